Source: an optimization exercise on an open RTL-to-GDS flow (aim: small area, a short achievable clock period and few clock cycles per item). Production flows keep margins and buffers that such runs may drop.
RTL that was checked went through simulation tests only; none was proved equivalent to the original.
The runs stand in the order in which they began. Some may have run side by side, so a run need not build on the results above it, and the first need not be the original design.
Some runs may be left out. An edit can pass the tests and still lose a function that they never use.
The RTL of runs 2 to 9, 14 to 16, 25 to 27 and 32 was laid out without a check of its function.
The clock cells of runs 8 to 32 come from the design's own scripts or RTL, not from TritonCTS.
The flow treats the clock pin as an ideal source. Dropping or thinning the clock tree relies on that and would not hold on a real chip.
No activity file was given, so power comes from the tool's default toggle rates.

--- run.sh ---
#!/bin/bash
# synth_recipe.tcl (not shown) runs the flow's synth.tcl, then flattens the netlist and writes it again
# the make line also repeats each setting of config.mk as NAME=value (left out here)
make -C /OpenROAD-flow-scripts/flow DESIGN_CONFIG=/design/flow/config.mk WORK_HOME=/design/flow/orfs CLKGATE_MAP_FILE= SYNTH_SCRIPT=/design/flow/synth_recipe.tcl finish
--- config.mk ---
export PLATFORM = sky130hd
export DESIGN_NAME = lzss_top
export DESIGN_NICKNAME = lzss_top
export VERILOG_FILES = /design/flow/design.v
export SDC_FILE = /design/flow/constraint.sdc
export NUM_CORES = 8
export LEC_CHECK = 0
export CAP_MARGIN = 40
export CORE_MARGIN = 2
export CORE_UTILIZATION = 40
export SLEW_MARGIN = 20
--- constraint.sdc ---
create_clock -name core_clock -period 7.0 [get_ports {clk}]
set_input_delay 1.4000 -clock core_clock [delete_from_list [all_inputs] [get_ports {clk}]]
set_output_delay 1.4000 -clock core_clock [all_outputs]
set_load 0.01 [all_outputs]
--- design.v ---
package lzss_pkg;
    localparam int WINDOW_SIZE = 256;
    localparam int MAX_MATCH   = 5;
    localparam int MIN_MATCH   = 2;
    localparam int NUM_LENGTHS = MAX_MATCH - MIN_MATCH + 1;
    localparam int COUNT_WIDTH = 12;
    localparam int NUM_SLOTS = MAX_MATCH;
    typedef struct packed {
        logic       is_match;
        logic [7:0] field;
        logic [1:0] len_code;
    } codeword_t;
endpackage
`timescale 1ns/1ps
module lookahead_buffer (
    input  logic        clk,
    input  logic        reset,
    input  logic        in_valid,
    input  logic [7:0]  in_data,
    input  logic        in_last,
    output logic        in_ready,
    input  logic        pop,
    output logic        head_valid,
    output logic [7:0]  head_data,
    output logic        head_last
);
    logic [1:0] count;
    logic [1:0] count_next;
    logic       accept;
    logic [7:0] data1;
    logic       last1;
    assign accept     = in_valid && in_ready;
    assign count_next = count + 2'(accept) - 2'(pop);
    assign head_valid = (count != 2'd0);
    always_ff @(posedge clk or posedge reset) begin
        if (reset) begin
            count    <= 2'd0;
            in_ready <= 1'b1;
        end else begin
            count    <= count_next;
            in_ready <= (count_next != 2'd2);
        end
    end
    always_ff @(posedge clk) begin
        if (count == 2'd0 || pop) begin
            if (count == 2'd2) begin
                head_data <= data1;
                head_last <= last1;
            end else begin
                head_data <= in_data;
                head_last <= in_last;
            end
        end
        if (accept && (count == 2'd2 || (count == 2'd1 && !pop))) begin
            data1 <= in_data;
            last1 <= in_last;
        end
    end
endmodule
`timescale 1ns/1ps
module history_window (
    input  logic                    clk,
    input  logic                    reset,
    input  logic                    adv,
    input  logic                    real_byte,
    input  logic [7:0]              new_byte,
    output logic [lzss_pkg::NUM_SLOTS-1:0][lzss_pkg::WINDOW_SIZE-1:0] slots,
    output logic [7:0]              lit_byte
);
    localparam int W  = lzss_pkg::WINDOW_SIZE;
    localparam int NS = lzss_pkg::NUM_SLOTS;
    logic [7:0]   hist [W];
    logic [7:0]   fill;
    logic         full;
    logic [W-1:0] older;
    logic [W-1:0] e_new;
    logic [15:0]  hi_gt, hi_eq, lo_gt;
    always_ff @(posedge clk) begin
        if (adv) begin
            hist[0] <= new_byte;
            for (int i = 1; i < W; i++) begin
                hist[i] <= hist[i-1];
            end
        end
    end
    always_ff @(posedge clk or posedge reset) begin
        if (reset) begin
            fill <= '0;
            full <= 1'b0;
        end else if (adv && !full) begin
            fill <= fill + 1'b1;
            if (fill == 8'd255) begin
                full <= 1'b1;
            end
        end
    end
    always_comb begin
        for (int v = 0; v < 16; v++) begin
            hi_gt[v] = (fill[7:4] > 4'(v));
            hi_eq[v] = (fill[7:4] == 4'(v));
            lo_gt[v] = (fill[3:0] > 4'(v));
        end
        for (int j = 0; j < W; j++) begin
            older[j] = full || hi_gt[j / 16] || (hi_eq[j / 16] && lo_gt[j % 16]);
        end
    end
    always_comb begin
        e_new[0] = 1'b0;
        for (int j = 1; j < W; j++) begin
            e_new[j] = (new_byte == hist[j]) && older[j] && real_byte;
        end
    end
    always_ff @(posedge clk) begin
        if (adv) begin
            slots[0] <= e_new;
            for (int k = 1; k < NS; k++) begin
                slots[k] <= slots[k-1];
            end
        end
    end
    assign lit_byte = hist[NS - 1];
endmodule
`timescale 1ns/1ps
module match_select (
    input  logic [lzss_pkg::NUM_SLOTS-1:0][lzss_pkg::WINDOW_SIZE-1:0] slots,
    input  logic [7:0]               lit_byte,
    output lzss_pkg::codeword_t      cand,
    output logic [2:0]               cand_len
);
    localparam int W  = lzss_pkg::WINDOW_SIZE;
    localparam int NS = lzss_pkg::NUM_SLOTS;
    localparam int NL = lzss_pkg::NUM_LENGTHS;
    logic [W-1:0]          run [lzss_pkg::MAX_MATCH];
    logic [NL-1:0][W-1:0]  by_off;
    logic [NL-1:0]         hit;
    logic [NL-1:0][7:0]    nearest;
    always_comb begin
        run[0] = slots[NS-1];
        for (int k = 1; k < lzss_pkg::MAX_MATCH; k++) begin
            run[k] = run[k-1] & slots[NS-1-k];
        end
    end
    always_comb begin
        for (int l = 0; l < NL; l++) begin
            by_off[l] = '0;
            for (int d = 0; d + l + 1 < W; d++) begin
                by_off[l][d] = run[l + 1][d + l + 1];
            end
        end
    end
    genvar g;
    generate
        for (g = 0; g < NL; g++) begin : g_pe
            prio_enc256 u_pe (
                .v   (by_off[g]),
                .any (hit[g]),
                .idx (nearest[g])
            );
        end
    endgenerate
    always_comb begin
        cand.is_match = 1'b0;
        cand.field    = lit_byte;
        cand.len_code = 2'd0;
        cand_len      = 3'd1;
        for (int l = 0; l < NL; l++) begin
            if (hit[l]) begin
                cand.is_match = 1'b1;
                cand.field    = nearest[l];
                cand.len_code = 2'(l);
                cand_len      = 3'(l + lzss_pkg::MIN_MATCH);
            end
        end
    end
endmodule
module prio_enc256 (
    input  logic [255:0] v,
    output logic         any,
    output logic [7:0]   idx
);
    logic [255:0]      a [9];
    logic [255:0][7:0] x [9];
    always_comb begin
        for (int i = 0; i < 256; i++) begin
            a[0][i] = v[i];
            x[0][i] = '0;
        end
        for (int s = 1; s <= 8; s++) begin
            for (int i = 0; i < 256; i++) begin
                a[s][i] = 1'b0;
                x[s][i] = '0;
            end
            for (int i = 0; i < (256 >> s); i++) begin
                a[s][i] = a[s-1][2*i] | a[s-1][2*i+1];
                x[s][i] = x[s-1][2*i];
                if (!a[s-1][2*i]) begin
                    x[s][i] = x[s-1][2*i+1];
                    x[s][i][s-1] = 1'b1;
                end
            end
        end
        any = a[8][0];
        idx = x[8][0];
    end
endmodule
`timescale 1ns/1ps
module encode_control (
    input  logic                                clk,
    input  logic                                reset,
    input  logic                                head_valid,
    input  logic                                head_last,
    output logic                                adv,
    output logic                                real_byte,
    input  lzss_pkg::codeword_t                 cand,
    input  logic [2:0]                          cand_len,
    output logic                                out_valid,
    input  logic                                out_ready,
    output lzss_pkg::codeword_t                 out_codeword,
    output logic [lzss_pkg::COUNT_WIDTH-1:0]    enc_num,
    output logic                                finish
);
    localparam int NS = lzss_pkg::NUM_SLOTS;
    logic           seen_last;
    logic [2:0]     pad_cnt;
    logic           flushing;
    logic           flushed;
    logic [NS-1:0]  slot_real;
    logic                 r_valid;
    lzss_pkg::codeword_t  r_cw;
    logic [2:0]           r_len;
    logic [2:0]           skip;
    logic                 need_emit;
    logic                 consume;
    logic                 push;
    logic [1:0]           ocount;
    logic [1:0]           ocount_next;
    lzss_pkg::codeword_t  o1;
    logic                 pop;
    assign flushing  = seen_last && (pad_cnt != 3'(NS));
    assign flushed   = seen_last && (pad_cnt == 3'(NS));
    assign real_byte = head_valid;
    assign need_emit = r_valid && (skip == 3'd0);
    assign consume   = r_valid && ((skip != 3'd0) || (ocount != 2'd2));
    assign push      = consume && (skip == 3'd0);
    assign adv       = (head_valid || flushing) && (!r_valid || consume);
    assign pop         = out_valid && out_ready;
    assign ocount_next = ocount + 2'(push) - 2'(pop);
    always_ff @(posedge clk or posedge reset) begin
        if (reset) begin
            seen_last <= 1'b0;
            pad_cnt   <= '0;
            slot_real <= '0;
            r_valid   <= 1'b0;
            skip      <= '0;
            ocount    <= '0;
            out_valid <= 1'b0;
            enc_num   <= '0;
            finish    <= 1'b0;
        end else begin
            if (adv) begin
                slot_real <= {slot_real[NS-2:0], head_valid};
                if (head_valid && head_last) begin
                    seen_last <= 1'b1;
                end
                if (flushing) begin
                    pad_cnt <= pad_cnt + 1'b1;
                end
            end
            if (adv) begin
                r_valid <= slot_real[NS-1];
            end else if (consume) begin
                r_valid <= 1'b0;
            end
            if (consume) begin
                if (skip != 3'd0) begin
                    skip <= skip - 1'b1;
                end else begin
                    skip <= r_len - 1'b1;
                end
            end
            ocount    <= ocount_next;
            out_valid <= (ocount_next != 2'd0);
            if (pop) begin
                enc_num <= enc_num + 1'b1;
            end
            if (flushed && !r_valid && ocount_next == 2'd0) begin
                finish <= 1'b1;
            end
        end
    end
    always_ff @(posedge clk) begin
        if (adv) begin
            r_cw  <= cand;
            r_len <= cand_len;
        end
        if (push && (ocount == 2'd0 || (ocount == 2'd1 && pop))) begin
            out_codeword <= r_cw;
        end else if (pop && ocount == 2'd2) begin
            out_codeword <= o1;
        end
        if (push && ocount == 2'd1 && !pop) begin
            o1 <= r_cw;
        end
    end
endmodule
`timescale 1ns/1ps
module lzss_encoder (
    input  logic                                clk,
    input  logic                                reset,
    input  logic                                in_valid,
    input  logic [7:0]                          in_data,
    input  logic                                in_last,
    output logic                                in_ready,
    output logic                                out_valid,
    input  logic                                out_ready,
    output lzss_pkg::codeword_t                 out_codeword,
    output logic [lzss_pkg::COUNT_WIDTH-1:0]    enc_num,
    output logic                                finish
);
    logic                 head_valid;
    logic [7:0]           head_data;
    logic                 head_last;
    logic                 adv;
    logic                 real_byte;
    logic [lzss_pkg::NUM_SLOTS-1:0][lzss_pkg::WINDOW_SIZE-1:0] slots;
    logic [7:0]           lit_byte;
    lzss_pkg::codeword_t  cand;
    logic [2:0]           cand_len;
    lookahead_buffer u_lookahead (
        .clk        (clk),
        .reset      (reset),
        .in_valid   (in_valid),
        .in_data    (in_data),
        .in_last    (in_last),
        .in_ready   (in_ready),
        .pop        (adv && head_valid),
        .head_valid (head_valid),
        .head_data  (head_data),
        .head_last  (head_last)
    );
    history_window u_history (
        .clk       (clk),
        .reset     (reset),
        .adv       (adv),
        .real_byte (real_byte),
        .new_byte  (head_data),
        .slots     (slots),
        .lit_byte  (lit_byte)
    );
    match_select u_select (
        .slots    (slots),
        .lit_byte (lit_byte),
        .cand     (cand),
        .cand_len (cand_len)
    );
    encode_control u_control (
        .clk          (clk),
        .reset        (reset),
        .head_valid   (head_valid),
        .head_last    (head_last),
        .adv          (adv),
        .real_byte    (real_byte),
        .cand         (cand),
        .cand_len     (cand_len),
        .out_valid    (out_valid),
        .out_ready    (out_ready),
        .out_codeword (out_codeword),
        .enc_num      (enc_num),
        .finish       (finish)
    );
endmodule
`timescale 1ns/1ps
module lzss_top (
    input  logic        clk,
    input  logic        reset,
    input  logic        in_valid,
    input  logic [7:0]  in_data,
    input  logic        in_last,
    output logic        in_ready,
    output logic        out_valid,
    input  logic        out_ready,
    output logic        out_is_match,
    output logic [7:0]  out_field,
    output logic [1:0]  out_len_code,
    output logic [11:0] enc_num,
    output logic        finish
);
    lzss_pkg::codeword_t  out_codeword;
    lzss_encoder u_enc (
        .clk          (clk),
        .reset        (reset),
        .in_valid     (in_valid),
        .in_data      (in_data),
        .in_last      (in_last),
        .in_ready     (in_ready),
        .out_valid    (out_valid),
        .out_ready    (out_ready),
        .out_codeword (out_codeword),
        .enc_num      (enc_num),
        .finish       (finish)
    );
    assign out_is_match = out_codeword.is_match;
    assign out_field    = out_codeword.field;
    assign out_len_code = out_codeword.len_code;
endmodule
==> impl_summary.log, run 1 <==
[metrics] Cell Area, Synth: 0.146 sq mm
[metrics] total of hold buffers inserted after clock tree synthesis: 0
[metrics] Synth cell types: 101
[metrics] required time reported for the critical path endpoint: 7.82 ns
[metrics] global placement routability congestion: 0.961
[metrics] Total Routing Usage GR: 22.2%
[metrics] Yosys Warn Count: 9
[metrics] most frequent standard cell in the layout excluding fill and tap cells: sky130_fd_sc_hd__edfxtp_1
[metrics] FF-to-FF setup slack: 2.12 ns
[metrics] Via-to-Cell Ratio: 5.84
[metrics] cell-by-cell trace of the critical path: and4_1, a2111oi_0, and4bb_1, and2_1, nand3_1, or4_1, o21ai_0, o41ai_1, a41o_1, nand4_1
[metrics] TritonCTS clock tree: built
[metrics] DR pass1 iterations: 8
[metrics] class of the tightest hold or removal check: flop to flop
[metrics] Syn Inst Count: 9851
[metrics] global routing met3 resource utilization: 3.68%
[metrics] start-to-end type of the worst setup path: flop to flop
[metrics] RSZ-0062 raised after global routing: false
[metrics] Clock Path Buffers: 4
[metrics] CTS H-Tree Depth: 5
[metrics] # resized after CTS: 0
[metrics] number of vias after detailed routing: 89.5k
[metrics] Routed Antenna Nets: 0
[metrics] pre-CTS WS: 2.15 ns
[metrics] detailed placement HPWL: 293 mm
[metrics] buffers inserted during post-CTS setup optimization: 0
[metrics] clock-pin slew reported for the worst setup and hold paths after clock tree synthesis: 0.07 ns
[metrics] startpoint of the worst-slack reg-to-reg timing path: u_enc.u_history.slots[673]
[metrics] die boundary width: 609 um
[metrics] number of antenna violations at the first check in global routing: 25
[metrics] static leakage: 54.5 nW
[metrics] fraction of final layout cells sized beyond drive strength 1: 8.71%
[metrics] worst-path cell with the longest stage delay: sky130_fd_sc_hd__or4_1
[metrics] Row Count: 222
[metrics] number of synthesized flops with an enable pin: 3376
[metrics] clk latency of the worst-skew pair: 0.96 ns
[metrics] Period Utilization, post-route: 69.7%
[metrics] power density normalized to cell area: 440 mW/mm^2
[metrics] Achievable Freq: 205 MHz
[metrics] met2 demand-to-capacity share in global routing: 34.5%
[metrics] hold wc startpoint: u_enc.u_history.slots[366]
[metrics] Port-buffer cells: 38
[metrics] highest-count cells in the layout ignoring fill and taps: sky130_fd_sc_hd__edfxtp_1 (3376), sky130_fd_sc_hd__xnor2_1 (1188), sky130_fd_sc_hd__xor2_1 (855), sky130_fd_sc_hd__nand4_1 (527), sky130_fd_sc_hd__nand2_1 (506)
[metrics] initial standard-cell utilization of the core: 40.1%
[metrics] Area growth, synth to finish: 13.8%
[metrics] pin count of the biggest net entering global routing: 164
[metrics] Remaining Overflow, GRT: 0
[metrics] reported max-cap violation count: 0
[metrics] worst r2r dst: u_enc.u_control.r_cw[4]
[metrics] buffer type at the clock tree root: sky130_fd_sc_hd__clkbuf_16
[metrics] smallest setup slack after layout: 2.12 ns
[metrics] sequential element share of the synthesized area: 70.0%
[metrics] flop and latch count out of synthesis: 3417
[metrics] number of sinks on the clock net: 3417
[metrics] Worst path max stage delay: 0.97 ns
[metrics] average cell area after synthesis: 14.9 sq um
[metrics] DRC violations left: 0
[metrics] largest voltage drop on the vdd net: 0.300 mV
[metrics] worst clock skew on the final layout: 0.0644 ns
[metrics] accumulated negative setup slack: 0 ns
[metrics] die boundary height: 609 um
[metrics] final count of hold timing violations: 0
[metrics] global routing met1 resource utilization: 31.7%
[metrics] Core ar.: 0.365 sq mm
[metrics] crit path launch type: flop
[metrics] status: complete, no violations
[metrics] CP endpoint kind: flop
[metrics] sum of routed wire length over all layers: 424 mm
[metrics] Post-synth ARST share: 1.20%
[metrics] CTS Buf Count: 366
[metrics] Die Area: 0.371 sq mm
[metrics] clock period minus final worst setup slack: 4.88 ns
[metrics] via count of the first global-routing pass: 87.0k
[metrics] peak fanout along the critical path: 11
[metrics] final routed wire length divided by cell count: 27.7 um
[metrics] count of final setup violators: 0
[metrics] Mapped Nets: 9876
[metrics] number of slew-limit violations in the final report: 0
[metrics] signal arrival time at the worst endpoint: 5.71 ns
[metrics] worst slew margin relative to its limit: 30.5%
[metrics] sink of the worst hold path: u_enc.u_history.slots[622]
[metrics] most utilized layer in the global route result: met2
[metrics] actual slew at the worst max-slew pin: 1.04 ns
[metrics] logic depth of the worst register-to-register path: 10
[metrics] first-pass GRT wire length: 613 mm
[metrics] DRT iter0 DRCs: 10.9k
[metrics] Nets: 10.2k
[metrics] leading register cell type out of synthesis: sky130_fd_sc_hd__edfxtp_1
[metrics] hold path cells: 0
[metrics] I/O pin total: 39
layout make-up:
type,instances,area (sq um)
Clock inverter,217,2260
Clock buffer,446,9630
Multi-Input combinational cell,6041,42800
Timing Repair Buffer,290,3080
Inverter,76,288
Sequential cell,3417,102000
Antenna cell,21,52.6
Tap cell,4816,6030
Fill cell,31989,198000
where the power goes:
group | internal [W] | switching [W] | total (W)
Combinational | 0.00636 | 0.0142 | 0.0206
Sequential | 0.0293 | 0.00392 | 0.0332
Clock | 0.0112 | 0.00829 | 0.0195
kinds of logic after synthesis:
family	after synthesis	synth area share, %
and+or+nand+nor	2604	10.2
adders and majority gates	12	0.103
xor gates and xnor gates	2043	12.2
buffers and inverters	393	1.02
DFF	3417	70.0
AOI/OAI and AO/OA	1356	6.33
muxes	26	0.198
flip-flops by register name, summed over array words and instances, names as in the netlist, 2 cells and up:
name	count
u_enc.u_control.slot_real	5
u_enc.u_control.enc_num	12
u_enc.u_lookahead.count	2
u_enc.u_control.r_len	2
u_enc.u_lookahead.data1	8
u_enc.u_history.hist	2048
u_enc.u_control.r_cw	11
u_enc.u_history.fill	8
u_enc.u_history.slots	1275
u_enc.u_control.o1	11
u_enc.u_control.skip	3
u_enc.u_control.out_codeword	11
u_enc.u_lookahead.head_data	8
u_enc.u_control.pad_cnt	3
u_enc.u_control.ocount	2
how the worst max path moves through the flow:
stage                                 from  slack [ns]                      endpoint
5_1_grt         u_enc.u_history.slots[927]        1.99       u_enc.u_control.r_cw[4]
6_report        u_enc.u_history.slots[673]        2.12       u_enc.u_control.r_cw[4]
3_5_place_dp   u_enc.u_history.slots[1159]        2.15       u_enc.u_control.r_cw[4]
2_1_floorplan   u_enc.u_control.pad_cnt[0]      -46.55  u_enc.u_control.slot_real[1]
3_3_place_gp    u_enc.u_history.slots[897]        1.91       u_enc.u_control.r_cw[4]
4_1_cts         u_enc.u_history.slots[903]        2.16       u_enc.u_control.r_cw[4]
metal layers:
layer	up-vias	part of all wire (%)
met3	614	7.1
met1	46124	44
li1	39271	-
met5	-	0.0097
met4	6	3.2
met2	3469	46
critical path: cells and delay by family, from the launching register on:
kind,cells,cell delay (ns)
flops,1,0.42
compound gates,4,1.43
simple gates,6,2.87
metrics by stage:
step / std cells / util (%) / hold slack (ns) / power [W] / instance area, sq um
2_1_floorplan: 9851 / - / 0.400 / 0.0416 / 146000
3_3_place_gp: 14584 / 42.2 / 0.401 / 0.0534 / 154000
3_5_place_dp: 14629 / 42.3 / 0.405 / 0.0540 / 154000
4_1_cts: 15292 / 45.6 / 0.417 / 0.0735 / 166000
5_1_grt: 15306 / 45.6 / 0.419 / 0.0761 / 166000
6_report: 15324 / 45.6 / 0.411 / 0.0733 / 166000
synthesized netlist by cell type (34+ instances only):
| library cell | instances | area [sq um] |
|---|---|---|
| sky130_fd_sc_hd__nor2b_1 | 42 | 263 |
| sky130_fd_sc_hd__dfrtp_1 | 40 | 1000 |
| sky130_fd_sc_hd__a2111oi_0 | 34 | 298 |
| sky130_fd_sc_hd__xor2_1 | 855 | 7490 |
| sky130_fd_sc_hd__nor4_1 | 405 | 2530 |
| sky130_fd_sc_hd__a21oi_1 | 286 | 1430 |
| sky130_fd_sc_hd__a32oi_1 | 55 | 482 |
| sky130_fd_sc_hd__a211oi_1 | 42 | 315 |
| sky130_fd_sc_hd__or4_1 | 34 | 255 |
| sky130_fd_sc_hd__and3_1 | 96 | 601 |
| sky130_fd_sc_hd__edfxtp_1 | 3376 | 101000 |
| sky130_fd_sc_hd__nand2_1 | 508 | 1910 |
| sky130_fd_sc_hd__nand2b_1 | 41 | 257 |
| sky130_fd_sc_hd__nor3_1 | 67 | 335 |
| sky130_fd_sc_hd__and2_1 | 35 | 219 |
| sky130_fd_sc_hd__nor2_1 | 191 | 717 |
| sky130_fd_sc_hd__xnor2_1 | 1188 | 10400 |
| sky130_fd_sc_hd__inv_1 | 74 | 278 |
| sky130_fd_sc_hd__a22o_1 | 43 | 377 |
| sky130_fd_sc_hd__clkbuf_1 | 187 | 702 |
| sky130_fd_sc_hd__nand3_1 | 335 | 1680 |
| sky130_fd_sc_hd__o211ai_1 | 59 | 443 |
| sky130_fd_sc_hd__buf_1 | 120 | 450 |
| sky130_fd_sc_hd__a22oi_1 | 179 | 1340 |
| sky130_fd_sc_hd__a31oi_1 | 59 | 369 |
| sky130_fd_sc_hd__and4_1 | 219 | 1920 |
| sky130_fd_sc_hd__o21ai_0 | 262 | 1310 |
| sky130_fd_sc_hd__nand4_1 | 527 | 3300 |
Testbench counts, summed over its fixed seeds: cycles 8,810, bytes 8,594.
==> run 2, diff against run 1 <==
--- a/design.v
+++ b/design.v
@@ -5,6 +5,12 @@
     localparam int NUM_LENGTHS = MAX_MATCH - MIN_MATCH + 1;
     localparam int COUNT_WIDTH = 12;
     localparam int NUM_SLOTS = MAX_MATCH;
+    localparam int NUM_GROUPS = 16;
+    typedef struct packed {
+        logic [NUM_LENGTHS-1:0]           hit;
+        logic [NUM_GROUPS-1:0]            g_any;
+        logic [NUM_GROUPS-1:0][3:0]       g_idx;
+    } match_part_t;
     typedef struct packed {
         logic       is_match;
         logic [7:0] field;
@@ -123,17 +129,18 @@
 `timescale 1ns/1ps
 module match_select (
     input  logic [lzss_pkg::NUM_SLOTS-1:0][lzss_pkg::WINDOW_SIZE-1:0] slots,
-    input  logic [7:0]               lit_byte,
-    output lzss_pkg::codeword_t      cand,
-    output logic [2:0]               cand_len
+    output lzss_pkg::match_part_t    part
 );
     localparam int W  = lzss_pkg::WINDOW_SIZE;
     localparam int NS = lzss_pkg::NUM_SLOTS;
     localparam int NL = lzss_pkg::NUM_LENGTHS;
-    logic [W-1:0]          run [lzss_pkg::MAX_MATCH];
-    logic [NL-1:0][W-1:0]  by_off;
-    logic [NL-1:0]         hit;
-    logic [NL-1:0][7:0]    nearest;
+    localparam int NG = lzss_pkg::NUM_GROUPS;
+    localparam int GS = W / NG;
+    logic [W-1:0]              run [lzss_pkg::MAX_MATCH];
+    logic [NL-1:0][W-1:0]      by_off;
+    logic [NL-1:0][NG-1:0]     g_any;
+    logic [NL-1:0][NG-1:0][3:0] g_idx;
+    logic [NL-1:0]             hit;
     always_comb begin
         run[0] = slots[NS-1];
         for (int k = 1; k < lzss_pkg::MAX_MATCH; k++) begin
@@ -148,59 +155,60 @@
             end
         end
     end
-    genvar g;
-    generate
-        for (g = 0; g < NL; g++) begin : g_pe
-            prio_enc256 u_pe (
-                .v   (by_off[g]),
-                .any (hit[g]),
-                .idx (nearest[g])
-            );
-        end
-    endgenerate
     always_comb begin
-        cand.is_match = 1'b0;
-        cand.field    = lit_byte;
-        cand.len_code = 2'd0;
-        cand_len      = 3'd1;
         for (int l = 0; l < NL; l++) begin
+            for (int g = 0; g < NG; g++) begin
+                g_any[l][g] = |by_off[l][g*GS +: GS];
+                g_idx[l][g] = '0;
+                for (int i = GS - 1; i >= 0; i--) begin
+                    if (by_off[l][g*GS + i]) begin
+                        g_idx[l][g] = 4'(i);
+                    end
+                end
+            end
+            hit[l] = |g_any[l];
+        end
+    end
+    always_comb begin
+        part.hit   = hit;
+        part.g_any = g_any[0];
+        part.g_idx = g_idx[0];
+        for (int l = 1; l < NL; l++) begin
             if (hit[l]) begin
-                cand.is_match = 1'b1;
-                cand.field    = nearest[l];
-                cand.len_code = 2'(l);
-                cand_len      = 3'(l + lzss_pkg::MIN_MATCH);
+                part.g_any = g_any[l];
+                part.g_idx = g_idx[l];
             end
         end
     end
 endmodule
-module prio_enc256 (
-    input  logic [255:0] v,
-    output logic         any,
-    output logic [7:0]   idx
+module match_finish (
+    input  lzss_pkg::match_part_t    part,
+    input  logic [7:0]               lit_byte,
+    output lzss_pkg::codeword_t      cand,
+    output logic [2:0]               cand_len
 );
-    logic [255:0]      a [9];
-    logic [255:0][7:0] x [9];
+    localparam int NG = lzss_pkg::NUM_GROUPS;
+    logic [3:0] grp;
+    logic [3:0] low;
     always_comb begin
-        for (int i = 0; i < 256; i++) begin
-            a[0][i] = v[i];
-            x[0][i] = '0;
-        end
-        for (int s = 1; s <= 8; s++) begin
-            for (int i = 0; i < 256; i++) begin
-                a[s][i] = 1'b0;
-                x[s][i] = '0;
-            end
-            for (int i = 0; i < (256 >> s); i++) begin
-                a[s][i] = a[s-1][2*i] | a[s-1][2*i+1];
-                x[s][i] = x[s-1][2*i];
-                if (!a[s-1][2*i]) begin
-                    x[s][i] = x[s-1][2*i+1];
-                    x[s][i][s-1] = 1'b1;
-                end
+        grp = '0;
+        for (int g = NG - 1; g >= 0; g--) begin
+            if (part.g_any[g]) begin
+                grp = 4'(g);
             end
         end
-        any = a[8][0];
-        idx = x[8][0];
+        low = part.g_idx[grp];
+    end
+    always_comb begin
+        cand.is_match = part.hit[0];
+        cand.field    = part.hit[0] ? {grp, low} : lit_byte;
+        cand.len_code = part.hit[3] ? 2'd3 :
+                        part.hit[2] ? 2'd2 :
+                        part.hit[1] ? 2'd1 : 2'd0;
+        cand_len      = part.hit[3] ? 3'd5 :
+                        part.hit[2] ? 3'd4 :
+                        part.hit[1] ? 3'd3 :
+                        part.hit[0] ? 3'd2 : 3'd1;
     end
 endmodule
 `timescale 1ns/1ps
@@ -211,8 +219,8 @@
     input  logic                                head_last,
     output logic                                adv,
     output logic                                real_byte,
-    input  lzss_pkg::codeword_t                 cand,
-    input  logic [2:0]                          cand_len,
+    input  lzss_pkg::match_part_t               part,
+    input  logic [7:0]                          lit_byte,
     output logic                                out_valid,
     input  logic                                out_ready,
     output lzss_pkg::codeword_t                 out_codeword,
@@ -225,9 +233,11 @@
     logic           flushing;
     logic           flushed;
     logic [NS-1:0]  slot_real;
-    logic                 r_valid;
-    lzss_pkg::codeword_t  r_cw;
-    logic [2:0]           r_len;
+    logic                   r_valid;
+    lzss_pkg::match_part_t  r_part;
+    logic [7:0]             r_lit;
+    lzss_pkg::codeword_t    r_cw;
+    logic [2:0]             r_len;
     logic [2:0]           skip;
     logic                 need_emit;
     logic                 consume;
@@ -236,6 +246,12 @@
     logic [1:0]           ocount_next;
     lzss_pkg::codeword_t  o1;
     logic                 pop;
+    match_finish u_finish (
+        .part     (r_part),
+        .lit_byte (r_lit),
+        .cand     (r_cw),
+        .cand_len (r_len)
+    );
     assign flushing  = seen_last && (pad_cnt != 3'(NS));
     assign flushed   = seen_last && (pad_cnt == 3'(NS));
     assign real_byte = head_valid;
@@ -290,8 +306,8 @@
     end
     always_ff @(posedge clk) begin
         if (adv) begin
-            r_cw  <= cand;
-            r_len <= cand_len;
+            r_part <= part;
+            r_lit  <= lit_byte;
         end
         if (push && (ocount == 2'd0 || (ocount == 2'd1 && pop))) begin
             out_codeword <= r_cw;
@@ -324,8 +340,7 @@
     logic                 real_byte;
     logic [lzss_pkg::NUM_SLOTS-1:0][lzss_pkg::WINDOW_SIZE-1:0] slots;
     logic [7:0]           lit_byte;
-    lzss_pkg::codeword_t  cand;
-    logic [2:0]           cand_len;
+    lzss_pkg::match_part_t part;
     lookahead_buffer u_lookahead (
         .clk        (clk),
         .reset      (reset),
@@ -349,9 +364,7 @@
     );
     match_select u_select (
         .slots    (slots),
-        .lit_byte (lit_byte),
-        .cand     (cand),
-        .cand_len (cand_len)
+        .part     (part)
     );
     encode_control u_control (
         .clk          (clk),
@@ -360,8 +373,8 @@
         .head_last    (head_last),
         .adv          (adv),
         .real_byte    (real_byte),
-        .cand         (cand),
-        .cand_len     (cand_len),
+        .part         (part),
+        .lit_byte     (lit_byte),
         .out_valid    (out_valid),
         .out_ready    (out_ready),
         .out_codeword (out_codeword),
--- a/config.mk
+++ b/config.mk
@@ -5,7 +5,9 @@
 export SDC_FILE = /design/flow/constraint.sdc
 export NUM_CORES = 8
 export LEC_CHECK = 0
+export ABC_CLOCK_PERIOD_IN_PS = 3000
 export CAP_MARGIN = 40
 export CORE_MARGIN = 2
 export CORE_UTILIZATION = 40
+export SETUP_SLACK_MARGIN = 4.0
 export SLEW_MARGIN = 20
==> impl_summary.log, run 2 <==
[metrics] detailed placement HPWL: 292 mm (was 293 mm)
[metrics] start-to-end type of the worst setup path: flop to flop (unchanged)
[metrics] pin count of the biggest net entering global routing: 122 (was 164)
[metrics] count of final setup violators: 0 (unchanged)
[metrics] die boundary height: 616 um (was 609 um)
[metrics] Routed Antenna Nets: 0 (unchanged)
[metrics] Via-to-Cell Ratio: 5.86 (was 5.84)
[metrics] RSZ-0062 raised after global routing: true (was false)
[metrics] sequential cell area in the final layout: 0.105 sq mm (was 0.102 sq mm)
[metrics] number of vias after detailed routing: 94.9k (was 89.5k)
[metrics] worst clock skew on the final layout: 0.0519 ns (was 0.0644 ns)
[metrics] class of the tightest hold or removal check: flop to flop (unchanged)
[metrics] DRC violations left: 0 (unchanged)
[metrics] area share of and/or/nand/nor cells after synthesis: 10.9% (was 10.2%)
[metrics] startpoint of the worst-slack reg-to-reg timing path: u_enc.u_history.slots[911] (was u_enc.u_history.slots[673])
[metrics] CTS H-Tree Depth: 5 (unchanged)
[metrics] combined buffer and inverter count along the critical path: 4 (was 0)
[metrics] flop and latch count out of synthesis: 3488 (was 3417)
[metrics] Die Area: 0.380 sq mm (was 0.371 sq mm)
[metrics] area leader, netlist: sky130_fd_sc_hd__edfxtp_1 (unchanged)
[metrics] Post-synth ARST share: 1.18% (was 1.20%)
[metrics] number of synthesized flops with an enable pin: 3447 (was 3376)
[metrics] final routed wire length divided by cell count: 27.5 um (was 27.7 um)
[metrics] Nets: 10.9k (was 10.2k)
[metrics] worst-path cell with the longest stage delay: sky130_fd_sc_hd__or4b_4 (was sky130_fd_sc_hd__or4_1)
[metrics] die boundary width: 616 um (was 609 um)
[metrics] average cell area after synthesis: 14.5 sq um (was 14.9 sq um)
[metrics] area of the multi-input gates: 0.0458 sq mm (was 0.0428 sq mm)
[metrics] endpoint of the most critical setup path: u_enc.u_control.r_part[43] (was u_enc.u_control.r_cw[4])
[metrics] TritonCTS clock tree: built (unchanged)
[metrics] accumulated negative setup slack: 0 ns (unchanged)
[metrics] initial standard-cell utilization of the core: 40.2% (was 40.1%)
[metrics] number of sinks on the clock net: 3488 (was 3417)
[metrics] largest voltage drop on the vdd net: 0.479 mV (was 0.300 mV)
[metrics] worst slew margin relative to its limit: 39.6% (was 30.5%)
[metrics] global placement routability congestion: 0.916 (was 0.961)
[metrics] required time reported for the critical path endpoint: 7.68 ns (was 7.82 ns)
[metrics] most common library cells after synthesis: sky130_fd_sc_hd__edfxtp_1 (3447), sky130_fd_sc_hd__xnor2_1 (1139), sky130_fd_sc_hd__xor2_1 (915) (was sky130_fd_sc_hd__edfxtp_1 (3376), sky130_fd_sc_hd__xnor2_1 (1188), sky130_fd_sc_hd__xor2_1 (855))
[metrics] count leader, synth: sky130_fd_sc_hd__edfxtp_1 (unchanged)
[metrics] Regs by FF count: u_enc.u_history.hist x2048, u_enc.u_history.slots x1275, u_enc.u_control.r_part x84 (was u_enc.u_history.hist x2048, u_enc.u_history.slots x1275, u_enc.u_control.enc_num x12)
[metrics] peak fanout along the critical path: 7 (was 11)
[metrics] Cell Area, Synth: 0.150 sq mm (was 0.146 sq mm)
[metrics] Synth cell types: 92 (was 101)
[metrics] signal arrival time at the worst endpoint: 4.12 ns (was 5.71 ns)
[metrics] fraction of synthesized cell area in xor and xnor cells: 12.0% (was 12.2%)
[metrics] reported max-cap violation count: 0 (unchanged)
[metrics] clk latency of the worst-skew pair: 0.99 ns (was 0.96 ns)
[metrics] Port-buffer cells: 38 (unchanged)
[metrics] I/O pin total: 39 (unchanged)
[metrics] Critical Path Start: u_enc.u_history.slots[911] (was u_enc.u_history.slots[673])
[metrics] power density normalized to cell area: 445 mW/mm^2 (was 440 mW/mm^2)
[metrics] area share of the largest cell type after synthesis: 69.0% (was 69.3%)
[metrics] highest-count cells in the layout ignoring fill and taps: sky130_fd_sc_hd__edfxtp_1 (3447), sky130_fd_sc_hd__xnor2_1 (1139), sky130_fd_sc_hd__xor2_1 (915), sky130_fd_sc_hd__nand2_1 (713), sky130_fd_sc_hd__nand4_1 (656) (was sky130_fd_sc_hd__edfxtp_1 (3376), sky130_fd_sc_hd__xnor2_1 (1188), sky130_fd_sc_hd__xor2_1 (855), sky130_fd_sc_hd__nand4_1 (527), sky130_fd_sc_hd__nand2_1 (506))
[metrics] Row Count: 224 (was 222)
[metrics] dominant combinational cell family by area after synthesis: XOR/XNOR gates (unchanged)
[metrics] crit path launch type: flop (unchanged)
[metrics] clock-pin slew reported for the worst setup and hold paths after clock tree synthesis: 0.06 ns (was 0.07 ns)
[metrics] DR pass1 iterations: 8 (unchanged)
[metrics] Syn Inst Count: 10.3k (was 9851)
[metrics] via count of the first global-routing pass: 91.6k (was 87.0k)
[metrics] sum of routed wire length over all layers: 446 mm (was 424 mm)
[metrics] Achievable Freq: 291 MHz (was 205 MHz)
[metrics] Remaining Overflow, GRT: 0 (unchanged)
[metrics] sequential element share of the synthesized area: 69.7% (was 70.0%)
[metrics] Period Utilization, post-route: 49.0% (was 69.7%)
[metrics] hold slack: 0.416 ns (was 0.411 ns)
[metrics] buffer type at the clock tree root: sky130_fd_sc_hd__clkbuf_16 (unchanged)
[metrics] leading cell types by total area after synthesis: sky130_fd_sc_hd__edfxtp_1 (69%), sky130_fd_sc_hd__xnor2_1 (6.7%), sky130_fd_sc_hd__xor2_1 (5.3%) (was sky130_fd_sc_hd__edfxtp_1 (69%), sky130_fd_sc_hd__xnor2_1 (7.1%), sky130_fd_sc_hd__xor2_1 (5.1%))
[metrics] clock period minus final worst setup slack: 3.43 ns (was 4.88 ns)
[metrics] Largest register FFs: 2048 (unchanged)
[metrics] Mapped Nets: 10.3k (was 9876)
[metrics] CTS Buf Count: 374 (was 366)
[metrics] number of slew-limit violations in the final report: 0 (unchanged)
[metrics] Core ar.: 0.373 sq mm (was 0.365 sq mm)
[metrics] Yosys Warn Count: 7 (was 9)
[metrics] critical path depth in cells: 12 (was 10)
[metrics] final count of hold timing violations: 0 (unchanged)
[metrics] leading register cell type out of synthesis: sky130_fd_sc_hd__edfxtp_1 (unchanged)
[metrics] fill cell instance count of the final layout: 32.2k (was 32.0k)
[metrics] number of antenna violations at the first check in global routing: 28 (was 25)
[metrics] portion of netlist area occupied by mux cells: 0.238% (was 0.198%)
[metrics] fraction of final layout cells sized beyond drive strength 1: 13.0% (was 8.71%)
[metrics] CP endpoint kind: flop (unchanged)
[metrics] first-pass GRT wire length: 640 mm (was 613 mm)
[metrics] Largest Register: u_enc.u_history.hist (unchanged)
[metrics] compound-gate portion of the synthesized area: 5.86% (was 6.33%)
[metrics] Worst path max stage delay: 0.55 ns (was 0.97 ns)
[metrics] logic depth of the worst register-to-register path: 12 (was 10)
[metrics] cell-by-cell trace of the critical path: and4_4, or4b_4, nor4_4, buf_4, nand4_1, nor4_4, and2_4, inv_12, buf_12, nand2_8, buf_12, o311ai_0 (was and4_1, a2111oi_0, and4bb_1, and2_1, nand3_1, or4_1, o21ai_0, o41ai_1, a41o_1, nand4_1)
[metrics] most frequent standard cell in the layout excluding fill and tap cells: sky130_fd_sc_hd__edfxtp_1 (unchanged)
[metrics] Area growth, synth to finish: 16.9% (was 13.8%)
[metrics] worst r2r dst: u_enc.u_control.r_part[43] (was u_enc.u_control.r_cw[4])
[metrics] Total Routing Usage GR: 22.6% (was 22.2%)
[metrics] status: complete, no violations (unchanged)
[metrics] static leakage: 59.2 nW (was 54.5 nW)
[metrics] FF-to-FF setup slack: 3.57 ns (was 2.12 ns)
[metrics] top cell family by delay on the critical path: simple AND/OR/NAND/NOR gates (unchanged)
[metrics] adder-cell share of the synthesized area: 0.100% (was 0.103%)
[metrics] DRT iter0 DRCs: 11.3k (was 10.9k)
[metrics] Clock Path Buffers: 4 (unchanged)
[metrics] actual slew at the worst max-slew pin: 0.898 ns (was 1.04 ns)
[run 2: cell count changes in the layout (fill, tap and decap cells not counted), moves of 32 or more]
cell,previous run,this run
sky130_fd_sc_hd__xor2_1,855,915
sky130_fd_sc_hd__a22oi_1,179,81
sky130_fd_sc_hd__nand2_1,506,713
sky130_fd_sc_hd__buf_4,158,347
sky130_fd_sc_hd__a211oi_1,42,10
sky130_fd_sc_hd__buf_16,7,42
sky130_fd_sc_hd__nor4_1,397,365
sky130_fd_sc_hd__nand3_1,334,403
sky130_fd_sc_hd__buf_6,2,43
sky130_fd_sc_hd__xnor2_1,1188,1139
sky130_fd_sc_hd__and4_1,219,169
sky130_fd_sc_hd__edfxtp_1,3376,3447
sky130_fd_sc_hd__a31oi_1,58,113
sky130_fd_sc_hd__nand4_1,527,656
[run 2: routing by layer]
| metal | vias up | GRT usage [%] | part of all wire, % |
|---|---|---|---|
| met1 | 48921 | 32.2 | 43 |
| met2 | 3818 | 35.1 | 45 |
| met3 | 727 | 3.75 | 7.5 |
| met5 | - | 0 | 0.010 |
| li1 | 41449 | - | - |
| met4 | 6 | 7.97 | 3.6 |
[run 2: how the worst min path moves through the flow]
stage                     depth (start not counted)                       start  slack [ns]                    endpoint
final                                             0  u_enc.u_history.hist[0][1]        0.42  u_enc.u_history.hist[1][1]
after global routing                              0  u_enc.u_history.hist[0][1]        0.42  u_enc.u_history.hist[1][1]
after CTS                                         0  u_enc.u_history.hist[0][1]        0.41  u_enc.u_history.hist[1][1]
after detailed placement                          0  u_enc.u_history.hist[0][3]        0.40  u_enc.u_history.hist[1][3]
after global placement                            0  u_enc.u_history.hist[0][0]        0.40  u_enc.u_history.hist[1][0]
after floorplan                                   0  u_enc.u_history.hist[0][0]        0.40  u_enc.u_history.hist[1][0]
[run 2: cells by family (layout without fill, tap and decap cells)]
family	Yosys count	in the layout
DFF	3488	3488
and+or+nand+nor	2972	2973
xor gates and xnor gates	2054	2054
AOI/OAI and AO/OA	1304	1304
buffers and inverters	448	1344
muxes	33	33
adders and majority gates	12	12
other	0	26
[run 2: what timing repair did]
| action | in CTS | in global routing |
|---|---|---|
| pin swaps | 74 | 58 |
| hold buffers | 0 | 0 |
| resized for setup | 496 | 152 |
| gates cloned | 23 | 2 |
| endpoints found under the setup margin | 2749 | 1454 |
| setup buffers | 174 | 85 |
[run 2: power by group]
part           internal, W  switching (W)
clock               0.0112        0.00850
sequential          0.0297        0.00398
combinational      0.00868         0.0159
total               0.0496         0.0283
[run 2: per-stage QoR]
step                      instance area, sq um  cells  worst slack, ns  power, W  util [%]
after CTS                               174000  16090             3.60    0.0769      46.6
after detailed placement                158000  15218             2.02    0.0535      42.4
after global placement                  157000  15183            0.884    0.0529      42.2
after floorplan                         150000  10311           -45.68    0.0416         -
after global routing                    175000  16188             3.51    0.0808      47.0
final                                   175000  16206             3.57    0.0779      47.0
[run 2: final cells by class]
cell class,count,share of cell area [%]
Clock inverter,217,1.26
Multi-Input combinational cell,6376,26.1
Tap cell,4972,3.55
Timing Repair Buffer,565,3.59
Clock buffer,458,5.56
Antenna cell,26,0.0371
Inverter,103,0.241
Timing Repair inverter,1,0.00928
Sequential cell,3488,59.6
==> run 3, diff against run 2 <==
--- a/config.mk
+++ b/config.mk
@@ -8,6 +8,7 @@
 export ABC_CLOCK_PERIOD_IN_PS = 3000
 export CAP_MARGIN = 40
 export CORE_MARGIN = 2
-export CORE_UTILIZATION = 40
+export CORE_UTILIZATION = 55
+export CTS_BUF_LIST = sky130_fd_sc_hd__clkbuf_8
 export SETUP_SLACK_MARGIN = 4.0
 export SLEW_MARGIN = 20
==> impl_summary.log, run 3 <==
[metrics] DRT iter0 DRCs: 11.4k (was 11.3k)
[metrics] most common library cells after synthesis: sky130_fd_sc_hd__edfxtp_1 (3447), sky130_fd_sc_hd__xnor2_1 (1139), sky130_fd_sc_hd__xor2_1 (915) (unchanged)
[metrics] startpoint of the worst-slack reg-to-reg timing path: u_enc.u_history.slots[300] (was u_enc.u_history.slots[911])
[metrics] Total Routing Usage GR: 31.5% (was 22.6%)
[metrics] Die Area: 0.277 sq mm (was 0.380 sq mm)
[metrics] Via-to-Cell Ratio: 6.39 (was 5.86)
[metrics] buffer type at the clock tree root: sky130_fd_sc_hd__clkbuf_8 (was sky130_fd_sc_hd__clkbuf_16)
[metrics] Yosys Warn Count: 7 (unchanged)
[metrics] crit path launch type: flop (unchanged)
[metrics] first-pass GRT wire length: 642 mm (was 640 mm)
[metrics] number of vias after detailed routing: 97.2k (was 94.9k)
[metrics] static leakage: 59.8 nW (was 59.2 nW)
[metrics] number of slew-limit violations in the final report: 0 (unchanged)
[metrics] most frequent standard cell in the layout excluding fill and tap cells: sky130_fd_sc_hd__edfxtp_1 (unchanged)
[metrics] Area growth, synth to finish: 15.3% (was 16.9%)
[metrics] Syn Inst Count: 10.3k (unchanged)
[metrics] Cell Area, Synth: 0.150 sq mm (unchanged)
[metrics] Achievable Freq: 270 MHz (was 291 MHz)
[metrics] Port-buffer cells: 38 (unchanged)
[metrics] Routed Antenna Nets: 0 (unchanged)
[metrics] Regs by FF count: u_enc.u_history.hist x2048, u_enc.u_history.slots x1275, u_enc.u_control.r_part x84 (unchanged)
[metrics] FF-to-FF setup slack: 3.29 ns (was 3.57 ns)
[metrics] DR pass1 iterations: 9 (was 8)
[metrics] clock-pin slew reported for the worst setup and hold paths after clock tree synthesis: 0.06 ns (about the same)
[metrics] area share of the largest cell type after synthesis: 69.0% (unchanged)
[metrics] I/O pin total: 39 (unchanged)
[metrics] total of hold buffers inserted after clock tree synthesis: 0 (unchanged)
[metrics] Clock Path Buffers: 4 (unchanged)
[metrics] accumulated negative setup slack: 0 ns (unchanged)
[metrics] Core ar.: 0.271 sq mm (was 0.373 sq mm)
[metrics] die boundary width: 526 um (was 616 um)
[metrics] total power: 0.0747 W (was 0.0779 W)
[metrics] class of the tightest hold or removal check: flop to flop (unchanged)
[metrics] fill cell instance count of the final layout: 20.1k (was 32.2k)
[metrics] pin count of the biggest net entering global routing: 149 (was 122)
[metrics] highest-count cells in the layout ignoring fill and taps: sky130_fd_sc_hd__edfxtp_1 (3447), sky130_fd_sc_hd__xnor2_1 (1139), sky130_fd_sc_hd__xor2_1 (915), sky130_fd_sc_hd__nand2_1 (717), sky130_fd_sc_hd__nand4_1 (656) (was sky130_fd_sc_hd__edfxtp_1 (3447), sky130_fd_sc_hd__xnor2_1 (1139), sky130_fd_sc_hd__xor2_1 (915), sky130_fd_sc_hd__nand2_1 (713), sky130_fd_sc_hd__nand4_1 (656))
[metrics] area leader, netlist: sky130_fd_sc_hd__edfxtp_1 (unchanged)
[metrics] number of synthesized flops with an enable pin: 3447 (unchanged)
[metrics] detailed placement HPWL: 288 mm (was 292 mm)
[metrics] Post-synth ARST share: 1.18% (unchanged)
[metrics] signal arrival time at the worst endpoint: 4.74 ns (was 4.12 ns)
[metrics] count leader, synth: sky130_fd_sc_hd__edfxtp_1 (unchanged)
[metrics] CP endpoint kind: flop (unchanged)
[metrics] leading cell types by total area after synthesis: sky130_fd_sc_hd__edfxtp_1 (69%), sky130_fd_sc_hd__xnor2_1 (6.7%), sky130_fd_sc_hd__xor2_1 (5.3%) (unchanged)
[metrics] number of antenna violations at the first check in global routing: 26 (was 28)
[metrics] largest voltage drop on the vdd net: 0.580 mV (was 0.479 mV)
[metrics] combined buffer and inverter count along the critical path: 12 (was 4)
[metrics] reported max-cap violation count: 0 (unchanged)
[metrics] CTS Buf Count: 587 (was 374)
[metrics] library cell appearing most often on the critical path: sky130_fd_sc_hd__buf_6
[metrics] clock period minus final worst setup slack: 3.71 ns (was 3.43 ns)
[metrics] via count of the first global-routing pass: 93.8k (was 91.6k)
[metrics] start-to-end type of the worst setup path: flop to flop (unchanged)
[metrics] hold wc startpoint: u_enc.u_history.slots[513] (was u_enc.u_history.hist[0][1])
[metrics] flop and latch count out of synthesis: 3488 (unchanged)
[metrics] worst clock skew on the final layout: 0.0616 ns (was 0.0519 ns)
[metrics] Period Utilization, post-route: 53.0% (was 49.0%)
[metrics] Worst path max stage delay: 0.57 ns (was 0.55 ns)
[metrics] peak fanout along the critical path: 5 (was 7)
[metrics] Nets: 11.2k (was 10.9k)
[metrics] required time reported for the critical path endpoint: 8.04 ns (was 7.68 ns)
[metrics] global placement routability congestion: 0.950 (was 0.916)
[metrics] fraction of the core area covered by cells at the end of the flow: 63.8% (was 47.0%)
[metrics] Synth cell types: 92 (unchanged)
[metrics] Largest Register: u_enc.u_history.hist (unchanged)
[metrics] TritonCTS clock tree: built (unchanged)
[metrics] final count of hold timing violations: 0 (unchanged)
[metrics] average cell area after synthesis: 14.5 sq um (unchanged)
[metrics] number of sinks on the clock net: 3488 (unchanged)
[metrics] CTS H-Tree Depth: 6 (was 5)
[metrics] top cell family by delay on the critical path: simple AND/OR/NAND/NOR gates (unchanged)
[metrics] clk latency of the worst-skew pair: 1.19 ns (was 0.99 ns)
[metrics] worst slew margin relative to its limit: 33.0% (was 39.6%)
[metrics] final routed wire length divided by cell count: 29.7 um (was 27.5 um)
[metrics] Mapped Nets: 10.3k (unchanged)
[metrics] cell-by-cell trace of the critical path: and4_4, or4_4, nor4_4, nand4_1, nor4_2, buf_4, buf_6, buf_6, buf_6, buf_6, buf_6, buf_6, buf_6, buf_6, buf_6, buf_6, buf_6, nand4_1, o211ai_1, a31o_2 (was and4_4, or4b_4, nor4_4, buf_4, nand4_1, nor4_4, and2_4, inv_12, buf_12, nand2_8, buf_12, o311ai_0)
[metrics] sequential element share of the synthesized area: 69.7% (unchanged)
[metrics] Remaining Overflow, GRT: 0 (unchanged)
[metrics] sum of routed wire length over all layers: 452 mm (was 446 mm)
[metrics] actual slew at the worst max-slew pin: 1.00 ns (was 0.898 ns)
[metrics] power density normalized to cell area: 432 mW/mm^2 (was 445 mW/mm^2)
[metrics] die boundary height: 526 um (was 616 um)
[metrics] worst r2r dst: u_enc.u_control.r_part[48] (was u_enc.u_control.r_part[43])
[metrics] worst-path cell with the longest stage delay: sky130_fd_sc_hd__or4_4 (was sky130_fd_sc_hd__or4b_4)
[metrics] logic depth of the worst register-to-register path: 20 (was 12)
[metrics] RSZ-0062 raised after global routing: true (unchanged)
[metrics] DRC violations left: 0 (unchanged)
[metrics] count of final setup violators: 0 (unchanged)
[metrics] hold path cells: 0 (unchanged)
[metrics] Row Count: 191 (was 224)
[metrics] leading register cell type out of synthesis: sky130_fd_sc_hd__edfxtp_1 (unchanged)
[metrics] initial standard-cell utilization of the core: 55.3% (was 40.2%)
[metrics] fraction of final layout cells sized beyond drive strength 1: 14.6% (was 13.0%)
[metrics] sink of the worst hold path: u_enc.u_history.slots[769] (was u_enc.u_history.hist[1][1])
[metrics] Largest register FFs: 2048 (unchanged)
[metrics] status: complete, no violations (unchanged)
[run 3: cell counts after synthesis]
No cell type changed its count.
[run 3: worst max-delay path by stage]
stage | startpoint | end | slack [ns] | depth (start not counted)
2_1_floorplan | u_enc.u_control.skip[0] | u_enc.u_control.r_part[0] | -45.68 | 4
3_3_place_gp | u_enc.u_history.slots[562] | u_enc.u_control.r_part[24] | 1.84 | 11
3_5_place_dp | u_enc.u_history.slots[562] | u_enc.u_control.r_part[24] | 1.77 | 11
4_1_cts | u_enc.u_history.slots[1096] | u_enc.u_control.r_part[48] | 3.40 | 21
5_1_grt | u_enc.u_history.slots[719] | u_enc.u_control.r_part[48] | 3.23 | 20
6_report | u_enc.u_history.slots[300] | u_enc.u_control.r_part[48] | 3.29 | 20
[run 3: layer usage]
metal	up-vias	GRT usage, %	routed length (um)
met5	-	0	59
met4	8	13.2	20200
met3	889	5.60	38100
met2	4543	47.9	204000
met1	49700	45.1	189000
li1	42020	-	-
[run 3: final cells by class]
class / instances / area, sq um / share of cell area [%]
Clock inverter: 428 / 2060 / 1.19
Timing Repair inverter: 1 / 11.3 / 0.00651
Tap cell: 3570 / 4470 / 2.58
Sequential cell: 3488 / 105000 / 60.5
Antenna cell: 25 / 62.6 / 0.0362
Inverter: 103 / 423 / 0.245
Clock buffer: 608 / 8370 / 4.84
Timing Repair Buffer: 596 / 6950 / 4.02
Multi-Input combinational cell: 6375 / 46000 / 26.6
[run 3: timing repair]
item                       in CTS  in global routing
pin swaps                      90                 83
setup endpoints to repair    2945               1554
setup buffers                 181                101
resized for setup             549                216
gates cloned                   30                 12
[run 3: cells by family after synthesis]
group | synth area share (%)
XOR/XNOR | 12.0
AND/OR/NAND/NOR | 10.9
flip-flops | 69.7
buffers and inverters | 1.15
multiplexers | 0.238
AO/OA/AOI/OAI | 5.86
adder cells (fa/ha/maj) | 0.100
[run 3: metrics by stage]
| stage | std cells | hold WS (ns) | cell area, sq um | setup slack (ns) |
|---|---|---|---|---|
| floorplan | 10311 | 0.400 | 150000 | -45.68 |
| global placement | 13767 | 0.401 | 156000 | 1.84 |
| detailed placement | 13806 | 0.405 | 156000 | 1.77 |
| CTS | 15053 | 0.414 | 171000 | 3.40 |
| global route | 15173 | 0.423 | 173000 | 3.23 |
| finish | 15194 | 0.415 | 173000 | 3.29 |
[run 3: power by group]
| group | internal [W] | switching, W |
|---|---|---|
| sequential | 0.0297 | 0.00401 |
| combinational | 0.00854 | 0.0158 |
| clock | 0.00834 | 0.00834 |
==> run 4, diff against run 3 <==
--- a/design.v
+++ b/design.v
@@ -4,12 +4,12 @@
     localparam int MIN_MATCH   = 2;
     localparam int NUM_LENGTHS = MAX_MATCH - MIN_MATCH + 1;
     localparam int COUNT_WIDTH = 12;
-    localparam int NUM_SLOTS = MAX_MATCH;
+    localparam int NUM_SLOTS = MAX_MATCH - 1;
     localparam int NUM_GROUPS = 16;
     typedef struct packed {
-        logic [NUM_LENGTHS-1:0]           hit;
-        logic [NUM_GROUPS-1:0]            g_any;
-        logic [NUM_GROUPS-1:0][3:0]       g_idx;
+        logic [NUM_LENGTHS-2:0]                      hit;
+        logic [NUM_LENGTHS-1:0][NUM_GROUPS-1:0]      g_any;
+        logic [NUM_LENGTHS-1:0][NUM_GROUPS-1:0][3:0] g_idx;
     } match_part_t;
     typedef struct packed {
         logic       is_match;
@@ -71,6 +71,7 @@
     input  logic                    real_byte,
     input  logic [7:0]              new_byte,
     output logic [lzss_pkg::NUM_SLOTS-1:0][lzss_pkg::WINDOW_SIZE-1:0] slots,
+    output logic [lzss_pkg::WINDOW_SIZE-1:0] e_new,
     output logic [7:0]              lit_byte
 );
     localparam int W  = lzss_pkg::WINDOW_SIZE;
@@ -79,7 +80,6 @@
     logic [7:0]   fill;
     logic         full;
     logic [W-1:0] older;
-    logic [W-1:0] e_new;
     logic [15:0]  hi_gt, hi_eq, lo_gt;
     always_ff @(posedge clk) begin
         if (adv) begin
@@ -129,6 +129,7 @@
 `timescale 1ns/1ps
 module match_select (
     input  logic [lzss_pkg::NUM_SLOTS-1:0][lzss_pkg::WINDOW_SIZE-1:0] slots,
+    input  logic [lzss_pkg::WINDOW_SIZE-1:0] e_new,
     output lzss_pkg::match_part_t    part
 );
     localparam int W  = lzss_pkg::WINDOW_SIZE;
@@ -136,16 +137,17 @@
     localparam int NL = lzss_pkg::NUM_LENGTHS;
     localparam int NG = lzss_pkg::NUM_GROUPS;
     localparam int GS = W / NG;
-    logic [W-1:0]              run [lzss_pkg::MAX_MATCH];
-    logic [NL-1:0][W-1:0]      by_off;
-    logic [NL-1:0][NG-1:0]     g_any;
+    logic [W-1:0]               run [lzss_pkg::MAX_MATCH];
+    logic [NL-1:0][W-1:0]       by_off;
+    logic [NL-1:0][NG-1:0]      g_any;
     logic [NL-1:0][NG-1:0][3:0] g_idx;
-    logic [NL-1:0]             hit;
+    logic [NL-1:0]              hit;
     always_comb begin
         run[0] = slots[NS-1];
-        for (int k = 1; k < lzss_pkg::MAX_MATCH; k++) begin
+        for (int k = 1; k < NS; k++) begin
             run[k] = run[k-1] & slots[NS-1-k];
         end
+        run[NS] = run[NS-1] & e_new;
     end
     always_comb begin
         for (int l = 0; l < NL; l++) begin
@@ -169,17 +171,9 @@
             hit[l] = |g_any[l];
         end
     end
-    always_comb begin
-        part.hit   = hit;
-        part.g_any = g_any[0];
-        part.g_idx = g_idx[0];
-        for (int l = 1; l < NL; l++) begin
-            if (hit[l]) begin
-                part.g_any = g_any[l];
-                part.g_idx = g_idx[l];
-            end
-        end
-    end
+    assign part.hit   = hit[NL-2:0];
+    assign part.g_any = g_any;
+    assign part.g_idx = g_idx;
 endmodule
 module match_finish (
     input  lzss_pkg::match_part_t    part,
@@ -187,25 +181,33 @@
     output lzss_pkg::codeword_t      cand,
     output logic [2:0]               cand_len
 );
+    localparam int NL = lzss_pkg::NUM_LENGTHS;
     localparam int NG = lzss_pkg::NUM_GROUPS;
-    logic [3:0] grp;
-    logic [3:0] low;
+    logic                 hit5;
+    logic [NL-1:0][3:0]   grp;
+    logic [NL-1:0][7:0]   off;
+    assign hit5 = |part.g_any[NL-1];
     always_comb begin
-        grp = '0;
-        for (int g = NG - 1; g >= 0; g--) begin
-            if (part.g_any[g]) begin
-                grp = 4'(g);
+        for (int l = 0; l < NL; l++) begin
+            grp[l] = '0;
+            for (int g = NG - 1; g >= 0; g--) begin
+                if (part.g_any[l][g]) begin
+                    grp[l] = 4'(g);
+                end
             end
+            off[l] = {grp[l], part.g_idx[l][grp[l]]};
         end
-        low = part.g_idx[grp];
     end
     always_comb begin
         cand.is_match = part.hit[0];
-        cand.field    = part.hit[0] ? {grp, low} : lit_byte;
-        cand.len_code = part.hit[3] ? 2'd3 :
+        cand.field    = hit5        ? off[3] :
+                        part.hit[2] ? off[2] :
+                        part.hit[1] ? off[1] :
+                        part.hit[0] ? off[0] : lit_byte;
+        cand.len_code = hit5        ? 2'd3 :
                         part.hit[2] ? 2'd2 :
                         part.hit[1] ? 2'd1 : 2'd0;
-        cand_len      = part.hit[3] ? 3'd5 :
+        cand_len      = hit5        ? 3'd5 :
                         part.hit[2] ? 3'd4 :
                         part.hit[1] ? 3'd3 :
                         part.hit[0] ? 3'd2 : 3'd1;
@@ -339,6 +341,7 @@
     logic                 adv;
     logic                 real_byte;
     logic [lzss_pkg::NUM_SLOTS-1:0][lzss_pkg::WINDOW_SIZE-1:0] slots;
+    logic [lzss_pkg::WINDOW_SIZE-1:0] e_new;
     logic [7:0]           lit_byte;
     lzss_pkg::match_part_t part;
     lookahead_buffer u_lookahead (
@@ -360,10 +363,12 @@
         .real_byte (real_byte),
         .new_byte  (head_data),
         .slots     (slots),
+        .e_new     (e_new),
         .lit_byte  (lit_byte)
     );
     match_select u_select (
         .slots    (slots),
+        .e_new    (e_new),
         .part     (part)
     );
     encode_control u_control (
==> config.mk (replaced) <==
export PLATFORM = sky130hd
export DESIGN_NAME = lzss_top
export DESIGN_NICKNAME = lzss_top
export VERILOG_FILES = /design/flow/design.v
export SDC_FILE = /design/flow/constraint.sdc
export NUM_CORES = 8
export LEC_CHECK = 0
export CAP_MARGIN = 40
export CORE_MARGIN = 2
export CORE_UTILIZATION = 40
export CTS_CLUSTER_DIAMETER = 100
export CTS_CLUSTER_SIZE = 25
export SETUP_SLACK_MARGIN = 4.0
export SLEW_MARGIN = 20
==> impl_summary.log, run 4 <==
[metrics] status: complete, no violations (unchanged)
[metrics] Synth cell types: 82 (was 92)
[metrics] clock period minus final worst setup slack: 3.83 ns (was 3.71 ns)
[metrics] DRC violations left: 0 (unchanged)
[metrics] detailed placement HPWL: 312 mm (was 288 mm)
[metrics] Cell Area, Synth: 0.150 sq mm (about the same)
[metrics] power density normalized to cell area: 418 mW/mm^2 (was 432 mW/mm^2)
[metrics] count leader, synth: sky130_fd_sc_hd__edfxtp_1 (unchanged)
[metrics] area leader, netlist: sky130_fd_sc_hd__edfxtp_1 (unchanged)
[metrics] Die Area: 0.379 sq mm (was 0.277 sq mm)
[metrics] Area growth, synth to finish: 19.3% (was 15.3%)
[metrics] I/O pin total: 39 (unchanged)
[metrics] CTS H-Tree Depth: 4 (was 6)
[metrics] peak fanout along the critical path: 25 (was 5)
[metrics] switching pwr: 0.0299 W (was 0.0281 W)
[metrics] Via-to-Cell Ratio: 5.87 (was 6.39)
[metrics] Regs by FF count: u_enc.u_history.hist x2048, u_enc.u_history.slots x1020, u_enc.u_control.r_part x323 (was u_enc.u_history.hist x2048, u_enc.u_history.slots x1275, u_enc.u_control.r_part x84)
[metrics] relative contribution of the clock network to total power: 14.9% (was 22.3%)
[metrics] most common library cells after synthesis: sky130_fd_sc_hd__edfxtp_1 (3431), sky130_fd_sc_hd__xnor2_1 (1082), sky130_fd_sc_hd__xor2_1 (983) (was sky130_fd_sc_hd__edfxtp_1 (3447), sky130_fd_sc_hd__xnor2_1 (1139), sky130_fd_sc_hd__xor2_1 (915))
[metrics] proportion of total power due to net switching: 40.0% (was 37.6%)
[metrics] Syn Inst Count: 10.6k (was 10.3k)
[metrics] Pint: 0.0447 W (was 0.0466 W)
[metrics] RSZ-0062 raised after global routing: true (unchanged)
[metrics] initial standard-cell utilization of the core: 40.2% (was 55.3%)
[metrics] final routed wire length divided by cell count: 30.5 um (was 29.7 um)
[metrics] Total Routing Usage GR: 25.0% (was 31.5%)
[metrics] count of final setup violators: 0 (unchanged)
[metrics] final count of hold timing violations: 0 (unchanged)
[metrics] startpoint of the worst-slack reg-to-reg timing path: u_enc.u_control.r_part[298] (was u_enc.u_history.slots[300])
[metrics] area share of the largest cell type after synthesis: 68.9% (was 69.0%)
[metrics] worst slew margin relative to its limit: 25.4% (was 33.0%)
[metrics] die boundary height: 615 um (was 526 um)
[metrics] worst clock skew on the final layout: 0.0417 ns (was 0.0616 ns)
[metrics] Port-buffer cells: 38 (unchanged)
[metrics] number of antenna violations at the first check in global routing: 20 (was 26)
[metrics] worst r2r dst: u_enc.u_control.out_codeword[2] (was u_enc.u_control.r_part[48])
[metrics] number of sinks on the clock net: 3471 (was 3488)
[metrics] reported max-cap violation count: 0 (unchanged)
[metrics] clk latency of the worst-skew pair: 0.93 ns (was 1.19 ns)
[metrics] fraction of final layout cells sized beyond drive strength 1: 19.1% (was 14.6%)
[metrics] crit path launch type: flop (unchanged)
[metrics] number of synthesized flops with an enable pin: 3431 (was 3447)
[metrics] sink of the worst hold path: u_enc.u_history.hist[1][2] (was u_enc.u_history.slots[769])
[metrics] static leakage: 61.2 nW (was 59.8 nW)
[metrics] CP endpoint kind: flop (unchanged)
[metrics] die boundary width: 615 um (was 526 um)
[metrics] fraction of the core area covered by cells at the end of the flow: 47.9% (was 63.8%)
[metrics] via count of the first global-routing pass: 91.4k (was 93.8k)
[metrics] Routed Antenna Nets: 0 (unchanged)
[metrics] CTS Buf Count: 164 (was 587)
[metrics] hold path cells: 0 (unchanged)
[metrics] sequential element share of the synthesized area: 69.6% (was 69.7%)
[metrics] Period Utilization, post-route: 54.8% (was 53.0%)
[metrics] start-to-end type of the worst setup path: flop to flop (unchanged)
[metrics] buffer type at the clock tree root: sky130_fd_sc_hd__clkbuf_16 (was sky130_fd_sc_hd__clkbuf_8)
[metrics] Mapped Nets: 10.6k (was 10.3k)
[metrics] signal arrival time at the worst endpoint: 4.51 ns (was 4.74 ns)
[metrics] average cell area after synthesis: 14.2 sq um (was 14.5 sq um)
[metrics] flop and latch count out of synthesis: 3471 (was 3488)
[metrics] accumulated negative setup slack: 0 ns (unchanged)
[metrics] class of the tightest hold or removal check: flop to flop (unchanged)
[metrics] logic depth of the worst register-to-register path: 12 (was 20)
[metrics] combinational power share: 41.3% (was 32.6%)
[metrics] Largest register FFs: 2048 (unchanged)
[metrics] Clock Path Buffers: 4 (unchanged)
[metrics] fraction of power consumed by sequential logic: 43.8% (was 45.1%)
[metrics] DR pass1 iterations: 6 (was 9)
[metrics] largest voltage drop on the vdd net: 0.484 mV (was 0.580 mV)
[metrics] Remaining Overflow, GRT: 0 (unchanged)
[metrics] Achievable Freq: 261 MHz (was 270 MHz)
[metrics] sum of routed wire length over all layers: 502 mm (was 452 mm)
[metrics] number of vias after detailed routing: 96.6k (was 97.2k)
[metrics] sequential cell area in the final layout: 0.104 sq mm (was 0.105 sq mm)
[metrics] global placement routability congestion: 0.973 (was 0.950)
[metrics] actual slew at the worst max-slew pin: 1.12 ns (was 1.00 ns)
[metrics] Largest Register: u_enc.u_history.hist (unchanged)
[metrics] TritonCTS clock tree: built (unchanged)
[metrics] FF-to-FF setup slack: 3.17 ns (was 3.29 ns)
[metrics] leading cell types by total area after synthesis: sky130_fd_sc_hd__edfxtp_1 (69%), sky130_fd_sc_hd__xnor2_1 (6.3%), sky130_fd_sc_hd__xor2_1 (5.8%) (was sky130_fd_sc_hd__edfxtp_1 (69%), sky130_fd_sc_hd__xnor2_1 (6.7%), sky130_fd_sc_hd__xor2_1 (5.3%))
[metrics] required time reported for the critical path endpoint: 7.68 ns (was 8.04 ns)
[metrics] clock-pin slew reported for the worst setup and hold paths after clock tree synthesis: 0.10 ns (was 0.06 ns)
[metrics] highest-count cells in the layout ignoring fill and taps: sky130_fd_sc_hd__edfxtp_1 (3431), sky130_fd_sc_hd__xnor2_1 (1043), sky130_fd_sc_hd__xor2_1 (956), sky130_fd_sc_hd__nand2_1 (738), sky130_fd_sc_hd__buf_4 (595) (was sky130_fd_sc_hd__edfxtp_1 (3447), sky130_fd_sc_hd__xnor2_1 (1139), sky130_fd_sc_hd__xor2_1 (915), sky130_fd_sc_hd__nand2_1 (717), sky130_fd_sc_hd__nand4_1 (656))
[metrics] fill cell instance count of the final layout: 32.0k (was 20.1k)
[metrics] first-pass GRT wire length: 683 mm (was 642 mm)
[metrics] Nets: 11.5k (was 11.2k)
[metrics] hold wc startpoint: u_enc.u_history.hist[0][2] (was u_enc.u_history.slots[513])
[metrics] Post-synth ARST share: 1.15% (was 1.18%)
[metrics] most frequent standard cell in the layout excluding fill and tap cells: sky130_fd_sc_hd__edfxtp_1 (unchanged)
[metrics] Core ar.: 0.372 sq mm (was 0.271 sq mm)
[metrics] area of the multi-input gates: 0.0497 sq mm (was 0.0460 sq mm)
[metrics] DRT iter0 DRCs: 13.5k (was 11.4k)
[metrics] pin count of the biggest net entering global routing: 175 (was 149)
[metrics] number of slew-limit violations in the final report: 0 (unchanged)
[metrics] Row Count: 224 (was 191)
[metrics] leading register cell type out of synthesis: sky130_fd_sc_hd__edfxtp_1 (unchanged)
[metrics] Yosys Warn Count: 7 (unchanged)
## run 4: changes by cell type after synthesis, moves of 64 or more
| cell | delta |
|---|---|
| sky130_fd_sc_hd__buf_1 | -109 |
| sky130_fd_sc_hd__nor2_1 | +263 |
| sky130_fd_sc_hd__buf_2 | +189 |
| sky130_fd_sc_hd__nor3_1 | +64 |
| sky130_fd_sc_hd__a21oi_1 | +253 |
| sky130_fd_sc_hd__and3_1 | +155 |
| sky130_fd_sc_hd__nand3_1 | -74 |
| sky130_fd_sc_hd__nand4_1 | -309 |
| sky130_fd_sc_hd__xor2_1 | +68 |
| sky130_fd_sc_hd__and2_1 | +78 |
| sky130_fd_sc_hd__clkbuf_1 | -107 |
| sky130_fd_sc_hd__and4_1 | -187 |
## run 4: timing repair
item | in CTS | in global routing
pin swaps | 385 | 450
resized for setup | 1130 | 640
hold endpoints to repair | 0 | 0
hold buffers | 0 | 0
gates cloned | 66 | 16
setup endpoints to repair | 2521 | 106
setup buffers | 436 | 239
## run 4: final cells by class
cell class	count	area share [%]
well taps	4972	3.49
flip-flops and latches	3471	58.3
clock buffers	200	2.42
repair buffers	1085	7.47
multi-input cells	6576	27.9
clock inverters	23	0.133
inverters	139	0.302
diodes	6	0.00842
## run 4: worst max-delay path, stage by stage (launching register included)
cell and delay (ns):
sky130_fd_sc_hd__edfxtp_1 0.43, sky130_fd_sc_hd__nor2_1 0.25, sky130_fd_sc_hd__o31a_1 0.22, sky130_fd_sc_hd__o31ai_1 0.10, sky130_fd_sc_hd__a211oi_2 0.45, sky130_fd_sc_hd__nor3_2 0.12, sky130_fd_sc_hd__buf_8 0.23, sky130_fd_sc_hd__a211oi_1 0.50
sky130_fd_sc_hd__a21oi_1 0.25, sky130_fd_sc_hd__o22ai_1 0.45, sky130_fd_sc_hd__o31ai_1 0.12, sky130_fd_sc_hd__buf_4 0.16, sky130_fd_sc_hd__mux2_4 0.27
## run 4: power groups by stage
stage / logic [W] / clock network (W) / registers (W)
finish: 0.0308 / 0.0112 / 0.0327
global route: 0.0317 / 0.0119 / 0.0330
CTS: 0.0281 / 0.0113 / 0.0324
detailed placement: 0.0216 / 0 / 0.0329
global placement: 0.0211 / 0 / 0.0328
floorplan: 0.0104 / 0 / 0.0314
## run 4: stage by stage
| step | hold WS [ns] | std cells | setup WS, ns | total power [W] | cell area [sq um] |
|---|---|---|---|---|---|
| global placement | 0.401 | 15420 | 1.62 | 0.0539 | 157000 |
| floorplan | 0.400 | 10552 | -47.72 | 0.0417 | 150000 |
| global route | 0.423 | 16467 | 3.26 | 0.0766 | 178000 |
| CTS | 0.420 | 16209 | 3.36 | 0.0719 | 173000 |
| finish | 0.426 | 16472 | 3.17 | 0.0746 | 178000 |
| detailed placement | 0.405 | 15484 | 2.56 | 0.0545 | 158000 |
## run 4: how the worst max path moves through the flow
stage                     slack, ns                      startpoint                               to  depth (start not counted)
after global placement         1.62  u_enc.u_lookahead.head_data[7]      u_enc.u_control.r_part[205]                         11
after CTS                      3.36     u_enc.u_control.r_part[274]  u_enc.u_control.out_codeword[2]                         13
after global routing           3.26     u_enc.u_control.r_part[274]  u_enc.u_control.out_codeword[2]                         13
after detailed placement       2.56         u_enc.u_history.fill[7]      u_enc.u_control.r_part[241]                         11
final                          3.17     u_enc.u_control.r_part[298]  u_enc.u_control.out_codeword[2]                         12
after floorplan              -47.72      u_enc.u_lookahead.count[1]     u_enc.u_control.slot_real[1]                          8
## run 4: logic make-up after synthesis
logic type | synth area share (%)
flops | 69.6
simple gates | 10.6
xor+xnor | 12.1
compound gates | 5.43
buf+inv | 1.59
mux | 0.608
fa+ha+maj | 0.109
## run 4: metal layers
metal / track usage (%) / share of wire, %
met1: 34.6 / 41
met2: 39.1 / 45
met3: 4.02 / 8.8
met4: 11.0 / 5.3
met5: 0 / 0.014
==> run 5, diff against run 4 <==
--- a/design.v
+++ b/design.v
@@ -4,12 +4,11 @@
     localparam int MIN_MATCH   = 2;
     localparam int NUM_LENGTHS = MAX_MATCH - MIN_MATCH + 1;
     localparam int COUNT_WIDTH = 12;
-    localparam int NUM_SLOTS = MAX_MATCH - 1;
+    localparam int NUM_SLOTS = MAX_MATCH;
     localparam int NUM_GROUPS = 16;
     typedef struct packed {
-        logic [NUM_LENGTHS-2:0]                      hit;
-        logic [NUM_LENGTHS-1:0][NUM_GROUPS-1:0]      g_any;
-        logic [NUM_LENGTHS-1:0][NUM_GROUPS-1:0][3:0] g_idx;
+        logic [NUM_LENGTHS-1:0]         hit;
+        logic [NUM_LENGTHS-1:0][7:0]    off;
     } match_part_t;
     typedef struct packed {
         logic       is_match;
@@ -71,7 +70,6 @@
     input  logic                    real_byte,
     input  logic [7:0]              new_byte,
     output logic [lzss_pkg::NUM_SLOTS-1:0][lzss_pkg::WINDOW_SIZE-1:0] slots,
-    output logic [lzss_pkg::WINDOW_SIZE-1:0] e_new,
     output logic [7:0]              lit_byte
 );
     localparam int W  = lzss_pkg::WINDOW_SIZE;
@@ -80,6 +78,7 @@
     logic [7:0]   fill;
     logic         full;
     logic [W-1:0] older;
+    logic [W-1:0] e_new;
     logic [15:0]  hi_gt, hi_eq, lo_gt;
     always_ff @(posedge clk) begin
         if (adv) begin
@@ -129,25 +128,18 @@
 `timescale 1ns/1ps
 module match_select (
     input  logic [lzss_pkg::NUM_SLOTS-1:0][lzss_pkg::WINDOW_SIZE-1:0] slots,
-    input  logic [lzss_pkg::WINDOW_SIZE-1:0] e_new,
     output lzss_pkg::match_part_t    part
 );
     localparam int W  = lzss_pkg::WINDOW_SIZE;
     localparam int NS = lzss_pkg::NUM_SLOTS;
     localparam int NL = lzss_pkg::NUM_LENGTHS;
-    localparam int NG = lzss_pkg::NUM_GROUPS;
-    localparam int GS = W / NG;
-    logic [W-1:0]               run [lzss_pkg::MAX_MATCH];
-    logic [NL-1:0][W-1:0]       by_off;
-    logic [NL-1:0][NG-1:0]      g_any;
-    logic [NL-1:0][NG-1:0][3:0] g_idx;
-    logic [NL-1:0]              hit;
+    logic [W-1:0]          run [lzss_pkg::MAX_MATCH];
+    logic [NL-1:0][W-1:0]  by_off;
     always_comb begin
         run[0] = slots[NS-1];
-        for (int k = 1; k < NS; k++) begin
+        for (int k = 1; k < lzss_pkg::MAX_MATCH; k++) begin
             run[k] = run[k-1] & slots[NS-1-k];
         end
-        run[NS] = run[NS-1] & e_new;
     end
     always_comb begin
         for (int l = 0; l < NL; l++) begin
@@ -157,23 +149,49 @@
             end
         end
     end
+    genvar g;
+    generate
+        for (g = 0; g < NL; g++) begin : g_pe
+            lowest_set u_pe (
+                .v   (by_off[g]),
+                .any (part.hit[g]),
+                .idx (part.off[g])
+            );
+        end
+    endgenerate
+endmodule
+module lowest_set (
+    input  logic [255:0] v,
+    output logic         any,
+    output logic [7:0]   idx
+);
+    localparam int NG = lzss_pkg::NUM_GROUPS;
+    localparam int GS = 256 / NG;
+    logic [NG-1:0]      g_any;
+    logic [NG-1:0][3:0] g_idx;
+    logic [NG-1:0]      below;
+    logic [NG-1:0]      first;
     always_comb begin
-        for (int l = 0; l < NL; l++) begin
-            for (int g = 0; g < NG; g++) begin
-                g_any[l][g] = |by_off[l][g*GS +: GS];
-                g_idx[l][g] = '0;
-                for (int i = GS - 1; i >= 0; i--) begin
-                    if (by_off[l][g*GS + i]) begin
-                        g_idx[l][g] = 4'(i);
-                    end
+        for (int g = 0; g < NG; g++) begin
+            g_any[g] = |v[g*GS +: GS];
+            g_idx[g] = '0;
+            for (int i = GS - 1; i >= 0; i--) begin
+                if (v[g*GS + i]) begin
+                    g_idx[g] = 4'(i);
                 end
             end
-            hit[l] = |g_any[l];
+        end
+        below[0] = 1'b0;
+        for (int g = 1; g < NG; g++) begin
+            below[g] = below[g-1] | g_any[g-1];
+        end
+        first = g_any & ~below;
+        any   = |g_any;
+        idx   = '0;
+        for (int g = 0; g < NG; g++) begin
+            idx = idx | ({8{first[g]}} & {4'(g), g_idx[g]});
         end
     end
-    assign part.hit   = hit[NL-2:0];
-    assign part.g_any = g_any;
-    assign part.g_idx = g_idx;
 endmodule
 module match_finish (
     input  lzss_pkg::match_part_t    part,
@@ -181,33 +199,16 @@
     output lzss_pkg::codeword_t      cand,
     output logic [2:0]               cand_len
 );
-    localparam int NL = lzss_pkg::NUM_LENGTHS;
-    localparam int NG = lzss_pkg::NUM_GROUPS;
-    logic                 hit5;
-    logic [NL-1:0][3:0]   grp;
-    logic [NL-1:0][7:0]   off;
-    assign hit5 = |part.g_any[NL-1];
-    always_comb begin
-        for (int l = 0; l < NL; l++) begin
-            grp[l] = '0;
-            for (int g = NG - 1; g >= 0; g--) begin
-                if (part.g_any[l][g]) begin
-                    grp[l] = 4'(g);
-                end
-            end
-            off[l] = {grp[l], part.g_idx[l][grp[l]]};
-        end
-    end
     always_comb begin
         cand.is_match = part.hit[0];
-        cand.field    = hit5        ? off[3] :
-                        part.hit[2] ? off[2] :
-                        part.hit[1] ? off[1] :
-                        part.hit[0] ? off[0] : lit_byte;
-        cand.len_code = hit5        ? 2'd3 :
+        cand.field    = part.hit[3] ? part.off[3] :
+                        part.hit[2] ? part.off[2] :
+                        part.hit[1] ? part.off[1] :
+                        part.hit[0] ? part.off[0] : lit_byte;
+        cand.len_code = part.hit[3] ? 2'd3 :
                         part.hit[2] ? 2'd2 :
                         part.hit[1] ? 2'd1 : 2'd0;
-        cand_len      = hit5        ? 3'd5 :
+        cand_len      = part.hit[3] ? 3'd5 :
                         part.hit[2] ? 3'd4 :
                         part.hit[1] ? 3'd3 :
                         part.hit[0] ? 3'd2 : 3'd1;
@@ -341,7 +342,6 @@
     logic                 adv;
     logic                 real_byte;
     logic [lzss_pkg::NUM_SLOTS-1:0][lzss_pkg::WINDOW_SIZE-1:0] slots;
-    logic [lzss_pkg::WINDOW_SIZE-1:0] e_new;
     logic [7:0]           lit_byte;
     lzss_pkg::match_part_t part;
     lookahead_buffer u_lookahead (
@@ -363,12 +363,10 @@
         .real_byte (real_byte),
         .new_byte  (head_data),
         .slots     (slots),
-        .e_new     (e_new),
         .lit_byte  (lit_byte)
     );
     match_select u_select (
         .slots    (slots),
-        .e_new    (e_new),
         .part     (part)
     );
     encode_control u_control (
==> impl_summary.log, run 5 <==
[metrics] die boundary width: 614 um (was 615 um)
[metrics] leading register cell type out of synthesis: sky130_fd_sc_hd__edfxtp_1 (unchanged)
[metrics] worst clock skew on the final layout: 0.0763 ns (was 0.0417 ns)
[metrics] leading cell types by total area after synthesis: sky130_fd_sc_hd__edfxtp_1 (69%), sky130_fd_sc_hd__xnor2_1 (6.5%), sky130_fd_sc_hd__xor2_1 (5.5%) (was sky130_fd_sc_hd__edfxtp_1 (69%), sky130_fd_sc_hd__xnor2_1 (6.3%), sky130_fd_sc_hd__xor2_1 (5.8%))
[metrics] CP endpoint kind: flop (unchanged)
[metrics] highest layer used for signal routing: met5 (unchanged)
[metrics] Period Utilization, post-route: 50.8% (was 54.8%)
[metrics] die boundary height: 614 um (was 615 um)
[metrics] Routed Antenna Nets: 0 (unchanged)
[metrics] Yosys Warn Count: 8 (was 7)
[metrics] most common library cells after synthesis: sky130_fd_sc_hd__edfxtp_1 (3399), sky130_fd_sc_hd__xnor2_1 (1103), sky130_fd_sc_hd__xor2_1 (938) (was sky130_fd_sc_hd__edfxtp_1 (3431), sky130_fd_sc_hd__xnor2_1 (1082), sky130_fd_sc_hd__xor2_1 (983))
[metrics] start-to-end type of the worst setup path: flop to flop (unchanged)
[metrics] flop and latch count out of synthesis: 3440 (was 3471)
[metrics] DRT iter0 DRCs: 12.8k (was 13.5k)
[metrics] CTS H-Tree Depth: 4 (unchanged)
[metrics] Post-synth ARST share: 1.19% (was 1.15%)
[metrics] buffer type at the clock tree root: sky130_fd_sc_hd__clkbuf_16 (unchanged)
[metrics] highest-count cells in the layout ignoring fill and taps: sky130_fd_sc_hd__edfxtp_1 (3399), sky130_fd_sc_hd__xnor2_1 (1103), sky130_fd_sc_hd__xor2_1 (938), sky130_fd_sc_hd__nand4_1 (591), sky130_fd_sc_hd__nand2_1 (554) (was sky130_fd_sc_hd__edfxtp_1 (3431), sky130_fd_sc_hd__xnor2_1 (1043), sky130_fd_sc_hd__xor2_1 (956), sky130_fd_sc_hd__nand2_1 (738), sky130_fd_sc_hd__buf_4 (595))
[metrics] worst slew margin relative to its limit: 27.9% (was 25.4%)
[metrics] Total Routing Usage GR: 24.8% (was 25.0%)
[metrics] Area growth, synth to finish: 13.3% (was 19.3%)
[metrics] Die Area: 0.377 sq mm (was 0.379 sq mm)
[metrics] count leader, synth: sky130_fd_sc_hd__edfxtp_1 (unchanged)
[metrics] DRC violations left: 0 (unchanged)
[metrics] TritonCTS clock tree: built (unchanged)
[metrics] crit path launch type: flop (unchanged)
[metrics] number of sinks on the clock net: 3440 (was 3471)
[metrics] Syn Inst Count: 10.2k (was 10.6k)
[metrics] peak fanout along the critical path: 6 (was 25)
[metrics] sum of routed wire length over all layers: 483 mm (was 502 mm)
[metrics] Clock Path Buffers: 4 (unchanged)
[metrics] Via-to-Cell Ratio: 6.04 (was 5.87)
[metrics] static leakage: 55.8 nW (was 61.2 nW)
[metrics] wire length on met2: 215 mm (was 228 mm)
[metrics] final count of hold timing violations: 0 (unchanged)
[metrics] area share of the largest cell type after synthesis: 68.6% (was 68.9%)
[metrics] largest voltage drop on the vdd net: 0.330 mV (was 0.484 mV)
[metrics] class of the tightest hold or removal check: flop to flop (unchanged)
[metrics] Cell Area, Synth: 0.149 sq mm (was 0.150 sq mm)
[metrics] first-pass GRT wire length: 676 mm (was 683 mm)
[metrics] sequential element share of the synthesized area: 69.3% (was 69.6%)
[metrics] most frequent standard cell in the layout excluding fill and tap cells: sky130_fd_sc_hd__edfxtp_1 (unchanged)
[metrics] Port-buffer cells: 38 (unchanged)
[metrics] Row Count: 223 (was 224)
[metrics] RSZ-0062 raised after global routing: true (unchanged)
[metrics] hold wc startpoint: u_enc.u_history.hist[222][1] (was u_enc.u_history.hist[0][2])
[metrics] detailed placement HPWL: 339 mm (was 312 mm)
[metrics] reported max-cap violation count: 0 (unchanged)
[metrics] CTS Buf Count: 168 (was 164)
[metrics] Synth cell types: 93 (was 82)
[metrics] fraction of final layout cells sized beyond drive strength 1: 13.7% (was 19.1%)
[metrics] Mapped Nets: 10.3k (was 10.6k)
[metrics] Nets: 10.8k (was 11.5k)
[metrics] average cell area after synthesis: 14.5 sq um (was 14.2 sq um)
[metrics] actual slew at the worst max-slew pin: 1.07 ns (was 1.12 ns)
[metrics] global placement routability congestion: 1.06 (was 0.973)
[metrics] startpoint of the worst-slack reg-to-reg timing path: u_enc.u_history.slots[1049] (was u_enc.u_control.r_part[298])
[metrics] pin count of the biggest net entering global routing: 185 (was 175)
[metrics] Largest Register: u_enc.u_history.hist (unchanged)
[metrics] initial standard-cell utilization of the core: 40.3% (was 40.2%)
[metrics] clock period minus final worst setup slack: 3.55 ns (was 3.83 ns)
[metrics] power density normalized to cell area: 393 mW/mm^2 (was 418 mW/mm^2)
[metrics] fill cell instance count of the final layout: 32.3k (was 32.0k)
[metrics] required time reported for the critical path endpoint: 7.80 ns (was 7.68 ns)
[metrics] Largest register FFs: 2048 (unchanged)
[metrics] area leader, netlist: sky130_fd_sc_hd__edfxtp_1 (unchanged)
[metrics] Regs by FF count: u_enc.u_history.hist x2048, u_enc.u_history.slots x1275, u_enc.u_control.r_part x36 (was u_enc.u_history.hist x2048, u_enc.u_history.slots x1020, u_enc.u_control.r_part x323)
[metrics] number of vias after detailed routing: 95.8k (was 96.6k)
[metrics] status: complete, no violations (unchanged)
[metrics] number of synthesized flops with an enable pin: 3399 (was 3431)
[metrics] clock-pin slew reported for the worst setup and hold paths after clock tree synthesis: 0.10 ns (about the same)
[metrics] number of antenna violations at the first check in global routing: 37 (was 20)
[metrics] fraction of the core area covered by cells at the end of the flow: 45.6% (was 47.9%)
[metrics] Achievable Freq: 281 MHz (was 261 MHz)
[metrics] Core ar.: 0.370 sq mm (was 0.372 sq mm)
[metrics] met3 WL: 40.9 mm (was 44.3 mm)
[metrics] Remaining Overflow, GRT: 0 (unchanged)
[metrics] wire length the detailed router placed on met1: 204 mm (was 203 mm)
[metrics] count of final setup violators: 0 (unchanged)
[metrics] signal arrival time at the worst endpoint: 4.36 ns (was 4.51 ns)
[metrics] final routed wire length divided by cell count: 30.4 um (was 30.5 um)
[metrics] hold slack: 0.428 ns (was 0.426 ns)
[metrics] accumulated negative setup slack: 0 ns (unchanged)
[metrics] clk latency of the worst-skew pair: 0.96 ns (was 0.93 ns)
[metrics] DR pass1 iterations: 7 (was 6)
[metrics] total of hold buffers inserted after clock tree synthesis: 0 (unchanged)
[metrics] number of slew-limit violations in the final report: 0 (unchanged)
[metrics] Critical Path Start: u_enc.u_history.slots[1049] (was u_enc.u_control.r_part[298])
[metrics] via count of the first global-routing pass: 91.1k (was 91.4k)
[metrics] I/O pin total: 39 (unchanged)
run 5: kinds of logic (layout without fill, tap and decap cells):
family	Yosys count	after routing	synth area share, %
and+or+nand+nor	2939	2939	11.1
AOI/OAI and AO/OA	1347	1347	6.17
buffers and inverters	424	1085	1.08
xor gates and xnor gates	2041	2041	12.0
muxes	32	32	0.235
DFF	3440	3440	69.3
other	0	17	0
adders and majority gates	12	12	0.101
run 5: path summary, 6_finish.rpt:
kind / slack [ns] / depth (start not counted) / endpoint
worst min-delay path: 0.43 / 0 / u_enc.u_history.hist[223][1]
max in group asynchronous: 5.55 / 4 / u_enc.u_control.enc_num[3]
worst min register to register: 0.43 / 0 / u_enc.u_history.hist[223][1]
worst max-delay path: 3.45 / 13 / u_enc.u_control.r_part[1]
worst max register to register: 3.45 / 13 / u_enc.u_control.r_part[1]
min in group asynchronous: 0.88 / 3 / u_enc.u_history.fill[7]
run 5: per-stage QoR:
| stage | instances | worst slack, ns | power [W] | cell area, sq um |
|---|---|---|---|---|
| 2_1_floorplan | 10235 | -46.90 | 0.0416 | 149000 |
| 3_3_place_gp | 15101 | 0.830 | 0.0515 | 157000 |
| 3_5_place_dp | 15151 | 2.44 | 0.0521 | 157000 |
| 4_1_cts | 15704 | 3.53 | 0.0653 | 167000 |
| 5_1_grt | 15849 | 3.40 | 0.0684 | 169000 |
| 6_report | 15863 | 3.45 | 0.0662 | 169000 |
run 5: area by class of cell:
type	instances	area, sq um	share of cell area, %
Multi-Input combinational cell	6371	46900	27.8
Inverter	83	325	0.193
Clock inverter	34	454	0.269
Tap cell	4950	6190	3.67
Clock buffer	208	4430	2.63
Sequential cell	3440	103000	61.2
Timing Repair Buffer	760	7190	4.26
Antenna cell	17	42.5	0.0252
run 5: critical path, cell delays in order (launching register included):
cell and delay, ns:
sky130_fd_sc_hd__edfxtp_1 0.44, sky130_fd_sc_hd__buf_6 0.15, sky130_fd_sc_hd__a22o_4 0.26, sky130_fd_sc_hd__or4_4 0.55
sky130_fd_sc_hd__nor4_4 0.27, sky130_fd_sc_hd__buf_6 0.18, sky130_fd_sc_hd__nand4_1 0.11, sky130_fd_sc_hd__buf_6 0.18
sky130_fd_sc_hd__buf_6 0.11, sky130_fd_sc_hd__or2_4 0.31, sky130_fd_sc_hd__a21oi_1 0.38, sky130_fd_sc_hd__nor4_2 0.10
sky130_fd_sc_hd__nand4_1 0.21, sky130_fd_sc_hd__a211o_1 0.14
run 5: power by group:
| part | internal (W) | switching (W) | leakage (nW) | total (W) |
|---|---|---|---|---|
| logic | 0.00719 | 0.0142 | 20.0 | 0.0214 |
| registers | 0.0291 | 0.00429 | 33.5 | 0.0334 |
| clock network | 0.00465 | 0.00679 | 2.36 | 0.0114 |
run 5: routing by layer:
metal | GRT usage [%] | up-vias
met1 | 35.3 | 49358
met2 | 37.9 | 4595
met4 | 10.0 | 14
met5 | 0 | -
met3 | 3.84 | 813
li1 | - | 40980
run 5: what timing repair did:
action	4_1_cts	5_1_grt
endpoints found under the setup margin	1089	595
pin swaps	120	89
gates cloned	5	5
setup buffers	306	134
resized for setup	597	189
==> run 6, diff against run 5 <==
--- a/design.v
+++ b/design.v
@@ -5,10 +5,11 @@
     localparam int NUM_LENGTHS = MAX_MATCH - MIN_MATCH + 1;
     localparam int COUNT_WIDTH = 12;
     localparam int NUM_SLOTS = MAX_MATCH;
-    localparam int NUM_GROUPS = 16;
+    localparam int PART_LEVEL  = 5;
+    localparam int PART_BLOCKS = WINDOW_SIZE >> PART_LEVEL;
     typedef struct packed {
-        logic [NUM_LENGTHS-1:0]         hit;
-        logic [NUM_LENGTHS-1:0][7:0]    off;
+        logic [NUM_LENGTHS-1:0][PART_BLOCKS-1:0]                 any;
+        logic [NUM_LENGTHS-1:0][PART_BLOCKS-1:0][PART_LEVEL-1:0] idx;
     } match_part_t;
     typedef struct packed {
         logic       is_match;
@@ -133,6 +134,7 @@
     localparam int W  = lzss_pkg::WINDOW_SIZE;
     localparam int NS = lzss_pkg::NUM_SLOTS;
     localparam int NL = lzss_pkg::NUM_LENGTHS;
+    localparam int PL = lzss_pkg::PART_LEVEL;
     logic [W-1:0]          run [lzss_pkg::MAX_MATCH];
     logic [NL-1:0][W-1:0]  by_off;
     always_comb begin
@@ -152,44 +154,50 @@
     genvar g;
     generate
         for (g = 0; g < NL; g++) begin : g_pe
-            lowest_set u_pe (
-                .v   (by_off[g]),
-                .any (part.hit[g]),
-                .idx (part.off[g])
+            lowest_set #(.LO(0), .HI(PL)) u_low (
+                .any_i (by_off[g]),
+                .idx_i ('0),
+                .any_o (part.any[g]),
+                .idx_o (part.idx[g])
             );
         end
     endgenerate
 endmodule
-module lowest_set (
-    input  logic [255:0] v,
-    output logic         any,
-    output logic [7:0]   idx
+module lowest_set #(
+    parameter int LO = 0,
+    parameter int HI = 8
+) (
+    input  logic [(256>>LO)-1:0]               any_i,
+    input  logic [(256>>LO)-1:0][LO > 0 ? LO-1 : 0:0] idx_i,
+    output logic [(256>>HI)-1:0]               any_o,
+    output logic [(256>>HI)-1:0][HI-1:0]       idx_o
 );
-    localparam int NG = lzss_pkg::NUM_GROUPS;
-    localparam int GS = 256 / NG;
-    logic [NG-1:0]      g_any;
-    logic [NG-1:0][3:0] g_idx;
-    logic [NG-1:0]      below;
-    logic [NG-1:0]      first;
+    logic [255:0]      a [9];
+    logic [255:0][7:0] x [9];
     always_comb begin
-        for (int g = 0; g < NG; g++) begin
-            g_any[g] = |v[g*GS +: GS];
-            g_idx[g] = '0;
-            for (int i = GS - 1; i >= 0; i--) begin
-                if (v[g*GS + i]) begin
-                    g_idx[g] = 4'(i);
+        for (int s = 0; s <= 8; s++) begin
+            for (int i = 0; i < 256; i++) begin
+                a[s][i] = 1'b0;
+                x[s][i] = '0;
+            end
+        end
+        for (int i = 0; i < (256 >> LO); i++) begin
+            a[LO][i] = any_i[i];
+            x[LO][i] = (LO > 0) ? 8'(idx_i[i]) : 8'd0;
+        end
+        for (int s = LO + 1; s <= HI; s++) begin
+            for (int i = 0; i < (256 >> s); i++) begin
+                a[s][i] = a[s-1][2*i] | a[s-1][2*i+1];
+                x[s][i] = x[s-1][2*i];
+                if (!a[s-1][2*i]) begin
+                    x[s][i] = x[s-1][2*i+1];
+                    x[s][i][s-1] = 1'b1;
                 end
             end
         end
-        below[0] = 1'b0;
-        for (int g = 1; g < NG; g++) begin
-            below[g] = below[g-1] | g_any[g-1];
-        end
-        first = g_any & ~below;
-        any   = |g_any;
-        idx   = '0;
-        for (int g = 0; g < NG; g++) begin
-            idx = idx | ({8{first[g]}} & {4'(g), g_idx[g]});
+        for (int i = 0; i < (256 >> HI); i++) begin
+            any_o[i] = a[HI][i];
+            idx_o[i] = x[HI][i][HI-1:0];
         end
     end
 endmodule
@@ -199,19 +207,34 @@
     output lzss_pkg::codeword_t      cand,
     output logic [2:0]               cand_len
 );
+    localparam int NL = lzss_pkg::NUM_LENGTHS;
+    localparam int PL = lzss_pkg::PART_LEVEL;
+    logic [NL-1:0]        hit;
+    logic [NL-1:0][7:0]   off;
+    genvar g;
+    generate
+        for (g = 0; g < NL; g++) begin : g_top
+            lowest_set #(.LO(PL), .HI(8)) u_top (
+                .any_i (part.any[g]),
+                .idx_i (part.idx[g]),
+                .any_o (hit[g]),
+                .idx_o (off[g])
+            );
+        end
+    endgenerate
     always_comb begin
-        cand.is_match = part.hit[0];
-        cand.field    = part.hit[3] ? part.off[3] :
-                        part.hit[2] ? part.off[2] :
-                        part.hit[1] ? part.off[1] :
-                        part.hit[0] ? part.off[0] : lit_byte;
-        cand.len_code = part.hit[3] ? 2'd3 :
-                        part.hit[2] ? 2'd2 :
-                        part.hit[1] ? 2'd1 : 2'd0;
-        cand_len      = part.hit[3] ? 3'd5 :
-                        part.hit[2] ? 3'd4 :
-                        part.hit[1] ? 3'd3 :
-                        part.hit[0] ? 3'd2 : 3'd1;
+        cand.is_match = hit[0];
+        cand.field    = hit[3] ? off[3] :
+                        hit[2] ? off[2] :
+                        hit[1] ? off[1] :
+                        hit[0] ? off[0] : lit_byte;
+        cand.len_code = hit[3] ? 2'd3 :
+                        hit[2] ? 2'd2 :
+                        hit[1] ? 2'd1 : 2'd0;
+        cand_len      = hit[3] ? 3'd5 :
+                        hit[2] ? 3'd4 :
+                        hit[1] ? 3'd3 :
+                        hit[0] ? 3'd2 : 3'd1;
     end
 endmodule
 `timescale 1ns/1ps
@@ -236,12 +259,18 @@
     logic           flushing;
     logic           flushed;
     logic [NS-1:0]  slot_real;
+    logic [NS-1:0]  slot_real_next;
+    logic           seen_last_next;
+    logic [2:0]     pending_next;
+    logic           covered_next;
     logic                   r_valid;
+    logic                   r_valid_next;
     lzss_pkg::match_part_t  r_part;
     logic [7:0]             r_lit;
     lzss_pkg::codeword_t    r_cw;
     logic [2:0]             r_len;
     logic [2:0]           skip;
+    logic [2:0]           skip_next;
     logic                 need_emit;
     logic                 consume;
     logic                 push;
@@ -264,6 +293,35 @@
     assign adv       = (head_valid || flushing) && (!r_valid || consume);
     assign pop         = out_valid && out_ready;
     assign ocount_next = ocount + 2'(push) - 2'(pop);
+    always_comb begin
+        slot_real_next = slot_real;
+        seen_last_next = seen_last;
+        r_valid_next   = r_valid;
+        skip_next      = skip;
+        if (adv) begin
+            slot_real_next = {slot_real[NS-2:0], head_valid};
+            if (head_valid && head_last) begin
+                seen_last_next = 1'b1;
+            end
+            r_valid_next = slot_real[NS-1];
+        end else if (consume) begin
+            r_valid_next = 1'b0;
+        end
+        if (consume) begin
+            if (skip != 3'd0) begin
+                skip_next = skip - 1'b1;
+            end else begin
+                skip_next = r_len - 1'b1;
+            end
+        end
+    end
+    always_comb begin
+        pending_next = 3'(r_valid_next);
+        for (int k = 0; k < NS; k++) begin
+            pending_next = pending_next + 3'(slot_real_next[k]);
+        end
+    end
+    assign covered_next = (skip_next >= pending_next);
     always_ff @(posedge clk or posedge reset) begin
         if (reset) begin
             seen_last <= 1'b0;
@@ -276,33 +334,19 @@
             enc_num   <= '0;
             finish    <= 1'b0;
         end else begin
-            if (adv) begin
-                slot_real <= {slot_real[NS-2:0], head_valid};
-                if (head_valid && head_last) begin
-                    seen_last <= 1'b1;
-                end
-                if (flushing) begin
-                    pad_cnt <= pad_cnt + 1'b1;
-                end
-            end
-            if (adv) begin
-                r_valid <= slot_real[NS-1];
-            end else if (consume) begin
-                r_valid <= 1'b0;
-            end
-            if (consume) begin
-                if (skip != 3'd0) begin
-                    skip <= skip - 1'b1;
-                end else begin
-                    skip <= r_len - 1'b1;
-                end
+            slot_real <= slot_real_next;
+            seen_last <= seen_last_next;
+            r_valid   <= r_valid_next;
+            skip      <= skip_next;
+            if (adv && flushing) begin
+                pad_cnt <= pad_cnt + 1'b1;
             end
             ocount    <= ocount_next;
             out_valid <= (ocount_next != 2'd0);
             if (pop) begin
                 enc_num <= enc_num + 1'b1;
             end
-            if (flushed && !r_valid && ocount_next == 2'd0) begin
+            if (seen_last_next && covered_next && ocount_next == 2'd0) begin
                 finish <= 1'b1;
             end
         end
--- a/config.mk
+++ b/config.mk
@@ -9,6 +9,6 @@
 export CORE_MARGIN = 2
 export CORE_UTILIZATION = 40
 export CTS_CLUSTER_DIAMETER = 100
-export CTS_CLUSTER_SIZE = 25
-export SETUP_SLACK_MARGIN = 4.0
+export CTS_CLUSTER_SIZE = 20
+export SETUP_SLACK_MARGIN = 3.9
 export SLEW_MARGIN = 20
==> impl_summary.log, run 6 <==
[metrics] Remaining Overflow, GRT: 0 (unchanged)
[metrics] Worst path max stage delay: 0.47 ns (was 0.55 ns)
[metrics] most frequent standard cell in the layout excluding fill and tap cells: sky130_fd_sc_hd__edfxtp_1 (unchanged)
[metrics] start-to-end type of the worst setup path: flop to flop (unchanged)
[metrics] portion of netlist area occupied by mux cells: 0.533% (was 0.235%)
[metrics] CTS H-Tree Depth: 4 (unchanged)
[metrics] Row Count: 225 (was 223)
[metrics] Clock Path Buffers: 4 (unchanged)
[metrics] startpoint of the worst-slack reg-to-reg timing path: u_enc.u_control.skip[2] (was u_enc.u_history.slots[1049])
[metrics] top cell family by delay on the critical path: adder cells (was simple AND/OR/NAND/NOR gates)
[metrics] power density normalized to cell area: 396 mW/mm^2 (was 393 mW/mm^2)
[metrics] number of sinks on the clock net: 3596 (was 3440)
[metrics] Largest Register: u_enc.u_history.hist (unchanged)
[metrics] highest-count cells in the layout ignoring fill and taps: sky130_fd_sc_hd__edfxtp_1 (3555), sky130_fd_sc_hd__xnor2_1 (1203), sky130_fd_sc_hd__xor2_1 (849), sky130_fd_sc_hd__nand2_1 (669), sky130_fd_sc_hd__nand4_1 (425) (was sky130_fd_sc_hd__edfxtp_1 (3399), sky130_fd_sc_hd__xnor2_1 (1103), sky130_fd_sc_hd__xor2_1 (938), sky130_fd_sc_hd__nand4_1 (591), sky130_fd_sc_hd__nand2_1 (554))
[metrics] final routed wire length divided by cell count: 27.7 um (was 30.4 um)
[metrics] flop and latch count out of synthesis: 3596 (was 3440)
[metrics] initial standard-cell utilization of the core: 40.2% (was 40.3%)
[metrics] final count of hold timing violations: 0 (unchanged)
[metrics] detailed placement HPWL: 291 mm (was 339 mm)
[metrics] number of vias after detailed routing: 89.7k (was 95.8k)
[metrics] number of slew-limit violations in the final report: 0 (unchanged)
[metrics] actual slew at the worst max-slew pin: 1.06 ns (was 1.07 ns)
[metrics] Total Routing Usage GR: 21.5% (was 24.8%)
[metrics] adder-cell share of the synthesized area: 0.172% (was 0.101%)
[metrics] hold wc startpoint: u_enc.u_history.slots[513] (was u_enc.u_history.hist[222][1])
[metrics] Die Area: 0.383 sq mm (was 0.377 sq mm)
[metrics] required time reported for the critical path endpoint: 7.86 ns (was 7.80 ns)
[metrics] hold path cells: 0 (unchanged)
[metrics] Yosys Warn Count: 14 (was 8)
[metrics] worst-path cell with the longest stage delay: sky130_fd_sc_hd__fa_1 (was sky130_fd_sc_hd__or4_4)
[metrics] count leader, synth: sky130_fd_sc_hd__edfxtp_1 (unchanged)
[metrics] logic depth of the worst register-to-register path: 15 (was 13)
[metrics] class of the tightest hold or removal check: flop to flop (unchanged)
[metrics] fraction of final layout cells sized beyond drive strength 1: 6.49% (was 13.7%)
[metrics] worst clock skew on the final layout: 0.0835 ns (was 0.0763 ns)
[metrics] DRT iter0 DRCs: 11.3k (was 12.8k)
[metrics] Port-buffer cells: 38 (unchanged)
[metrics] area share of the largest cell type after synthesis: 70.6% (was 68.6%)
[metrics] compound-gate portion of the synthesized area: 5.50% (was 6.17%)
[metrics] leading cell types by total area after synthesis: sky130_fd_sc_hd__edfxtp_1 (71%), sky130_fd_sc_hd__xnor2_1 (7.0%), sky130_fd_sc_hd__xor2_1 (4.9%) (was sky130_fd_sc_hd__edfxtp_1 (69%), sky130_fd_sc_hd__xnor2_1 (6.5%), sky130_fd_sc_hd__xor2_1 (5.5%))
[metrics] Nets: 10.4k (was 10.8k)
[metrics] Largest register FFs: 2048 (unchanged)
[metrics] crit path launch type: flop (unchanged)
[metrics] Routed Antenna Nets: 0 (unchanged)
[metrics] TritonCTS clock tree: built (unchanged)
[metrics] area share of and/or/nand/nor cells after synthesis: 9.54% (was 11.1%)
[metrics] clk latency of the worst-skew pair: 0.99 ns (was 0.96 ns)
[metrics] clock-pin slew reported for the worst setup and hold paths after clock tree synthesis: 0.09 ns (was 0.10 ns)
[metrics] fraction of synthesized cell area in xor and xnor cells: 11.9% (was 12.0%)
[metrics] pin count of the biggest net entering global routing: 162 (was 185)
[metrics] Period Utilization, post-route: 56.4% (was 50.8%)
[metrics] reported max-cap violation count: 0 (unchanged)
[metrics] peak fanout along the critical path: 5 (was 6)
[metrics] Post-synth ARST share: 1.14% (was 1.19%)
[metrics] clock period minus final worst setup slack: 3.95 ns (was 3.55 ns)
[metrics] count of final setup violators: 0 (unchanged)
[metrics] Achievable Freq: 253 MHz (was 281 MHz)
[metrics] combined buffer and inverter count along the critical path: 2 (was 4)
[metrics] sum of routed wire length over all layers: 427 mm (was 483 mm)
[metrics] sink of the worst hold path: u_enc.u_history.slots[769] (was u_enc.u_history.hist[223][1])
[metrics] Critical Path Start: u_enc.u_control.skip[2] (was u_enc.u_history.slots[1049])
[metrics] accumulated negative setup slack: 0 ns (unchanged)
[metrics] Synth cell types: 91 (was 93)
[metrics] leading register cell type out of synthesis: sky130_fd_sc_hd__edfxtp_1 (unchanged)
[metrics] library cell appearing most often on the critical path: sky130_fd_sc_hd__fa_1 (was sky130_fd_sc_hd__buf_6)
[metrics] fraction of the core area covered by cells at the end of the flow: 44.2% (was 45.6%)
[metrics] die boundary height: 619 um (was 614 um)
[metrics] area leader, netlist: sky130_fd_sc_hd__edfxtp_1 (unchanged)
[metrics] CTS Buf Count: 205 (was 168)
[metrics] RSZ-0062 raised after global routing: true (unchanged)
[metrics] global placement routability congestion: 0.936 (was 1.06)
[metrics] Via-to-Cell Ratio: 5.81 (was 6.04)
[metrics] number of synthesized flops with an enable pin: 3555 (was 3399)
[metrics] buffer type at the clock tree root: sky130_fd_sc_hd__clkbuf_16 (unchanged)
[metrics] Area growth, synth to finish: 9.93% (was 13.3%)
[metrics] signal arrival time at the worst endpoint: 4.81 ns (was 4.36 ns)
[metrics] static leakage: 54.6 nW (was 55.8 nW)
[metrics] Regs by FF count: u_enc.u_history.hist x2048, u_enc.u_history.slots x1275, u_enc.u_control.r_part x192 (was u_enc.u_history.hist x2048, u_enc.u_history.slots x1275, u_enc.u_control.r_part x36)
[metrics] CP endpoint kind: flop (unchanged)
[metrics] largest voltage drop on the vdd net: 0.327 mV (was 0.330 mV)
[metrics] via count of the first global-routing pass: 86.0k (was 91.1k)
[metrics] Core ar.: 0.376 sq mm (was 0.370 sq mm)
[metrics] number of antenna violations at the first check in global routing: 30 (was 37)
[metrics] most common library cells after synthesis: sky130_fd_sc_hd__edfxtp_1 (3555), sky130_fd_sc_hd__xnor2_1 (1203), sky130_fd_sc_hd__xor2_1 (849) (was sky130_fd_sc_hd__edfxtp_1 (3399), sky130_fd_sc_hd__xnor2_1 (1103), sky130_fd_sc_hd__xor2_1 (938))
[metrics] DRC violations left: 0 (unchanged)
[metrics] Cell Area, Synth: 0.151 sq mm (was 0.149 sq mm)
[metrics] average cell area after synthesis: 14.9 sq um (was 14.5 sq um)
[metrics] Syn Inst Count: 10.2k (about the same)
[metrics] cell-by-cell trace of the critical path: nor3_2, and4_4, nand2b_4, mux2i_4, fa_1, fa_1, inv_1, ha_2, inv_2, fa_1, ha_1, a21o_1, a21oi_2, nor2_1, a21o_1 (was buf_6, a22o_4, or4_4, nor4_4, buf_6, nand4_1, buf_6, buf_6, or2_4, a21oi_1, nor4_2, nand4_1, a211o_1)
[metrics] Mapped Nets: 10.2k (was 10.3k)
[metrics] first-pass GRT wire length: 609 mm (was 676 mm)
[metrics] worst r2r dst: u_enc.u_control.finish (was u_enc.u_control.r_part[1])
[metrics] DR pass1 iterations: 6 (was 7)
[metrics] FF-to-FF setup slack: 3.05 ns (was 3.45 ns)
[metrics] worst slew margin relative to its limit: 29.0% (was 27.9%)
[metrics] sequential element share of the synthesized area: 71.2% (was 69.3%)
[metrics] total of hold buffers inserted after clock tree synthesis: 0 (unchanged)
[metrics] die boundary width: 619 um (was 614 um)
[metrics] status: complete, no violations (unchanged)
[metrics] dominant combinational cell family by area after synthesis: XOR/XNOR gates (unchanged)
[metrics] I/O pin total: 39 (unchanged)
run 6: cell count changes in the layout (fill, tap and decap cells not counted), sizes merged, moves of 53 or more:
cell	before	now
nor4	446	389
a21oi	296	388
nand2	579	672
xnor2	1103	1203
xor2	938	849
nand4	592	425
nand3	405	352
and4	215	113
a22oi	182	78
and3	97	161
edfxtp	3399	3555
buf	733	280
run 6: what timing repair did:
item                                    4_1_cts  5_1_grt
endpoints found under the setup margin     3276     1513
gates cloned                                 14       14
resized for setup                           161       51
endpoints found under the hold margin         0        0
setup buffers                                51        7
pin swaps                                    15        2
run 6: stage by stage:
stage	hold slack [ns]	instance area, sq um	instances	setup slack [ns]	power [W]
CTS	0.392	166000	15390	3.07	0.0658
global route	0.387	166000	15419	2.85	0.0686
global placement	0.401	158000	15009	2.31	0.0523
detailed placement	0.405	159000	15056	2.44	0.0528
finish	0.392	166000	15429	3.05	0.0659
floorplan	0.400	151000	10164	-47.64	0.0418
run 6: routing by layer:
| metal | vias up | part of all wire (%) | GRT usage [%] |
|---|---|---|---|
| met4 | 2 | 3.5 | 6.81 |
| met2 | 3720 | 46 | 33.8 |
| met1 | 46257 | 44 | 31.2 |
| met5 | - | 0.0030 | 0 |
| met3 | 575 | 7.1 | 2.61 |
| li1 | 39113 | - | - |
run 6: power breakdown:
group          internal (W)  switching [W]
Sequential           0.0305        0.00397
Clock               0.00540        0.00709
Combinational       0.00619         0.0127
Total                0.0421         0.0238
run 6: logic make-up (layout without fill, tap and decap cells):
group,count (synthesis),after routing
AO/OA/AOI/OAI,1288,1288
XOR/XNOR,2052,2052
adder cells (fa/ha/maj),19,19
buffers and inverters,436,696
flip-flops,3596,3596
multiplexers,77,77
other,0,11
AND/OR/NAND/NOR,2696,2696
run 6: final cells by class:
| type | count | area [sq um] |
|---|---|---|
| Multi-Input combinational cell | 6132 | 42100 |
| Timing Repair Buffer | 326 | 4160 |
| Sequential cell | 3596 | 108000 |
| Inverter | 101 | 383 |
| Tap cell | 4994 | 6250 |
| Antenna cell | 11 | 27.5 |
| Fill cell | 33161 | 210000 |
| Clock buffer | 246 | 5290 |
| Clock inverter | 23 | 348 |
run 6: how the worst max path moves through the flow:
stage                                           end  cells after the start
after floorplan           u_enc.u_control.r_part[0]                      6
after global placement       u_enc.u_control.finish                     15
after detailed placement     u_enc.u_control.finish                     15
after CTS                    u_enc.u_control.finish                     15
after global routing         u_enc.u_control.finish                     17
final                        u_enc.u_control.finish                     15
==> run 7, diff against run 6 <==
--- a/design.v
+++ b/design.v
@@ -37,14 +37,15 @@
     logic       last1;
     assign accept     = in_valid && in_ready;
     assign count_next = count + 2'(accept) - 2'(pop);
-    assign head_valid = (count != 2'd0);
     always_ff @(posedge clk or posedge reset) begin
         if (reset) begin
-            count    <= 2'd0;
-            in_ready <= 1'b1;
+            count      <= 2'd0;
+            head_valid <= 1'b0;
+            in_ready   <= 1'b1;
         end else begin
-            count    <= count_next;
-            in_ready <= (count_next != 2'd2);
+            count      <= count_next;
+            head_valid <= (count_next != 2'd0);
+            in_ready   <= (count_next != 2'd2);
         end
     end
     always_ff @(posedge clk) begin
@@ -257,25 +258,22 @@
     logic           seen_last;
     logic [2:0]     pad_cnt;
     logic           flushing;
-    logic           flushed;
     logic [NS-1:0]  slot_real;
-    logic [NS-1:0]  slot_real_next;
-    logic           seen_last_next;
-    logic [2:0]     pending_next;
-    logic           covered_next;
+    logic [2:0]     pend;
+    logic [2:0]     pend_next;
     logic                   r_valid;
-    logic                   r_valid_next;
     lzss_pkg::match_part_t  r_part;
     logic [7:0]             r_lit;
     lzss_pkg::codeword_t    r_cw;
     logic [2:0]             r_len;
-    logic [2:0]           skip;
-    logic [2:0]           skip_next;
-    logic                 need_emit;
-    logic                 consume;
-    logic                 push;
+    logic [2:0]             skip;
+    logic [2:0]             skip_next;
+    logic                   skip_nz;
+    logic                   consume;
+    logic                   push;
     logic [1:0]           ocount;
     logic [1:0]           ocount_next;
+    logic                 ofull;
     lzss_pkg::codeword_t  o1;
     logic                 pop;
     match_finish u_finish (
@@ -284,69 +282,61 @@
         .cand     (r_cw),
         .cand_len (r_len)
     );
-    assign flushing  = seen_last && (pad_cnt != 3'(NS));
-    assign flushed   = seen_last && (pad_cnt == 3'(NS));
     assign real_byte = head_valid;
-    assign need_emit = r_valid && (skip == 3'd0);
-    assign consume   = r_valid && ((skip != 3'd0) || (ocount != 2'd2));
-    assign push      = consume && (skip == 3'd0);
-    assign adv       = (head_valid || flushing) && (!r_valid || consume);
+    assign consume   = r_valid && (skip_nz || !ofull);
+    assign push      = r_valid && !skip_nz && !ofull;
+    assign adv       = (head_valid || flushing) && (!r_valid || skip_nz || !ofull);
     assign pop         = out_valid && out_ready;
     assign ocount_next = ocount + 2'(push) - 2'(pop);
     always_comb begin
-        slot_real_next = slot_real;
-        seen_last_next = seen_last;
-        r_valid_next   = r_valid;
-        skip_next      = skip;
-        if (adv) begin
-            slot_real_next = {slot_real[NS-2:0], head_valid};
-            if (head_valid && head_last) begin
-                seen_last_next = 1'b1;
-            end
-            r_valid_next = slot_real[NS-1];
-        end else if (consume) begin
-            r_valid_next = 1'b0;
-        end
+        skip_next = skip;
         if (consume) begin
-            if (skip != 3'd0) begin
-                skip_next = skip - 1'b1;
-            end else begin
-                skip_next = r_len - 1'b1;
-            end
-        end
-    end
-    always_comb begin
-        pending_next = 3'(r_valid_next);
-        for (int k = 0; k < NS; k++) begin
-            pending_next = pending_next + 3'(slot_real_next[k]);
+            skip_next = skip_nz ? skip - 1'b1 : r_len - 1'b1;
         end
+        pend_next = pend + 3'(adv && head_valid) - 3'(consume);
     end
-    assign covered_next = (skip_next >= pending_next);
     always_ff @(posedge clk or posedge reset) begin
         if (reset) begin
             seen_last <= 1'b0;
+            flushing  <= 1'b0;
             pad_cnt   <= '0;
             slot_real <= '0;
+            pend      <= '0;
             r_valid   <= 1'b0;
             skip      <= '0;
+            skip_nz   <= 1'b0;
             ocount    <= '0;
+            ofull     <= 1'b0;
             out_valid <= 1'b0;
             enc_num   <= '0;
             finish    <= 1'b0;
         end else begin
-            slot_real <= slot_real_next;
-            seen_last <= seen_last_next;
-            r_valid   <= r_valid_next;
-            skip      <= skip_next;
-            if (adv && flushing) begin
-                pad_cnt <= pad_cnt + 1'b1;
+            if (adv) begin
+                slot_real <= {slot_real[NS-2:0], head_valid};
+                r_valid   <= slot_real[NS-1];
+                if (head_valid && head_last) begin
+                    seen_last <= 1'b1;
+                    flushing  <= 1'b1;
+                end
+                if (flushing) begin
+                    pad_cnt <= pad_cnt + 1'b1;
+                    if (pad_cnt == 3'(NS - 1)) begin
+                        flushing <= 1'b0;
+                    end
+                end
+            end else if (consume) begin
+                r_valid <= 1'b0;
             end
+            pend      <= pend_next;
+            skip      <= skip_next;
+            skip_nz   <= (skip_next != 3'd0);
             ocount    <= ocount_next;
+            ofull     <= (ocount_next == 2'd2);
             out_valid <= (ocount_next != 2'd0);
             if (pop) begin
                 enc_num <= enc_num + 1'b1;
             end
-            if (seen_last_next && covered_next && ocount_next == 2'd0) begin
+            if (seen_last && (skip_next >= pend_next) && ocount_next == 2'd0) begin
                 finish <= 1'b1;
             end
         end
==> impl_summary.log, run 7 <==
[metrics] proportion of total power due to net switching: 37.2% (was 36.1%)
[metrics] most common library cells after synthesis: sky130_fd_sc_hd__edfxtp_1 (3555), sky130_fd_sc_hd__xor2_1 (1169), sky130_fd_sc_hd__xnor2_1 (898) (was sky130_fd_sc_hd__edfxtp_1 (3555), sky130_fd_sc_hd__xnor2_1 (1203), sky130_fd_sc_hd__xor2_1 (849))
[metrics] Nets: 10.5k (was 10.4k)
[metrics] compound-gate portion of the synthesized area: 5.31% (was 5.50%)
[metrics] combinational power share: 31.7% (was 28.7%)
[metrics] required time reported for the critical path endpoint: 7.68 ns (was 7.86 ns)
[metrics] static leakage: 54.0 nW (was 54.6 nW)
[metrics] endpoint of the most critical setup path: u_enc.u_control.out_codeword[3] (was u_enc.u_control.finish)
[metrics] Worst path max stage delay: 0.49 ns (was 0.47 ns)
[metrics] TritonCTS clock tree: built (unchanged)
[metrics] worst-path cell with the longest stage delay: sky130_fd_sc_hd__edfxtp_1 (was sky130_fd_sc_hd__fa_1)
[metrics] count leader, synth: sky130_fd_sc_hd__edfxtp_1 (unchanged)
[metrics] sum of routed wire length over all layers: 405 mm (was 427 mm)
[metrics] switching pwr: 0.0259 W (was 0.0238 W)
[metrics] top cell family by delay on the critical path: multiplexers (was adder cells)
[metrics] highest-count cells in the layout ignoring fill and taps: sky130_fd_sc_hd__edfxtp_1 (3555), sky130_fd_sc_hd__xor2_1 (1169), sky130_fd_sc_hd__xnor2_1 (897), sky130_fd_sc_hd__nand2_1 (692), sky130_fd_sc_hd__nand3_1 (555) (was sky130_fd_sc_hd__edfxtp_1 (3555), sky130_fd_sc_hd__xnor2_1 (1203), sky130_fd_sc_hd__xor2_1 (849), sky130_fd_sc_hd__nand2_1 (669), sky130_fd_sc_hd__nand4_1 (425))
[metrics] Critical Path Start: u_enc.u_control.r_part[182] (was u_enc.u_control.skip[2])
[metrics] Mapped Nets: 10.4k (was 10.2k)
[metrics] fraction of final layout cells sized beyond drive strength 1: 5.84% (was 6.49%)
[metrics] area of the multi-input gates: 0.0425 sq mm (was 0.0421 sq mm)
[metrics] largest voltage drop on the vdd net: 0.349 mV (was 0.327 mV)
[metrics] leading cell types by total area after synthesis: sky130_fd_sc_hd__edfxtp_1 (70%), sky130_fd_sc_hd__xor2_1 (6.7%), sky130_fd_sc_hd__xnor2_1 (5.2%) (was sky130_fd_sc_hd__edfxtp_1 (71%), sky130_fd_sc_hd__xnor2_1 (7.0%), sky130_fd_sc_hd__xor2_1 (4.9%))
[metrics] first-pass GRT wire length: 585 mm (was 609 mm)
[metrics] clock period minus final worst setup slack: 3.24 ns (was 3.95 ns)
[metrics] most frequent standard cell in the layout excluding fill and tap cells: sky130_fd_sc_hd__edfxtp_1 (unchanged)
[metrics] detailed placement HPWL: 271 mm (was 291 mm)
[metrics] RSZ-0062 raised after global routing: true (unchanged)
[metrics] Core ar.: 0.378 sq mm (was 0.376 sq mm)
[metrics] Period Utilization, post-route: 46.3% (was 56.4%)
[metrics] smallest setup slack after layout: 3.76 ns (was 3.05 ns)
[metrics] fraction of synthesized cell area in xor and xnor cells: 11.9% (about the same)
[metrics] Post-synth ARST share: 1.33% (was 1.14%)
[metrics] cell-by-cell trace of the critical path: buf_4, mux2i_1, o21ai_0, mux2i_1, nand2_1, a31oi_1, o21ai_0, mux2_2 (was nor3_2, and4_4, nand2b_4, mux2i_4, fa_1, fa_1, inv_1, ha_2, inv_2, fa_1, ha_1, a21o_1, a21oi_2, nor2_1, a21o_1)
[metrics] hold path cells: 0 (unchanged)
[metrics] power density normalized to cell area: 419 mW/mm^2 (was 396 mW/mm^2)
[metrics] global placement routability congestion: 0.926 (was 0.936)
[metrics] CTS H-Tree Depth: 4 (unchanged)
[metrics] Syn Inst Count: 10.4k (was 10.2k)
[metrics] DR pass1 iterations: 8 (was 6)
[metrics] Total Routing Usage GR: 20.4% (was 21.5%)
[metrics] hold slack: 0.422 ns (was 0.392 ns)
[metrics] sequential cell area in the final layout: 0.108 sq mm (about the same)
[metrics] Regs by FF count: u_enc.u_history.hist x2048, u_enc.u_history.slots x1275, u_enc.u_control.r_part x192 (unchanged)
[metrics] worst slew margin relative to its limit: 24.7% (was 29.0%)
[metrics] number of slew-limit violations in the final report: 0 (unchanged)
[metrics] CP endpoint kind: flop (unchanged)
[metrics] signal arrival time at the worst endpoint: 3.93 ns (was 4.81 ns)
[metrics] average cell area after synthesis: 14.7 sq um (was 14.9 sq um)
[metrics] Area growth, synth to finish: 9.20% (was 9.93%)
[metrics] flop and latch count out of synthesis: 3603 (was 3596)
[metrics] dominant combinational cell family by area after synthesis: XOR/XNOR gates (unchanged)
[metrics] worst r2r dst: u_enc.u_control.out_codeword[3] (was u_enc.u_control.finish)
[metrics] count of final setup violators: 0 (unchanged)
[metrics] die boundary height: 620 um (was 619 um)
[metrics] peak fanout along the critical path: 6 (was 5)
[metrics] final routed wire length divided by cell count: 26.0 um (was 27.7 um)
[metrics] status: complete, no violations (unchanged)
[metrics] actual slew at the worst max-slew pin: 1.13 ns (was 1.06 ns)
[metrics] Cell Area, Synth: 0.152 sq mm (was 0.151 sq mm)
[metrics] combined buffer and inverter count along the critical path: 1 (was 2)
[metrics] Via-to-Cell Ratio: 5.70 (was 5.81)
[metrics] clock-pin slew reported for the worst setup and hold paths after clock tree synthesis: 0.09 ns (about the same)
[metrics] I/O pin total: 39 (unchanged)
[metrics] start-to-end type of the worst setup path: flop to flop (unchanged)
[metrics] hold wc startpoint: u_enc.u_history.slots[429] (was u_enc.u_history.slots[513])
[metrics] DRT iter0 DRCs: 10.4k (was 11.3k)
[metrics] die boundary width: 620 um (was 619 um)
[metrics] FF-to-FF setup slack: 3.76 ns (was 3.05 ns)
[metrics] portion of netlist area occupied by mux cells: 0.562% (was 0.533%)
[metrics] class of the tightest hold or removal check: flop to flop (unchanged)
[metrics] relative contribution of the clock network to total power: 17.8% (was 18.9%)
[metrics] Yosys Warn Count: 14 (unchanged)
[metrics] critical path depth in cells: 8 (was 15)
[metrics] Clock Path Buffers: 4 (unchanged)
[metrics] via count of the first global-routing pass: 85.3k (was 86.0k)
[metrics] pre-CTS WS: 3.07 ns (was 2.44 ns)
[metrics] Remaining Overflow, GRT: 0 (unchanged)
[metrics] adder-cell share of the synthesized area: 0.153% (was 0.172%)
[metrics] number of sinks on the clock net: 3603 (was 3596)
[metrics] Synth cell types: 88 (was 91)
[metrics] Pint: 0.0437 W (was 0.0421 W)
[metrics] number of antenna violations at the first check in global routing: 21 (was 30)
[metrics] accumulated negative setup slack: 0 ns (unchanged)
[metrics] area share of and/or/nand/nor cells after synthesis: 9.81% (was 9.54%)
[metrics] sequential element share of the synthesized area: 71.1% (was 71.2%)
[metrics] Port-buffer cells: 38 (unchanged)
[metrics] Largest register FFs: 2048 (unchanged)
[metrics] crit path launch type: flop (unchanged)
[metrics] fraction of power consumed by sequential logic: 50.4% (was 52.4%)
[metrics] fill cell instance count of the final layout: 33.5k (was 33.2k)
[metrics] clk latency of the worst-skew pair: 0.95 ns (was 0.99 ns)
[metrics] DRC violations left: 0 (unchanged)
[metrics] number of synthesized flops with an enable pin: 3555 (unchanged)
[metrics] Die Area: 0.385 sq mm (was 0.383 sq mm)
[metrics] leading register cell type out of synthesis: sky130_fd_sc_hd__edfxtp_1 (unchanged)
[metrics] initial standard-cell utilization of the core: 40.1% (was 40.2%)
[metrics] number of vias after detailed routing: 88.8k (was 89.7k)
[metrics] pin count of the biggest net entering global routing: 165 (was 162)
[metrics] Largest Register: u_enc.u_history.hist (unchanged)
[metrics] reported max-cap violation count: 0 (unchanged)
[metrics] buffer type at the clock tree root: sky130_fd_sc_hd__clkbuf_16 (unchanged)
[metrics] Row Count: 226 (was 225)
[metrics] Routed Antenna Nets: 0 (unchanged)
[metrics] area leader, netlist: sky130_fd_sc_hd__edfxtp_1 (unchanged)
[metrics] Achievable Freq: 308 MHz (was 253 MHz)
[metrics] logic depth of the worst register-to-register path: 8 (was 15)
[metrics] startpoint of the worst-slack reg-to-reg timing path: u_enc.u_control.r_part[182] (was u_enc.u_control.skip[2])
[metrics] final count of hold timing violations: 0 (unchanged)
[metrics] worst clock skew on the final layout: 0.0614 ns (was 0.0835 ns)
[metrics] CTS Buf Count: 203 (was 205)
[metrics] area share of the largest cell type after synthesis: 70.3% (was 70.6%)
## run 7: changes by cell type after synthesis, sizes merged, moves of 26 or more
cell and change:
xnor2 -305, nand4 -157, o21ai -81, nor3 +212
nor2 +29, a21oi +56, nor4 -102, nand3 +208
nand2 +26, xor2 +320
## run 7: what timing repair did
item                       in CTS  in global routing
setup buffers                  39                 19
hold buffers                    0                  0
setup endpoints to repair    1970               1761
gates cloned                    4                  2
pin swaps                       9                 18
gates resized for setup        64                 32
## run 7: worst min path at each step
stage / end / slack [ns]
floorplan: u_enc.u_history.hist[1][0] / 0.40
global placement: u_enc.u_history.hist[1][1] / 0.40
detailed placement: u_enc.u_history.slots[258] / 0.40
CTS: u_enc.u_history.slots[875] / 0.42
global route: u_enc.u_history.slots[514] / 0.44
finish: u_enc.u_history.slots[685] / 0.42
## run 7: logic make-up after synthesis
logic type	Yosys count
flip-flops	3603
AND/OR/NAND/NOR	2889
XOR/XNOR	2067
AO/OA/AOI/OAI	1253
buffers and inverters	456
multiplexers	81
adder cells (fa/ha/maj)	18
## run 7: layout make-up
class	count	share of cell area (%)
clock buffer	251	3.26
timing repair buffer	282	1.92
antenna	11	0.0166
sequential	3603	65.1
clock inverter	11	0.0860
inverter	97	0.220
multi-input combinational	6309	25.6
tap	5016	3.78
## run 7: routing by layer
layer  wire [um]  track usage, %  part of all wire [%]
met4       11700            5.57                   2.9
met3       29900            3.08                   7.4
met2      184000            31.5                    45
met1      180000            29.8                    44
met5          46               0                 0.011
## run 7: power groups by stage
stage / logic (W) / registers [W] / clock network [W]
after floorplan: 0.0136 / 0.0355 / 0
after global placement: 0.0210 / 0.0353 / 0
after detailed placement: 0.0214 / 0.0354 / 0
after CTS: 0.0219 / 0.0349 / 0.0127
after global routing: 0.0236 / 0.0356 / 0.0133
final: 0.0221 / 0.0351 / 0.0124
## run 7: through the flow
step	instances	total power (W)	area (sq um)	util [%]
2_1_floorplan	10367	0.0491	152000	-
3_3_place_gp	15205	0.0563	159000	42.0
3_5_place_dp	15239	0.0568	159000	42.1
4_1_cts	15544	0.0695	166000	43.7
5_1_grt	15570	0.0726	166000	43.8
6_report	15580	0.0696	166000	43.8
==> run 8, diff against run 7 <==
==> flow/run.sh (new file) <==
#!/bin/bash
# The standard layout, except that the clock tree is built by flow/mycts.tcl
# (a three-level tree of clkbuf_16 over recursive bisection clusters) in
# place of TritonCTS. mycts.tcl is sourced by ORFS's cts step through its
# PRE_CTS_TCL hook and stands in for the clock_tree_synthesis command; the
# rest of the cts step (placement legalisation, timing repair) is unchanged.
set -o pipefail
export PRE_CTS_TCL="$PWD/flow/mycts.tcl"
export MYCTS_LEAF=20
export MYCTS_MID=4
bash standard.sh finish > standard.log 2>&1
==> flow/mycts.tcl (new file) <==
# Clock tree built here in place of TritonCTS: the sinks are split recursively
# (alternating on the longer side, by count) into leaf clusters of at most
# MYCTS_LEAF sinks; each leaf cluster gets a clkbuf_16 at its centroid, each
# group of leaves at split depth MYCTS_MID a middle clkbuf_16, and each of
# the 4 groups at split depth 2 a root clkbuf_16 driven by the clock port.

proc mycts_centroid {items} {
  set sx 0; set sy 0
  foreach it $items { set sx [expr {$sx + [lindex $it 1]}]; set sy [expr {$sy + [lindex $it 2]}] }
  set n [llength $items]
  return [list [expr {$sx / $n}] [expr {$sy / $n}]]
}

# items: {name x y ...}; k: leaves wanted; returns list of {path items}
proc mycts_split {items k path} {
  if {$k <= 1} { return [list [list $path $items]] }
  set xs {}; set ys {}
  foreach it $items { lappend xs [lindex $it 1]; lappend ys [lindex $it 2] }
  set xs [lsort -integer $xs]; set ys [lsort -integer $ys]
  set ax [expr {([lindex $xs end] - [lindex $xs 0]) >= ([lindex $ys end] - [lindex $ys 0]) ? 1 : 2}]
  set items [lsort -integer -index $ax $items]
  set k1 [expr {$k / 2}]
  set k2 [expr {$k - $k1}]
  set n [llength $items]
  set n1 [expr {int(round(double($n) * $k1 / $k))}]
  set a [lrange $items 0 [expr {$n1 - 1}]]
  set b [lrange $items $n1 end]
  return [concat [mycts_split $a $k1 ${path}0] [mycts_split $b $k2 ${path}1]]
}

proc mycts_build {} {
  set block [ord::get_db_block]
  set db [ord::get_db]
  set master [$db findMaster sky130_fd_sc_hd__clkbuf_16]
  set leafmax [expr {[info exists ::env(MYCTS_LEAF)] ? $::env(MYCTS_LEAF) : 24}]
  set middepth [expr {[info exists ::env(MYCTS_MID)] ? $::env(MYCTS_MID) : 4}]
  set src [lindex [get_property [lindex [all_clocks] 0] sources] 0]
  set clknet [[$block findBTerm [get_name $src]] getNet]
  set sinks {}
  foreach it [$clknet getITerms] {
    set inst [$it getInst]
    set bb [$inst getBBox]
    lappend sinks [list $it [expr {([$bb xMin] + [$bb xMax]) / 2}] [expr {([$bb yMin] + [$bb yMax]) / 2}]]
  }
  set n [llength $sinks]
  set k [expr {($n + $leafmax - 1) / $leafmax}]
  # whole groups below the root and middle levels
  set p 1
  while {$p < $k} { set p [expr {$p * 2}] }
  set leaves [mycts_split $sinks $k ""]
  puts "mycts: $n sinks, [llength $leaves] leaf clusters"
  set nb 0
  array set kids {}
  foreach leaf $leaves {
    lassign $leaf path items
    lassign [mycts_centroid $items] x y
    set b [odb::dbInst_create $block $master "clkbuf_leaf_$path"]
    $b setLocation $x $y
    $b setPlacementStatus PLACED
    set net [odb::dbNet_create $block "clknet_leaf_$path"]
    $net setSigType CLOCK
    [$b findITerm X] connect $net
    foreach it $items {
      set iterm [lindex $it 0]
      $iterm disconnect
      $iterm connect $net
    }
    incr nb
    set up [string range $path 0 [expr {$middepth - 1}]]
    lappend kids(m$up) [list $b $x $y]
  }
  foreach key [lsort [array names kids m*]] {
    set up [string range $key 1 end]
    lassign [mycts_centroid $kids($key)] x y
    set b [odb::dbInst_create $block $master "clkbuf_mid_$up"]
    $b setLocation $x $y
    $b setPlacementStatus PLACED
    set net [odb::dbNet_create $block "clknet_mid_$up"]
    $net setSigType CLOCK
    [$b findITerm X] connect $net
    foreach c $kids($key) { [[lindex $c 0] findITerm A] connect $net }
    incr nb
    lappend kids(r[string range $up 0 1]) [list $b $x $y]
  }
  foreach key [lsort [array names kids r*]] {
    set up [string range $key 1 end]
    lassign [mycts_centroid $kids($key)] x y
    set b [odb::dbInst_create $block $master "clkbuf_root_$up"]
    $b setLocation $x $y
    $b setPlacementStatus PLACED
    set net [odb::dbNet_create $block "clknet_root_$up"]
    $net setSigType CLOCK
    [$b findITerm X] connect $net
    foreach c $kids($key) { [[lindex $c 0] findITerm A] connect $net }
    [$b findITerm A] connect $clknet
    incr nb
  }
  $clknet setSigType CLOCK
  puts "mycts: inserted $nb clock buffers"
  set_propagated_clock [all_clocks]
}

if {[info commands clock_tree_synthesis] ne ""} {
  rename clock_tree_synthesis mycts_tritoncts
}
proc clock_tree_synthesis {args} {
  mycts_build
}
==> standard.sh (new file) <==
#!/bin/bash
# synth_recipe.tcl (not shown) runs the flow's synth.tcl, then flattens the netlist and writes it again
# the make line also repeats each setting of config.mk as NAME=value (left out here)
make -C /OpenROAD-flow-scripts/flow DESIGN_CONFIG=/design/flow/config.mk WORK_HOME=/design/flow/orfs CLKGATE_MAP_FILE= SYNTH_SCRIPT=/design/flow/synth_recipe.tcl "${@:-finish}"
removed: run.sh
==> impl_summary.log, run 8 <==
[metrics] status: complete, no violations (unchanged)
[metrics] largest voltage drop on the vdd net: 0.350 mV (was 0.349 mV)
[metrics] final routed wire length divided by cell count: 25.9 um (was 26.0 um)
[metrics] Nets: 10.5k (about the same)
[metrics] endpoint of the most critical setup path: u_enc.u_control.finish (was u_enc.u_control.out_codeword[3])
[metrics] actual slew at the worst max-slew pin: 1.04 ns (was 1.13 ns)
[metrics] first-pass GRT wire length: 581 mm (was 585 mm)
[metrics] Cell Area, Synth: 0.152 sq mm (unchanged)
[metrics] Remaining Overflow, GRT: 0 (unchanged)
[metrics] Post-synth ARST share: 1.33% (unchanged)
[metrics] initial standard-cell utilization of the core: 40.1% (unchanged)
[metrics] area leader, netlist: sky130_fd_sc_hd__edfxtp_1 (unchanged)
[metrics] Via-to-Cell Ratio: 5.71 (was 5.70)
[metrics] highest-count cells in the layout ignoring fill and taps: sky130_fd_sc_hd__edfxtp_1 (3555), sky130_fd_sc_hd__xor2_1 (1169), sky130_fd_sc_hd__xnor2_1 (898), sky130_fd_sc_hd__nand2_1 (692), sky130_fd_sc_hd__nand3_1 (556) (was sky130_fd_sc_hd__edfxtp_1 (3555), sky130_fd_sc_hd__xor2_1 (1169), sky130_fd_sc_hd__xnor2_1 (897), sky130_fd_sc_hd__nand2_1 (692), sky130_fd_sc_hd__nand3_1 (555))
[metrics] crit path launch type: flop (unchanged)
[metrics] Largest register FFs: 2048 (unchanged)
[metrics] detailed placement HPWL: 271 mm (unchanged)
[metrics] Core ar.: 0.378 sq mm (unchanged)
[metrics] total of hold buffers inserted after clock tree synthesis: 0 (unchanged)
[metrics] RSZ-0062 raised after global routing: true (unchanged)
[metrics] reported max-cap violation count: 0 (unchanged)
[metrics] Port-buffer cells: 38 (unchanged)
[metrics] Row Count: 226 (unchanged)
[metrics] pin count of the biggest net entering global routing: 165 (unchanged)
[metrics] power density normalized to cell area: 416 mW/mm^2 (was 419 mW/mm^2)
[metrics] Critical Path Start: u_enc.u_control.r_part[160] (was u_enc.u_control.r_part[182])
[metrics] flop and latch count out of synthesis: 3603 (unchanged)
[metrics] class of the tightest hold or removal check: flop to flop (unchanged)
[metrics] worst slew margin relative to its limit: 30.4% (was 24.7%)
[metrics] start-to-end type of the worst setup path: flop to flop (unchanged)
[metrics] clk latency of the worst-skew pair: 0.67 ns (was 0.95 ns)
[metrics] FF-to-FF setup slack: 3.79 ns (was 3.76 ns)
[metrics] Regs by FF count: u_enc.u_history.hist x2048, u_enc.u_history.slots x1275, u_enc.u_control.r_part x192 (unchanged)
[metrics] post-route standard cell area excluding fillers: 0.165 sq mm (was 0.166 sq mm)
[metrics] DRC violations left: 0 (unchanged)
[metrics] Syn Inst Count: 10.4k (unchanged)
[metrics] signal arrival time at the worst endpoint: 3.77 ns (was 3.93 ns)
[metrics] count of final setup violators: 0 (unchanged)
[metrics] # placed instances: 15.2k (unchanged)
[metrics] via count of the first global-routing pass: 84.9k (was 85.3k)
[metrics] static leakage: 53.8 nW (was 54.0 nW)
[metrics] number of synthesized flops with an enable pin: 3555 (unchanged)
[metrics] most common library cells after synthesis: sky130_fd_sc_hd__edfxtp_1 (3555), sky130_fd_sc_hd__xor2_1 (1169), sky130_fd_sc_hd__xnor2_1 (898) (unchanged)
[metrics] Mapped Nets: 10.4k (unchanged)
[metrics] sum of routed wire length over all layers: 402 mm (was 405 mm)
[metrics] die boundary height: 620 um (unchanged)
[metrics] Total Routing Usage GR: 20.0% (was 20.4%)
[metrics] Largest Register: u_enc.u_history.hist (unchanged)
[metrics] die boundary width: 620 um (unchanged)
[metrics] DR pass1 iterations: 7 (was 8)
[metrics] worst clock skew on the final layout: 0.0363 ns (was 0.0614 ns)
[metrics] CP endpoint kind: flop (unchanged)
[metrics] required time reported for the critical path endpoint: 7.57 ns (was 7.68 ns)
[metrics] I/O pin total: 39 (unchanged)
[metrics] Yosys Warn Count: 14 (unchanged)
[metrics] number of vias after detailed routing: 88.6k (was 88.8k)
[metrics] Synth cell types: 88 (unchanged)
[metrics] leading cell types by total area after synthesis: sky130_fd_sc_hd__edfxtp_1 (70%), sky130_fd_sc_hd__xor2_1 (6.7%), sky130_fd_sc_hd__xnor2_1 (5.2%) (unchanged)
[metrics] Area growth, synth to finish: 8.87% (was 9.20%)
[metrics] peak fanout along the critical path: 3 (was 6)
[metrics] Period Utilization, post-route: 45.8% (was 46.3%)
[metrics] clock-pin slew reported for the worst setup and hold paths after clock tree synthesis: 0.09 ns (about the same)
[metrics] startpoint of the worst-slack reg-to-reg timing path: u_enc.u_control.r_part[160] (was u_enc.u_control.r_part[182])
[metrics] logic depth of the worst register-to-register path: 13 (was 8)
[metrics] number of slew-limit violations in the final report: 0 (unchanged)
[metrics] post-placement cell area: 0.159 sq mm (unchanged)
[metrics] sequential element share of the synthesized area: 71.1% (unchanged)
[metrics] number of antenna violations at the first check in global routing: 24 (was 21)
[metrics] worst r2r dst: u_enc.u_control.finish (was u_enc.u_control.out_codeword[3])
[metrics] final count of hold timing violations: 0 (unchanged)
[metrics] clock period minus final worst setup slack: 3.21 ns (was 3.24 ns)
[metrics] area share of the largest cell type after synthesis: 70.3% (unchanged)
[metrics] Routed Antenna Nets: 0 (unchanged)
[metrics] Final Non-Filler Cells: 15.5k (was 15.6k)
[metrics] DRT iter0 DRCs: 10.6k (was 10.4k)
[metrics] average cell area after synthesis: 14.7 sq um (unchanged)
[metrics] fraction of the core area covered by cells at the end of the flow: 43.7% (was 43.8%)
[metrics] count leader, synth: sky130_fd_sc_hd__edfxtp_1 (unchanged)
[metrics] global placement routability congestion: 0.926 (unchanged)
[metrics] most frequent standard cell in the layout excluding fill and tap cells: sky130_fd_sc_hd__edfxtp_1 (unchanged)
[metrics] Achievable Freq: 312 MHz (was 308 MHz)
[metrics] fraction of final layout cells sized beyond drive strength 1: 5.63% (was 5.84%)
[metrics] Die Area: 0.385 sq mm (unchanged)
[metrics] leading register cell type out of synthesis: sky130_fd_sc_hd__edfxtp_1 (unchanged)
run 8: worst min path at each step:
stage / to / startpoint / depth (start not counted)
floorplan: u_enc.u_history.hist[1][0] / u_enc.u_history.hist[0][0] / 0
global placement: u_enc.u_history.hist[1][1] / u_enc.u_history.hist[0][1] / 0
detailed placement: u_enc.u_history.slots[258] / u_enc.u_history.slots[2] / 0
CTS: u_enc.u_history.slots[258] / u_enc.u_history.slots[2] / 0
global route: u_enc.u_history.slots[258] / u_enc.u_history.slots[2] / 0
finish: u_enc.u_history.slots[258] / u_enc.u_history.slots[2] / 0
run 8: kinds of logic (layout without fill, tap and decap cells):
logic type	after synthesis	in the layout	synth area share [%]
xor+xnor	2067	2067	11.9
fa+ha+maj	18	18	0.153
buf+inv	456	575	1.16
flops	3603	3603	71.1
compound gates	1253	1254	5.31
simple gates	2889	2889	9.81
mux	81	81	0.562
other cells	0	19	0
run 8: metrics by stage:
step | total power, W | hold slack [ns] | TNS (ns) | setup WS, ns
final | 0.0688 | 0.419 | 0 | 3.79
after global routing | 0.0718 | 0.432 | 0 | 3.72
after CTS | 0.0687 | 0.415 | 0 | 3.69
after global placement | 0.0563 | 0.401 | 0 | 2.90
after detailed placement | 0.0568 | 0.405 | 0 | 3.07
after floorplan | 0.0491 | 0.400 | -9709.23 | -3.28
run 8: critical path, cell delays in order, from the launching register on:
cell and delay (ns):
sky130_fd_sc_hd__edfxtp_1 0.45, sky130_fd_sc_hd__or4_4 0.58, sky130_fd_sc_hd__or2_4 0.29, sky130_fd_sc_hd__nor2_4 0.21
sky130_fd_sc_hd__nor3_4 0.07, sky130_fd_sc_hd__a21oi_2 0.11, sky130_fd_sc_hd__ha_2 0.20, sky130_fd_sc_hd__xnor2_1 0.07
sky130_fd_sc_hd__a311oi_1 0.31, sky130_fd_sc_hd__o22a_1 0.23, sky130_fd_sc_hd__ha_4 0.22, sky130_fd_sc_hd__a21oi_2 0.14
sky130_fd_sc_hd__nor2_1 0.06, sky130_fd_sc_hd__a21o_1 0.18
run 8: report_power, final:
| part | switching [W] | internal (W) |
|---|---|---|
| combinational | 0.0148 | 0.00721 |
| clock | 0.00655 | 0.00510 |
| sequential | 0.00405 | 0.0310 |
run 8: repair_timing:
item / CTS / global route
cloned: 4 / 2
endpoints found under the setup margin: 1961 / 1777
setup buffers: 30 / 23
resized for setup: 32 / 29
endpoints found under the hold margin: 0 / 0
pin swaps: 10 / 14
run 8: layout make-up:
cell class	count	area [sq um]
Inverter	97	364
Buffer	201	5030
Antenna cell	19	47.5
Timing Repair Buffer	277	3190
Fill cell	33525	213000
Tap cell	5016	6280
Multi-Input combinational cell	6309	42500
Sequential cell	3603	108000
run 8: routing by layer:
layer / wire length, um / GRT usage (%) / up-vias
met5: 54 / 0 / -
met4: 11600 / 5.31 / 8
met3: 28500 / 2.36 / 453
met2: 182000 / 31.1 / 3285
met1: 179000 / 29.8 / 45660
li1: - / - / 39184
==> run 9, diff against run 8 <==
--- a/design.v
+++ b/design.v
@@ -8,6 +8,7 @@
     localparam int PART_LEVEL  = 5;
     localparam int PART_BLOCKS = WINDOW_SIZE >> PART_LEVEL;
     typedef struct packed {
+        logic [NUM_LENGTHS-1:0]                                  hit;
         logic [NUM_LENGTHS-1:0][PART_BLOCKS-1:0]                 any;
         logic [NUM_LENGTHS-1:0][PART_BLOCKS-1:0][PART_LEVEL-1:0] idx;
     } match_part_t;
@@ -161,6 +162,7 @@
                 .any_o (part.any[g]),
                 .idx_o (part.idx[g])
             );
+            assign part.hit[g] = |by_off[g];
         end
     endgenerate
 endmodule
@@ -211,14 +213,16 @@
     localparam int NL = lzss_pkg::NUM_LENGTHS;
     localparam int PL = lzss_pkg::PART_LEVEL;
     logic [NL-1:0]        hit;
+    logic [NL-1:0]        top_any;
     logic [NL-1:0][7:0]   off;
+    assign hit = part.hit;
     genvar g;
     generate
         for (g = 0; g < NL; g++) begin : g_top
             lowest_set #(.LO(PL), .HI(8)) u_top (
                 .any_i (part.any[g]),
                 .idx_i (part.idx[g]),
-                .any_o (hit[g]),
+                .any_o (top_any[g]),
                 .idx_o (off[g])
             );
         end
@@ -259,8 +263,10 @@
     logic [2:0]     pad_cnt;
     logic           flushing;
     logic [NS-1:0]  slot_real;
-    logic [2:0]     pend;
-    logic [2:0]     pend_next;
+    logic signed [3:0] uncov;
+    logic signed [3:0] uncov_in;
+    logic signed [3:0] uncov_next;
+    logic              done_next;
     logic                   r_valid;
     lzss_pkg::match_part_t  r_part;
     logic [7:0]             r_lit;
@@ -269,12 +275,12 @@
     logic [2:0]             skip;
     logic [2:0]             skip_next;
     logic                   skip_nz;
-    logic                   consume;
     logic                   push;
+    logic                   room;
     logic [1:0]           ocount;
     logic [1:0]           ocount_next;
-    logic                 ofull;
     lzss_pkg::codeword_t  o1;
+    lzss_pkg::codeword_t  o2;
     logic                 pop;
     match_finish u_finish (
         .part     (r_part),
@@ -283,17 +289,36 @@
         .cand_len (r_len)
     );
     assign real_byte = head_valid;
-    assign consume   = r_valid && (skip_nz || !ofull);
-    assign push      = r_valid && !skip_nz && !ofull;
-    assign adv       = (head_valid || flushing) && (!r_valid || skip_nz || !ofull);
+    assign push = r_valid && !skip_nz;
+    assign room = (ocount == 2'd0) || (ocount == 2'd1) || (ocount == 2'd2 && !push);
+    assign adv  = (head_valid || flushing) && room;
     assign pop         = out_valid && out_ready;
     assign ocount_next = ocount + 2'(push) - 2'(pop);
     always_comb begin
         skip_next = skip;
-        if (consume) begin
-            skip_next = skip_nz ? skip - 1'b1 : r_len - 1'b1;
+        if (r_valid) begin
+            if (skip_nz) begin
+                skip_next = skip - 1'b1;
+            end else begin
+                skip_next = r_part.hit[3] ? 3'd4 :
+                            r_part.hit[2] ? 3'd3 :
+                            r_part.hit[1] ? 3'd2 :
+                            r_part.hit[0] ? 3'd1 : 3'd0;
+            end
+        end
+    end
+    always_comb begin
+        uncov_in   = uncov + 4'(adv && head_valid);
+        uncov_next = uncov_in;
+        done_next  = (uncov_in <= 4'sd0);
+        if (push) begin
+            uncov_next = uncov_in - 4'(r_len);
+            done_next  = (uncov_in <= 4'sd1) ||
+                         (uncov_in == 4'sd2 && r_part.hit[0]) ||
+                         (uncov_in == 4'sd3 && r_part.hit[1]) ||
+                         (uncov_in == 4'sd4 && r_part.hit[2]) ||
+                         (uncov_in == 4'sd5 && r_part.hit[3]);
         end
-        pend_next = pend + 3'(adv && head_valid) - 3'(consume);
     end
     always_ff @(posedge clk or posedge reset) begin
         if (reset) begin
@@ -301,19 +326,18 @@
             flushing  <= 1'b0;
             pad_cnt   <= '0;
             slot_real <= '0;
-            pend      <= '0;
+            uncov     <= '0;
             r_valid   <= 1'b0;
             skip      <= '0;
             skip_nz   <= 1'b0;
             ocount    <= '0;
-            ofull     <= 1'b0;
             out_valid <= 1'b0;
             enc_num   <= '0;
             finish    <= 1'b0;
         end else begin
+            r_valid <= adv && slot_real[NS-1];
             if (adv) begin
                 slot_real <= {slot_real[NS-2:0], head_valid};
-                r_valid   <= slot_real[NS-1];
                 if (head_valid && head_last) begin
                     seen_last <= 1'b1;
                     flushing  <= 1'b1;
@@ -324,35 +348,33 @@
                         flushing <= 1'b0;
                     end
                 end
-            end else if (consume) begin
-                r_valid <= 1'b0;
             end
-            pend      <= pend_next;
+            uncov     <= uncov_next;
             skip      <= skip_next;
             skip_nz   <= (skip_next != 3'd0);
             ocount    <= ocount_next;
-            ofull     <= (ocount_next == 2'd2);
             out_valid <= (ocount_next != 2'd0);
             if (pop) begin
                 enc_num <= enc_num + 1'b1;
             end
-            if (seen_last && (skip_next >= pend_next) && ocount_next == 2'd0) begin
+            if (seen_last && done_next && ocount_next == 2'd0) begin
                 finish <= 1'b1;
             end
         end
     end
     always_ff @(posedge clk) begin
-        if (adv) begin
-            r_part <= part;
-            r_lit  <= lit_byte;
+        r_part <= part;
+        r_lit  <= lit_byte;
+        if (pop || ocount == 2'd0) begin
+            out_codeword <= (ocount == 2'd0 || (ocount == 2'd1 && push)) ? r_cw : o1;
         end
-        if (push && (ocount == 2'd0 || (ocount == 2'd1 && pop))) begin
-            out_codeword <= r_cw;
-        end else if (pop && ocount == 2'd2) begin
-            out_codeword <= o1;
-        end
-        if (push && ocount == 2'd1 && !pop) begin
+        if ((pop && ocount == 2'd2 && push) || (!pop && ocount == 2'd1 && push)) begin
             o1 <= r_cw;
+        end else if (pop && ocount == 2'd3) begin
+            o1 <= o2;
+        end
+        if ((pop && ocount == 2'd3 && push) || (!pop && ocount == 2'd2 && push)) begin
+            o2 <= r_cw;
         end
     end
 endmodule
--- a/config.mk
+++ b/config.mk
@@ -8,7 +8,5 @@
 export CAP_MARGIN = 40
 export CORE_MARGIN = 2
 export CORE_UTILIZATION = 40
-export CTS_CLUSTER_DIAMETER = 100
-export CTS_CLUSTER_SIZE = 20
-export SETUP_SLACK_MARGIN = 3.9
+export SETUP_SLACK_MARGIN = 4.3
 export SLEW_MARGIN = 20
==> impl_summary.log, run 9 <==
[metrics] status: complete, no violations (unchanged)
[metrics] RSZ-0062 raised after global routing: true (unchanged)
[metrics] Synth cell types: 91 (was 88)
[metrics] detailed placement HPWL: 270 mm (was 271 mm)
[metrics] actual slew at the worst max-slew pin: 0.924 ns (was 1.04 ns)
[metrics] Period Utilization, post-route: 44.8% (was 45.8%)
[metrics] Row Count: 225 (was 226)
[metrics] power density normalized to cell area: 492 mW/mm^2 (was 416 mW/mm^2)
[metrics] Worst path max stage delay: 0.65 ns (was 0.58 ns)
[metrics] number of synthesized flops with an enable pin: 3374 (was 3555)
[metrics] Via-to-Cell Ratio: 5.75 (was 5.71)
[metrics] Largest Register: u_enc.u_history.hist (unchanged)
[metrics] Total Routing Usage GR: 20.3% (was 20.0%)
[metrics] Remaining Overflow, GRT: 0 (unchanged)
[metrics] top cell family by delay on the critical path: simple AND/OR/NAND/NOR gates (unchanged)
[metrics] leading register cell type out of synthesis: sky130_fd_sc_hd__edfxtp_1 (unchanged)
[metrics] Final Non-Filler Cells: 15.7k (was 15.5k)
[metrics] static leakage: 53.0 nW (was 53.8 nW)
[metrics] Die Area: 0.382 sq mm (was 0.385 sq mm)
[metrics] Syn Inst Count: 10.4k (about the same)
[metrics] start-to-end type of the worst setup path: flop to flop (unchanged)
[metrics] Cell Area, Synth: 0.151 sq mm (was 0.152 sq mm)
[metrics] sequential element share of the synthesized area: 70.6% (was 71.1%)
[metrics] flop and latch count out of synthesis: 3622 (was 3603)
[metrics] Core ar.: 0.376 sq mm (was 0.378 sq mm)
[metrics] initial standard-cell utilization of the core: 40.2% (was 40.1%)
[metrics] proportion of total power due to net switching: 39.6% (was 37.0%)
[metrics] Mapped Nets: 10.4k (about the same)
[metrics] reported max-cap violation count: 0 (unchanged)
[metrics] worst slew margin relative to its limit: 38.2% (was 30.4%)
[metrics] via count of the first global-routing pass: 86.6k (was 84.9k)
[metrics] first-pass GRT wire length: 588 mm (was 581 mm)
[metrics] leading cell types by total area after synthesis: sky130_fd_sc_hd__edfxtp_1 (67%), sky130_fd_sc_hd__xor2_1 (6.9%), sky130_fd_sc_hd__xnor2_1 (5.1%) (was sky130_fd_sc_hd__edfxtp_1 (70%), sky130_fd_sc_hd__xor2_1 (6.7%), sky130_fd_sc_hd__xnor2_1 (5.2%))
[metrics] number of vias after detailed routing: 90.1k (was 88.6k)
[metrics] worst-path cell with the longest stage delay: sky130_fd_sc_hd__or4_4 (unchanged)
[metrics] Yosys Warn Count: 14 (unchanged)
[metrics] largest voltage drop on the vdd net: 0.342 mV (was 0.350 mV)
[metrics] smallest setup slack after layout: 3.86 ns (was 3.79 ns)
[metrics] crit path launch type: flop (unchanged)
[metrics] most frequent standard cell in the layout excluding fill and tap cells: sky130_fd_sc_hd__edfxtp_1 (unchanged)
[metrics] # placed instances: 15.3k (was 15.2k)
[metrics] final count of hold timing violations: 0 (unchanged)
[metrics] required time reported for the critical path endpoint: 7.53 ns (was 7.57 ns)
[metrics] area leader, netlist: sky130_fd_sc_hd__edfxtp_1 (unchanged)
[metrics] fraction of power consumed by sequential logic: 47.2% (was 51.0%)
[metrics] pre-CTS WS: 2.68 ns (was 3.07 ns)
[metrics] final routed wire length divided by cell count: 26.2 um (was 25.9 um)
[metrics] area of the multi-input gates: 0.0439 sq mm (was 0.0425 sq mm)
[metrics] cell-by-cell trace of the critical path: and4_2, or4b_4, nor2_4, nand2_2, or4_4, or4_1, or4_1 (was or4_4, or2_4, nor2_4, nor3_4, a21oi_2, ha_2, xnor2_1, a311oi_1, o22a_1, ha_4, a21oi_2, nor2_1, a21o_1)
[metrics] total of hold buffers inserted after clock tree synthesis: 0 (unchanged)
[metrics] Largest register FFs: 2048 (unchanged)
[metrics] number of antenna violations at the first check in global routing: 24 (unchanged)
[metrics] switching pwr: 0.0326 W (was 0.0254 W)
[metrics] hold slack: 0.400 ns (was 0.419 ns)
[metrics] number of slew-limit violations in the final report: 0 (unchanged)
[metrics] library cell appearing most often on the critical path: sky130_fd_sc_hd__or4_1 (was sky130_fd_sc_hd__a21oi_2)
[metrics] sum of routed wire length over all layers: 412 mm (was 402 mm)
[metrics] I/O pin total: 39 (unchanged)
[metrics] clock period minus final worst setup slack: 3.14 ns (was 3.21 ns)
[metrics] count of final setup violators: 0 (unchanged)
[metrics] area share of the largest cell type after synthesis: 67.1% (was 70.3%)
[metrics] signal arrival time at the worst endpoint: 3.66 ns (was 3.77 ns)
[metrics] sequential cell area in the final layout: 0.107 sq mm (was 0.108 sq mm)
[metrics] DRC violations left: 0 (unchanged)
[metrics] Area growth, synth to finish: 10.9% (was 8.87%)
[metrics] peak fanout along the critical path: 5 (was 3)
[metrics] Post-synth ARST share: 1.33% (about the same)
[metrics] relative contribution of the clock network to total power: 14.2% (was 16.9%)
[metrics] fill cell instance count of the final layout: 33.1k (was 33.5k)
[metrics] average cell area after synthesis: 14.5 sq um (was 14.7 sq um)
[metrics] total power: 0.0824 W (was 0.0688 W)
[metrics] highest-count cells in the layout ignoring fill and taps: sky130_fd_sc_hd__edfxtp_1 (3374), sky130_fd_sc_hd__xor2_1 (1193), sky130_fd_sc_hd__xnor2_1 (872), sky130_fd_sc_hd__nand2_1 (666), sky130_fd_sc_hd__nand3_1 (546) (was sky130_fd_sc_hd__edfxtp_1 (3555), sky130_fd_sc_hd__xor2_1 (1169), sky130_fd_sc_hd__xnor2_1 (898), sky130_fd_sc_hd__nand2_1 (692), sky130_fd_sc_hd__nand3_1 (556))
[metrics] Achievable Freq: 319 MHz (was 312 MHz)
[metrics] clk latency of the worst-skew pair: 0.67 ns (about the same)
[metrics] Pint: 0.0498 W (was 0.0434 W)
[metrics] worst clock skew on the final layout: 0.0477 ns (was 0.0363 ns)
[metrics] count leader, synth: sky130_fd_sc_hd__edfxtp_1 (unchanged)
[metrics] DRT iter0 DRCs: 10.6k (about the same)
[metrics] Regs by FF count: u_enc.u_history.hist x2048, u_enc.u_history.slots x1275, u_enc.u_control.r_part x192 (unchanged)
[metrics] fraction of final layout cells sized beyond drive strength 1: 8.79% (was 5.63%)
[metrics] die boundary height: 618 um (was 620 um)
[metrics] clock-pin slew reported for the worst setup and hold paths after clock tree synthesis: 0.08 ns (was 0.09 ns)
[metrics] class of the tightest hold or removal check: flop to flop (unchanged)
[metrics] combinational power share: 38.6% (was 32.0%)
[metrics] fraction of the core area covered by cells at the end of the flow: 44.6% (was 43.7%)
[metrics] pin count of the biggest net entering global routing: 176 (was 165)
[metrics] Nets: 10.7k (was 10.5k)
[metrics] combined buffer and inverter count along the critical path: 0 (unchanged)
[metrics] most common library cells after synthesis: sky130_fd_sc_hd__edfxtp_1 (3374), sky130_fd_sc_hd__xor2_1 (1195), sky130_fd_sc_hd__xnor2_1 (873) (was sky130_fd_sc_hd__edfxtp_1 (3555), sky130_fd_sc_hd__xor2_1 (1169), sky130_fd_sc_hd__xnor2_1 (898))
[metrics] Routed Antenna Nets: 0 (unchanged)
[metrics] Port-buffer cells: 38 (unchanged)
[metrics] CP endpoint kind: flop (unchanged)
[metrics] global placement routability congestion: 0.939 (was 0.926)
[metrics] DR pass1 iterations: 6 (was 7)
[metrics] die boundary width: 618 um (was 620 um)
run 9: cell types whose count changed in the layout (fill, tap and decap cells not counted), sizes merged, moves of 14 or more:
cell | before | now
and4 | 99 | 133
nor2 | 305 | 251
buf | 234 | 400
xor2 | 1169 | 1195
nand2 | 698 | 680
clkdlybuf4s50 | 33 | 11
dfxtp | 0 | 200
edfxtp | 3555 | 3374
nand2b | 68 | 54
xnor2 | 898 | 873
mux2i | 50 | 64
a21oi | 444 | 405
clkbuf | 202 | 219
nand4 | 268 | 322
run 9: logic make-up (layout without fill, tap and decap cells):
group / Yosys count / in the layout / synth area share (%)
flip-flops: 3622 / 3622 / 70.6
AND/OR/NAND/NOR: 2905 / 2905 / 10.1
XOR/XNOR: 2068 / 2068 / 12.0
AO/OA/AOI/OAI: 1223 / 1224 / 5.27
buffers and inverters: 473 / 750 / 1.18
multiplexers: 100 / 100 / 0.693
adder cells (fa/ha/maj): 18 / 18 / 0.154
other: 0 / 7 / 0
run 9: path summary, 6_finish.rpt:
path,startpoint,to,slack (ns),cells past startpoint
setup reg to reg,u_enc.u_history.slots[998],u_enc.u_control.r_part[194],3.86,7
hold / removal,u_enc.u_history.slots[257],u_enc.u_history.slots[513],0.40,0
hold reg to reg,u_enc.u_history.slots[257],u_enc.u_history.slots[513],0.40,0
setup / recovery,u_enc.u_history.slots[998],u_enc.u_control.r_part[194],3.86,7
max in group asynchronous,reset,u_enc.u_history.full,5.42,4
min in group asynchronous,reset,u_enc.u_lookahead.count[1],1.02,3
run 9: per-stage QoR:
step	TNS (ns)	instance area, sq um
finish	0	167000
global placement	0	158000
floorplan	-8372.50	151000
detailed placement	0	158000
CTS	0	166000
global route	0	167000
run 9: routing by layer:
| metal | GRT usage, % | wire length (um) | up-vias |
|---|---|---|---|
| met4 | 5.11 | 12400 | 4 |
| met2 | 32.7 | 191000 | 3456 |
| met5 | 0 | 26 | - |
| met3 | 2.40 | 29300 | 532 |
| met1 | 29.3 | 179000 | 46457 |
| li1 | - | - | 39690 |
run 9: power by group through the flow:
stage / combinational, W / sequential (W) / clock, W
floorplan: 0.0168 / 0.0381 / 0
global placement: 0.0275 / 0.0390 / 0
detailed placement: 0.0281 / 0.0393 / 0
CTS: 0.0307 / 0.0387 / 0.0120
global route: 0.0339 / 0.0396 / 0.0126
finish: 0.0318 / 0.0389 / 0.0117
run 9: cell type report:
| cell class | instances | area share (%) |
|---|---|---|
| sequential | 3622 | 63.6 |
| buffer | 202 | 3.02 |
| timing repair buffer | 449 | 3.17 |
| inverter | 99 | 0.226 |
| multi-input combinational | 6315 | 26.2 |
| tap | 4994 | 3.73 |
| antenna | 7 | 0.0105 |
run 9: repair_timing:
action                                  in CTS  in global routing
cloned                                      21                 10
setup buffers                              136                 43
endpoints found under the setup margin    3321                516
pin swaps                                   46                 35
hold endpoints to repair                     0                  0
resized for setup                          328                142
==> run 10, diff against run 9 <==
--- a/design.v
+++ b/design.v
@@ -70,7 +70,7 @@
     input  logic                    clk,
     input  logic                    reset,
     input  logic                    adv,
-    input  logic                    real_byte,
+    input  logic                    last_byte,
     input  logic [7:0]              new_byte,
     output logic [lzss_pkg::NUM_SLOTS-1:0][lzss_pkg::WINDOW_SIZE-1:0] slots,
     output logic [7:0]              lit_byte
@@ -95,6 +95,9 @@
         if (reset) begin
             fill <= '0;
             full <= 1'b0;
+        end else if (adv && last_byte) begin
+            fill <= '0;
+            full <= 1'b0;
         end else if (adv && !full) begin
             fill <= fill + 1'b1;
             if (fill == 8'd255) begin
@@ -115,7 +118,7 @@
     always_comb begin
         e_new[0] = 1'b0;
         for (int j = 1; j < W; j++) begin
-            e_new[j] = (new_byte == hist[j]) && older[j] && real_byte;
+            e_new[j] = (new_byte == hist[j]) && older[j];
         end
     end
     always_ff @(posedge clk) begin
@@ -249,7 +252,7 @@
     input  logic                                head_valid,
     input  logic                                head_last,
     output logic                                adv,
-    output logic                                real_byte,
+    output logic                                last_byte,
     input  lzss_pkg::match_part_t               part,
     input  logic [7:0]                          lit_byte,
     output logic                                out_valid,
@@ -288,7 +291,7 @@
         .cand     (r_cw),
         .cand_len (r_len)
     );
-    assign real_byte = head_valid;
+    assign last_byte = head_valid && head_last;
     assign push = r_valid && !skip_nz;
     assign room = (ocount == 2'd0) || (ocount == 2'd1) || (ocount == 2'd2 && !push);
     assign adv  = (head_valid || flushing) && room;
@@ -396,7 +399,7 @@
     logic [7:0]           head_data;
     logic                 head_last;
     logic                 adv;
-    logic                 real_byte;
+    logic                 last_byte;
     logic [lzss_pkg::NUM_SLOTS-1:0][lzss_pkg::WINDOW_SIZE-1:0] slots;
     logic [7:0]           lit_byte;
     lzss_pkg::match_part_t part;
@@ -416,7 +419,7 @@
         .clk       (clk),
         .reset     (reset),
         .adv       (adv),
-        .real_byte (real_byte),
+        .last_byte (last_byte),
         .new_byte  (head_data),
         .slots     (slots),
         .lit_byte  (lit_byte)
@@ -431,7 +434,7 @@
         .head_valid   (head_valid),
         .head_last    (head_last),
         .adv          (adv),
-        .real_byte    (real_byte),
+        .last_byte    (last_byte),
         .part         (part),
         .lit_byte     (lit_byte),
         .out_valid    (out_valid),
==> flow/run.sh (replaced) <==
#!/bin/bash
# The standard layout, except in the cts step: flow/mycts.tcl, sourced there
# through ORFS's PRE_CTS_TCL hook, stands in for the clock_tree_synthesis
# command. It builds a three-level clock tree of clkbuf_16 over recursive
# bisection clusters of the flip-flops, and rebuilds the buffer tree of the
# history's advance enable the same way (flow/myfanout.tcl). The rest of the
# cts step (legalisation, timing repair) and all other steps are unchanged.
set -o pipefail
export PRE_CTS_TCL="$PWD/flow/mycts.tcl"
export MYCTS_LEAF=20
export MYCTS_MID=4
bash standard.sh finish > standard.log 2>&1
--- a/flow/mycts.tcl
+++ b/flow/mycts.tcl
@@ -3,6 +3,7 @@
 # MYCTS_LEAF sinks; each leaf cluster gets a clkbuf_16 at its centroid, each
 # group of leaves at split depth MYCTS_MID a middle clkbuf_16, and each of
 # the 4 groups at split depth 2 a root clkbuf_16 driven by the clock port.
+# The buffer tree of the history's advance enable is rebuilt the same way.
 
 proc mycts_centroid {items} {
   set sx 0; set sy 0
@@ -103,6 +104,14 @@
 if {[info commands clock_tree_synthesis] ne ""} {
   rename clock_tree_synthesis mycts_tritoncts
 }
+source [file join [file dirname [info script]] myfanout.tcl]
+
 proc clock_tree_synthesis {args} {
   mycts_build
+  # The history's advance enable reaches every history and slot register
+  set pin [lindex [get_pins -hierarchical {u_enc.u_history.hist*/DE}] 0]
+  if {$pin ne ""} {
+    set net [[ord::get_db_block] findNet [get_full_name [get_nets -of_objects $pin]]]
+    mft_rebuild $net adv 24 8 4
+  }
 }
==> flow/myfanout.tcl (new file) <==
# Rebuilds the buffer tree of a high-fanout signal net: the buffers already on
# it are removed, its sinks are split recursively into clusters, and a tree of
# buffers is built bottom-up from the cluster centroids.

proc mft_is_buf {inst} {
  return [regexp {^sky130_fd_sc_hd__(buf|clkbuf)_[0-9]+$} [[$inst getMaster] getName]]
}

proc mft_out_net {inst} {
  foreach it [$inst getITerms] {
    if {[$it isOutputSignal]} { return [$it getNet] }
  }
  return ""
}

proc mft_in_iterm {inst} {
  foreach it [$inst getITerms] {
    if {[$it isInputSignal]} { return $it }
  }
  return ""
}

# Net at the root of the buffer tree that net belongs to
proc mft_root {net} {
  while {1} {
    set drv ""
    foreach it [$net getITerms] {
      if {[$it isOutputSignal]} { set drv [$it getInst] }
    }
    if {$drv eq "" || ![mft_is_buf $drv]} { return $net }
    set net [[mft_in_iterm $drv] getNet]
  }
}

proc mft_collect {net} {
  set sinks {}
  set bufs {}
  foreach it [$net getITerms] {
    if {[$it isOutputSignal]} { continue }
    set inst [$it getInst]
    if {[mft_is_buf $inst]} {
      lappend bufs $inst
      lassign [mft_collect [mft_out_net $inst]] s b
      set sinks [concat $sinks $s]
      set bufs [concat $bufs $b]
    } else {
      lappend sinks $it
    }
  }
  return [list $sinks $bufs]
}

proc mft_rebuild {net tag leafn upn topn} {
  set block [ord::get_db_block]
  set db [ord::get_db]
  set root [mft_root $net]
  lassign [mft_collect $root] sinks bufs
  foreach b $bufs {
    set on [mft_out_net $b]
    foreach it [$b getITerms] { if {[$it getNet] ne ""} { $it disconnect } }
    odb::dbInst_destroy $b
    if {$on ne "" && $on ne $root} { odb::dbNet_destroy $on }
  }
  set items {}
  foreach it $sinks {
    if {[$it getNet] ne ""} { $it disconnect }
    set bb [[$it getInst] getBBox]
    lappend items [list $it [expr {([$bb xMin] + [$bb xMax]) / 2}] [expr {([$bb yMin] + [$bb yMax]) / 2}]]
  }
  puts "myfanout: net [$root getName]: [llength $sinks] sinks, removed [llength $bufs] buffers"
  set level 0
  set groupn $leafn
  set nb 0
  while {[llength $items] > $topn} {
    set k [expr {([llength $items] + $groupn - 1) / $groupn}]
    set next {}
    set master [$db findMaster [expr {$level == 0 ? "sky130_fd_sc_hd__buf_4" : "sky130_fd_sc_hd__buf_8"}]]
    foreach grp [mycts_split $items $k ""] {
      lassign $grp path members
      lassign [mycts_centroid $members] x y
      set name "mft_${tag}_${level}_$path"
      set b [odb::dbInst_create $block $master $name]
      $b setLocation $x $y
      $b setPlacementStatus PLACED
      set n [odb::dbNet_create $block "${name}_net"]
      [$b findITerm X] connect $n
      foreach m $members { [lindex $m 0] connect $n }
      lappend next [list [$b findITerm A] $x $y]
      incr nb
    }
    set items $next
    set groupn $upn
    incr level
  }
  foreach m $items { [lindex $m 0] connect $root }
  puts "myfanout: inserted $nb buffers in $level levels"
}
==> impl_summary.log, run 10 <==
[metrics] via count of the first global-routing pass: 86.1k (was 86.6k)
[metrics] Yosys Warn Count: 14 (unchanged)
[metrics] pin count of the biggest net entering global routing: 83 (was 176)
[metrics] most frequent standard cell in the layout excluding fill and tap cells: sky130_fd_sc_hd__edfxtp_1 (unchanged)
[metrics] worst clock skew on the final layout: 0.0401 ns (was 0.0477 ns)
[metrics] accumulated negative setup slack: 0 ns (unchanged)
[metrics] Worst path max stage delay: 0.50 ns (was 0.65 ns)
[metrics] final count of hold timing violations: 0 (unchanged)
[metrics] required time reported for the critical path endpoint: 7.54 ns (was 7.53 ns)
[metrics] Critical Path Start: u_enc.u_history.slots[1061] (was u_enc.u_history.slots[998])
[metrics] area leader, netlist: sky130_fd_sc_hd__edfxtp_1 (unchanged)
[metrics] worst-path cell with the longest stage delay: sky130_fd_sc_hd__or4_1 (was sky130_fd_sc_hd__or4_4)
[metrics] Area growth, synth to finish: 10.5% (was 10.9%)
[metrics] first-pass GRT wire length: 587 mm (was 588 mm)
[metrics] peak fanout along the critical path: 6 (was 5)
[metrics] cell-by-cell trace of the critical path: and4_2, a2bb2oi_2, nand4_1, nor3b_2, buf_4, nand4_1, or4_1, or4_1 (was and4_2, or4b_4, nor2_4, nand2_2, or4_4, or4_1, or4_1)
[metrics] Largest Register: u_enc.u_history.hist (unchanged)
[metrics] Die Area: 0.380 sq mm (was 0.382 sq mm)
[metrics] status: complete, no violations (unchanged)
[metrics] crit path launch type: flop (unchanged)
[metrics] clock period minus final worst setup slack: 3.01 ns (was 3.14 ns)
[metrics] RSZ-0062 raised after global routing: true (unchanged)
[metrics] sequential cell area in the final layout: 0.107 sq mm (about the same)
[metrics] signal arrival time at the worst endpoint: 3.54 ns (was 3.66 ns)
[metrics] Period Utilization, post-route: 43.0% (was 44.8%)
[metrics] actual slew at the worst max-slew pin: 1.03 ns (was 0.924 ns)
[metrics] count leader, synth: sky130_fd_sc_hd__edfxtp_1 (unchanged)
[metrics] Routed Antenna Nets: 0 (unchanged)
[metrics] highest-count cells in the layout ignoring fill and taps: sky130_fd_sc_hd__edfxtp_1 (3374), sky130_fd_sc_hd__xnor2_1 (1909), sky130_fd_sc_hd__nand4_1 (629), sky130_fd_sc_hd__nand2_1 (602), sky130_fd_sc_hd__a21oi_1 (453) (was sky130_fd_sc_hd__edfxtp_1 (3374), sky130_fd_sc_hd__xor2_1 (1193), sky130_fd_sc_hd__xnor2_1 (872), sky130_fd_sc_hd__nand2_1 (666), sky130_fd_sc_hd__nand3_1 (546))
[metrics] total power: 0.0808 W (was 0.0824 W)
[metrics] clock-pin slew reported for the worst setup and hold paths after clock tree synthesis: 0.08 ns (about the same)
[metrics] leading cell types by total area after synthesis: sky130_fd_sc_hd__edfxtp_1 (68%), sky130_fd_sc_hd__xnor2_1 (11%), sky130_fd_sc_hd__dfxtp_1 (2.7%) (was sky130_fd_sc_hd__edfxtp_1 (67%), sky130_fd_sc_hd__xor2_1 (6.9%), sky130_fd_sc_hd__xnor2_1 (5.1%))
[metrics] static leakage: 51.8 nW (was 53.0 nW)
[metrics] hold path cells: 0 (unchanged)
[metrics] Port-buffer cells: 38 (unchanged)
[metrics] Synth cell types: 92 (was 91)
[metrics] Total Routing Usage GR: 20.4% (was 20.3%)
[metrics] number of synthesized flops with an enable pin: 3374 (unchanged)
[metrics] sum of routed wire length over all layers: 404 mm (was 412 mm)
[metrics] worst slew margin relative to its limit: 31.5% (was 38.2%)
[metrics] DRT iter0 DRCs: 10.6k (about the same)
[metrics] final routed wire length divided by cell count: 26.1 um (was 26.2 um)
[metrics] average cell area after synthesis: 14.7 sq um (was 14.5 sq um)
[metrics] area of the multi-input gates: 0.0429 sq mm (was 0.0439 sq mm)
[metrics] proportion of total power due to net switching: 38.7% (was 39.6%)
[metrics] global placement routability congestion: 0.943 (was 0.939)
[metrics] Cell Area, Synth: 0.150 sq mm (was 0.151 sq mm)
[metrics] fill cell instance count of the final layout: 32.9k (was 33.1k)
[metrics] FF-to-FF setup slack: 3.99 ns (was 3.86 ns)
[metrics] class of the tightest hold or removal check: flop to flop (unchanged)
[metrics] hold wc startpoint: u_enc.u_history.hist[0][6] (was u_enc.u_history.slots[257])
[metrics] area share of the largest cell type after synthesis: 67.5% (was 67.1%)
[metrics] Row Count: 224 (was 225)
[metrics] relative contribution of the clock network to total power: 14.5% (was 14.2%)
[metrics] clk latency of the worst-skew pair: 0.67 ns (about the same)
[metrics] most common library cells after synthesis: sky130_fd_sc_hd__edfxtp_1 (3374), sky130_fd_sc_hd__xnor2_1 (1910), sky130_fd_sc_hd__nand4_1 (629) (was sky130_fd_sc_hd__edfxtp_1 (3374), sky130_fd_sc_hd__xor2_1 (1195), sky130_fd_sc_hd__xnor2_1 (873))
[metrics] Mapped Nets: 10.2k (was 10.4k)
[metrics] DR pass1 iterations: 8 (was 6)
[metrics] count of final setup violators: 0 (unchanged)
[metrics] combinational power share: 37.4% (was 38.6%)
[metrics] Core ar.: 0.373 sq mm (was 0.376 sq mm)
[metrics] flop and latch count out of synthesis: 3622 (unchanged)
[metrics] I/O pin total: 39 (unchanged)
[metrics] detailed placement HPWL: 267 mm (was 270 mm)
[metrics] Pint: 0.0495 W (was 0.0498 W)
[metrics] initial standard-cell utilization of the core: 40.3% (was 40.2%)
[metrics] number of slew-limit violations in the final report: 0 (unchanged)
[metrics] die boundary width: 617 um (was 618 um)
[metrics] Via-to-Cell Ratio: 5.73 (was 5.75)
[metrics] Remaining Overflow, GRT: 0 (unchanged)
[metrics] start-to-end type of the worst setup path: flop to flop (unchanged)
[metrics] Post-synth ARST share: 1.33% (unchanged)
[metrics] logic depth of the worst register-to-register path: 8 (was 7)
[metrics] largest voltage drop on the vdd net: 0.348 mV (was 0.342 mV)
[metrics] fraction of power consumed by sequential logic: 48.1% (was 47.2%)
[metrics] CP endpoint kind: flop (unchanged)
[metrics] sequential element share of the synthesized area: 71.0% (was 70.6%)
[metrics] Largest register FFs: 2048 (unchanged)
[metrics] switching pwr: 0.0313 W (was 0.0326 W)
[metrics] Regs by FF count: u_enc.u_history.hist x2048, u_enc.u_history.slots x1275, u_enc.u_control.r_part x192 (unchanged)
[metrics] reported max-cap violation count: 0 (unchanged)
[metrics] Nets: 10.5k (was 10.7k)
[metrics] startpoint of the worst-slack reg-to-reg timing path: u_enc.u_history.slots[1061] (was u_enc.u_history.slots[998])
[metrics] leading register cell type out of synthesis: sky130_fd_sc_hd__edfxtp_1 (unchanged)
[metrics] number of antenna violations at the first check in global routing: 19 (was 24)
[metrics] number of vias after detailed routing: 88.8k (was 90.1k)
[metrics] die boundary height: 617 um (was 618 um)
[metrics] Achievable Freq: 332 MHz (was 319 MHz)
[metrics] DRC violations left: 0 (unchanged)
[metrics] power density normalized to cell area: 487 mW/mm^2 (was 492 mW/mm^2)
[metrics] fraction of final layout cells sized beyond drive strength 1: 8.53% (was 8.79%)
[metrics] Syn Inst Count: 10.2k (was 10.4k)
[run 10: power groups by stage]
| stage | Sequential, W | Clock [W] | Combinational (W) |
|---|---|---|---|
| floorplan | 0.0298 | 0 | 0.0106 |
| global placement | 0.0391 | 0 | 0.0270 |
| detailed placement | 0.0393 | 0 | 0.0276 |
| CTS | 0.0387 | 0.0119 | 0.0298 |
| global route | 0.0396 | 0.0126 | 0.0323 |
| finish | 0.0389 | 0.0117 | 0.0302 |
[run 10: per-stage QoR]
| step | hold WS (ns) | utilization [%] | area, sq um | setup WS (ns) | std cells |
|---|---|---|---|---|---|
| floorplan | 0.385 | - | 150000 | -44.46 | 10185 |
| global placement | 0.400 | 42.2 | 157000 | 2.66 | 15008 |
| detailed placement | 0.405 | 42.3 | 158000 | 3.42 | 15043 |
| CTS | 0.424 | 44.3 | 165000 | 3.90 | 15427 |
| global route | 0.430 | 44.5 | 166000 | 3.95 | 15473 |
| finish | 0.421 | 44.5 | 166000 | 3.99 | 15485 |
[run 10: cell type report]
cell class / instances / share of cell area (%)
sequential: 3622 / 64.2
timing repair buffer: 296 / 1.76
inverter: 91 / 0.215
tap: 4972 / 3.75
buffer: 362 / 4.17
multi-input combinational: 6130 / 25.9
antenna: 12 / 0.0181
[run 10: worst paths after layout]
path / endpoint
worst max-delay path: u_enc.u_control.r_part[195]
worst min-delay path: u_enc.u_history.hist[1][6]
worst max register to register: u_enc.u_control.r_part[195]
worst min register to register: u_enc.u_history.hist[1][6]
max in group asynchronous: u_enc.u_history.fill[3]
min in group asynchronous: u_enc.u_control.enc_num[4]
[run 10: critical path: cells and delay by family (launching register included)]
kind	cells	cell delay (ns)
AO/OA/AOI/OAI	1	0.20
buffers and inverters	1	0.20
flip-flops	1	0.45
AND/OR/NAND/NOR	6	2.05
[run 10: per-layer routing]
| metal | GRT usage, % | part of all wire (%) |
|---|---|---|
| met1 | 30.0 | 45 |
| met5 | 0 | 0.0032 |
| met3 | 2.50 | 7.1 |
| met4 | 5.26 | 3.1 |
| met2 | 32.1 | 45 |
[run 10: cell families after synthesis]
logic type,share of synthesized area [%]
flops,71.0
simple gates,9.72
xor+xnor,12.1
compound gates,5.30
buf+inv,1.09
mux,0.685
fa+ha+maj,0.155
[run 10: repair_timing]
| action | CTS | global route |
|---|---|---|
| hold endpoints to repair | 0 | 0 |
| setup buffers | 70 | 43 |
| gates cloned | 2 | 1 |
| resized for setup | 355 | 97 |
| hold buffers | 0 | 0 |
| pin swaps | 27 | 33 |
| setup endpoints to repair | 3560 | 56 |
Testbench counts for the RTL of run 10, summed over its fixed seeds: cycles 8,778, bytes 8,594.
==> run 11, diff against run 10 <==
--- a/design.v
+++ b/design.v
@@ -8,7 +8,6 @@
     localparam int PART_LEVEL  = 5;
     localparam int PART_BLOCKS = WINDOW_SIZE >> PART_LEVEL;
     typedef struct packed {
-        logic [NUM_LENGTHS-1:0]                                  hit;
         logic [NUM_LENGTHS-1:0][PART_BLOCKS-1:0]                 any;
         logic [NUM_LENGTHS-1:0][PART_BLOCKS-1:0][PART_LEVEL-1:0] idx;
     } match_part_t;
@@ -165,7 +164,6 @@
                 .any_o (part.any[g]),
                 .idx_o (part.idx[g])
             );
-            assign part.hit[g] = |by_off[g];
         end
     endgenerate
 endmodule
@@ -218,7 +216,11 @@
     logic [NL-1:0]        hit;
     logic [NL-1:0]        top_any;
     logic [NL-1:0][7:0]   off;
-    assign hit = part.hit;
+    always_comb begin
+        for (int l = 0; l < NL; l++) begin
+            hit[l] = |part.any[l];
+        end
+    end
     genvar g;
     generate
         for (g = 0; g < NL; g++) begin : g_top
@@ -280,6 +282,7 @@
     logic                   skip_nz;
     logic                   push;
     logic                   room;
+    logic [3:0]             r_hit;
     logic [1:0]           ocount;
     logic [1:0]           ocount_next;
     lzss_pkg::codeword_t  o1;
@@ -292,6 +295,11 @@
         .cand_len (r_len)
     );
     assign last_byte = head_valid && head_last;
+    always_comb begin
+        for (int l = 0; l < 4; l++) begin
+            r_hit[l] = |r_part.any[l];
+        end
+    end
     assign push = r_valid && !skip_nz;
     assign room = (ocount == 2'd0) || (ocount == 2'd1) || (ocount == 2'd2 && !push);
     assign adv  = (head_valid || flushing) && room;
@@ -303,10 +311,10 @@
             if (skip_nz) begin
                 skip_next = skip - 1'b1;
             end else begin
-                skip_next = r_part.hit[3] ? 3'd4 :
-                            r_part.hit[2] ? 3'd3 :
-                            r_part.hit[1] ? 3'd2 :
-                            r_part.hit[0] ? 3'd1 : 3'd0;
+                skip_next = r_hit[3] ? 3'd4 :
+                            r_hit[2] ? 3'd3 :
+                            r_hit[1] ? 3'd2 :
+                            r_hit[0] ? 3'd1 : 3'd0;
             end
         end
     end
@@ -317,10 +325,10 @@
         if (push) begin
             uncov_next = uncov_in - 4'(r_len);
             done_next  = (uncov_in <= 4'sd1) ||
-                         (uncov_in == 4'sd2 && r_part.hit[0]) ||
-                         (uncov_in == 4'sd3 && r_part.hit[1]) ||
-                         (uncov_in == 4'sd4 && r_part.hit[2]) ||
-                         (uncov_in == 4'sd5 && r_part.hit[3]);
+                         (uncov_in == 4'sd2 && r_hit[0]) ||
+                         (uncov_in == 4'sd3 && r_hit[1]) ||
+                         (uncov_in == 4'sd4 && r_hit[2]) ||
+                         (uncov_in == 4'sd5 && r_hit[3]);
         end
     end
     always_ff @(posedge clk or posedge reset) begin
--- a/config.mk
+++ b/config.mk
@@ -7,6 +7,6 @@
 export LEC_CHECK = 0
 export CAP_MARGIN = 40
 export CORE_MARGIN = 2
-export CORE_UTILIZATION = 40
+export CORE_UTILIZATION = 55
 export SETUP_SLACK_MARGIN = 4.3
 export SLEW_MARGIN = 20
==> impl_summary.log, run 11 <==
[metrics] status: complete, no violations (unchanged)
[metrics] flop and latch count out of synthesis: 3622 (unchanged)
[metrics] global placement routability congestion: 0.940 (was 0.943)
[metrics] CP endpoint kind: output port (was flop)
[metrics] Achievable Freq: 351 MHz (was 332 MHz)
[metrics] accumulated negative setup slack: 0 ns (unchanged)
[metrics] post-placement cell area: 0.156 sq mm (was 0.158 sq mm)
[metrics] die boundary width: 528 um (was 617 um)
[metrics] Die Area: 0.278 sq mm (was 0.380 sq mm)
[metrics] required time reported for the critical path endpoint: 5.60 ns (was 7.54 ns)
[metrics] final count of hold timing violations: 0 (unchanged)
[metrics] signal arrival time at the worst endpoint: 1.45 ns (was 3.54 ns)
[metrics] pin count of the biggest net entering global routing: 83 (unchanged)
[metrics] worst slew margin relative to its limit: 31.6% (was 31.5%)
[metrics] area share of the largest cell type after synthesis: 67.2% (was 67.5%)
[metrics] RSZ-0062 raised after global routing: true (unchanged)
[metrics] most frequent standard cell in the layout excluding fill and tap cells: sky130_fd_sc_hd__edfxtp_1 (unchanged)
[metrics] DRT iter0 DRCs: 10.6k (about the same)
[metrics] Period Utilization, post-route: 40.7% (was 43.0%)
[metrics] Core ar.: 0.273 sq mm (was 0.373 sq mm)
[metrics] leading cell types by total area after synthesis: sky130_fd_sc_hd__edfxtp_1 (67%), sky130_fd_sc_hd__xnor2_1 (11%), sky130_fd_sc_hd__dfxtp_1 (2.7%) (was sky130_fd_sc_hd__edfxtp_1 (68%), sky130_fd_sc_hd__xnor2_1 (11%), sky130_fd_sc_hd__dfxtp_1 (2.7%))
[metrics] power density normalized to cell area: 487 mW/mm^2 (about the same)
[metrics] fill cell instance count of the final layout: 20.8k (was 32.9k)
[metrics] start-to-end type of the worst setup path: flop to output port (was flop to flop)
[metrics] count of final setup violators: 0 (unchanged)
[metrics] reported max-cap violation count: 0 (unchanged)
[metrics] Row Count: 192 (was 224)
[metrics] clock period minus final worst setup slack: 2.85 ns (was 3.01 ns)
[metrics] first-pass GRT wire length: 585 mm (was 587 mm)
[metrics] highest-count cells in the layout ignoring fill and taps: sky130_fd_sc_hd__edfxtp_1 (3374), sky130_fd_sc_hd__xnor2_1 (1927), sky130_fd_sc_hd__nand4_1 (638), sky130_fd_sc_hd__nand2_1 (575), sky130_fd_sc_hd__a21oi_1 (402) (was sky130_fd_sc_hd__edfxtp_1 (3374), sky130_fd_sc_hd__xnor2_1 (1909), sky130_fd_sc_hd__nand4_1 (629), sky130_fd_sc_hd__nand2_1 (602), sky130_fd_sc_hd__a21oi_1 (453))
[metrics] DR pass1 iterations: 9 (was 8)
[metrics] top cell family by delay on the critical path: flip-flops (was simple AND/OR/NAND/NOR gates)
[metrics] post-route standard cell area excluding fillers: 0.163 sq mm (was 0.166 sq mm)
[metrics] clk latency of the worst-skew pair: 0.68 ns (was 0.67 ns)
[metrics] Largest register FFs: 2048 (unchanged)
[metrics] Largest Register: u_enc.u_history.hist (unchanged)
[metrics] largest voltage drop on the vdd net: 0.395 mV (was 0.348 mV)
[metrics] Total Routing Usage GR: 28.3% (was 20.4%)
[metrics] worst-path cell with the longest stage delay: sky130_fd_sc_hd__dfstp_2 (was sky130_fd_sc_hd__or4_1)
[metrics] Synth cell types: 100 (was 92)
[metrics] combined buffer and inverter count along the critical path: 1 (unchanged)
[metrics] Yosys Warn Count: 14 (unchanged)
[metrics] leading register cell type out of synthesis: sky130_fd_sc_hd__edfxtp_1 (unchanged)
[metrics] Port-buffer cells: 38 (unchanged)
[metrics] Post-synth ARST share: 1.33% (unchanged)
[metrics] average cell area after synthesis: 14.8 sq um (was 14.7 sq um)
[metrics] actual slew at the worst max-slew pin: 1.02 ns (was 1.03 ns)
[metrics] DRC violations left: 0 (unchanged)
[metrics] peak fanout along the critical path: 2 (was 6)
[metrics] number of slew-limit violations in the final report: 0 (unchanged)
[metrics] smallest setup slack after layout: 4.15 ns (was 3.99 ns)
[metrics] fraction of final layout cells sized beyond drive strength 1: 7.46% (was 8.53%)
[metrics] worst clock skew on the final layout: 0.0582 ns (was 0.0401 ns)
[metrics] sum of routed wire length over all layers: 411 mm (was 404 mm)
[metrics] final routed wire length divided by cell count: 29.3 um (was 26.1 um)
[metrics] detailed placement HPWL: 269 mm (was 267 mm)
[metrics] number of synthesized flops with an enable pin: 3374 (unchanged)
[metrics] Mapped Nets: 10.2k (about the same)
[metrics] Nets: 10.5k (about the same)
[metrics] number of vias after detailed routing: 89.0k (was 88.8k)
[metrics] clock-pin slew reported for the worst setup and hold paths after clock tree synthesis: 0.09 ns (was 0.08 ns)
[metrics] count leader, synth: sky130_fd_sc_hd__edfxtp_1 (unchanged)
[metrics] pre-CTS WS: 3.24 ns (was 3.42 ns)
[metrics] sequential element share of the synthesized area: 70.6% (was 71.0%)
[metrics] Remaining Overflow, GRT: 0 (unchanged)
[metrics] Regs by FF count: u_enc.u_history.hist x2048, u_enc.u_history.slots x1275, u_enc.u_control.r_part x192 (unchanged)
[metrics] initial standard-cell utilization of the core: 55.2% (was 40.3%)
[metrics] Syn Inst Count: 10.2k (about the same)
[metrics] number of antenna violations at the first check in global routing: 26 (was 19)
[metrics] via count of the first global-routing pass: 85.0k (was 86.1k)
[metrics] Cell Area, Synth: 0.151 sq mm (was 0.150 sq mm)
[metrics] cell-by-cell trace of the critical path: buf_6 (was and4_2, a2bb2oi_2, nand4_1, nor3b_2, buf_4, nand4_1, or4_1, or4_1)
[metrics] area leader, netlist: sky130_fd_sc_hd__edfxtp_1 (unchanged)
[metrics] Worst path max stage delay: 0.64 ns (was 0.50 ns)
[metrics] class of the tightest hold or removal check: flop to flop (unchanged)
[metrics] crit path launch type: flop (unchanged)
[metrics] Via-to-Cell Ratio: 6.33 (was 5.73)
[metrics] most common library cells after synthesis: sky130_fd_sc_hd__edfxtp_1 (3374), sky130_fd_sc_hd__xnor2_1 (1927), sky130_fd_sc_hd__nand4_1 (638) (was sky130_fd_sc_hd__edfxtp_1 (3374), sky130_fd_sc_hd__xnor2_1 (1910), sky130_fd_sc_hd__nand4_1 (629))
[metrics] die boundary height: 528 um (was 617 um)
[metrics] Routed Antenna Nets: 0 (unchanged)
[metrics] Area growth, synth to finish: 8.31% (was 10.5%)
[metrics] I/O pin total: 39 (unchanged)
[metrics] static leakage: 51.2 nW (was 51.8 nW)
==> run 11: changes by cell type in the layout (fill, tap and decap cells not counted), moves of 16 or more <==
cell                       change
sky130_fd_sc_hd__buf_6       -121
sky130_fd_sc_hd__buf_4        +58
sky130_fd_sc_hd__a21oi_1      -51
sky130_fd_sc_hd__mux2i_1      -28
sky130_fd_sc_hd__nand2_1      -27
sky130_fd_sc_hd__o21ai_0      -19
sky130_fd_sc_hd__nor2_1       -18
sky130_fd_sc_hd__xnor2_1      +18
sky130_fd_sc_hd__xor2_1       -18
sky130_fd_sc_hd__a21boi_0     +17
sky130_fd_sc_hd__nand2b_1     +16
==> run 11: worst paths after layout <==
kind                                             startpoint  cells after the start  slack [ns]                          end
worst max-delay path             u_enc.u_lookahead.in_ready                      1        4.15                     in_ready
worst min-delay path             u_enc.u_history.hist[0][5]                      0        0.42   u_enc.u_history.hist[1][5]
worst max register to register  u_enc.u_history.slots[1170]                      7        4.30  u_enc.u_control.r_part[101]
worst min register to register   u_enc.u_history.hist[0][5]                      0        0.42   u_enc.u_history.hist[1][5]
max in group asynchronous                             reset                      3        5.23      u_enc.u_history.fill[5]
min in group asynchronous                             reset                      3        1.23  u_enc.u_control.enc_num[11]
==> run 11: layout make-up <==
class,instances,area (sq um),area share (%)
flip-flops and latches,3622,107000,65.2
multi-input cells,6137,43000,26.3
repair buffers,235,2500,1.53
well taps,3589,4490,2.75
plain buffers,362,6410,3.93
diodes,13,32.5,0.0199
inverters,98,372,0.227
==> run 11: per-stage QoR <==
stage / util (%) / hold WS, ns / power, W / cells
finish: 59.8 / 0.420 / 0.0795 / 14056
global route: 59.8 / 0.431 / 0.0831 / 14043
CTS: 59.6 / 0.423 / 0.0790 / 14017
detailed placement: 57.3 / 0.405 / 0.0665 / 13663
global placement: 57.1 / 0.401 / 0.0660 / 13624
floorplan: - / 0.386 / 0.0414 / 10207
==> run 11: repair_timing <==
item	4_1_cts	5_1_grt
hold buffers	0	0
cloned	1	8
endpoints found under the hold margin	0	0
gates resized for setup	180	59
setup buffers	31	16
setup endpoints to repair	3540	77
pin swaps	6	10
==> run 11: logic make-up after synthesis <==
family	after synthesis	share of synthesized area (%)
buffers and inverters	448	1.16
AO/OA/AOI/OAI	1298	5.82
adder cells (fa/ha/maj)	18	0.154
flip-flops	3622	70.6
AND/OR/NAND/NOR	2674	9.66
XOR/XNOR	2068	12.0
multiplexers	79	0.558
==> run 11: power breakdown <==
part	switching, W	internal, W
logic	0.0190	0.00979
clock network	0.00652	0.00513
registers	0.00531	0.0338
==> run 11: per-layer routing <==
layer  track usage (%)  share of wire [%]  up-vias
met2              43.0                 45     3282
met1              43.4                 45    45956
met4              7.31                2.8        6
met5                 0              0.011        -
met3              3.55                7.2      505
li1                  -                  -    39294
Testbench counts for the RTL of run 11, summed over its fixed seeds: cycles 8,778, bytes 8,594.
==> run 12, diff against run 11 <==
--- a/config.mk
+++ b/config.mk
@@ -7,6 +7,7 @@
 export LEC_CHECK = 0
 export CAP_MARGIN = 40
 export CORE_MARGIN = 2
-export CORE_UTILIZATION = 55
+export CORE_UTILIZATION = 40
+export PLACE_DENSITY = 0.75
 export SETUP_SLACK_MARGIN = 4.3
 export SLEW_MARGIN = 20
==> impl_summary.log, run 12 <==
[metrics] first-pass GRT wire length: 560 mm (was 585 mm)
[metrics] count of final setup violators: 0 (unchanged)
[metrics] Die Area: 0.382 sq mm (was 0.278 sq mm)
[metrics] signal arrival time at the worst endpoint: 1.42 ns (was 1.45 ns)
[metrics] DR pass1 iterations: 8 (was 9)
[metrics] average cell area after synthesis: 14.8 sq um (unchanged)
[metrics] flop and latch count out of synthesis: 3622 (unchanged)
[metrics] Nets: 10.5k (about the same)
[metrics] Period Utilization, post-route: 40.3% (was 40.7%)
[metrics] relative contribution of the clock network to total power: 14.7% (was 14.6%)
[metrics] critical path depth in cells: 1 (unchanged)
[metrics] highest-count cells in the layout ignoring fill and taps: sky130_fd_sc_hd__edfxtp_1 (3374), sky130_fd_sc_hd__xnor2_1 (1927), sky130_fd_sc_hd__nand4_1 (638), sky130_fd_sc_hd__nand2_1 (574), sky130_fd_sc_hd__a21oi_1 (408) (was sky130_fd_sc_hd__edfxtp_1 (3374), sky130_fd_sc_hd__xnor2_1 (1927), sky130_fd_sc_hd__nand4_1 (638), sky130_fd_sc_hd__nand2_1 (575), sky130_fd_sc_hd__a21oi_1 (402))
[metrics] required time reported for the critical path endpoint: 5.60 ns (about the same)
[metrics] status: complete, no violations (unchanged)
[metrics] # placed instances: 15.1k (was 13.7k)
[metrics] Routed Antenna Nets: 0 (unchanged)
[metrics] detailed placement HPWL: 256 mm (was 269 mm)
[metrics] actual slew at the worst max-slew pin: 0.952 ns (was 1.02 ns)
[metrics] Yosys Warn Count: 14 (unchanged)
[metrics] combinational power share: 35.2% (was 36.2%)
[metrics] Row Count: 225 (was 192)
[metrics] Port-buffer cells: 38 (unchanged)
[metrics] fraction of final layout cells sized beyond drive strength 1: 7.16% (was 7.46%)
[metrics] cell-by-cell trace of the critical path: buf_2 (was buf_6)
[metrics] clk latency of the worst-skew pair: 0.65 ns (was 0.68 ns)
[metrics] Via-to-Cell Ratio: 5.82 (was 6.33)
[metrics] most common library cells after synthesis: sky130_fd_sc_hd__edfxtp_1 (3374), sky130_fd_sc_hd__xnor2_1 (1927), sky130_fd_sc_hd__nand4_1 (638) (unchanged)
[metrics] top cell family by delay on the critical path: flip-flops (unchanged)
[metrics] start-to-end type of the worst setup path: flop to output port (unchanged)
[metrics] number of antenna violations at the first check in global routing: 24 (was 26)
[metrics] most frequent standard cell in the layout excluding fill and tap cells: sky130_fd_sc_hd__edfxtp_1 (unchanged)
[metrics] CP endpoint kind: output port (unchanged)
[metrics] crit path launch type: flop (unchanged)
[metrics] Area growth, synth to finish: 9.25% (was 8.31%)
[metrics] number of synthesized flops with an enable pin: 3374 (unchanged)
[metrics] I/O pin total: 39 (unchanged)
[metrics] final count of hold timing violations: 0 (unchanged)
[metrics] reported max-cap violation count: 0 (unchanged)
[metrics] count leader, synth: sky130_fd_sc_hd__edfxtp_1 (unchanged)
[metrics] proportion of total power due to net switching: 38.1% (was 38.8%)
[metrics] worst slew margin relative to its limit: 36.5% (was 31.6%)
[metrics] number of slew-limit violations in the final report: 0 (unchanged)
[metrics] Synth cell types: 100 (unchanged)
[metrics] fraction of power consumed by sequential logic: 50.0% (was 49.1%)
[metrics] sum of routed wire length over all layers: 386 mm (was 411 mm)
[metrics] class of the tightest hold or removal check: flop to flop (unchanged)
[metrics] worst clock skew on the final layout: 0.0380 ns (was 0.0582 ns)
[metrics] Largest Register: u_enc.u_history.hist (unchanged)
[metrics] worst-path cell with the longest stage delay: sky130_fd_sc_hd__edfxtp_1 (was sky130_fd_sc_hd__dfstp_2)
[metrics] pre-CTS WS: 3.40 ns (was 3.24 ns)
[metrics] endpoint of the most critical setup path: out_field[4] (was in_ready)
[metrics] pin count of the biggest net entering global routing: 86 (was 83)
[metrics] Core ar.: 0.376 sq mm (was 0.273 sq mm)
[metrics] DRT iter0 DRCs: 12.5k (was 10.6k)
[metrics] Largest register FFs: 2048 (unchanged)
[metrics] DRC violations left: 0 (unchanged)
[metrics] Worst path max stage delay: 0.56 ns (was 0.64 ns)
[metrics] RSZ-0062 raised after global routing: true (unchanged)
[metrics] logic depth of the worst register-to-register path: 6 (was 7)
[metrics] initial standard-cell utilization of the core: 40.2% (was 55.2%)
[metrics] Remaining Overflow, GRT: 0 (unchanged)
[metrics] global placement routability congestion: 0.949 (was 0.940)
[metrics] static leakage: 51.1 nW (was 51.2 nW)
[metrics] leading cell types by total area after synthesis: sky130_fd_sc_hd__edfxtp_1 (67%), sky130_fd_sc_hd__xnor2_1 (11%), sky130_fd_sc_hd__dfxtp_1 (2.7%) (unchanged)
[metrics] clock period minus final worst setup slack: 2.82 ns (was 2.85 ns)
[metrics] worst r2r dst: u_enc.u_history.slots[217] (was u_enc.u_control.r_part[101])
[metrics] die boundary height: 618 um (was 528 um)
[metrics] hold slack: 0.416 ns (was 0.420 ns)
[metrics] largest voltage drop on the vdd net: 0.507 mV (was 0.395 mV)
[metrics] Pint: 0.0485 W (was 0.0487 W)
[metrics] leading register cell type out of synthesis: sky130_fd_sc_hd__edfxtp_1 (unchanged)
[metrics] Achievable Freq: 354 MHz (was 351 MHz)
[metrics] die boundary width: 618 um (was 528 um)
[metrics] switching pwr: 0.0298 W (was 0.0308 W)
[metrics] Total Routing Usage GR: 19.2% (was 28.3%)
[metrics] via count of the first global-routing pass: 84.2k (was 85.0k)
[metrics] startpoint of the worst-slack reg-to-reg timing path: u_enc.u_history.fill[3] (was u_enc.u_history.slots[1170])
[metrics] Cell Area, Synth: 0.151 sq mm (unchanged)
[metrics] combined buffer and inverter count along the critical path: 1 (unchanged)
[metrics] peak fanout along the critical path: 2 (unchanged)
[metrics] Syn Inst Count: 10.2k (unchanged)
[metrics] number of vias after detailed routing: 89.8k (was 89.0k)
[metrics] total power: 0.0783 W (was 0.0795 W)
[metrics] Critical Path Start: u_enc.u_control.out_codeword[6] (was u_enc.u_lookahead.in_ready)
[metrics] sequential element share of the synthesized area: 70.6% (unchanged)
[metrics] FF-to-FF setup slack: 4.22 ns (was 4.30 ns)
[metrics] Mapped Nets: 10.2k (unchanged)
[metrics] power density normalized to cell area: 475 mW/mm^2 (was 487 mW/mm^2)
[metrics] total of hold buffers inserted after clock tree synthesis: 0 (unchanged)
[metrics] Final Non-Filler Cells: 15.4k (was 14.1k)
[metrics] final routed wire length divided by cell count: 25.0 um (was 29.3 um)
[metrics] smallest setup slack after layout: 4.18 ns (was 4.15 ns)
[metrics] area leader, netlist: sky130_fd_sc_hd__edfxtp_1 (unchanged)
[metrics] Regs by FF count: u_enc.u_history.hist x2048, u_enc.u_history.slots x1275, u_enc.u_control.r_part x192 (unchanged)
[metrics] Post-synth ARST share: 1.33% (unchanged)
[metrics] area share of the largest cell type after synthesis: 67.2% (unchanged)
[metrics] clock-pin slew reported for the worst setup and hold paths after clock tree synthesis: 0.09 ns (about the same)
[metrics] accumulated negative setup slack: 0 ns (unchanged)
==> run 12: cell type report <==
type,instances,area (sq um)
diodes,10,25.0
plain buffers,362,6410
fillers,32742,211000
inverters,98,370
multi-input cells,6137,43000
flip-flops and latches,3622,107000
well taps,4994,6250
repair buffers,210,2210
==> run 12: how the worst min path moves through the flow <==
stage,cells after the start,startpoint,end,slack [ns]
floorplan,0,u_enc.u_history.hist[4][0],u_enc.u_control.r_lit[0],0.39
global placement,0,u_enc.u_history.slots[513],u_enc.u_history.slots[769],0.40
detailed placement,0,u_enc.u_history.hist[0][2],u_enc.u_history.hist[1][2],0.40
CTS,0,u_enc.u_history.hist[0][2],u_enc.u_history.hist[1][2],0.42
global route,0,u_enc.u_history.hist[0][0],u_enc.u_history.hist[1][0],0.42
finish,0,u_enc.u_history.hist[0][0],u_enc.u_history.hist[1][0],0.42
==> run 12: worst reg2reg max path: cells and delay by family, from the launching register on <==
| family | cells | cell delay, ns |
|---|---|---|
| flip-flops | 1 | 0.37 |
| AND/OR/NAND/NOR | 2 | 0.66 |
| AO/OA/AOI/OAI | 2 | 0.68 |
| buffers and inverters | 2 | 0.92 |
==> run 12: per-stage QoR <==
stage / cell area (sq um) / util (%)
after floorplan: 151000 / -
after global placement: 158000 / 42.0
after detailed placement: 158000 / 42.1
after CTS: 164000 / 43.8
after global routing: 165000 / 43.9
final: 165000 / 43.9
==> run 12: cells by family (layout without fill, tap and decap cells) <==
kind of cell,after synthesis,count (layout),share of synthesized area (%)
buf+inv,448,670,1.16
other cells,0,10,0
fa+ha+maj,18,18,0.154
xor+xnor,2068,2068,12.0
flops,3622,3622,70.6
mux,79,79,0.558
compound gates,1298,1298,5.82
simple gates,2674,2674,9.66
==> run 12: power by group through the flow <==
stage / sequential [W] / combinational, W / clock (W)
2_1_floorplan: 0.0304 / 0.0111 / 0
3_3_place_gp: 0.0393 / 0.0255 / 0
3_5_place_dp: 0.0394 / 0.0260 / 0
4_1_cts: 0.0390 / 0.0272 / 0.0117
5_1_grt: 0.0398 / 0.0295 / 0.0124
6_report: 0.0392 / 0.0276 / 0.0116
==> run 12: timing repair <==
action | CTS | global route
endpoints found under the setup margin | 3436 | 82
gates cloned | 3 | 2
pin swaps | 3 | 8
setup buffers | 28 | 13
hold endpoints to repair | 0 | 0
resized for setup | 143 | 55
==> run 12: layer usage <==
layer  vias up  GRT usage (%)  routed length (um)
li1      39265              -                   -
met1     45558           28.0              164000
met2      4365           30.2              175000
met3       557           2.64               34700
met4        16           5.33               12400
met5         -              0                 124
==> run 13, diff against run 12 <==
--- a/config.mk
+++ b/config.mk
@@ -8,6 +8,5 @@
 export CAP_MARGIN = 40
 export CORE_MARGIN = 2
 export CORE_UTILIZATION = 40
-export PLACE_DENSITY = 0.75
 export SETUP_SLACK_MARGIN = 4.3
 export SLEW_MARGIN = 20
==> impl_summary.log, run 13 <==
[metrics] flop and latch count out of synthesis: 3622 (unchanged)
[metrics] FF-to-FF setup slack: 4.25 ns (was 4.22 ns)
[metrics] sum of routed wire length over all layers: 402 mm (was 386 mm)
[metrics] Cell Area, Synth: 0.151 sq mm (unchanged)
[metrics] number of slew-limit violations in the final report: 0 (unchanged)
[metrics] fill cell instance count of the final layout: 33.4k (was 32.7k)
[metrics] fraction of the core area covered by cells at the end of the flow: 43.8% (was 43.9%)
[metrics] most common library cells after synthesis: sky130_fd_sc_hd__edfxtp_1 (3374), sky130_fd_sc_hd__xnor2_1 (1927), sky130_fd_sc_hd__nand4_1 (638) (unchanged)
[metrics] Syn Inst Count: 10.2k (unchanged)
[metrics] fraction of final layout cells sized beyond drive strength 1: 7.05% (was 7.16%)
[metrics] Synth cell types: 100 (unchanged)
[metrics] class of the tightest hold or removal check: flop to flop (unchanged)
[metrics] relative contribution of the clock network to total power: 14.8% (was 14.7%)
[metrics] area share of the largest cell type after synthesis: 67.2% (unchanged)
[metrics] Worst path max stage delay: 0.63 ns (was 0.56 ns)
[metrics] Nets: 10.5k (about the same)
[metrics] worst clock skew on the final layout: 0.0384 ns (was 0.0380 ns)
[metrics] DR pass1 iterations: 8 (unchanged)
[metrics] top cell family by delay on the critical path: flip-flops (unchanged)
[metrics] leading cell types by total area after synthesis: sky130_fd_sc_hd__edfxtp_1 (67%), sky130_fd_sc_hd__xnor2_1 (11%), sky130_fd_sc_hd__dfxtp_1 (2.7%) (unchanged)
[metrics] combinational power share: 35.8% (was 35.2%)
[metrics] hold wc startpoint: u_enc.u_history.slots[405] (was u_enc.u_history.hist[0][0])
[metrics] cell-by-cell trace of the critical path: buf_6 (was buf_2)
[metrics] reported max-cap violation count: 0 (unchanged)
[metrics] Row Count: 225 (unchanged)
[metrics] clock-pin slew reported for the worst setup and hold paths after clock tree synthesis: 0.09 ns (about the same)
[metrics] fraction of power consumed by sequential logic: 49.4% (was 50.0%)
[metrics] number of synthesized flops with an enable pin: 3374 (unchanged)
[metrics] detailed placement HPWL: 264 mm (was 256 mm)
[metrics] Remaining Overflow, GRT: 0 (unchanged)
[metrics] DRT iter0 DRCs: 9971 (was 12.5k)
[metrics] largest voltage drop on the vdd net: 0.312 mV (was 0.507 mV)
[metrics] start-to-end type of the worst setup path: flop to output port (unchanged)
[metrics] Post-synth ARST share: 1.33% (unchanged)
[metrics] first-pass GRT wire length: 582 mm (was 560 mm)
[metrics] count leader, synth: sky130_fd_sc_hd__edfxtp_1 (unchanged)
[metrics] Largest Register: u_enc.u_history.hist (unchanged)
[metrics] Routed Antenna Nets: 0 (unchanged)
[metrics] worst r2r dst: u_enc.u_history.slots[243] (was u_enc.u_history.slots[217])
[metrics] highest-count cells in the layout ignoring fill and taps: sky130_fd_sc_hd__edfxtp_1 (3374), sky130_fd_sc_hd__xnor2_1 (1926), sky130_fd_sc_hd__nand4_1 (638), sky130_fd_sc_hd__nand2_1 (578), sky130_fd_sc_hd__a21oi_1 (409) (was sky130_fd_sc_hd__edfxtp_1 (3374), sky130_fd_sc_hd__xnor2_1 (1927), sky130_fd_sc_hd__nand4_1 (638), sky130_fd_sc_hd__nand2_1 (574), sky130_fd_sc_hd__a21oi_1 (408))
[metrics] static leakage: 51.0 nW (was 51.1 nW)
[metrics] global placement routability congestion: 0.956 (was 0.949)
[metrics] Yosys Warn Count: 14 (unchanged)
[metrics] I/O pin total: 39 (unchanged)
[metrics] proportion of total power due to net switching: 38.5% (was 38.1%)
[metrics] clk latency of the worst-skew pair: 0.66 ns (was 0.65 ns)
[metrics] post-placement cell area: 0.158 sq mm (about the same)
[metrics] Period Utilization, post-route: 40.1% (was 40.3%)
[metrics] Regs by FF count: u_enc.u_history.hist x2048, u_enc.u_history.slots x1275, u_enc.u_control.r_part x192 (unchanged)
[metrics] worst slew margin relative to its limit: 20.6% (was 36.5%)
[metrics] sink of the worst hold path: u_enc.u_history.slots[661] (was u_enc.u_history.hist[1][0])
[metrics] Total Routing Usage GR: 20.1% (was 19.2%)
[metrics] Port-buffer cells: 38 (unchanged)
[metrics] CP endpoint kind: output port (unchanged)
[metrics] Pint: 0.0485 W (about the same)
[metrics] required time reported for the critical path endpoint: 5.60 ns (about the same)
[metrics] Via-to-Cell Ratio: 5.72 (was 5.82)
[metrics] final count of hold timing violations: 0 (unchanged)
[metrics] status: complete, no violations (unchanged)
[metrics] count of final setup violators: 0 (unchanged)
[metrics] Core ar.: 0.376 sq mm (unchanged)
[metrics] power density normalized to cell area: 479 mW/mm^2 (was 475 mW/mm^2)
[metrics] startpoint of the worst-slack reg-to-reg timing path: u_enc.u_history.fill[3] (unchanged)
[metrics] combined buffer and inverter count along the critical path: 1 (unchanged)
[metrics] actual slew at the worst max-slew pin: 1.19 ns (was 0.952 ns)
[metrics] initial standard-cell utilization of the core: 40.2% (unchanged)
[metrics] peak fanout along the critical path: 2 (unchanged)
[metrics] crit path launch type: flop (unchanged)
[metrics] final routed wire length divided by cell count: 26.1 um (was 25.0 um)
[metrics] via count of the first global-routing pass: 85.7k (was 84.2k)
[metrics] DRC violations left: 0 (unchanged)
[metrics] post-route standard cell area excluding fillers: 0.165 sq mm (about the same)
[metrics] total power: 0.0788 W (was 0.0783 W)
[metrics] worst-path cell with the longest stage delay: sky130_fd_sc_hd__dfstp_2 (was sky130_fd_sc_hd__edfxtp_1)
[metrics] Die Area: 0.382 sq mm (unchanged)
[metrics] average cell area after synthesis: 14.8 sq um (unchanged)
[metrics] Area growth, synth to finish: 9.13% (was 9.25%)
[metrics] hold path cells: 0 (unchanged)
[metrics] die boundary width: 618 um (unchanged)
[metrics] Achievable Freq: 356 MHz (was 354 MHz)
[metrics] Largest register FFs: 2048 (unchanged)
[metrics] sequential element share of the synthesized area: 70.6% (unchanged)
[metrics] leading register cell type out of synthesis: sky130_fd_sc_hd__edfxtp_1 (unchanged)
[metrics] pin count of the biggest net entering global routing: 93 (was 86)
[metrics] die boundary height: 618 um (unchanged)
[metrics] area of the multi-input gates: 0.0429 sq mm (was 0.0430 sq mm)
[metrics] number of antenna violations at the first check in global routing: 20 (was 24)
[metrics] most frequent standard cell in the layout excluding fill and tap cells: sky130_fd_sc_hd__edfxtp_1 (unchanged)
[metrics] RSZ-0062 raised after global routing: true (unchanged)
[metrics] clock period minus final worst setup slack: 2.81 ns (was 2.82 ns)
[metrics] Mapped Nets: 10.2k (unchanged)
[metrics] switching pwr: 0.0304 W (was 0.0298 W)
[metrics] area leader, netlist: sky130_fd_sc_hd__edfxtp_1 (unchanged)
[metrics] signal arrival time at the worst endpoint: 1.41 ns (was 1.42 ns)
[metrics] accumulated negative setup slack: 0 ns (unchanged)
[metrics] sequential cell area in the final layout: 0.107 sq mm (about the same)
[metrics] Critical Path Start: u_enc.u_lookahead.in_ready (was u_enc.u_control.out_codeword[6])
[metrics] number of vias after detailed routing: 88.3k (was 89.8k)
[metrics] logic depth of the worst register-to-register path: 6 (unchanged)
-- run 13: cell counts after synthesis --
No cell type changed its count.
-- run 13: logic make-up after synthesis --
family                   Yosys count  synth area share [%]
XOR/XNOR                        2068                  12.0
multiplexers                      79                 0.558
adder cells (fa/ha/maj)           18                 0.154
buffers and inverters            448                  1.16
flip-flops                      3622                  70.6
AO/OA/AOI/OAI                   1298                  5.82
AND/OR/NAND/NOR                 2674                  9.66
-- run 13: timing repair --
item,4_1_cts,5_1_grt
hold buffers,0,0
setup buffers,21,13
gates cloned,1,3
endpoints found under the setup margin,3509,94
resized for setup,144,47
pin swaps,3,1
-- run 13: routing by layer --
metal | track usage, % | share of wire (%) | up-vias
met3 | 2.38 | 6.4 | 515
li1 | - | - | 39197
met4 | 4.96 | 3.0 | 8
met5 | 0 | 0.013 | -
met2 | 31.7 | 45 | 3027
met1 | 29.7 | 45 | 45503
-- run 13: how the worst max path moves through the flow --
stage / endpoint / slack [ns] / depth (start not counted)
after floorplan: u_enc.u_control.slot_real[1] / -46.40 / 4
after global placement: u_enc.u_control.finish / 3.03 / 10
after detailed placement: u_enc.u_control.finish / 3.19 / 10
after CTS: out_field[6] / 4.10 / 1
after global routing: out_field[6] / 4.16 / 1
final: in_ready / 4.19 / 1
-- run 13: area by class of cell --
type                    count  share of cell area [%]
flip-flops and latches   3622                    64.7
inverters                  98                   0.225
well taps                4994                    3.80
diodes                      2                 0.00304
repair buffers            206                    1.28
multi-input cells        6137                    26.1
plain buffers             362                    3.90
-- run 13: power by group through the flow --
stage | logic [W] | registers (W) | clock network [W]
after floorplan | 0.0111 | 0.0304 | 0
after global placement | 0.0264 | 0.0392 | 0
after detailed placement | 0.0269 | 0.0393 | 0
after CTS | 0.0279 | 0.0388 | 0.0119
after global routing | 0.0303 | 0.0397 | 0.0126
final | 0.0282 | 0.0390 | 0.0117
-- run 13: metrics by stage --
stage                     hold slack, ns  worst slack [ns]  instances
after global placement             0.401              3.03      15034
after floorplan                    0.386            -46.40      10207
after detailed placement           0.406              3.19      15057
after global routing               0.432              4.16      15419
after CTS                          0.417              4.10      15397
final                              0.425              4.19      15421
==> run 14, diff against run 13 <==
--- a/design.v
+++ b/design.v
@@ -35,17 +35,19 @@
     logic       accept;
     logic [7:0] data1;
     logic       last1;
+    logic       full;
+    assign in_ready = !full;
     assign accept     = in_valid && in_ready;
     assign count_next = count + 2'(accept) - 2'(pop);
     always_ff @(posedge clk or posedge reset) begin
         if (reset) begin
             count      <= 2'd0;
             head_valid <= 1'b0;
-            in_ready   <= 1'b1;
+            full       <= 1'b0;
         end else begin
             count      <= count_next;
             head_valid <= (count_next != 2'd0);
-            in_ready   <= (count_next != 2'd2);
+            full       <= (count_next == 2'd2);
         end
     end
     always_ff @(posedge clk) begin
@@ -90,26 +92,39 @@
             end
         end
     end
-    always_ff @(posedge clk or posedge reset) begin
-        if (reset) begin
-            fill <= '0;
-            full <= 1'b0;
-        end else if (adv && last_byte) begin
-            fill <= '0;
-            full <= 1'b0;
+    logic [7:0]   fill_next;
+    logic         full_next;
+    always_comb begin
+        fill_next = fill;
+        full_next = full;
+        if (adv && last_byte) begin
+            fill_next = '0;
+            full_next = 1'b0;
         end else if (adv && !full) begin
-            fill <= fill + 1'b1;
+            fill_next = fill + 1'b1;
             if (fill == 8'd255) begin
-                full <= 1'b1;
+                full_next = 1'b1;
             end
         end
     end
-    always_comb begin
-        for (int v = 0; v < 16; v++) begin
-            hi_gt[v] = (fill[7:4] > 4'(v));
-            hi_eq[v] = (fill[7:4] == 4'(v));
-            lo_gt[v] = (fill[3:0] > 4'(v));
+    always_ff @(posedge clk or posedge reset) begin
+        if (reset) begin
+            fill  <= '0;
+            full  <= 1'b0;
+            hi_gt <= '0;
+            hi_eq <= 16'd1;
+            lo_gt <= '0;
+        end else begin
+            fill <= fill_next;
+            full <= full_next;
+            for (int v = 0; v < 16; v++) begin
+                hi_gt[v] <= (fill_next[7:4] > 4'(v));
+                hi_eq[v] <= (fill_next[7:4] == 4'(v));
+                lo_gt[v] <= (fill_next[3:0] > 4'(v));
+            end
         end
+    end
+    always_comb begin
         for (int j = 0; j < W; j++) begin
             older[j] = full || hi_gt[j / 16] || (hi_eq[j / 16] && lo_gt[j % 16]);
         end
--- a/flow/run.sh
+++ b/flow/run.sh
@@ -7,6 +7,6 @@
 # cts step (legalisation, timing repair) and all other steps are unchanged.
 set -o pipefail
 export PRE_CTS_TCL="$PWD/flow/mycts.tcl"
-export MYCTS_LEAF=20
+export MYCTS_LEAF=24
 export MYCTS_MID=4
 bash standard.sh finish > standard.log 2>&1
==> impl_summary.log, run 14 <==
[metrics] reported max-cap violation count: 0 (unchanged)
[metrics] sum of routed wire length over all layers: 399 mm (was 402 mm)
[metrics] most frequent standard cell in the layout excluding fill and tap cells: sky130_fd_sc_hd__edfxtp_1 (unchanged)
[metrics] count of final setup violators: 0 (unchanged)
[metrics] clock-pin slew reported for the worst setup and hold paths after clock tree synthesis: 0.09 ns (about the same)
[metrics] global placement routability congestion: 0.938 (was 0.956)
[metrics] average cell area after synthesis: 14.7 sq um (was 14.8 sq um)
[metrics] Yosys Warn Count: 14 (unchanged)
[metrics] compound-gate portion of the synthesized area: 5.47% (was 5.82%)
[metrics] area share of and/or/nand/nor cells after synthesis: 9.52% (was 9.66%)
[metrics] most common library cells after synthesis: sky130_fd_sc_hd__edfxtp_1 (3374), sky130_fd_sc_hd__xor2_1 (1408), sky130_fd_sc_hd__xnor2_1 (661) (was sky130_fd_sc_hd__edfxtp_1 (3374), sky130_fd_sc_hd__xnor2_1 (1927), sky130_fd_sc_hd__nand4_1 (638))
[metrics] Period Utilization, post-route: 40.8% (was 40.1%)
[metrics] signal arrival time at the worst endpoint: 1.45 ns (was 1.41 ns)
[metrics] count leader, synth: sky130_fd_sc_hd__edfxtp_1 (unchanged)
[metrics] Routed Antenna Nets: 0 (unchanged)
[metrics] total of hold buffers inserted after clock tree synthesis: 0 (unchanged)
[metrics] via count of the first global-routing pass: 85.1k (was 85.7k)
[metrics] worst-path cell with the longest stage delay: sky130_fd_sc_hd__dfrtp_1 (was sky130_fd_sc_hd__dfstp_2)
[metrics] clk latency of the worst-skew pair: 0.67 ns (was 0.66 ns)
[metrics] DR pass1 iterations: 8 (unchanged)
[metrics] Synth cell types: 105 (was 100)
[metrics] Total Routing Usage GR: 19.8% (was 20.1%)
[metrics] required time reported for the critical path endpoint: 5.60 ns (about the same)
[metrics] accumulated negative setup slack: 0 ns (unchanged)
[metrics] DRT iter0 DRCs: 10.1k (was 9971)
[metrics] flop and latch count out of synthesis: 3667 (was 3622)
[metrics] Nets: 10.5k (about the same)
[metrics] fill cell instance count of the final layout: 33.5k (was 33.4k)
[metrics] Mapped Nets: 10.3k (was 10.2k)
[metrics] die boundary height: 619 um (was 618 um)
[metrics] portion of netlist area occupied by mux cells: 0.559% (was 0.558%)
[metrics] clock period minus final worst setup slack: 2.85 ns (was 2.81 ns)
[metrics] largest voltage drop on the vdd net: 0.364 mV (was 0.312 mV)
[metrics] start-to-end type of the worst setup path: flop to output port (unchanged)
[metrics] pin count of the biggest net entering global routing: 92 (was 93)
[metrics] number of slew-limit violations in the final report: 0 (unchanged)
[metrics] Remaining Overflow, GRT: 0 (unchanged)
[metrics] class of the tightest hold or removal check: flop to flop (unchanged)
[metrics] Port-buffer cells: 38 (unchanged)
[metrics] cell-by-cell trace of the critical path: clkinvlp_4, buf_6 (was buf_6)
[metrics] total power: 0.0770 W (was 0.0788 W)
[metrics] Largest Register: u_enc.u_history.hist (unchanged)
[metrics] number of antenna violations at the first check in global routing: 21 (was 20)
[metrics] adder-cell share of the synthesized area: 0.129% (was 0.154%)
[metrics] worst clock skew on the final layout: 0.0601 ns (was 0.0384 ns)
[metrics] highest-count cells in the layout ignoring fill and taps: sky130_fd_sc_hd__edfxtp_1 (3374), sky130_fd_sc_hd__xor2_1 (1407), sky130_fd_sc_hd__xnor2_1 (661), sky130_fd_sc_hd__nand2_1 (652), sky130_fd_sc_hd__nand3_1 (579) (was sky130_fd_sc_hd__edfxtp_1 (3374), sky130_fd_sc_hd__xnor2_1 (1926), sky130_fd_sc_hd__nand4_1 (638), sky130_fd_sc_hd__nand2_1 (578), sky130_fd_sc_hd__a21oi_1 (409))
[metrics] number of vias after detailed routing: 87.8k (was 88.3k)
[metrics] static leakage: 52.3 nW (was 51.0 nW)
[metrics] Area growth, synth to finish: 8.78% (was 9.13%)
[metrics] Die Area: 0.383 sq mm (was 0.382 sq mm)
[metrics] RSZ-0062 raised after global routing: true (unchanged)
[metrics] fraction of synthesized cell area in xor and xnor cells: 12.0% (about the same)
[metrics] detailed placement HPWL: 258 mm (was 264 mm)
[metrics] actual slew at the worst max-slew pin: 0.971 ns (was 1.19 ns)
[metrics] DRC violations left: 0 (unchanged)
[metrics] Post-synth ARST share: 2.54% (was 1.33%)
[metrics] crit path launch type: flop (unchanged)
[metrics] Achievable Freq: 350 MHz (was 356 MHz)
[metrics] area share of the largest cell type after synthesis: 66.9% (was 67.2%)
[metrics] first-pass GRT wire length: 573 mm (was 582 mm)
[metrics] Largest register FFs: 2048 (unchanged)
[metrics] Worst path max stage delay: 0.39 ns (was 0.63 ns)
[metrics] Via-to-Cell Ratio: 5.68 (was 5.72)
[metrics] final count of hold timing violations: 0 (unchanged)
[metrics] status: complete, no violations (unchanged)
[metrics] final routed wire length divided by cell count: 25.8 um (was 26.1 um)
[metrics] fraction of final layout cells sized beyond drive strength 1: 6.93% (was 7.05%)
[metrics] die boundary width: 619 um (was 618 um)
[metrics] leading cell types by total area after synthesis: sky130_fd_sc_hd__edfxtp_1 (67%), sky130_fd_sc_hd__xor2_1 (8.1%), sky130_fd_sc_hd__xnor2_1 (3.8%) (was sky130_fd_sc_hd__edfxtp_1 (67%), sky130_fd_sc_hd__xnor2_1 (11%), sky130_fd_sc_hd__dfxtp_1 (2.7%))
[metrics] leading register cell type out of synthesis: sky130_fd_sc_hd__edfxtp_1 (unchanged)
[metrics] dominant combinational cell family by area after synthesis: XOR/XNOR gates (unchanged)
[metrics] CP endpoint kind: output port (unchanged)
[metrics] Row Count: 225 (unchanged)
[metrics] Syn Inst Count: 10.3k (was 10.2k)
[metrics] peak fanout along the critical path: 2 (unchanged)
[metrics] worst slew margin relative to its limit: 35.3% (was 20.6%)
[metrics] I/O pin total: 39 (unchanged)
[metrics] combined buffer and inverter count along the critical path: 2 (was 1)
[metrics] initial standard-cell utilization of the core: 40.2% (about the same)
[metrics] Core ar.: 0.376 sq mm (about the same)
[metrics] Regs by FF count: u_enc.u_history.hist x2048, u_enc.u_history.slots x1275, u_enc.u_control.r_part x192 (unchanged)
[metrics] top cell family by delay on the critical path: buffers and inverters (was flip-flops)
[metrics] Cell Area, Synth: 0.151 sq mm (about the same)
[metrics] area leader, netlist: sky130_fd_sc_hd__edfxtp_1 (unchanged)
[metrics] power density normalized to cell area: 468 mW/mm^2 (was 479 mW/mm^2)
[metrics] number of synthesized flops with an enable pin: 3374 (unchanged)
[metrics] sequential element share of the synthesized area: 71.1% (was 70.6%)
## run 14: per-stage QoR
step	worst slack (ns)	util (%)	std cells	cell area [sq um]	hold slack, ns
after floorplan	-46.50	-	10281	151000	0.385
after global placement	2.53	42.0	15079	158000	0.401
after detailed placement	2.70	42.1	15094	158000	0.406
after CTS	4.07	43.6	15426	164000	0.423
after global routing	4.10	43.8	15452	165000	0.432
final	4.15	43.8	15463	165000	0.419
## run 14: logic make-up after synthesis
family,count (synthesis)
AND/OR/NAND/NOR,2704
AO/OA/AOI/OAI,1280
adder cells (fa/ha/maj),15
XOR/XNOR,2069
multiplexers,80
flip-flops,3667
buffers and inverters,466
## run 14: area by class of cell
| cell class | count | area [sq um] | share of cell area (%) |
|---|---|---|---|
| Sequential cell | 3667 | 108000 | 65.4 |
| Inverter | 100 | 403 | 0.245 |
| Tap cell | 4994 | 6250 | 3.80 |
| Timing Repair Buffer | 208 | 2410 | 1.46 |
| Multi-Input combinational cell | 6148 | 42100 | 25.6 |
| Buffer | 333 | 5690 | 3.46 |
| Antenna cell | 13 | 32.5 | 0.0198 |
## run 14: per-layer routing
metal  vias up  GRT usage, %  wire [um]
met5         -             0         34
met4         6          6.09      14700
met3       545          2.22      25200
met2      3062          32.4     187000
met1     45315          27.7     172000
li1      38904             -          -
## run 14: where the power goes
group	switching [W]	internal, W	leakage [nW]
combinational	0.0182	0.00873	17.3
clock	0.00644	0.00444	2.13
sequential	0.00522	0.0340	32.8
total	0.0298	0.0472	52.3
## run 14: final timing paths
kind	from	end	slack [ns]	cells past startpoint
min in group asynchronous	reset	u_enc.u_control.finish	1.06	2
max reg2reg	u_enc.u_history.slots[1033]	u_enc.u_control.r_part[123]	4.28	7
min reg2reg	u_enc.u_history.slots[1]	u_enc.u_history.slots[257]	0.42	0
max in group asynchronous	reset	u_enc.u_history.hi_eq[0]	4.84	4
min	u_enc.u_history.slots[1]	u_enc.u_history.slots[257]	0.42	0
max	u_enc.u_lookahead.full	in_ready	4.15	2
## run 14: what timing repair did
item                                    4_1_cts  5_1_grt
gates cloned                                  6        4
pin swaps                                     5       10
setup buffers                                33       16
endpoints found under the setup margin     3382      123
resized for setup                           181       64
## run 14: worst reg2reg max path, stage by stage, from the launching register on
cell	delay, ns
sky130_fd_sc_hd__edfxtp_1	0.43
sky130_fd_sc_hd__and2_1	0.21
sky130_fd_sc_hd__and4_1	0.22
sky130_fd_sc_hd__a21oi_1	0.23
sky130_fd_sc_hd__and3_1	0.28
sky130_fd_sc_hd__nand3_1	0.17
sky130_fd_sc_hd__a311oi_2	0.63
sky130_fd_sc_hd__mux2i_1	0.42
==> run 15, diff against run 14 <==
--- a/design.v
+++ b/design.v
@@ -35,19 +35,17 @@
     logic       accept;
     logic [7:0] data1;
     logic       last1;
-    logic       full;
-    assign in_ready = !full;
     assign accept     = in_valid && in_ready;
     assign count_next = count + 2'(accept) - 2'(pop);
     always_ff @(posedge clk or posedge reset) begin
         if (reset) begin
             count      <= 2'd0;
             head_valid <= 1'b0;
-            full       <= 1'b0;
+            in_ready   <= 1'b1;
         end else begin
             count      <= count_next;
             head_valid <= (count_next != 2'd0);
-            full       <= (count_next == 2'd2);
+            in_ready   <= (count_next != 2'd2);
         end
     end
     always_ff @(posedge clk) begin
@@ -92,39 +90,26 @@
             end
         end
     end
-    logic [7:0]   fill_next;
-    logic         full_next;
-    always_comb begin
-        fill_next = fill;
-        full_next = full;
-        if (adv && last_byte) begin
-            fill_next = '0;
-            full_next = 1'b0;
-        end else if (adv && !full) begin
-            fill_next = fill + 1'b1;
-            if (fill == 8'd255) begin
-                full_next = 1'b1;
-            end
-        end
-    end
     always_ff @(posedge clk or posedge reset) begin
         if (reset) begin
-            fill  <= '0;
-            full  <= 1'b0;
-            hi_gt <= '0;
-            hi_eq <= 16'd1;
-            lo_gt <= '0;
-        end else begin
-            fill <= fill_next;
-            full <= full_next;
-            for (int v = 0; v < 16; v++) begin
-                hi_gt[v] <= (fill_next[7:4] > 4'(v));
-                hi_eq[v] <= (fill_next[7:4] == 4'(v));
-                lo_gt[v] <= (fill_next[3:0] > 4'(v));
+            fill <= '0;
+            full <= 1'b0;
+        end else if (adv && last_byte) begin
+            fill <= '0;
+            full <= 1'b0;
+        end else if (adv && !full) begin
+            fill <= fill + 1'b1;
+            if (fill == 8'd255) begin
+                full <= 1'b1;
             end
         end
     end
     always_comb begin
+        for (int v = 0; v < 16; v++) begin
+            hi_gt[v] = (fill[7:4] > 4'(v));
+            hi_eq[v] = (fill[7:4] == 4'(v));
+            lo_gt[v] = (fill[3:0] > 4'(v));
+        end
         for (int j = 0; j < W; j++) begin
             older[j] = full || hi_gt[j / 16] || (hi_eq[j / 16] && lo_gt[j % 16]);
         end
@@ -284,7 +269,6 @@
     logic           flushing;
     logic [NS-1:0]  slot_real;
     logic signed [3:0] uncov;
-    logic signed [3:0] uncov_in;
     logic signed [3:0] uncov_next;
     logic              done_next;
     logic                   r_valid;
@@ -333,18 +317,26 @@
             end
         end
     end
-    always_comb begin
-        uncov_in   = uncov + 4'(adv && head_valid);
-        uncov_next = uncov_in;
-        done_next  = (uncov_in <= 4'sd0);
-        if (push) begin
-            uncov_next = uncov_in - 4'(r_len);
-            done_next  = (uncov_in <= 4'sd1) ||
-                         (uncov_in == 4'sd2 && r_hit[0]) ||
-                         (uncov_in == 4'sd3 && r_hit[1]) ||
-                         (uncov_in == 4'sd4 && r_hit[2]) ||
-                         (uncov_in == 4'sd5 && r_hit[3]);
+    logic signed [3:0] u_minus [6];
+    logic signed [3:0] u_plus1;
+    logic [2:0]        nhits;
+    always_comb begin
+        for (int k = 0; k < 6; k++) begin
+            u_minus[k] = uncov - 4'(k);
+        end
+        u_plus1 = uncov + 4'sd1;
+        nhits   = r_hit[3] ? 3'd4 :
+                  r_hit[2] ? 3'd3 :
+                  r_hit[1] ? 3'd2 :
+                  r_hit[0] ? 3'd1 : 3'd0;
+        if (!push) begin
+            uncov_next = (adv && head_valid) ? u_plus1 : uncov;
+        end else if (adv && head_valid) begin
+            uncov_next = u_minus[nhits];
+        end else begin
+            uncov_next = u_minus[nhits + 3'd1];
         end
+        done_next = (uncov_next <= 4'sd0);
     end
     always_ff @(posedge clk or posedge reset) begin
         if (reset) begin
==> flow/run.sh (replaced) <==
#!/bin/bash
# The standard layout, except in the cts step: flow/mycts.tcl, sourced there
# through ORFS's PRE_CTS_TCL hook, stands in for the clock_tree_synthesis
# command. It builds a three-level clock tree of clkbuf_16 over recursive
# bisection clusters of the flip-flops, and rebuilds the buffer tree of the
# history's advance enable the same way (flow/myfanout.tcl). Before that it
# moves each register that drives an output port next to the port's buffer
# (flow/pullout.tcl). The rest of the
# cts step (legalisation, timing repair) and all other steps are unchanged.
set -o pipefail
export PRE_CTS_TCL="$PWD/flow/mycts.tcl"
export MYCTS_LEAF=20
export MYCTS_MID=4
bash standard.sh finish > standard.log 2>&1
--- a/flow/mycts.tcl
+++ b/flow/mycts.tcl
@@ -4,6 +4,8 @@
 # group of leaves at split depth MYCTS_MID a middle clkbuf_16, and each of
 # the 4 groups at split depth 2 a root clkbuf_16 driven by the clock port.
 # The buffer tree of the history's advance enable is rebuilt the same way.
+# Before that, each register driving an output port's buffer is moved next to
+# the buffer (pullout.tcl); the cts step's legalisation then places it.
 
 proc mycts_centroid {items} {
   set sx 0; set sy 0
@@ -105,8 +107,11 @@
   rename clock_tree_synthesis mycts_tritoncts
 }
 source [file join [file dirname [info script]] myfanout.tcl]
+source [file join [file dirname [info script]] pullout.tcl]
 
 proc clock_tree_synthesis {args} {
+  # Registers that drive output ports sit next to their port buffers
+  pull_out_regs
   mycts_build
   # The history's advance enable reaches every history and slot register
   set pin [lindex [get_pins -hierarchical {u_enc.u_history.hist*/DE}] 0]
==> flow/pullout.tcl (new file) <==
# Moves each register that drives an output port's buffer next to that buffer.
proc pull_out_regs {} {
  set block [ord::get_db_block]
  set moved 0
  foreach bt [$block getBTerms] {
    if {[$bt getIoType] ne "OUTPUT"} { continue }
    set pnet [$bt getNet]
    if {$pnet eq "NULL" || $pnet eq ""} { continue }
    # driver of the port net: the output buffer
    set buf ""
    foreach it [$pnet getITerms] { if {[$it isOutputSignal]} { set buf [$it getInst] } }
    if {$buf eq ""} { continue }
    set a ""
    foreach it [$buf getITerms] { if {[$it isInputSignal]} { set a $it } }
    if {$a eq ""} { continue }
    set inet [$a getNet]
    set ff ""
    foreach it [$inet getITerms] { if {[$it isOutputSignal]} { set ff [$it getInst] } }
    if {$ff eq "" || ![string match "*df*" [[$ff getMaster] getName]]} { continue }
    set bb [$buf getBBox]
    $ff setLocation [$bb xMin] [$bb yMin]
    incr moved
  }
  puts "pull_out_regs: moved $moved registers"
}
==> impl_summary.log, run 15 <==
[metrics] wire length on met2: 185 mm (was 187 mm)
[metrics] Routed Antenna Nets: 0 (unchanged)
[metrics] fraction of the core area covered by cells at the end of the flow: 44.4% (was 43.8%)
[metrics] DR pass1 iterations: 6 (was 8)
[metrics] initial standard-cell utilization of the core: 40.2% (about the same)
[metrics] count of final setup violators: 0 (unchanged)
[metrics] start-to-end type of the worst setup path: flop to flop (was flop to output port)
[metrics] Synth cell types: 82 (was 105)
[metrics] Yosys Warn Count: 15 (was 14)
[metrics] actual slew at the worst max-slew pin: 1.23 ns (was 0.971 ns)
[metrics] library cell appearing most often on the critical path: sky130_fd_sc_hd__nor4_4
[metrics] clk latency of the worst-skew pair: 0.68 ns (was 0.67 ns)
[metrics] clock-pin slew reported for the worst setup and hold paths after clock tree synthesis: 0.08 ns (was 0.09 ns)
[metrics] RSZ-0062 raised after global routing: true (unchanged)
[metrics] die boundary height: 616 um (was 619 um)
[metrics] sum of routed wire length over all layers: 403 mm (was 399 mm)
[metrics] pin count of the biggest net entering global routing: 83 (was 92)
[metrics] number of antenna violations at the first check in global routing: 32 (was 21)
[metrics] highest layer used for signal routing: met5 (unchanged)
[metrics] Core ar.: 0.372 sq mm (was 0.376 sq mm)
[metrics] signal arrival time at the worst endpoint: 3.57 ns (was 1.45 ns)
[metrics] clock period minus final worst setup slack: 3.06 ns (was 2.85 ns)
[metrics] most common library cells after synthesis: sky130_fd_sc_hd__edfxtp_1 (3374), sky130_fd_sc_hd__xnor2_1 (1890), sky130_fd_sc_hd__nand2_1 (639) (was sky130_fd_sc_hd__edfxtp_1 (3374), sky130_fd_sc_hd__xor2_1 (1408), sky130_fd_sc_hd__xnor2_1 (661))
[metrics] Syn Inst Count: 10.3k (about the same)
[metrics] most frequent standard cell in the layout excluding fill and tap cells: sky130_fd_sc_hd__edfxtp_1 (unchanged)
[metrics] Cell Area, Synth: 0.150 sq mm (was 0.151 sq mm)
[metrics] required time reported for the critical path endpoint: 7.50 ns (was 5.60 ns)
[metrics] Area growth, synth to finish: 10.4% (was 8.78%)
[metrics] Period Utilization, post-route: 43.7% (was 40.8%)
[metrics] Worst path max stage delay: 0.79 ns (was 0.39 ns)
[metrics] global placement routability congestion: 0.928 (was 0.938)
[metrics] static leakage: 51.6 nW (was 52.3 nW)
[metrics] Largest register FFs: 2048 (unchanged)
[metrics] Via-to-Cell Ratio: 5.65 (was 5.68)
[metrics] largest voltage drop on the vdd net: 0.422 mV (was 0.364 mV)
[metrics] die boundary width: 616 um (was 619 um)
[metrics] peak fanout along the critical path: 14 (was 2)
[metrics] fill cell instance count of the final layout: 32.7k (was 33.5k)
[metrics] number of slew-limit violations in the final report: 0 (unchanged)
[metrics] reported max-cap violation count: 0 (unchanged)
[metrics] leading register cell type out of synthesis: sky130_fd_sc_hd__edfxtp_1 (unchanged)
[metrics] I/O pin total: 39 (unchanged)
[metrics] Row Count: 224 (was 225)
[metrics] Mapped Nets: 10.3k (about the same)
[metrics] Largest Register: u_enc.u_history.hist (unchanged)
[metrics] DRT iter0 DRCs: 10.1k (about the same)
[metrics] met3 WL: 23.1 mm (was 25.2 mm)
[metrics] sequential element share of the synthesized area: 71.1% (about the same)
[metrics] first-pass GRT wire length: 581 mm (was 573 mm)
[metrics] Total Routing Usage GR: 20.3% (was 19.8%)
[metrics] status: complete, no violations (unchanged)
[metrics] Port-buffer cells: 38 (unchanged)
[metrics] FF-to-FF setup slack: 3.94 ns (was 4.28 ns)
[metrics] number of vias after detailed routing: 88.0k (was 87.8k)
[metrics] class of the tightest hold or removal check: flop to flop (unchanged)
[metrics] detailed placement HPWL: 266 mm (was 258 mm)
[metrics] worst slew margin relative to its limit: 18.1% (was 35.3%)
[metrics] wire length the detailed router placed on met1: 181 mm (was 172 mm)
[metrics] highest-count cells in the layout ignoring fill and taps: sky130_fd_sc_hd__edfxtp_1 (3374), sky130_fd_sc_hd__xnor2_1 (1888), sky130_fd_sc_hd__nand2_1 (632), sky130_fd_sc_hd__nand4_1 (552), sky130_fd_sc_hd__a21oi_1 (512) (was sky130_fd_sc_hd__edfxtp_1 (3374), sky130_fd_sc_hd__xor2_1 (1407), sky130_fd_sc_hd__xnor2_1 (661), sky130_fd_sc_hd__nand2_1 (652), sky130_fd_sc_hd__nand3_1 (579))
[metrics] count leader, synth: sky130_fd_sc_hd__edfxtp_1 (unchanged)
[metrics] Die Area: 0.379 sq mm (was 0.383 sq mm)
[metrics] Nets: 10.6k (was 10.5k)
[metrics] power density normalized to cell area: 488 mW/mm^2 (was 468 mW/mm^2)
[metrics] Remaining Overflow, GRT: 0 (unchanged)
[metrics] accumulated negative setup slack: 0 ns (unchanged)
[metrics] total of hold buffers inserted after clock tree synthesis: 0 (unchanged)
[metrics] Regs by FF count: u_enc.u_history.hist x2048, u_enc.u_history.slots x1275, u_enc.u_control.r_part x192 (unchanged)
[metrics] flop and latch count out of synthesis: 3622 (was 3667)
[metrics] area share of the largest cell type after synthesis: 67.6% (was 66.9%)
[metrics] cell-by-cell trace of the critical path: or4_1, nor4_4, inv_2, nor3_2, a211oi_1, a2111oi_2, or3_4, nor4_4, a311o_2 (was clkinvlp_4, buf_6)
[metrics] Post-synth ARST share: 1.33% (was 2.54%)
[metrics] number of synthesized flops with an enable pin: 3374 (unchanged)
[metrics] fraction of final layout cells sized beyond drive strength 1: 8.51% (was 6.93%)
[metrics] final routed wire length divided by cell count: 25.9 um (was 25.8 um)
[metrics] crit path launch type: flop (unchanged)
[metrics] CP endpoint kind: flop (was output port)
[metrics] leading cell types by total area after synthesis: sky130_fd_sc_hd__edfxtp_1 (68%), sky130_fd_sc_hd__xnor2_1 (11%), sky130_fd_sc_hd__dfxtp_1 (2.7%) (was sky130_fd_sc_hd__edfxtp_1 (67%), sky130_fd_sc_hd__xor2_1 (8.1%), sky130_fd_sc_hd__xnor2_1 (3.8%))
[metrics] Achievable Freq: 327 MHz (was 350 MHz)
[metrics] worst clock skew on the final layout: 0.0588 ns (was 0.0601 ns)
[metrics] area leader, netlist: sky130_fd_sc_hd__edfxtp_1 (unchanged)
[metrics] via count of the first global-routing pass: 85.5k (was 85.1k)
[metrics] DRC violations left: 0 (unchanged)
[metrics] average cell area after synthesis: 14.6 sq um (was 14.7 sq um)
[metrics] worst-path cell with the longest stage delay: sky130_fd_sc_hd__or4_1 (was sky130_fd_sc_hd__dfrtp_1)
[metrics] total power: 0.0807 W (was 0.0770 W)
[metrics] final count of hold timing violations: 0 (unchanged)
## run 15: cell count changes after synthesis, moves of 55 or more
| cell | previous run | this run |
|---|---|---|
| sky130_fd_sc_hd__xor2_1 | 1408 | 177 |
| sky130_fd_sc_hd__xnor2_1 | 661 | 1890 |
| sky130_fd_sc_hd__nand4_1 | 115 | 552 |
| sky130_fd_sc_hd__nor4_1 | 469 | 60 |
| sky130_fd_sc_hd__nor3_1 | 47 | 303 |
| sky130_fd_sc_hd__nand3_1 | 580 | 360 |
| sky130_fd_sc_hd__buf_2 | 69 | 11 |
| sky130_fd_sc_hd__and4_1 | 130 | 75 |
## run 15: critical path, delay by kind of cell (launching register included)
family	cells	cell delay, ns
and+or+nand+nor	5	1.50
buffers and inverters	1	0.12
DFF	1	0.40
AOI/OAI and AO/OA	3	0.87
## run 15: worst paths after layout
path                                        startpoint                     endpoint  cells after the start
max reg2reg                u_enc.u_control.r_part[185]       u_enc.u_control.finish                      9
max in group asynchronous                        reset   u_enc.u_control.pad_cnt[1]                      4
max                        u_enc.u_control.r_part[185]       u_enc.u_control.finish                      9
min in group asynchronous                        reset  u_enc.u_control.enc_num[11]                      3
min reg2reg                   u_enc.u_history.slots[1]   u_enc.u_history.slots[257]                      0
min                           u_enc.u_history.slots[1]   u_enc.u_history.slots[257]                      0
## run 15: area by class of cell
type	count	area [sq um]	area share, %
buffer	362	6970	4.21
antenna	9	22.5	0.0136
multi-input combinational	6174	42300	25.6
inverter	134	532	0.321
sequential	3622	107000	64.4
timing repair buffer	288	2800	1.69
tap	4972	6220	3.76
## run 15: timing repair
item	in CTS	in global routing
endpoints found under the hold margin	0	0
setup endpoints to repair	3591	3338
setup buffers	77	27
resized for setup	343	153
pin swaps	41	29
cloned	2	6
## run 15: power breakdown
group          internal [W]  switching, W  total [W]
combinational        0.0104        0.0197     0.0302
sequential           0.0339       0.00490     0.0388
clock               0.00513       0.00655     0.0117
## run 15: cells by family after synthesis
family                   synth area share [%]
adder cells (fa/ha/maj)                 0.167
AO/OA/AOI/OAI                            5.51
flip-flops                               71.1
XOR/XNOR                                 12.1
AND/OR/NAND/NOR                          9.35
multiplexers                            0.566
buffers and inverters                    1.22
## run 15: stage by stage
stage,setup WS (ns),hold WS (ns),cell area [sq um],cells
2_1_floorplan,-44.52,0.386,150000,10272
3_3_place_gp,2.13,0.401,157000,15092
3_5_place_dp,2.48,0.405,157000,15117
4_1_cts,3.94,0.419,165000,15517
5_1_grt,3.85,0.430,165000,15553
6_report,3.94,0.420,165000,15561
## run 15: routing by layer
layer	GRT usage [%]	vias up
li1	-	39141
met1	29.6	45331
met2	32.3	2927
met3	1.96	558
met4	5.66	12
met5	0	-
==> run 16, diff against run 15 <==
--- a/design.v
+++ b/design.v
@@ -283,6 +283,8 @@
     logic                   room;
     logic [3:0]             r_hit;
     logic [1:0]           ocount;
+    lzss_pkg::codeword_t  o0_in;
+    logic                 o0_load;
     logic [1:0]           ocount_next;
     lzss_pkg::codeword_t  o1;
     lzss_pkg::codeword_t  o2;
@@ -303,6 +305,8 @@
     assign room = (ocount == 2'd0) || (ocount == 2'd1) || (ocount == 2'd2 && !push);
     assign adv  = (head_valid || flushing) && room;
     assign pop         = out_valid && out_ready;
+    assign o0_load     = pop || (ocount == 2'd0);
+    assign o0_in       = (ocount == 2'd0 || (ocount == 2'd1 && push)) ? r_cw : o1;
     assign ocount_next = ocount + 2'(push) - 2'(pop);
     always_comb begin
         skip_next = skip;
@@ -319,24 +323,35 @@
     end
     logic signed [3:0] u_minus [6];
     logic signed [3:0] u_plus1;
-    logic [2:0]        nhits;
+    logic              in_pos;
+    assign in_pos = adv && head_valid;
     always_comb begin
         for (int k = 0; k < 6; k++) begin
             u_minus[k] = uncov - 4'(k);
         end
         u_plus1 = uncov + 4'sd1;
-        nhits   = r_hit[3] ? 3'd4 :
-                  r_hit[2] ? 3'd3 :
-                  r_hit[1] ? 3'd2 :
-                  r_hit[0] ? 3'd1 : 3'd0;
         if (!push) begin
-            uncov_next = (adv && head_valid) ? u_plus1 : uncov;
-        end else if (adv && head_valid) begin
-            uncov_next = u_minus[nhits];
+            uncov_next = in_pos ? u_plus1 : uncov;
+            done_next  = in_pos ? (uncov <= -4'sd1) : (uncov <= 4'sd0);
+        end else if (in_pos) begin
+            uncov_next = r_hit[3] ? u_minus[4] :
+                         r_hit[2] ? u_minus[3] :
+                         r_hit[1] ? u_minus[2] :
+                         r_hit[0] ? u_minus[1] : u_minus[0];
+            done_next  = r_hit[3] ? (uncov <= 4'sd4) :
+                         r_hit[2] ? (uncov <= 4'sd3) :
+                         r_hit[1] ? (uncov <= 4'sd2) :
+                         r_hit[0] ? (uncov <= 4'sd1) : (uncov <= 4'sd0);
         end else begin
-            uncov_next = u_minus[nhits + 3'd1];
+            uncov_next = r_hit[3] ? u_minus[5] :
+                         r_hit[2] ? u_minus[4] :
+                         r_hit[1] ? u_minus[3] :
+                         r_hit[0] ? u_minus[2] : u_minus[1];
+            done_next  = r_hit[3] ? (uncov <= 4'sd5) :
+                         r_hit[2] ? (uncov <= 4'sd4) :
+                         r_hit[1] ? (uncov <= 4'sd3) :
+                         r_hit[0] ? (uncov <= 4'sd2) : (uncov <= 4'sd1);
         end
-        done_next = (uncov_next <= 4'sd0);
     end
     always_ff @(posedge clk or posedge reset) begin
         if (reset) begin
@@ -383,8 +398,8 @@
     always_ff @(posedge clk) begin
         r_part <= part;
         r_lit  <= lit_byte;
-        if (pop || ocount == 2'd0) begin
-            out_codeword <= (ocount == 2'd0 || (ocount == 2'd1 && push)) ? r_cw : o1;
+        if (o0_load) begin
+            out_codeword <= o0_in;
         end
         if ((pop && ocount == 2'd2 && push) || (!pop && ocount == 2'd1 && push)) begin
             o1 <= r_cw;
--- a/config.mk
+++ b/config.mk
@@ -8,5 +8,5 @@
 export CAP_MARGIN = 40
 export CORE_MARGIN = 2
 export CORE_UTILIZATION = 40
-export SETUP_SLACK_MARGIN = 4.3
+export SETUP_SLACK_MARGIN = 4.5
 export SLEW_MARGIN = 20
==> impl_summary.log, run 16 <==
[metrics] status: complete, no violations (unchanged)
[metrics] actual slew at the worst max-slew pin: 1.09 ns (was 1.23 ns)
[metrics] Total Routing Usage GR: 21.0% (was 20.3%)
[metrics] met3 WL: 32.0 mm (was 23.1 mm)
[metrics] largest voltage drop on the vdd net: 0.479 mV (was 0.422 mV)
[metrics] most frequent standard cell in the layout excluding fill and tap cells: sky130_fd_sc_hd__edfxtp_1 (unchanged)
[metrics] wire length on met2: 192 mm (was 185 mm)
[metrics] Synth cell types: 94 (was 82)
[metrics] count leader, synth: sky130_fd_sc_hd__edfxtp_1 (unchanged)
[metrics] Critical Path Start: u_enc.u_control.r_part[176] (was u_enc.u_control.r_part[185])
[metrics] via count of the first global-routing pass: 86.7k (was 85.5k)
[metrics] detailed placement HPWL: 277 mm (was 266 mm)
[metrics] Routed Antenna Nets: 0 (unchanged)
[metrics] worst r2r dst: u_enc.u_control.out_codeword[3] (was u_enc.u_control.finish)
[metrics] clock-pin slew reported for the worst setup and hold paths after clock tree synthesis: 0.08 ns (about the same)
[metrics] DRT iter0 DRCs: 10.6k (was 10.1k)
[metrics] first-pass GRT wire length: 600 mm (was 581 mm)
[metrics] leading cell types by total area after synthesis: sky130_fd_sc_hd__edfxtp_1 (67%), sky130_fd_sc_hd__xnor2_1 (11%), sky130_fd_sc_hd__dfxtp_1 (2.7%) (was sky130_fd_sc_hd__edfxtp_1 (68%), sky130_fd_sc_hd__xnor2_1 (11%), sky130_fd_sc_hd__dfxtp_1 (2.7%))
[metrics] final count of hold timing violations: 0 (unchanged)
[metrics] Regs by FF count: u_enc.u_history.hist x2048, u_enc.u_history.slots x1275, u_enc.u_control.r_part x192 (unchanged)
[metrics] post-route standard cell area excluding fillers: 0.167 sq mm (was 0.165 sq mm)
[metrics] start-to-end type of the worst setup path: flop to flop (unchanged)
[metrics] sum of routed wire length over all layers: 418 mm (was 403 mm)
[metrics] crit path launch type: flop (unchanged)
[metrics] Port-buffer cells: 38 (unchanged)
[metrics] wire length the detailed router placed on met1: 182 mm (was 181 mm)
[metrics] class of the tightest hold or removal check: flop to flop (unchanged)
[metrics] highest-count cells in the layout ignoring fill and taps: sky130_fd_sc_hd__edfxtp_1 (3374), sky130_fd_sc_hd__xnor2_1 (1920), sky130_fd_sc_hd__nand2_1 (694), sky130_fd_sc_hd__nand4_1 (579), sky130_fd_sc_hd__a21oi_1 (474) (was sky130_fd_sc_hd__edfxtp_1 (3374), sky130_fd_sc_hd__xnor2_1 (1888), sky130_fd_sc_hd__nand2_1 (632), sky130_fd_sc_hd__nand4_1 (552), sky130_fd_sc_hd__a21oi_1 (512))
[metrics] Area growth, synth to finish: 10.9% (was 10.4%)
[metrics] Mapped Nets: 10.4k (was 10.3k)
[metrics] area share of the largest cell type after synthesis: 67.3% (was 67.6%)
[metrics] static leakage: 52.0 nW (was 51.6 nW)
[metrics] Syn Inst Count: 10.4k (was 10.3k)
[metrics] Remaining Overflow, GRT: 0 (unchanged)
[metrics] average cell area after synthesis: 14.5 sq um (was 14.6 sq um)
[metrics] startpoint of the worst-slack reg-to-reg timing path: u_enc.u_control.r_part[176] (was u_enc.u_control.r_part[185])
[metrics] highest layer used for signal routing: met5 (unchanged)
[metrics] Post-synth ARST share: 1.33% (unchanged)
[metrics] count of final setup violators: 0 (unchanged)
[metrics] number of antenna violations at the first check in global routing: 18 (was 32)
[metrics] global placement routability congestion: 0.961 (was 0.928)
[metrics] Yosys Warn Count: 15 (unchanged)
[metrics] required time reported for the critical path endpoint: 7.38 ns (was 7.50 ns)
[metrics] Die Area: 0.381 sq mm (was 0.379 sq mm)
[metrics] DR pass1 iterations: 7 (was 6)
[metrics] Row Count: 225 (was 224)
[metrics] post-placement cell area: 0.158 sq mm (was 0.157 sq mm)
[metrics] Period Utilization, post-route: 39.2% (was 43.7%)
[metrics] area leader, netlist: sky130_fd_sc_hd__edfxtp_1 (unchanged)
[metrics] Core ar.: 0.375 sq mm (was 0.372 sq mm)
[metrics] fill cell instance count of the final layout: 33.0k (was 32.7k)
[metrics] Via-to-Cell Ratio: 5.74 (was 5.65)
[metrics] DRC violations left: 0 (unchanged)
[metrics] logic depth of the worst register-to-register path: 5 (was 9)
[metrics] Cell Area, Synth: 0.150 sq mm (about the same)
[metrics] number of vias after detailed routing: 90.0k (was 88.0k)
[metrics] initial standard-cell utilization of the core: 40.1% (was 40.2%)
[metrics] peak fanout along the critical path: 10 (was 14)
[metrics] final routed wire length divided by cell count: 26.7 um (was 25.9 um)
[metrics] flop and latch count out of synthesis: 3622 (unchanged)
[metrics] number of slew-limit violations in the final report: 0 (unchanged)
[metrics] number of synthesized flops with an enable pin: 3374 (unchanged)
[metrics] die boundary width: 617 um (was 616 um)
[metrics] Largest Register: u_enc.u_history.hist (unchanged)
[metrics] Achievable Freq: 364 MHz (was 327 MHz)
[metrics] Largest register FFs: 2048 (unchanged)
[metrics] most common library cells after synthesis: sky130_fd_sc_hd__edfxtp_1 (3374), sky130_fd_sc_hd__xnor2_1 (1923), sky130_fd_sc_hd__nand2_1 (713) (was sky130_fd_sc_hd__edfxtp_1 (3374), sky130_fd_sc_hd__xnor2_1 (1890), sky130_fd_sc_hd__nand2_1 (639))
[metrics] signal arrival time at the worst endpoint: 3.13 ns (was 3.57 ns)
[metrics] power density normalized to cell area: 484 mW/mm^2 (was 488 mW/mm^2)
[metrics] FF-to-FF setup slack: 4.25 ns (was 3.94 ns)
[metrics] sequential element share of the synthesized area: 70.8% (was 71.1%)
[metrics] leading register cell type out of synthesis: sky130_fd_sc_hd__edfxtp_1 (unchanged)
[metrics] smallest setup slack after layout: 4.25 ns (was 3.94 ns)
[metrics] RSZ-0062 raised after global routing: true (unchanged)
[metrics] CP endpoint kind: flop (unchanged)
[metrics] die boundary height: 617 um (was 616 um)
[metrics] worst slew margin relative to its limit: 27.4% (was 18.1%)
[metrics] pin count of the biggest net entering global routing: 76 (was 83)
[metrics] clock period minus final worst setup slack: 2.75 ns (was 3.06 ns)
[metrics] accumulated negative setup slack: 0 ns (unchanged)
[metrics] hold slack: 0.408 ns (was 0.420 ns)
[metrics] reported max-cap violation count: 0 (unchanged)
[metrics] fraction of final layout cells sized beyond drive strength 1: 8.96% (was 8.51%)
[metrics] endpoint of the most critical setup path: u_enc.u_control.out_codeword[3] (was u_enc.u_control.finish)
[metrics] I/O pin total: 39 (unchanged)
[metrics] pre-CTS WS: 3.32 ns (was 2.48 ns)
[metrics] Nets: 10.7k (was 10.6k)
[metrics] worst clock skew on the final layout: 0.0412 ns (was 0.0588 ns)
[metrics] clk latency of the worst-skew pair: 0.67 ns (was 0.68 ns)
run 16: cell types whose count changed in the layout (fill, tap and decap cells not counted), sizes merged, moves of 15 or more:
cell / previous run / this run
nand2: 641 / 713
a21oi: 524 / 483
nor2b: 27 / 60
xnor2: 1890 / 1923
and4: 75 / 105
xor2: 177 / 149
nand4: 552 / 579
o21ai: 218 / 192
inv: 129 / 105
mux2i: 51 / 27
a31oi: 53 / 70
nand3: 360 / 375
run 16: cell type report:
class / count / area (sq um) / area share (%)
buffer: 362 / 6960 / 4.17
inverter: 113 / 464 / 0.278
antenna: 6 / 15.0 / 0.00900
tap: 4994 / 6250 / 3.75
multi-input combinational: 6269 / 43400 / 26.0
timing repair buffer: 308 / 3190 / 1.91
sequential: 3622 / 107000 / 63.9
run 16: worst max-delay path, cell delays in order (launching register included):
cell and delay (ns):
sky130_fd_sc_hd__dfxtp_2 0.44, sky130_fd_sc_hd__nor2_1 0.39, sky130_fd_sc_hd__o221ai_1 0.57, sky130_fd_sc_hd__a32o_1 0.40, sky130_fd_sc_hd__and3_4 0.20, sky130_fd_sc_hd__o31ai_2 0.48
run 16: worst min path at each step:
stage | start | to | slack, ns | cells past startpoint
finish | u_enc.u_history.hist[0][1] | u_enc.u_history.hist[1][1] | 0.41 | 0
detailed placement | u_enc.u_history.hist[0][0] | u_enc.u_history.hist[1][0] | 0.40 | 0
CTS | u_enc.u_history.hist[0][1] | u_enc.u_history.hist[1][1] | 0.41 | 0
global placement | u_enc.u_history.hist[0][1] | u_enc.u_history.hist[1][1] | 0.40 | 0
global route | u_enc.u_history.hist[0][1] | u_enc.u_history.hist[1][1] | 0.42 | 0
floorplan | u_enc.u_history.hist[4][0] | u_enc.u_control.r_lit[0] | 0.39 | 0
run 16: per-layer routing:
layer  vias to the layer above  track usage [%]
met5                         -                0
met4                         2             5.35
met3                       503             3.11
met2                      3606             33.4
met1                     46378             30.3
li1                      39506                -
run 16: repair_timing:
item | 4_1_cts | 5_1_grt
endpoints found under the hold margin | 0 | 0
gates resized for setup | 431 | 123
setup buffers | 87 | 48
setup endpoints to repair | 3679 | 3485
hold buffers | 0 | 0
pin swaps | 33 | 29
gates cloned | 5 | 3
run 16: logic make-up after synthesis:
logic type | count (synthesis) | share of synthesized area [%]
DFF | 3622 | 70.8
and+or+nand+nor | 2816 | 9.81
xor gates and xnor gates | 2072 | 12.1
AOI/OAI and AO/OA | 1299 | 5.56
buffers and inverters | 460 | 1.18
muxes | 56 | 0.397
adders and majority gates | 26 | 0.216
run 16: power by group:
part / switching, W / internal (W)
Sequential: 0.00510 / 0.0338
Clock: 0.00657 / 0.00513
Combinational: 0.0196 / 0.0105
run 16: stage by stage:
stage,cells,utilization (%),total power (W)
after detailed placement,15206,42.1,0.0664
after floorplan,10351,-,0.0406
after global placement,15177,42.0,0.0658
after global routing,15668,44.5,0.0843
final,15674,44.5,0.0807
after CTS,15615,44.2,0.0801
==> run 17, diff against run 16 <==
==> design.v: back to that of run 11 <==
==> flow/run.sh (replaced) <==
#!/bin/bash
# The standard layout, except in the cts step: flow/mycts.tcl, sourced there
# through ORFS's PRE_CTS_TCL hook, stands in for the clock_tree_synthesis
# command. It builds a three-level clock tree of clkbuf_16 over recursive
# bisection clusters of the flip-flops, and rebuilds the buffer tree of the
# history's advance enable the same way (flow/myfanout.tcl). The rest of the
# cts step (legalisation, timing repair) and all other steps are unchanged.
set -o pipefail
export PRE_CTS_TCL="$PWD/flow/mycts.tcl"
export MYCTS_LEAF=20
export MYCTS_MID=4
bash standard.sh finish > standard.log 2>&1
--- a/flow/mycts.tcl
+++ b/flow/mycts.tcl
@@ -4,8 +4,6 @@
 # group of leaves at split depth MYCTS_MID a middle clkbuf_16, and each of
 # the 4 groups at split depth 2 a root clkbuf_16 driven by the clock port.
 # The buffer tree of the history's advance enable is rebuilt the same way.
-# Before that, each register driving an output port's buffer is moved next to
-# the buffer (pullout.tcl); the cts step's legalisation then places it.
 
 proc mycts_centroid {items} {
   set sx 0; set sy 0
@@ -107,11 +105,8 @@
   rename clock_tree_synthesis mycts_tritoncts
 }
 source [file join [file dirname [info script]] myfanout.tcl]
-source [file join [file dirname [info script]] pullout.tcl]
 
 proc clock_tree_synthesis {args} {
-  # Registers that drive output ports sit next to their port buffers
-  pull_out_regs
   mycts_build
   # The history's advance enable reaches every history and slot register
   set pin [lindex [get_pins -hierarchical {u_enc.u_history.hist*/DE}] 0]
removed: flow/pullout.tcl
==> impl_summary.log, run 17 <==
[metrics] pin count of the biggest net entering global routing: 87 (was 76)
[metrics] Remaining Overflow, GRT: 0 (unchanged)
[metrics] via count of the first global-routing pass: 86.2k (was 86.7k)
[metrics] required time reported for the critical path endpoint: 5.60 ns (was 7.38 ns)
[metrics] Nets: 10.5k (was 10.7k)
[metrics] leading cell types by total area after synthesis: sky130_fd_sc_hd__edfxtp_1 (67%), sky130_fd_sc_hd__xnor2_1 (11%), sky130_fd_sc_hd__dfxtp_1 (2.7%) (unchanged)
[metrics] DRT iter0 DRCs: 10.1k (was 10.6k)
[metrics] sequential element share of the synthesized area: 70.6% (was 70.8%)
[metrics] accumulated negative setup slack: 0 ns (unchanged)
[metrics] Regs by FF count: u_enc.u_history.hist x2048, u_enc.u_history.slots x1275, u_enc.u_control.r_part x192 (unchanged)
[metrics] total of hold buffers inserted after clock tree synthesis: 0 (unchanged)
[metrics] worst clock skew on the final layout: 0.0419 ns (was 0.0412 ns)
[metrics] area leader, netlist: sky130_fd_sc_hd__edfxtp_1 (unchanged)
[metrics] count leader, synth: sky130_fd_sc_hd__edfxtp_1 (unchanged)
[metrics] Post-synth ARST share: 1.33% (unchanged)
[metrics] Achievable Freq: 356 MHz (was 364 MHz)
[metrics] initial standard-cell utilization of the core: 40.2% (was 40.1%)
[metrics] DR pass1 iterations: 6 (was 7)
[metrics] largest voltage drop on the vdd net: 0.308 mV (was 0.479 mV)
[metrics] Yosys Warn Count: 14 (was 15)
[metrics] flop and latch count out of synthesis: 3622 (unchanged)
[metrics] area share of the largest cell type after synthesis: 67.2% (was 67.3%)
[metrics] top cell family by delay on the critical path: flip-flops (was compound AO/OA/AOI/OAI gates)
[metrics] RSZ-0062 raised after global routing: true (unchanged)
[metrics] number of slew-limit violations in the final report: 0 (unchanged)
[metrics] first-pass GRT wire length: 591 mm (was 600 mm)
[metrics] clock-pin slew reported for the worst setup and hold paths after clock tree synthesis: 0.09 ns (was 0.08 ns)
[metrics] power density normalized to cell area: 482 mW/mm^2 (was 484 mW/mm^2)
[metrics] sum of routed wire length over all layers: 411 mm (was 418 mm)
[metrics] Synth cell types: 100 (was 94)
[metrics] global placement routability congestion: 0.956 (was 0.961)
[metrics] die boundary height: 618 um (was 617 um)
[metrics] Die Area: 0.382 sq mm (was 0.381 sq mm)
[metrics] peak fanout along the critical path: 1 (was 10)
[metrics] Port-buffer cells: 38 (unchanged)
[metrics] number of vias after detailed routing: 88.8k (was 90.0k)
[metrics] Syn Inst Count: 10.2k (was 10.4k)
[metrics] clock period minus final worst setup slack: 2.81 ns (was 2.75 ns)
[metrics] number of synthesized flops with an enable pin: 3374 (unchanged)
[metrics] Cell Area, Synth: 0.151 sq mm (was 0.150 sq mm)
[metrics] detailed placement HPWL: 264 mm (was 277 mm)
[metrics] worst slew margin relative to its limit: 38.6% (was 27.4%)
[metrics] Largest register FFs: 2048 (unchanged)
[metrics] Via-to-Cell Ratio: 5.74 (about the same)
[metrics] reported max-cap violation count: 0 (unchanged)
[metrics] I/O pin total: 39 (unchanged)
[metrics] cell-by-cell trace of the critical path: buf_2 (was nor2_1, o221ai_1, a32o_1, and3_4, o31ai_2)
[metrics] highest-count cells in the layout ignoring fill and taps: sky130_fd_sc_hd__edfxtp_1 (3374), sky130_fd_sc_hd__xnor2_1 (1925), sky130_fd_sc_hd__nand4_1 (638), sky130_fd_sc_hd__nand2_1 (574), sky130_fd_sc_hd__a21oi_1 (406) (was sky130_fd_sc_hd__edfxtp_1 (3374), sky130_fd_sc_hd__xnor2_1 (1920), sky130_fd_sc_hd__nand2_1 (694), sky130_fd_sc_hd__nand4_1 (579), sky130_fd_sc_hd__a21oi_1 (474))
[metrics] count of final setup violators: 0 (unchanged)
[metrics] Total Routing Usage GR: 20.5% (was 21.0%)
[metrics] final count of hold timing violations: 0 (unchanged)
[metrics] final routed wire length divided by cell count: 26.5 um (was 26.7 um)
[metrics] post-placement cell area: 0.158 sq mm (about the same)
[metrics] combined buffer and inverter count along the critical path: 1 (was 0)
[metrics] fraction of final layout cells sized beyond drive strength 1: 8.39% (was 8.96%)
[metrics] worst-path cell with the longest stage delay: sky130_fd_sc_hd__edfxtp_1 (was sky130_fd_sc_hd__o221ai_1)
[metrics] crit path launch type: flop (unchanged)
[metrics] Core ar.: 0.376 sq mm (was 0.375 sq mm)
[metrics] status: complete, no violations (unchanged)
[metrics] die boundary width: 618 um (was 617 um)
[metrics] Row Count: 225 (unchanged)
[metrics] Largest Register: u_enc.u_history.hist (unchanged)
[metrics] most frequent standard cell in the layout excluding fill and tap cells: sky130_fd_sc_hd__edfxtp_1 (unchanged)
[metrics] Area growth, synth to finish: 10.2% (was 10.9%)
[metrics] leading register cell type out of synthesis: sky130_fd_sc_hd__edfxtp_1 (unchanged)
[metrics] actual slew at the worst max-slew pin: 0.916 ns (was 1.09 ns)
[metrics] number of antenna violations at the first check in global routing: 25 (was 18)
[metrics] CP endpoint kind: output port (was flop)
[metrics] average cell area after synthesis: 14.8 sq um (was 14.5 sq um)
[metrics] DRC violations left: 0 (unchanged)
[metrics] Routed Antenna Nets: 0 (unchanged)
[metrics] Worst path max stage delay: 0.54 ns (was 0.57 ns)
[metrics] static leakage: 51.8 nW (was 52.0 nW)
[metrics] signal arrival time at the worst endpoint: 1.41 ns (was 3.13 ns)
[metrics] Period Utilization, post-route: 40.1% (was 39.2%)
[metrics] clk latency of the worst-skew pair: 0.67 ns (about the same)
[metrics] post-route standard cell area excluding fillers: 0.166 sq mm (was 0.167 sq mm)
[metrics] Mapped Nets: 10.2k (was 10.4k)
[metrics] most common library cells after synthesis: sky130_fd_sc_hd__edfxtp_1 (3374), sky130_fd_sc_hd__xnor2_1 (1927), sky130_fd_sc_hd__nand4_1 (638) (was sky130_fd_sc_hd__edfxtp_1 (3374), sky130_fd_sc_hd__xnor2_1 (1923), sky130_fd_sc_hd__nand2_1 (713))
[metrics] start-to-end type of the worst setup path: flop to output port (was flop to flop)
[metrics] class of the tightest hold or removal check: flop to flop (unchanged)
[run 17: cell count changes after synthesis, moves of 24 or more]
cell,delta
sky130_fd_sc_hd__nand4_1,+59
sky130_fd_sc_hd__a21oi_1,-69
sky130_fd_sc_hd__nor2_1,-60
sky130_fd_sc_hd__nand2_1,-131
sky130_fd_sc_hd__nand3_1,-43
sky130_fd_sc_hd__and4_1,+58
sky130_fd_sc_hd__nand2b_1,+24
[run 17: worst paths after layout]
kind,from,to,slack [ns],cells past startpoint
worst max-delay path,u_enc.u_control.out_codeword[8],out_field[6],4.19,1
worst min-delay path,u_enc.u_history.slots[405],u_enc.u_history.slots[661],0.42,0
worst max register to register,u_enc.u_control.r_part[181],u_enc.u_control.uncov[3],4.38,10
worst min register to register,u_enc.u_history.slots[405],u_enc.u_history.slots[661],0.42,0
max in group asynchronous,reset,u_enc.u_history.fill[3],5.18,3
min in group asynchronous,reset,u_enc.u_control.enc_num[10],1.24,3
[run 17: routing by layer]
layer  wire length [um]  GRT usage, %  up-vias
met5                 56             0        -
met4              13600          5.72        8
met3              27300          2.50      530
met2             186000          32.2     3184
met1             184000          30.0    45775
li1                   -             -    39341
[run 17: power by group]
part | switching, W | internal, W | total [W]
clock | 0.00656 | 0.00513 | 0.0117
sequential | 0.00521 | 0.0337 | 0.0389
combinational | 0.0192 | 0.0103 | 0.0295
[run 17: cell families (layout without fill, tap and decap cells)]
logic type | count (synthesis) | after routing | share of synthesized area, %
buf+inv | 448 | 731 | 1.16
compound gates | 1298 | 1298 | 5.82
xor+xnor | 2068 | 2068 | 12.0
simple gates | 2674 | 2674 | 9.66
flops | 3622 | 3622 | 70.6
other cells | 0 | 4 | 0
mux | 79 | 79 | 0.558
fa+ha+maj | 18 | 18 | 0.154
[run 17: layout make-up]
type / count / area [sq um]
fill: 33219 / 209000
sequential: 3622 / 107000
multi-input combinational: 6137 / 43400
buffer: 362 / 6750
tap: 4994 / 6250
timing repair buffer: 271 / 2940
inverter: 98 / 370
antenna: 4 / 10.0
[run 17: repair_timing]
item / 4_1_cts / 5_1_grt
gates resized for setup: 271 / 169
endpoints found under the setup margin: 3685 / 1502
cloned: 8 / 4
pin swaps: 11 / 24
setup buffers: 40 / 53
[run 17: through the flow]
stage | std cells | setup WS (ns) | power, W | util [%] | hold WS, ns
global route | 15484 | 4.16 | 0.0838 | 44.3 | 0.432
finish | 15488 | 4.19 | 0.0801 | 44.3 | 0.417
detailed placement | 15057 | 3.19 | 0.0662 | 42.1 | 0.406
CTS | 15423 | 4.10 | 0.0794 | 44.0 | 0.417
floorplan | 10207 | -46.40 | 0.0414 | - | 0.386
global placement | 15034 | 3.03 | 0.0656 | 42.0 | 0.401
Testbench counts for the RTL of run 17, summed over its fixed seeds: cycles 8,778, bytes 8,594.
==> run 18, diff against run 17 <==
--- a/design.v
+++ b/design.v
@@ -5,7 +5,7 @@
     localparam int NUM_LENGTHS = MAX_MATCH - MIN_MATCH + 1;
     localparam int COUNT_WIDTH = 12;
     localparam int NUM_SLOTS = MAX_MATCH;
-    localparam int PART_LEVEL  = 5;
+    localparam int PART_LEVEL  = 6;
     localparam int PART_BLOCKS = WINDOW_SIZE >> PART_LEVEL;
     typedef struct packed {
         logic [NUM_LENGTHS-1:0][PART_BLOCKS-1:0]                 any;
@@ -269,7 +269,6 @@
     logic           flushing;
     logic [NS-1:0]  slot_real;
     logic signed [3:0] uncov;
-    logic signed [3:0] uncov_in;
     logic signed [3:0] uncov_next;
     logic              done_next;
     logic                   r_valid;
@@ -284,6 +283,8 @@
     logic                   room;
     logic [3:0]             r_hit;
     logic [1:0]           ocount;
+    lzss_pkg::codeword_t  o0_in;
+    logic                 o0_load;
     logic [1:0]           ocount_next;
     lzss_pkg::codeword_t  o1;
     lzss_pkg::codeword_t  o2;
@@ -304,6 +305,8 @@
     assign room = (ocount == 2'd0) || (ocount == 2'd1) || (ocount == 2'd2 && !push);
     assign adv  = (head_valid || flushing) && room;
     assign pop         = out_valid && out_ready;
+    assign o0_load     = pop || (ocount == 2'd0);
+    assign o0_in       = (ocount == 2'd0 || (ocount == 2'd1 && push)) ? r_cw : o1;
     assign ocount_next = ocount + 2'(push) - 2'(pop);
     always_comb begin
         skip_next = skip;
@@ -318,17 +321,36 @@
             end
         end
     end
+    logic signed [3:0] u_minus [6];
+    logic signed [3:0] u_plus1;
+    logic              in_pos;
+    assign in_pos = adv && head_valid;
     always_comb begin
-        uncov_in   = uncov + 4'(adv && head_valid);
-        uncov_next = uncov_in;
-        done_next  = (uncov_in <= 4'sd0);
-        if (push) begin
-            uncov_next = uncov_in - 4'(r_len);
-            done_next  = (uncov_in <= 4'sd1) ||
-                         (uncov_in == 4'sd2 && r_hit[0]) ||
-                         (uncov_in == 4'sd3 && r_hit[1]) ||
-                         (uncov_in == 4'sd4 && r_hit[2]) ||
-                         (uncov_in == 4'sd5 && r_hit[3]);
+        for (int k = 0; k < 6; k++) begin
+            u_minus[k] = uncov - 4'(k);
+        end
+        u_plus1 = uncov + 4'sd1;
+        if (!push) begin
+            uncov_next = in_pos ? u_plus1 : uncov;
+            done_next  = in_pos ? (uncov <= -4'sd1) : (uncov <= 4'sd0);
+        end else if (in_pos) begin
+            uncov_next = r_hit[3] ? u_minus[4] :
+                         r_hit[2] ? u_minus[3] :
+                         r_hit[1] ? u_minus[2] :
+                         r_hit[0] ? u_minus[1] : u_minus[0];
+            done_next  = r_hit[3] ? (uncov <= 4'sd4) :
+                         r_hit[2] ? (uncov <= 4'sd3) :
+                         r_hit[1] ? (uncov <= 4'sd2) :
+                         r_hit[0] ? (uncov <= 4'sd1) : (uncov <= 4'sd0);
+        end else begin
+            uncov_next = r_hit[3] ? u_minus[5] :
+                         r_hit[2] ? u_minus[4] :
+                         r_hit[1] ? u_minus[3] :
+                         r_hit[0] ? u_minus[2] : u_minus[1];
+            done_next  = r_hit[3] ? (uncov <= 4'sd5) :
+                         r_hit[2] ? (uncov <= 4'sd4) :
+                         r_hit[1] ? (uncov <= 4'sd3) :
+                         r_hit[0] ? (uncov <= 4'sd2) : (uncov <= 4'sd1);
         end
     end
     always_ff @(posedge clk or posedge reset) begin
@@ -376,8 +398,8 @@
     always_ff @(posedge clk) begin
         r_part <= part;
         r_lit  <= lit_byte;
-        if (pop || ocount == 2'd0) begin
-            out_codeword <= (ocount == 2'd0 || (ocount == 2'd1 && push)) ? r_cw : o1;
+        if (o0_load) begin
+            out_codeword <= o0_in;
         end
         if ((pop && ocount == 2'd2 && push) || (!pop && ocount == 2'd1 && push)) begin
             o1 <= r_cw;
--- a/flow/run.sh
+++ b/flow/run.sh
@@ -3,7 +3,9 @@
 # through ORFS's PRE_CTS_TCL hook, stands in for the clock_tree_synthesis
 # command. It builds a three-level clock tree of clkbuf_16 over recursive
 # bisection clusters of the flip-flops, and rebuilds the buffer tree of the
-# history's advance enable the same way (flow/myfanout.tcl). The rest of the
+# history's advance enable the same way (flow/myfanout.tcl). Before that it
+# moves each register that drives an output port next to the port's buffer
+# (flow/pullout.tcl). The rest of the
 # cts step (legalisation, timing repair) and all other steps are unchanged.
 set -o pipefail
 export PRE_CTS_TCL="$PWD/flow/mycts.tcl"
--- a/flow/mycts.tcl
+++ b/flow/mycts.tcl
@@ -4,6 +4,8 @@
 # group of leaves at split depth MYCTS_MID a middle clkbuf_16, and each of
 # the 4 groups at split depth 2 a root clkbuf_16 driven by the clock port.
 # The buffer tree of the history's advance enable is rebuilt the same way.
+# Before that, each register driving an output port's buffer is moved next to
+# the buffer (pullout.tcl); the cts step's legalisation then places it.
 
 proc mycts_centroid {items} {
   set sx 0; set sy 0
@@ -105,8 +107,11 @@
   rename clock_tree_synthesis mycts_tritoncts
 }
 source [file join [file dirname [info script]] myfanout.tcl]
+source [file join [file dirname [info script]] pullout.tcl]
 
 proc clock_tree_synthesis {args} {
+  # Registers that drive output ports sit next to their port buffers
+  pull_out_regs
   mycts_build
   # The history's advance enable reaches every history and slot register
   set pin [lindex [get_pins -hierarchical {u_enc.u_history.hist*/DE}] 0]
==> flow/pullout.tcl (new file) <==
# Moves each register that drives an output port's buffer next to that buffer.
proc pull_out_regs {} {
  set block [ord::get_db_block]
  set moved 0
  foreach bt [$block getBTerms] {
    if {[$bt getIoType] ne "OUTPUT"} { continue }
    set pnet [$bt getNet]
    if {$pnet eq "NULL" || $pnet eq ""} { continue }
    # driver of the port net: the output buffer
    set buf ""
    foreach it [$pnet getITerms] { if {[$it isOutputSignal]} { set buf [$it getInst] } }
    if {$buf eq ""} { continue }
    set a ""
    foreach it [$buf getITerms] { if {[$it isInputSignal]} { set a $it } }
    if {$a eq ""} { continue }
    set inet [$a getNet]
    set ff ""
    foreach it [$inet getITerms] { if {[$it isOutputSignal]} { set ff [$it getInst] } }
    if {$ff eq "" || ![string match "*df*" [[$ff getMaster] getName]]} { continue }
    set bb [$buf getBBox]
    $ff setLocation [$bb xMin] [$bb yMin]
    incr moved
  }
  puts "pull_out_regs: moved $moved registers"
}
--- a/config.mk
+++ b/config.mk
@@ -8,5 +8,5 @@
 export CAP_MARGIN = 40
 export CORE_MARGIN = 2
 export CORE_UTILIZATION = 40
-export SETUP_SLACK_MARGIN = 4.5
+export SETUP_SLACK_MARGIN = 4.3
 export SLEW_MARGIN = 20
==> impl_summary.log, run 18 <==
[metrics] area share of the largest cell type after synthesis: 67.8% (was 67.2%)
[metrics] Largest register FFs: 2048 (unchanged)
[metrics] count leader, synth: sky130_fd_sc_hd__edfxtp_1 (unchanged)
[metrics] Port-buffer cells: 38 (unchanged)
[metrics] global placement routability congestion: 0.968 (was 0.956)
[metrics] leading cell types by total area after synthesis: sky130_fd_sc_hd__edfxtp_1 (68%), sky130_fd_sc_hd__xnor2_1 (11%), sky130_fd_sc_hd__nand4_1 (2.6%) (was sky130_fd_sc_hd__edfxtp_1 (67%), sky130_fd_sc_hd__xnor2_1 (11%), sky130_fd_sc_hd__dfxtp_1 (2.7%))
[metrics] Yosys Warn Count: 15 (was 14)
[metrics] clock period minus final worst setup slack: 2.73 ns (was 2.81 ns)
[metrics] pre-CTS WS: 3.10 ns (was 3.19 ns)
[metrics] leading register cell type out of synthesis: sky130_fd_sc_hd__edfxtp_1 (unchanged)
[metrics] sequential element share of the synthesized area: 70.2% (was 70.6%)
[metrics] final routed wire length divided by cell count: 26.4 um (was 26.5 um)
[metrics] proportion of total power due to net switching: 39.2% (was 38.7%)
[metrics] Core ar.: 0.372 sq mm (was 0.376 sq mm)
[metrics] highest-count cells in the layout ignoring fill and taps: sky130_fd_sc_hd__edfxtp_1 (3374), sky130_fd_sc_hd__xnor2_1 (1899), sky130_fd_sc_hd__nand4_1 (623), sky130_fd_sc_hd__nand2_1 (588), sky130_fd_sc_hd__a21oi_1 (399) (was sky130_fd_sc_hd__edfxtp_1 (3374), sky130_fd_sc_hd__xnor2_1 (1925), sky130_fd_sc_hd__nand4_1 (638), sky130_fd_sc_hd__nand2_1 (574), sky130_fd_sc_hd__a21oi_1 (406))
[metrics] relative contribution of the clock network to total power: 14.3% (was 14.6%)
[metrics] Final Non-Filler Cells: 15.4k (was 15.5k)
[metrics] Nets: 10.5k (about the same)
[metrics] Mapped Nets: 10.2k (about the same)
[metrics] number of vias after detailed routing: 88.9k (was 88.8k)
[metrics] clk latency of the worst-skew pair: 0.66 ns (was 0.67 ns)
[metrics] Pint: 0.0489 W (was 0.0491 W)
[metrics] worst-path cell with the longest stage delay: sky130_fd_sc_hd__nand2_4 (was sky130_fd_sc_hd__edfxtp_1)
[metrics] signal arrival time at the worst endpoint: 3.14 ns (was 1.41 ns)
[metrics] first-pass GRT wire length: 584 mm (was 591 mm)
[metrics] reported max-cap violation count: 0 (unchanged)
[metrics] FF-to-FF setup slack: 4.27 ns (was 4.38 ns)
[metrics] initial standard-cell utilization of the core: 40.2% (about the same)
[metrics] Regs by FF count: u_enc.u_history.hist x2048, u_enc.u_history.slots x1275, u_enc.u_control.r_part x112 (was u_enc.u_history.hist x2048, u_enc.u_history.slots x1275, u_enc.u_control.r_part x192)
[metrics] number of antenna violations at the first check in global routing: 21 (was 25)
[metrics] die boundary height: 615 um (was 618 um)
[metrics] Die Area: 0.378 sq mm (was 0.382 sq mm)
[metrics] Period Utilization, post-route: 39.0% (was 40.1%)
[metrics] start-to-end type of the worst setup path: flop to flop (was flop to output port)
[metrics] status: complete, no violations (unchanged)
[metrics] number of slew-limit violations in the final report: 0 (unchanged)
[metrics] detailed placement HPWL: 268 mm (was 264 mm)
[metrics] Largest Register: u_enc.u_history.hist (unchanged)
[metrics] Worst path max stage delay: 0.55 ns (was 0.54 ns)
[metrics] largest voltage drop on the vdd net: 0.301 mV (was 0.308 mV)
[metrics] accumulated negative setup slack: 0 ns (unchanged)
[metrics] Synth cell types: 94 (was 100)
[metrics] pin count of the biggest net entering global routing: 87 (unchanged)
[metrics] worst slew margin relative to its limit: 31.2% (was 38.6%)
[metrics] sum of routed wire length over all layers: 406 mm (was 411 mm)
[metrics] Row Count: 224 (was 225)
[metrics] Routed Antenna Nets: 0 (unchanged)
[metrics] combinational power share: 37.9% (was 36.8%)
[metrics] die boundary width: 615 um (was 618 um)
[metrics] area leader, netlist: sky130_fd_sc_hd__edfxtp_1 (unchanged)
[metrics] total power: 0.0804 W (was 0.0801 W)
[metrics] Via-to-Cell Ratio: 5.77 (was 5.74)
[metrics] Post-synth ARST share: 1.36% (was 1.33%)
[metrics] CP endpoint kind: flop (was output port)
[metrics] via count of the first global-routing pass: 85.7k (was 86.2k)
[metrics] count of final setup violators: 0 (unchanged)
[metrics] DR pass1 iterations: 8 (was 6)
[metrics] crit path launch type: flop (unchanged)
[metrics] total of hold buffers inserted after clock tree synthesis: 0 (unchanged)
[metrics] # placed instances: 15.0k (was 15.1k)
[metrics] power density normalized to cell area: 488 mW/mm^2 (was 482 mW/mm^2)
[metrics] switching pwr: 0.0315 W (was 0.0310 W)
[metrics] fraction of final layout cells sized beyond drive strength 1: 7.77% (was 8.39%)
[metrics] fraction of power consumed by sequential logic: 47.8% (was 48.6%)
[metrics] actual slew at the worst max-slew pin: 1.03 ns (was 0.916 ns)
[metrics] Total Routing Usage GR: 20.4% (was 20.5%)
[metrics] cell-by-cell trace of the critical path: buf_4, nor2_1, nand2_4, a21oi_1, nor3_1 (was buf_2)
[metrics] number of synthesized flops with an enable pin: 3374 (unchanged)
[metrics] top cell family by delay on the critical path: simple AND/OR/NAND/NOR gates (was flip-flops)
[metrics] most frequent standard cell in the layout excluding fill and tap cells: sky130_fd_sc_hd__edfxtp_1 (unchanged)
[metrics] Cell Area, Synth: 0.149 sq mm (was 0.151 sq mm)
[metrics] combined buffer and inverter count along the critical path: 1 (unchanged)
[metrics] Achievable Freq: 367 MHz (was 356 MHz)
[metrics] smallest setup slack after layout: 4.27 ns (was 4.19 ns)
[metrics] Area growth, synth to finish: 10.2% (about the same)
[metrics] final count of hold timing violations: 0 (unchanged)
[metrics] DRC violations left: 0 (unchanged)
[metrics] Syn Inst Count: 10.2k (about the same)
[metrics] DRT iter0 DRCs: 10.4k (was 10.1k)
[metrics] peak fanout along the critical path: 16 (was 1)
[metrics] flop and latch count out of synthesis: 3542 (was 3622)
[metrics] RSZ-0062 raised after global routing: true (unchanged)
[metrics] I/O pin total: 39 (unchanged)
[metrics] required time reported for the critical path endpoint: 7.41 ns (was 5.60 ns)
[metrics] average cell area after synthesis: 14.7 sq um (was 14.8 sq um)
[metrics] static leakage: 50.9 nW (was 51.8 nW)
[metrics] most common library cells after synthesis: sky130_fd_sc_hd__edfxtp_1 (3374), sky130_fd_sc_hd__xnor2_1 (1901), sky130_fd_sc_hd__nand4_1 (623) (was sky130_fd_sc_hd__edfxtp_1 (3374), sky130_fd_sc_hd__xnor2_1 (1927), sky130_fd_sc_hd__nand4_1 (638))
[metrics] Remaining Overflow, GRT: 0 (unchanged)
[metrics] worst clock skew on the final layout: 0.0400 ns (was 0.0419 ns)
[metrics] class of the tightest hold or removal check: flop to flop (unchanged)
[metrics] clock-pin slew reported for the worst setup and hold paths after clock tree synthesis: 0.09 ns (about the same)
[run 18: timing repair]
action | 4_1_cts | 5_1_grt
endpoints found under the setup margin | 3633 | 3425
gates cloned | 4 | 5
resized for setup | 353 | 160
pin swaps | 16 | 13
setup buffers | 52 | 19
[run 18: per-stage QoR]
step	instance area, sq um	util, %	hold slack (ns)
2_1_floorplan	149000	-	0.386
3_3_place_gp	156000	42.0	0.401
3_5_place_dp	157000	42.1	0.406
4_1_cts	164000	44.1	0.429
5_1_grt	165000	44.3	0.436
6_report	165000	44.3	0.428
[run 18: layout make-up]
type                       count  area, sq um
tap                         4972         6220
timing repair buffer         236         2560
inverter                      95          368
buffer                       358         7130
sequential                  3542       105000
multi-input combinational   6189        43500
antenna                        8         20.0
fill                       32843       207000
[run 18: power groups by stage]
stage          sequential [W]  combinational (W)  clock [W]
2_1_floorplan          0.0293             0.0107          0
3_3_place_gp           0.0386             0.0272          0
3_5_place_dp           0.0389             0.0278          0
4_1_cts                0.0383             0.0298     0.0117
5_1_grt                0.0391             0.0326     0.0124
6_report               0.0385             0.0305     0.0115
[run 18: path summary, 6_finish.rpt]
check                                                 from                         end  cells past startpoint
worst max-delay path               u_enc.u_history.fill[3]  u_enc.u_history.slots[160]                      5
worst min-delay path            u_enc.u_history.hist[0][6]  u_enc.u_history.hist[1][6]                      0
worst max register to register     u_enc.u_history.fill[3]  u_enc.u_history.slots[160]                      5
worst min register to register  u_enc.u_history.hist[0][6]  u_enc.u_history.hist[1][6]                      0
min in group asynchronous                            reset  u_enc.u_control.enc_num[1]                      3
max in group asynchronous                            reset     u_enc.u_history.fill[3]                      3
[run 18: cell families after synthesis]
logic type | synth area share [%]
AO/OA/AOI/OAI | 5.81
XOR/XNOR | 12.1
adder cells (fa/ha/maj) | 0.218
buffers and inverters | 1.19
flip-flops | 70.2
multiplexers | 0.449
AND/OR/NAND/NOR | 9.99
[run 18: worst register-to-register path: stages, from the launching register on]
cell and delay [ns]:
sky130_fd_sc_hd__dfrtp_4 0.49, sky130_fd_sc_hd__buf_4 0.22, sky130_fd_sc_hd__nor2_1 0.49, sky130_fd_sc_hd__nand2_4 0.55, sky130_fd_sc_hd__a21oi_1 0.65, sky130_fd_sc_hd__nor3_1 0.09
[run 18: routing by layer]
metal | vias up | part of all wire (%) | GRT usage, %
li1 | 39241 | - | -
met1 | 45877 | 44 | 29.4
met2 | 3275 | 47 | 32.9
met3 | 514 | 6.7 | 2.30
met4 | 8 | 2.9 | 5.18
met5 | - | 0.049 | 0
Testbench counts for the RTL of run 18, summed over its fixed seeds: cycles 8,778, bytes 8,594.
==> run 19, diff against run 18 <==
--- a/config.mk
+++ b/config.mk
@@ -8,5 +8,5 @@
 export CAP_MARGIN = 40
 export CORE_MARGIN = 2
 export CORE_UTILIZATION = 40
-export SETUP_SLACK_MARGIN = 4.3
+export SETUP_SLACK_MARGIN = 4.5
 export SLEW_MARGIN = 20
==> impl_summary.log, run 19 <==
[metrics] reported max-cap violation count: 0 (unchanged)
[metrics] static leakage: 52.1 nW (was 50.9 nW)
[metrics] count leader, synth: sky130_fd_sc_hd__edfxtp_1 (unchanged)
[metrics] status: complete, no violations (unchanged)
[metrics] Syn Inst Count: 10.2k (unchanged)
[metrics] crit path launch type: flop (unchanged)
[metrics] final routed wire length divided by cell count: 26.7 um (was 26.4 um)
[metrics] sequential element share of the synthesized area: 70.2% (unchanged)
[metrics] worst-path cell with the longest stage delay: sky130_fd_sc_hd__dfstp_2 (was sky130_fd_sc_hd__nand2_4)
[metrics] top cell family by delay on the critical path: flip-flops (was simple AND/OR/NAND/NOR gates)
[metrics] DRT iter0 DRCs: 10.5k (was 10.4k)
[metrics] total of hold buffers inserted after clock tree synthesis: 0 (unchanged)
[metrics] area leader, netlist: sky130_fd_sc_hd__edfxtp_1 (unchanged)
[metrics] clock-pin slew reported for the worst setup and hold paths after clock tree synthesis: 0.09 ns (about the same)
[metrics] fill cell instance count of the final layout: 32.5k (was 32.8k)
[metrics] Via-to-Cell Ratio: 5.79 (was 5.77)
[metrics] Total Routing Usage GR: 20.8% (was 20.4%)
[metrics] initial standard-cell utilization of the core: 40.2% (unchanged)
[metrics] clk latency of the worst-skew pair: 0.66 ns (about the same)
[metrics] number of synthesized flops with an enable pin: 3374 (unchanged)
[metrics] Largest Register: u_enc.u_history.hist (unchanged)
[metrics] accumulated negative setup slack: 0 ns (unchanged)
[metrics] area share of the largest cell type after synthesis: 67.8% (unchanged)
[metrics] leading cell types by total area after synthesis: sky130_fd_sc_hd__edfxtp_1 (68%), sky130_fd_sc_hd__xnor2_1 (11%), sky130_fd_sc_hd__nand4_1 (2.6%) (unchanged)
[metrics] pin count of the biggest net entering global routing: 87 (unchanged)
[metrics] Routed Antenna Nets: 0 (unchanged)
[metrics] Port-buffer cells: 38 (unchanged)
[metrics] final count of hold timing violations: 0 (unchanged)
[metrics] required time reported for the critical path endpoint: 5.60 ns (was 7.41 ns)
[metrics] most common library cells after synthesis: sky130_fd_sc_hd__edfxtp_1 (3374), sky130_fd_sc_hd__xnor2_1 (1901), sky130_fd_sc_hd__nand4_1 (623) (unchanged)
[metrics] global placement routability congestion: 0.968 (unchanged)
[metrics] die boundary height: 615 um (unchanged)
[metrics] via count of the first global-routing pass: 86.2k (was 85.7k)
[metrics] average cell area after synthesis: 14.7 sq um (unchanged)
[metrics] Largest register FFs: 2048 (unchanged)
[metrics] number of antenna violations at the first check in global routing: 21 (unchanged)
[metrics] worst slew margin relative to its limit: 35.2% (was 31.2%)
[metrics] I/O pin total: 39 (unchanged)
[metrics] RSZ-0062 raised after global routing: true (unchanged)
[metrics] hold slack: 0.428 ns (about the same)
[metrics] fraction of final layout cells sized beyond drive strength 1: 10.2% (was 7.77%)
[metrics] flop and latch count out of synthesis: 3542 (unchanged)
[metrics] worst clock skew on the final layout: 0.0429 ns (was 0.0400 ns)
[metrics] most frequent standard cell in the layout excluding fill and tap cells: sky130_fd_sc_hd__edfxtp_1 (unchanged)
[metrics] Mapped Nets: 10.2k (unchanged)
[metrics] Cell Area, Synth: 0.149 sq mm (unchanged)
[metrics] post-route standard cell area excluding fillers: 0.168 sq mm (was 0.165 sq mm)
[metrics] smallest setup slack after layout: 4.29 ns (was 4.27 ns)
[metrics] pre-CTS WS: 3.10 ns (unchanged)
[metrics] CP endpoint kind: output port (was flop)
[metrics] fraction of the core area covered by cells at the end of the flow: 45.0% (was 44.3%)
[metrics] actual slew at the worst max-slew pin: 0.972 ns (was 1.03 ns)
[metrics] largest voltage drop on the vdd net: 0.294 mV (was 0.301 mV)
[metrics] Area growth, synth to finish: 12.1% (was 10.2%)
[metrics] die boundary width: 615 um (unchanged)
[metrics] Achievable Freq: 369 MHz (was 367 MHz)
[metrics] clock period minus final worst setup slack: 2.71 ns (was 2.73 ns)
[metrics] number of slew-limit violations in the final report: 0 (unchanged)
[metrics] class of the tightest hold or removal check: flop to flop (unchanged)
[metrics] peak fanout along the critical path: 2 (was 16)
[metrics] cell-by-cell trace of the critical path: buf_6 (was buf_4, nor2_1, nand2_4, a21oi_1, nor3_1)
[metrics] sum of routed wire length over all layers: 414 mm (was 406 mm)
[metrics] Remaining Overflow, GRT: 0 (unchanged)
[metrics] Synth cell types: 94 (unchanged)
[metrics] start-to-end type of the worst setup path: flop to output port (was flop to flop)
[metrics] first-pass GRT wire length: 592 mm (was 584 mm)
[metrics] DRC violations left: 0 (unchanged)
[metrics] Period Utilization, post-route: 38.7% (was 39.0%)
[metrics] count of final setup violators: 0 (unchanged)
[metrics] number of vias after detailed routing: 89.7k (was 88.9k)
[metrics] signal arrival time at the worst endpoint: 1.31 ns (was 3.14 ns)
[metrics] Row Count: 224 (unchanged)
[metrics] highest-count cells in the layout ignoring fill and taps: sky130_fd_sc_hd__edfxtp_1 (3374), sky130_fd_sc_hd__xnor2_1 (1899), sky130_fd_sc_hd__nand4_1 (623), sky130_fd_sc_hd__nand2_1 (581), sky130_fd_sc_hd__a21oi_1 (383) (was sky130_fd_sc_hd__edfxtp_1 (3374), sky130_fd_sc_hd__xnor2_1 (1899), sky130_fd_sc_hd__nand4_1 (623), sky130_fd_sc_hd__nand2_1 (588), sky130_fd_sc_hd__a21oi_1 (399))
[metrics] leading register cell type out of synthesis: sky130_fd_sc_hd__edfxtp_1 (unchanged)
[metrics] power density normalized to cell area: 494 mW/mm^2 (was 488 mW/mm^2)
[metrics] Core ar.: 0.372 sq mm (unchanged)
[metrics] Regs by FF count: u_enc.u_history.hist x2048, u_enc.u_history.slots x1275, u_enc.u_control.r_part x112 (unchanged)
[metrics] Worst path max stage delay: 0.55 ns (about the same)
[metrics] Die Area: 0.378 sq mm (unchanged)
[metrics] detailed placement HPWL: 268 mm (unchanged)
[metrics] post-placement cell area: 0.157 sq mm (unchanged)
[metrics] Nets: 10.6k (was 10.5k)
[metrics] combined buffer and inverter count along the critical path: 1 (unchanged)
[metrics] DR pass1 iterations: 8 (unchanged)
[metrics] Yosys Warn Count: 15 (unchanged)
[metrics] Post-synth ARST share: 1.36% (unchanged)
-- run 19: layout make-up --
cell class	count	area (sq um)	area share, %
multi-input combinational	6189	44500	26.6
sequential	3542	105000	62.7
inverter	95	375	0.224
antenna	7	17.5	0.0105
buffer	358	7830	4.68
timing repair buffer	325	3560	2.13
tap	4972	6220	3.71
-- run 19: what timing repair did --
| action | CTS | global route |
|---|---|---|
| setup buffers | 78 | 77 |
| setup endpoints to repair | 3725 | 3491 |
| pin swaps | 41 | 58 |
| gates cloned | 11 | 3 |
| resized for setup | 547 | 406 |
-- run 19: power breakdown --
part	switching, W	internal, W
clock	0.00645	0.00503
combinational	0.0205	0.0122
sequential	0.00537	0.0332
total	0.0324	0.0504
-- run 19: logic make-up (layout without fill, tap and decap cells) --
kind of cell / Yosys count / in the layout / share of synthesized area (%)
other: 0 / 7 / 0
DFF: 3542 / 3542 / 70.2
muxes: 64 / 64 / 0.449
adders and majority gates: 26 / 26 / 0.218
AOI/OAI and AO/OA: 1299 / 1299 / 5.81
xor gates and xnor gates: 2066 / 2066 / 12.1
and+or+nand+nor: 2734 / 2734 / 9.99
buffers and inverters: 459 / 778 / 1.19
-- run 19: path summary, 6_finish.rpt --
path | depth (start not counted) | slack [ns] | endpoint | from
max in group asynchronous | 3 | 5.08 | u_enc.u_history.fill[3] | reset
worst min register to register | 0 | 0.43 | u_enc.u_history.hist[1][6] | u_enc.u_history.hist[0][6]
worst max-delay path | 1 | 4.29 | in_ready | u_enc.u_lookahead.in_ready
worst max register to register | 5 | 4.46 | u_enc.u_control.r_part[104] | u_enc.u_history.slots[1083]
min in group asynchronous | 3 | 1.29 | u_enc.u_control.enc_num[1] | reset
worst min-delay path | 0 | 0.43 | u_enc.u_history.hist[1][6] | u_enc.u_history.hist[0][6]
-- run 19: metrics by stage --
step / total power (W) / cells
2_1_floorplan: 0.0400 / 10190
3_3_place_gp: 0.0658 / 14975
3_5_place_dp: 0.0667 / 15000
4_1_cts: 0.0810 / 15400
5_1_grt: 0.0863 / 15481
6_report: 0.0828 / 15488
-- run 19: routing by layer --
metal | routed length [um] | vias up | share of wire [%] | GRT usage [%]
met5 | 177 | - | 0.043 | 0
met4 | 13500 | 6 | 3.3 | 5.58
met3 | 28400 | 535 | 6.9 | 2.37
met2 | 193000 | 3386 | 47 | 33.5
met1 | 179000 | 46337 | 43 | 29.8
li1 | - | 39438 | - | -
==> run 20, diff against run 19 <==
--- a/design.v
+++ b/design.v
@@ -35,7 +35,7 @@
     logic       accept;
     logic [7:0] data1;
     logic       last1;
-    assign accept     = in_valid && in_ready;
+    assign accept     = in_valid && (count != 2'd2);
     assign count_next = count + 2'(accept) - 2'(pop);
     always_ff @(posedge clk or posedge reset) begin
         if (reset) begin
==> impl_summary.log, run 20 <==
[metrics] DRC violations left: 0 (unchanged)
[metrics] signal arrival time at the worst endpoint: 1.29 ns (was 1.31 ns)
[metrics] Total Routing Usage GR: 21.0% (was 20.8%)
[metrics] number of antenna violations at the first check in global routing: 17 (was 21)
[metrics] Routed Antenna Nets: 0 (unchanged)
[metrics] critical path depth in cells: 1 (unchanged)
[metrics] area share of the largest cell type after synthesis: 68.2% (was 67.8%)
[metrics] hold slack: 0.424 ns (was 0.428 ns)
[metrics] most frequent standard cell in the layout excluding fill and tap cells: sky130_fd_sc_hd__edfxtp_1 (unchanged)
[metrics] Cell Area, Synth: 0.148 sq mm (was 0.149 sq mm)
[metrics] number of synthesized flops with an enable pin: 3374 (unchanged)
[metrics] Via-to-Cell Ratio: 5.76 (was 5.79)
[metrics] worst r2r dst: u_enc.u_control.r_part[37] (was u_enc.u_control.r_part[104])
[metrics] count leader, synth: sky130_fd_sc_hd__edfxtp_1 (unchanged)
[metrics] fraction of the core area covered by cells at the end of the flow: 45.2% (was 45.0%)
[metrics] largest voltage drop on the vdd net: 0.332 mV (was 0.294 mV)
[metrics] static leakage: 55.9 nW (was 52.1 nW)
[metrics] Die Area: 0.376 sq mm (was 0.378 sq mm)
[metrics] cell-by-cell trace of the critical path: buf_6 (unchanged)
[metrics] Remaining Overflow, GRT: 0 (unchanged)
[metrics] Largest register FFs: 2048 (unchanged)
[metrics] via count of the first global-routing pass: 85.9k (was 86.2k)
[metrics] die boundary width: 613 um (was 615 um)
[metrics] clock period minus final worst setup slack: 2.69 ns (was 2.71 ns)
[metrics] logic depth of the worst register-to-register path: 8 (was 5)
[metrics] Core ar.: 0.369 sq mm (was 0.372 sq mm)
[metrics] Syn Inst Count: 10.1k (was 10.2k)
[metrics] worst slew margin relative to its limit: 26.9% (was 35.2%)
[metrics] Worst path max stage delay: 0.54 ns (was 0.55 ns)
[metrics] start-to-end type of the worst setup path: flop to output port (unchanged)
[metrics] total of hold buffers inserted after clock tree synthesis: 0 (unchanged)
[metrics] met3 WL: 29.9 mm (was 28.4 mm)
[metrics] class of the tightest hold or removal check: flop to flop (unchanged)
[metrics] pin count of the biggest net entering global routing: 78 (was 87)
[metrics] number of vias after detailed routing: 89.2k (was 89.7k)
[metrics] Nets: 10.6k (about the same)
[metrics] Post-synth ARST share: 1.36% (unchanged)
[metrics] initial standard-cell utilization of the core: 40.2% (about the same)
[metrics] sequential element share of the synthesized area: 70.7% (was 70.2%)
[metrics] leading cell types by total area after synthesis: sky130_fd_sc_hd__edfxtp_1 (68%), sky130_fd_sc_hd__xnor2_1 (11%), sky130_fd_sc_hd__nand4_1 (2.4%) (was sky130_fd_sc_hd__edfxtp_1 (68%), sky130_fd_sc_hd__xnor2_1 (11%), sky130_fd_sc_hd__nand4_1 (2.6%))
[metrics] startpoint of the worst-slack reg-to-reg timing path: u_enc.u_history.slots[1156] (was u_enc.u_history.slots[1083])
[metrics] sum of routed wire length over all layers: 411 mm (was 414 mm)
[metrics] smallest setup slack after layout: 4.31 ns (was 4.29 ns)
[metrics] die boundary height: 613 um (was 615 um)
[metrics] combined buffer and inverter count along the critical path: 1 (unchanged)
[metrics] worst-path cell with the longest stage delay: sky130_fd_sc_hd__dfstp_2 (unchanged)
[metrics] detailed placement HPWL: 263 mm (was 268 mm)
[metrics] actual slew at the worst max-slew pin: 1.10 ns (was 0.972 ns)
[metrics] number of slew-limit violations in the final report: 0 (unchanged)
[metrics] fill cell instance count of the final layout: 32.2k (was 32.5k)
[metrics] Synth cell types: 92 (was 94)
[metrics] Critical Path Start: u_enc.u_lookahead.in_ready (unchanged)
[metrics] global placement routability congestion: 1.03 (was 0.968)
[metrics] most common library cells after synthesis: sky130_fd_sc_hd__edfxtp_1 (3374), sky130_fd_sc_hd__xnor2_1 (1909), sky130_fd_sc_hd__nand2_1 (603) (was sky130_fd_sc_hd__edfxtp_1 (3374), sky130_fd_sc_hd__xnor2_1 (1901), sky130_fd_sc_hd__nand4_1 (623))
[metrics] # placed instances: 14.9k (was 15.0k)
[metrics] clk latency of the worst-skew pair: 0.66 ns (about the same)
[metrics] Yosys Warn Count: 15 (unchanged)
[metrics] RSZ-0062 raised after global routing: true (unchanged)
[metrics] Largest Register: u_enc.u_history.hist (unchanged)
[metrics] DRT iter0 DRCs: 10.2k (was 10.5k)
[metrics] I/O pin total: 39 (unchanged)
[metrics] Mapped Nets: 10.2k (about the same)
[metrics] wire length the detailed router placed on met1: 179 mm (about the same)
[metrics] pre-CTS WS: 3.36 ns (was 3.10 ns)
[metrics] Final Non-Filler Cells: 15.5k (about the same)
[metrics] average cell area after synthesis: 14.7 sq um (about the same)
[metrics] peak fanout along the critical path: 1 (was 2)
[metrics] Period Utilization, post-route: 38.4% (was 38.7%)
[metrics] highest layer used for signal routing: met5 (unchanged)
[metrics] crit path launch type: flop (unchanged)
[metrics] Achievable Freq: 372 MHz (was 369 MHz)
[metrics] flop and latch count out of synthesis: 3542 (unchanged)
[metrics] highest-count cells in the layout ignoring fill and taps: sky130_fd_sc_hd__edfxtp_1 (3374), sky130_fd_sc_hd__xnor2_1 (1907), sky130_fd_sc_hd__nand2_1 (580), sky130_fd_sc_hd__nand4_1 (571), sky130_fd_sc_hd__a21oi_1 (398) (was sky130_fd_sc_hd__edfxtp_1 (3374), sky130_fd_sc_hd__xnor2_1 (1899), sky130_fd_sc_hd__nand4_1 (623), sky130_fd_sc_hd__nand2_1 (581), sky130_fd_sc_hd__a21oi_1 (383))
[metrics] DR pass1 iterations: 6 (was 8)
[metrics] FF-to-FF setup slack: 4.32 ns (was 4.46 ns)
[metrics] sequential cell area in the final layout: 0.105 sq mm (about the same)
[metrics] fraction of final layout cells sized beyond drive strength 1: 11.8% (was 10.2%)
[metrics] final count of hold timing violations: 0 (unchanged)
[metrics] required time reported for the critical path endpoint: 5.60 ns (about the same)
[metrics] CP endpoint kind: output port (unchanged)
[metrics] total power: 0.0988 W (was 0.0828 W)
[metrics] Regs by FF count: u_enc.u_history.hist x2048, u_enc.u_history.slots x1275, u_enc.u_control.r_part x112 (unchanged)
[metrics] final routed wire length divided by cell count: 26.5 um (was 26.7 um)
[metrics] Row Count: 223 (was 224)
[metrics] reported max-cap violation count: 0 (unchanged)
[metrics] count of final setup violators: 0 (unchanged)
[metrics] wire length on met2: 189 mm (was 193 mm)
[metrics] area leader, netlist: sky130_fd_sc_hd__edfxtp_1 (unchanged)
[metrics] Area growth, synth to finish: 12.3% (was 12.1%)
[metrics] top cell family by delay on the critical path: flip-flops (unchanged)
[metrics] area of the multi-input gates: 0.0442 sq mm (was 0.0445 sq mm)
[metrics] leading register cell type out of synthesis: sky130_fd_sc_hd__edfxtp_1 (unchanged)
[metrics] worst clock skew on the final layout: 0.0421 ns (was 0.0429 ns)
[metrics] first-pass GRT wire length: 591 mm (was 592 mm)
[metrics] power density normalized to cell area: 593 mW/mm^2 (was 494 mW/mm^2)
[metrics] endpoint of the most critical setup path: in_ready (unchanged)
[metrics] status: complete, no violations (unchanged)
[metrics] clock-pin slew reported for the worst setup and hold paths after clock tree synthesis: 0.09 ns (about the same)
[metrics] Port-buffer cells: 38 (unchanged)
[run 20: per-stage QoR]
step,cell area (sq um),TNS (ns)
floorplan,149000,-8463.63
global placement,155000,0
detailed placement,156000,0
CTS,165000,0
global route,167000,0
finish,167000,0
[run 20: report_power, final]
group	total [W]	switching (W)	internal [W]
sequential	0.0495	0.00919	0.0403
clock	0.0114	0.00641	0.00503
combinational	0.0379	0.0229	0.0151
total	0.0988	0.0385	0.0603
[run 20: cell type report]
cell class	instances	share of cell area (%)
repair buffers	415	2.57
diodes	10	0.0150
well taps	4950	3.71
plain buffers	358	3.99
multi-input cells	6129	26.5
inverters	97	0.240
flip-flops and latches	3542	63.0
[run 20: logic make-up (layout without fill, tap and decap cells)]
logic type,Yosys count,in the layout,synth area share [%]
XOR/XNOR,2067,2067,12.2
other,0,10,0
AND/OR/NAND/NOR,2668,2668,9.65
multiplexers,44,44,0.314
AO/OA/AOI/OAI,1324,1324,5.81
buffers and inverters,444,870,1.13
flip-flops,3542,3542,70.7
adder cells (fa/ha/maj),26,26,0.219
[run 20: per-layer routing]
layer	track usage (%)	up-vias
met3	2.91	601
li1	-	39168
met1	30.2	45960
met5	0	-
met4	5.22	10
met2	33.5	3484
[run 20: what timing repair did]
action / 4_1_cts / 5_1_grt
setup buffers: 124 / 120
cloned: 12 / 2
setup endpoints to repair: 3755 / 2395
pin swaps: 71 / 96
resized for setup: 567 / 246
[run 20: worst min path at each step]
stage                                    start                          to  cells after the start
floorplan           u_enc.u_history.hist[4][0]    u_enc.u_control.r_lit[0]                      0
detailed placement  u_enc.u_history.hist[0][3]  u_enc.u_history.hist[1][3]                      0
finish              u_enc.u_history.hist[0][3]  u_enc.u_history.hist[1][3]                      0
global placement    u_enc.u_history.hist[0][7]  u_enc.u_history.hist[1][7]                      0
global route        u_enc.u_history.hist[0][3]  u_enc.u_history.hist[1][3]                      0
CTS                   u_enc.u_history.slots[3]  u_enc.u_history.slots[259]                      0
Testbench counts for the RTL of run 20, summed over its fixed seeds: cycles 8,778, bytes 8,594.
==> run 21, diff against run 20 <==
--- a/config.mk
+++ b/config.mk
@@ -8,5 +8,6 @@
 export CAP_MARGIN = 40
 export CORE_MARGIN = 2
 export CORE_UTILIZATION = 40
+export GPL_TIMING_DRIVEN = 0
 export SETUP_SLACK_MARGIN = 4.5
 export SLEW_MARGIN = 20
==> impl_summary.log, run 21 <==
[metrics] status: complete, no violations (unchanged)
[metrics] global placement routability congestion: 0.968 (was 1.03)
[metrics] Port-buffer cells: 38 (unchanged)
[metrics] peak fanout along the critical path: 2 (was 1)
[metrics] reported max-cap violation count: 0 (unchanged)
[metrics] worst slew margin relative to its limit: 42.4% (was 26.9%)
[metrics] DRT iter0 DRCs: 14.0k (was 10.2k)
[metrics] Largest Register: u_enc.u_history.hist (unchanged)
[metrics] I/O pin total: 39 (unchanged)
[metrics] accumulated negative setup slack: 0 ns (unchanged)
[metrics] signal arrival time at the worst endpoint: 3.34 ns (was 1.29 ns)
[metrics] FF-to-FF setup slack: 4.25 ns (was 4.32 ns)
[metrics] hold path cells: 0 (unchanged)
[metrics] pin count of the biggest net entering global routing: 38 (was 78)
[metrics] Core ar.: 0.369 sq mm (unchanged)
[metrics] Post-synth ARST share: 1.36% (unchanged)
[metrics] highest-count cells in the layout ignoring fill and taps: sky130_fd_sc_hd__edfxtp_1 (3374), sky130_fd_sc_hd__xnor2_1 (1893), sky130_fd_sc_hd__nand2_1 (577), sky130_fd_sc_hd__nand4_1 (571), sky130_fd_sc_hd__buf_4 (440) (was sky130_fd_sc_hd__edfxtp_1 (3374), sky130_fd_sc_hd__xnor2_1 (1907), sky130_fd_sc_hd__nand2_1 (580), sky130_fd_sc_hd__nand4_1 (571), sky130_fd_sc_hd__a21oi_1 (398))
[metrics] Achievable Freq: 363 MHz (was 372 MHz)
[metrics] Routed Antenna Nets: 0 (unchanged)
[metrics] die boundary width: 613 um (unchanged)
[metrics] area share of the largest cell type after synthesis: 68.2% (unchanged)
[metrics] # placed instances: 15.3k (was 14.9k)
[metrics] Mapped Nets: 10.2k (unchanged)
[metrics] Remaining Overflow, GRT: 0 (unchanged)
[metrics] most common library cells after synthesis: sky130_fd_sc_hd__edfxtp_1 (3374), sky130_fd_sc_hd__xnor2_1 (1909), sky130_fd_sc_hd__nand2_1 (603) (unchanged)
[metrics] clock period minus final worst setup slack: 2.75 ns (was 2.69 ns)
[metrics] number of slew-limit violations in the final report: 0 (unchanged)
[metrics] largest voltage drop on the vdd net: 0.333 mV (was 0.332 mV)
[metrics] final routed wire length divided by cell count: 31.8 um (was 26.5 um)
[metrics] CP endpoint kind: flop (was output port)
[metrics] class of the tightest hold or removal check: flop to flop (unchanged)
[metrics] clk latency of the worst-skew pair: 0.69 ns (was 0.66 ns)
[metrics] Die Area: 0.376 sq mm (unchanged)
[metrics] sequential element share of the synthesized area: 70.7% (unchanged)
[metrics] library cell appearing most often on the critical path: sky130_fd_sc_hd__or3_4
[metrics] startpoint of the worst-slack reg-to-reg timing path: u_enc.u_history.slots[1156] (unchanged)
[metrics] Largest register FFs: 2048 (unchanged)
[metrics] logic depth of the worst register-to-register path: 8 (unchanged)
[metrics] smallest setup slack after layout: 4.25 ns (was 4.31 ns)
[metrics] Via-to-Cell Ratio: 6.00 (was 5.76)
[metrics] count of final setup violators: 0 (unchanged)
[metrics] leading cell types by total area after synthesis: sky130_fd_sc_hd__edfxtp_1 (68%), sky130_fd_sc_hd__xnor2_1 (11%), sky130_fd_sc_hd__nand4_1 (2.4%) (unchanged)
[metrics] RSZ-0062 raised after global routing: true (unchanged)
[metrics] average cell area after synthesis: 14.7 sq um (unchanged)
[metrics] die boundary height: 613 um (unchanged)
[metrics] Area growth, synth to finish: 18.4% (was 12.3%)
[metrics] Cell Area, Synth: 0.148 sq mm (unchanged)
[metrics] cell-by-cell trace of the critical path: and3_4, nand2b_4, or3_4, or3_4, or3_4, nand2b_4, or4_4, o21ai_4 (was buf_6)
[metrics] fraction of final layout cells sized beyond drive strength 1: 18.2% (was 11.8%)
[metrics] power density normalized to cell area: 617 mW/mm^2 (was 593 mW/mm^2)
[metrics] hold wc startpoint: u_enc.u_history.hist[0][1] (was u_enc.u_history.hist[0][3])
[metrics] via count of the first global-routing pass: 90.6k (was 85.9k)
[metrics] DR pass1 iterations: 10 (was 6)
[metrics] static leakage: 60.9 nW (was 55.9 nW)
[metrics] crit path launch type: flop (unchanged)
[metrics] pre-CTS WS: 2.28 ns (was 3.36 ns)
[metrics] worst clock skew on the final layout: 0.0545 ns (was 0.0421 ns)
[metrics] top cell family by delay on the critical path: simple AND/OR/NAND/NOR gates (was flip-flops)
[metrics] worst r2r dst: u_enc.u_control.r_part[37] (unchanged)
[metrics] Yosys Warn Count: 15 (unchanged)
[metrics] Row Count: 223 (unchanged)
[metrics] area leader, netlist: sky130_fd_sc_hd__edfxtp_1 (unchanged)
[metrics] actual slew at the worst max-slew pin: 0.863 ns (was 1.10 ns)
[metrics] most frequent standard cell in the layout excluding fill and tap cells: sky130_fd_sc_hd__edfxtp_1 (unchanged)
[metrics] number of vias after detailed routing: 96.5k (was 89.2k)
[metrics] combined buffer and inverter count along the critical path: 0 (was 1)
[metrics] post-route standard cell area excluding fillers: 0.176 sq mm (was 0.167 sq mm)
[metrics] post-placement cell area: 0.159 sq mm (was 0.156 sq mm)
[metrics] initial standard-cell utilization of the core: 40.2% (unchanged)
[metrics] Total Routing Usage GR: 26.2% (was 21.0%)
[metrics] worst-path cell with the longest stage delay: sky130_fd_sc_hd__or4_4 (was sky130_fd_sc_hd__dfstp_2)
[metrics] flop and latch count out of synthesis: 3542 (unchanged)
[metrics] sum of routed wire length over all layers: 512 mm (was 411 mm)
[metrics] clock-pin slew reported for the worst setup and hold paths after clock tree synthesis: 0.08 ns (was 0.09 ns)
[metrics] final count of hold timing violations: 0 (unchanged)
[metrics] Worst path max stage delay: 0.54 ns (about the same)
[metrics] first-pass GRT wire length: 696 mm (was 591 mm)
[metrics] required time reported for the critical path endpoint: 7.59 ns (was 5.60 ns)
[metrics] Synth cell types: 92 (unchanged)
[metrics] Syn Inst Count: 10.1k (unchanged)
[metrics] number of antenna violations at the first check in global routing: 45 (was 17)
[metrics] detailed placement HPWL: 363 mm (was 263 mm)
[metrics] leading register cell type out of synthesis: sky130_fd_sc_hd__edfxtp_1 (unchanged)
[metrics] Final Non-Filler Cells: 16.1k (was 15.5k)
[metrics] sink of the worst hold path: u_enc.u_history.hist[1][1] (was u_enc.u_history.hist[1][3])
[metrics] number of synthesized flops with an enable pin: 3374 (unchanged)
[metrics] start-to-end type of the worst setup path: flop to flop (was flop to output port)
[metrics] count leader, synth: sky130_fd_sc_hd__edfxtp_1 (unchanged)
[metrics] Nets: 11.1k (was 10.6k)
[metrics] Regs by FF count: u_enc.u_history.hist x2048, u_enc.u_history.slots x1275, u_enc.u_control.r_part x112 (unchanged)
[metrics] total of hold buffers inserted after clock tree synthesis: 0 (unchanged)
[metrics] DRC violations left: 0 (unchanged)
[metrics] Period Utilization, post-route: 39.3% (was 38.4%)
-- run 21: changes by cell type in the layout (fill, tap and decap cells not counted), sizes merged --
| cell | change |
|---|---|
| buf | +402 |
| clkbuf | +169 |
| diode | +19 |
| bufbuf | -8 |
| clkdlybuf4s18 | +2 |
| clkdlybuf4s50 | +1 |
| dlymetal6s2s | -1 |
-- run 21: worst max-delay path by stage --
stage / cells after the start / to / slack [ns] / start
6_report: 8 / u_enc.u_control.r_part[37] / 4.25 / u_enc.u_history.slots[1156]
5_1_grt: 9 / u_enc.u_control.r_part[43] / 4.20 / u_enc.u_history.slots[994]
4_1_cts: 9 / u_enc.u_control.r_part[43] / 4.21 / u_enc.u_history.slots[994]
3_5_place_dp: 10 / u_enc.u_history.slots[166] / 2.28 / u_enc.u_control.r_valid
3_3_place_gp: 8 / u_enc.u_history.full / -6.75 / u_enc.u_control.r_valid
2_1_floorplan: 11 / u_enc.u_history.fill[7] / -3.08 / u_enc.u_control.r_valid
-- run 21: through the flow --
step	util [%]	power [W]	hold WS [ns]
floorplan	-	0.0685	0.386
global placement	42.0	0.0809	0.405
detailed placement	43.1	0.0878	0.405
CTS	46.6	0.104	0.418
global route	47.6	0.112	0.433
finish	47.6	0.108	0.425
-- run 21: kinds of logic (layout without fill, tap and decap cells) --
logic type                 after synthesis  after routing  share of synthesized area (%)
DFF                                   3542           3542                           70.7
and+or+nand+nor                       2668           2668                           9.65
xor gates and xnor gates              2067           2067                           12.2
AOI/OAI and AO/OA                     1324           1324                           5.81
buffers and inverters                  444           1435                           1.13
muxes                                   44             44                          0.314
adders and majority gates               26             26                          0.219
other                                    0             29                              0
-- run 21: what timing repair did --
item / 4_1_cts / 5_1_grt
cloned: 3 / 1
setup buffers: 239 / 147
pin swaps: 181 / 172
hold endpoints to repair: 0 / 0
gates resized for setup: 1373 / 670
setup endpoints to repair: 3768 / 3523
-- run 21: metal layers --
metal  share of wire [%]  track usage (%)  vias up
met4                 6.4             13.8       16
met2                  45             40.1     5711
met1                  38             35.1    49374
met5               0.021                0        -
met3                  11             5.44     1048
li1                    -                -    40391
-- run 21: power by group --
part / total, W / leakage [nW] / internal, W / switching, W
Sequential: 0.0497 / 36.2 / 0.0402 / 0.00950
Clock: 0.0117 / 2.44 / 0.00503 / 0.00662
Combinational: 0.0470 / 22.2 / 0.0191 / 0.0279
-- run 21: layout make-up --
class                   count  area (sq um)
fillers                 31446        193000
flip-flops and latches   3542        105000
multi-input cells        6129         46300
plain buffers             704         11100
repair buffers            634          6820
well taps                4950          6190
inverters                  97           402
diodes                     29          72.6
==> run 22, diff against run 21 <==
--- a/flow/run.sh
+++ b/flow/run.sh
@@ -9,6 +9,6 @@
 # cts step (legalisation, timing repair) and all other steps are unchanged.
 set -o pipefail
 export PRE_CTS_TCL="$PWD/flow/mycts.tcl"
-export MYCTS_LEAF=20
+export MYCTS_LEAF=24
 export MYCTS_MID=4
 bash standard.sh finish > standard.log 2>&1
--- a/config.mk
+++ b/config.mk
@@ -8,6 +8,5 @@
 export CAP_MARGIN = 40
 export CORE_MARGIN = 2
 export CORE_UTILIZATION = 40
-export GPL_TIMING_DRIVEN = 0
-export SETUP_SLACK_MARGIN = 4.5
+export SETUP_SLACK_MARGIN = 4.4
 export SLEW_MARGIN = 20
==> impl_summary.log, run 22 <==
[metrics] Largest register FFs: 2048 (unchanged)
[metrics] Largest Register: u_enc.u_history.hist (unchanged)
[metrics] leading register cell type out of synthesis: sky130_fd_sc_hd__edfxtp_1 (unchanged)
[metrics] Worst path max stage delay: 0.83 ns (was 0.54 ns)
[metrics] Final Non-Filler Cells: 15.4k (was 16.1k)
[metrics] Achievable Freq: 371 MHz (was 363 MHz)
[metrics] Remaining Overflow, GRT: 0 (unchanged)
[metrics] fraction of power consumed by sequential logic: 51.1% (was 45.9%)
[metrics] worst-path cell with the longest stage delay: sky130_fd_sc_hd__a22oi_1 (was sky130_fd_sc_hd__or4_4)
[metrics] most frequent standard cell in the layout excluding fill and tap cells: sky130_fd_sc_hd__edfxtp_1 (unchanged)
[metrics] number of synthesized flops with an enable pin: 3374 (unchanged)
[metrics] DRT iter0 DRCs: 9787 (was 14.0k)
[metrics] switching pwr: 0.0377 W (was 0.0441 W)
[metrics] pin count of the biggest net entering global routing: 78 (was 38)
[metrics] relative contribution of the clock network to total power: 10.9% (was 10.7%)
[metrics] count of final setup violators: 0 (unchanged)
[metrics] number of vias after detailed routing: 88.3k (was 96.5k)
[metrics] final count of hold timing violations: 0 (unchanged)
[metrics] initial standard-cell utilization of the core: 40.2% (unchanged)
[metrics] RSZ-0062 raised after global routing: true (unchanged)
[metrics] fraction of final layout cells sized beyond drive strength 1: 9.90% (was 18.2%)
[metrics] Total Routing Usage GR: 20.5% (was 26.2%)
[metrics] status: complete, no violations (unchanged)
[metrics] worst slew margin relative to its limit: 29.7% (was 42.4%)
[metrics] combinational power share: 37.9% (was 43.4%)
[metrics] Regs by FF count: u_enc.u_history.hist x2048, u_enc.u_history.slots x1275, u_enc.u_control.r_part x112 (unchanged)
[metrics] Via-to-Cell Ratio: 5.74 (was 6.00)
[metrics] die boundary height: 613 um (unchanged)
[metrics] proportion of total power due to net switching: 39.0% (was 40.6%)
[metrics] I/O pin total: 39 (unchanged)
[metrics] Yosys Warn Count: 15 (unchanged)
[metrics] DR pass1 iterations: 8 (was 10)
[metrics] Row Count: 223 (unchanged)
[metrics] leading cell types by total area after synthesis: sky130_fd_sc_hd__edfxtp_1 (68%), sky130_fd_sc_hd__xnor2_1 (11%), sky130_fd_sc_hd__nand4_1 (2.4%) (unchanged)
[metrics] Syn Inst Count: 10.1k (unchanged)
[metrics] Post-synth ARST share: 1.36% (unchanged)
[metrics] combined buffer and inverter count along the critical path: 1 (was 0)
[metrics] signal arrival time at the worst endpoint: 3.05 ns (was 3.34 ns)
[metrics] pre-CTS WS: 3.36 ns (was 2.28 ns)
[metrics] number of slew-limit violations in the final report: 0 (unchanged)
[metrics] global placement routability congestion: 1.03 (was 0.968)
[metrics] Pint: 0.0589 W (was 0.0644 W)
[metrics] via count of the first global-routing pass: 84.9k (was 90.6k)
[metrics] worst clock skew on the final layout: 0.0401 ns (was 0.0545 ns)
[metrics] top cell family by delay on the critical path: compound AO/OA/AOI/OAI gates (was simple AND/OR/NAND/NOR gates)
[metrics] crit path launch type: flop (unchanged)
[metrics] Cell Area, Synth: 0.148 sq mm (unchanged)
[metrics] die boundary width: 613 um (unchanged)
[metrics] smallest setup slack after layout: 4.31 ns (was 4.25 ns)
[metrics] clock period minus final worst setup slack: 2.69 ns (was 2.75 ns)
[metrics] power density normalized to cell area: 588 mW/mm^2 (was 617 mW/mm^2)
[metrics] area leader, netlist: sky130_fd_sc_hd__edfxtp_1 (unchanged)
[metrics] area share of the largest cell type after synthesis: 68.2% (unchanged)
[metrics] sum of routed wire length over all layers: 404 mm (was 512 mm)
[metrics] start-to-end type of the worst setup path: flop to flop (unchanged)
[metrics] required time reported for the critical path endpoint: 7.36 ns (was 7.59 ns)
[metrics] Routed Antenna Nets: 0 (unchanged)
[metrics] count leader, synth: sky130_fd_sc_hd__edfxtp_1 (unchanged)
[metrics] most common library cells after synthesis: sky130_fd_sc_hd__edfxtp_1 (3374), sky130_fd_sc_hd__xnor2_1 (1909), sky130_fd_sc_hd__nand2_1 (603) (unchanged)
[metrics] reported max-cap violation count: 0 (unchanged)
[metrics] peak fanout along the critical path: 6 (was 2)
[metrics] cell-by-cell trace of the critical path: inv_1, nor2_2, a22oi_1, a21o_1, o21ai_2 (was and3_4, nand2b_4, or3_4, or3_4, or3_4, nand2b_4, or4_4, o21ai_4)
[metrics] actual slew at the worst max-slew pin: 1.05 ns (was 0.863 ns)
[metrics] first-pass GRT wire length: 580 mm (was 696 mm)
[metrics] DRC violations left: 0 (unchanged)
[metrics] Core ar.: 0.369 sq mm (unchanged)
[metrics] final routed wire length divided by cell count: 26.2 um (was 31.8 um)
[metrics] clk latency of the worst-skew pair: 0.65 ns (was 0.69 ns)
[metrics] highest-count cells in the layout ignoring fill and taps: sky130_fd_sc_hd__edfxtp_1 (3374), sky130_fd_sc_hd__xnor2_1 (1907), sky130_fd_sc_hd__nand2_1 (587), sky130_fd_sc_hd__nand4_1 (571), sky130_fd_sc_hd__a21oi_1 (402) (was sky130_fd_sc_hd__edfxtp_1 (3374), sky130_fd_sc_hd__xnor2_1 (1893), sky130_fd_sc_hd__nand2_1 (577), sky130_fd_sc_hd__nand4_1 (571), sky130_fd_sc_hd__buf_4 (440))
[metrics] CP endpoint kind: flop (unchanged)
[metrics] Period Utilization, post-route: 38.5% (was 39.3%)
[metrics] Nets: 10.5k (was 11.1k)
[metrics] total of hold buffers inserted after clock tree synthesis: 0 (unchanged)
[metrics] class of the tightest hold or removal check: flop to flop (unchanged)
[metrics] average cell area after synthesis: 14.7 sq um (unchanged)
[metrics] Port-buffer cells: 38 (unchanged)
[metrics] clock-pin slew reported for the worst setup and hold paths after clock tree synthesis: 0.09 ns (was 0.08 ns)
[metrics] Area growth, synth to finish: 10.7% (was 18.4%)
[metrics] static leakage: 54.8 nW (was 60.9 nW)
[metrics] detailed placement HPWL: 263 mm (was 363 mm)
[metrics] Die Area: 0.376 sq mm (unchanged)
[metrics] flop and latch count out of synthesis: 3542 (unchanged)
[metrics] number of antenna violations at the first check in global routing: 16 (was 45)
[metrics] # placed instances: 14.9k (was 15.3k)
[metrics] Mapped Nets: 10.2k (unchanged)
[metrics] largest voltage drop on the vdd net: 0.346 mV (was 0.333 mV)
[metrics] sequential element share of the synthesized area: 70.7% (unchanged)
[metrics] Synth cell types: 92 (unchanged)
run 22: worst paths after layout:
path / from / endpoint / slack, ns / cells after the start
max reg2reg: u_enc.u_control.r_part[109] / u_enc.u_control.out_codeword[2] / 4.31 / 5
min in group asynchronous: reset / u_enc.u_control.enc_num[3] / 1.27 / 3
min: u_enc.u_history.hist[0][3] / u_enc.u_history.hist[1][3] / 0.43 / 0
max: u_enc.u_control.r_part[109] / u_enc.u_control.out_codeword[2] / 4.31 / 5
max in group asynchronous: reset / u_enc.u_history.fill[3] / 5.11 / 3
min reg2reg: u_enc.u_history.hist[0][3] / u_enc.u_history.hist[1][3] / 0.43 / 0
run 22: per-layer routing:
metal  global-route usage (%)  wire length (um)
met1                     29.7            178000
met2                     32.6            185000
met3                     2.77             28100
met4                     5.08             12500
met5                        0               148
run 22: cells by family after synthesis:
family | Yosys count | share of synthesized area [%]
simple gates | 2668 | 9.65
xor+xnor | 2067 | 12.2
buf+inv | 444 | 1.13
fa+ha+maj | 26 | 0.219
flops | 3542 | 70.7
mux | 44 | 0.314
compound gates | 1324 | 5.81
run 22: power by group through the flow:
stage                     clock [W]  sequential [W]  combinational (W)
after CTS                    0.0108          0.0491             0.0355
final                        0.0106          0.0494             0.0366
after global routing         0.0115          0.0506             0.0392
after floorplan                   0          0.0468             0.0217
after global placement            0          0.0492             0.0323
after detailed placement          0          0.0495             0.0329
run 22: layout make-up:
class / instances / area, sq um
antenna: 5 / 12.5
tap: 4950 / 6190
fill: 32431 / 205000
timing repair buffer: 339 / 3370
multi-input combinational: 6129 / 43600
inverter: 97 / 383
buffer: 328 / 5820
sequential: 3542 / 105000
run 22: what timing repair did:
action                                  4_1_cts  5_1_grt
resized for setup                           427      182
cloned                                        4        4
setup buffers                                75       98
pin swaps                                    42       64
endpoints found under the setup margin     3728     3136
run 22: through the flow:
stage                     cell area [sq um]  utilization (%)  hold WS (ns)  power, W   TNS, ns
after floorplan                      149000                -         0.386    0.0685  -8463.63
after global placement               155000             42.1         0.401    0.0816         0
after detailed placement             156000             42.2         0.406    0.0824         0
after CTS                            163000             44.1         0.426    0.0954         0
after global routing                 164000             44.5         0.434     0.101         0
final                                164000             44.5         0.426    0.0966         0
==> run 23, diff against run 22 <==
--- a/flow/run.sh
+++ b/flow/run.sh
@@ -9,6 +9,6 @@
 # cts step (legalisation, timing repair) and all other steps are unchanged.
 set -o pipefail
 export PRE_CTS_TCL="$PWD/flow/mycts.tcl"
-export MYCTS_LEAF=24
+export MYCTS_LEAF=20
 export MYCTS_MID=4
 bash standard.sh finish > standard.log 2>&1
--- a/config.mk
+++ b/config.mk
@@ -7,6 +7,6 @@
 export LEC_CHECK = 0
 export CAP_MARGIN = 40
 export CORE_MARGIN = 2
-export CORE_UTILIZATION = 40
+export CORE_UTILIZATION = 50
 export SETUP_SLACK_MARGIN = 4.4
 export SLEW_MARGIN = 20
==> impl_summary.log, run 23 <==
[metrics] Achievable Freq: 364 MHz (was 371 MHz)
[metrics] fraction of final layout cells sized beyond drive strength 1: 9.33% (was 9.90%)
[metrics] Nets: 10.5k (about the same)
[metrics] average cell area after synthesis: 14.7 sq um (unchanged)
[metrics] Area growth, synth to finish: 9.84% (was 10.7%)
[metrics] CP endpoint kind: flop (unchanged)
[metrics] Final Non-Filler Cells: 14.4k (was 15.4k)
[metrics] fill cell instance count of the final layout: 23.8k (was 32.4k)
[metrics] RSZ-0062 raised after global routing: true (unchanged)
[metrics] Remaining Overflow, GRT: 0 (unchanged)
[metrics] flop and latch count out of synthesis: 3542 (unchanged)
[metrics] DRT iter0 DRCs: 10.0k (was 9787)
[metrics] largest voltage drop on the vdd net: 0.352 mV (was 0.346 mV)
[metrics] leading cell types by total area after synthesis: sky130_fd_sc_hd__edfxtp_1 (68%), sky130_fd_sc_hd__xnor2_1 (11%), sky130_fd_sc_hd__nand4_1 (2.4%) (unchanged)
[metrics] via count of the first global-routing pass: 85.0k (was 84.9k)
[metrics] crit path launch type: flop (unchanged)
[metrics] number of antenna violations at the first check in global routing: 22 (was 16)
[metrics] sum of routed wire length over all layers: 400 mm (was 404 mm)
[metrics] worst-path cell with the longest stage delay: sky130_fd_sc_hd__a22oi_1 (unchanged)
[metrics] pin count of the biggest net entering global routing: 74 (was 78)
[metrics] number of synthesized flops with an enable pin: 3374 (unchanged)
[metrics] number of slew-limit violations in the final report: 0 (unchanged)
[metrics] fraction of the core area covered by cells at the end of the flow: 55.1% (was 44.5%)
[metrics] Row Count: 200 (was 223)
[metrics] post-placement cell area: 0.155 sq mm (was 0.156 sq mm)
[metrics] most common library cells after synthesis: sky130_fd_sc_hd__edfxtp_1 (3374), sky130_fd_sc_hd__xnor2_1 (1909), sky130_fd_sc_hd__nand2_1 (603) (unchanged)
[metrics] start-to-end type of the worst setup path: flop to flop (unchanged)
[metrics] most frequent standard cell in the layout excluding fill and tap cells: sky130_fd_sc_hd__edfxtp_1 (unchanged)
[metrics] peak fanout along the critical path: 6 (unchanged)
[metrics] Yosys Warn Count: 15 (unchanged)
[metrics] Routed Antenna Nets: 0 (unchanged)
[metrics] Total Routing Usage GR: 25.8% (was 20.5%)
[metrics] Via-to-Cell Ratio: 6.12 (was 5.74)
[metrics] power density normalized to cell area: 591 mW/mm^2 (was 588 mW/mm^2)
[metrics] global placement routability congestion: 0.965 (was 1.03)
[metrics] total of hold buffers inserted after clock tree synthesis: 0 (unchanged)
[metrics] reported max-cap violation count: 0 (unchanged)
[metrics] clock period minus final worst setup slack: 2.75 ns (was 2.69 ns)
[metrics] final count of hold timing violations: 0 (unchanged)
[metrics] hold slack: 0.424 ns (was 0.426 ns)
[metrics] Post-synth ARST share: 1.36% (unchanged)
[metrics] total power: 0.0964 W (was 0.0966 W)
[metrics] post-route standard cell area excluding fillers: 0.163 sq mm (was 0.164 sq mm)
[metrics] count leader, synth: sky130_fd_sc_hd__edfxtp_1 (unchanged)
[metrics] Syn Inst Count: 10.1k (unchanged)
[metrics] actual slew at the worst max-slew pin: 1.07 ns (was 1.05 ns)
[metrics] Cell Area, Synth: 0.148 sq mm (unchanged)
[metrics] status: complete, no violations (unchanged)
[metrics] Mapped Nets: 10.2k (unchanged)
[metrics] number of vias after detailed routing: 87.9k (was 88.3k)
[metrics] sequential cell area in the final layout: 0.105 sq mm (about the same)
[metrics] Core ar.: 0.296 sq mm (was 0.369 sq mm)
[metrics] worst slew margin relative to its limit: 28.5% (was 29.7%)
[metrics] worst clock skew on the final layout: 0.0405 ns (was 0.0401 ns)
[metrics] highest-count cells in the layout ignoring fill and taps: sky130_fd_sc_hd__edfxtp_1 (3374), sky130_fd_sc_hd__xnor2_1 (1909), sky130_fd_sc_hd__nand2_1 (586), sky130_fd_sc_hd__nand4_1 (571), sky130_fd_sc_hd__a21oi_1 (408) (was sky130_fd_sc_hd__edfxtp_1 (3374), sky130_fd_sc_hd__xnor2_1 (1907), sky130_fd_sc_hd__nand2_1 (587), sky130_fd_sc_hd__nand4_1 (571), sky130_fd_sc_hd__a21oi_1 (402))
[metrics] detailed placement HPWL: 264 mm (was 263 mm)
[metrics] initial standard-cell utilization of the core: 50.2% (was 40.2%)
[metrics] Largest Register: u_enc.u_history.hist (unchanged)
[metrics] clk latency of the worst-skew pair: 0.66 ns (was 0.65 ns)
[metrics] required time reported for the critical path endpoint: 7.41 ns (was 7.36 ns)
[metrics] count of final setup violators: 0 (unchanged)
[metrics] DRC violations left: 0 (unchanged)
[metrics] Period Utilization, post-route: 39.2% (was 38.5%)
[metrics] Port-buffer cells: 38 (unchanged)
[metrics] class of the tightest hold or removal check: flop to flop (unchanged)
[metrics] area share of the largest cell type after synthesis: 68.2% (unchanged)
[metrics] area of the multi-input gates: 0.0433 sq mm (was 0.0436 sq mm)
[metrics] DR pass1 iterations: 6 (was 8)
[metrics] die boundary height: 549 um (was 613 um)
[metrics] I/O pin total: 39 (unchanged)
[metrics] signal arrival time at the worst endpoint: 3.15 ns (was 3.05 ns)
[metrics] Regs by FF count: u_enc.u_history.hist x2048, u_enc.u_history.slots x1275, u_enc.u_control.r_part x112 (unchanged)
[metrics] die boundary width: 549 um (was 613 um)
[metrics] sequential element share of the synthesized area: 70.7% (unchanged)
[metrics] area leader, netlist: sky130_fd_sc_hd__edfxtp_1 (unchanged)
[metrics] first-pass GRT wire length: 579 mm (was 580 mm)
[metrics] Die Area: 0.301 sq mm (was 0.376 sq mm)
[metrics] Synth cell types: 92 (unchanged)
[metrics] Largest register FFs: 2048 (unchanged)
[metrics] # placed instances: 13.9k (was 14.9k)
[metrics] cell-by-cell trace of the critical path: inv_1, nor2_2, a22oi_1, a22oi_2, mux2_2 (was inv_1, nor2_2, a22oi_1, a21o_1, o21ai_2)
[metrics] Worst path max stage delay: 0.84 ns (was 0.83 ns)
[metrics] combined buffer and inverter count along the critical path: 1 (unchanged)
[metrics] final routed wire length divided by cell count: 27.9 um (was 26.2 um)
[metrics] static leakage: 54.9 nW (was 54.8 nW)
[metrics] leading register cell type out of synthesis: sky130_fd_sc_hd__edfxtp_1 (unchanged)
[metrics] clock-pin slew reported for the worst setup and hold paths after clock tree synthesis: 0.08 ns (was 0.09 ns)
[metrics] top cell family by delay on the critical path: compound AO/OA/AOI/OAI gates (unchanged)
==> run 23: cell types whose count changed in the layout (fill, tap and decap cells not counted), moves of 7 or more <==
cell and change:
sky130_fd_sc_hd__and4_1 +12, sky130_fd_sc_hd__and4_4 -8, sky130_fd_sc_hd__a22oi_2 -8, sky130_fd_sc_hd__buf_6 -51
sky130_fd_sc_hd__a22oi_1 +8, sky130_fd_sc_hd__bufbuf_16 +7, sky130_fd_sc_hd__clkbuf_16 +27
==> run 23: final timing paths <==
check | start | end | slack [ns] | cells after the start
max in group asynchronous | reset | u_enc.u_history.fill[5] | 5.17 | 3
hold reg to reg | u_enc.u_history.hist[0][6] | u_enc.u_history.hist[1][6] | 0.42 | 0
min in group asynchronous | reset | u_enc.u_control.enc_num[9] | 1.25 | 3
setup / recovery | u_enc.u_control.r_part[109] | u_enc.u_control.o1[6] | 4.25 | 5
setup reg to reg | u_enc.u_control.r_part[109] | u_enc.u_control.o1[6] | 4.25 | 5
hold / removal | u_enc.u_history.hist[0][6] | u_enc.u_history.hist[1][6] | 0.42 | 0
==> run 23: worst reg2reg max path, delay by kind of cell, from the launching register on <==
| family | cells | cell delay [ns] |
|---|---|---|
| DFF | 1 | 0.49 |
| buffers and inverters | 1 | 0.38 |
| and+or+nand+nor | 1 | 0.17 |
| AOI/OAI and AO/OA | 2 | 1.14 |
| muxes | 1 | 0.34 |
==> run 23: area by class of cell <==
type / instances / share of cell area (%)
sequential: 3542 / 64.4
multi-input combinational: 6129 / 26.6
buffer: 358 / 3.92
tap: 3939 / 3.02
timing repair buffer: 291 / 1.90
inverter: 97 / 0.235
antenna: 11 / 0.0169
==> run 23: power breakdown <==
| part | switching, W | internal [W] | total [W] |
|---|---|---|---|
| clock network | 0.00644 | 0.00503 | 0.0115 |
| registers | 0.00898 | 0.0403 | 0.0493 |
| logic | 0.0217 | 0.0139 | 0.0357 |
==> run 23: timing repair <==
item                                     CTS  global route
pin swaps                                 38            46
gates cloned                              11             1
setup buffers                             75            35
endpoints found under the hold margin      0             0
resized for setup                        333           178
endpoints found under the setup margin  3669           255
==> run 23: per-stage QoR <==
| step | TNS (ns) | worst slack (ns) |
|---|---|---|
| 3_3_place_gp | 0 | 1.68 |
| 4_1_cts | 0 | 4.26 |
| 3_5_place_dp | 0 | 3.10 |
| 5_1_grt | 0 | 4.26 |
| 2_1_floorplan | -8463.63 | -3.08 |
| 6_report | 0 | 4.25 |
==> run 23: per-layer routing <==
metal	vias up	share of wire, %	track usage, %
li1	38894	-	-
met1	45306	44	38.0
met2	3213	45	40.2
met3	519	7.2	3.59
met4	14	3.3	7.09
met5	-	0.060	0
==> run 23: logic make-up after synthesis <==
group | Yosys count | share of synthesized area [%]
buf+inv | 444 | 1.13
flops | 3542 | 70.7
compound gates | 1324 | 5.81
mux | 44 | 0.314
xor+xnor | 2067 | 12.2
simple gates | 2668 | 9.65
fa+ha+maj | 26 | 0.219
==> run 24, diff against run 23 <==
--- a/config.mk
+++ b/config.mk
@@ -7,6 +7,6 @@
 export LEC_CHECK = 0
 export CAP_MARGIN = 40
 export CORE_MARGIN = 2
-export CORE_UTILIZATION = 50
+export CORE_UTILIZATION = 40
 export SETUP_SLACK_MARGIN = 4.4
 export SLEW_MARGIN = 20
==> impl_summary.log, run 24 <==
[metrics] status: complete, no violations (unchanged)
[metrics] signal arrival time at the worst endpoint: 1.30 ns (was 3.15 ns)
[metrics] Final Non-Filler Cells: 15.4k (was 14.4k)
[metrics] Nets: 10.5k (about the same)
[metrics] Post-synth ARST share: 1.36% (unchanged)
[metrics] top cell family by delay on the critical path: flip-flops (was compound AO/OA/AOI/OAI gates)
[metrics] number of vias after detailed routing: 88.4k (was 87.9k)
[metrics] Via-to-Cell Ratio: 5.74 (was 6.12)
[metrics] clk latency of the worst-skew pair: 0.66 ns (about the same)
[metrics] Syn Inst Count: 10.1k (unchanged)
[metrics] number of slew-limit violations in the final report: 0 (unchanged)
[metrics] worst clock skew on the final layout: 0.0481 ns (was 0.0405 ns)
[metrics] DRC violations left: 0 (unchanged)
[metrics] Core ar.: 0.369 sq mm (was 0.296 sq mm)
[metrics] # placed instances: 14.9k (was 13.9k)
[metrics] average cell area after synthesis: 14.7 sq um (unchanged)
[metrics] largest voltage drop on the vdd net: 0.318 mV (was 0.352 mV)
[metrics] Area growth, synth to finish: 11.2% (was 9.84%)
[metrics] global routing met1 resource utilization: 29.9% (was 38.0%)
[metrics] required time reported for the critical path endpoint: 5.60 ns (was 7.41 ns)
[metrics] RSZ-0062 raised after global routing: true (unchanged)
[metrics] met2 demand-to-capacity share in global routing: 32.9% (was 40.2%)
[metrics] accumulated negative setup slack: 0 ns (unchanged)
[metrics] peak fanout along the critical path: 1 (was 6)
[metrics] global placement routability congestion: 1.03 (was 0.965)
[metrics] Mapped Nets: 10.2k (unchanged)
[metrics] class of the tightest hold or removal check: flop to flop (unchanged)
[metrics] Largest Register: u_enc.u_history.hist (unchanged)
[metrics] area share of the largest cell type after synthesis: 68.2% (unchanged)
[metrics] number of synthesized flops with an enable pin: 3374 (unchanged)
[metrics] Largest register FFs: 2048 (unchanged)
[metrics] post-placement cell area: 0.156 sq mm (was 0.155 sq mm)
[metrics] Yosys Warn Count: 15 (unchanged)
[metrics] Period Utilization, post-route: 38.5% (was 39.2%)
[metrics] most common library cells after synthesis: sky130_fd_sc_hd__edfxtp_1 (3374), sky130_fd_sc_hd__xnor2_1 (1909), sky130_fd_sc_hd__nand2_1 (603) (unchanged)
[metrics] fraction of final layout cells sized beyond drive strength 1: 10.2% (was 9.33%)
[metrics] Regs by FF count: u_enc.u_history.hist x2048, u_enc.u_history.slots x1275, u_enc.u_control.r_part x112 (unchanged)
[metrics] area leader, netlist: sky130_fd_sc_hd__edfxtp_1 (unchanged)
[metrics] CP endpoint kind: output port (was flop)
[metrics] initial standard-cell utilization of the core: 40.2% (was 50.2%)
[metrics] sequential element share of the synthesized area: 70.7% (unchanged)
[metrics] count leader, synth: sky130_fd_sc_hd__edfxtp_1 (unchanged)
[metrics] detailed placement HPWL: 263 mm (was 264 mm)
[metrics] flop and latch count out of synthesis: 3542 (unchanged)
[metrics] static leakage: 55.2 nW (was 54.9 nW)
[metrics] hold slack: 0.422 ns (was 0.424 ns)
[metrics] worst-path cell with the longest stage delay: sky130_fd_sc_hd__dfstp_2 (was sky130_fd_sc_hd__a22oi_1)
[metrics] leading register cell type out of synthesis: sky130_fd_sc_hd__edfxtp_1 (unchanged)
[metrics] die boundary width: 613 um (was 549 um)
[metrics] crit path launch type: flop (unchanged)
[metrics] reported max-cap violation count: 0 (unchanged)
[metrics] leading cell types by total area after synthesis: sky130_fd_sc_hd__edfxtp_1 (68%), sky130_fd_sc_hd__xnor2_1 (11%), sky130_fd_sc_hd__nand4_1 (2.4%) (unchanged)
[metrics] Total Routing Usage GR: 20.6% (was 25.8%)
[metrics] number of antenna violations at the first check in global routing: 17 (was 22)
[metrics] DRT iter0 DRCs: 10.1k (was 10.0k)
[metrics] Worst path max stage delay: 0.54 ns (was 0.84 ns)
[metrics] start-to-end type of the worst setup path: flop to output port (was flop to flop)
[metrics] I/O pin total: 39 (unchanged)
[metrics] final count of hold timing violations: 0 (unchanged)
[metrics] sum of routed wire length over all layers: 406 mm (was 400 mm)
[metrics] power density normalized to cell area: 591 mW/mm^2 (about the same)
[metrics] DR pass1 iterations: 9 (was 6)
[metrics] global routing met3 resource utilization: 2.76% (was 3.59%)
[metrics] via count of the first global-routing pass: 85.3k (was 85.0k)
[metrics] Routed Antenna Nets: 0 (unchanged)
[metrics] Die Area: 0.376 sq mm (was 0.301 sq mm)
[metrics] post-route standard cell area excluding fillers: 0.165 sq mm (was 0.163 sq mm)
[metrics] combined buffer and inverter count along the critical path: 1 (unchanged)
[metrics] worst slew margin relative to its limit: 37.5% (was 28.5%)
[metrics] highest-count cells in the layout ignoring fill and taps: sky130_fd_sc_hd__edfxtp_1 (3374), sky130_fd_sc_hd__xnor2_1 (1907), sky130_fd_sc_hd__nand2_1 (586), sky130_fd_sc_hd__nand4_1 (571), sky130_fd_sc_hd__a21oi_1 (402) (was sky130_fd_sc_hd__edfxtp_1 (3374), sky130_fd_sc_hd__xnor2_1 (1909), sky130_fd_sc_hd__nand2_1 (586), sky130_fd_sc_hd__nand4_1 (571), sky130_fd_sc_hd__a21oi_1 (408))
[metrics] first-pass GRT wire length: 583 mm (was 579 mm)
[metrics] pin count of the biggest net entering global routing: 78 (was 74)
[metrics] Row Count: 223 (was 200)
[metrics] die boundary height: 613 um (was 549 um)
[metrics] count of final setup violators: 0 (unchanged)
[metrics] clock period minus final worst setup slack: 2.70 ns (was 2.75 ns)
[metrics] Synth cell types: 92 (unchanged)
[metrics] Remaining Overflow, GRT: 0 (unchanged)
[metrics] Port-buffer cells: 38 (unchanged)
[metrics] Cell Area, Synth: 0.148 sq mm (unchanged)
[metrics] most frequent standard cell in the layout excluding fill and tap cells: sky130_fd_sc_hd__edfxtp_1 (unchanged)
[metrics] actual slew at the worst max-slew pin: 0.938 ns (was 1.07 ns)
[metrics] cell-by-cell trace of the critical path: buf_6 (was inv_1, nor2_2, a22oi_1, a22oi_2, mux2_2)
[metrics] Achievable Freq: 371 MHz (was 364 MHz)
[metrics] total power: 0.0976 W (was 0.0964 W)
[metrics] most utilized layer in the global route result: met2 (unchanged)
[metrics] final routed wire length divided by cell count: 26.3 um (was 27.9 um)
[metrics] clock-pin slew reported for the worst setup and hold paths after clock tree synthesis: 0.10 ns (was 0.08 ns)
run 24: cell counts after synthesis:
Identical to the previous run, type by type.
run 24: metrics by stage:
step,worst slack (ns),utilization [%]
floorplan,-3.08,-
global route,4.26,44.7
detailed placement,3.36,42.2
finish,4.30,44.7
CTS,4.21,44.3
global placement,2.89,42.1
run 24: worst reg2reg max path, stage by stage, from the launching register on:
cell and delay, ns:
sky130_fd_sc_hd__edfxtp_1 0.40, sky130_fd_sc_hd__and3_4 0.21, sky130_fd_sc_hd__nand2b_4 0.14, sky130_fd_sc_hd__or3_4 0.33, sky130_fd_sc_hd__or3_4 0.34, sky130_fd_sc_hd__or3_4 0.35, sky130_fd_sc_hd__nand2b_4 0.16, sky130_fd_sc_hd__or4_4 0.51
sky130_fd_sc_hd__o21ai_4 0.17
run 24: cell families (layout without fill, tap and decap cells):
logic type | Yosys count | in the layout | share of synthesized area (%)
xor+xnor | 2067 | 2067 | 12.2
simple gates | 2668 | 2668 | 9.65
buf+inv | 444 | 782 | 1.13
compound gates | 1324 | 1324 | 5.81
fa+ha+maj | 26 | 26 | 0.219
other cells | 0 | 7 | 0
mux | 44 | 44 | 0.314
flops | 3542 | 3542 | 70.7
run 24: what timing repair did:
action                     4_1_cts  5_1_grt
hold buffers                     0        0
resized for setup              440      199
setup endpoints to repair     3726     2972
cloned                           5        5
setup buffers                   70       89
pin swaps                       42       65
run 24: path summary, 6_finish.rpt:
kind	start	to	slack [ns]	depth (start not counted)
max	u_enc.u_lookahead.in_ready	in_ready	4.30	1
min	u_enc.u_history.slots[3]	u_enc.u_history.slots[259]	0.42	0
max reg2reg	u_enc.u_history.slots[1156]	u_enc.u_control.r_part[37]	4.32	8
min reg2reg	u_enc.u_history.slots[3]	u_enc.u_history.slots[259]	0.42	0
max in group asynchronous	reset	u_enc.u_history.fill[2]	5.12	3
min in group asynchronous	reset	u_enc.u_control.enc_num[3]	1.25	3
run 24: metal layers:
layer	part of all wire, %	vias to the layer above
li1	-	38948
met1	44	45465
met2	46	3431
met3	7.2	594
met4	3.0	8
met5	0.015	-
run 24: where the power goes:
group / internal (W) / switching [W]
combinational: 0.0144 / 0.0224
clock: 0.00503 / 0.00640
sequential: 0.0403 / 0.00917
run 24: area by class of cell:
cell class	instances	area, sq um
plain buffers	358	6610
fillers	32344	204000
repair buffers	327	3290
flip-flops and latches	3542	105000
inverters	97	383
multi-input cells	6129	43600
well taps	4950	6190
diodes	7	17.5
==> run 25, diff against run 24 <==
--- a/design.v
+++ b/design.v
@@ -21,46 +21,14 @@
 module lookahead_buffer (
     input  logic        clk,
     input  logic        reset,
-    input  logic        in_valid,
-    input  logic [7:0]  in_data,
-    input  logic        in_last,
     output logic        in_ready,
-    input  logic        pop,
-    output logic        head_valid,
-    output logic [7:0]  head_data,
-    output logic        head_last
+    input  logic        room_next
 );
-    logic [1:0] count;
-    logic [1:0] count_next;
-    logic       accept;
-    logic [7:0] data1;
-    logic       last1;
-    assign accept     = in_valid && (count != 2'd2);
-    assign count_next = count + 2'(accept) - 2'(pop);
     always_ff @(posedge clk or posedge reset) begin
         if (reset) begin
-            count      <= 2'd0;
-            head_valid <= 1'b0;
-            in_ready   <= 1'b1;
+            in_ready <= 1'b1;
         end else begin
-            count      <= count_next;
-            head_valid <= (count_next != 2'd0);
-            in_ready   <= (count_next != 2'd2);
-        end
-    end
-    always_ff @(posedge clk) begin
-        if (count == 2'd0 || pop) begin
-            if (count == 2'd2) begin
-                head_data <= data1;
-                head_last <= last1;
-            end else begin
-                head_data <= in_data;
-                head_last <= in_last;
-            end
-        end
-        if (accept && (count == 2'd2 || (count == 2'd1 && !pop))) begin
-            data1 <= in_data;
-            last1 <= in_last;
+            in_ready <= room_next;
         end
     end
 endmodule
@@ -251,9 +219,10 @@
 module encode_control (
     input  logic                                clk,
     input  logic                                reset,
-    input  logic                                head_valid,
-    input  logic                                head_last,
+    input  logic                                in_valid,
+    input  logic                                in_last,
     output logic                                adv,
+    output logic                                room_next,
     output logic                                last_byte,
     input  lzss_pkg::match_part_t               part,
     input  logic [7:0]                          lit_byte,
@@ -281,6 +250,7 @@
     logic                   skip_nz;
     logic                   push;
     logic                   room;
+    logic                   take;
     logic [3:0]             r_hit;
     logic [1:0]           ocount;
     lzss_pkg::codeword_t  o0_in;
@@ -295,7 +265,7 @@
         .cand     (r_cw),
         .cand_len (r_len)
     );
-    assign last_byte = head_valid && head_last;
+    assign last_byte = take && in_last;
     always_comb begin
         for (int l = 0; l < 4; l++) begin
             r_hit[l] = |r_part.any[l];
@@ -303,7 +273,12 @@
     end
     assign push = r_valid && !skip_nz;
     assign room = (ocount == 2'd0) || (ocount == 2'd1) || (ocount == 2'd2 && !push);
-    assign adv  = (head_valid || flushing) && room;
+    assign take = in_valid && room;
+    assign adv  = (in_valid || flushing) && room;
+    logic push_next;
+    assign push_next = adv && slot_real[NS-1] && (skip_next == 3'd0);
+    assign room_next = (ocount_next == 2'd0) || (ocount_next == 2'd1) ||
+                       (ocount_next == 2'd2 && !push_next);
     assign pop         = out_valid && out_ready;
     assign o0_load     = pop || (ocount == 2'd0);
     assign o0_in       = (ocount == 2'd0 || (ocount == 2'd1 && push)) ? r_cw : o1;
@@ -324,7 +299,7 @@
     logic signed [3:0] u_minus [6];
     logic signed [3:0] u_plus1;
     logic              in_pos;
-    assign in_pos = adv && head_valid;
+    assign in_pos = take;
     always_comb begin
         for (int k = 0; k < 6; k++) begin
             u_minus[k] = uncov - 4'(k);
@@ -370,8 +345,8 @@
         end else begin
             r_valid <= adv && slot_real[NS-1];
             if (adv) begin
-                slot_real <= {slot_real[NS-2:0], head_valid};
-                if (head_valid && head_last) begin
+                slot_real <= {slot_real[NS-2:0], take};
+                if (take && in_last) begin
                     seen_last <= 1'b1;
                     flushing  <= 1'b1;
                 end
@@ -425,9 +400,7 @@
     output logic [lzss_pkg::COUNT_WIDTH-1:0]    enc_num,
     output logic                                finish
 );
-    logic                 head_valid;
-    logic [7:0]           head_data;
-    logic                 head_last;
+    logic                 room_next;
     logic                 adv;
     logic                 last_byte;
     logic [lzss_pkg::NUM_SLOTS-1:0][lzss_pkg::WINDOW_SIZE-1:0] slots;
@@ -436,21 +409,15 @@
     lookahead_buffer u_lookahead (
         .clk        (clk),
         .reset      (reset),
-        .in_valid   (in_valid),
-        .in_data    (in_data),
-        .in_last    (in_last),
         .in_ready   (in_ready),
-        .pop        (adv && head_valid),
-        .head_valid (head_valid),
-        .head_data  (head_data),
-        .head_last  (head_last)
+        .room_next  (room_next)
     );
     history_window u_history (
         .clk       (clk),
         .reset     (reset),
         .adv       (adv),
         .last_byte (last_byte),
-        .new_byte  (head_data),
+        .new_byte  (in_data),
         .slots     (slots),
         .lit_byte  (lit_byte)
     );
@@ -461,9 +428,10 @@
     encode_control u_control (
         .clk          (clk),
         .reset        (reset),
-        .head_valid   (head_valid),
-        .head_last    (head_last),
+        .in_valid     (in_valid),
+        .in_last      (in_last),
         .adv          (adv),
+        .room_next    (room_next),
         .last_byte    (last_byte),
         .part         (part),
         .lit_byte     (lit_byte),
==> impl_summary.log, run 25 <==
[metrics] hold slack: 0.421 ns (was 0.422 ns)
[metrics] RSZ-0062 raised after global routing: true (unchanged)
[metrics] Area growth, synth to finish: 12.4% (was 11.2%)
[metrics] final routed wire length divided by cell count: 28.0 um (was 26.3 um)
[metrics] Syn Inst Count: 10.1k (about the same)
[metrics] number of slew-limit violations in the final report: 0 (unchanged)
[metrics] area of the multi-input gates: 0.0439 sq mm (was 0.0436 sq mm)
[metrics] largest voltage drop on the vdd net: 0.211 mV (was 0.318 mV)
[metrics] flop and latch count out of synthesis: 3521 (was 3542)
[metrics] leading register cell type out of synthesis: sky130_fd_sc_hd__edfxtp_1 (unchanged)
[metrics] area leader, netlist: sky130_fd_sc_hd__edfxtp_1 (unchanged)
[metrics] Regs by FF count: u_enc.u_history.hist x2048, u_enc.u_history.slots x1275, u_enc.u_control.r_part x112 (unchanged)
[metrics] pin count of the biggest net entering global routing: 60 (was 78)
[metrics] Yosys Warn Count: 15 (unchanged)
[metrics] DRT iter0 DRCs: 11.3k (was 10.1k)
[metrics] static leakage: 51.4 nW (was 55.2 nW)
[metrics] Remaining Overflow, GRT: 0 (unchanged)
[metrics] DRC violations left: 0 (unchanged)
[metrics] DR pass1 iterations: 9 (unchanged)
[metrics] Largest register FFs: 2048 (unchanged)
[metrics] Achievable Freq: 375 MHz (was 371 MHz)
[metrics] Via-to-Cell Ratio: 5.86 (was 5.74)
[metrics] Core ar.: 0.368 sq mm (was 0.369 sq mm)
[metrics] total of hold buffers inserted after clock tree synthesis: 0 (unchanged)
[metrics] required time reported for the critical path endpoint: 7.40 ns (was 5.60 ns)
[metrics] power density normalized to cell area: 438 mW/mm^2 (was 591 mW/mm^2)
[metrics] highest-count cells in the layout ignoring fill and taps: sky130_fd_sc_hd__edfxtp_1 (3356), sky130_fd_sc_hd__xnor2_1 (1913), sky130_fd_sc_hd__nand2_1 (586), sky130_fd_sc_hd__nand4_1 (581), sky130_fd_sc_hd__a21oi_1 (409) (was sky130_fd_sc_hd__edfxtp_1 (3374), sky130_fd_sc_hd__xnor2_1 (1907), sky130_fd_sc_hd__nand2_1 (586), sky130_fd_sc_hd__nand4_1 (571), sky130_fd_sc_hd__a21oi_1 (402))
[metrics] worst slew margin relative to its limit: 40.3% (was 37.5%)
[metrics] count leader, synth: sky130_fd_sc_hd__edfxtp_1 (unchanged)
[metrics] Row Count: 223 (unchanged)
[metrics] worst clock skew on the final layout: 0.0366 ns (was 0.0481 ns)
[metrics] most frequent standard cell in the layout excluding fill and tap cells: sky130_fd_sc_hd__edfxtp_1 (unchanged)
[metrics] signal arrival time at the worst endpoint: 3.07 ns (was 1.30 ns)
[metrics] area share of the largest cell type after synthesis: 68.2% (about the same)
[metrics] number of vias after detailed routing: 89.9k (was 88.4k)
[metrics] leading cell types by total area after synthesis: sky130_fd_sc_hd__edfxtp_1 (68%), sky130_fd_sc_hd__xnor2_1 (11%), sky130_fd_sc_hd__nand4_1 (2.5%) (was sky130_fd_sc_hd__edfxtp_1 (68%), sky130_fd_sc_hd__xnor2_1 (11%), sky130_fd_sc_hd__nand4_1 (2.4%))
[metrics] initial standard-cell utilization of the core: 40.1% (was 40.2%)
[metrics] number of synthesized flops with an enable pin: 3356 (was 3374)
[metrics] Post-synth ARST share: 1.28% (was 1.36%)
[metrics] Die Area: 0.374 sq mm (was 0.376 sq mm)
[metrics] average cell area after synthesis: 14.7 sq um (about the same)
[metrics] Nets: 10.5k (about the same)
[metrics] die boundary width: 612 um (was 613 um)
[metrics] Cell Area, Synth: 0.148 sq mm (about the same)
[metrics] status: complete, no violations (unchanged)
[metrics] global placement routability congestion: 0.941 (was 1.03)
[metrics] fraction of power consumed by sequential logic: 52.3% (was 50.6%)
[metrics] relative contribution of the clock network to total power: 15.7% (was 11.7%)
[metrics] class of the tightest hold or removal check: flop to flop (unchanged)
[metrics] sum of routed wire length over all layers: 429 mm (was 406 mm)
[metrics] reported max-cap violation count: 0 (unchanged)
[metrics] Pint: 0.0458 W (was 0.0597 W)
[metrics] fraction of final layout cells sized beyond drive strength 1: 11.3% (was 10.2%)
[metrics] Routed Antenna Nets: 0 (unchanged)
[metrics] Mapped Nets: 10.1k (was 10.2k)
[metrics] Largest Register: u_enc.u_history.hist (unchanged)
[metrics] Synth cell types: 103 (was 92)
[metrics] clock period minus final worst setup slack: 2.67 ns (was 2.70 ns)
[metrics] Period Utilization, post-route: 38.1% (was 38.5%)
[metrics] crit path launch type: flop (unchanged)
[metrics] via count of the first global-routing pass: 86.4k (was 85.3k)
[metrics] detailed placement HPWL: 273 mm (was 263 mm)
[metrics] sequential cell area in the final layout: 0.104 sq mm (was 0.105 sq mm)
[metrics] sequential element share of the synthesized area: 70.6% (was 70.7%)
[metrics] fraction of the core area covered by cells at the end of the flow: 45.1% (was 44.7%)
[metrics] proportion of total power due to net switching: 37.1% (was 38.9%)
[metrics] fill cell instance count of the final layout: 32.3k (about the same)
[metrics] final count of hold timing violations: 0 (unchanged)
[metrics] accumulated negative setup slack: 0 ns (unchanged)
[metrics] combinational power share: 31.9% (was 37.7%)
[metrics] Port-buffer cells: 38 (unchanged)
[metrics] first-pass GRT wire length: 607 mm (was 583 mm)
[metrics] CP endpoint kind: flop (was output port)
[metrics] most common library cells after synthesis: sky130_fd_sc_hd__edfxtp_1 (3356), sky130_fd_sc_hd__xnor2_1 (1913), sky130_fd_sc_hd__nand2_1 (598) (was sky130_fd_sc_hd__edfxtp_1 (3374), sky130_fd_sc_hd__xnor2_1 (1909), sky130_fd_sc_hd__nand2_1 (603))
[metrics] actual slew at the worst max-slew pin: 0.891 ns (was 0.938 ns)
[metrics] switching pwr: 0.0270 W (was 0.0380 W)
[metrics] die boundary height: 612 um (was 613 um)
[metrics] Total Routing Usage GR: 21.8% (was 20.6%)
[metrics] start-to-end type of the worst setup path: flop to flop (was flop to output port)
[metrics] number of antenna violations at the first check in global routing: 31 (was 17)
[metrics] peak fanout along the critical path: 4 (was 1)
[metrics] clock-pin slew reported for the worst setup and hold paths after clock tree synthesis: 0.09 ns (was 0.10 ns)
[metrics] I/O pin total: 39 (unchanged)
[metrics] clk latency of the worst-skew pair: 0.67 ns (was 0.66 ns)
[metrics] count of final setup violators: 0 (unchanged)
[run 25: logic make-up after synthesis]
group	after synthesis	share of synthesized area (%)
fa+ha+maj	24	0.203
buf+inv	442	1.16
compound gates	1337	5.94
simple gates	2672	9.77
mux	19	0.133
flops	3521	70.6
xor+xnor	2064	12.2
[run 25: timing repair]
item | 4_1_cts | 5_1_grt
setup buffers | 92 | 106
cloned | 17 | 9
gates resized for setup | 582 | 262
pin swaps | 62 | 68
setup endpoints to repair | 3724 | 3468
[run 25: worst paths after layout]
check | from | endpoint | slack [ns] | depth (start not counted)
hold reg to reg | u_enc.u_history.hist[0][7] | u_enc.u_history.hist[1][7] | 0.42 | 0
setup / recovery | u_enc.u_history.slots[723] | u_enc.u_control.r_part[90] | 4.33 | 8
hold / removal | u_enc.u_history.hist[0][7] | u_enc.u_history.hist[1][7] | 0.42 | 0
min in group asynchronous | reset | u_enc.u_control.pad_cnt[2] | 1.18 | 2
max in group asynchronous | reset | u_enc.u_history.fill[7] | 5.22 | 3
setup reg to reg | u_enc.u_history.slots[723] | u_enc.u_control.r_part[90] | 4.33 | 8
[run 25: final cells by class]
cell class | count | share of cell area (%)
Antenna cell | 14 | 0.0211
Buffer | 357 | 4.25
Inverter | 102 | 0.252
Multi-Input combinational cell | 6116 | 26.4
Sequential cell | 3521 | 62.8
Tap cell | 4837 | 3.64
Timing Repair Buffer | 391 | 2.64
[run 25: critical path, stage by stage (launching register included)]
cell and delay, ns:
sky130_fd_sc_hd__edfxtp_1 0.43, sky130_fd_sc_hd__and3_1 0.26, sky130_fd_sc_hd__and2_2 0.27, sky130_fd_sc_hd__a21oi_2 0.19, sky130_fd_sc_hd__nand2b_2 0.15, sky130_fd_sc_hd__nor2_4 0.20, sky130_fd_sc_hd__a2111oi_2 0.08, sky130_fd_sc_hd__a31oi_1 0.42
sky130_fd_sc_hd__o211ai_1 0.42
[run 25: power groups by stage]
stage / clock [W] / sequential, W / combinational (W)
3_5_place_dp: 0 / 0.0385 / 0.0188
4_1_cts: 0.0117 / 0.0379 / 0.0215
6_report: 0.0114 / 0.0381 / 0.0233
2_1_floorplan: 0 / 0.0288 / 0.00352
3_3_place_gp: 0 / 0.0383 / 0.0183
5_1_grt: 0.0123 / 0.0387 / 0.0245
[run 25: per-layer routing]
metal  vias to the layer above  wire length [um]  track usage (%)
li1                      39062                 -                -
met1                     46312            184000             31.3
met2                      3843            194000             34.1
met3                       646             34900             3.35
met4                         8             16600             6.81
met5                         -                47                0
[run 25: metrics by stage]
stage | cells | setup WS [ns] | total power, W | cell area [sq um]
2_1_floorplan | 10079 | -45.31 | 0.0323 | 148000
3_3_place_gp | 14740 | 2.22 | 0.0566 | 155000
3_5_place_dp | 14776 | 2.14 | 0.0572 | 155000
4_1_cts | 15208 | 4.24 | 0.0711 | 164000
5_1_grt | 15326 | 4.26 | 0.0755 | 166000
6_report | 15338 | 4.33 | 0.0728 | 166000
==> run 26, diff against run 25 <==
--- a/config.mk
+++ b/config.mk
@@ -8,5 +8,5 @@
 export CAP_MARGIN = 40
 export CORE_MARGIN = 2
 export CORE_UTILIZATION = 40
-export SETUP_SLACK_MARGIN = 4.4
+export SETUP_SLACK_MARGIN = 4.5
 export SLEW_MARGIN = 20
==> impl_summary.log, run 26 <==
[metrics] pin count of the biggest net entering global routing: 60 (unchanged)
[metrics] worst-path cell with the longest stage delay: sky130_fd_sc_hd__dfstp_2 (was sky130_fd_sc_hd__edfxtp_1)
[metrics] Syn Inst Count: 10.1k (unchanged)
[metrics] actual slew at the worst max-slew pin: 0.867 ns (was 0.891 ns)
[metrics] Post-synth ARST share: 1.28% (unchanged)
[metrics] average cell area after synthesis: 14.7 sq um (unchanged)
[metrics] Area growth, synth to finish: 14.0% (was 12.4%)
[metrics] number of synthesized flops with an enable pin: 3356 (unchanged)
[metrics] peak fanout along the critical path: 1 (was 4)
[metrics] Yosys Warn Count: 15 (unchanged)
[metrics] clock period minus final worst setup slack: 2.66 ns (was 2.67 ns)
[metrics] Total Routing Usage GR: 22.2% (was 21.8%)
[metrics] sink of the worst hold path: u_enc.u_history.hist[1][7] (unchanged)
[metrics] worst clock skew on the final layout: 0.0341 ns (was 0.0366 ns)
[metrics] status: complete, no violations (unchanged)
[metrics] initial standard-cell utilization of the core: 40.1% (unchanged)
[metrics] Largest register FFs: 2048 (unchanged)
[metrics] Remaining Overflow, GRT: 0 (unchanged)
[metrics] Routed Antenna Nets: 0 (unchanged)
[metrics] Via-to-Cell Ratio: 5.88 (was 5.86)
[metrics] die boundary height: 612 um (unchanged)
[metrics] CP endpoint kind: output port (was flop)
[metrics] static leakage: 52.6 nW (was 51.4 nW)
[metrics] hold path cells: 0 (unchanged)
[metrics] top cell family by delay on the critical path: flip-flops (was compound AO/OA/AOI/OAI gates)
[metrics] Nets: 10.7k (was 10.5k)
[metrics] Row Count: 223 (unchanged)
[metrics] count leader, synth: sky130_fd_sc_hd__edfxtp_1 (unchanged)
[metrics] Mapped Nets: 10.1k (unchanged)
[metrics] sequential cell area in the final layout: 0.104 sq mm (about the same)
[metrics] cell-by-cell trace of the critical path: buf_6 (was and3_1, and2_2, a21oi_2, nand2b_2, nor2_4, a2111oi_2, a31oi_1, o211ai_1)
[metrics] fraction of the core area covered by cells at the end of the flow: 45.8% (was 45.1%)
[metrics] detailed placement HPWL: 273 mm (unchanged)
[metrics] power density normalized to cell area: 438 mW/mm^2 (about the same)
[metrics] accumulated negative setup slack: 0 ns (unchanged)
[metrics] Period Utilization, post-route: 38.1% (about the same)
[metrics] class of the tightest hold or removal check: flop to flop (unchanged)
[metrics] Port-buffer cells: 38 (unchanged)
[metrics] Cell Area, Synth: 0.148 sq mm (unchanged)
[metrics] Core ar.: 0.368 sq mm (unchanged)
[metrics] sum of routed wire length over all layers: 440 mm (was 429 mm)
[metrics] reported max-cap violation count: 0 (unchanged)
[metrics] clock-pin slew reported for the worst setup and hold paths after clock tree synthesis: 0.08 ns (was 0.09 ns)
[metrics] leading register cell type out of synthesis: sky130_fd_sc_hd__edfxtp_1 (unchanged)
[metrics] Regs by FF count: u_enc.u_history.hist x2048, u_enc.u_history.slots x1275, u_enc.u_control.r_part x112 (unchanged)
[metrics] fraction of final layout cells sized beyond drive strength 1: 13.6% (was 11.3%)
[metrics] signal arrival time at the worst endpoint: 1.26 ns (was 3.07 ns)
[metrics] hold wc startpoint: u_enc.u_history.hist[0][7] (unchanged)
[metrics] number of vias after detailed routing: 91.0k (was 89.9k)
[metrics] sequential element share of the synthesized area: 70.6% (unchanged)
[metrics] area of the multi-input gates: 0.0447 sq mm (was 0.0439 sq mm)
[metrics] Worst path max stage delay: 0.53 ns (was 0.43 ns)
[metrics] global placement routability congestion: 0.941 (unchanged)
[metrics] total power: 0.0738 W (was 0.0728 W)
[metrics] DRT iter0 DRCs: 12.2k (was 11.3k)
[metrics] start-to-end type of the worst setup path: flop to output port (was flop to flop)
[metrics] RSZ-0062 raised after global routing: true (unchanged)
[metrics] worst r2r dst: u_enc.u_control.r_part[90] (unchanged)
[metrics] flop and latch count out of synthesis: 3521 (unchanged)
[metrics] Largest Register: u_enc.u_history.hist (unchanged)
[metrics] leading cell types by total area after synthesis: sky130_fd_sc_hd__edfxtp_1 (68%), sky130_fd_sc_hd__xnor2_1 (11%), sky130_fd_sc_hd__nand4_1 (2.5%) (unchanged)
[metrics] required time reported for the critical path endpoint: 5.60 ns (was 7.40 ns)
[metrics] DRC violations left: 0 (unchanged)
[metrics] Die Area: 0.374 sq mm (unchanged)
[metrics] area share of the largest cell type after synthesis: 68.2% (unchanged)
[metrics] # placed instances: 14.8k (unchanged)
[metrics] number of antenna violations at the first check in global routing: 32 (was 31)
[metrics] total of hold buffers inserted after clock tree synthesis: 0 (unchanged)
[metrics] combined buffer and inverter count along the critical path: 1 (was 0)
[metrics] crit path launch type: flop (unchanged)
[metrics] count of final setup violators: 0 (unchanged)
[metrics] most common library cells after synthesis: sky130_fd_sc_hd__edfxtp_1 (3356), sky130_fd_sc_hd__xnor2_1 (1913), sky130_fd_sc_hd__nand2_1 (598) (unchanged)
[metrics] most frequent standard cell in the layout excluding fill and tap cells: sky130_fd_sc_hd__edfxtp_1 (unchanged)
[metrics] I/O pin total: 39 (unchanged)
[metrics] fill cell instance count of the final layout: 32.0k (was 32.3k)
[metrics] die boundary width: 612 um (unchanged)
[metrics] final routed wire length divided by cell count: 28.4 um (was 28.0 um)
[metrics] Synth cell types: 103 (unchanged)
[metrics] highest-count cells in the layout ignoring fill and taps: sky130_fd_sc_hd__edfxtp_1 (3356), sky130_fd_sc_hd__xnor2_1 (1911), sky130_fd_sc_hd__nand2_1 (583), sky130_fd_sc_hd__nand4_1 (581), sky130_fd_sc_hd__a21oi_1 (403) (was sky130_fd_sc_hd__edfxtp_1 (3356), sky130_fd_sc_hd__xnor2_1 (1913), sky130_fd_sc_hd__nand2_1 (586), sky130_fd_sc_hd__nand4_1 (581), sky130_fd_sc_hd__a21oi_1 (409))
[metrics] number of slew-limit violations in the final report: 0 (unchanged)
[metrics] via count of the first global-routing pass: 87.1k (was 86.4k)
[metrics] Achievable Freq: 375 MHz (about the same)
[metrics] worst slew margin relative to its limit: 42.0% (was 40.3%)
[metrics] startpoint of the worst-slack reg-to-reg timing path: u_enc.u_history.slots[1000] (was u_enc.u_history.slots[723])
[metrics] first-pass GRT wire length: 614 mm (was 607 mm)
[metrics] FF-to-FF setup slack: 4.36 ns (was 4.33 ns)
[metrics] largest voltage drop on the vdd net: 0.223 mV (was 0.211 mV)
[metrics] smallest setup slack after layout: 4.34 ns (was 4.33 ns)
[metrics] Final Non-Filler Cells: 15.5k (was 15.3k)
[metrics] clk latency of the worst-skew pair: 0.67 ns (about the same)
[metrics] DR pass1 iterations: 6 (was 9)
[metrics] final count of hold timing violations: 0 (unchanged)
[metrics] logic depth of the worst register-to-register path: 8 (unchanged)
[metrics] pre-CTS WS: 2.14 ns (unchanged)
[metrics] area leader, netlist: sky130_fd_sc_hd__edfxtp_1 (unchanged)
[run 26: logic make-up (layout without fill, tap and decap cells)]
logic type	count (synthesis)	count (layout)	synth area share, %
AO/OA/AOI/OAI	1337	1337	5.94
XOR/XNOR	2064	2064	12.2
adder cells (fa/ha/maj)	24	24	0.203
buffers and inverters	442	989	1.16
flip-flops	3521	3521	70.6
multiplexers	19	19	0.133
other	0	9	0
AND/OR/NAND/NOR	2672	2672	9.77
[run 26: final cells by class]
cell class | count | area share, %
Sequential cell | 3521 | 61.9
Multi-Input combinational cell | 6116 | 26.5
Buffer | 357 | 4.18
Tap cell | 4837 | 3.59
Timing Repair Buffer | 530 | 3.55
Inverter | 102 | 0.249
Antenna cell | 9 | 0.0134
[run 26: layer usage]
metal	global-route usage, %	vias to the layer above	wire length, um
met4	7.66	12	18600
met1	31.6	46832	185000
met2	34.5	4114	198000
li1	-	39320	-
met3	3.42	705	37700
met5	0	-	69
[run 26: worst max path at each step]
stage	start	end	slack [ns]	cells past startpoint
after floorplan	in_valid	u_enc.u_history.hist[0][0]	-45.31	2
after global placement	in_valid	u_enc.u_history.slots[1275]	2.22	5
after detailed placement	in_valid	u_enc.u_history.slots[765]	2.14	5
after CTS	u_enc.u_lookahead.in_ready	in_ready	4.29	1
after global routing	u_enc.u_lookahead.in_ready	in_ready	4.29	1
final	u_enc.u_lookahead.in_ready	in_ready	4.34	1
[run 26: metrics by stage]
stage	hold slack, ns	area (sq um)
after floorplan	0.386	148000
final	0.422	169000
after global routing	0.434	168000
after global placement	0.401	155000
after detailed placement	0.406	155000
after CTS	0.421	165000
[run 26: power breakdown]
group,switching [W],leakage [nW],total [W],internal (W)
Sequential,0.00518,30.9,0.0381,0.0329
Combinational,0.0158,19.2,0.0243,0.00846
Clock,0.00645,2.43,0.0115,0.00500
Total,0.0274,52.6,0.0738,0.0464
[run 26: what timing repair did]
action | CTS | global route
hold endpoints to repair | 0 | 0
pin swaps | 94 | 104
gates cloned | 29 | 14
endpoints found under the setup margin | 3754 | 3001
gates resized for setup | 665 | 392
setup buffers | 153 | 167
==> run 27, diff against run 26 <==
--- a/flow/run.sh
+++ b/flow/run.sh
@@ -10,5 +10,5 @@
 set -o pipefail
 export PRE_CTS_TCL="$PWD/flow/mycts.tcl"
 export MYCTS_LEAF=20
-export MYCTS_MID=4
+export MYCTS_MID=5
 bash standard.sh finish > standard.log 2>&1
--- a/config.mk
+++ b/config.mk
@@ -8,5 +8,5 @@
 export CAP_MARGIN = 40
 export CORE_MARGIN = 2
 export CORE_UTILIZATION = 40
-export SETUP_SLACK_MARGIN = 4.5
+export SETUP_SLACK_MARGIN = 4.4
 export SLEW_MARGIN = 20
==> impl_summary.log, run 27 <==
[metrics] I/O pin total: 39 (unchanged)
[metrics] die boundary width: 612 um (unchanged)
[metrics] Total Routing Usage GR: 21.8% (was 22.2%)
[metrics] DRC violations left: 0 (unchanged)
[metrics] worst slew margin relative to its limit: 40.4% (was 42.0%)
[metrics] Synth cell types: 103 (unchanged)
[metrics] reported max-cap violation count: 0 (unchanged)
[metrics] via count of the first global-routing pass: 86.5k (was 87.1k)
[metrics] Core ar.: 0.368 sq mm (unchanged)
[metrics] area share of the largest cell type after synthesis: 68.2% (unchanged)
[metrics] number of antenna violations at the first check in global routing: 30 (was 32)
[metrics] flop and latch count out of synthesis: 3521 (unchanged)
[metrics] most utilized layer in the global route result: met2 (unchanged)
[metrics] signal arrival time at the worst endpoint: 3.04 ns (was 1.26 ns)
[metrics] Area growth, synth to finish: 12.6% (was 14.0%)
[metrics] Largest Register: u_enc.u_history.hist (unchanged)
[metrics] fill cell instance count of the final layout: 32.2k (was 32.0k)
[metrics] met2 demand-to-capacity share in global routing: 34.0% (was 34.5%)
[metrics] Die Area: 0.374 sq mm (unchanged)
[metrics] Largest register FFs: 2048 (unchanged)
[metrics] global routing met3 resource utilization: 3.06% (was 3.42%)
[metrics] Yosys Warn Count: 15 (unchanged)
[metrics] actual slew at the worst max-slew pin: 0.889 ns (was 0.867 ns)
[metrics] Achievable Freq: 367 MHz (was 375 MHz)
[metrics] detailed placement HPWL: 273 mm (unchanged)
[metrics] RSZ-0062 raised after global routing: true (unchanged)
[metrics] average cell area after synthesis: 14.7 sq um (unchanged)
[metrics] hold slack: 0.411 ns (was 0.422 ns)
[metrics] initial standard-cell utilization of the core: 40.1% (unchanged)
[metrics] power density normalized to cell area: 439 mW/mm^2 (was 438 mW/mm^2)
[metrics] worst clock skew on the final layout: 0.0527 ns (was 0.0341 ns)
[metrics] crit path launch type: flop (unchanged)
[metrics] global routing met1 resource utilization: 31.4% (was 31.6%)
[metrics] accumulated negative setup slack: 0 ns (unchanged)
[metrics] most common library cells after synthesis: sky130_fd_sc_hd__edfxtp_1 (3356), sky130_fd_sc_hd__xnor2_1 (1913), sky130_fd_sc_hd__nand2_1 (598) (unchanged)
[metrics] largest voltage drop on the vdd net: 0.212 mV (was 0.223 mV)
[metrics] Port-buffer cells: 38 (unchanged)
[metrics] sequential element share of the synthesized area: 70.6% (unchanged)
[metrics] class of the tightest hold or removal check: flop to flop (unchanged)
[metrics] peak fanout along the critical path: 5 (was 1)
[metrics] count leader, synth: sky130_fd_sc_hd__edfxtp_1 (unchanged)
[metrics] Syn Inst Count: 10.1k (unchanged)
[metrics] start-to-end type of the worst setup path: flop to flop (was flop to output port)
[metrics] leading cell types by total area after synthesis: sky130_fd_sc_hd__edfxtp_1 (68%), sky130_fd_sc_hd__xnor2_1 (11%), sky130_fd_sc_hd__nand4_1 (2.5%) (unchanged)
[metrics] status: complete, no violations (unchanged)
[metrics] DRT iter0 DRCs: 11.5k (was 12.2k)
[metrics] Row Count: 223 (unchanged)
[metrics] leading register cell type out of synthesis: sky130_fd_sc_hd__edfxtp_1 (unchanged)
[metrics] final routed wire length divided by cell count: 28.0 um (was 28.4 um)
[metrics] number of synthesized flops with an enable pin: 3356 (unchanged)
[metrics] Regs by FF count: u_enc.u_history.hist x2048, u_enc.u_history.slots x1275, u_enc.u_control.r_part x112 (unchanged)
[metrics] required time reported for the critical path endpoint: 7.31 ns (was 5.60 ns)
[metrics] fraction of final layout cells sized beyond drive strength 1: 11.6% (was 13.6%)
[metrics] count of final setup violators: 0 (unchanged)
[metrics] area leader, netlist: sky130_fd_sc_hd__edfxtp_1 (unchanged)
[metrics] highest-count cells in the layout ignoring fill and taps: sky130_fd_sc_hd__edfxtp_1 (3356), sky130_fd_sc_hd__xnor2_1 (1913), sky130_fd_sc_hd__nand2_1 (587), sky130_fd_sc_hd__nand4_1 (581), sky130_fd_sc_hd__a21oi_1 (409) (was sky130_fd_sc_hd__edfxtp_1 (3356), sky130_fd_sc_hd__xnor2_1 (1911), sky130_fd_sc_hd__nand2_1 (583), sky130_fd_sc_hd__nand4_1 (581), sky130_fd_sc_hd__a21oi_1 (403))
[metrics] most frequent standard cell in the layout excluding fill and tap cells: sky130_fd_sc_hd__edfxtp_1 (unchanged)
[metrics] clock-pin slew reported for the worst setup and hold paths after clock tree synthesis: 0.08 ns (about the same)
[metrics] sum of routed wire length over all layers: 430 mm (was 440 mm)
[metrics] clock period minus final worst setup slack: 2.72 ns (was 2.66 ns)
[metrics] number of vias after detailed routing: 89.9k (was 91.0k)
[metrics] pin count of the biggest net entering global routing: 60 (unchanged)
[metrics] Final Non-Filler Cells: 15.4k (was 15.5k)
[metrics] static leakage: 51.6 nW (was 52.6 nW)
[metrics] global placement routability congestion: 0.941 (unchanged)
[metrics] clk latency of the worst-skew pair: 0.66 ns (was 0.67 ns)
[metrics] Nets: 10.6k (was 10.7k)
[metrics] number of slew-limit violations in the final report: 0 (unchanged)
[metrics] Remaining Overflow, GRT: 0 (unchanged)
[metrics] final count of hold timing violations: 0 (unchanged)
[metrics] Period Utilization, post-route: 38.9% (was 38.1%)
[metrics] Cell Area, Synth: 0.148 sq mm (unchanged)
[metrics] Routed Antenna Nets: 0 (unchanged)
[metrics] die boundary height: 612 um (unchanged)
[metrics] # placed instances: 14.8k (unchanged)
[metrics] first-pass GRT wire length: 606 mm (was 614 mm)
[metrics] Mapped Nets: 10.1k (unchanged)
[metrics] CP endpoint kind: flop (was output port)
[metrics] Post-synth ARST share: 1.28% (unchanged)
[metrics] Via-to-Cell Ratio: 5.86 (was 5.88)
[metrics] DR pass1 iterations: 7 (was 6)
==> run 27: worst paths after layout <==
kind | startpoint | end | slack, ns | cells after the start
min in group asynchronous | reset | u_enc.u_control.pad_cnt[2] | 1.18 | 2
hold reg to reg | u_enc.u_history.hist[0][7] | u_enc.u_history.hist[1][7] | 0.41 | 0
hold / removal | u_enc.u_history.hist[0][7] | u_enc.u_history.hist[1][7] | 0.41 | 0
setup reg to reg | u_enc.u_history.slots[966] | u_enc.u_control.r_part[99] | 4.28 | 7
setup / recovery | u_enc.u_history.slots[966] | u_enc.u_control.r_part[99] | 4.28 | 7
max in group asynchronous | reset | u_enc.u_history.fill[5] | 5.20 | 3
==> run 27: cells by family after synthesis <==
| logic type | synth area share (%) |
|---|---|
| AO/OA/AOI/OAI | 5.94 |
| adder cells (fa/ha/maj) | 0.203 |
| AND/OR/NAND/NOR | 9.77 |
| XOR/XNOR | 12.2 |
| multiplexers | 0.133 |
| buffers and inverters | 1.16 |
| flip-flops | 70.6 |
==> run 27: where the power goes <==
part / leakage [nW] / internal (W) / total (W) / switching [W]
Clock: 2.62 / 0.00544 / 0.0120 / 0.00651
Combinational: 18.1 / 0.00770 / 0.0230 / 0.0153
Sequential: 30.9 / 0.0329 / 0.0381 / 0.00519
Total: 51.6 / 0.0461 / 0.0730 / 0.0270
==> run 27: final cells by class <==
type                            instances  area [sq um]  share of cell area, %
Sequential cell                      3521        104000                   62.7
Multi-Input combinational cell       6116         43900                   26.4
Buffer                                373          7280                   4.37
Tap cell                             4837          6050                   3.63
Timing Repair Buffer                  399          4470                   2.69
Inverter                              102           419                  0.252
Antenna cell                           10          25.0                 0.0150
==> run 27: critical path, stage by stage, from the launching register on <==
cell                       delay [ns]
sky130_fd_sc_hd__edfxtp_1        0.41
sky130_fd_sc_hd__buf_4           0.17
sky130_fd_sc_hd__a22oi_1         0.21
sky130_fd_sc_hd__nand3_1         0.13
sky130_fd_sc_hd__or2_2           0.35
sky130_fd_sc_hd__or3_4           0.45
sky130_fd_sc_hd__nor2b_2         0.18
sky130_fd_sc_hd__nand4_1         0.48
==> run 27: stage by stage <==
| step | setup slack (ns) | area (sq um) | utilization [%] | power (W) |
|---|---|---|---|---|
| finish | 4.28 | 167000 | 45.2 | 0.0730 |
| global route | 4.23 | 166000 | 45.2 | 0.0758 |
| CTS | 4.30 | 165000 | 44.7 | 0.0716 |
| detailed placement | 2.14 | 155000 | 42.1 | 0.0572 |
| global placement | 2.22 | 155000 | 42.0 | 0.0566 |
| floorplan | -45.31 | 148000 | - | 0.0323 |
==> run 27: repair_timing <==
item / in CTS / in global routing
resized for setup: 582 / 237
setup buffers: 104 / 101
pin swaps: 66 / 79
hold buffers: 0 / 0
endpoints found under the setup margin: 3726 / 3469
gates cloned: 17 / 10
==> run 27: per-layer routing <==
layer / part of all wire [%] / wire [um] / up-vias
li1: - / - / 39065
met1: 43 / 184000 / 46245
met2: 45 / 194000 / 3936
met3: 8.1 / 34800 / 675
met4: 4.1 / 17400 / 8
met5: 0.011 / 47 / -
==> run 28, diff against run 27 <==
==> design.v: back to that of run 20 <==
--- a/flow/run.sh
+++ b/flow/run.sh
@@ -10,5 +10,5 @@
 set -o pipefail
 export PRE_CTS_TCL="$PWD/flow/mycts.tcl"
 export MYCTS_LEAF=20
-export MYCTS_MID=5
+export MYCTS_MID=4
 bash standard.sh finish > standard.log 2>&1
--- a/config.mk
+++ b/config.mk
@@ -5,8 +5,8 @@
 export SDC_FILE = /design/flow/constraint.sdc
 export NUM_CORES = 8
 export LEC_CHECK = 0
-export CAP_MARGIN = 40
+export CAP_MARGIN = 20
 export CORE_MARGIN = 2
 export CORE_UTILIZATION = 40
 export SETUP_SLACK_MARGIN = 4.4
-export SLEW_MARGIN = 20
+export SLEW_MARGIN = 10
==> impl_summary.log, run 28 <==
[metrics] global placement routability congestion: 1.03 (was 0.941)
[metrics] count leader, synth: sky130_fd_sc_hd__edfxtp_1 (unchanged)
[metrics] Worst path max stage delay: 0.54 ns (was 0.48 ns)
[metrics] Via-to-Cell Ratio: 5.76 (was 5.86)
[metrics] initial standard-cell utilization of the core: 40.2% (was 40.1%)
[metrics] logic depth of the worst register-to-register path: 7 (unchanged)
[metrics] flop and latch count out of synthesis: 3542 (was 3521)
[metrics] Post-synth ARST share: 1.36% (was 1.28%)
[metrics] combined buffer and inverter count along the critical path: 1 (unchanged)
[metrics] sum of routed wire length over all layers: 406 mm (was 430 mm)
[metrics] top cell family by delay on the critical path: flip-flops (was simple AND/OR/NAND/NOR gates)
[metrics] class of the tightest hold or removal check: flop to flop (unchanged)
[metrics] most frequent standard cell in the layout excluding fill and tap cells: sky130_fd_sc_hd__edfxtp_1 (unchanged)
[metrics] required time reported for the critical path endpoint: 5.60 ns (was 7.31 ns)
[metrics] most common library cells after synthesis: sky130_fd_sc_hd__edfxtp_1 (3374), sky130_fd_sc_hd__xnor2_1 (1909), sky130_fd_sc_hd__nand2_1 (603) (was sky130_fd_sc_hd__edfxtp_1 (3356), sky130_fd_sc_hd__xnor2_1 (1913), sky130_fd_sc_hd__nand2_1 (598))
[metrics] die boundary width: 613 um (was 612 um)
[metrics] detailed placement HPWL: 263 mm (was 273 mm)
[metrics] Core ar.: 0.369 sq mm (was 0.368 sq mm)
[metrics] FF-to-FF setup slack: 4.31 ns (was 4.28 ns)
[metrics] clock period minus final worst setup slack: 2.71 ns (was 2.72 ns)
[metrics] sequential element share of the synthesized area: 70.7% (was 70.6%)
[metrics] Mapped Nets: 10.2k (was 10.1k)
[metrics] area leader, netlist: sky130_fd_sc_hd__edfxtp_1 (unchanged)
[metrics] worst slew margin relative to its limit: 27.3% (was 40.4%)
[metrics] count of final setup violators: 0 (unchanged)
[metrics] highest-count cells in the layout ignoring fill and taps: sky130_fd_sc_hd__edfxtp_1 (3374), sky130_fd_sc_hd__xnor2_1 (1907), sky130_fd_sc_hd__nand2_1 (584), sky130_fd_sc_hd__nand4_1 (571), sky130_fd_sc_hd__a21oi_1 (407) (was sky130_fd_sc_hd__edfxtp_1 (3356), sky130_fd_sc_hd__xnor2_1 (1913), sky130_fd_sc_hd__nand2_1 (587), sky130_fd_sc_hd__nand4_1 (581), sky130_fd_sc_hd__a21oi_1 (409))
[metrics] critical path depth in cells: 1 (was 7)
[metrics] power density normalized to cell area: 591 mW/mm^2 (was 439 mW/mm^2)
[metrics] pin count of the biggest net entering global routing: 78 (was 60)
[metrics] Port-buffer cells: 38 (unchanged)
[metrics] DRC violations left: 0 (unchanged)
[metrics] hold wc startpoint: u_enc.u_history.slots[3] (was u_enc.u_history.hist[0][7])
[metrics] actual slew at the worst max-slew pin: 1.08 ns (was 0.889 ns)
[metrics] start-to-end type of the worst setup path: flop to output port (was flop to flop)
[metrics] Largest Register: u_enc.u_history.hist (unchanged)
[metrics] first-pass GRT wire length: 582 mm (was 606 mm)
[metrics] status: complete, no violations (unchanged)
[metrics] leading cell types by total area after synthesis: sky130_fd_sc_hd__edfxtp_1 (68%), sky130_fd_sc_hd__xnor2_1 (11%), sky130_fd_sc_hd__nand4_1 (2.4%) (was sky130_fd_sc_hd__edfxtp_1 (68%), sky130_fd_sc_hd__xnor2_1 (11%), sky130_fd_sc_hd__nand4_1 (2.5%))
[metrics] Largest register FFs: 2048 (unchanged)
[metrics] signal arrival time at the worst endpoint: 1.31 ns (was 3.04 ns)
[metrics] DRT iter0 DRCs: 9978 (was 11.5k)
[metrics] number of antenna violations at the first check in global routing: 18 (was 30)
[metrics] clk latency of the worst-skew pair: 0.68 ns (was 0.66 ns)
[metrics] Synth cell types: 92 (was 103)
[metrics] DR pass1 iterations: 6 (was 7)
[metrics] worst r2r dst: u_enc.u_control.r_part[37] (was u_enc.u_control.r_part[99])
[metrics] worst clock skew on the final layout: 0.0600 ns (was 0.0527 ns)
[metrics] Row Count: 223 (unchanged)
[metrics] reported max-cap violation count: 0 (unchanged)
[metrics] startpoint of the worst-slack reg-to-reg timing path: u_enc.u_history.slots[642] (was u_enc.u_history.slots[966])
[metrics] fraction of final layout cells sized beyond drive strength 1: 9.67% (was 11.6%)
[metrics] Die Area: 0.376 sq mm (was 0.374 sq mm)
[metrics] CP endpoint kind: output port (was flop)
[metrics] area share of the largest cell type after synthesis: 68.2% (about the same)
[metrics] worst-path cell with the longest stage delay: sky130_fd_sc_hd__dfstp_2 (was sky130_fd_sc_hd__nand4_1)
[metrics] Period Utilization, post-route: 38.7% (was 38.9%)
[metrics] sink of the worst hold path: u_enc.u_history.slots[259] (was u_enc.u_history.hist[1][7])
[metrics] die boundary height: 613 um (was 612 um)
[metrics] total power: 0.0974 W (was 0.0730 W)
[metrics] number of vias after detailed routing: 88.6k (was 89.9k)
[metrics] Routed Antenna Nets: 0 (unchanged)
[metrics] static leakage: 55.0 nW (was 51.6 nW)
[metrics] Remaining Overflow, GRT: 0 (unchanged)
[metrics] largest voltage drop on the vdd net: 0.321 mV (was 0.212 mV)
[metrics] peak fanout along the critical path: 1 (was 5)
[metrics] average cell area after synthesis: 14.7 sq um (about the same)
[metrics] number of synthesized flops with an enable pin: 3374 (was 3356)
[metrics] number of slew-limit violations in the final report: 0 (unchanged)
[metrics] Achievable Freq: 369 MHz (was 367 MHz)
[metrics] Total Routing Usage GR: 20.6% (was 21.8%)
[metrics] Nets: 10.5k (was 10.6k)
[metrics] via count of the first global-routing pass: 85.6k (was 86.5k)
[metrics] Syn Inst Count: 10.1k (about the same)
[metrics] Cell Area, Synth: 0.148 sq mm (about the same)
[metrics] final count of hold timing violations: 0 (unchanged)
[metrics] clock-pin slew reported for the worst setup and hold paths after clock tree synthesis: 0.10 ns (was 0.08 ns)
[metrics] leading register cell type out of synthesis: sky130_fd_sc_hd__edfxtp_1 (unchanged)
[metrics] I/O pin total: 39 (unchanged)
[metrics] final routed wire length divided by cell count: 26.4 um (was 28.0 um)
[metrics] Yosys Warn Count: 15 (unchanged)
[metrics] Area growth, synth to finish: 10.9% (was 12.6%)
[metrics] total of hold buffers inserted after clock tree synthesis: 0 (unchanged)
[metrics] fill cell instance count of the final layout: 32.3k (was 32.2k)
[metrics] Regs by FF count: u_enc.u_history.hist x2048, u_enc.u_history.slots x1275, u_enc.u_control.r_part x112 (unchanged)
[metrics] hold path cells: 0 (unchanged)
[metrics] RSZ-0062 raised after global routing: true (unchanged)
[metrics] cell-by-cell trace of the critical path: buf_6 (was buf_4, a22oi_1, nand3_1, or2_2, or3_4, nor2b_2, nand4_1)
[metrics] fraction of the core area covered by cells at the end of the flow: 44.6% (was 45.2%)
[metrics] crit path launch type: flop (unchanged)
-- run 28: metal layers --
layer  part of all wire, %  routed length (um)  vias up  track usage, %
li1                      -                   -    38939               -
met2                    46              186000     3408            32.9
met3                   7.3               29600      570            2.83
met5                 0.067                 270        -           0.310
met4                   3.1               12400       18            4.73
met1                    44              178000    45671            29.7
-- run 28: metrics by stage --
stage / setup TNS, ns / setup slack (ns) / hold slack (ns) / instance area, sq um / cells
2_1_floorplan: -8463.63 / -3.08 / 0.386 / 149000 / 10115
3_3_place_gp: 0 / 2.89 / 0.401 / 155000 / 14892
3_5_place_dp: 0 / 3.11 / 0.407 / 156000 / 14896
4_1_cts: 0 / 4.24 / 0.424 / 163000 / 15301
5_1_grt: 0 / 4.24 / 0.434 / 165000 / 15381
6_report: 0 / 4.29 / 0.423 / 165000 / 15385
-- run 28: power breakdown --
| group | internal (W) | leakage, nW | switching (W) | total [W] |
|---|---|---|---|---|
| clock network | 0.00503 | 2.44 | 0.00641 | 0.0114 |
| logic | 0.0141 | 16.3 | 0.0223 | 0.0365 |
| registers | 0.0403 | 36.2 | 0.00916 | 0.0494 |
| total | 0.0594 | 55.0 | 0.0379 | 0.0974 |
-- run 28: cell families (layout without fill, tap and decap cells) --
logic type / count (synthesis) / count (layout) / synth area share (%)
AOI/OAI and AO/OA: 1324 / 1324 / 5.81
xor gates and xnor gates: 2067 / 2067 / 12.2
muxes: 44 / 44 / 0.314
adders and majority gates: 26 / 26 / 0.219
buffers and inverters: 444 / 760 / 1.13
DFF: 3542 / 3542 / 70.7
other: 0 / 4 / 0
and+or+nand+nor: 2668 / 2668 / 9.65
-- run 28: final cells by class --
cell class	count	area (sq um)	share of cell area, %
flip-flops and latches	3542	105000	63.7
multi-input cells	6129	43500	26.4
plain buffers	358	6490	3.94
well taps	4950	6190	3.76
repair buffers	305	3140	1.91
inverters	97	390	0.237
diodes	4	10.0	0.00608
-- run 28: timing repair --
item / 4_1_cts / 5_1_grt
setup buffers: 78 / 74
gates cloned: 5 / 6
gates resized for setup: 416 / 168
pin swaps: 49 / 55
endpoints found under the setup margin: 3737 / 2826
-- run 28: worst max path at each step --
stage,startpoint,end
6_report,u_enc.u_lookahead.in_ready,in_ready
5_1_grt,u_enc.u_history.slots[1133],u_enc.u_control.r_part[30]
4_1_cts,u_enc.u_history.slots[642],u_enc.u_control.r_part[37]
3_5_place_dp,u_enc.u_history.fill[2],u_enc.u_history.slots[150]
3_3_place_gp,u_enc.u_history.fill[7],u_enc.u_history.slots[39]
2_1_floorplan,u_enc.u_control.r_valid,u_enc.u_history.fill[7]
Testbench counts for the RTL of run 28, summed over its fixed seeds: cycles 8,778, bytes 8,594.
==> run 29, diff against run 28 <==
--- a/config.mk
+++ b/config.mk
@@ -5,8 +5,9 @@
 export SDC_FILE = /design/flow/constraint.sdc
 export NUM_CORES = 8
 export LEC_CHECK = 0
-export CAP_MARGIN = 20
+export CAP_MARGIN = 40
 export CORE_MARGIN = 2
 export CORE_UTILIZATION = 40
 export SETUP_SLACK_MARGIN = 4.4
-export SLEW_MARGIN = 10
+export SLEW_MARGIN = 20
+export TNS_END_PERCENT = 10
==> impl_summary.log, run 29 <==
[metrics] status: complete, no violations (unchanged)
[metrics] Period Utilization, post-route: 38.5% (was 38.7%)
[metrics] worst clock skew on the final layout: 0.0472 ns (was 0.0600 ns)
[metrics] adder-cell share of the synthesized area: 0.219% (unchanged)
[metrics] crit path launch type: flop (unchanged)
[metrics] initial standard-cell utilization of the core: 40.2% (unchanged)
[metrics] number of antenna violations at the first check in global routing: 18 (unchanged)
[metrics] Critical Path Start: u_enc.u_lookahead.in_ready (unchanged)
[metrics] Achievable Freq: 371 MHz (was 369 MHz)
[metrics] reported max-cap violation count: 0 (unchanged)
[metrics] Regs by FF count: u_enc.u_history.hist x2048, u_enc.u_history.slots x1275, u_enc.u_control.r_part x112 (unchanged)
[metrics] highest-count cells in the layout ignoring fill and taps: sky130_fd_sc_hd__edfxtp_1 (3374), sky130_fd_sc_hd__xnor2_1 (1907), sky130_fd_sc_hd__nand2_1 (586), sky130_fd_sc_hd__nand4_1 (571), sky130_fd_sc_hd__a21oi_1 (409) (was sky130_fd_sc_hd__edfxtp_1 (3374), sky130_fd_sc_hd__xnor2_1 (1907), sky130_fd_sc_hd__nand2_1 (584), sky130_fd_sc_hd__nand4_1 (571), sky130_fd_sc_hd__a21oi_1 (407))
[metrics] hold path cells: 0 (unchanged)
[metrics] power density normalized to cell area: 590 mW/mm^2 (was 591 mW/mm^2)
[metrics] top cell family by delay on the critical path: flip-flops (unchanged)
[metrics] Row Count: 223 (unchanged)
[metrics] Port-buffer cells: 38 (unchanged)
[metrics] most common library cells after synthesis: sky130_fd_sc_hd__edfxtp_1 (3374), sky130_fd_sc_hd__xnor2_1 (1909), sky130_fd_sc_hd__nand2_1 (603) (unchanged)
[metrics] start-to-end type of the worst setup path: flop to output port (unchanged)
[metrics] dominant combinational cell family by area after synthesis: XOR/XNOR gates (unchanged)
[metrics] sink of the worst hold path: u_enc.u_history.slots[259] (unchanged)
[metrics] static leakage: 54.9 nW (was 55.0 nW)
[metrics] flop and latch count out of synthesis: 3542 (unchanged)
[metrics] Nets: 10.5k (about the same)
[metrics] Cell Area, Synth: 0.148 sq mm (unchanged)
[metrics] worst slew margin relative to its limit: 28.1% (was 27.3%)
[metrics] DR pass1 iterations: 7 (was 6)
[metrics] Yosys Warn Count: 15 (unchanged)
[metrics] final count of hold timing violations: 0 (unchanged)
[metrics] count leader, synth: sky130_fd_sc_hd__edfxtp_1 (unchanged)
[metrics] number of slew-limit violations in the final report: 0 (unchanged)
[metrics] Syn Inst Count: 10.1k (unchanged)
[metrics] Remaining Overflow, GRT: 0 (unchanged)
[metrics] worst r2r dst: u_enc.u_control.r_part[37] (unchanged)
[metrics] CP endpoint kind: output port (unchanged)
[metrics] first-pass GRT wire length: 579 mm (was 582 mm)
[metrics] RSZ-0062 raised after global routing: true (unchanged)
[metrics] Routed Antenna Nets: 0 (unchanged)
[metrics] fraction of final layout cells sized beyond drive strength 1: 9.73% (was 9.67%)
[metrics] sequential element share of the synthesized area: 70.7% (unchanged)
[metrics] portion of netlist area occupied by mux cells: 0.314% (unchanged)
[metrics] area share of and/or/nand/nor cells after synthesis: 9.65% (unchanged)
[metrics] hold wc startpoint: u_enc.u_history.slots[3] (unchanged)
[metrics] accumulated negative setup slack: 0 ns (unchanged)
[metrics] Area growth, synth to finish: 10.8% (was 10.9%)
[metrics] area share of the largest cell type after synthesis: 68.2% (unchanged)
[metrics] clock-pin slew reported for the worst setup and hold paths after clock tree synthesis: 0.09 ns (was 0.10 ns)
[metrics] startpoint of the worst-slack reg-to-reg timing path: u_enc.u_history.slots[900] (was u_enc.u_history.slots[642])
[metrics] leading register cell type out of synthesis: sky130_fd_sc_hd__edfxtp_1 (unchanged)
[metrics] final routed wire length divided by cell count: 26.3 um (was 26.4 um)
[metrics] detailed placement HPWL: 263 mm (about the same)
[metrics] fraction of synthesized cell area in xor and xnor cells: 12.2% (unchanged)
[metrics] Post-synth ARST share: 1.36% (unchanged)
[metrics] clk latency of the worst-skew pair: 0.66 ns (was 0.68 ns)
[metrics] worst-path cell with the longest stage delay: sky130_fd_sc_hd__dfstp_2 (unchanged)
[metrics] DRC violations left: 0 (unchanged)
[metrics] sum of routed wire length over all layers: 404 mm (was 406 mm)
[metrics] number of vias after detailed routing: 88.2k (was 88.6k)
[metrics] FF-to-FF setup slack: 4.31 ns (about the same)
[metrics] leading cell types by total area after synthesis: sky130_fd_sc_hd__edfxtp_1 (68%), sky130_fd_sc_hd__xnor2_1 (11%), sky130_fd_sc_hd__nand4_1 (2.4%) (unchanged)
[metrics] DRT iter0 DRCs: 9760 (was 9978)
[metrics] die boundary height: 613 um (unchanged)
[metrics] Synth cell types: 92 (unchanged)
[metrics] global placement routability congestion: 1.03 (unchanged)
[metrics] Core ar.: 0.369 sq mm (unchanged)
[metrics] compound-gate portion of the synthesized area: 5.81% (unchanged)
[metrics] via count of the first global-routing pass: 84.9k (was 85.6k)
[metrics] signal arrival time at the worst endpoint: 1.29 ns (was 1.31 ns)
[metrics] clock period minus final worst setup slack: 2.69 ns (was 2.71 ns)
[metrics] combined buffer and inverter count along the critical path: 1 (unchanged)
[metrics] Die Area: 0.376 sq mm (unchanged)
[metrics] Mapped Nets: 10.2k (unchanged)
[metrics] pin count of the biggest net entering global routing: 91 (was 78)
[metrics] count of final setup violators: 0 (unchanged)
[metrics] logic depth of the worst register-to-register path: 8 (was 7)
[metrics] die boundary width: 613 um (unchanged)
[metrics] class of the tightest hold or removal check: flop to flop (unchanged)
[metrics] I/O pin total: 39 (unchanged)
[metrics] Via-to-Cell Ratio: 5.73 (was 5.76)
[metrics] total power: 0.0972 W (was 0.0974 W)
[metrics] required time reported for the critical path endpoint: 5.60 ns (about the same)
[metrics] area leader, netlist: sky130_fd_sc_hd__edfxtp_1 (unchanged)
[metrics] most frequent standard cell in the layout excluding fill and tap cells: sky130_fd_sc_hd__edfxtp_1 (unchanged)
[metrics] Largest register FFs: 2048 (unchanged)
[metrics] number of synthesized flops with an enable pin: 3374 (unchanged)
[metrics] average cell area after synthesis: 14.7 sq um (unchanged)
[metrics] total of hold buffers inserted after clock tree synthesis: 0 (unchanged)
[metrics] Worst path max stage delay: 0.54 ns (about the same)
[metrics] largest voltage drop on the vdd net: 0.318 mV (was 0.321 mV)
[metrics] cell-by-cell trace of the critical path: buf_6 (unchanged)
[metrics] peak fanout along the critical path: 1 (unchanged)
[metrics] Largest Register: u_enc.u_history.hist (unchanged)
[metrics] Total Routing Usage GR: 20.5% (was 20.6%)
[metrics] actual slew at the worst max-slew pin: 1.08 ns (about the same)
run 29: final cells by class:
type,count,area (sq um)
Fill cell,32398,205000
Sequential cell,3542,105000
Multi-Input combinational cell,6129,43500
Buffer,358,6400
Tap cell,4950,6190
Timing Repair Buffer,307,3060
Inverter,97,379
Antenna cell,10,25.0
run 29: routing by layer:
layer	up-vias	GRT usage [%]	wire length (um)
li1	38892	-	-
met1	45411	29.7	177000
met2	3307	32.6	186000
met3	563	2.86	28800
met4	8	4.69	12100
met5	-	0	57
run 29: per-stage QoR:
step	area [sq um]	util, %	hold WS [ns]	setup slack [ns]	std cells
after floorplan	149000	-	0.386	-3.08	10115
after global placement	155000	42.1	0.401	2.89	14892
after detailed placement	156000	42.2	0.406	3.36	14911
after CTS	163000	44.1	0.424	4.21	15287
after global routing	165000	44.6	0.431	4.26	15383
final	165000	44.6	0.422	4.31	15393
run 29: worst max path at each step:
stage	slack, ns	end	depth (start not counted)
5_1_grt	4.26	in_ready	1
6_report	4.31	in_ready	1
2_1_floorplan	-3.08	u_enc.u_history.fill[7]	11
3_3_place_gp	2.89	u_enc.u_history.slots[39]	7
4_1_cts	4.21	out_valid	1
3_5_place_dp	3.36	u_enc.u_history.slots[39]	7
run 29: where the power goes:
group / switching [W] / internal [W] / total, W
Clock: 0.00640 / 0.00503 / 0.0114
Sequential: 0.00918 / 0.0403 / 0.0495
Combinational: 0.0222 / 0.0141 / 0.0363
Total: 0.0378 / 0.0594 / 0.0972
run 29: logic make-up (layout without fill, tap and decap cells):
| logic type | after synthesis | after routing |
|---|---|---|
| xor+xnor | 2067 | 2067 |
| fa+ha+maj | 26 | 26 |
| other cells | 0 | 10 |
| flops | 3542 | 3542 |
| buf+inv | 444 | 762 |
| compound gates | 1324 | 1324 |
| simple gates | 2668 | 2668 |
| mux | 44 | 44 |
run 29: timing repair:
item | 4_1_cts | 5_1_grt
endpoints found under the setup margin | 3726 | 3278
gates cloned | 3 | 6
gates resized for setup | 267 | 260
pin swaps | 22 | 69
endpoints found under the hold margin | 0 | 0
setup buffers | 52 | 87
==> run 30, diff against run 29 <==
--- a/flow/run.sh
+++ b/flow/run.sh
@@ -9,6 +9,6 @@
 # cts step (legalisation, timing repair) and all other steps are unchanged.
 set -o pipefail
 export PRE_CTS_TCL="$PWD/flow/mycts.tcl"
-export MYCTS_LEAF=20
-export MYCTS_MID=4
+export MYCTS_LEAF=16
+export MYCTS_MID=5
 bash standard.sh finish > standard.log 2>&1
--- a/config.mk
+++ b/config.mk
@@ -10,4 +10,3 @@
 export CORE_UTILIZATION = 40
 export SETUP_SLACK_MARGIN = 4.4
 export SLEW_MARGIN = 20
-export TNS_END_PERCENT = 10
==> impl_summary.log, run 30 <==
[metrics] detailed placement HPWL: 263 mm (unchanged)
[metrics] hold path cells: 0 (unchanged)
[metrics] worst slew margin relative to its limit: 32.0% (was 28.1%)
[metrics] most frequent standard cell in the layout excluding fill and tap cells: sky130_fd_sc_hd__edfxtp_1 (unchanged)
[metrics] initial standard-cell utilization of the core: 40.2% (unchanged)
[metrics] relative contribution of the clock network to total power: 13.4% (was 11.8%)
[metrics] Period Utilization, post-route: 38.9% (was 38.5%)
[metrics] count of final setup violators: 0 (unchanged)
[metrics] fraction of power consumed by sequential logic: 49.8% (was 50.9%)
[metrics] Via-to-Cell Ratio: 5.76 (was 5.73)
[metrics] start-to-end type of the worst setup path: flop to flop (was flop to output port)
[metrics] die boundary height: 613 um (unchanged)
[metrics] RSZ-0062 raised after global routing: true (unchanged)
[metrics] area leader, netlist: sky130_fd_sc_hd__edfxtp_1 (unchanged)
[metrics] Achievable Freq: 368 MHz (was 371 MHz)
[metrics] required time reported for the critical path endpoint: 7.38 ns (was 5.60 ns)
[metrics] fraction of final layout cells sized beyond drive strength 1: 10.5% (was 9.73%)
[metrics] via count of the first global-routing pass: 85.8k (was 84.9k)
[metrics] fill cell instance count of the final layout: 32.2k (was 32.4k)
[metrics] startpoint of the worst-slack reg-to-reg timing path: u_enc.u_control.r_part[102] (was u_enc.u_history.slots[900])
[metrics] DRC violations left: 0 (unchanged)
[metrics] highest-count cells in the layout ignoring fill and taps: sky130_fd_sc_hd__edfxtp_1 (3374), sky130_fd_sc_hd__xnor2_1 (1907), sky130_fd_sc_hd__nand2_1 (586), sky130_fd_sc_hd__nand4_1 (571), sky130_fd_sc_hd__a21oi_1 (404) (was sky130_fd_sc_hd__edfxtp_1 (3374), sky130_fd_sc_hd__xnor2_1 (1907), sky130_fd_sc_hd__nand2_1 (586), sky130_fd_sc_hd__nand4_1 (571), sky130_fd_sc_hd__a21oi_1 (409))
[metrics] Post-synth ARST share: 1.36% (unchanged)
[metrics] number of vias after detailed routing: 89.1k (was 88.2k)
[metrics] area of the multi-input gates: 0.0436 sq mm (was 0.0435 sq mm)
[metrics] reported max-cap violation count: 0 (unchanged)
[metrics] clock period minus final worst setup slack: 2.72 ns (was 2.69 ns)
[metrics] status: complete, no violations (unchanged)
[metrics] smallest setup slack after layout: 4.28 ns (was 4.31 ns)
[metrics] Area growth, synth to finish: 12.0% (was 10.8%)
[metrics] clk latency of the worst-skew pair: 0.66 ns (about the same)
[metrics] proportion of total power due to net switching: 38.6% (was 38.9%)
[metrics] final count of hold timing violations: 0 (unchanged)
[metrics] class of the tightest hold or removal check: flop to flop (unchanged)
[metrics] worst r2r dst: u_enc.u_control.out_codeword[3] (was u_enc.u_control.r_part[37])
[metrics] leading cell types by total area after synthesis: sky130_fd_sc_hd__edfxtp_1 (68%), sky130_fd_sc_hd__xnor2_1 (11%), sky130_fd_sc_hd__nand4_1 (2.4%) (unchanged)
[metrics] Remaining Overflow, GRT: 0 (unchanged)
[metrics] signal arrival time at the worst endpoint: 3.10 ns (was 1.29 ns)
[metrics] post-route standard cell area excluding fillers: 0.166 sq mm (was 0.165 sq mm)
[metrics] combinational power share: 36.8% (was 37.3%)
[metrics] most common library cells after synthesis: sky130_fd_sc_hd__edfxtp_1 (3374), sky130_fd_sc_hd__xnor2_1 (1909), sky130_fd_sc_hd__nand2_1 (603) (unchanged)
[metrics] clock-pin slew reported for the worst setup and hold paths after clock tree synthesis: 0.07 ns (was 0.09 ns)
[metrics] average cell area after synthesis: 14.7 sq um (unchanged)
[metrics] actual slew at the worst max-slew pin: 1.02 ns (was 1.08 ns)
[metrics] DRT iter0 DRCs: 9784 (was 9760)
[metrics] logic depth of the worst register-to-register path: 7 (was 8)
[metrics] sequential cell area in the final layout: 0.105 sq mm (about the same)
[metrics] worst clock skew on the final layout: 0.0479 ns (was 0.0472 ns)
[metrics] pre-CTS WS: 3.36 ns (unchanged)
[metrics] hold wc startpoint: u_enc.u_history.slots[3] (unchanged)
[metrics] Row Count: 223 (unchanged)
[metrics] final routed wire length divided by cell count: 26.4 um (was 26.3 um)
[metrics] largest voltage drop on the vdd net: 0.344 mV (was 0.318 mV)
[metrics] Core ar.: 0.369 sq mm (unchanged)
[metrics] static leakage: 55.7 nW (was 54.9 nW)
[metrics] number of synthesized flops with an enable pin: 3374 (unchanged)
[metrics] DR pass1 iterations: 9 (was 7)
[metrics] sum of routed wire length over all layers: 409 mm (was 404 mm)
[metrics] Cell Area, Synth: 0.148 sq mm (unchanged)
[metrics] Die Area: 0.376 sq mm (unchanged)
[metrics] Yosys Warn Count: 15 (unchanged)
[metrics] die boundary width: 613 um (unchanged)
[metrics] count leader, synth: sky130_fd_sc_hd__edfxtp_1 (unchanged)
[metrics] power density normalized to cell area: 598 mW/mm^2 (was 590 mW/mm^2)
[metrics] number of slew-limit violations in the final report: 0 (unchanged)
[metrics] Synth cell types: 92 (unchanged)
[metrics] crit path launch type: flop (unchanged)
[metrics] switching pwr: 0.0383 W (was 0.0378 W)
[metrics] sequential element share of the synthesized area: 70.7% (unchanged)
[metrics] Nets: 10.5k (about the same)
[metrics] Mapped Nets: 10.2k (unchanged)
[metrics] FF-to-FF setup slack: 4.28 ns (was 4.31 ns)
[metrics] Port-buffer cells: 38 (unchanged)
[metrics] Critical Path Start: u_enc.u_control.r_part[102] (was u_enc.u_lookahead.in_ready)
[metrics] Largest Register: u_enc.u_history.hist (unchanged)
[metrics] Largest register FFs: 2048 (unchanged)
[metrics] Pint: 0.0611 W (was 0.0594 W)
[metrics] Regs by FF count: u_enc.u_history.hist x2048, u_enc.u_history.slots x1275, u_enc.u_control.r_part x112 (unchanged)
[metrics] accumulated negative setup slack: 0 ns (unchanged)
[metrics] global placement routability congestion: 1.03 (unchanged)
[metrics] post-placement cell area: 0.156 sq mm (unchanged)
[metrics] Total Routing Usage GR: 20.7% (was 20.5%)
[metrics] sink of the worst hold path: u_enc.u_history.slots[259] (unchanged)
[metrics] I/O pin total: 39 (unchanged)
[metrics] Syn Inst Count: 10.1k (unchanged)
[metrics] number of antenna violations at the first check in global routing: 15 (was 18)
[metrics] flop and latch count out of synthesis: 3542 (unchanged)
[metrics] pin count of the biggest net entering global routing: 78 (was 91)
[metrics] leading register cell type out of synthesis: sky130_fd_sc_hd__edfxtp_1 (unchanged)
[metrics] Routed Antenna Nets: 0 (unchanged)
[metrics] first-pass GRT wire length: 584 mm (was 579 mm)
[metrics] area share of the largest cell type after synthesis: 68.2% (unchanged)
[metrics] peak fanout along the critical path: 10 (was 1)
[metrics] CP endpoint kind: flop (was output port)
==> run 30: changes by cell type in the layout (fill, tap and decap cells not counted), sizes merged <==
cell / before / now
dlygate4sd2: 0 / 1
bufbuf: 3 / 5
clkbuf: 214 / 265
inv: 95 / 94
buf: 436 / 451
clkinv: 0 / 1
dlymetal6s2s: 1 / 0
==> run 30: worst max path at each step <==
stage / depth (start not counted) / to / slack [ns]
final: 7 / u_enc.u_control.out_codeword[3] / 4.28
after global routing: 1 / in_ready / 4.27
after CTS: 8 / u_enc.u_control.r_part[32] / 4.24
after detailed placement: 7 / u_enc.u_history.slots[39] / 3.36
after global placement: 7 / u_enc.u_history.slots[39] / 2.89
after floorplan: 11 / u_enc.u_history.fill[7] / -3.08
==> run 30: logic make-up after synthesis <==
logic type,Yosys count,synth area share (%)
DFF,3542,70.7
xor gates and xnor gates,2067,12.2
and+or+nand+nor,2668,9.65
adders and majority gates,26,0.219
muxes,44,0.314
AOI/OAI and AO/OA,1324,5.81
buffers and inverters,444,1.13
==> run 30: timing repair <==
action,CTS,global route
pin swaps,43,59
setup buffers,65,82
gates resized for setup,394,191
endpoints found under the setup margin,3724,3236
hold buffers,0,0
gates cloned,5,6
endpoints found under the hold margin,0,0
==> run 30: worst max-delay path: stages (launching register included) <==
cell                       delay, ns
sky130_fd_sc_hd__dfxtp_4        0.50
sky130_fd_sc_hd__mux2i_2        0.50
sky130_fd_sc_hd__o21ai_0        0.16
sky130_fd_sc_hd__mux2i_1        0.43
sky130_fd_sc_hd__o221ai_1       0.23
sky130_fd_sc_hd__a21oi_1        0.18
sky130_fd_sc_hd__a21o_1         0.26
sky130_fd_sc_hd__o21ai_1        0.16
==> run 30: cell type report <==
type / instances / share of cell area [%]
flip-flops and latches: 3542 / 63.1
inverters: 97 / 0.229
diodes: 10 / 0.0150
repair buffers: 315 / 1.94
plain buffers: 418 / 4.76
multi-input cells: 6129 / 26.2
well taps: 4950 / 3.72
==> run 30: power groups by stage <==
| stage | Clock, W | Sequential (W) | Combinational (W) |
|---|---|---|---|
| 3_5_place_dp | 0 | 0.0495 | 0.0329 |
| 3_3_place_gp | 0 | 0.0492 | 0.0323 |
| 4_1_cts | 0.0136 | 0.0492 | 0.0353 |
| 2_1_floorplan | 0 | 0.0468 | 0.0217 |
| 6_report | 0.0133 | 0.0495 | 0.0366 |
| 5_1_grt | 0.0142 | 0.0507 | 0.0391 |
==> run 30: layer usage <==
metal	track usage [%]	vias to the layer above	part of all wire (%)
met5	0	-	0.014
met4	5.17	8	3.2
met3	3.02	644	7.4
met2	32.8	3475	46
met1	29.8	45945	44
li1	-	39058	-
==> run 30: stage by stage <==
stage               total power [W]  std cells  hold slack [ns]  utilization [%]
CTS                          0.0981      15362            0.416             44.6
floorplan                    0.0685      10115            0.386                -
global route                  0.104      15451            0.430             45.0
detailed placement           0.0824      14911            0.406             42.2
finish                       0.0994      15461            0.414             45.1
global placement             0.0816      14892            0.401             42.1
==> run 31, diff against run 30 <==
--- a/flow/run.sh
+++ b/flow/run.sh
@@ -9,6 +9,6 @@
 # cts step (legalisation, timing repair) and all other steps are unchanged.
 set -o pipefail
 export PRE_CTS_TCL="$PWD/flow/mycts.tcl"
-export MYCTS_LEAF=16
-export MYCTS_MID=5
+export MYCTS_LEAF=20
+export MYCTS_MID=4
 bash standard.sh finish > standard.log 2>&1
--- a/config.mk
+++ b/config.mk
@@ -8,5 +8,5 @@
 export CAP_MARGIN = 40
 export CORE_MARGIN = 2
 export CORE_UTILIZATION = 40
-export SETUP_SLACK_MARGIN = 4.4
+export SETUP_SLACK_MARGIN = 4.45
 export SLEW_MARGIN = 20
==> impl_summary.log, run 31 <==
[metrics] status: complete, no violations (unchanged)
[metrics] number of antenna violations at the first check in global routing: 13 (was 15)
[metrics] most frequent standard cell in the layout excluding fill and tap cells: sky130_fd_sc_hd__edfxtp_1 (unchanged)
[metrics] logic depth of the worst register-to-register path: 8 (was 7)
[metrics] highest-count cells in the layout ignoring fill and taps: sky130_fd_sc_hd__edfxtp_1 (3374), sky130_fd_sc_hd__xnor2_1 (1907), sky130_fd_sc_hd__nand2_1 (584), sky130_fd_sc_hd__nand4_1 (571), sky130_fd_sc_hd__a21oi_1 (399) (was sky130_fd_sc_hd__edfxtp_1 (3374), sky130_fd_sc_hd__xnor2_1 (1907), sky130_fd_sc_hd__nand2_1 (586), sky130_fd_sc_hd__nand4_1 (571), sky130_fd_sc_hd__a21oi_1 (404))
[metrics] power density normalized to cell area: 592 mW/mm^2 (was 598 mW/mm^2)
[metrics] hold wc startpoint: u_enc.u_history.slots[3] (unchanged)
[metrics] smallest setup slack after layout: 4.31 ns (was 4.28 ns)
[metrics] Remaining Overflow, GRT: 0 (unchanged)
[metrics] fraction of final layout cells sized beyond drive strength 1: 10.7% (was 10.5%)
[metrics] worst-path cell with the longest stage delay: sky130_fd_sc_hd__dfstp_2 (was sky130_fd_sc_hd__dfxtp_4)
[metrics] Mapped Nets: 10.2k (unchanged)
[metrics] Cell Area, Synth: 0.148 sq mm (unchanged)
[metrics] flop and latch count out of synthesis: 3542 (unchanged)
[metrics] clk latency of the worst-skew pair: 0.66 ns (about the same)
[metrics] leading register cell type out of synthesis: sky130_fd_sc_hd__edfxtp_1 (unchanged)
[metrics] Post-synth ARST share: 1.36% (unchanged)
[metrics] cell-by-cell trace of the critical path: buf_6 (was mux2i_2, o21ai_0, mux2i_1, o221ai_1, a21oi_1, a21o_1, o21ai_1)
[metrics] Regs by FF count: u_enc.u_history.hist x2048, u_enc.u_history.slots x1275, u_enc.u_control.r_part x112 (unchanged)
[metrics] leading cell types by total area after synthesis: sky130_fd_sc_hd__edfxtp_1 (68%), sky130_fd_sc_hd__xnor2_1 (11%), sky130_fd_sc_hd__nand4_1 (2.4%) (unchanged)
[metrics] DRC violations left: 0 (unchanged)
[metrics] die boundary width: 613 um (unchanged)
[metrics] top cell family by delay on the critical path: flip-flops (was compound AO/OA/AOI/OAI gates)
[metrics] Largest register FFs: 2048 (unchanged)
[metrics] sum of routed wire length over all layers: 410 mm (was 409 mm)
[metrics] accumulated negative setup slack: 0 ns (unchanged)
[metrics] area share of the largest cell type after synthesis: 68.2% (unchanged)
[metrics] global placement routability congestion: 1.03 (unchanged)
[metrics] Total Routing Usage GR: 20.7% (about the same)
[metrics] critical path depth in cells: 1 (was 7)
[metrics] via count of the first global-routing pass: 85.5k (was 85.8k)
[metrics] first-pass GRT wire length: 585 mm (was 584 mm)
[metrics] peak fanout along the critical path: 1 (was 10)
[metrics] class of the tightest hold or removal check: flop to flop (unchanged)
[metrics] count leader, synth: sky130_fd_sc_hd__edfxtp_1 (unchanged)
[metrics] average cell area after synthesis: 14.7 sq um (unchanged)
[metrics] I/O pin total: 39 (unchanged)
[metrics] largest voltage drop on the vdd net: 0.329 mV (was 0.344 mV)
[metrics] startpoint of the worst-slack reg-to-reg timing path: u_enc.u_history.slots[1156] (was u_enc.u_control.r_part[102])
[metrics] area leader, netlist: sky130_fd_sc_hd__edfxtp_1 (unchanged)
[metrics] hold path cells: 0 (unchanged)
[metrics] fill cell instance count of the final layout: 32.3k (was 32.2k)
[metrics] combined buffer and inverter count along the critical path: 1 (was 0)
[metrics] Nets: 10.5k (about the same)
[metrics] number of slew-limit violations in the final report: 0 (unchanged)
[metrics] DR pass1 iterations: 7 (was 9)
[metrics] Achievable Freq: 371 MHz (was 368 MHz)
[metrics] crit path launch type: flop (unchanged)
[metrics] Port-buffer cells: 38 (unchanged)
[metrics] actual slew at the worst max-slew pin: 1.09 ns (was 1.02 ns)
[metrics] Area growth, synth to finish: 11.5% (was 12.0%)
[metrics] sequential cell area in the final layout: 0.105 sq mm (about the same)
[metrics] Via-to-Cell Ratio: 5.76 (about the same)
[metrics] static leakage: 55.3 nW (was 55.7 nW)
[metrics] most common library cells after synthesis: sky130_fd_sc_hd__edfxtp_1 (3374), sky130_fd_sc_hd__xnor2_1 (1909), sky130_fd_sc_hd__nand2_1 (603) (unchanged)
[metrics] hold slack: 0.423 ns (was 0.414 ns)
[metrics] number of vias after detailed routing: 88.9k (was 89.1k)
[metrics] detailed placement HPWL: 263 mm (unchanged)
[metrics] Die Area: 0.376 sq mm (unchanged)
[metrics] total of hold buffers inserted after clock tree synthesis: 0 (unchanged)
[metrics] initial standard-cell utilization of the core: 40.2% (unchanged)
[metrics] signal arrival time at the worst endpoint: 1.29 ns (was 3.10 ns)
[metrics] number of synthesized flops with an enable pin: 3374 (unchanged)
[metrics] sequential element share of the synthesized area: 70.7% (unchanged)
[metrics] pin count of the biggest net entering global routing: 78 (unchanged)
[metrics] Core ar.: 0.369 sq mm (unchanged)
[metrics] pre-CTS WS: 3.36 ns (unchanged)
[metrics] clock-pin slew reported for the worst setup and hold paths after clock tree synthesis: 0.10 ns (was 0.07 ns)
[metrics] Syn Inst Count: 10.1k (unchanged)
[metrics] Row Count: 223 (unchanged)
[metrics] FF-to-FF setup slack: 4.33 ns (was 4.28 ns)
[metrics] Yosys Warn Count: 15 (unchanged)
[metrics] area of the multi-input gates: 0.0439 sq mm (was 0.0436 sq mm)
[metrics] RSZ-0062 raised after global routing: true (unchanged)
[metrics] final routed wire length divided by cell count: 26.6 um (was 26.4 um)
[metrics] CP endpoint kind: output port (was flop)
[metrics] total power: 0.0981 W (was 0.0994 W)
[metrics] worst slew margin relative to its limit: 27.1% (was 32.0%)
[metrics] Largest Register: u_enc.u_history.hist (unchanged)
[metrics] sink of the worst hold path: u_enc.u_history.slots[259] (unchanged)
[metrics] DRT iter0 DRCs: 10.1k (was 9784)
[metrics] Worst path max stage delay: 0.54 ns (was 0.50 ns)
[metrics] worst r2r dst: u_enc.u_control.r_part[37] (was u_enc.u_control.out_codeword[3])
[metrics] required time reported for the critical path endpoint: 5.60 ns (was 7.38 ns)
[metrics] Synth cell types: 92 (unchanged)
[metrics] reported max-cap violation count: 0 (unchanged)
[metrics] final count of hold timing violations: 0 (unchanged)
[metrics] # placed instances: 14.9k (unchanged)
[metrics] start-to-end type of the worst setup path: flop to output port (was flop to flop)
[metrics] clock period minus final worst setup slack: 2.69 ns (was 2.72 ns)
[metrics] Period Utilization, post-route: 38.5% (was 38.9%)
[metrics] count of final setup violators: 0 (unchanged)
[metrics] Final Non-Filler Cells: 15.4k (was 15.5k)
[metrics] die boundary height: 613 um (unchanged)
[metrics] worst clock skew on the final layout: 0.0434 ns (was 0.0479 ns)
[metrics] Routed Antenna Nets: 0 (unchanged)
[run 31: changes by cell type in the layout (fill, tap and decap cells not counted), moves of 4 or more]
cell / delta
sky130_fd_sc_hd__clkbuf_16: -59
sky130_fd_sc_hd__buf_4: +30
sky130_fd_sc_hd__a21oi_1: -5
sky130_fd_sc_hd__diode_2: -5
sky130_fd_sc_hd__a21oi_2: +4
sky130_fd_sc_hd__buf_16: +4
sky130_fd_sc_hd__buf_8: -4
sky130_fd_sc_hd__nor4_1: -4
[run 31: layout make-up]
cell class / count / area share [%]
sequential: 3542 / 63.4
tap: 4950 / 3.74
multi-input combinational: 6130 / 26.5
buffer: 358 / 3.87
timing repair buffer: 353 / 2.20
antenna: 5 / 0.00756
inverter: 97 / 0.234
[run 31: where the power goes]
part           total, W  internal (W)  switching, W
registers        0.0495        0.0403       0.00919
logic            0.0371        0.0145        0.0227
clock network    0.0114       0.00503       0.00641
[run 31: kinds of logic (layout without fill, tap and decap cells)]
family                     Yosys count  in the layout  share of synthesized area [%]
buffers and inverters              444            808                           1.13
and+or+nand+nor                   2668           2669                           9.65
muxes                               44             44                          0.314
DFF                               3542           3542                           70.7
AOI/OAI and AO/OA                 1324           1324                           5.81
adders and majority gates           26             26                          0.219
xor gates and xnor gates          2067           2067                           12.2
other                                0              5                              0
[run 31: how the worst max path moves through the flow]
| stage | startpoint | slack [ns] | endpoint |
|---|---|---|---|
| finish | u_enc.u_lookahead.in_ready | 4.31 | in_ready |
| global route | u_enc.u_lookahead.in_ready | 4.26 | in_ready |
| CTS | u_enc.u_history.slots[642] | 4.25 | u_enc.u_control.r_part[37] |
| detailed placement | u_enc.u_history.fill[7] | 3.36 | u_enc.u_history.slots[39] |
| global placement | u_enc.u_history.fill[7] | 2.89 | u_enc.u_history.slots[39] |
| floorplan | u_enc.u_control.r_valid | -3.08 | u_enc.u_history.fill[7] |
[run 31: what timing repair did]
item / CTS / global route
gates cloned: 7 / 8
pin swaps: 60 / 73
setup buffers: 100 / 81
setup endpoints to repair: 3741 / 1400
gates resized for setup: 428 / 215
[run 31: through the flow]
step	cell area [sq um]	util, %
2_1_floorplan	149000	-
3_3_place_gp	155000	42.1
3_5_place_dp	156000	42.2
4_1_cts	164000	44.4
5_1_grt	165000	44.8
6_report	165000	44.8
[run 31: metal layers]
layer	vias up	wire length [um]	GRT usage (%)
met4	8	13200	5.20
met3	576	29700	2.92
met2	3509	188000	33.0
met5	-	60	0
met1	45768	179000	29.9
li1	39001	-	-
==> run 32, diff against run 31 <==
==> design.v: back to that of run 25 <==
==> impl_summary.log, run 32 <==
[metrics] number of vias after detailed routing: 90.4k (was 88.9k)
[metrics] start-to-end type of the worst setup path: flop to output port (unchanged)
[metrics] relative contribution of the clock network to total power: 15.5% (was 11.7%)
[metrics] Mapped Nets: 10.1k (was 10.2k)
[metrics] Period Utilization, post-route: 38.0% (was 38.5%)
[metrics] proportion of total power due to net switching: 37.0% (was 39.0%)
[metrics] flop and latch count out of synthesis: 3521 (was 3542)
[metrics] hold path cells: 0 (unchanged)
[metrics] worst-path cell with the longest stage delay: sky130_fd_sc_hd__dfstp_2 (unchanged)
[metrics] combinational power share: 32.8% (was 37.9%)
[metrics] RSZ-0062 raised after global routing: true (unchanged)
[metrics] power density normalized to cell area: 440 mW/mm^2 (was 592 mW/mm^2)
[metrics] combined buffer and inverter count along the critical path: 1 (unchanged)
[metrics] Port-buffer cells: 38 (unchanged)
[metrics] Area growth, synth to finish: 13.4% (was 11.5%)
[metrics] Worst path max stage delay: 0.53 ns (was 0.54 ns)
[metrics] fraction of power consumed by sequential logic: 51.7% (was 50.5%)
[metrics] Cell Area, Synth: 0.148 sq mm (about the same)
[metrics] critical path depth in cells: 1 (unchanged)
[metrics] fill cell instance count of the final layout: 32.1k (was 32.3k)
[metrics] area share of the largest cell type after synthesis: 68.2% (about the same)
[metrics] number of synthesized flops with an enable pin: 3356 (was 3374)
[metrics] Pint: 0.0464 W (was 0.0598 W)
[metrics] final routed wire length divided by cell count: 28.1 um (was 26.6 um)
[metrics] peak fanout along the critical path: 1 (unchanged)
[metrics] clk latency of the worst-skew pair: 0.67 ns (was 0.66 ns)
[metrics] sequential cell area in the final layout: 0.104 sq mm (was 0.105 sq mm)
[metrics] Largest register FFs: 2048 (unchanged)
[metrics] FF-to-FF setup slack: 4.37 ns (was 4.33 ns)
[metrics] area leader, netlist: sky130_fd_sc_hd__edfxtp_1 (unchanged)
[metrics] # placed instances: 14.8k (was 14.9k)
[metrics] sum of routed wire length over all layers: 434 mm (was 410 mm)
[metrics] count leader, synth: sky130_fd_sc_hd__edfxtp_1 (unchanged)
[metrics] Final Non-Filler Cells: 15.4k (about the same)
[metrics] Post-synth ARST share: 1.28% (was 1.36%)
[metrics] Routed Antenna Nets: 0 (unchanged)
[metrics] required time reported for the critical path endpoint: 5.60 ns (about the same)
[metrics] Remaining Overflow, GRT: 0 (unchanged)
[metrics] reported max-cap violation count: 0 (unchanged)
[metrics] DRT iter0 DRCs: 11.5k (was 10.1k)
[metrics] DR pass1 iterations: 7 (unchanged)
[metrics] sequential element share of the synthesized area: 70.6% (was 70.7%)
[metrics] initial standard-cell utilization of the core: 40.1% (was 40.2%)
[metrics] Critical Path Start: u_enc.u_lookahead.in_ready (unchanged)
[metrics] Regs by FF count: u_enc.u_history.hist x2048, u_enc.u_history.slots x1275, u_enc.u_control.r_part x112 (unchanged)
[metrics] die boundary height: 612 um (was 613 um)
[metrics] hold wc startpoint: u_enc.u_history.hist[0][4] (was u_enc.u_history.slots[3])
[metrics] worst clock skew on the final layout: 0.0326 ns (was 0.0434 ns)
[metrics] actual slew at the worst max-slew pin: 0.873 ns (was 1.09 ns)
[metrics] number of antenna violations at the first check in global routing: 28 (was 13)
[metrics] switching pwr: 0.0273 W (was 0.0383 W)
[metrics] Syn Inst Count: 10.1k (about the same)
[metrics] fraction of final layout cells sized beyond drive strength 1: 12.5% (was 10.7%)
[metrics] static leakage: 52.1 nW (was 55.3 nW)
[metrics] Core ar.: 0.368 sq mm (was 0.369 sq mm)
[metrics] cell-by-cell trace of the critical path: buf_6 (unchanged)
[metrics] I/O pin total: 39 (unchanged)
[metrics] Via-to-Cell Ratio: 5.87 (was 5.76)
[metrics] Row Count: 223 (unchanged)
[metrics] detailed placement HPWL: 273 mm (was 263 mm)
[metrics] signal arrival time at the worst endpoint: 1.26 ns (was 1.29 ns)
[metrics] Total Routing Usage GR: 22.0% (was 20.7%)
[metrics] Synth cell types: 103 (was 92)
[metrics] CP endpoint kind: output port (unchanged)
[metrics] via count of the first global-routing pass: 86.6k (was 85.5k)
[metrics] worst slew margin relative to its limit: 41.5% (was 27.1%)
[metrics] highest-count cells in the layout ignoring fill and taps: sky130_fd_sc_hd__edfxtp_1 (3356), sky130_fd_sc_hd__xnor2_1 (1913), sky130_fd_sc_hd__nand2_1 (584), sky130_fd_sc_hd__nand4_1 (581), sky130_fd_sc_hd__a21oi_1 (406) (was sky130_fd_sc_hd__edfxtp_1 (3374), sky130_fd_sc_hd__xnor2_1 (1907), sky130_fd_sc_hd__nand2_1 (584), sky130_fd_sc_hd__nand4_1 (571), sky130_fd_sc_hd__a21oi_1 (399))
[metrics] top cell family by delay on the critical path: flip-flops (unchanged)
[metrics] first-pass GRT wire length: 611 mm (was 585 mm)
[metrics] clock period minus final worst setup slack: 2.66 ns (was 2.69 ns)
[metrics] logic depth of the worst register-to-register path: 5 (was 8)
[metrics] average cell area after synthesis: 14.7 sq um (about the same)
[metrics] pin count of the biggest net entering global routing: 60 (was 78)
[metrics] leading register cell type out of synthesis: sky130_fd_sc_hd__edfxtp_1 (unchanged)
[metrics] final count of hold timing violations: 0 (unchanged)
[metrics] Largest Register: u_enc.u_history.hist (unchanged)
[metrics] most frequent standard cell in the layout excluding fill and tap cells: sky130_fd_sc_hd__edfxtp_1 (unchanged)
[metrics] global placement routability congestion: 0.941 (was 1.03)
[metrics] Die Area: 0.374 sq mm (was 0.376 sq mm)
[metrics] number of slew-limit violations in the final report: 0 (unchanged)
[metrics] accumulated negative setup slack: 0 ns (unchanged)
[metrics] count of final setup violators: 0 (unchanged)
[metrics] most common library cells after synthesis: sky130_fd_sc_hd__edfxtp_1 (3356), sky130_fd_sc_hd__xnor2_1 (1913), sky130_fd_sc_hd__nand2_1 (598) (was sky130_fd_sc_hd__edfxtp_1 (3374), sky130_fd_sc_hd__xnor2_1 (1909), sky130_fd_sc_hd__nand2_1 (603))
[metrics] Achievable Freq: 376 MHz (was 371 MHz)
[metrics] DRC violations left: 0 (unchanged)
[metrics] leading cell types by total area after synthesis: sky130_fd_sc_hd__edfxtp_1 (68%), sky130_fd_sc_hd__xnor2_1 (11%), sky130_fd_sc_hd__nand4_1 (2.5%) (was sky130_fd_sc_hd__edfxtp_1 (68%), sky130_fd_sc_hd__xnor2_1 (11%), sky130_fd_sc_hd__nand4_1 (2.4%))
[metrics] die boundary width: 612 um (was 613 um)
[metrics] crit path launch type: flop (unchanged)
[metrics] class of the tightest hold or removal check: flop to flop (unchanged)
[metrics] Nets: 10.6k (was 10.5k)
[metrics] largest voltage drop on the vdd net: 0.214 mV (was 0.329 mV)
[metrics] clock-pin slew reported for the worst setup and hold paths after clock tree synthesis: 0.08 ns (was 0.10 ns)
[metrics] Yosys Warn Count: 15 (unchanged)
[metrics] startpoint of the worst-slack reg-to-reg timing path: u_enc.u_history.fill[3] (was u_enc.u_history.slots[1156])
[metrics] sink of the worst hold path: u_enc.u_history.hist[1][4] (was u_enc.u_history.slots[259])
[metrics] status: complete, no violations (unchanged)
[metrics] area of the multi-input gates: 0.0442 sq mm (was 0.0439 sq mm)
[metrics] worst r2r dst: u_enc.u_history.slots[123] (was u_enc.u_control.r_part[37])
==> run 32: metal layers <==
metal / vias to the layer above / global-route usage [%] / wire length, um
met5: - / 0 / 46
met4: 8 / 7.44 / 18000
met3: 664 / 3.43 / 35700
met2: 3917 / 34.3 / 195000
met1: 46574 / 31.4 / 185000
li1: 39227 / - / -
==> run 32: layout make-up <==
class / count / area share, %
antenna: 13 / 0.0194
buffer: 357 / 4.44
inverter: 102 / 0.250
multi-input combinational: 6116 / 26.4
sequential: 3521 / 62.2
tap: 4837 / 3.61
timing repair buffer: 465 / 3.09
==> run 32: kinds of logic (layout without fill, tap and decap cells) <==
group                    after synthesis  after routing  synth area share, %
multiplexers                          19             19                0.133
XOR/XNOR                            2064           2064                 12.2
AND/OR/NAND/NOR                     2672           2672                 9.77
flip-flops                          3521           3521                 70.6
other                                  0             13                    0
AO/OA/AOI/OAI                       1337           1337                 5.94
adder cells (fa/ha/maj)               24             24                0.203
buffers and inverters                442            924                 1.16
==> run 32: worst max path at each step <==
stage                                             end
after floorplan            u_enc.u_history.hist[0][0]
after global placement    u_enc.u_history.slots[1275]
after detailed placement   u_enc.u_history.slots[765]
after CTS                                    in_ready
after global routing                         in_ready
final                                        in_ready
==> run 32: per-stage QoR <==
| step | util (%) | hold WS, ns | total power, W | instance area, sq um | setup WS [ns] |
|---|---|---|---|---|---|
| final | 45.5 | 0.419 | 0.0737 | 168000 | 4.34 |
| after global routing | 45.5 | 0.434 | 0.0765 | 168000 | 4.29 |
| after CTS | 44.9 | 0.421 | 0.0719 | 165000 | 4.29 |
| after detailed placement | 42.1 | 0.406 | 0.0572 | 155000 | 2.14 |
| after global placement | 42.0 | 0.401 | 0.0566 | 155000 | 2.22 |
| after floorplan | - | 0.386 | 0.0323 | 148000 | -45.31 |
==> run 32: power by group through the flow <==
stage | combinational, W | clock [W] | sequential, W
after floorplan | 0.00352 | 0 | 0.0288
after global placement | 0.0183 | 0 | 0.0383
after detailed placement | 0.0188 | 0 | 0.0385
after CTS | 0.0223 | 0.0117 | 0.0379
after global routing | 0.0255 | 0.0123 | 0.0387
final | 0.0242 | 0.0114 | 0.0381
==> run 32: repair_timing <==
action / 4_1_cts / 5_1_grt
resized for setup: 760 / 283
setup buffers: 120 / 145
hold buffers: 0 / 0
cloned: 23 / 10
pin swaps: 77 / 101
endpoints found under the setup margin: 3734 / 3500

[re-timing with driven ports]
The flow's constraints put no driver on any port. The routed layouts listed below were extracted and timed again, unchanged, in two steps. Step 1: set_driving_cell puts a clkbuf_16 on clk and a buf_2 on each other input, an assumption about the parent block. Step 2 moves the port delays by t, midway between the first and last clock arrival at a register: inputs arrive t later, outputs are due t later. That takes back most of the time a late clock gives input paths. a / b / c = ideal / step 1 / step 2; a / b = the first two.
run	shift t [ns]	slack for setup (ns)	pins driven straight from the clock port
run 1	1.043	2.119 / 2.119 / 2.119	1
run 2	1.070	3.567 / 3.567 / 3.385	1
run 3	1.252	3.293 / 3.293 / 3.095	1
run 4	1.026	3.165 / 3.165 / 3.165	1
run 5	1.025	3.446 / 3.446 / 3.384	1
run 6	1.054	3.051 / 3.051 / 3.027	1
run 7	1.019	3.756 / 3.756 / 3.475	1
run 8	0.869	3.793 / 3.732 / 3.434	4
run 9	0.873	3.863 / 3.864 / 3.740	4
run 10	0.861	3.992 / 3.992 / 3.681	4
run 11	0.878	4.149 / 3.921 / 3.689	4
run 12	0.843	4.178 / 3.969 / 3.709	4
run 13	0.859	4.191 / 3.975 / 3.636	4
run 14	0.869	4.146 / 3.917 / 3.631	4
run 15	0.877	3.938 / 3.937 / 3.458	4
run 16	0.862	4.253 / 4.079 / 3.969	4
run 17	0.867	4.194 / 3.973 / 3.925	4
run 18	0.861	4.272 / 4.080 / 3.671	4
run 19	0.863	4.293 / 4.075 / 3.838	4
run 20	0.854	4.310 / 4.098 / 3.916	4
run 21	0.895	4.248 / 4.061 / 3.825	4
run 22	0.845	4.306 / 4.107 / 3.850	4
run 23	0.858	4.254 / 4.098 / 3.863	4
run 24	0.850	4.304 / 4.095 / 3.858	4
run 25	0.873	4.332 / 4.114 / 3.462	4
run 26	0.879	4.336 / 4.108 / 3.506	4
run 27	0.861	4.278 / 4.114 / 3.567	4
run 28	0.861	4.291 / 4.078 / 3.803	4
run 29	0.853	4.307 / 4.096 / 3.855	4
run 30	0.861	4.280 / 4.096 / 3.825	4
run 31	0.851	4.308 / 4.098 / 3.889	4
run 32	0.872	4.339 / 4.113 / 3.598	4
After both steps every run listed still meets setup and hold. For run 25, which loses most, drivers alone change the setup slack by -0.218 ns; drivers and shift together by -0.870 ns.
